Background: an optimization exercise with open tools, aiming at small area, a short achievable clock period and few clock cycles. Do not read the settings as production practice. RTL that was checked went through simulation tests only; none was proved equivalent to the original. Runs are listed by start time; runs that overlapped did not see each other's results, and the first one shown may already differ from the original design. Not every run is shown, and edits may drop behaviour that the tests do not exercise. Function not checked in runs 2 to 9, 16, 18, 22, 23 and 28: the RTL went through the layout flow alone. Power figures rest on the tool's default switching activity, not on a simulated workload.

==> design.v <==
package edu_pkg;
    localparam int ELEM_W  = 16;                 
    localparam int DIFF_W  = ELEM_W + 1;         
    localparam int SQ_W    = 2 * DIFF_W;         
    localparam int ACC_W   = 46;                 
    localparam int ROOT_W  = ACC_W / 2;          
    localparam int REM_W   = ROOT_W + 3;         
    localparam int CNT_W   = $clog2(ROOT_W);     
    localparam int TDATA_IN_W  = 2 * ELEM_W;
    localparam int TDATA_OUT_W = ((ROOT_W + 7) / 8) * 8;
    typedef struct packed {
        logic accept;        
        logic load_root;     
        logic root_step;     
        logic load_out;      
    } cmd_t;
    typedef struct packed {
        logic last_sum;      
        logic out_free;      
    } stat_t;
endpackage
module edu_ctrl
(
    input  logic          clk,
    input  logic          rst_n,
    input  logic          in_valid,
    input  logic          in_last,
    input  edu_pkg::stat_t stat,
    output logic          in_ready,
    output edu_pkg::cmd_t cmd
);
    localparam logic [2:0] ST_ACC   = 3'd0;
    localparam logic [2:0] ST_DRAIN = 3'd1;
    localparam logic [2:0] ST_LOAD  = 3'd2;
    localparam logic [2:0] ST_ROOT  = 3'd3;
    localparam logic [2:0] ST_DONE  = 3'd4;
    localparam logic [edu_pkg::CNT_W-1:0] LAST_STEP =
        edu_pkg::CNT_W'(edu_pkg::ROOT_W - 1);
    logic [2:0]                state_reg, state_next;
    logic [edu_pkg::CNT_W-1:0] cnt_reg, cnt_next;
    assign in_ready = (state_reg == ST_ACC);
    always_comb
    begin
        state_next    = state_reg;
        cnt_next      = cnt_reg;
        cmd.accept    = 1'b0;
        cmd.load_root = 1'b0;
        cmd.root_step = 1'b0;
        cmd.load_out  = 1'b0;
        case (state_reg)
            ST_ACC:
            begin
                cmd.accept = in_valid;
                if (in_valid && in_last)
                begin
                    state_next = ST_DRAIN;
                end
            end
            ST_DRAIN:
            begin
                if (stat.last_sum)
                begin
                    state_next = ST_LOAD;
                end
            end
            ST_LOAD:
            begin
                cmd.load_root = 1'b1;
                cnt_next      = LAST_STEP;
                state_next    = ST_ROOT;
            end
            ST_ROOT:
            begin
                cmd.root_step = 1'b1;
                if (cnt_reg == '0)
                begin
                    state_next = ST_DONE;
                end
                else
                begin
                    cnt_next = cnt_reg - 1'b1;
                end
            end
            ST_DONE:
            begin
                if (stat.out_free)
                begin
                    cmd.load_out = 1'b1;
                    state_next   = ST_ACC;
                end
            end
            default:
            begin
                state_next = ST_ACC;
            end
        endcase
    end
    always_ff @(posedge clk or negedge rst_n)
    begin
        if (!rst_n)
        begin
            state_reg <= ST_ACC;
            cnt_reg   <= '0;
        end
        else
        begin
            state_reg <= state_next;
            cnt_reg   <= cnt_next;
        end
    end
endmodule
module edu_datapath
(
    input  logic                         clk,
    input  logic                         rst_n,
    input  logic [edu_pkg::ELEM_W-1:0]   element_a,
    input  logic [edu_pkg::ELEM_W-1:0]   element_b,
    input  logic                         last_element,
    input  edu_pkg::cmd_t                cmd,
    input  logic                         out_ready,
    output edu_pkg::stat_t               stat,
    output logic                         out_valid,
    output logic [edu_pkg::ROOT_W-1:0]   distance,
    output logic                         saturated
);
    logic signed [edu_pkg::DIFF_W-1:0] diff;
    logic [edu_pkg::DIFF_W-1:0]        mag;
    logic [edu_pkg::DIFF_W-1:0]        mag_reg;
    logic                              v1_reg, last1_reg;
    logic [edu_pkg::SQ_W-1:0]          sq_reg;
    logic                              v2_reg, last2_reg;
    logic [edu_pkg::ACC_W-1:0]         acc_reg;
    logic                              ovf_reg;
    logic [edu_pkg::ACC_W:0]           sum;
    logic [edu_pkg::ACC_W-1:0]         rad_reg;
    logic [edu_pkg::REM_W-1:0]         rem_reg;
    logic [edu_pkg::ROOT_W-1:0]        root_reg;
    logic                              root_sat_reg;
    logic [edu_pkg::REM_W-1:0]         rem_shift, trial;
    logic                              fits;
    logic                              out_valid_reg;
    logic [edu_pkg::ROOT_W-1:0]        dist_reg;
    logic                              sat_reg;
    function automatic logic signed [edu_pkg::DIFF_W-1:0] DIFF_W_SEXT
        (input logic [edu_pkg::ELEM_W-1:0] x);
        DIFF_W_SEXT = {x[edu_pkg::ELEM_W-1], x};
    endfunction
    assign diff = DIFF_W_SEXT(element_a) - DIFF_W_SEXT(element_b);
    assign mag  = diff[edu_pkg::DIFF_W-1] ? edu_pkg::DIFF_W'(-diff)
                                          : edu_pkg::DIFF_W'(diff);
    assign sum = {1'b0, acc_reg} + (edu_pkg::ACC_W + 1)'(sq_reg);
    assign rem_shift = {rem_reg[edu_pkg::REM_W-3:0],
                        rad_reg[edu_pkg::ACC_W-1 -: 2]};
    assign trial     = edu_pkg::REM_W'({root_reg, 2'b01});
    assign fits      = (rem_shift >= trial);
    assign stat.last_sum = v2_reg && last2_reg;
    assign stat.out_free = !out_valid_reg || out_ready;
    assign out_valid = out_valid_reg;
    assign distance  = dist_reg;
    assign saturated = sat_reg;
    always_ff @(posedge clk or negedge rst_n)
    begin
        if (!rst_n)
        begin
            v1_reg        <= 1'b0;
            v2_reg        <= 1'b0;
            acc_reg       <= '0;
            ovf_reg       <= 1'b0;
            out_valid_reg <= 1'b0;
        end
        else
        begin
            v1_reg <= cmd.accept;
            v2_reg <= v1_reg;
            if (cmd.load_root)
            begin
                acc_reg <= '0;
                ovf_reg <= 1'b0;
            end
            else if (v2_reg)
            begin
                if (sum[edu_pkg::ACC_W])
                begin
                    acc_reg <= '1;
                    ovf_reg <= 1'b1;
                end
                else
                begin
                    acc_reg <= sum[edu_pkg::ACC_W-1:0];
                end
            end
            if (cmd.load_out)
            begin
                out_valid_reg <= 1'b1;
            end
            else if (out_ready)
            begin
                out_valid_reg <= 1'b0;
            end
        end
    end
    always_ff @(posedge clk)
    begin
        mag_reg   <= mag;
        last1_reg <= last_element;
        sq_reg    <= mag_reg * mag_reg;
        last2_reg <= last1_reg;
        if (cmd.load_root)
        begin
            rad_reg      <= acc_reg;
            rem_reg      <= '0;
            root_reg     <= '0;
            root_sat_reg <= ovf_reg;
        end
        else if (cmd.root_step)
        begin
            rad_reg  <= {rad_reg[edu_pkg::ACC_W-3:0], 2'b00};
            rem_reg  <= fits ? (rem_shift - trial) : rem_shift;
            root_reg <= {root_reg[edu_pkg::ROOT_W-2:0], fits};
        end
        if (cmd.load_out)
        begin
            dist_reg <= root_reg;
            sat_reg  <= root_sat_reg;
        end
    end
endmodule
module euclidean_distance_unit
(
    input  logic                              clk,
    input  logic                              rst_n,
    input  logic                              s_axis_tvalid,
    output logic                              s_axis_tready,
    input  logic [edu_pkg::TDATA_IN_W-1:0]    s_axis_tdata,
    input  logic                              s_axis_tlast,    
    output logic                              m_axis_tvalid,
    input  logic                              m_axis_tready,
    output logic [edu_pkg::TDATA_OUT_W-1:0]   m_axis_tdata,
    output logic                              m_axis_tuser
);
    edu_pkg::cmd_t              cmd;
    edu_pkg::stat_t             stat;
    logic [edu_pkg::ROOT_W-1:0] distance;
    edu_ctrl u_ctrl
    (
        .clk      (clk),
        .rst_n    (rst_n),
        .in_valid (s_axis_tvalid),
        .in_last  (s_axis_tlast),
        .stat     (stat),
        .in_ready (s_axis_tready),
        .cmd      (cmd)
    );
    edu_datapath u_datapath
    (
        .clk          (clk),
        .rst_n        (rst_n),
        .element_a    (s_axis_tdata[edu_pkg::ELEM_W-1:0]),
        .element_b    (s_axis_tdata[edu_pkg::TDATA_IN_W-1:edu_pkg::ELEM_W]),
        .last_element (s_axis_tlast),
        .cmd          (cmd),
        .out_ready    (m_axis_tready),
        .stat         (stat),
        .out_valid    (m_axis_tvalid),
        .distance     (distance),
        .saturated    (m_axis_tuser)
    );
    assign m_axis_tdata = edu_pkg::TDATA_OUT_W'(distance);
endmodule
==> run.sh <==
#!/bin/bash
# synth_recipe.tcl (not shown) runs the flow's synth.tcl, then flattens the netlist and writes it again
# the make line also repeats each setting of config.mk as NAME=value (left out here)
make -C /OpenROAD-flow-scripts/flow DESIGN_CONFIG=/design/flow/config.mk WORK_HOME=/design/flow/orfs CLKGATE_MAP_FILE= SYNTH_SCRIPT=/design/flow/synth_recipe.tcl finish
==> config.mk <==
export PLATFORM = sky130hd
export DESIGN_NAME = euclidean_distance_unit
export DESIGN_NICKNAME = euclidean_distance_unit
export VERILOG_FILES = /design/flow/design.v
export SDC_FILE = /design/flow/constraint.sdc
export NUM_CORES = 4
export LEC_CHECK = 0
export CAP_MARGIN = 20
export CORE_MARGIN = 2
export CORE_UTILIZATION = 40
export SLEW_MARGIN = 20
==> constraint.sdc <==
create_clock -name core_clock -period 8.0 [get_ports {clk}]
set_input_delay 1.6000 -clock core_clock [delete_from_list [all_inputs] [get_ports {clk}]]
set_output_delay 1.6000 -clock core_clock [all_outputs]
set_load 0.01 [all_outputs]
==> results of run 1 <==
[cell usage in the layout (no fill, tap or decap), types with 11 or more instances in the layout]
| cell | instances |
|---|---|
| sky130_fd_sc_hd__a31oi_1 | 32 |
| sky130_fd_sc_hd__edfxtp_1 | 71 |
| sky130_fd_sc_hd__o311ai_0 | 14 |
| sky130_fd_sc_hd__dfrtp_1 | 57 |
| sky130_fd_sc_hd__fa_1 | 193 |
| sky130_fd_sc_hd__nand3_1 | 61 |
| sky130_fd_sc_hd__o21a_1 | 20 |
| sky130_fd_sc_hd__a21oi_1 | 139 |
| sky130_fd_sc_hd__nand2b_1 | 18 |
| sky130_fd_sc_hd__xnor2_1 | 62 |
| sky130_fd_sc_hd__nor2_1 | 97 |
| sky130_fd_sc_hd__inv_1 | 368 |
| sky130_fd_sc_hd__dfxtp_1 | 99 |
| sky130_fd_sc_hd__nor2b_1 | 21 |
| sky130_fd_sc_hd__o21bai_1 | 17 |
| sky130_fd_sc_hd__a21o_1 | 43 |
| sky130_fd_sc_hd__nand4_1 | 26 |
| sky130_fd_sc_hd__o21ai_0 | 91 |
| sky130_fd_sc_hd__mux2_2 | 47 |
| sky130_fd_sc_hd__ha_1 | 185 |
| sky130_fd_sc_hd__clkbuf_16 | 28 |
| sky130_fd_sc_hd__or3_1 | 11 |
| sky130_fd_sc_hd__and3_1 | 17 |
| sky130_fd_sc_hd__xor2_1 | 31 |
| sky130_fd_sc_hd__o31ai_1 | 11 |
| sky130_fd_sc_hd__clkdlybuf4s50_1 | 61 |
| sky130_fd_sc_hd__a211oi_1 | 14 |
| sky130_fd_sc_hd__nor3_1 | 35 |
| sky130_fd_sc_hd__mux2i_1 | 22 |
| sky130_fd_sc_hd__and2_1 | 64 |
| sky130_fd_sc_hd__nand2_1 | 182 |
[area by class of cell]
| cell class | instances | area, sq um |
|---|---|---|
| flip-flops and latches | 228 | 5567 |
| well taps | 680 | 850.8 |
| inverters | 370 | 1389 |
| clock inverters | 11 | 157.7 |
| fillers | 5007 | 28490 |
| multi-input cells | 1582 | 13680 |
| repair buffers | 72 | 710.7 |
| clock buffers | 39 | 772.0 |
[worst max path at each step]
stage                                      start               endpoint  slack, ps  depth (start not counted)
after CTS                 u_datapath.mag_reg[11]  u_datapath.sq_reg[31]       1260                         20
after detailed placement  u_datapath.mag_reg[10]  u_datapath.sq_reg[31]       1270                         19
after global placement     u_datapath.mag_reg[4]  u_datapath.sq_reg[30]       1500                         21
final                      u_datapath.mag_reg[9]  u_datapath.sq_reg[31]       1270                         20
after global routing      u_datapath.mag_reg[11]  u_datapath.sq_reg[31]        900                         20
after floorplan            u_datapath.mag_reg[2]  u_datapath.sq_reg[30]       1980                         22
[per-layer routing]
| metal | vias to the layer above | track usage (%) | part of all wire, % |
|---|---|---|---|
| met1 | 7483 | 22.94 | 46 |
| met5 | - | 0 | 0.028 |
| met4 | 2 | 5.613 | 2.9 |
| met3 | 88 | 1.593 | 2.9 |
| met2 | 270 | 30.85 | 48 |
| li1 | 7707 | - | - |
[logic make-up after synthesis]
kind of cell | after synthesis | synth area share, %
xor+xnor | 93 | 3.881
flops | 228 | 26.52
fa+ha+maj | 378 | 29.44
mux | 69 | 3.571
buf+inv | 461 | 8.383
compound gates | 470 | 14.69
other cells | 1 | 0.01787
simple gates | 571 | 13.50
[metrics by stage]
stage | instance area, sq um | worst slack (ps)
2_1_floorplan | 20990 | 1976
3_3_place_gp | 22170 | 1504
3_5_place_dp | 22200 | 1267
4_1_cts | 23120 | 1260
5_1_grt | 23130 | 900.3
6_report | 23130 | 1268
[critical path: cells and delay by family (launching register included)]
family / cells / cell delay, ps
simple gates: 3 / 940
compound gates: 5 / 1320
buf+inv: 5 / 230
flops: 1 / 830
fa+ha+maj: 7 / 3280
[synth_stat cells (all sizes together) (17+ instances only)]
cell    instances
nor2b          21
clkbuf         75
a21oi         139
nor3           35
ha            185
nand3          62
edfxtp         71
o21bai         17
a31oi          34
o21a           20
mux2           47
dfrtp          58
a21o           43
xnor2          62
nand2b         19
mux2i          22
and2           64
nor2           97
dfxtp          99
o21ai          96
nand2         182
xor2           31
and3           19
inv           370
nand4          27
fa            193
==> flow_summary.toml, run 1 <==
[cells_and_area]
synthToLayoutAreaGrowth_pct = 10.20
finish.net_count = 2696
layout.cells.non_filler = 2982
antenna_cells_inserted = 0
drive_gt1_share_pct = 5.647
finalCoreUtilization_pct = 44.81

[worst_hold_path]
worst_hold_startpoint = "u_datapath.last1_reg"
hold_path_class = "flip-flop to flip-flop"
min_delay_path_depth = 0
min_delay_worst_endpoint = "u_datapath.last2_reg"

[clocking]
cts_tree = "built"
clk_transition_reported_paths_ps = 60
cts_made_buffers = 27
ctsHoldBuffers = 0
cts_htree_levels = 1
clock_sink_count = 228
max-clock-path-buffers = 3
clockRootBuffer = "sky130_fd_sc_hd__clkbuf_16"
clock_latency_at_the_later_pin_of_the_worst_skew_pair_ps = 570
cts_setup_buffers = 0
postCtsResizedCells = 0

[routing]
route.final.wire_length_um = 46800
drt_iter0_drc = 642
detail_route.vias_per_cell = 5.215
detailroute.via_count = 15550
route.detailed.wl_per_inst_um = 15.69
drcViolationCount = 0
route.antenna.remaining_nets = 0
first_pass_iters = 4

[timing]
finalCritPeriodShare_pct = 84.16
timing.setup.tns_ps = 0
max-slew-margin-rel_pct = 29.80
slew_viol_final = 0
final_setup_violation_count = 0
rsz0062_at_grt = "no"
transition_time_at_the_pin_with_the_least_slew_margin_ps = 1048
final-hold-violation-count = 0
shortest_period_the_worst_path_allows_ps = 6732
fmax_mhz = 148.5
skew_ps = 26.21
fin_worst_hold_slack_ps = 340.6

[logic_synthesis]
yosysTopAreaCell = "sky130_fd_sc_hd__fa_1"
synth-seq-cells = 228
synth-warning-count = 2
synthCells = 2271
synth.cell_area_sq_mm = 0.02099
synth_top_cell_area_share_pct = 18.41
seq_area_frac_synth_pct = 26.52
postSynth.asyncResetShare_pct = 25.44
synth_area_leaders = "sky130_fd_sc_hd__fa_1, sky130_fd_sc_hd__ha_1, sky130_fd_sc_hd__edfxtp_1, sky130_fd_sc_hd__dfxtp_1, sky130_fd_sc_hd__dfrtp_1"
synth_area_per_cell_sq_um = 9.240
postSynthNetCount = 2686
synth.distinct_cells = 86
synth_flop_cell = "sky130_fd_sc_hd__dfxtp_1"
synth_edf_count = 71

[worst_setup_path]
worst-path-max-fanout = 17
worst_path_max_delay_cell = "sky130_fd_sc_hd__dfxtp_1"
startpoint_type_of_the_worst_setup_path = "flip-flop"
worst-endpoint-required_ps = 8440
critical_path_max_stage_delay_ps = 830
worst_r2r_startpoint = "u_datapath.mag_reg[9]"
endpoint_kind = "flip-flop"
regToRegSetupSlack_ps = 1270
worst_r2r_endpoint = "u_datapath.sq_reg[31]"
ff2ff_path_depth = 20
arrival_worst_endpoint_ps = 7170
path_class = "flip-flop to flip-flop"
cell_chain_critical_path = "nand2_1 -> fa_1 -> inv_1 -> fa_1 -> inv_1 -> fa_1 -> inv_1 -> ha_1 -> fa_1 -> inv_1 -> fa_1 -> inv_1 -> ha_1 -> a211oi_1 -> nor3_1 -> a21oi_1 -> a21oi_1 -> nor4_1 -> o31ai_1 -> o311ai_0"

[grt]
global_route.overflow_total = 0
grt_start_max_net_pins = 59
grt.total_usage_pct = 17.63
antenna_found_initial = 1
first_global_vias = 16130
grt_first_pass_wirelength_um = 79250

[placement]
portBuffers = 62
routabilityCongestion = 0.8619
placed_wire_length_estimate_after_detailed_placement_um = 36600
placed_cell_count = 2932

[floorplanning]
floorplan_row_count = 83
fp.dieH_um = 233.0
num_io_pins = 64
chipWidth_um = 233.0
initial_util_pct = 40.66
design.die.area_sq_mm = 0.05431
core_region_area_sq_mm = 0.05161

[status]
status = "timing/DRC/antenna clean"

[flow_run]
cap_viol_max_count = 0
Testbench counts, summed over its fixed seeds: cycles 45,963.
Power of run 1 is not shown: default switching activity piles up to over one toggle a cycle in this logic, so the estimate is an artifact.
==> run 2, diff against run 1 <==
==> design.v (replaced) <==
package edu_pkg;
    localparam int ELEM_W      = 16;             
    localparam int SQ_W        = 2 * ELEM_W;     
    localparam int ACC_W       = 46;             
    localparam int LO_W        = SQ_W;           
    localparam int HI_W        = ACC_W - LO_W;   
    localparam int ROOT_W      = ACC_W / 2;      
    localparam int REM_W       = ROOT_W + 1;     
    localparam int TDATA_IN_W  = 2 * ELEM_W;
    localparam int TDATA_OUT_W = ((ROOT_W + 7) / 8) * 8;
endpackage
module edu_sq_tree
(
    input  logic [16:0] d,
    output logic [33:0] row_s,
    output logic [33:0] row_c
);
    logic [15:0] u;
    logic        n;
    assign u = d[15:0];
    assign n = d[16];
    logic t1, t2, t3, t4, t5, t6, t7, t8, t9, t10, t11, t12, t13, t14, t15, t16, t17, t18, t19, t20, t21, t22, t23, t24, t25, t26, t27, t28, t29, t30, t31, t32, t33, t34, t35, t36, t37, t38, t39, t40, t41, t42, t43, t44, t45, t46, t47, t48, t49, t50, t51, t52, t53, t54, t55, t56, t57, t58, t59, t60, t61, t62, t63, t64, t65, t66, t67, t68, t69, t70, t71, t72, t73, t74, t75, t76, t77, t78, t79, t80, t81, t82, t83, t84, t85, t86, t87, t88, t89, t90, t91, t92, t93, t94, t95, t96, t97, t98, t99, t100, t101, t102, t103, t104, t105, t106, t107, t108, t109, t110, t111, t112, t113, t114, t115, t116, t117, t118, t119, t120, t121, t122, t123, t124, t125, t126, t127, t128, t129, t130, t131, t132, t133, t134, t135, t136, t137, t138, t139, t140, t141, t142, t143, t144, t145, t146, t147, t148, t149, t150, t151, t152, t153, t154, t155, t156, t157, t158, t159, t160, t161, t162, t163, t164, t165, t166, t167, t168, t169, t170, t171, t172, t173, t174, t175, t176, t177, t178, t179, t180, t181, t182, t183, t184, t185, t186, t187, t188, t189, t190, t191, t192, t193, t194, t195, t196, t197, t198, t199, t200, t201, t202, t203, t204, t205, t206, t207, t208, t209, t210;
    assign t1 = (u[0] & u[11]) ^ (u[1] & u[10]);
    assign t2 = (u[0] & u[11]) & (u[1] & u[10]);
    assign t3 = (u[0] & u[12]) ^ (u[1] & u[11]);
    assign t4 = (u[0] & u[12]) & (u[1] & u[11]);
    assign t5 = (u[0] & u[13]) ^ (u[1] & u[12]) ^ (u[2] & u[11]);
    assign t6 = ((u[0] & u[13]) & (u[1] & u[12])) | ((u[0] & u[13]) & (u[2] & u[11])) | ((u[1] & u[12]) & (u[2] & u[11]));
    assign t7 = (u[3] & u[10]) ^ (u[4] & u[9]);
    assign t8 = (u[3] & u[10]) & (u[4] & u[9]);
    assign t9 = (u[0] & u[14]) ^ (u[1] & u[13]) ^ (u[2] & u[12]);
    assign t10 = ((u[0] & u[14]) & (u[1] & u[13])) | ((u[0] & u[14]) & (u[2] & u[12])) | ((u[1] & u[13]) & (u[2] & u[12]));
    assign t11 = (u[3] & u[11]) ^ (u[4] & u[10]);
    assign t12 = (u[3] & u[11]) & (u[4] & u[10]);
    assign t13 = (u[0] & u[15]) ^ (u[1] & u[14]) ^ (u[2] & u[13]);
    assign t14 = ((u[0] & u[15]) & (u[1] & u[14])) | ((u[0] & u[15]) & (u[2] & u[13])) | ((u[1] & u[14]) & (u[2] & u[13]));
    assign t15 = (u[3] & u[12]) ^ (u[4] & u[11]) ^ (u[5] & u[10]);
    assign t16 = ((u[3] & u[12]) & (u[4] & u[11])) | ((u[3] & u[12]) & (u[5] & u[10])) | ((u[4] & u[11]) & (u[5] & u[10]));
    assign t17 = (u[6] & u[9]) ^ (u[7] & u[8]);
    assign t18 = (u[6] & u[9]) & (u[7] & u[8]);
    assign t19 = (u[1] & u[15]) ^ (u[2] & u[14]) ^ (u[3] & u[13]);
    assign t20 = ((u[1] & u[15]) & (u[2] & u[14])) | ((u[1] & u[15]) & (u[3] & u[13])) | ((u[2] & u[14]) & (u[3] & u[13]));
    assign t21 = (u[4] & u[12]) ^ (u[5] & u[11]) ^ (u[6] & u[10]);
    assign t22 = ((u[4] & u[12]) & (u[5] & u[11])) | ((u[4] & u[12]) & (u[6] & u[10])) | ((u[5] & u[11]) & (u[6] & u[10]));
    assign t23 = (u[7] & u[9]) ^ ~(n & u[0]) ^ 1'b1;
    assign t24 = ((u[7] & u[9]) & ~(n & u[0])) | ((u[7] & u[9]) & 1'b1) | (~(n & u[0]) & 1'b1);
    assign t25 = (u[2] & u[15]) ^ (u[3] & u[14]) ^ (u[4] & u[13]);
    assign t26 = ((u[2] & u[15]) & (u[3] & u[14])) | ((u[2] & u[15]) & (u[4] & u[13])) | ((u[3] & u[14]) & (u[4] & u[13]));
    assign t27 = (u[5] & u[12]) ^ (u[6] & u[11]) ^ (u[7] & u[10]);
    assign t28 = ((u[5] & u[12]) & (u[6] & u[11])) | ((u[5] & u[12]) & (u[7] & u[10])) | ((u[6] & u[11]) & (u[7] & u[10]));
    assign t29 = (u[8] & u[9]) ^ u[9] ^ ~(n & u[1]);
    assign t30 = ((u[8] & u[9]) & u[9]) | ((u[8] & u[9]) & ~(n & u[1])) | (u[9] & ~(n & u[1]));
    assign t31 = (u[3] & u[15]) ^ (u[4] & u[14]) ^ (u[5] & u[13]);
    assign t32 = ((u[3] & u[15]) & (u[4] & u[14])) | ((u[3] & u[15]) & (u[5] & u[13])) | ((u[4] & u[14]) & (u[5] & u[13]));
    assign t33 = (u[6] & u[12]) ^ (u[7] & u[11]) ^ (u[8] & u[10]);
    assign t34 = ((u[6] & u[12]) & (u[7] & u[11])) | ((u[6] & u[12]) & (u[8] & u[10])) | ((u[7] & u[11]) & (u[8] & u[10]));
    assign t35 = (u[4] & u[15]) ^ (u[5] & u[14]) ^ (u[6] & u[13]);
    assign t36 = ((u[4] & u[15]) & (u[5] & u[14])) | ((u[4] & u[15]) & (u[6] & u[13])) | ((u[5] & u[14]) & (u[6] & u[13]));
    assign t37 = (u[7] & u[12]) ^ (u[8] & u[11]) ^ (u[9] & u[10]);
    assign t38 = ((u[7] & u[12]) & (u[8] & u[11])) | ((u[7] & u[12]) & (u[9] & u[10])) | ((u[8] & u[11]) & (u[9] & u[10]));
    assign t39 = (u[5] & u[15]) ^ (u[6] & u[14]) ^ (u[7] & u[13]);
    assign t40 = ((u[5] & u[15]) & (u[6] & u[14])) | ((u[5] & u[15]) & (u[7] & u[13])) | ((u[6] & u[14]) & (u[7] & u[13]));
    assign t41 = (u[6] & u[15]) ^ (u[7] & u[14]) ^ (u[8] & u[13]);
    assign t42 = ((u[6] & u[15]) & (u[7] & u[14])) | ((u[6] & u[15]) & (u[8] & u[13])) | ((u[7] & u[14]) & (u[8] & u[13]));
    assign t43 = (u[0] & u[7]) ^ (u[1] & u[6]);
    assign t44 = (u[0] & u[7]) & (u[1] & u[6]);
    assign t45 = (u[0] & u[8]) ^ (u[1] & u[7]);
    assign t46 = (u[0] & u[8]) & (u[1] & u[7]);
    assign t47 = (u[0] & u[9]) ^ (u[1] & u[8]) ^ (u[2] & u[7]);
    assign t48 = ((u[0] & u[9]) & (u[1] & u[8])) | ((u[0] & u[9]) & (u[2] & u[7])) | ((u[1] & u[8]) & (u[2] & u[7]));
    assign t49 = (u[3] & u[6]) ^ (u[4] & u[5]);
    assign t50 = (u[3] & u[6]) & (u[4] & u[5]);
    assign t51 = (u[0] & u[10]) ^ (u[1] & u[9]) ^ (u[2] & u[8]);
    assign t52 = ((u[0] & u[10]) & (u[1] & u[9])) | ((u[0] & u[10]) & (u[2] & u[8])) | ((u[1] & u[9]) & (u[2] & u[8]));
    assign t53 = (u[3] & u[7]) ^ (u[4] & u[6]);
    assign t54 = (u[3] & u[7]) & (u[4] & u[6]);
    assign t55 = (u[2] & u[9]) ^ (u[3] & u[8]) ^ (u[4] & u[7]);
    assign t56 = ((u[2] & u[9]) & (u[3] & u[8])) | ((u[2] & u[9]) & (u[4] & u[7])) | ((u[3] & u[8]) & (u[4] & u[7]));
    assign t57 = (u[5] & u[6]) ^ u[6] ^ t1;
    assign t58 = ((u[5] & u[6]) & u[6]) | ((u[5] & u[6]) & t1) | (u[6] & t1);
    assign t59 = (u[2] & u[10]) ^ (u[3] & u[9]) ^ (u[4] & u[8]);
    assign t60 = ((u[2] & u[10]) & (u[3] & u[9])) | ((u[2] & u[10]) & (u[4] & u[8])) | ((u[3] & u[9]) & (u[4] & u[8]));
    assign t61 = (u[5] & u[7]) ^ t3 ^ t2;
    assign t62 = ((u[5] & u[7]) & t3) | ((u[5] & u[7]) & t2) | (t3 & t2);
    assign t63 = (u[5] & u[8]) ^ (u[6] & u[7]) ^ u[7];
    assign t64 = ((u[5] & u[8]) & (u[6] & u[7])) | ((u[5] & u[8]) & u[7]) | ((u[6] & u[7]) & u[7]);
    assign t65 = t5 ^ t7 ^ t4;
    assign t66 = (t5 & t7) | (t5 & t4) | (t7 & t4);
    assign t67 = (u[5] & u[9]) ^ (u[6] & u[8]) ^ t9;
    assign t68 = ((u[5] & u[9]) & (u[6] & u[8])) | ((u[5] & u[9]) & t9) | ((u[6] & u[8]) & t9);
    assign t69 = t11 ^ t6 ^ t8;
    assign t70 = (t11 & t6) | (t11 & t8) | (t6 & t8);
    assign t71 = u[8] ^ t13 ^ t15;
    assign t72 = (u[8] & t13) | (u[8] & t15) | (t13 & t15);
    assign t73 = t17 ^ t10 ^ t12;
    assign t74 = (t17 & t10) | (t17 & t12) | (t10 & t12);
    assign t75 = t19 ^ t21 ^ t23;
    assign t76 = (t19 & t21) | (t19 & t23) | (t21 & t23);
    assign t77 = t14 ^ t16 ^ t18;
    assign t78 = (t14 & t16) | (t14 & t18) | (t16 & t18);
    assign t79 = t25 ^ t27 ^ t29;
    assign t80 = (t25 & t27) | (t25 & t29) | (t27 & t29);
    assign t81 = t20 ^ t22 ^ t24;
    assign t82 = (t20 & t22) | (t20 & t24) | (t22 & t24);
    assign t83 = ~(n & u[2]) ^ t31 ^ t33;
    assign t84 = (~(n & u[2]) & t31) | (~(n & u[2]) & t33) | (t31 & t33);
    assign t85 = t26 ^ t28 ^ t30;
    assign t86 = (t26 & t28) | (t26 & t30) | (t28 & t30);
    assign t87 = u[10] ^ ~(n & u[3]) ^ t35;
    assign t88 = (u[10] & ~(n & u[3])) | (u[10] & t35) | (~(n & u[3]) & t35);
    assign t89 = t37 ^ t32 ^ t34;
    assign t90 = (t37 & t32) | (t37 & t34) | (t32 & t34);
    assign t91 = (u[8] & u[12]) ^ (u[9] & u[11]) ^ ~(n & u[4]);
    assign t92 = ((u[8] & u[12]) & (u[9] & u[11])) | ((u[8] & u[12]) & ~(n & u[4])) | ((u[9] & u[11]) & ~(n & u[4]));
    assign t93 = t39 ^ t36 ^ t38;
    assign t94 = (t39 & t36) | (t39 & t38) | (t36 & t38);
    assign t95 = (u[9] & u[12]) ^ (u[10] & u[11]) ^ u[11];
    assign t96 = ((u[9] & u[12]) & (u[10] & u[11])) | ((u[9] & u[12]) & u[11]) | ((u[10] & u[11]) & u[11]);
    assign t97 = ~(n & u[5]) ^ t41 ^ t40;
    assign t98 = (~(n & u[5]) & t41) | (~(n & u[5]) & t40) | (t41 & t40);
    assign t99 = (u[7] & u[15]) ^ (u[8] & u[14]) ^ (u[9] & u[13]);
    assign t100 = ((u[7] & u[15]) & (u[8] & u[14])) | ((u[7] & u[15]) & (u[9] & u[13])) | ((u[8] & u[14]) & (u[9] & u[13]));
    assign t101 = (u[10] & u[12]) ^ ~(n & u[6]) ^ t42;
    assign t102 = ((u[10] & u[12]) & ~(n & u[6])) | ((u[10] & u[12]) & t42) | (~(n & u[6]) & t42);
    assign t103 = (u[8] & u[15]) ^ (u[9] & u[14]) ^ (u[10] & u[13]);
    assign t104 = ((u[8] & u[15]) & (u[9] & u[14])) | ((u[8] & u[15]) & (u[10] & u[13])) | ((u[9] & u[14]) & (u[10] & u[13]));
    assign t105 = (u[11] & u[12]) ^ u[12] ^ ~(n & u[7]);
    assign t106 = ((u[11] & u[12]) & u[12]) | ((u[11] & u[12]) & ~(n & u[7])) | (u[12] & ~(n & u[7]));
    assign t107 = (u[9] & u[15]) ^ (u[10] & u[14]) ^ (u[11] & u[13]);
    assign t108 = ((u[9] & u[15]) & (u[10] & u[14])) | ((u[9] & u[15]) & (u[11] & u[13])) | ((u[10] & u[14]) & (u[11] & u[13]));
    assign t109 = (u[10] & u[15]) ^ (u[11] & u[14]) ^ (u[12] & u[13]);
    assign t110 = ((u[10] & u[15]) & (u[11] & u[14])) | ((u[10] & u[15]) & (u[12] & u[13])) | ((u[11] & u[14]) & (u[12] & u[13]));
    assign t111 = (u[0] & u[5]) ^ (u[1] & u[4]);
    assign t112 = (u[0] & u[5]) & (u[1] & u[4]);
    assign t113 = (u[0] & u[6]) ^ (u[1] & u[5]);
    assign t114 = (u[0] & u[6]) & (u[1] & u[5]);
    assign t115 = (u[2] & u[5]) ^ (u[3] & u[4]) ^ u[4];
    assign t116 = ((u[2] & u[5]) & (u[3] & u[4])) | ((u[2] & u[5]) & u[4]) | ((u[3] & u[4]) & u[4]);
    assign t117 = (u[2] & u[6]) ^ (u[3] & u[5]) ^ t45;
    assign t118 = ((u[2] & u[6]) & (u[3] & u[5])) | ((u[2] & u[6]) & t45) | ((u[3] & u[5]) & t45);
    assign t119 = u[5] ^ t47 ^ t49;
    assign t120 = (u[5] & t47) | (u[5] & t49) | (t47 & t49);
    assign t121 = t51 ^ t53 ^ t48;
    assign t122 = (t51 & t53) | (t51 & t48) | (t53 & t48);
    assign t123 = t55 ^ t57 ^ t52;
    assign t124 = (t55 & t57) | (t55 & t52) | (t57 & t52);
    assign t125 = t59 ^ t61 ^ t56;
    assign t126 = (t59 & t61) | (t59 & t56) | (t61 & t56);
    assign t127 = t63 ^ t65 ^ t60;
    assign t128 = (t63 & t65) | (t63 & t60) | (t65 & t60);
    assign t129 = t67 ^ t69 ^ t64;
    assign t130 = (t67 & t69) | (t67 & t64) | (t69 & t64);
    assign t131 = t71 ^ t73 ^ t68;
    assign t132 = (t71 & t73) | (t71 & t68) | (t73 & t68);
    assign t133 = t75 ^ t77 ^ t72;
    assign t134 = (t75 & t77) | (t75 & t72) | (t77 & t72);
    assign t135 = t79 ^ t81 ^ t76;
    assign t136 = (t79 & t81) | (t79 & t76) | (t81 & t76);
    assign t137 = t83 ^ t85 ^ t80;
    assign t138 = (t83 & t85) | (t83 & t80) | (t85 & t80);
    assign t139 = t87 ^ t89 ^ t84;
    assign t140 = (t87 & t89) | (t87 & t84) | (t89 & t84);
    assign t141 = t91 ^ t93 ^ t88;
    assign t142 = (t91 & t93) | (t91 & t88) | (t93 & t88);
    assign t143 = t95 ^ t97 ^ t92;
    assign t144 = (t95 & t97) | (t95 & t92) | (t97 & t92);
    assign t145 = t99 ^ t101 ^ t96;
    assign t146 = (t99 & t101) | (t99 & t96) | (t101 & t96);
    assign t147 = t103 ^ t105 ^ t100;
    assign t148 = (t103 & t105) | (t103 & t100) | (t105 & t100);
    assign t149 = ~(n & u[8]) ^ t107 ^ t104;
    assign t150 = (~(n & u[8]) & t107) | (~(n & u[8]) & t104) | (t107 & t104);
    assign t151 = u[13] ^ ~(n & u[9]) ^ t109;
    assign t152 = (u[13] & ~(n & u[9])) | (u[13] & t109) | (~(n & u[9]) & t109);
    assign t153 = (u[11] & u[15]) ^ (u[12] & u[14]) ^ ~(n & u[10]);
    assign t154 = ((u[11] & u[15]) & (u[12] & u[14])) | ((u[11] & u[15]) & ~(n & u[10])) | ((u[12] & u[14]) & ~(n & u[10]));
    assign t155 = (u[12] & u[15]) ^ (u[13] & u[14]) ^ u[14];
    assign t156 = ((u[12] & u[15]) & (u[13] & u[14])) | ((u[12] & u[15]) & u[14]) | ((u[13] & u[14]) & u[14]);
    assign t157 = (u[0] & u[3]) ^ (u[1] & u[2]);
    assign t158 = (u[0] & u[3]) & (u[1] & u[2]);
    assign t159 = (u[0] & u[4]) ^ (u[1] & u[3]);
    assign t160 = (u[0] & u[4]) & (u[1] & u[3]);
    assign t161 = (u[2] & u[3]) ^ u[3] ^ t111;
    assign t162 = ((u[2] & u[3]) & u[3]) | ((u[2] & u[3]) & t111) | (u[3] & t111);
    assign t163 = (u[2] & u[4]) ^ t113 ^ t112;
    assign t164 = ((u[2] & u[4]) & t113) | ((u[2] & u[4]) & t112) | (t113 & t112);
    assign t165 = t43 ^ t115 ^ t114;
    assign t166 = (t43 & t115) | (t43 & t114) | (t115 & t114);
    assign t167 = t44 ^ t117 ^ t116;
    assign t168 = (t44 & t117) | (t44 & t116) | (t117 & t116);
    assign t169 = t46 ^ t119 ^ t118;
    assign t170 = (t46 & t119) | (t46 & t118) | (t119 & t118);
    assign t171 = t50 ^ t121 ^ t120;
    assign t172 = (t50 & t121) | (t50 & t120) | (t121 & t120);
    assign t173 = t54 ^ t123 ^ t122;
    assign t174 = (t54 & t123) | (t54 & t122) | (t123 & t122);
    assign t175 = t58 ^ t125 ^ t124;
    assign t176 = (t58 & t125) | (t58 & t124) | (t125 & t124);
    assign t177 = t62 ^ t127 ^ t126;
    assign t178 = (t62 & t127) | (t62 & t126) | (t127 & t126);
    assign t179 = t66 ^ t129 ^ t128;
    assign t180 = (t66 & t129) | (t66 & t128) | (t129 & t128);
    assign t181 = t70 ^ t131 ^ t130;
    assign t182 = (t70 & t131) | (t70 & t130) | (t131 & t130);
    assign t183 = t74 ^ t133 ^ t132;
    assign t184 = (t74 & t133) | (t74 & t132) | (t133 & t132);
    assign t185 = t78 ^ t135 ^ t134;
    assign t186 = (t78 & t135) | (t78 & t134) | (t135 & t134);
    assign t187 = t82 ^ t137 ^ t136;
    assign t188 = (t82 & t137) | (t82 & t136) | (t137 & t136);
    assign t189 = t86 ^ t139 ^ t138;
    assign t190 = (t86 & t139) | (t86 & t138) | (t139 & t138);
    assign t191 = t90 ^ t141 ^ t140;
    assign t192 = (t90 & t141) | (t90 & t140) | (t141 & t140);
    assign t193 = t94 ^ t143 ^ t142;
    assign t194 = (t94 & t143) | (t94 & t142) | (t143 & t142);
    assign t195 = t98 ^ t145 ^ t144;
    assign t196 = (t98 & t145) | (t98 & t144) | (t145 & t144);
    assign t197 = t102 ^ t147 ^ t146;
    assign t198 = (t102 & t147) | (t102 & t146) | (t147 & t146);
    assign t199 = t106 ^ t149 ^ t148;
    assign t200 = (t106 & t149) | (t106 & t148) | (t149 & t148);
    assign t201 = t108 ^ t151 ^ t150;
    assign t202 = (t108 & t151) | (t108 & t150) | (t151 & t150);
    assign t203 = t110 ^ t153 ^ t152;
    assign t204 = (t110 & t153) | (t110 & t152) | (t153 & t152);
    assign t205 = ~(n & u[11]) ^ t155 ^ t154;
    assign t206 = (~(n & u[11]) & t155) | (~(n & u[11]) & t154) | (t155 & t154);
    assign t207 = (u[13] & u[15]) ^ ~(n & u[12]) ^ t156;
    assign t208 = ((u[13] & u[15]) & ~(n & u[12])) | ((u[13] & u[15]) & t156) | (~(n & u[12]) & t156);
    assign t209 = (u[14] & u[15]) ^ u[15] ^ ~(n & u[13]);
    assign t210 = ((u[14] & u[15]) & u[15]) | ((u[14] & u[15]) & ~(n & u[13])) | (u[15] & ~(n & u[13]));
    assign row_s = {1'b1, ~(n & u[15]), ~(n & u[14]), t209, t207, t205, t203, t201, t199, t197, t195, t193, t191, t189, t187, t185, t183, t181, t179, t177, t175, t173, t171, t169, t167, t165, t163, t161, t159, u[2], (u[0] & u[2]), (u[0] & u[1]), 1'b0, u[0]};
    assign row_c = {1'b0, n, t210, t208, t206, t204, t202, t200, t198, t196, t194, t192, t190, t188, t186, t184, t182, t180, t178, t176, t174, t172, t170, t168, t166, t164, t162, t160, t158, t157, 1'b0, u[1], 1'b0, 1'b0};
endmodule
module edu_root_top
(
    input  logic [7:0] x,
    output logic [3:0] root,
    output logic [4:0] rem
);
    always_comb
    begin
        case (x)
            8'd0: begin root = 4'd0; rem = 5'd0; end
            8'd1: begin root = 4'd1; rem = 5'd0; end
            8'd2: begin root = 4'd1; rem = 5'd1; end
            8'd3: begin root = 4'd1; rem = 5'd2; end
            8'd4: begin root = 4'd2; rem = 5'd0; end
            8'd5: begin root = 4'd2; rem = 5'd1; end
            8'd6: begin root = 4'd2; rem = 5'd2; end
            8'd7: begin root = 4'd2; rem = 5'd3; end
            8'd8: begin root = 4'd2; rem = 5'd4; end
            8'd9: begin root = 4'd3; rem = 5'd0; end
            8'd10: begin root = 4'd3; rem = 5'd1; end
            8'd11: begin root = 4'd3; rem = 5'd2; end
            8'd12: begin root = 4'd3; rem = 5'd3; end
            8'd13: begin root = 4'd3; rem = 5'd4; end
            8'd14: begin root = 4'd3; rem = 5'd5; end
            8'd15: begin root = 4'd3; rem = 5'd6; end
            8'd16: begin root = 4'd4; rem = 5'd0; end
            8'd17: begin root = 4'd4; rem = 5'd1; end
            8'd18: begin root = 4'd4; rem = 5'd2; end
            8'd19: begin root = 4'd4; rem = 5'd3; end
            8'd20: begin root = 4'd4; rem = 5'd4; end
            8'd21: begin root = 4'd4; rem = 5'd5; end
            8'd22: begin root = 4'd4; rem = 5'd6; end
            8'd23: begin root = 4'd4; rem = 5'd7; end
            8'd24: begin root = 4'd4; rem = 5'd8; end
            8'd25: begin root = 4'd5; rem = 5'd0; end
            8'd26: begin root = 4'd5; rem = 5'd1; end
            8'd27: begin root = 4'd5; rem = 5'd2; end
            8'd28: begin root = 4'd5; rem = 5'd3; end
            8'd29: begin root = 4'd5; rem = 5'd4; end
            8'd30: begin root = 4'd5; rem = 5'd5; end
            8'd31: begin root = 4'd5; rem = 5'd6; end
            8'd32: begin root = 4'd5; rem = 5'd7; end
            8'd33: begin root = 4'd5; rem = 5'd8; end
            8'd34: begin root = 4'd5; rem = 5'd9; end
            8'd35: begin root = 4'd5; rem = 5'd10; end
            8'd36: begin root = 4'd6; rem = 5'd0; end
            8'd37: begin root = 4'd6; rem = 5'd1; end
            8'd38: begin root = 4'd6; rem = 5'd2; end
            8'd39: begin root = 4'd6; rem = 5'd3; end
            8'd40: begin root = 4'd6; rem = 5'd4; end
            8'd41: begin root = 4'd6; rem = 5'd5; end
            8'd42: begin root = 4'd6; rem = 5'd6; end
            8'd43: begin root = 4'd6; rem = 5'd7; end
            8'd44: begin root = 4'd6; rem = 5'd8; end
            8'd45: begin root = 4'd6; rem = 5'd9; end
            8'd46: begin root = 4'd6; rem = 5'd10; end
            8'd47: begin root = 4'd6; rem = 5'd11; end
            8'd48: begin root = 4'd6; rem = 5'd12; end
            8'd49: begin root = 4'd7; rem = 5'd0; end
            8'd50: begin root = 4'd7; rem = 5'd1; end
            8'd51: begin root = 4'd7; rem = 5'd2; end
            8'd52: begin root = 4'd7; rem = 5'd3; end
            8'd53: begin root = 4'd7; rem = 5'd4; end
            8'd54: begin root = 4'd7; rem = 5'd5; end
            8'd55: begin root = 4'd7; rem = 5'd6; end
            8'd56: begin root = 4'd7; rem = 5'd7; end
            8'd57: begin root = 4'd7; rem = 5'd8; end
            8'd58: begin root = 4'd7; rem = 5'd9; end
            8'd59: begin root = 4'd7; rem = 5'd10; end
            8'd60: begin root = 4'd7; rem = 5'd11; end
            8'd61: begin root = 4'd7; rem = 5'd12; end
            8'd62: begin root = 4'd7; rem = 5'd13; end
            8'd63: begin root = 4'd7; rem = 5'd14; end
            8'd64: begin root = 4'd8; rem = 5'd0; end
            8'd65: begin root = 4'd8; rem = 5'd1; end
            8'd66: begin root = 4'd8; rem = 5'd2; end
            8'd67: begin root = 4'd8; rem = 5'd3; end
            8'd68: begin root = 4'd8; rem = 5'd4; end
            8'd69: begin root = 4'd8; rem = 5'd5; end
            8'd70: begin root = 4'd8; rem = 5'd6; end
            8'd71: begin root = 4'd8; rem = 5'd7; end
            8'd72: begin root = 4'd8; rem = 5'd8; end
            8'd73: begin root = 4'd8; rem = 5'd9; end
            8'd74: begin root = 4'd8; rem = 5'd10; end
            8'd75: begin root = 4'd8; rem = 5'd11; end
            8'd76: begin root = 4'd8; rem = 5'd12; end
            8'd77: begin root = 4'd8; rem = 5'd13; end
            8'd78: begin root = 4'd8; rem = 5'd14; end
            8'd79: begin root = 4'd8; rem = 5'd15; end
            8'd80: begin root = 4'd8; rem = 5'd16; end
            8'd81: begin root = 4'd9; rem = 5'd0; end
            8'd82: begin root = 4'd9; rem = 5'd1; end
            8'd83: begin root = 4'd9; rem = 5'd2; end
            8'd84: begin root = 4'd9; rem = 5'd3; end
            8'd85: begin root = 4'd9; rem = 5'd4; end
            8'd86: begin root = 4'd9; rem = 5'd5; end
            8'd87: begin root = 4'd9; rem = 5'd6; end
            8'd88: begin root = 4'd9; rem = 5'd7; end
            8'd89: begin root = 4'd9; rem = 5'd8; end
            8'd90: begin root = 4'd9; rem = 5'd9; end
            8'd91: begin root = 4'd9; rem = 5'd10; end
            8'd92: begin root = 4'd9; rem = 5'd11; end
            8'd93: begin root = 4'd9; rem = 5'd12; end
            8'd94: begin root = 4'd9; rem = 5'd13; end
            8'd95: begin root = 4'd9; rem = 5'd14; end
            8'd96: begin root = 4'd9; rem = 5'd15; end
            8'd97: begin root = 4'd9; rem = 5'd16; end
            8'd98: begin root = 4'd9; rem = 5'd17; end
            8'd99: begin root = 4'd9; rem = 5'd18; end
            8'd100: begin root = 4'd10; rem = 5'd0; end
            8'd101: begin root = 4'd10; rem = 5'd1; end
            8'd102: begin root = 4'd10; rem = 5'd2; end
            8'd103: begin root = 4'd10; rem = 5'd3; end
            8'd104: begin root = 4'd10; rem = 5'd4; end
            8'd105: begin root = 4'd10; rem = 5'd5; end
            8'd106: begin root = 4'd10; rem = 5'd6; end
            8'd107: begin root = 4'd10; rem = 5'd7; end
            8'd108: begin root = 4'd10; rem = 5'd8; end
            8'd109: begin root = 4'd10; rem = 5'd9; end
            8'd110: begin root = 4'd10; rem = 5'd10; end
            8'd111: begin root = 4'd10; rem = 5'd11; end
            8'd112: begin root = 4'd10; rem = 5'd12; end
            8'd113: begin root = 4'd10; rem = 5'd13; end
            8'd114: begin root = 4'd10; rem = 5'd14; end
            8'd115: begin root = 4'd10; rem = 5'd15; end
            8'd116: begin root = 4'd10; rem = 5'd16; end
            8'd117: begin root = 4'd10; rem = 5'd17; end
            8'd118: begin root = 4'd10; rem = 5'd18; end
            8'd119: begin root = 4'd10; rem = 5'd19; end
            8'd120: begin root = 4'd10; rem = 5'd20; end
            8'd121: begin root = 4'd11; rem = 5'd0; end
            8'd122: begin root = 4'd11; rem = 5'd1; end
            8'd123: begin root = 4'd11; rem = 5'd2; end
            8'd124: begin root = 4'd11; rem = 5'd3; end
            8'd125: begin root = 4'd11; rem = 5'd4; end
            8'd126: begin root = 4'd11; rem = 5'd5; end
            8'd127: begin root = 4'd11; rem = 5'd6; end
            8'd128: begin root = 4'd11; rem = 5'd7; end
            8'd129: begin root = 4'd11; rem = 5'd8; end
            8'd130: begin root = 4'd11; rem = 5'd9; end
            8'd131: begin root = 4'd11; rem = 5'd10; end
            8'd132: begin root = 4'd11; rem = 5'd11; end
            8'd133: begin root = 4'd11; rem = 5'd12; end
            8'd134: begin root = 4'd11; rem = 5'd13; end
            8'd135: begin root = 4'd11; rem = 5'd14; end
            8'd136: begin root = 4'd11; rem = 5'd15; end
            8'd137: begin root = 4'd11; rem = 5'd16; end
            8'd138: begin root = 4'd11; rem = 5'd17; end
            8'd139: begin root = 4'd11; rem = 5'd18; end
            8'd140: begin root = 4'd11; rem = 5'd19; end
            8'd141: begin root = 4'd11; rem = 5'd20; end
            8'd142: begin root = 4'd11; rem = 5'd21; end
            8'd143: begin root = 4'd11; rem = 5'd22; end
            8'd144: begin root = 4'd12; rem = 5'd0; end
            8'd145: begin root = 4'd12; rem = 5'd1; end
            8'd146: begin root = 4'd12; rem = 5'd2; end
            8'd147: begin root = 4'd12; rem = 5'd3; end
            8'd148: begin root = 4'd12; rem = 5'd4; end
            8'd149: begin root = 4'd12; rem = 5'd5; end
            8'd150: begin root = 4'd12; rem = 5'd6; end
            8'd151: begin root = 4'd12; rem = 5'd7; end
            8'd152: begin root = 4'd12; rem = 5'd8; end
            8'd153: begin root = 4'd12; rem = 5'd9; end
            8'd154: begin root = 4'd12; rem = 5'd10; end
            8'd155: begin root = 4'd12; rem = 5'd11; end
            8'd156: begin root = 4'd12; rem = 5'd12; end
            8'd157: begin root = 4'd12; rem = 5'd13; end
            8'd158: begin root = 4'd12; rem = 5'd14; end
            8'd159: begin root = 4'd12; rem = 5'd15; end
            8'd160: begin root = 4'd12; rem = 5'd16; end
            8'd161: begin root = 4'd12; rem = 5'd17; end
            8'd162: begin root = 4'd12; rem = 5'd18; end
            8'd163: begin root = 4'd12; rem = 5'd19; end
            8'd164: begin root = 4'd12; rem = 5'd20; end
            8'd165: begin root = 4'd12; rem = 5'd21; end
            8'd166: begin root = 4'd12; rem = 5'd22; end
            8'd167: begin root = 4'd12; rem = 5'd23; end
            8'd168: begin root = 4'd12; rem = 5'd24; end
            8'd169: begin root = 4'd13; rem = 5'd0; end
            8'd170: begin root = 4'd13; rem = 5'd1; end
            8'd171: begin root = 4'd13; rem = 5'd2; end
            8'd172: begin root = 4'd13; rem = 5'd3; end
            8'd173: begin root = 4'd13; rem = 5'd4; end
            8'd174: begin root = 4'd13; rem = 5'd5; end
            8'd175: begin root = 4'd13; rem = 5'd6; end
            8'd176: begin root = 4'd13; rem = 5'd7; end
            8'd177: begin root = 4'd13; rem = 5'd8; end
            8'd178: begin root = 4'd13; rem = 5'd9; end
            8'd179: begin root = 4'd13; rem = 5'd10; end
            8'd180: begin root = 4'd13; rem = 5'd11; end
            8'd181: begin root = 4'd13; rem = 5'd12; end
            8'd182: begin root = 4'd13; rem = 5'd13; end
            8'd183: begin root = 4'd13; rem = 5'd14; end
            8'd184: begin root = 4'd13; rem = 5'd15; end
            8'd185: begin root = 4'd13; rem = 5'd16; end
            8'd186: begin root = 4'd13; rem = 5'd17; end
            8'd187: begin root = 4'd13; rem = 5'd18; end
            8'd188: begin root = 4'd13; rem = 5'd19; end
            8'd189: begin root = 4'd13; rem = 5'd20; end
            8'd190: begin root = 4'd13; rem = 5'd21; end
            8'd191: begin root = 4'd13; rem = 5'd22; end
            8'd192: begin root = 4'd13; rem = 5'd23; end
            8'd193: begin root = 4'd13; rem = 5'd24; end
            8'd194: begin root = 4'd13; rem = 5'd25; end
            8'd195: begin root = 4'd13; rem = 5'd26; end
            8'd196: begin root = 4'd14; rem = 5'd0; end
            8'd197: begin root = 4'd14; rem = 5'd1; end
            8'd198: begin root = 4'd14; rem = 5'd2; end
            8'd199: begin root = 4'd14; rem = 5'd3; end
            8'd200: begin root = 4'd14; rem = 5'd4; end
            8'd201: begin root = 4'd14; rem = 5'd5; end
            8'd202: begin root = 4'd14; rem = 5'd6; end
            8'd203: begin root = 4'd14; rem = 5'd7; end
            8'd204: begin root = 4'd14; rem = 5'd8; end
            8'd205: begin root = 4'd14; rem = 5'd9; end
            8'd206: begin root = 4'd14; rem = 5'd10; end
            8'd207: begin root = 4'd14; rem = 5'd11; end
            8'd208: begin root = 4'd14; rem = 5'd12; end
            8'd209: begin root = 4'd14; rem = 5'd13; end
            8'd210: begin root = 4'd14; rem = 5'd14; end
            8'd211: begin root = 4'd14; rem = 5'd15; end
            8'd212: begin root = 4'd14; rem = 5'd16; end
            8'd213: begin root = 4'd14; rem = 5'd17; end
            8'd214: begin root = 4'd14; rem = 5'd18; end
            8'd215: begin root = 4'd14; rem = 5'd19; end
            8'd216: begin root = 4'd14; rem = 5'd20; end
            8'd217: begin root = 4'd14; rem = 5'd21; end
            8'd218: begin root = 4'd14; rem = 5'd22; end
            8'd219: begin root = 4'd14; rem = 5'd23; end
            8'd220: begin root = 4'd14; rem = 5'd24; end
            8'd221: begin root = 4'd14; rem = 5'd25; end
            8'd222: begin root = 4'd14; rem = 5'd26; end
            8'd223: begin root = 4'd14; rem = 5'd27; end
            8'd224: begin root = 4'd14; rem = 5'd28; end
            8'd225: begin root = 4'd15; rem = 5'd0; end
            8'd226: begin root = 4'd15; rem = 5'd1; end
            8'd227: begin root = 4'd15; rem = 5'd2; end
            8'd228: begin root = 4'd15; rem = 5'd3; end
            8'd229: begin root = 4'd15; rem = 5'd4; end
            8'd230: begin root = 4'd15; rem = 5'd5; end
            8'd231: begin root = 4'd15; rem = 5'd6; end
            8'd232: begin root = 4'd15; rem = 5'd7; end
            8'd233: begin root = 4'd15; rem = 5'd8; end
            8'd234: begin root = 4'd15; rem = 5'd9; end
            8'd235: begin root = 4'd15; rem = 5'd10; end
            8'd236: begin root = 4'd15; rem = 5'd11; end
            8'd237: begin root = 4'd15; rem = 5'd12; end
            8'd238: begin root = 4'd15; rem = 5'd13; end
            8'd239: begin root = 4'd15; rem = 5'd14; end
            8'd240: begin root = 4'd15; rem = 5'd15; end
            8'd241: begin root = 4'd15; rem = 5'd16; end
            8'd242: begin root = 4'd15; rem = 5'd17; end
            8'd243: begin root = 4'd15; rem = 5'd18; end
            8'd244: begin root = 4'd15; rem = 5'd19; end
            8'd245: begin root = 4'd15; rem = 5'd20; end
            8'd246: begin root = 4'd15; rem = 5'd21; end
            8'd247: begin root = 4'd15; rem = 5'd22; end
            8'd248: begin root = 4'd15; rem = 5'd23; end
            8'd249: begin root = 4'd15; rem = 5'd24; end
            8'd250: begin root = 4'd15; rem = 5'd25; end
            8'd251: begin root = 4'd15; rem = 5'd26; end
            8'd252: begin root = 4'd15; rem = 5'd27; end
            8'd253: begin root = 4'd15; rem = 5'd28; end
            8'd254: begin root = 4'd15; rem = 5'd29; end
            8'd255: begin root = 4'd15; rem = 5'd30; end
            default: begin root = '0; rem = '0; end
        endcase
    end
endmodule
module euclidean_distance_unit
(
    input  logic                              clk,
    input  logic                              rst_n,
    input  logic                              s_axis_tvalid,
    output logic                              s_axis_tready,
    input  logic [edu_pkg::TDATA_IN_W-1:0]    s_axis_tdata,
    input  logic                              s_axis_tlast,
    output logic                              m_axis_tvalid,
    input  logic                              m_axis_tready,
    output logic [edu_pkg::TDATA_OUT_W-1:0]   m_axis_tdata,
    output logic                              m_axis_tuser
);
    localparam int EW    = edu_pkg::ELEM_W;
    localparam int AW    = edu_pkg::ACC_W;
    localparam int LW    = edu_pkg::LO_W;
    localparam int HW    = edu_pkg::HI_W;
    localparam int RW    = edu_pkg::ROOT_W;
    localparam int MW    = edu_pkg::REM_W;
    localparam int FB    = 4;                    
    localparam int RADW  = AW - 2 * FB;          
    localparam int STEPS = RW - FB;              
    localparam int TW    = LW + 2;               
    logic              rdy_reg;
    logic              accept;
    logic [EW:0]       diff;
    logic [EW:0]       da_reg;
    logic              va_reg, lasta_reg;
    assign accept = s_axis_tvalid && rdy_reg;
    assign diff   = {s_axis_tdata[EW-1], s_axis_tdata[EW-1:0]}
                  - {s_axis_tdata[2*EW-1], s_axis_tdata[2*EW-1:EW]};
    always_ff @(posedge clk)
    begin
        da_reg    <= accept ? diff : '0;
        lasta_reg <= s_axis_tlast;
    end
    logic [TW-1:0]     row_s, row_c;
    logic [TW-1:0]     rsb_reg, rcb_reg;
    logic              vb_reg, lastb_reg;
    edu_sq_tree u_sq
    (
        .d     (da_reg),
        .row_s (row_s),
        .row_c (row_c)
    );
    always_ff @(posedge clk)
    begin
        rsb_reg   <= row_s;
        rcb_reg   <= row_c;
        lastb_reg <= lasta_reg;
    end
    logic [LW-1:0]     lo_reg;
    logic [HW-1:0]     hi_reg;
    logic              cy_reg, ovf_reg;
    logic              first_reg;    
    logic              clr_reg;      
    logic              full_reg;     
    logic [TW-1:0]     base, cs_s, cs_c, lo_sum;
    logic [HW:0]       hi_inc;
    logic              load;
    assign base   = clr_reg ? '0 : TW'(lo_reg);
    assign cs_s   = base ^ rsb_reg ^ rcb_reg;
    assign cs_c   = {(base[TW-2:0] & rsb_reg[TW-2:0])
                   | (base[TW-2:0] & rcb_reg[TW-2:0])
                   | (rsb_reg[TW-2:0] & rcb_reg[TW-2:0]), 1'b0};
    assign lo_sum = cs_s + cs_c;
    always_comb
    begin
        for (int i = 0; i < HW; i++)
            hi_inc[i] = hi_reg[i] ^ (cy_reg && ((hi_reg & HW'((1 << i) - 1)) == HW'((1 << i) - 1)));
        hi_inc[HW] = cy_reg && (&hi_reg);
    end
    always_ff @(posedge clk)
    begin
        lo_reg  <= lo_sum[LW-1:0];
        cy_reg  <= lo_sum[LW];
        hi_reg  <= clr_reg ? '0 : hi_inc[HW-1:0];
        ovf_reg <= clr_reg ? 1'b0 : (ovf_reg || hi_inc[HW]);
    end
    logic              busy_reg, valid_reg, sat_reg;
    logic [4:0]        cnt_reg;
    logic [RADW-1:0]   rad_reg;
    logic [MW-1:0]     rem_reg;
    logic [RW-1:0]     root_reg;
    logic [AW-1:0]     sum_c;        
    logic              sat_c;
    logic [FB-1:0]     root_t;
    logic [FB:0]       rem_t;
    logic              free, finish;
    logic [MW+1:0]     rs, dd;
    logic              fit;
    assign sum_c = {hi_inc[HW-1:0], lo_reg};
    assign sat_c = ovf_reg || hi_inc[HW];
    edu_root_top u_top
    (
        .x    (sum_c[AW-1 -: 2*FB]),
        .root (root_t),
        .rem  (rem_t)
    );
    assign rs  = {rem_reg, rad_reg[RADW-1 -: 2]};
    assign dd  = rs - (MW+2)'({root_reg, 2'b01});
    assign fit = !dd[MW+1] || sat_reg;
    assign free   = (!busy_reg && !valid_reg) || (valid_reg && m_axis_tready);
    assign load   = full_reg && free;
    assign finish = busy_reg && (cnt_reg == '0);
    always_ff @(posedge clk)
    begin
        if (load)
        begin
            rad_reg  <= sum_c[RADW-1:0];
            rem_reg  <= MW'(rem_t);
            root_reg <= RW'(root_t | {FB{sat_c}});
            sat_reg  <= sat_c;
        end
        else
        begin
            rad_reg  <= {rad_reg[RADW-3:0], 2'b00};
            rem_reg  <= fit ? dd[MW-1:0] : rs[MW-1:0];
            if (busy_reg)
                root_reg <= {root_reg[RW-2:0], fit};
        end
    end
    logic [2:0] pend;
    logic       idle_next;
    assign pend = 3'(full_reg && !load) + 3'(vb_reg && lastb_reg)
                + 3'(va_reg && lasta_reg) + 3'(accept && s_axis_tlast);
    assign idle_next = !load && !(busy_reg && !finish)
                    && !(finish || (valid_reg && !m_axis_tready));
    always_ff @(posedge clk or negedge rst_n)
    begin
        if (!rst_n)
        begin
            rdy_reg   <= 1'b0;
            va_reg    <= 1'b0;
            vb_reg    <= 1'b0;
            first_reg <= 1'b1;
            clr_reg   <= 1'b0;
            full_reg  <= 1'b0;
            busy_reg  <= 1'b0;
            valid_reg <= 1'b0;
            cnt_reg   <= '0;
        end
        else
        begin
            rdy_reg   <= (pend == '0) || ((pend == 3'd1) && idle_next);
            va_reg    <= accept;
            vb_reg    <= va_reg;
            if (vb_reg)
                first_reg <= lastb_reg;
            clr_reg   <= va_reg && (vb_reg ? lastb_reg : first_reg);
            full_reg  <= (full_reg && !load) || (vb_reg && lastb_reg);
            if (load)
            begin
                busy_reg <= 1'b1;
                cnt_reg  <= 5'(STEPS - 1);
            end
            else if (busy_reg)
            begin
                cnt_reg  <= cnt_reg - 1'b1;
                if (finish)
                    busy_reg <= 1'b0;
            end
            if (finish)
                valid_reg <= 1'b1;
            else if (m_axis_tready)
                valid_reg <= 1'b0;
        end
    end
    assign s_axis_tready = rdy_reg;
    assign m_axis_tvalid = valid_reg;
    assign m_axis_tdata  = edu_pkg::TDATA_OUT_W'(root_reg);
    assign m_axis_tuser  = sat_reg;
endmodule
--- a/config.mk
+++ b/config.mk
@@ -7,5 +7,7 @@
 export LEC_CHECK = 0
 export CAP_MARGIN = 20
 export CORE_MARGIN = 2
-export CORE_UTILIZATION = 40
+export CORE_UTILIZATION = 60
+export PLACE_DENSITY = 0.75
+export SETUP_SLACK_MARGIN = 5.0
 export SLEW_MARGIN = 20
==> run 2 against run 1 <==
Sequential cell count stayed put. Clock skew is 9.7 ps lower. Die area is 48% lower. Area after synthesis is 23% lower. Still clean. Core utilization is 30 points higher.
==> flow_summary.toml, run 2 <==
[cells_and_area]
antenna_cells_inserted = 0
synthToLayoutAreaGrowth_pct = 21.23
drive_gt1_share_pct = 17.43
layout_common_cells = "sky130_fd_sc_hd__inv_1, sky130_fd_sc_hd__nand2_1, sky130_fd_sc_hd__dfxtp_1, sky130_fd_sc_hd__nor2_1, sky130_fd_sc_hd__fa_1"
mostFrequentLayoutCell = "sky130_fd_sc_hd__inv_1"
finish.net_count = 2231
largest_reg_flops = 38
post-route-cell-area_sq_mm = 0.01953

[floorplanning]
core_region_area_sq_mm = 0.02621
design.die.area_sq_mm = 0.02818
initial_util_pct = 61.48
chipWidth_um = 167.9
num_io_pins = 64
floorplan_row_count = 59
fp.dieH_um = 167.9

[timing]
final.setup.worst_slack_ps = 4578
final_setup_violation_count = 0
timing.setup.tns_ps = 0
max-slew-margin-rel_pct = 47.75
fin_worst_hold_slack_ps = 346.4
fmax_mhz = 292.2
shortest_period_the_worst_path_allows_ps = 3422
final-hold-violation-count = 0
finalCritPeriodShare_pct = 42.78
transition_time_at_the_pin_with_the_least_slew_margin_ps = 779.1
skew_ps = 16.55
slew_viol_final = 0
rsz0062_at_grt = "yes"

[flow_run]
cap_viol_max_count = 0

[worst_setup_path]
startpoint_type_of_the_worst_setup_path = "flip-flop"
worst_r2r_startpoint = "clr_reg"
ff2ff_path_depth = 14
critical_path.startpoint = "clr_reg"
arrival_worst_endpoint_ps = 3840
worst_r2r_endpoint = "cy_reg"
worst-endpoint-required_ps = 8420
path_class = "flip-flop to flip-flop"
endpoint_kind = "flip-flop"
regToRegSetupSlack_ps = 4580
worst-path-max-fanout = 16

[placement]
placed_area_sq_mm = 0.01723
routabilityCongestion = 0.9473
placed_wire_length_estimate_after_detailed_placement_um = 25500
minimum_setup_slack_after_placement_ps = 3764
portBuffers = 62

[logic_synthesis]
synth_area_per_cell_sq_um = 8.597
postSynthNetCount = 2127
postSynth.asyncResetShare_pct = 5.702
seq_area_frac_synth_pct = 30.23
synth-warning-count = 2
synthTopCellsByCount = "sky130_fd_sc_hd__inv_1, sky130_fd_sc_hd__nand2_1, sky130_fd_sc_hd__dfxtp_1"
synthCells = 1874
synth_edf_count = 24
synth_top_cell_area_share_pct = 23.73
synth_area_leaders = "sky130_fd_sc_hd__dfxtp_1, sky130_fd_sc_hd__fa_1, sky130_fd_sc_hd__ha_1, sky130_fd_sc_hd__inv_1, sky130_fd_sc_hd__nand2_1"
synth-seq-cells = 228
synth.cell_area_sq_mm = 0.01611
synth.distinct_cells = 92
yosysTopAreaCell = "sky130_fd_sc_hd__dfxtp_1"
synth_flop_cell = "sky130_fd_sc_hd__dfxtp_1"
yosys.cell_count.top_type = "sky130_fd_sc_hd__inv_1"

[pwr]
power.density_cell_area_mw_per_mm2 = 419.6
p_leak_nw = 8.982
p_total_w = 0.008195
ir_drop_mv = 0.2151

[grt]
first_global_vias = 13630
grt_start_max_net_pins = 80
grt.total_usage_pct = 27.47
global_route.overflow_total = 0
antenna_found_initial = 0
grt_first_pass_wirelength_um = 64710

[routing]
route.antenna.remaining_nets = 0
drt_iter0_drc = 946
detail_route.vias_per_cell = 5.710
route.final.wire_length_um = 39170
first_pass_iters = 6
route.detailed.wl_per_inst_um = 16.81
detailroute.via_count = 13310
drcViolationCount = 0

[clocking]
cts_tree = "built"
max-clock-path-buffers = 3
clock_sink_count = 228
clockRootBuffer = "sky130_fd_sc_hd__clkbuf_16"
clk_transition_reported_paths_ps = 60
ctsHoldBuffers = 0
clock_latency_at_the_later_pin_of_the_worst_skew_pair_ps = 520
cts_made_buffers = 24
cts_htree_levels = 1

[worst_hold_path]
worst_hold_startpoint = "lasta_reg"
hold_path_class = "flip-flop to flip-flop"
min_delay_path_depth = 0
min_delay_worst_endpoint = "lastb_reg"

[status]
status = "timing/DRC/antenna clean"
run 2: cell count changes after synthesis, sizes merged, moves of 24 or more:
cell,before,now
mux2,47,3
ha,185,103
inv,370,266
dfrtp,58,12
nand2,182,236
a21oi,139,80
edfxtp,71,24
nor2,97,136
and2,64,88
fa,193,113
nand3,62,27
nand2b,19,48
dfxtp,99,191
run 2: how the worst max path moves through the flow:
stage | endpoint | cells past startpoint
after global placement | da_reg[16] | 13
final | cy_reg | 14
after global routing | cy_reg | 14
after floorplan | da_reg[16] | 12
after detailed placement | rdy_reg | 9
after CTS | lo_reg[29] | 15
run 2: repair_timing:
action                     4_1_cts  5_1_grt
setup buffers                   57       20
hold endpoints to repair         0        0
setup endpoints to repair      183       69
gates resized for setup        172      132
cloned                           2        0
pin swaps                       56       40
run 2: report_power, final:
group,leakage [nW],internal (W),switching (W)
sequential,2.00,0.00169,0.000331
combinational,6.60,0.00232,0.00276
clock,0.386,0.000644,0.000453
total,8.98,0.00465,0.00354
run 2: per-stage QoR:
stage,util (%),std cells
after floorplan,-,1874
after global placement,65.74,2208
after detailed placement,65.74,2208
after CTS,72.36,2311
after global routing,74.52,2331
final,74.52,2331
run 2: final cells by class:
type	count	area (sq um)
multi-input combinational	1305	10960
clock inverter	6	67.56
inverter	269	1049
sequential	228	4930
timing repair buffer	150	1394
fill	1841	6676
tap	335	419.2
clock buffer	38	713.2
run 2: cells by family (layout without fill, tap and decap cells):
family,after synthesis,after routing,synth area share (%)
fa+ha+maj,217,217,22.10
mux,22,22,1.413
compound gates,337,338,13.79
xor+xnor,88,88,4.877
other cells,1,1,0.02328
simple gates,639,639,19.21
flops,228,228,30.23
buf+inv,342,463,8.357
run 2: per-layer routing:
layer | GRT usage [%] | share of wire (%) | wire (um) | up-vias
met3 | 3.503 | 5.9 | 2297 | 107
met1 | 34.86 | 42 | 16360 | 6399
met2 | 47.99 | 49 | 19190 | 472
li1 | - | - | - | 6331
met5 | 0 | 0 | 0 | -
met4 | 10.51 | 3.4 | 1325 | 0
run 2: worst max-delay path, cell delays in order, from the launching register on:
cell,delay (ps)
sky130_fd_sc_hd__dfrtp_2,450
sky130_fd_sc_hd__buf_12,160
sky130_fd_sc_hd__nand2b_4,140
sky130_fd_sc_hd__fa_1,500
sky130_fd_sc_hd__inv_2,50
sky130_fd_sc_hd__ha_4,240
sky130_fd_sc_hd__a21oi_2,140
sky130_fd_sc_hd__o21ai_2,110
sky130_fd_sc_hd__a221oi_2,290
sky130_fd_sc_hd__nor3b_4,280
sky130_fd_sc_hd__a21oi_4,90
sky130_fd_sc_hd__o41a_1,380
sky130_fd_sc_hd__nor2_1,140
sky130_fd_sc_hd__a31oi_1,110
sky130_fd_sc_hd__xnor2_1,250
==> run 3, diff against run 2 <==
--- a/config.mk
+++ b/config.mk
@@ -7,7 +7,6 @@
 export LEC_CHECK = 0
 export CAP_MARGIN = 20
 export CORE_MARGIN = 2
-export CORE_UTILIZATION = 60
-export PLACE_DENSITY = 0.75
+export CORE_UTILIZATION = 40
 export SETUP_SLACK_MARGIN = 5.0
 export SLEW_MARGIN = 20
==> run 3 against run 2 <==
Still clean on timing, DRC and antenna. Area after synthesis did not move. Critical path depth did not move. Sequential power barely moved. Clock power rose by 7%. Clock-buffer cell count rose by 1. Sequential cell count did not move. Setup slack got worse by 60 ps. Cell area rose by 2.7%. Synthesized cell count did not move. Clock skew fell by 2.8 ps. First-iteration DRC count fell by 22%. Critical endpoint is now lo_reg[29].
==> flow_summary.toml, run 3 <==
[timing]
final_setup_violation_count = 0
skew_ps = 13.75
final-hold-violation-count = 0
fmax_mhz = 287.2
rsz0062_at_grt = "yes"
timing.setup.tns_ps = 0
shortest_period_the_worst_path_allows_ps = 3482
transition_time_at_the_pin_with_the_least_slew_margin_ps = 782.5
max-slew-margin-rel_pct = 47.64
slew_viol_final = 0
final.setup.worst_slack_ps = 4518
finalCritPeriodShare_pct = 43.53

[logic_synthesis]
yosys.cell_count.top_type = "sky130_fd_sc_hd__inv_1"
synth-seq-cells = 228
synth.distinct_cells = 92
synthTopCellsByCount = "sky130_fd_sc_hd__inv_1, sky130_fd_sc_hd__nand2_1, sky130_fd_sc_hd__dfxtp_1"
synth_area_per_cell_sq_um = 8.597
synth_flop_cell = "sky130_fd_sc_hd__dfxtp_1"
synth-warning-count = 2
synth.cell_area_sq_mm = 0.01611
yosysTopAreaCell = "sky130_fd_sc_hd__dfxtp_1"
synth_edf_count = 24
synth_top_cell_area_share_pct = 23.73
postSynthNetCount = 2127
seq_area_frac_synth_pct = 30.23
synthCells = 1874
synth_area_leaders = "sky130_fd_sc_hd__dfxtp_1, sky130_fd_sc_hd__fa_1, sky130_fd_sc_hd__ha_1, sky130_fd_sc_hd__inv_1, sky130_fd_sc_hd__nand2_1"
postSynth.asyncResetShare_pct = 5.702

[pwr]
power.density_cell_area_mw_per_mm2 = 418.8
ir_drop_mv = 0.1876
p_leak_nw = 9.045
p_total_w = 0.008402

[floorplanning]
num_io_pins = 64
core_region_area_sq_mm = 0.03973
chipWidth_um = 204.7
design.die.area_sq_mm = 0.04190
floorplan_row_count = 73
fp.dieH_um = 204.7
initial_util_pct = 40.55

[grt]
grt.total_usage_pct = 18.56
first_global_vias = 13070
grt_first_pass_wirelength_um = 64290
grt_start_max_net_pins = 63
global_route.overflow_total = 0
antenna_found_initial = 0

[worst_setup_path]
cell_chain_critical_path = "buf_12 -> nand2b_4 -> fa_1 -> inv_2 -> ha_4 -> a21o_1 -> a21oi_2 -> o21ai_2 -> a21o_1 -> a22oi_2 -> o41ai_4 -> or4_1 -> o311ai_2 -> xnor2_1"
startpoint_type_of_the_worst_setup_path = "flip-flop"
path_class = "flip-flop to flip-flop"
endpoint_kind = "flip-flop"
critical_path_buf_inv_count = 2
critical_path_max_stage_delay_ps = 540
worst-endpoint-required_ps = 8430
worst_r2r_startpoint = "clr_reg"
regToRegSetupSlack_ps = 4520
worst_path_max_delay_cell = "sky130_fd_sc_hd__dfrtp_4"
timing.critical_path.mode_cell = "sky130_fd_sc_hd__a21o_1"
cp_top_family = "compound AO/OA/AOI/OAI gates"
ff2ff_path_depth = 14
arrival_worst_endpoint_ps = 3910
worst_r2r_endpoint = "lo_reg[29]"
cp_num_cells = 14
worst-path-max-fanout = 8

[placement]
placed_cell_count = 2398
placed_wire_length_estimate_after_detailed_placement_um = 26740
placed_area_sq_mm = 0.01747
minimum_setup_slack_after_placement_ps = 3691
portBuffers = 62
routabilityCongestion = 0.9050

[cells_and_area]
finish.net_count = 2240
drive_gt1_share_pct = 18.91
mostFrequentLayoutCell = "sky130_fd_sc_hd__inv_1"
post-route-cell-area_sq_mm = 0.02006
layout.cells.non_filler = 2529
largest_reg_flops = 38
layout_common_cells = "sky130_fd_sc_hd__inv_1, sky130_fd_sc_hd__nand2_1, sky130_fd_sc_hd__dfxtp_1, sky130_fd_sc_hd__nor2_1, sky130_fd_sc_hd__fa_1"
antenna_cells_inserted = 0
synthToLayoutAreaGrowth_pct = 24.53

[flow_run]
cap_viol_max_count = 0

[routing]
route.top_layer_used = "met4"
route.final.wire_length_um = 39560
drcViolationCount = 0
route.antenna.remaining_nets = 0
wl_met2_um = 19310
first_pass_iters = 8
drt_iter0_drc = 739
met3_wirelength_um = 1633
detail_route.vias_per_cell = 5.108
route.detailed.wl_per_inst_um = 15.64
met1_wire_length_um = 17500
detailroute.via_count = 12920

[clocking]
max-clock-path-buffers = 3
clock_sink_count = 228
clock_latency_at_the_later_pin_of_the_worst_skew_pair_ps = 550
clockRootBuffer = "sky130_fd_sc_hd__clkbuf_16"
cts_tree = "built"
cts_made_buffers = 27
cts_htree_levels = 1
clk_transition_reported_paths_ps = 60

[worst_hold_path]
hold_path_class = "flip-flop to flip-flop"
min_delay_path_depth = 0
min_delay_worst_endpoint = "lastb_reg"
worst_hold_startpoint = "lasta_reg"

[status]
status = "timing/DRC/antenna clean"
-- run 3: worst max-delay path by stage --
stage | start | end | slack, ps
2_1_floorplan | s_axis_tdata[0] | da_reg[16] | 4560
3_3_place_gp | s_axis_tvalid | rdy_reg | 3730
3_5_place_dp | s_axis_tvalid | rdy_reg | 3690
4_1_cts | clr_reg | lo_reg[30] | 4610
5_1_grt | clr_reg | lo_reg[29] | 4400
6_report | clr_reg | lo_reg[29] | 4520
-- run 3: metrics by stage --
| stage | hold slack [ps] | utilization, % |
|---|---|---|
| 2_1_floorplan | 323.6 | - |
| 3_3_place_gp | 330.0 | 43.96 |
| 3_5_place_dp | 332.0 | 43.96 |
| 4_1_cts | 345.9 | 48.83 |
| 5_1_grt | 366.7 | 50.50 |
| 6_report | 344.0 | 50.50 |
-- run 3: repair_timing --
item                                    4_1_cts  5_1_grt
hold buffers                                  0        0
resized for setup                           209      115
setup buffers                                45       36
cloned                                        4        0
endpoints found under the setup margin      187       65
pin swaps                                    63       62
-- run 3: layer usage --
layer | vias to the layer above | track usage, %
li1 | 6364 | -
met1 | 6167 | 23.40
met2 | 309 | 32.63
met3 | 79 | 2.307
met4 | 0 | 6.392
met5 | - | 0
-- run 3: cells by family (layout without fill, tap and decap cells) --
family | Yosys count | count (layout) | synth area share, %
simple gates | 639 | 639 | 19.21
mux | 22 | 22 | 1.413
flops | 228 | 228 | 30.23
fa+ha+maj | 217 | 217 | 22.10
xor+xnor | 88 | 88 | 4.877
compound gates | 337 | 338 | 13.79
other cells | 1 | 1 | 0.02328
buf+inv | 342 | 471 | 8.357
-- run 3: where the power goes --
group          internal [W]  switching (W)
sequential          0.00170       0.000341
clock              0.000698       0.000481
combinational       0.00246        0.00273
-- run 3: final cells by class --
type | instances | area, sq um
flip-flops and latches | 228 | 4945
multi-input cells | 1305 | 11090
clock inverters | 7 | 76.32
clock buffers | 39 | 770.7
inverters | 269 | 1049
fillers | 3699 | 19670
repair buffers | 156 | 1474
well taps | 525 | 656.9
==> run 4, diff against run 3 <==
--- a/design.v
+++ b/design.v
@@ -535,7 +535,7 @@
                   - {s_axis_tdata[2*EW-1], s_axis_tdata[2*EW-1:EW]};
     always_ff @(posedge clk)
     begin
-        da_reg    <= accept ? diff : '0;
+        da_reg    <= diff;
         lasta_reg <= s_axis_tlast;
     end
     logic [TW-1:0]     row_s, row_c;
@@ -553,21 +553,25 @@
         rcb_reg   <= row_c;
         lastb_reg <= lasta_reg;
     end
+    logic [TW-1:0]     sq;
+    logic [LW:0]       sqq_reg;
+    logic              vq_reg, lastq_reg;
+    assign sq = rsb_reg + rcb_reg;
+    always_ff @(posedge clk)
+    begin
+        sqq_reg   <= vb_reg ? sq[LW:0] : '0;
+        lastq_reg <= lastb_reg;
+    end
     logic [LW-1:0]     lo_reg;
     logic [HW-1:0]     hi_reg;
     logic              cy_reg, ovf_reg;
     logic              first_reg;    
     logic              clr_reg;      
     logic              full_reg;     
-    logic [TW-1:0]     base, cs_s, cs_c, lo_sum;
+    logic [LW:0]       lo_sum;
     logic [HW:0]       hi_inc;
     logic              load;
-    assign base   = clr_reg ? '0 : TW'(lo_reg);
-    assign cs_s   = base ^ rsb_reg ^ rcb_reg;
-    assign cs_c   = {(base[TW-2:0] & rsb_reg[TW-2:0])
-                   | (base[TW-2:0] & rcb_reg[TW-2:0])
-                   | (rsb_reg[TW-2:0] & rcb_reg[TW-2:0]), 1'b0};
-    assign lo_sum = cs_s + cs_c;
+    assign lo_sum = {1'b0, clr_reg ? '0 : lo_reg} + sqq_reg;
     always_comb
     begin
         for (int i = 0; i < HW; i++)
@@ -575,6 +579,8 @@
         hi_inc[HW] = cy_reg && (&hi_reg);
     end
     always_ff @(posedge clk)
+        clr_reg <= vb_reg && (vq_reg ? lastq_reg : first_reg);
+    always_ff @(posedge clk)
     begin
         lo_reg  <= lo_sum[LW-1:0];
         cy_reg  <= lo_sum[LW];
@@ -593,8 +599,19 @@
     logic              free, finish;
     logic [MW+1:0]     rs, dd;
     logic              fit;
-    assign sum_c = {hi_inc[HW-1:0], lo_reg};
-    assign sat_c = ovf_reg || hi_inc[HW];
+    logic              bufv_reg, bsat_reg, move;
+    logic [AW-1:0]     bsum_reg;
+    assign move = full_reg && (!bufv_reg || load);
+    always_ff @(posedge clk)
+    begin
+        if (move)
+        begin
+            bsum_reg <= {hi_inc[HW-1:0], lo_reg};
+            bsat_reg <= ovf_reg || hi_inc[HW];
+        end
+    end
+    assign sum_c = bsum_reg;
+    assign sat_c = bsat_reg;
     edu_root_top u_top
     (
         .x    (sum_c[AW-1 -: 2*FB]),
@@ -605,7 +622,7 @@
     assign dd  = rs - (MW+2)'({root_reg, 2'b01});
     assign fit = !dd[MW+1] || sat_reg;
     assign free   = (!busy_reg && !valid_reg) || (valid_reg && m_axis_tready);
-    assign load   = full_reg && free;
+    assign load   = bufv_reg && free;
     assign finish = busy_reg && (cnt_reg == '0);
     always_ff @(posedge clk)
     begin
@@ -626,7 +643,7 @@
     end
     logic [2:0] pend;
     logic       idle_next;
-    assign pend = 3'(full_reg && !load) + 3'(vb_reg && lastb_reg)
+    assign pend = 3'((bufv_reg && !load) || move) + 3'(full_reg && !move) + 3'(vq_reg && lastq_reg) + 3'(vb_reg && lastb_reg)
                 + 3'(va_reg && lasta_reg) + 3'(accept && s_axis_tlast);
     assign idle_next = !load && !(busy_reg && !finish)
                     && !(finish || (valid_reg && !m_axis_tready));
@@ -637,22 +654,24 @@
             rdy_reg   <= 1'b0;
             va_reg    <= 1'b0;
             vb_reg    <= 1'b0;
+            vq_reg    <= 1'b0;
             first_reg <= 1'b1;
-            clr_reg   <= 1'b0;
             full_reg  <= 1'b0;
+            bufv_reg  <= 1'b0;
             busy_reg  <= 1'b0;
             valid_reg <= 1'b0;
             cnt_reg   <= '0;
         end
         else
         begin
-            rdy_reg   <= (pend == '0) || ((pend == 3'd1) && idle_next);
+            rdy_reg   <= (pend <= 3'd1) || ((pend == 3'd2) && idle_next);
             va_reg    <= accept;
             vb_reg    <= va_reg;
-            if (vb_reg)
-                first_reg <= lastb_reg;
-            clr_reg   <= va_reg && (vb_reg ? lastb_reg : first_reg);
-            full_reg  <= (full_reg && !load) || (vb_reg && lastb_reg);
+            vq_reg    <= vb_reg;
+            if (vq_reg)
+                first_reg <= lastq_reg;
+            full_reg  <= (full_reg && !move) || (vq_reg && lastq_reg);
+            bufv_reg  <= (bufv_reg && !load) || move;
             if (load)
             begin
                 busy_reg <= 1'b1;
==> run 4 against run 3 <==
Still clean. Global-route usage shrank 1.3 points. Critical path type is now input port to flip-flop. Core utilization decreased by 0.36 points. Wire length rose by 5.0%. Hold slack got worse by 3.7 ps. Clock skew up 13 ps. Die area rose by 14%. Clock-buffer cell count is 10 higher. Final cell count is 8.2% higher. Via count is 9.9% higher. Register-to-register slack improved by 530 ps.
==> flow_summary.toml, run 4 <==
[timing]
skew_ps = 26.62
max-slew-margin-rel_pct = 40.56
timing.setup.tns_ps = 0
slew_viol_final = 0
final_setup_violation_count = 0
final-hold-violation-count = 0
transition_time_at_the_pin_with_the_least_slew_margin_ps = 885.2
rsz0062_at_grt = "yes"
finalCritPeriodShare_pct = 41.83
shortest_period_the_worst_path_allows_ps = 3346
fmax_mhz = 298.8

[worst_setup_path]
regToRegSetupSlack_ps = 5050
worst-path-max-fanout = 6
startpoint_type_of_the_worst_setup_path = "input port"
arrival_worst_endpoint_ps = 3780
endpoint_kind = "flip-flop"
worst-endpoint-required_ps = 8440
path_class = "input port to flip-flop"

[logic_synthesis]
synth.distinct_cells = 97
synth_area_per_cell_sq_um = 9.377
postSynth.asyncResetShare_pct = 4.389
synth-seq-cells = 319
synth.cell_area_sq_mm = 0.01846
synthTopCellsByCount = "sky130_fd_sc_hd__nand2_1, sky130_fd_sc_hd__dfxtp_1, sky130_fd_sc_hd__inv_1"
seq_area_frac_synth_pct = 38.82
synthCells = 1969
postSynthNetCount = 2223
synth_edf_count = 71
synth_top_cell_area_share_pct = 25.37
synth_area_leaders = "sky130_fd_sc_hd__dfxtp_1, sky130_fd_sc_hd__edfxtp_1, sky130_fd_sc_hd__fa_1, sky130_fd_sc_hd__ha_1, sky130_fd_sc_hd__nand2_1"
yosysTopAreaCell = "sky130_fd_sc_hd__dfxtp_1"
yosys.cell_count.top_type = "sky130_fd_sc_hd__nand2_1"
synth-warning-count = 2
synth_flop_cell = "sky130_fd_sc_hd__dfxtp_1"

[routing]
route.antenna.remaining_nets = 0
detailroute.via_count = 14200
route.detailed.wl_per_inst_um = 15.17
route.final.wire_length_um = 41530
first_pass_iters = 6
detail_route.vias_per_cell = 5.189
drcViolationCount = 0
drt_iter0_drc = 782

[cells_and_area]
antenna_cells_inserted = 0
finish.net_count = 2363
mostFrequentLayoutCell = "sky130_fd_sc_hd__nand2_1"
fillerInstances = 4185
drive_gt1_share_pct = 17.17
layout_common_cells = "sky130_fd_sc_hd__nand2_1, sky130_fd_sc_hd__dfxtp_1, sky130_fd_sc_hd__inv_1, sky130_fd_sc_hd__nor2_1, sky130_fd_sc_hd__and2_1"
largest_reg_flops = 46
synthToLayoutAreaGrowth_pct = 23.49

[flow_run]
cap_viol_max_count = 0

[grt]
grt_start_max_net_pins = 57
grt.total_usage_pct = 17.24
global_route.overflow_total = 0
antenna_found_initial = 0
grt_first_pass_wirelength_um = 68430
first_global_vias = 14440

[status]
status = "timing/DRC/antenna clean"

[placement]
portBuffers = 62
placed_wire_length_estimate_after_detailed_placement_um = 26260
routabilityCongestion = 0.8327

[floorplanning]
num_io_pins = 64
chipWidth_um = 218.9
core_region_area_sq_mm = 0.04548
design.die.area_sq_mm = 0.04790
floorplan_row_count = 78
fp.dieH_um = 218.9
initial_util_pct = 40.60

[clocking]
cts_tree = "built"
clk_transition_reported_paths_ps = 60
clock_sink_count = 319
clock_latency_at_the_later_pin_of_the_worst_skew_pair_ps = 550
max-clock-path-buffers = 3
cts_htree_levels = 2
clockRootBuffer = "sky130_fd_sc_hd__clkbuf_16"
cts_made_buffers = 37

[worst_hold_path]
hold_path_class = "flip-flop to flip-flop"
[run 4: changes by cell type in the layout (fill, tap and decap cells not counted), sizes merged, moves of 25 or more]
cell / delta
a21oi: +25
dfxtp: +43
edfxtp: +47
fa: -27
ha: +28
inv: -94
nand2: +30
nand2b: -30
nor2b: +41
[run 4: path summary, 6_finish.rpt]
kind                       cells past startpoint          start          to
max                                           14  m_axis_tready    rem_t[3]
min                                            0      lastb_reg   lastq_reg
max reg2reg                                   12        clr_reg  lo_reg[31]
min reg2reg                                    0      lastb_reg   lastq_reg
max in group asynchronous                      1          rst_n      vq_reg
min in group asynchronous                      1          rst_n     rdy_reg
[run 4: per-stage QoR]
step	hold slack, ps	instances	cell area (sq um)	setup WS, ps	util [%]
after floorplan	323.0	1969	18700	4235	-
final	340.3	2737	22800	4654	50.13
after global routing	362.0	2737	22800	4581	50.13
after CTS	343.4	2718	22120	4660	48.63
after detailed placement	335.3	2570	19780	3342	43.49
after global placement	330.2	2570	19780	3402	43.49
[run 4: worst max-delay path: stages]
cell,delay (ps)
sky130_fd_sc_hd__buf_6,90
sky130_fd_sc_hd__nand2b_4,150
sky130_fd_sc_hd__buf_6,120
sky130_fd_sc_hd__a21bo_4,230
sky130_fd_sc_hd__nand2_8,110
sky130_fd_sc_hd__inv_16,50
sky130_fd_sc_hd__buf_12,130
sky130_fd_sc_hd__mux2_4,320
sky130_fd_sc_hd__clkinv_8,110
sky130_fd_sc_hd__xnor2_2,240
sky130_fd_sc_hd__o32ai_1,160
sky130_fd_sc_hd__a32oi_1,170
sky130_fd_sc_hd__o21ai_0,100
sky130_fd_sc_hd__o22a_1,200
[run 4: per-layer routing]
layer | share of wire (%) | wire [um] | global-route usage (%)
met1 | 41 | 17150 | 19.88
met2 | 51 | 20980 | 31.11
met3 | 4.4 | 1847 | 3.077
met4 | 3.7 | 1556 | 7.658
met5 | 0 | 0 | 0
[run 4: area by class of cell]
class | instances | area, sq um | area share (%)
multi-input cells | 1415 | 11410 | 50.04
flip-flops and latches | 319 | 7219 | 31.66
repair buffers | 161 | 1486 | 6.519
clock buffers | 49 | 1021 | 4.478
well taps | 600 | 750.7 | 3.293
inverters | 171 | 703.2 | 3.084
clock inverters | 18 | 175.2 | 0.7683
repair inverters | 4 | 35.03 | 0.1537
[run 4: cell families after synthesis]
family / Yosys count / share of synthesized area [%]
AO/OA/AOI/OAI: 374 / 13.32
XOR/XNOR: 101 / 4.832
adder cells (fa/ha/maj): 217 / 18.20
buffers and inverters: 239 / 5.123
flip-flops: 319 / 38.82
multiplexers: 16 / 1.010
other: 1 / 0.02031
AND/OR/NAND/NOR: 702 / 18.68
[run 4: what timing repair did]
item | in CTS | in global routing
pin swaps | 50 | 65
gates resized for setup | 189 | 111
setup buffers | 70 | 19
hold buffers | 0 | 0
cloned | 11 | 0
setup endpoints to repair | 178 | 134
Power of run 4 is not shown: the default activity estimate is doubtful for this run.
==> run 5, diff against run 4 <==
--- a/config.mk
+++ b/config.mk
@@ -5,8 +5,10 @@
 export SDC_FILE = /design/flow/constraint.sdc
 export NUM_CORES = 4
 export LEC_CHECK = 0
+export ABC_AREA = 1
 export CAP_MARGIN = 20
 export CORE_MARGIN = 2
-export CORE_UTILIZATION = 40
+export CORE_UTILIZATION = 60
+export PLACE_DENSITY = 0.75
 export SETUP_SLACK_MARGIN = 5.0
 export SLEW_MARGIN = 20
==> run 5 against run 4 <==
Wire length grew 6.3%. Critical endpoint is now rdy_reg. Final cell count is 11% higher. Via count grew 13%. Die area down 30%.
==> flow_summary.toml, run 5 <==
[status]
status = "timing/DRC/antenna clean"

[cells_and_area]
finish.net_count = 2853
finalCoreUtilization_pct = 71.15
drive_gt1_share_pct = 10.05
largest_reg_flops = 46
layout_common_cells = "sky130_fd_sc_hd__nand2_1, sky130_fd_sc_hd__inv_1, sky130_fd_sc_hd__dfxtp_1, sky130_fd_sc_hd__nor2_1, sky130_fd_sc_hd__a21oi_1"
layout.cells.non_filler = 3028
antenna_cells_inserted = 0
synthToLayoutAreaGrowth_pct = 16.40
mostFrequentLayoutCell = "sky130_fd_sc_hd__nand2_1"

[floorplanning]
num_io_pins = 64
core_region_area_sq_mm = 0.03172
fp.dieH_um = 183.8
initial_util_pct = 61.12
floorplan_row_count = 65
chipWidth_um = 183.8
design.die.area_sq_mm = 0.03377

[worst_setup_path]
startpoint_type_of_the_worst_setup_path = "input port"
path_class = "input port to flip-flop"
arrival_worst_endpoint_ps = 3810
worst-endpoint-required_ps = 8440
worst-path-max-fanout = 3
worst_r2r_startpoint = "valid_reg"
critical_path.startpoint = "m_axis_tready"
endpoint_kind = "flip-flop"

[routing]
route.final.wire_length_um = 44130
drt_iter0_drc = 826
first_pass_iters = 8
route.detailed.wl_per_inst_um = 14.57
route.antenna.remaining_nets = 0
drcViolationCount = 0
detailroute.via_count = 16030
detail_route.vias_per_cell = 5.293

[timing]
shortest_period_the_worst_path_allows_ps = 3367
timing.setup.tns_ps = 0
finalCritPeriodShare_pct = 42.08
slew_viol_final = 0
rsz0062_at_grt = "yes"
final-hold-violation-count = 0
final_setup_violation_count = 0
fmax_mhz = 297.0
skew_ps = 22.13
transition_time_at_the_pin_with_the_least_slew_margin_ps = 940.2
fin_worst_hold_slack_ps = 343.1
max-slew-margin-rel_pct = 37.32

[logic_synthesis]
synth_area_leaders = "sky130_fd_sc_hd__dfxtp_1, sky130_fd_sc_hd__nand2_1, sky130_fd_sc_hd__edfxtp_1, sky130_fd_sc_hd__fa_1, sky130_fd_sc_hd__ha_1"
synth_edf_count = 71
synth.cell_area_sq_mm = 0.01939
postSynthNetCount = 2760
synth_top_cell_area_share_pct = 24.16
seq_area_frac_synth_pct = 36.97
synthCells = 2506
synth_area_per_cell_sq_um = 7.736
synth_flop_cell = "sky130_fd_sc_hd__dfxtp_1"
yosysTopAreaCell = "sky130_fd_sc_hd__dfxtp_1"
synth-warning-count = 2
synth.distinct_cells = 57
synthTopCellsByCount = "sky130_fd_sc_hd__nand2_1, sky130_fd_sc_hd__inv_1, sky130_fd_sc_hd__dfxtp_1"
synth-seq-cells = 319
postSynth.asyncResetShare_pct = 4.389
yosys.cell_count.top_type = "sky130_fd_sc_hd__nand2_1"

[worst_hold_path]
worst_hold_startpoint = "lasta_reg"
hold_path_class = "flip-flop to flip-flop"

[grt]
grt.total_usage_pct = 26.46
grt_first_pass_wirelength_um = 73530
antenna_found_initial = 0
first_global_vias = 15990
global_route.overflow_total = 0
grt_start_max_net_pins = 57

[clocking]
cts_htree_levels = 2
max-clock-path-buffers = 3
clk_transition_reported_paths_ps = 60
clockRootBuffer = "sky130_fd_sc_hd__clkbuf_16"
ctsHoldBuffers = 0
clock_sink_count = 319
cts_made_buffers = 35
clock_latency_at_the_later_pin_of_the_worst_skew_pair_ps = 520
cts_tree = "built"

[placement]
placed_cell_count = 2901
placed_wire_length_estimate_after_detailed_placement_um = 30770
portBuffers = 62
routabilityCongestion = 0.9174

[flow_run]
cap_viol_max_count = 0
run 5: timing repair:
action / 4_1_cts / 5_1_grt
gates resized for setup: 107 / 76
endpoints found under the setup margin: 197 / 92
cloned: 2 / 2
pin swaps: 31 / 48
setup buffers: 34 / 25
run 5: worst max-delay path: stages:
cell	delay (ps)
sky130_fd_sc_hd__buf_12	110
sky130_fd_sc_hd__inv_16	50
sky130_fd_sc_hd__nand2_8	50
sky130_fd_sc_hd__nand2_8	60
sky130_fd_sc_hd__nand2_4	60
sky130_fd_sc_hd__nor2_4	110
sky130_fd_sc_hd__fa_1	410
sky130_fd_sc_hd__inv_1	80
sky130_fd_sc_hd__fa_1	400
sky130_fd_sc_hd__inv_1	70
sky130_fd_sc_hd__ha_2	260
sky130_fd_sc_hd__or3b_4	380
sky130_fd_sc_hd__a21oi_2	160
run 5: layer usage:
layer | part of all wire [%] | global-route usage, % | vias to the layer above
met3 | 3.8 | 3.685 | 101
met5 | 0 | 0 | -
met1 | 42 | 30.74 | 7556
li1 | - | - | 8045
met4 | 2.8 | 8.736 | 0
met2 | 52 | 49.86 | 324
run 5: area by class of cell:
cell class                 count  area (sq um)
inverter                     439          1703
multi-input combinational   1678         10830
clock inverter                15         120.1
fill                        2508          9151
sequential                   319          7227
clock buffer                  49          1010
timing repair buffer         126          1174
tap                          402         503.0
run 5: cells by family (layout without fill, tap and decap cells):
| kind of cell | count (synthesis) | in the layout | share of synthesized area [%] |
|---|---|---|---|
| other | 1 | 1 | 0.01934 |
| buffers and inverters | 513 | 629 | 10.34 |
| and+or+nand+nor | 1049 | 1052 | 22.52 |
| AOI/OAI and AO/OA | 336 | 337 | 9.603 |
| DFF | 319 | 319 | 36.97 |
| adders and majority gates | 217 | 217 | 17.33 |
| xor gates and xnor gates | 71 | 71 | 3.207 |
run 5: path summary, 6_finish.rpt:
| path | end | slack, ps | depth (start not counted) |
|---|---|---|---|
| worst max-delay path | rdy_reg | 4630 | 13 |
| worst max register to register | rdy_reg | 5070 | 13 |
| worst min register to register | lastb_reg | 340 | 0 |
| max in group asynchronous | valid_reg | 6110 | 1 |
| min in group asynchronous | cnt_reg[0] | 1460 | 1 |
| worst min-delay path | lastb_reg | 340 | 0 |
run 5: through the flow:
step	area, sq um	worst slack, ps
finish	22570	4633
global route	22570	4574
floorplan	19670	4319
CTS	22040	4653
detailed placement	20440	2923
global placement	20440	3053
Power of run 5 is not shown: the default activity estimate is doubtful for this run.
==> run 6, diff against run 5 <==
--- a/design.v
+++ b/design.v
@@ -522,8 +522,10 @@
     localparam int RW    = edu_pkg::ROOT_W;
     localparam int MW    = edu_pkg::REM_W;
     localparam int FB    = 4;                    
-    localparam int RADW  = AW - 2 * FB;          
-    localparam int STEPS = RW - FB;              
+    localparam int KL    = 0;                    
+    localparam int BW    = AW - 2 * FB;          
+    localparam int RADW  = BW - 2 * KL;          
+    localparam int STEPS = RW - FB - KL;         
     localparam int TW    = LW + 2;               
     logic              rdy_reg;
     logic              accept;
@@ -592,35 +594,72 @@
     logic [RADW-1:0]   rad_reg;
     logic [MW-1:0]     rem_reg;
     logic [RW-1:0]     root_reg;
+    logic              free, finish;
+    logic              bufv_reg, bsat_reg, move;
+    logic [BW-1:0]     bsum_reg;
+    logic [FB-1:0]     broot_reg;
+    logic [FB:0]       brem_reg;
     logic [AW-1:0]     sum_c;        
     logic              sat_c;
     logic [FB-1:0]     root_t;
     logic [FB:0]       rem_t;
-    logic              free, finish;
-    logic [MW+1:0]     rs, dd;
-    logic              fit;
-    logic              bufv_reg, bsat_reg, move;
-    logic [AW-1:0]     bsum_reg;
+    assign sum_c = {hi_inc[HW-1:0], lo_reg};
+    assign sat_c = ovf_reg || hi_inc[HW];
+    edu_root_top u_top
+    (
+        .x    (sum_c[AW-1 -: 2*FB]),
+        .root (root_t),
+        .rem  (rem_t)
+    );
     assign move = full_reg && (!bufv_reg || load);
     always_ff @(posedge clk)
     begin
         if (move)
         begin
-            bsum_reg <= {hi_inc[HW-1:0], lo_reg};
-            bsat_reg <= ovf_reg || hi_inc[HW];
+            bsum_reg  <= sum_c[BW-1:0];
+            broot_reg <= root_t | {FB{sat_c}};
+            brem_reg  <= rem_t;
+            bsat_reg  <= sat_c;
         end
     end
-    assign sum_c = bsum_reg;
-    assign sat_c = bsat_reg;
-    edu_root_top u_top
-    (
-        .x    (sum_c[AW-1 -: 2*FB]),
-        .root (root_t),
-        .rem  (rem_t)
-    );
-    assign rs  = {rem_reg, rad_reg[RADW-1 -: 2]};
-    assign dd  = rs - (MW+2)'({root_reg, 2'b01});
-    assign fit = !dd[MW+1] || sat_reg;
+    function automatic logic [MW+RW-1:0] root_step
+        (input logic [MW-1:0] rem, input logic [RW-1:0] root,
+         input logic [1:0] bits, input logic force1);
+        logic [MW+1:0] rs, dd;
+        logic          f;
+        rs = {rem, bits};
+        dd = rs - (MW+2)'({root, 2'b01});
+        f  = !dd[MW+1] || force1;
+        root_step = {f ? dd[MW-1:0] : rs[MW-1:0], root[RW-2:0], f};
+    endfunction
+    logic [MW-1:0]     rem_l, rem_n;
+    logic [RW-1:0]     root_l, root_n;
+    for (genvar k = 0; k <= KL; k++)
+    begin : g_ld
+        localparam int J = FB + k;               
+        logic [J-1:0]  root;
+        logic [J:0]    rem;
+        if (k == 0)
+        begin : g_first
+            assign root = broot_reg;
+            assign rem  = brem_reg;
+        end
+        else
+        begin : g_step
+            logic [J+1:0] rs, dd;
+            logic         f;
+            assign rs   = {g_ld[k-1].rem, bsum_reg[BW-1-2*(k-1) -: 2]};
+            assign dd   = rs - (J+2)'({g_ld[k-1].root, 2'b01});
+            assign f    = !dd[J+1] || bsat_reg;
+            assign rem  = f ? dd[J:0] : rs[J:0];
+            assign root = {g_ld[k-1].root, f};
+        end
+    end
+    assign rem_l  = MW'(g_ld[KL].rem);
+    assign root_l = RW'(g_ld[KL].root);
+    always_comb
+        {rem_n, root_n} = root_step(rem_reg, root_reg,
+                                    rad_reg[RADW-1 -: 2], sat_reg);
     assign free   = (!busy_reg && !valid_reg) || (valid_reg && m_axis_tready);
     assign load   = bufv_reg && free;
     assign finish = busy_reg && (cnt_reg == '0);
@@ -628,25 +667,45 @@
     begin
         if (load)
         begin
-            rad_reg  <= sum_c[RADW-1:0];
-            rem_reg  <= MW'(rem_t);
-            root_reg <= RW'(root_t | {FB{sat_c}});
-            sat_reg  <= sat_c;
+            rad_reg  <= bsum_reg[RADW-1:0];
+            rem_reg  <= rem_l;
+            root_reg <= root_l;
+            sat_reg  <= bsat_reg;
         end
         else
         begin
             rad_reg  <= {rad_reg[RADW-3:0], 2'b00};
-            rem_reg  <= fit ? dd[MW-1:0] : rs[MW-1:0];
+            rem_reg  <= rem_n;
             if (busy_reg)
-                root_reg <= {root_reg[RW-2:0], fit};
+                root_reg <= root_n;
         end
     end
-    logic [2:0] pend;
-    logic       idle_next;
-    assign pend = 3'((bufv_reg && !load) || move) + 3'(full_reg && !move) + 3'(vq_reg && lastq_reg) + 3'(vb_reg && lastb_reg)
-                + 3'(va_reg && lasta_reg) + 3'(accept && s_axis_tlast);
-    assign idle_next = !load && !(busy_reg && !finish)
-                    && !(finish || (valid_reg && !m_axis_tready));
+    logic       rdy_next;
+    function automatic logic ready_next(input logic mr, input logic lt);
+        logic       fr, ld, mv, idle;
+        logic [2:0] pend;
+        fr   = (!busy_reg && !valid_reg) || (valid_reg && mr);
+        ld   = bufv_reg && fr;
+        mv   = full_reg && (!bufv_reg || ld);
+        pend = 3'((bufv_reg && !ld) || mv) + 3'(full_reg && !mv)
+             + 3'(vq_reg && lastq_reg) + 3'(vb_reg && lastb_reg)
+             + 3'(va_reg && lasta_reg) + 3'(lt);
+        idle = !ld && !(busy_reg && !finish)
+            && !(finish || (valid_reg && !mr));
+        ready_next = (pend <= 3'd1) || ((pend == 3'd2) && idle);
+    endfunction
+    always_comb
+    begin
+        logic r00, r01, r10, r11;
+        r00 = ready_next(1'b0, 1'b0);
+        r01 = ready_next(1'b0, 1'b1);
+        r10 = ready_next(1'b1, 1'b0);
+        r11 = ready_next(1'b1, 1'b1);
+        if (accept && s_axis_tlast)
+            rdy_next = m_axis_tready ? r11 : r01;
+        else
+            rdy_next = m_axis_tready ? r10 : r00;
+    end
     always_ff @(posedge clk or negedge rst_n)
     begin
         if (!rst_n)
@@ -664,7 +723,7 @@
         end
         else
         begin
-            rdy_reg   <= (pend <= 3'd1) || ((pend == 3'd2) && idle_next);
+            rdy_reg   <= rdy_next;
             va_reg    <= accept;
             vb_reg    <= va_reg;
             vq_reg    <= vb_reg;
--- a/config.mk
+++ b/config.mk
@@ -5,7 +5,6 @@
 export SDC_FILE = /design/flow/constraint.sdc
 export NUM_CORES = 4
 export LEC_CHECK = 0
-export ABC_AREA = 1
 export CAP_MARGIN = 20
 export CORE_MARGIN = 2
 export CORE_UTILIZATION = 60
==> run 6 against run 5 <==
Still clean. Sequential share of layout area decreased by 2.3 points. Final cell count is 11% lower. Setup slack better by 120 ps. Largest cell class unchanged.
==> flow_summary.toml, run 6 <==
[timing]
skew_ps = 22.30
rsz0062_at_grt = "yes"
transition_time_at_the_pin_with_the_least_slew_margin_ps = 965.8
finalCritPeriodShare_pct = 40.64
fmax_mhz = 307.6
shortest_period_the_worst_path_allows_ps = 3251
final-hold-violation-count = 0
timing.setup.tns_ps = 0
slew_viol_final = 0
max-slew-margin-rel_pct = 35.15
final_setup_violation_count = 0

[cells_and_area]
mostFrequentLayoutCell = "sky130_fd_sc_hd__nand2_1"
drive_gt1_share_pct = 15.14
layout_common_cells = "sky130_fd_sc_hd__nand2_1, sky130_fd_sc_hd__dfxtp_1, sky130_fd_sc_hd__inv_1, sky130_fd_sc_hd__nor2_1, sky130_fd_sc_hd__and2_1"
finish.net_count = 2527
synthToLayoutAreaGrowth_pct = 20.32
antenna_cells_inserted = 0

[worst_setup_path]
critical_path_buf_inv_count = 3
cell_chain_critical_path = "buf_8 -> inv_8 -> ha_4 -> fa_2 -> nor2b_4 -> o21ai_4 -> a21boi_4 -> o211ai_1 -> a21oi_2 -> a2111oi_4 -> nor3_2 -> buf_4 -> a2111oi_4 -> nor3_2"
worst_r2r_endpoint = "rdy_reg"
cp_top_family = "compound AO/OA/AOI/OAI gates"
critical_path_max_stage_delay_ps = 310
endpoint_kind = "flip-flop"
startpoint_type_of_the_worst_setup_path = "input port"
worst_path_max_delay_cell = "sky130_fd_sc_hd__a2111oi_4"
ff2ff_path_depth = 12
cp_num_cells = 14
worst-endpoint-required_ps = 8380
arrival_worst_endpoint_ps = 3640
worst_r2r_startpoint = "busy_reg"
regToRegSetupSlack_ps = 4950
worst-path-max-fanout = 3
crit_path_end = "da_reg[14]"
path_class = "input port to flip-flop"
critical_path.startpoint = "s_axis_tdata[0]"

[status]
status = "timing/DRC/antenna clean"

[grt]
grt_first_pass_wirelength_um = 74050
global_route.overflow_total = 0
first_global_vias = 15340
grt_start_max_net_pins = 49
grt.total_usage_pct = 26.59
antenna_found_initial = 0

[logic_synthesis]
yosys.cell_count.top_type = "sky130_fd_sc_hd__nand2_1"
synth-seq-cells = 311
synthTopCellsByCount = "sky130_fd_sc_hd__nand2_1, sky130_fd_sc_hd__dfxtp_1, sky130_fd_sc_hd__inv_1"
synthCells = 2154
combinational_family_with_the_most_area_after_synthesis = "simple AND/OR/NAND/NOR gates"
synth_edf_count = 53
synth_top_cell_area_share_pct = 25.30
synth_flop_cell = "sky130_fd_sc_hd__dfxtp_1"
post_synthesis_share_of_cell_area_spent_on_xor_and_xnor_gates_pct = 5.398
synth_adder_area_share_pct = 18.58
seq_area_frac_synth_pct = 35.36
synth.cell_area_sq_mm = 0.01931
synth_area_leaders = "sky130_fd_sc_hd__dfxtp_1, sky130_fd_sc_hd__fa_1, sky130_fd_sc_hd__ha_1, sky130_fd_sc_hd__edfxtp_1, sky130_fd_sc_hd__nand2_1"
postSynthNetCount = 2422
synth.distinct_cells = 81
synth-warning-count = 2
synth_mux_area_share_pct = 1.711
synth_area_per_cell_sq_um = 8.964
synth_simple_gate_area_share_pct = 18.90
yosysTopAreaCell = "sky130_fd_sc_hd__dfxtp_1"
synth_compound_area_share_pct = 14.68
postSynth.asyncResetShare_pct = 4.502

[clocking]
max-clock-path-buffers = 3
cts_htree_levels = 2
cts_tree = "built"
clock_latency_at_the_later_pin_of_the_worst_skew_pair_ps = 530
cts_made_buffers = 35
clockRootBuffer = "sky130_fd_sc_hd__clkbuf_16"
ctsHoldBuffers = 0
clock_sink_count = 311
clk_transition_reported_paths_ps = 60

[routing]
drt_iter0_drc = 1293
route.detailed.wl_per_inst_um = 17.19
detail_route.vias_per_cell = 5.880
route.final.wire_length_um = 46190
drcViolationCount = 0
detailroute.via_count = 15800
route.antenna.remaining_nets = 0
first_pass_iters = 6

[flow_run]
cap_viol_max_count = 0

[placement]
portBuffers = 62
placed_wire_length_estimate_after_detailed_placement_um = 29830
routabilityCongestion = 0.8943

[floorplanning]
design.die.area_sq_mm = 0.03363
core_region_area_sq_mm = 0.03164
initial_util_pct = 61.03
floorplan_row_count = 65
chipWidth_um = 183.4
fp.dieH_um = 183.4
num_io_pins = 64

[worst_hold_path]
hold_path_class = "flip-flop to flip-flop"
min_delay_path_depth = 0
-- run 6: changes by cell type after synthesis, moves of 33 or more --
cell / delta
sky130_fd_sc_hd__xnor2_1: +55
sky130_fd_sc_hd__nand3_1: -57
sky130_fd_sc_hd__mux2i_1: +33
sky130_fd_sc_hd__nor2_1: -62
sky130_fd_sc_hd__and2_1: +128
sky130_fd_sc_hd__a21o_1: +34
sky130_fd_sc_hd__nor2b_1: +57
sky130_fd_sc_hd__nand2_1: -393
sky130_fd_sc_hd__inv_1: -256
sky130_fd_sc_hd__a21oi_1: -49
-- run 6: final cells by class --
class                           instances  area (sq um)
Inverter                              181         701.9
Multi-Input combinational cell       1570         12340
Tap cell                              402         503.0
Fill cell                            2241          8404
Clock buffer                           50          1023
Sequential cell                       311          6908
Timing Repair Buffer                  160          1643
Clock inverter                         13         108.9
-- run 6: what timing repair did --
item	4_1_cts	5_1_grt
resized for setup	193	120
cloned	4	6
pin swaps	52	53
setup endpoints to repair	170	96
setup buffers	41	34
-- run 6: worst min path at each step --
stage,end,slack [ps],start
after floorplan,lastq_reg,320,lastb_reg
after global placement,lastb_reg,340,lasta_reg
after detailed placement,lastb_reg,350,lasta_reg
after CTS,lastb_reg,370,lasta_reg
after global routing,lastb_reg,380,lasta_reg
final,lastb_reg,360,lasta_reg
-- run 6: cells by family (layout without fill, tap and decap cells) --
| group | after synthesis | in the layout |
|---|---|---|
| simple gates | 752 | 752 |
| compound gates | 431 | 431 |
| flops | 311 | 311 |
| buf+inv | 273 | 404 |
| fa+ha+maj | 234 | 234 |
| xor+xnor | 119 | 119 |
| mux | 33 | 33 |
| other cells | 1 | 1 |
-- run 6: worst register-to-register path, stage by stage (launching register included) --
cell	delay [ps]
sky130_fd_sc_hd__dfrtp_1	400
sky130_fd_sc_hd__buf_4	150
sky130_fd_sc_hd__a31o_2	200
sky130_fd_sc_hd__fa_1	480
sky130_fd_sc_hd__inv_1	60
sky130_fd_sc_hd__fa_2	560
sky130_fd_sc_hd__inv_1	80
sky130_fd_sc_hd__fa_1	490
sky130_fd_sc_hd__nor2_1	60
sky130_fd_sc_hd__a211oi_2	140
sky130_fd_sc_hd__nor2_1	70
sky130_fd_sc_hd__a21oi_1	160
sky130_fd_sc_hd__o21ai_1	100
-- run 6: metrics by stage --
step | setup slack (ps) | hold slack, ps | instance area [sq um] | utilization, % | instances
final | 4749 | 361.7 | 23230 | 73.43 | 2687
after detailed placement | 3406 | 354.1 | 20280 | 64.11 | 2539
after global routing | 4694 | 375.6 | 23230 | 73.43 | 2687
after floorplan | 4476 | 323.6 | 19430 | - | 2154
after CTS | 4649 | 365.4 | 22360 | 70.67 | 2647
after global placement | 3576 | 337.7 | 20280 | 64.11 | 2539
-- run 6: layer usage --
metal  wire (um)  GRT usage (%)  share of wire, %  vias to the layer above
li1            -              -                 -                     7550
met1       20300          36.27                44                     7594
met2       22100          45.07                48                      568
met3        2917          3.157               6.3                       88
met4         867          6.912               1.9                        0
met5           0              0                 0                        -
Power of run 6 is not shown: the default activity estimate is doubtful for this run.
==> run 7, diff against run 6 <==
--- a/config.mk
+++ b/config.mk
@@ -9,5 +9,5 @@
 export CORE_MARGIN = 2
 export CORE_UTILIZATION = 60
 export PLACE_DENSITY = 0.75
-export SETUP_SLACK_MARGIN = 5.0
+export SETUP_SLACK_MARGIN = 4.6
 export SLEW_MARGIN = 20
==> run 7 against run 6 <==
Non-clock buffer count is 61 lower. Sequential share of layout area is 1.5 points higher. Critical path depth is 5 lower. Hold slack better by 4.6 ps. Setup slack worse by 40 ps. Die area stayed put. Maximum frequency is 1.2% lower.
==> flow_summary.toml, run 7 <==
[worst_setup_path]
arrival_worst_endpoint_ps = 3700
worst-endpoint-required_ps = 8400
startpoint_type_of_the_worst_setup_path = "input port"
worst-path-max-fanout = 5
path_class = "input port to flip-flop"
endpoint_kind = "flip-flop"

[clocking]
clk_transition_reported_paths_ps = 70
ctsHoldBuffers = 0
cts_htree_levels = 2
clockRootBuffer = "sky130_fd_sc_hd__clkbuf_16"
clock_latency_at_the_later_pin_of_the_worst_skew_pair_ps = 520
max-clock-path-buffers = 3
clock_sink_count = 311
cts_tree = "built"
cts_made_buffers = 35

[routing]
detailroute.via_count = 15220
route.antenna.remaining_nets = 0
detail_route.vias_per_cell = 5.794
drt_iter0_drc = 1127
route.detailed.wl_per_inst_um = 16.27
first_pass_iters = 8
route.final.wire_length_um = 42730
drcViolationCount = 0

[cells_and_area]
layout.cells.non_filler = 2627
seq_area_sq_mm = 0.006839
fillerInstances = 2450
drive_gt1_share_pct = 7.194
synthToLayoutAreaGrowth_pct = 13.31
multi_input_combinational_cell_area_sq_mm = 0.01174
mostFrequentLayoutCell = "sky130_fd_sc_hd__nand2_1"
finalCoreUtilization_pct = 69.16
post-route-cell-area_sq_mm = 0.02188
finish.net_count = 2466
layout_common_cells = "sky130_fd_sc_hd__nand2_1, sky130_fd_sc_hd__dfxtp_1, sky130_fd_sc_hd__inv_1, sky130_fd_sc_hd__nor2_1, sky130_fd_sc_hd__ha_1"

[logic_synthesis]
synth_area_per_cell_sq_um = 8.964
synth-seq-cells = 311
synthCells = 2154
postSynthNetCount = 2422
synth.distinct_cells = 81
synth-warning-count = 2
yosysTopAreaCell = "sky130_fd_sc_hd__dfxtp_1"
yosys.cell_count.top_type = "sky130_fd_sc_hd__nand2_1"
synth_flop_cell = "sky130_fd_sc_hd__dfxtp_1"
synth.cell_area_sq_mm = 0.01931
synthTopCellsByCount = "sky130_fd_sc_hd__nand2_1, sky130_fd_sc_hd__dfxtp_1, sky130_fd_sc_hd__inv_1"
synth_top_cell_area_share_pct = 25.30
postSynth.asyncResetShare_pct = 4.502
synth_edf_count = 53
seq_area_frac_synth_pct = 35.36
synth_area_leaders = "sky130_fd_sc_hd__dfxtp_1, sky130_fd_sc_hd__fa_1, sky130_fd_sc_hd__ha_1, sky130_fd_sc_hd__edfxtp_1, sky130_fd_sc_hd__nand2_1"

[grt]
groute.layer.met1.usage_pct = 35.56
antenna_found_initial = 0
global_route.usage.met3_pct = 3.177
first_global_vias = 14790
globalRouteMet2Util_pct = 41.54
grt.total_usage_pct = 25.27
grt_start_max_net_pins = 56
grt_busiest_layer = "met2"
global_route.overflow_total = 0
grt_first_pass_wirelength_um = 70900

[floorplanning]
fp.dieH_um = 183.4
core_region_area_sq_mm = 0.03164
num_io_pins = 64
design.die.area_sq_mm = 0.03363
initial_util_pct = 61.03
chipWidth_um = 183.4
floorplan_row_count = 65

[timing]
max-slew-margin-rel_pct = 30.59
fmax_mhz = 303.9
finalCritPeriodShare_pct = 41.14
final-hold-violation-count = 0
final_setup_violation_count = 0
timing.setup.tns_ps = 0
transition_time_at_the_pin_with_the_least_slew_margin_ps = 1034
slew_viol_final = 0
rsz0062_at_grt = "yes"
shortest_period_the_worst_path_allows_ps = 3291
skew_ps = 16.46

[status]
status = "timing/DRC/antenna clean"

[flow_run]
cap_viol_max_count = 0

[placement]
placed_cell_count = 2541
routabilityCongestion = 0.9425
placed_wire_length_estimate_after_detailed_placement_um = 29500
placed_area_sq_mm = 0.02026
portBuffers = 62

[worst_hold_path]
hold_path_class = "flip-flop to flip-flop"
==> run 7: cell families after synthesis <==
kind of cell	after synthesis	synth area share [%]
multiplexers	33	1.711
flip-flops	311	35.36
XOR/XNOR	119	5.398
AND/OR/NAND/NOR	752	18.90
buffers and inverters	273	5.352
AO/OA/AOI/OAI	431	14.68
other	1	0.01942
adder cells (fa/ha/maj)	234	18.58
==> run 7: worst paths after layout <==
kind                                        from    endpoint  slack [ps]  cells past startpoint
worst min-delay path                   lastb_reg   lastq_reg         370                      0
worst max register to register           clr_reg  lo_reg[25]        4710                     12
max in group asynchronous                  rst_n      vb_reg        6080                      1
worst max-delay path            s_axis_tdata[27]  da_reg[14]        4710                      9
min in group asynchronous                  rst_n    full_reg        1470                      1
worst min register to register         lastb_reg   lastq_reg         370                      0
==> run 7: critical path, cell delays in order <==
cell and delay (ps):
sky130_fd_sc_hd__clkdlybuf4s50_1 450, sky130_fd_sc_hd__inv_1 40, sky130_fd_sc_hd__ha_1 220, sky130_fd_sc_hd__or3_1 400
sky130_fd_sc_hd__a2111oi_2 380, sky130_fd_sc_hd__nor3_1 80, sky130_fd_sc_hd__buf_4 160, sky130_fd_sc_hd__a2111oi_4 290
sky130_fd_sc_hd__nor3_2 80
==> run 7: metal layers <==
layer | share of wire [%] | wire length (um)
met1 | 47 | 19910
met3 | 5.7 | 2456
met5 | 0 | 0
met2 | 46 | 19770
met4 | 1.4 | 606
==> run 7: what timing repair did <==
item	in CTS	in global routing
setup endpoints to repair	36	21
setup buffers	10	11
gates resized for setup	53	32
pin swaps	14	12
cloned	0	1
==> run 7: per-stage QoR <==
step                      worst slack [ps]  hold slack (ps)
final                                 4709            366.3
after detailed placement              3445            338.2
after CTS                             4507            358.3
after global placement                3563            333.4
after global routing                  4521            372.7
after floorplan                       4476            323.6
==> run 7: final cells by class <==
cell class                      instances  area share, %
Inverter                              181          3.157
Antenna cell                            1        0.01144
Clock buffer                           44          4.249
Multi-Input combinational cell       1570          53.66
Clock inverter                         19          1.075
Tap cell                              402          2.299
Timing Repair Buffer                   99          4.289
Sequential cell                       311          31.26
Power of run 7 is not shown: the default activity estimate is doubtful for this run.
==> run 8, diff against run 7 <==
--- a/design.v
+++ b/design.v
@@ -529,16 +529,18 @@
     localparam int TW    = LW + 2;               
     logic              rdy_reg;
     logic              accept;
-    logic [EW:0]       diff;
+    logic [EW-1:0]     ai_reg, bi_reg;
+    logic              vi_reg, lasti_reg;
     logic [EW:0]       da_reg;
     logic              va_reg, lasta_reg;
     assign accept = s_axis_tvalid && rdy_reg;
-    assign diff   = {s_axis_tdata[EW-1], s_axis_tdata[EW-1:0]}
-                  - {s_axis_tdata[2*EW-1], s_axis_tdata[2*EW-1:EW]};
     always_ff @(posedge clk)
     begin
-        da_reg    <= diff;
-        lasta_reg <= s_axis_tlast;
+        ai_reg    <= s_axis_tdata[EW-1:0];
+        bi_reg    <= s_axis_tdata[2*EW-1:EW];
+        lasti_reg <= s_axis_tlast;
+        da_reg    <= {ai_reg[EW-1], ai_reg} - {bi_reg[EW-1], bi_reg};
+        lasta_reg <= lasti_reg;
     end
     logic [TW-1:0]     row_s, row_c;
     logic [TW-1:0]     rsb_reg, rcb_reg;
@@ -689,7 +691,7 @@
         mv   = full_reg && (!bufv_reg || ld);
         pend = 3'((bufv_reg && !ld) || mv) + 3'(full_reg && !mv)
              + 3'(vq_reg && lastq_reg) + 3'(vb_reg && lastb_reg)
-             + 3'(va_reg && lasta_reg) + 3'(lt);
+             + 3'(va_reg && lasta_reg) + 3'(vi_reg && lasti_reg) + 3'(lt);
         idle = !ld && !(busy_reg && !finish)
             && !(finish || (valid_reg && !mr));
         ready_next = (pend <= 3'd1) || ((pend == 3'd2) && idle);
@@ -711,6 +713,7 @@
         if (!rst_n)
         begin
             rdy_reg   <= 1'b0;
+            vi_reg    <= 1'b0;
             va_reg    <= 1'b0;
             vb_reg    <= 1'b0;
             vq_reg    <= 1'b0;
@@ -724,7 +727,8 @@
         else
         begin
             rdy_reg   <= rdy_next;
-            va_reg    <= accept;
+            vi_reg    <= accept;
+            va_reg    <= vi_reg;
             vb_reg    <= va_reg;
             vq_reg    <= vb_reg;
             if (vq_reg)
==> run 8 against run 7 <==
Core utilization is 0.63 points higher. Maximum frequency is 2.8% lower. Sequential share of layout area is 1.7 points higher. Critical endpoint is now rdy_reg.
==> flow_summary.toml, run 8 <==
[timing]
timing.setup.tns_ps = 0
finalCritPeriodShare_pct = 42.33
transition_time_at_the_pin_with_the_least_slew_margin_ps = 814.2
final.setup.worst_slack_ps = 4614
fin_worst_hold_slack_ps = 349.2
shortest_period_the_worst_path_allows_ps = 3386
skew_ps = 15.13
fmax_mhz = 295.3
final_setup_violation_count = 0
final-hold-violation-count = 0
max-slew-margin-rel_pct = 45.65
rsz0062_at_grt = "yes"
slew_viol_final = 0

[logic_synthesis]
seq_area_frac_synth_pct = 37.54
synth_edf_count = 53
postSynth.asyncResetShare_pct = 4.348
post_synthesis_share_of_cell_area_spent_on_xor_and_xnor_gates_pct = 4.814
synth-warning-count = 2
synth_top_cell_area_share_pct = 27.71
yosys.cell_count.top_type = "sky130_fd_sc_hd__dfxtp_1"
synth_area_per_cell_sq_um = 9.147
synth_adder_area_share_pct = 17.99
synthCells = 2188
postSynthNetCount = 2458
synth_mux_area_share_pct = 1.988
synth_flop_cell = "sky130_fd_sc_hd__dfxtp_1"
synth_compound_area_share_pct = 14.92
combinational_family_with_the_most_area_after_synthesis = "adder cells"
synth-seq-cells = 345
yosysTopAreaCell = "sky130_fd_sc_hd__dfxtp_1"
synth.distinct_cells = 91
synth_area_leaders = "sky130_fd_sc_hd__dfxtp_1, sky130_fd_sc_hd__fa_1, sky130_fd_sc_hd__ha_1, sky130_fd_sc_hd__edfxtp_1, sky130_fd_sc_hd__nand2_1"
synth.cell_area_sq_mm = 0.02001
synthTopCellsByCount = "sky130_fd_sc_hd__dfxtp_1, sky130_fd_sc_hd__nand2_1, sky130_fd_sc_hd__inv_1"
synth_simple_gate_area_share_pct = 17.42

[routing]
route.final.wire_length_um = 41410
drt_iter0_drc = 872
first_pass_iters = 5
route.antenna.remaining_nets = 0
detailroute.via_count = 15220
detail_route.vias_per_cell = 5.611
drcViolationCount = 0
route.detailed.wl_per_inst_um = 15.27

[grt]
grt_first_pass_wirelength_um = 69920
global_route.overflow_total = 0
first_global_vias = 15170
antenna_found_initial = 0
grt.total_usage_pct = 23.58
grt_start_max_net_pins = 72

[clocking]
cts_htree_levels = 2
cts_made_buffers = 39
max-clock-path-buffers = 3
clock_sink_count = 345
clock_latency_at_the_later_pin_of_the_worst_skew_pair_ps = 530
clk_transition_reported_paths_ps = 60
cts_tree = "built"
clockRootBuffer = "sky130_fd_sc_hd__clkbuf_16"
ctsHoldBuffers = 0

[floorplanning]
design.die.area_sq_mm = 0.03483
floorplan_row_count = 66
num_io_pins = 64
chipWidth_um = 186.6
initial_util_pct = 61.20
fp.dieH_um = 186.6
core_region_area_sq_mm = 0.03270

[placement]
placed_wire_length_estimate_after_detailed_placement_um = 28400
minimum_setup_slack_after_placement_ps = 3858
routabilityCongestion = 0.9271
portBuffers = 62
placed_area_sq_mm = 0.02095

[worst_setup_path]
startpoint_type_of_the_worst_setup_path = "flip-flop"
ff2ff_path_depth = 13
endpoint_kind = "flip-flop"
regToRegSetupSlack_ps = 4610
arrival_worst_endpoint_ps = 3780
worst-endpoint-required_ps = 8400
path_class = "flip-flop to flip-flop"
worst-path-max-fanout = 3

[worst_hold_path]
min_delay_path_depth = 0
hold_path_class = "flip-flop to flip-flop"

[status]
status = "timing/DRC/antenna clean"

[flow_run]
cap_viol_max_count = 0

[cells_and_area]
post-route-cell-area_sq_mm = 0.02282
antenna_cells_inserted = 0
fillerInstances = 2523
drive_gt1_share_pct = 7.313
finish.net_count = 2510
layout_common_cells = "sky130_fd_sc_hd__dfxtp_1, sky130_fd_sc_hd__nand2_1, sky130_fd_sc_hd__inv_1, sky130_fd_sc_hd__nor2_1, sky130_fd_sc_hd__ha_1"
mostFrequentLayoutCell = "sky130_fd_sc_hd__dfxtp_1"
synthToLayoutAreaGrowth_pct = 14.02
run 8: cell count changes after synthesis, moves of 10 or more:
cell	before	now
sky130_fd_sc_hd__nand3_1	33	22
sky130_fd_sc_hd__o21ai_0	91	72
sky130_fd_sc_hd__o21ai_1	0	33
sky130_fd_sc_hd__dfxtp_1	244	277
sky130_fd_sc_hd__and2_1	129	108
sky130_fd_sc_hd__xnor2_1	85	68
sky130_fd_sc_hd__nor2_1	142	156
sky130_fd_sc_hd__clkbuf_1	81	70
sky130_fd_sc_hd__a21oi_1	111	121
run 8: worst max-delay path, cell delays in order, from the launching register on:
cell                       delay (ps)
sky130_fd_sc_hd__dfrtp_1          410
sky130_fd_sc_hd__buf_12           140
sky130_fd_sc_hd__o21ai_4          120
sky130_fd_sc_hd__fa_1             440
sky130_fd_sc_hd__fa_1             490
sky130_fd_sc_hd__inv_1             40
sky130_fd_sc_hd__ha_2             170
sky130_fd_sc_hd__fa_2             570
sky130_fd_sc_hd__inv_2             70
sky130_fd_sc_hd__ha_2             180
sky130_fd_sc_hd__a221oi_2         240
sky130_fd_sc_hd__nor3_2            90
sky130_fd_sc_hd__a311oi_2         210
sky130_fd_sc_hd__a21oi_2           80
run 8: worst paths after layout:
check	from	endpoint
max in group asynchronous	rst_n	valid_reg
hold / removal	lasti_reg	lasta_reg
setup / recovery	busy_reg	rdy_reg
hold reg to reg	lasti_reg	lasta_reg
setup reg to reg	busy_reg	rdy_reg
min in group asynchronous	rst_n	rdy_reg
run 8: kinds of logic after synthesis:
logic type	Yosys count
AOI/OAI and AO/OA	454
xor gates and xnor gates	110
adders and majority gates	234
buffers and inverters	276
DFF	345
muxes	38
other	1
and+or+nand+nor	730
run 8: area by class of cell:
type | instances | area [sq um] | area share, %
Timing Repair Buffer | 97 | 1016 | 4.452
Inverter | 190 | 714.4 | 3.131
Sequential cell | 345 | 7521 | 32.96
Clock inverter | 27 | 317.8 | 1.393
Clock buffer | 44 | 1046 | 4.584
Tap cell | 442 | 553.0 | 2.423
Multi-Input combinational cell | 1567 | 11650 | 51.06
run 8: stage by stage:
step | instances | utilization, %
2_1_floorplan | 2188 | -
3_3_place_gp | 2618 | 64.06
3_5_place_dp | 2618 | 64.06
4_1_cts | 2698 | 69.01
5_1_grt | 2712 | 69.79
6_report | 2712 | 69.79
run 8: layer usage:
layer	global-route usage [%]	vias to the layer above	part of all wire (%)
met1	28.48	7205	43
met4	8.455	0	2.8
li1	-	7543	-
met2	43.24	366	51
met5	0	-	0
met3	2.727	102	3.8
run 8: timing repair:
action                                  4_1_cts  5_1_grt
pin swaps                                     6       15
gates cloned                                  2        1
endpoints found under the setup margin       46       38
gates resized for setup                      38       28
setup buffers                                 7       13
Power of run 8 is not shown: the default activity estimate is doubtful for this run.
==> run 9, diff against run 8 <==
--- a/design.v
+++ b/design.v
@@ -529,18 +529,16 @@
     localparam int TW    = LW + 2;               
     logic              rdy_reg;
     logic              accept;
-    logic [EW-1:0]     ai_reg, bi_reg;
-    logic              vi_reg, lasti_reg;
+    logic [EW:0]       diff;
     logic [EW:0]       da_reg;
     logic              va_reg, lasta_reg;
     assign accept = s_axis_tvalid && rdy_reg;
+    assign diff   = {s_axis_tdata[EW-1], s_axis_tdata[EW-1:0]}
+                  - {s_axis_tdata[2*EW-1], s_axis_tdata[2*EW-1:EW]};
     always_ff @(posedge clk)
     begin
-        ai_reg    <= s_axis_tdata[EW-1:0];
-        bi_reg    <= s_axis_tdata[2*EW-1:EW];
-        lasti_reg <= s_axis_tlast;
-        da_reg    <= {ai_reg[EW-1], ai_reg} - {bi_reg[EW-1], bi_reg};
-        lasta_reg <= lasti_reg;
+        da_reg    <= diff;
+        lasta_reg <= s_axis_tlast;
     end
     logic [TW-1:0]     row_s, row_c;
     logic [TW-1:0]     rsb_reg, rcb_reg;
@@ -691,7 +689,7 @@
         mv   = full_reg && (!bufv_reg || ld);
         pend = 3'((bufv_reg && !ld) || mv) + 3'(full_reg && !mv)
              + 3'(vq_reg && lastq_reg) + 3'(vb_reg && lastb_reg)
-             + 3'(va_reg && lasta_reg) + 3'(vi_reg && lasti_reg) + 3'(lt);
+             + 3'(va_reg && lasta_reg) + 3'(lt);
         idle = !ld && !(busy_reg && !finish)
             && !(finish || (valid_reg && !mr));
         ready_next = (pend <= 3'd1) || ((pend == 3'd2) && idle);
@@ -713,7 +711,6 @@
         if (!rst_n)
         begin
             rdy_reg   <= 1'b0;
-            vi_reg    <= 1'b0;
             va_reg    <= 1'b0;
             vb_reg    <= 1'b0;
             vq_reg    <= 1'b0;
@@ -727,8 +724,7 @@
         else
         begin
             rdy_reg   <= rdy_next;
-            vi_reg    <= accept;
-            va_reg    <= vi_reg;
+            va_reg    <= accept;
             vb_reg    <= va_reg;
             vq_reg    <= vb_reg;
             if (vq_reg)
--- a/config.mk
+++ b/config.mk
@@ -9,5 +9,5 @@
 export CORE_MARGIN = 2
 export CORE_UTILIZATION = 60
 export PLACE_DENSITY = 0.75
-export SETUP_SLACK_MARGIN = 4.6
+export SETUP_SLACK_MARGIN = 4.0
 export SLEW_MARGIN = 20
==> run 9 against run 8 <==
Highest routed layer is now met5. Critical path depth did not move. Global-route usage grew 1.7 points. Sequential cell count down 34. Cell area down 6.1%. Largest cell class unchanged. Register-to-register slack lost 380 ps. First-iteration DRC count grew 37%. Clock-buffer cell count unchanged.
==> flow_summary.toml, run 9 <==
[status]
status = "timing/DRC/antenna clean"

[grt]
grt_start_max_net_pins = 61
first_global_vias = 14820
grt.total_usage_pct = 25.24
grt_first_pass_wirelength_um = 70750
global_route.overflow_total = 0
antenna_found_initial = 1

[logic_synthesis]
synth-seq-cells = 311
yosysTopAreaCell = "sky130_fd_sc_hd__dfxtp_1"
synth.cell_area_sq_mm = 0.01931
postSynth.asyncResetShare_pct = 4.502
synthCells = 2154
seq_area_frac_synth_pct = 35.36
synth-warning-count = 2
synth_top_cell_area_share_pct = 25.30
synthTopCellsByCount = "sky130_fd_sc_hd__nand2_1, sky130_fd_sc_hd__dfxtp_1, sky130_fd_sc_hd__inv_1"
postSynthNetCount = 2422
synth_flop_cell = "sky130_fd_sc_hd__dfxtp_1"
synth.distinct_cells = 81
yosys.cell_count.top_type = "sky130_fd_sc_hd__nand2_1"
synth_edf_count = 53
synth_area_per_cell_sq_um = 8.964
synth_area_leaders = "sky130_fd_sc_hd__dfxtp_1, sky130_fd_sc_hd__fa_1, sky130_fd_sc_hd__ha_1, sky130_fd_sc_hd__edfxtp_1, sky130_fd_sc_hd__nand2_1"

[timing]
final_setup_violation_count = 0
fmax_mhz = 254.9
final-hold-violation-count = 0
skew_ps = 17.20
finalCritPeriodShare_pct = 49.04
timing.setup.tns_ps = 0
transition_time_at_the_pin_with_the_least_slew_margin_ps = 1107
rsz0062_at_grt = "yes"
shortest_period_the_worst_path_allows_ps = 3923
slew_viol_final = 0
max-slew-margin-rel_pct = 25.70

[worst_setup_path]
critical_path_max_stage_delay_ps = 450
endpoint_kind = "flip-flop"
ff2ff_path_depth = 12
worst_path_max_delay_cell = "sky130_fd_sc_hd__clkdlybuf4s50_1"
worst_r2r_startpoint = "hi_reg[8]"
regToRegSetupSlack_ps = 4230
worst_r2r_endpoint = "brem_reg[3]"
startpoint_type_of_the_worst_setup_path = "input port"
cell_chain_critical_path = "clkdlybuf4s50_1 -> inv_1 -> ha_1 -> nor2b_1 -> o21ai_0 -> a21boi_1 -> o211ai_1 -> a21oi_2 -> a2111oi_2 -> nor3_1 -> buf_4 -> a2111oi_2 -> nor3_1"
worst-path-max-fanout = 3
path_class = "input port to flip-flop"
arrival_worst_endpoint_ps = 4320
worst-endpoint-required_ps = 8390

[routing]
detail_route.vias_per_cell = 5.789
drt_iter0_drc = 1194
detailroute.via_count = 15110
route.detailed.wl_per_inst_um = 16.01
route.antenna.remaining_nets = 0
drcViolationCount = 0
first_pass_iters = 5
route.final.wire_length_um = 41790

[worst_hold_path]
hold_path_class = "flip-flop to flip-flop"
min_delay_worst_endpoint = "lastq_reg"
min_delay_path_depth = 0
worst_hold_startpoint = "lastb_reg"

[cells_and_area]
finish.net_count = 2449
mostFrequentLayoutCell = "sky130_fd_sc_hd__nand2_1"
drive_gt1_share_pct = 4.801
synthToLayoutAreaGrowth_pct = 11.00
layout_common_cells = "sky130_fd_sc_hd__nand2_1, sky130_fd_sc_hd__dfxtp_1, sky130_fd_sc_hd__inv_1, sky130_fd_sc_hd__ha_1, sky130_fd_sc_hd__nor2_1"
antenna_cells_inserted = 0

[floorplanning]
chipWidth_um = 183.4
num_io_pins = 64
core_region_area_sq_mm = 0.03164
floorplan_row_count = 65
fp.dieH_um = 183.4
initial_util_pct = 61.03
design.die.area_sq_mm = 0.03363

[clocking]
clock_sink_count = 311
clock_latency_at_the_later_pin_of_the_worst_skew_pair_ps = 530
cts_htree_levels = 2
clockRootBuffer = "sky130_fd_sc_hd__clkbuf_16"
max-clock-path-buffers = 3
cts_tree = "built"
clk_transition_reported_paths_ps = 60
cts_made_buffers = 35

[flow_run]
cap_viol_max_count = 0

[placement]
portBuffers = 62
routabilityCongestion = 0.9466
placed_wire_length_estimate_after_detailed_placement_um = 29500
run 9: routing by layer:
metal / global-route usage [%] / vias up / share of wire [%]
met2: 41.39 / 436 / 46
met5: 0 / - / 0.036
met3: 4.468 / 66 / 6.1
met4: 5.504 / 2 / 1.6
li1: - / 7396 / -
met1: 35.09 / 7210 / 46
run 9: worst max-delay path, delay by kind of cell:
family	cells	cell delay, ps
fa+ha+maj	1	310
buf+inv	3	640
compound gates	6	1470
simple gates	3	310
run 9: cells by family after synthesis:
group / share of synthesized area (%)
AND/OR/NAND/NOR: 18.90
flip-flops: 35.36
buffers and inverters: 5.352
AO/OA/AOI/OAI: 14.68
adder cells (fa/ha/maj): 18.58
multiplexers: 1.711
XOR/XNOR: 5.398
other: 0.01942
run 9: stage by stage:
step                      hold slack, ps  setup WS [ps]  area (sq um)  util (%)  cells
after CTS                          362.7           3997         21350     67.50   2605
after detailed placement           334.7           3369         20210     63.88   2539
after global placement             331.0           3435         20210     63.88   2539
after floorplan                    323.6           4236         19310         -   2154
final                              365.9           4077         21430     67.75   2610
after global routing               379.3           3870         21430     67.75   2610
run 9: cell type report:
cell class              count  area (sq um)
inverters                 181         679.4
multi-input cells        1570         11520
flip-flops and latches    311          6828
clock inverters            20         197.7
well taps                 402         503.0
fillers                  2510         10200
clock buffers              44         929.6
repair buffers             82         774.5
run 9: what timing repair did:
| item | 4_1_cts | 5_1_grt |
|---|---|---|
| pin swaps | 1 | 2 |
| setup buffers | 2 | 5 |
| hold buffers | 0 | 0 |
| gates resized for setup | 2 | 9 |
| hold endpoints to repair | 0 | 0 |
| endpoints found under the setup margin | 3 | 14 |
run 9: how the worst max path moves through the flow:
stage / to / start / depth (start not counted)
after floorplan: da_reg[16] / s_axis_tdata[0] / 12
after global placement: da_reg[16] / s_axis_tdata[0] / 13
after detailed placement: da_reg[14] / s_axis_tdata[0] / 13
after CTS: da_reg[14] / s_axis_tdata[18] / 13
after global routing: da_reg[14] / s_axis_tdata[18] / 13
final: da_reg[14] / s_axis_tdata[18] / 13
Power of run 9 is not shown: the default activity estimate is doubtful for this run.
==> run 10, diff against run 9 <==
--- a/design.v
+++ b/design.v
@@ -537,7 +537,7 @@
                   - {s_axis_tdata[2*EW-1], s_axis_tdata[2*EW-1:EW]};
     always_ff @(posedge clk)
     begin
-        da_reg    <= diff;
+        da_reg    <= accept ? diff : '0;
         lasta_reg <= s_axis_tlast;
     end
     logic [TW-1:0]     row_s, row_c;
@@ -555,25 +555,21 @@
         rcb_reg   <= row_c;
         lastb_reg <= lasta_reg;
     end
-    logic [TW-1:0]     sq;
-    logic [LW:0]       sqq_reg;
-    logic              vq_reg, lastq_reg;
-    assign sq = rsb_reg + rcb_reg;
-    always_ff @(posedge clk)
-    begin
-        sqq_reg   <= vb_reg ? sq[LW:0] : '0;
-        lastq_reg <= lastb_reg;
-    end
     logic [LW-1:0]     lo_reg;
     logic [HW-1:0]     hi_reg;
     logic              cy_reg, ovf_reg;
     logic              first_reg;    
     logic              clr_reg;      
     logic              full_reg;     
-    logic [LW:0]       lo_sum;
+    logic [TW-1:0]     base, cs_s, cs_c, lo_sum;
     logic [HW:0]       hi_inc;
     logic              load;
-    assign lo_sum = {1'b0, clr_reg ? '0 : lo_reg} + sqq_reg;
+    assign base   = clr_reg ? '0 : TW'(lo_reg);
+    assign cs_s   = base ^ rsb_reg ^ rcb_reg;
+    assign cs_c   = {(base[TW-2:0] & rsb_reg[TW-2:0])
+                   | (base[TW-2:0] & rcb_reg[TW-2:0])
+                   | (rsb_reg[TW-2:0] & rcb_reg[TW-2:0]), 1'b0};
+    assign lo_sum = cs_s + cs_c;
     always_comb
     begin
         for (int i = 0; i < HW; i++)
@@ -581,7 +577,7 @@
         hi_inc[HW] = cy_reg && (&hi_reg);
     end
     always_ff @(posedge clk)
-        clr_reg <= vb_reg && (vq_reg ? lastq_reg : first_reg);
+        clr_reg <= va_reg && (vb_reg ? lastb_reg : first_reg);
     always_ff @(posedge clk)
     begin
         lo_reg  <= lo_sum[LW-1:0];
@@ -681,18 +677,14 @@
         end
     end
     logic       rdy_next;
+    logic [1:0] pend_reg;    
     function automatic logic ready_next(input logic mr, input logic lt);
-        logic       fr, ld, mv, idle;
-        logic [2:0] pend;
-        fr   = (!busy_reg && !valid_reg) || (valid_reg && mr);
-        ld   = bufv_reg && fr;
-        mv   = full_reg && (!bufv_reg || ld);
-        pend = 3'((bufv_reg && !ld) || mv) + 3'(full_reg && !mv)
-             + 3'(vq_reg && lastq_reg) + 3'(vb_reg && lastb_reg)
-             + 3'(va_reg && lasta_reg) + 3'(lt);
-        idle = !ld && !(busy_reg && !finish)
-            && !(finish || (valid_reg && !mr));
-        ready_next = (pend <= 3'd1) || ((pend == 3'd2) && idle);
+        logic       ld, idle;
+        logic [1:0] pend;
+        ld   = bufv_reg && ((!busy_reg && !valid_reg) || (valid_reg && mr));
+        pend = pend_reg + 2'(lt) - 2'(ld);
+        idle = !ld && !busy_reg && !(valid_reg && !mr);
+        ready_next = (pend <= 2'd1) || ((pend == 2'd2) && idle);
     endfunction
     always_comb
     begin
@@ -711,9 +703,9 @@
         if (!rst_n)
         begin
             rdy_reg   <= 1'b0;
+            pend_reg  <= '0;
             va_reg    <= 1'b0;
             vb_reg    <= 1'b0;
-            vq_reg    <= 1'b0;
             first_reg <= 1'b1;
             full_reg  <= 1'b0;
             bufv_reg  <= 1'b0;
@@ -724,12 +716,12 @@
         else
         begin
             rdy_reg   <= rdy_next;
+            pend_reg  <= pend_reg + 2'(accept && s_axis_tlast) - 2'(load);
             va_reg    <= accept;
             vb_reg    <= va_reg;
-            vq_reg    <= vb_reg;
-            if (vq_reg)
-                first_reg <= lastq_reg;
-            full_reg  <= (full_reg && !move) || (vq_reg && lastq_reg);
+            if (vb_reg)
+                first_reg <= lastb_reg;
+            full_reg  <= (full_reg && !move) || (vb_reg && lastb_reg);
             bufv_reg  <= (bufv_reg && !load) || move;
             if (load)
             begin
--- a/config.mk
+++ b/config.mk
@@ -9,5 +9,5 @@
 export CORE_MARGIN = 2
 export CORE_UTILIZATION = 60
 export PLACE_DENSITY = 0.75
-export SETUP_SLACK_MARGIN = 4.0
+export SETUP_SLACK_MARGIN = 4.9
 export SLEW_MARGIN = 20
==> run 10 against run 9 <==
Still clean. Clock skew is 0.96 ps higher. Synthesized cell count is 10% lower. Setup slack better by 520 ps. Sequential cell count is 32 lower. Wire length is 7.1% lower. Die area is 8.5% lower. Global-route usage is 0.70 points lower. Cell area is 1.9% lower. Critical path depth is 1 higher.
==> flow_summary.toml, run 10 <==
[status]
status = "timing/DRC/antenna clean"

[timing]
max-slew-margin-rel_pct = 32.17
rsz0062_at_grt = "yes"
final.setup.worst_slack_ps = 4600
fmax_mhz = 294.1
fin_worst_hold_slack_ps = 326.8
timing.setup.tns_ps = 0
finalCritPeriodShare_pct = 42.50
final-hold-violation-count = 0
shortest_period_the_worst_path_allows_ps = 3400
slew_viol_final = 0
skew_ps = 18.17
final_setup_violation_count = 0
transition_time_at_the_pin_with_the_least_slew_margin_ps = 1010

[worst_setup_path]
endpoint_kind = "flip-flop"
worst_path_max_delay_cell = "sky130_fd_sc_hd__fa_1"
critical_path_buf_inv_count = 2
cp_top_family = "compound AO/OA/AOI/OAI gates"
startpoint_type_of_the_worst_setup_path = "flip-flop"
arrival_worst_endpoint_ps = 3850
worst-endpoint-required_ps = 8450
path_class = "flip-flop to flip-flop"
worst-path-max-fanout = 7
critical_path_max_stage_delay_ps = 500
cell_chain_critical_path = "buf_6 -> nand2b_4 -> fa_1 -> inv_2 -> ha_4 -> nand4b_1 -> a21oi_2 -> o41a_1 -> a221oi_4 -> nand3_2 -> a41oi_2 -> o21ai_1 -> a21oi_1 -> xnor2_1"

[logic_synthesis]
yosysTopAreaCell = "sky130_fd_sc_hd__dfxtp_1"
synth-warning-count = 2
synth_flop_cell = "sky130_fd_sc_hd__dfxtp_1"
postSynth.asyncResetShare_pct = 5.376
synth_area_per_cell_sq_um = 9.139
synth.distinct_cells = 84
yosys.cell_count.top_type = "sky130_fd_sc_hd__inv_1"
synth.cell_area_sq_mm = 0.01763
synth_top_cell_area_share_pct = 23.96
postSynthNetCount = 2187
seq_area_frac_synth_pct = 35.12
synthCells = 1929
synthTopCellsByCount = "sky130_fd_sc_hd__inv_1, sky130_fd_sc_hd__nand2_1, sky130_fd_sc_hd__dfxtp_1"
synth-seq-cells = 279
synth_area_leaders = "sky130_fd_sc_hd__dfxtp_1, sky130_fd_sc_hd__fa_1, sky130_fd_sc_hd__edfxtp_1, sky130_fd_sc_hd__ha_1, sky130_fd_sc_hd__inv_1"
synth_edf_count = 53

[worst_hold_path]
hold_path_class = "flip-flop to flip-flop"

[placement]
placed_cell_count = 2311
portBuffers = 62
routabilityCongestion = 0.9361
placed_wire_length_estimate_after_detailed_placement_um = 24450
minimum_setup_slack_after_placement_ps = 3642

[clocking]
cts_made_buffers = 29
cts_htree_levels = 1
cts_tree = "built"
clockRootBuffer = "sky130_fd_sc_hd__clkbuf_16"
clock_latency_at_the_later_pin_of_the_worst_skew_pair_ps = 560
max-clock-path-buffers = 3
ctsHoldBuffers = 0
clock_sink_count = 279
clk_transition_reported_paths_ps = 60

[grt]
antenna_found_initial = 0
first_global_vias = 13220
global_route.overflow_total = 0
grt_first_pass_wirelength_um = 63000
grt.total_usage_pct = 24.55
grt_start_max_net_pins = 69

[routing]
detailroute.via_count = 13360
route.detailed.wl_per_inst_um = 16.00
drcViolationCount = 0
drt_iter0_drc = 829
detail_route.vias_per_cell = 5.511
first_pass_iters = 5
route.antenna.remaining_nets = 0
route.final.wire_length_um = 38810

[floorplanning]
initial_util_pct = 61.26
chipWidth_um = 175.4
floorplan_row_count = 62
design.die.area_sq_mm = 0.03077
fp.dieH_um = 175.4
core_region_area_sq_mm = 0.02878
num_io_pins = 64

[pwr]
ir_drop_mv = 0.2188
p_leak_nw = 9.841
power.density_cell_area_mw_per_mm2 = 404.9

[cells_and_area]
antenna_cells_inserted = 0
seq_area_sq_mm = 0.006231
mostFrequentLayoutCell = "sky130_fd_sc_hd__inv_1"
finish.net_count = 2276
multi_input_combinational_cell_area_sq_mm = 0.01100
synthToLayoutAreaGrowth_pct = 19.22
fillerInstances = 1966
layout_common_cells = "sky130_fd_sc_hd__inv_1, sky130_fd_sc_hd__nand2_1, sky130_fd_sc_hd__dfxtp_1, sky130_fd_sc_hd__nor2_1, sky130_fd_sc_hd__fa_1"
layout.cells.non_filler = 2425
drive_gt1_share_pct = 15.58

[flow_run]
cap_viol_max_count = 0
run 10: layout make-up:
| type | count | share of cell area, % |
|---|---|---|
| Clock inverter | 18 | 0.5655 |
| Clock buffer | 36 | 3.822 |
| Inverter | 281 | 5.173 |
| Multi-Input combinational cell | 1296 | 52.35 |
| Sequential cell | 279 | 29.65 |
| Timing Repair Buffer | 131 | 6.161 |
| Tap cell | 384 | 2.286 |
run 10: stage by stage:
stage	total power (W)	utilization [%]	instance area [sq um]
2_1_floorplan	0.005628	-	17860
3_3_place_gp	0.006338	64.86	18670
3_5_place_dp	0.006505	64.86	18670
4_1_cts	0.008084	70.45	20280
5_1_grt	0.009203	73.03	21020
6_report	0.008510	73.03	21020
run 10: metal layers:
metal	vias up	GRT usage, %	routed length [um]
li1	6457	-	-
met1	6386	31.18	16340
met2	417	42.91	19200
met3	103	3.095	2017
met4	0	9.298	1256
met5	-	0	0
run 10: worst paths after layout:
check                            end  slack, ps       from  cells past startpoint
max in group asynchronous     va_reg       6080      rst_n                      1
hold reg to reg            lastb_reg        330  lasta_reg                      0
setup reg to reg              cy_reg       4600    clr_reg                     14
hold / removal             lastb_reg        330  lasta_reg                      0
setup / recovery              cy_reg       4600    clr_reg                     14
min in group asynchronous    rdy_reg       1470      rst_n                      1
run 10: timing repair:
action / CTS / global route
setup buffers: 23 / 33
endpoints found under the setup margin: 192 / 76
pin swaps: 44 / 47
resized for setup: 128 / 125
cloned: 2 / 2
run 10: kinds of logic after synthesis:
| family | after synthesis | share of synthesized area (%) |
|---|---|---|
| buffers and inverters | 354 | 7.750 |
| adder cells (fa/ha/maj) | 223 | 20.57 |
| XOR/XNOR | 95 | 4.869 |
| multiplexers | 52 | 3.201 |
| other | 1 | 0.02127 |
| AO/OA/AOI/OAI | 299 | 11.27 |
| flip-flops | 279 | 35.12 |
| AND/OR/NAND/NOR | 626 | 17.20 |
run 10: report_power, final:
group | leakage (nW) | internal, W | switching, W
combinational | 6.97 | 0.00221 | 0.00258
sequential | 2.43 | 0.00207 | 0.000354
clock | 0.444 | 0.000718 | 0.000581
Testbench counts for the RTL of run 10, summed over its fixed seeds: cycles 22,995.
==> run 11, diff against run 10 <==
--- a/config.mk
+++ b/config.mk
@@ -9,5 +9,5 @@
 export CORE_MARGIN = 2
 export CORE_UTILIZATION = 60
 export PLACE_DENSITY = 0.75
-export SETUP_SLACK_MARGIN = 4.9
+export SETUP_SLACK_MARGIN = 4.6
 export SLEW_MARGIN = 20
==> run 11 against run 10 <==
Critical path depth did not move. Via count fell by 2.0%. Maximum frequency rose by 0.83%. Die area did not move. Critical endpoint is now lo_reg[22].
==> flow_summary.toml, run 11 <==
[clocking]
clock_latency_at_the_later_pin_of_the_worst_skew_pair_ps = 560
clock_sink_count = 279
cts_tree = "built"
ctsHoldBuffers = 0
cts_htree_levels = 1
clockRootBuffer = "sky130_fd_sc_hd__clkbuf_16"
clk_transition_reported_paths_ps = 60
cts_made_buffers = 30
max-clock-path-buffers = 3

[worst_setup_path]
worst-endpoint-required_ps = 8490
startpoint_type_of_the_worst_setup_path = "flip-flop"
critical_path_max_stage_delay_ps = 490
path_class = "flip-flop to flip-flop"
worst-path-max-fanout = 16
cell_chain_critical_path = "buf_12 -> nand2b_4 -> fa_1 -> inv_2 -> ha_4 -> a21oi_2 -> o21ai_2 -> o41a_1 -> a221oi_4 -> buf_4 -> a21oi_1 -> a21o_1 -> a21oi_1 -> xnor2_1"
endpoint_kind = "flip-flop"
timing.critical_path.mode_cell = "sky130_fd_sc_hd__a21oi_1"
arrival_worst_endpoint_ps = 3860
worst_path_max_delay_cell = "sky130_fd_sc_hd__fa_1"

[placement]
placed_area_sq_mm = 0.01856
portBuffers = 62
placed_wire_length_estimate_after_detailed_placement_um = 24550
routabilityCongestion = 0.9257
minimum_setup_slack_after_placement_ps = 3153

[timing]
shortest_period_the_worst_path_allows_ps = 3372
rsz0062_at_grt = "yes"
final.setup.worst_slack_ps = 4628
skew_ps = 31.81
final_setup_violation_count = 0
max-slew-margin-rel_pct = 32.55
timing.setup.tns_ps = 0
transition_time_at_the_pin_with_the_least_slew_margin_ps = 1005
slew_viol_final = 0
finalCritPeriodShare_pct = 42.15
fmax_mhz = 296.6
final-hold-violation-count = 0

[cells_and_area]
mostFrequentLayoutCell = "sky130_fd_sc_hd__inv_1"
finish.net_count = 2256
synthToLayoutAreaGrowth_pct = 15.51
layout_common_cells = "sky130_fd_sc_hd__inv_1, sky130_fd_sc_hd__nand2_1, sky130_fd_sc_hd__dfxtp_1, sky130_fd_sc_hd__nor2_1, sky130_fd_sc_hd__fa_1"
antenna_cells_inserted = 0
post-route-cell-area_sq_mm = 0.02036
drive_gt1_share_pct = 9.743

[pwr]
power.density_cell_area_mw_per_mm2 = 402.7
p_total_w = 0.008201
p_leak_nw = 9.515
ir_drop_mv = 0.2136

[logic_synthesis]
synth_edf_count = 53
synth_area_per_cell_sq_um = 9.139
synth-seq-cells = 279
synthCells = 1929
seq_area_frac_synth_pct = 35.12
yosys.cell_count.top_type = "sky130_fd_sc_hd__inv_1"
yosysTopAreaCell = "sky130_fd_sc_hd__dfxtp_1"
synth.cell_area_sq_mm = 0.01763
synth-warning-count = 2
synth_top_cell_area_share_pct = 23.96
postSynth.asyncResetShare_pct = 5.376
synthTopCellsByCount = "sky130_fd_sc_hd__inv_1, sky130_fd_sc_hd__nand2_1, sky130_fd_sc_hd__dfxtp_1"
synth_area_leaders = "sky130_fd_sc_hd__dfxtp_1, sky130_fd_sc_hd__fa_1, sky130_fd_sc_hd__edfxtp_1, sky130_fd_sc_hd__ha_1, sky130_fd_sc_hd__inv_1"
postSynthNetCount = 2187
synth.distinct_cells = 84
synth_flop_cell = "sky130_fd_sc_hd__dfxtp_1"

[routing]
first_pass_iters = 5
detailroute.via_count = 13090
detail_route.vias_per_cell = 5.441
route.antenna.remaining_nets = 0
route.final.wire_length_um = 36240
drt_iter0_drc = 757
drcViolationCount = 0
route.detailed.wl_per_inst_um = 15.06

[floorplanning]
chipWidth_um = 175.4
core_region_area_sq_mm = 0.02878
design.die.area_sq_mm = 0.03077
floorplan_row_count = 62
fp.dieH_um = 175.4
num_io_pins = 64
initial_util_pct = 61.26

[grt]
global_route.overflow_total = 0
grt_start_max_net_pins = 54
grt.total_usage_pct = 22.99
grt_busiest_layer = "met2"
globalRouteMet2Util_pct = 40.90
first_global_vias = 12810
groute.layer.met1.usage_pct = 29.76
grt_first_pass_wirelength_um = 59520
global_route.usage.met3_pct = 2.619
antenna_found_initial = 0

[flow_run]
cap_viol_max_count = 0

[status]
status = "timing/DRC/antenna clean"

[worst_hold_path]
hold_path_class = "flip-flop to flip-flop"
-- run 11: changes by cell type in the layout (fill, tap and decap cells not counted), moves of 8 or more --
| cell | before | now |
|---|---|---|
| sky130_fd_sc_hd__inv_2 | 13 | 4 |
| sky130_fd_sc_hd__buf_4 | 55 | 43 |
| sky130_fd_sc_hd__dfxtp_1 | 184 | 207 |
| sky130_fd_sc_hd__nand2_1 | 238 | 246 |
| sky130_fd_sc_hd__ha_4 | 25 | 11 |
| sky130_fd_sc_hd__inv_1 | 264 | 275 |
| sky130_fd_sc_hd__dfxtp_2 | 25 | 3 |
| sky130_fd_sc_hd__clkdlybuf4s50_1 | 22 | 56 |
| sky130_fd_sc_hd__dlygate4sd2_1 | 23 | 2 |
| sky130_fd_sc_hd__ha_1 | 78 | 94 |
-- run 11: cell type report --
cell class	instances	area [sq um]
Sequential cell	279	6200
Multi-Input combinational cell	1298	10520
Clock buffer	35	820.8
Fill cell	2130	8416
Timing Repair Buffer	108	1016
Inverter	281	1070
Tap cell	384	480.5
Clock inverter	21	254.0
-- run 11: report_power, final --
part	total, W	internal (W)	switching (W)
logic	0.00433	0.00195	0.00238
registers	0.00241	0.00206	0.000351
clock network	0.00146	0.000896	0.000563
-- run 11: worst paths after layout --
check	startpoint	endpoint	slack [ps]	cells past startpoint
max in group asynchronous	rst_n	full_reg	6100	1
min in group asynchronous	rst_n	rdy_reg	1470	1
setup reg to reg	clr_reg	lo_reg[22]	4630	14
hold / removal	lasta_reg	lastb_reg	340	0
hold reg to reg	lasta_reg	lastb_reg	340	0
setup / recovery	clr_reg	lo_reg[22]	4630	14
-- run 11: routing by layer --
layer	vias up	wire (um)
met5	-	0
met4	0	904
met3	66	1652
met2	346	18130
met1	6268	15550
li1	6412	-
-- run 11: repair_timing --
item,4_1_cts,5_1_grt
pin swaps,20,37
gates cloned,0,3
resized for setup,41,48
setup buffers,11,24
endpoints found under the setup margin,115,26
-- run 11: per-stage QoR --
stage	utilization, %	std cells	hold WS [ps]
finish	70.76	2406	341.7
global route	70.76	2406	346.5
CTS	69.13	2379	345.2
detailed placement	64.48	2312	314.7
global placement	64.48	2312	313.8
floorplan	-	1929	309.6
-- run 11: logic make-up (layout without fill, tap and decap cells) --
| logic type | count (synthesis) | in the layout | share of synthesized area [%] |
|---|---|---|---|
| flip-flops | 279 | 279 | 35.12 |
| buffers and inverters | 354 | 445 | 7.750 |
| AO/OA/AOI/OAI | 299 | 299 | 11.27 |
| multiplexers | 52 | 52 | 3.201 |
| adder cells (fa/ha/maj) | 223 | 223 | 20.57 |
| other | 1 | 1 | 0.02127 |
| XOR/XNOR | 95 | 95 | 4.869 |
| AND/OR/NAND/NOR | 626 | 628 | 17.20 |
-- run 11: worst max-delay path, delay by kind of cell, from the launching register on --
kind                       cells  cell delay [ps]
AOI/OAI and AO/OA              7             1570
xor gates and xnor gates       1              140
adders and majority gates      2              750
buffers and inverters          3              370
DFF                            1              360
and+or+nand+nor                1              130
==> run 12, diff against run 11 <==
--- a/config.mk
+++ b/config.mk
@@ -5,6 +5,7 @@
 export SDC_FILE = /design/flow/constraint.sdc
 export NUM_CORES = 4
 export LEC_CHECK = 0
+export ABC_CLOCK_PERIOD_IN_PS = 3400
 export CAP_MARGIN = 20
 export CORE_MARGIN = 2
 export CORE_UTILIZATION = 60
==> run 12 against run 11 <==
Critical path type unchanged. Non-clock buffer count unchanged. Still clean on timing, DRC and antenna. First-iteration DRC count unchanged. Via count is the same. Total power did not move. Area after synthesis stayed put. Core utilization unchanged. Sequential share of layout area stayed put. Setup slack did not move. Clock skew unchanged.
==> flow_summary.toml, run 12 <==
[placement]
placed_wire_length_estimate_after_detailed_placement_um = 24550
portBuffers = 62
placed_area_sq_mm = 0.01856
routabilityCongestion = 0.9257

[routing]
route.detailed.wl_per_inst_um = 15.06
route.antenna.remaining_nets = 0
drt_iter0_drc = 757
drcViolationCount = 0
route.final.wire_length_um = 36240
detail_route.vias_per_cell = 5.441
first_pass_iters = 5
detailroute.via_count = 13090

[pwr]
intPower_w = 0.004907
p_sw_share_pct = 40.17
ir_drop_mv = 0.2136
share_comb_of_total_power_pct = 52.8
switchingPower_w = 0.003295
seq_pwr_share_pct = 29.4
power.density_cell_area_mw_per_mm2 = 402.7
pwr-share-clk_pct = 17.8
p_leak_nw = 9.515

[timing]
max-slew-margin-rel_pct = 32.55
finalCritPeriodShare_pct = 42.15
fin_worst_hold_slack_ps = 341.7
final-hold-violation-count = 0
fmax_mhz = 296.6
shortest_period_the_worst_path_allows_ps = 3372
slew_viol_final = 0
timing.setup.tns_ps = 0
final_setup_violation_count = 0
skew_ps = 31.81
transition_time_at_the_pin_with_the_least_slew_margin_ps = 1005
rsz0062_at_grt = "yes"

[clocking]
clock_sink_count = 279
cts_tree = "built"
cts_htree_levels = 1
max-clock-path-buffers = 3
cts_made_buffers = 30
clockRootBuffer = "sky130_fd_sc_hd__clkbuf_16"
ctsHoldBuffers = 0
clock_latency_at_the_later_pin_of_the_worst_skew_pair_ps = 560
clk_transition_reported_paths_ps = 60

[worst_setup_path]
worst_r2r_startpoint = "clr_reg"
cell_chain_critical_path = "buf_12 -> nand2b_4 -> fa_1 -> inv_2 -> ha_4 -> a21oi_2 -> o21ai_2 -> o41a_1 -> a221oi_4 -> buf_4 -> a21oi_1 -> a21o_1 -> a21oi_1 -> xnor2_1"
worst-path-max-fanout = 16
critical_path.startpoint = "clr_reg"
timing.critical_path.mode_cell = "sky130_fd_sc_hd__a21oi_1"
worst-endpoint-required_ps = 8490
startpoint_type_of_the_worst_setup_path = "flip-flop"
worst_path_max_delay_cell = "sky130_fd_sc_hd__fa_1"
cp_top_family = "compound AO/OA/AOI/OAI gates"
critical_path_max_stage_delay_ps = 490
endpoint_kind = "flip-flop"
path_class = "flip-flop to flip-flop"
arrival_worst_endpoint_ps = 3860
critical_path_buf_inv_count = 3

[cells_and_area]
drive_gt1_share_pct = 9.743
mostFrequentLayoutCell = "sky130_fd_sc_hd__inv_1"
post-route-cell-area_sq_mm = 0.02036
finish.net_count = 2256
antenna_cells_inserted = 0
layout_common_cells = "sky130_fd_sc_hd__inv_1, sky130_fd_sc_hd__nand2_1, sky130_fd_sc_hd__dfxtp_1, sky130_fd_sc_hd__nor2_1, sky130_fd_sc_hd__fa_1"
synthToLayoutAreaGrowth_pct = 15.51

[worst_hold_path]
worst_hold_startpoint = "lasta_reg"
hold_path_class = "flip-flop to flip-flop"

[grt]
first_global_vias = 12810
global_route.overflow_total = 0
grt_start_max_net_pins = 54
grt_first_pass_wirelength_um = 59520
grt.total_usage_pct = 22.99
antenna_found_initial = 0

[status]
status = "timing/DRC/antenna clean"

[flow_run]
cap_viol_max_count = 0

[floorplanning]
floorplan_row_count = 62
core_region_area_sq_mm = 0.02878
chipWidth_um = 175.4
fp.dieH_um = 175.4
design.die.area_sq_mm = 0.03077
num_io_pins = 64
initial_util_pct = 61.26

[logic_synthesis]
synth_top_cell_area_share_pct = 23.96
synth_area_leaders = "sky130_fd_sc_hd__dfxtp_1, sky130_fd_sc_hd__fa_1, sky130_fd_sc_hd__edfxtp_1, sky130_fd_sc_hd__ha_1, sky130_fd_sc_hd__inv_1"
postSynth.asyncResetShare_pct = 5.376
synthCells = 1929
synth-seq-cells = 279
synth_area_per_cell_sq_um = 9.139
synth-warning-count = 2
synthTopCellsByCount = "sky130_fd_sc_hd__inv_1, sky130_fd_sc_hd__nand2_1, sky130_fd_sc_hd__dfxtp_1"
postSynthNetCount = 2187
yosys.cell_count.top_type = "sky130_fd_sc_hd__inv_1"
seq_area_frac_synth_pct = 35.12
synth.cell_area_sq_mm = 0.01763
yosysTopAreaCell = "sky130_fd_sc_hd__dfxtp_1"
synth.distinct_cells = 84
synth_flop_cell = "sky130_fd_sc_hd__dfxtp_1"
synth_edf_count = 53
## run 12: cell counts after synthesis
Identical to the previous run, type by type.
## run 12: cell families (layout without fill, tap and decap cells)
logic type / after synthesis / count (layout) / share of synthesized area, %
compound gates: 299 / 299 / 11.27
xor+xnor: 95 / 95 / 4.869
fa+ha+maj: 223 / 223 / 20.57
buf+inv: 354 / 445 / 7.750
flops: 279 / 279 / 35.12
mux: 52 / 52 / 3.201
other cells: 1 / 1 / 0.02127
simple gates: 626 / 628 / 17.20
## run 12: final timing paths
check / depth (start not counted) / slack (ps) / to
min in group asynchronous: 1 / 1470 / rdy_reg
max: 14 / 4630 / lo_reg[22]
min: 0 / 340 / lastb_reg
min reg2reg: 0 / 340 / lastb_reg
max reg2reg: 14 / 4630 / lo_reg[22]
max in group asynchronous: 1 / 6100 / full_reg
## run 12: per-layer routing
layer  part of all wire [%]  routed length [um]  track usage [%]
met2                     50               18130            40.90
met3                    4.6                1652            2.619
met4                    2.5                 904            6.302
met5                      0                   0                0
met1                     43               15550            29.76
## run 12: repair_timing
item	in CTS	in global routing
endpoints found under the setup margin	115	26
pin swaps	20	37
gates resized for setup	41	48
hold endpoints to repair	0	0
cloned	0	3
setup buffers	11	24
## run 12: area by class of cell
| class | count | area, sq um |
|---|---|---|
| multi-input cells | 1298 | 10520 |
| fillers | 2130 | 8416 |
| flip-flops and latches | 279 | 6200 |
| inverters | 281 | 1070 |
| repair buffers | 108 | 1016 |
| clock buffers | 35 | 820.8 |
| well taps | 384 | 480.5 |
| clock inverters | 21 | 254.0 |
## run 12: power groups by stage
stage	registers, W	clock network [W]	logic [W]
2_1_floorplan	0.00231	0	0.00327
3_3_place_gp	0.00242	0	0.00389
3_5_place_dp	0.00244	0	0.00404
4_1_cts	0.00241	0.00148	0.00417
5_1_grt	0.00248	0.00154	0.00489
6_report	0.00241	0.00146	0.00433
## run 12: through the flow
stage | util, % | total power (W) | setup WS, ps | std cells
after floorplan | - | 0.005579 | 4536 | 1929
after global placement | 64.48 | 0.006309 | 3286 | 2312
after detailed placement | 64.48 | 0.006472 | 3153 | 2312
after CTS | 69.13 | 0.008061 | 4560 | 2379
after global routing | 70.76 | 0.008905 | 4504 | 2406
final | 70.76 | 0.008201 | 4628 | 2406
==> run 13, diff against run 12 <==
--- a/config.mk
+++ b/config.mk
@@ -5,10 +5,10 @@
 export SDC_FILE = /design/flow/constraint.sdc
 export NUM_CORES = 4
 export LEC_CHECK = 0
-export ABC_CLOCK_PERIOD_IN_PS = 3400
 export CAP_MARGIN = 20
 export CORE_MARGIN = 2
 export CORE_UTILIZATION = 60
 export PLACE_DENSITY = 0.75
 export SETUP_SLACK_MARGIN = 4.6
 export SLEW_MARGIN = 20
+export TNS_END_PERCENT = 10
==> run 13 against run 12 <==
Clock skew fell by 3.1 ps. Non-clock buffer count fell by 19. Sequential share of layout area grew 0.59 points. Total power shrank 2.0%. Hold slack improved by 3.5 ps. Critical endpoint is now lo_reg[23].
==> flow_summary.toml, run 13 <==
[timing]
shortest_period_the_worst_path_allows_ps = 3513
rsz0062_at_grt = "yes"
fmax_mhz = 284.7
max-slew-margin-rel_pct = 35.69
final-hold-violation-count = 0
final_setup_violation_count = 0
slew_viol_final = 0
timing.setup.tns_ps = 0
skew_ps = 28.68
finalCritPeriodShare_pct = 43.91
transition_time_at_the_pin_with_the_least_slew_margin_ps = 957.7
fin_worst_hold_slack_ps = 345.2

[logic_synthesis]
yosysTopAreaCell = "sky130_fd_sc_hd__dfxtp_1"
yosys.cell_count.top_type = "sky130_fd_sc_hd__inv_1"
synthCells = 1929
synth-seq-cells = 279
synth_area_per_cell_sq_um = 9.139
synth-warning-count = 2
seq_area_frac_synth_pct = 35.12
synth_flop_cell = "sky130_fd_sc_hd__dfxtp_1"
synth_area_leaders = "sky130_fd_sc_hd__dfxtp_1, sky130_fd_sc_hd__fa_1, sky130_fd_sc_hd__edfxtp_1, sky130_fd_sc_hd__ha_1, sky130_fd_sc_hd__inv_1"
synth.distinct_cells = 84
postSynthNetCount = 2187
synth.cell_area_sq_mm = 0.01763
synth_top_cell_area_share_pct = 23.96
synth_edf_count = 53
postSynth.asyncResetShare_pct = 5.376
synthTopCellsByCount = "sky130_fd_sc_hd__inv_1, sky130_fd_sc_hd__nand2_1, sky130_fd_sc_hd__dfxtp_1"

[worst_setup_path]
cp_top_family = "compound AO/OA/AOI/OAI gates"
endpoint_kind = "flip-flop"
cell_chain_critical_path = "buf_8 -> nand2b_1 -> fa_1 -> inv_1 -> ha_1 -> a21o_1 -> a21oi_2 -> o21ai_1 -> a221oi_2 -> o221ai_2 -> a211oi_1 -> o31ai_1 -> a21oi_1 -> xnor2_1"
arrival_worst_endpoint_ps = 4000
critical_path_max_stage_delay_ps = 490
startpoint_type_of_the_worst_setup_path = "flip-flop"
worst-path-max-fanout = 32
worst_path_max_delay_cell = "sky130_fd_sc_hd__fa_1"
worst-endpoint-required_ps = 8490
critical_path_buf_inv_count = 2
path_class = "flip-flop to flip-flop"

[clocking]
max-clock-path-buffers = 3
cts_made_buffers = 30
cts_htree_levels = 1
clock_latency_at_the_later_pin_of_the_worst_skew_pair_ps = 560
ctsHoldBuffers = 0
cts_tree = "built"
clock_sink_count = 279
clockRootBuffer = "sky130_fd_sc_hd__clkbuf_16"
clk_transition_reported_paths_ps = 60

[grt]
first_global_vias = 12790
grt_start_max_net_pins = 54
antenna_found_initial = 0
global_route.overflow_total = 0
grt_first_pass_wirelength_um = 59370
grt.total_usage_pct = 22.93

[cells_and_area]
antenna_cells_inserted = 0
fillerInstances = 2198
mostFrequentLayoutCell = "sky130_fd_sc_hd__inv_1"
layout.cells.non_filler = 2385
layout_common_cells = "sky130_fd_sc_hd__inv_1, sky130_fd_sc_hd__nand2_1, sky130_fd_sc_hd__dfxtp_1, sky130_fd_sc_hd__nor2_1, sky130_fd_sc_hd__fa_1"
drive_gt1_share_pct = 7.446
finish.net_count = 2235
synthToLayoutAreaGrowth_pct = 13.29
post-route-cell-area_sq_mm = 0.01997

[floorplanning]
design.die.area_sq_mm = 0.03077
initial_util_pct = 61.26
chipWidth_um = 175.4
num_io_pins = 64
core_region_area_sq_mm = 0.02878
fp.dieH_um = 175.4
floorplan_row_count = 62

[routing]
detailroute.via_count = 12950
drt_iter0_drc = 802
drcViolationCount = 0
route.antenna.remaining_nets = 0
detail_route.vias_per_cell = 5.428
first_pass_iters = 5
route.detailed.wl_per_inst_um = 14.50
route.final.wire_length_um = 34580

[placement]
placed_cell_count = 2312
routabilityCongestion = 0.9257
placed_area_sq_mm = 0.01856
portBuffers = 62
placed_wire_length_estimate_after_detailed_placement_um = 24550

[pwr]
power.density_cell_area_mw_per_mm2 = 402.3
ir_drop_mv = 0.2123
p_leak_nw = 9.397

[worst_hold_path]
hold_path_class = "flip-flop to flip-flop"

[status]
status = "timing/DRC/antenna clean"

[flow_run]
cap_viol_max_count = 0
run 13: changes by cell type in the layout (fill, tap and decap cells not counted), moves of 4 or more:
cell	delta
sky130_fd_sc_hd__a21oi_1	+4
sky130_fd_sc_hd__buf_4	-17
sky130_fd_sc_hd__ha_1	+11
sky130_fd_sc_hd__ha_2	-4
sky130_fd_sc_hd__ha_4	-7
sky130_fd_sc_hd__nand2b_1	+4
sky130_fd_sc_hd__nand2b_4	-4
run 13: worst reg2reg max path, cell delays in order (launching register included):
cell                       delay, ps
sky130_fd_sc_hd__dfxtp_4         350
sky130_fd_sc_hd__buf_8           160
sky130_fd_sc_hd__nand2b_1        170
sky130_fd_sc_hd__fa_1            490
sky130_fd_sc_hd__inv_1            70
sky130_fd_sc_hd__ha_1            230
sky130_fd_sc_hd__a21o_1          180
sky130_fd_sc_hd__a21oi_2         200
sky130_fd_sc_hd__o21ai_1         120
sky130_fd_sc_hd__a221oi_2        400
sky130_fd_sc_hd__o221ai_2        260
sky130_fd_sc_hd__a211oi_1        380
sky130_fd_sc_hd__o31ai_1         140
sky130_fd_sc_hd__a21oi_1         190
sky130_fd_sc_hd__xnor2_1         130
run 13: timing repair:
item,in CTS,in global routing
pin swaps,16,9
resized for setup,34,16
setup buffers,7,10
setup endpoints to repair,115,40
run 13: metrics by stage:
stage	worst slack (ps)	power, W	utilization [%]
CTS	4506	0.008046	68.95
detailed placement	3153	0.006472	64.48
finish	4487	0.008035	69.39
global placement	3286	0.006309	64.48
global route	4363	0.008750	69.39
floorplan	4536	0.005579	-
run 13: worst paths after layout:
kind | end | slack [ps] | depth (start not counted) | from
max | lo_reg[23] | 4490 | 14 | clr_reg
min | lastb_reg | 350 | 0 | lasta_reg
max reg2reg | lo_reg[23] | 4490 | 14 | clr_reg
min reg2reg | lastb_reg | 350 | 0 | lasta_reg
max in group asynchronous | full_reg | 6100 | 1 | rst_n
min in group asynchronous | rdy_reg | 1470 | 1 | rst_n
run 13: layout make-up:
class | instances | area (sq um) | share of cell area [%]
Inverter | 281 | 1065 | 5.331
Multi-Input combinational cell | 1296 | 10320 | 51.65
Timing Repair Buffer | 89 | 837.1 | 4.191
Tap cell | 384 | 480.5 | 2.406
Sequential cell | 279 | 6198 | 31.04
Clock buffer | 35 | 820.8 | 4.110
Clock inverter | 21 | 254.0 | 1.272
run 13: kinds of logic (layout without fill, tap and decap cells):
family                     after synthesis  after routing  synth area share [%]
other                                    1              1               0.02127
muxes                                   52             52                 3.201
DFF                                    279            279                 35.12
and+or+nand+nor                        626            626                 17.20
AOI/OAI and AO/OA                      299            299                 11.27
adders and majority gates              223            223                 20.57
buffers and inverters                  354            426                 7.750
xor gates and xnor gates                95             95                 4.869
run 13: where the power goes:
| group | internal [W] | switching, W | leakage [nW] |
|---|---|---|---|
| logic | 0.00187 | 0.00231 | 6.46 |
| registers | 0.00206 | 0.000342 | 2.42 |
| clock network | 0.000896 | 0.000560 | 0.521 |
run 13: layer usage:
metal	up-vias	routed length, um	GRT usage [%]
li1	6372	-	-
met1	6170	14980	29.63
met2	352	17230	40.90
met3	51	1641	2.619
met4	0	725	6.164
met5	-	0	0
==> run 14, diff against run 13 <==
--- a/config.mk
+++ b/config.mk
@@ -8,7 +8,8 @@
 export CAP_MARGIN = 20
 export CORE_MARGIN = 2
 export CORE_UTILIZATION = 60
+export CTS_CLUSTER_DIAMETER = 60
+export CTS_CLUSTER_SIZE = 30
 export PLACE_DENSITY = 0.75
 export SETUP_SLACK_MARGIN = 4.6
 export SLEW_MARGIN = 20
-export TNS_END_PERCENT = 10
==> run 14 against run 13 <==
Sequential share of layout area shrank 0.36 points. Largest cell class unchanged. Still clean. Final cell count about the same. Critical path type unchanged. Combinational power rose by 4%.
==> flow_summary.toml, run 14 <==
[timing]
slew_viol_final = 0
rsz0062_at_grt = "yes"
timing.setup.tns_ps = 0
fmax_mhz = 294.7
finalCritPeriodShare_pct = 42.42
transition_time_at_the_pin_with_the_least_slew_margin_ps = 976.1
final.setup.worst_slack_ps = 4606
max-slew-margin-rel_pct = 34.43
final_setup_violation_count = 0
final-hold-violation-count = 0
skew_ps = 33.85
fin_worst_hold_slack_ps = 334.8
shortest_period_the_worst_path_allows_ps = 3394

[placement]
placed_wire_length_estimate_after_detailed_placement_um = 24550
routabilityCongestion = 0.9257
minimum_setup_slack_after_placement_ps = 3153
portBuffers = 62

[logic_synthesis]
seq_area_frac_synth_pct = 35.12
synth_area_leaders = "sky130_fd_sc_hd__dfxtp_1, sky130_fd_sc_hd__fa_1, sky130_fd_sc_hd__edfxtp_1, sky130_fd_sc_hd__ha_1, sky130_fd_sc_hd__inv_1"
synth_area_per_cell_sq_um = 9.139
synth.cell_area_sq_mm = 0.01763
yosys.cell_count.top_type = "sky130_fd_sc_hd__inv_1"
synth_top_cell_area_share_pct = 23.96
synth-warning-count = 2
synthTopCellsByCount = "sky130_fd_sc_hd__inv_1, sky130_fd_sc_hd__nand2_1, sky130_fd_sc_hd__dfxtp_1"
synth.distinct_cells = 84
synthCells = 1929
synth-seq-cells = 279
yosysTopAreaCell = "sky130_fd_sc_hd__dfxtp_1"
synth_flop_cell = "sky130_fd_sc_hd__dfxtp_1"
synth_edf_count = 53
postSynthNetCount = 2187
postSynth.asyncResetShare_pct = 5.376

[floorplanning]
chipWidth_um = 175.4
floorplan_row_count = 62
core_region_area_sq_mm = 0.02878
fp.dieH_um = 175.4
num_io_pins = 64
design.die.area_sq_mm = 0.03077
initial_util_pct = 61.26

[routing]
route.final.wire_length_um = 36460
detailroute.via_count = 13100
drt_iter0_drc = 770
route.detailed.wl_per_inst_um = 15.27
detail_route.vias_per_cell = 5.488
drcViolationCount = 0
first_pass_iters = 5
route.antenna.remaining_nets = 0

[cells_and_area]
drive_gt1_share_pct = 9.086
antenna_cells_inserted = 0
synthToLayoutAreaGrowth_pct = 14.61
finish.net_count = 2243
fillerInstances = 2153
layout_common_cells = "sky130_fd_sc_hd__inv_1, sky130_fd_sc_hd__nand2_1, sky130_fd_sc_hd__dfxtp_1, sky130_fd_sc_hd__nor2_1, sky130_fd_sc_hd__fa_1"
mostFrequentLayoutCell = "sky130_fd_sc_hd__inv_1"

[grt]
global_route.overflow_total = 0
grt_start_max_net_pins = 54
groute.layer.met1.usage_pct = 29.45
grt_first_pass_wirelength_um = 60310
first_global_vias = 12990
global_route.usage.met3_pct = 2.597
grt_busiest_layer = "met2"
antenna_found_initial = 0
globalRouteMet2Util_pct = 41.98
grt.total_usage_pct = 23.36

[clocking]
clock_latency_at_the_later_pin_of_the_worst_skew_pair_ps = 560
cts_tree = "built"
max-clock-path-buffers = 3
clockRootBuffer = "sky130_fd_sc_hd__clkbuf_16"
ctsHoldBuffers = 0
cts_made_buffers = 24
cts_htree_levels = 1
clk_transition_reported_paths_ps = 110
clock_sink_count = 279

[worst_setup_path]
endpoint_kind = "flip-flop"
startpoint_type_of_the_worst_setup_path = "flip-flop"
worst-path-max-fanout = 32
worst-endpoint-required_ps = 8470
path_class = "flip-flop to flip-flop"
arrival_worst_endpoint_ps = 3860
critical_path_max_stage_delay_ps = 500
critical_path.startpoint = "clr_reg"
worst_r2r_startpoint = "clr_reg"
worst_path_max_delay_cell = "sky130_fd_sc_hd__fa_1"
critical_path_buf_inv_count = 2
cp_top_family = "adder cells"
cell_chain_critical_path = "buf_12 -> nand2b_1 -> fa_1 -> inv_1 -> ha_2 -> nand4_1 -> nor2_4 -> nand2_1 -> o221ai_4 -> a211oi_2 -> o31ai_1 -> a21oi_1 -> xnor2_1"

[pwr]
p_leak_nw = 9.426
power.density_cell_area_mw_per_mm2 = 402.5
ir_drop_mv = 0.1941

[flow_run]
cap_viol_max_count = 0

[worst_hold_path]
hold_path_class = "flip-flop to flip-flop"
worst_hold_startpoint = "lasta_reg"

[status]
status = "timing/DRC/antenna clean"
-- run 14: routing by layer --
metal | vias up | wire (um)
met2 | 401 | 18440
met3 | 69 | 1878
met5 | - | 0
li1 | 6386 | -
met4 | 0 | 989
met1 | 6245 | 15150
-- run 14: through the flow --
step	std cells	cell area, sq um	total power (W)	utilization (%)
after global placement	2312	18560	0.006309	64.48
after CTS	2367	19810	0.007979	68.84
after floorplan	1929	17690	0.005579	-
final	2387	20210	0.008133	70.21
after global routing	2387	20210	0.008830	70.21
after detailed placement	2312	18560	0.006472	64.48
-- run 14: path summary, 6_finish.rpt --
| kind | to | slack (ps) | cells past startpoint |
|---|---|---|---|
| max | lo_reg[23] | 4610 | 13 |
| min | lastb_reg | 330 | 0 |
| max reg2reg | lo_reg[23] | 4610 | 13 |
| min reg2reg | lastb_reg | 330 | 0 |
| max in group asynchronous | cnt_reg[3] | 6120 | 1 |
| min in group asynchronous | rdy_reg | 1460 | 1 |
-- run 14: cell type report --
type                    count  area (sq um)  share of cell area, %
clock inverters            20         380.4                  1.882
well taps                 384         480.5                  2.378
clock buffers              24         600.6                  2.972
repair buffers            101         937.1                  4.638
inverters                 281          1070                  5.294
flip-flops and latches    279          6198                  30.68
multi-input cells        1298         10540                  52.16
-- run 14: repair_timing --
item                       in CTS  in global routing
setup endpoints to repair     116                 29
cloned                          0                  2
resized for setup              41                 48
pin swaps                      18                 32
setup buffers                  11                 18
-- run 14: kinds of logic after synthesis --
logic type | Yosys count | share of synthesized area [%]
AND/OR/NAND/NOR | 626 | 17.20
buffers and inverters | 354 | 7.750
AO/OA/AOI/OAI | 299 | 11.27
flip-flops | 279 | 35.12
adder cells (fa/ha/maj) | 223 | 20.57
XOR/XNOR | 95 | 4.869
multiplexers | 52 | 3.201
other | 1 | 0.02127
-- run 14: power breakdown --
part	leakage (nW)	switching (W)	internal, W
sequential	2.42	0.000352	0.00206
combinational	6.53	0.00241	0.00196
clock	0.471	0.000709	0.000655
total	9.43	0.00347	0.00467
-- run 14: worst register-to-register path, cell delays in order, from the launching register on --
cell and delay [ps]:
sky130_fd_sc_hd__dfxtp_4 360, sky130_fd_sc_hd__buf_12 160, sky130_fd_sc_hd__nand2b_1 200, sky130_fd_sc_hd__fa_1 500
sky130_fd_sc_hd__inv_1 50, sky130_fd_sc_hd__ha_2 400, sky130_fd_sc_hd__nand4_1 260, sky130_fd_sc_hd__nor2_4 240
sky130_fd_sc_hd__nand2_1 120, sky130_fd_sc_hd__o221ai_4 330, sky130_fd_sc_hd__a211oi_2 150, sky130_fd_sc_hd__o31ai_1 300
sky130_fd_sc_hd__a21oi_1 130, sky130_fd_sc_hd__xnor2_1 130
==> run 15, diff against run 14 <==
--- a/config.mk
+++ b/config.mk
@@ -7,9 +7,7 @@
 export LEC_CHECK = 0
 export CAP_MARGIN = 20
 export CORE_MARGIN = 2
-export CORE_UTILIZATION = 60
-export CTS_CLUSTER_DIAMETER = 60
-export CTS_CLUSTER_SIZE = 30
-export PLACE_DENSITY = 0.75
+export CORE_UTILIZATION = 70
+export PLACE_DENSITY = 0.85
 export SETUP_SLACK_MARGIN = 4.6
 export SLEW_MARGIN = 20
==> run 15 against run 14 <==
Global-route usage increased by 6.0 points. Total power up 4.7%. Cell area increased by 0.27%. Largest cell class unchanged.
==> flow_summary.toml, run 15 <==
[grt]
antenna_found_initial = 0
grt_first_pass_wirelength_um = 63540
global_route.overflow_total = 0
first_global_vias = 13520
grt_start_max_net_pins = 85
grt.total_usage_pct = 29.41

[routing]
detail_route.vias_per_cell = 5.874
route.final.wire_length_um = 42260
drcViolationCount = 0
route.detailed.wl_per_inst_um = 17.99
route.antenna.remaining_nets = 0
detailroute.via_count = 13800
drt_iter0_drc = 1179
first_pass_iters = 8

[pwr]
p_leak_nw = 9.480
p_total_w = 0.008518
pwr-share-clk_pct = 15.6
power.density_cell_area_mw_per_mm2 = 420.5
p_sw_share_pct = 42.78
intPower_w = 0.004874
switchingPower_w = 0.003644
ir_drop_mv = 0.3299
share_comb_of_total_power_pct = 55.8
seq_pwr_share_pct = 28.6

[clocking]
cts_made_buffers = 29
max-clock-path-buffers = 3
clk_transition_reported_paths_ps = 60
cts_tree = "built"
clock_latency_at_the_later_pin_of_the_worst_skew_pair_ps = 560
clockRootBuffer = "sky130_fd_sc_hd__clkbuf_16"
ctsHoldBuffers = 0
clock_sink_count = 279
cts_htree_levels = 1

[logic_synthesis]
synth_top_cell_area_share_pct = 23.96
postSynthNetCount = 2187
seq_area_frac_synth_pct = 35.12
synth-warning-count = 2
synthTopCellsByCount = "sky130_fd_sc_hd__inv_1, sky130_fd_sc_hd__nand2_1, sky130_fd_sc_hd__dfxtp_1"
synth_edf_count = 53
synth-seq-cells = 279
synth_area_per_cell_sq_um = 9.139
postSynth.asyncResetShare_pct = 5.376
yosys.cell_count.top_type = "sky130_fd_sc_hd__inv_1"
synth_mux_area_share_pct = 3.201
synthCells = 1929
synth_simple_gate_area_share_pct = 17.20
synth_adder_area_share_pct = 20.57
yosysTopAreaCell = "sky130_fd_sc_hd__dfxtp_1"
post_synthesis_share_of_cell_area_spent_on_xor_and_xnor_gates_pct = 4.869
combinational_family_with_the_most_area_after_synthesis = "adder cells"
synth_flop_cell = "sky130_fd_sc_hd__dfxtp_1"
synth.cell_area_sq_mm = 0.01763
synth.distinct_cells = 84
synth_compound_area_share_pct = 11.27
synth_area_leaders = "sky130_fd_sc_hd__dfxtp_1, sky130_fd_sc_hd__fa_1, sky130_fd_sc_hd__edfxtp_1, sky130_fd_sc_hd__ha_1, sky130_fd_sc_hd__inv_1"

[cells_and_area]
seq_area_sq_mm = 0.006205
multi_input_combinational_cell_area_sq_mm = 0.01062
finish.net_count = 2254
fillerInstances = 1425
antenna_cells_inserted = 0
synthToLayoutAreaGrowth_pct = 14.92
drive_gt1_share_pct = 10.45
mostFrequentLayoutCell = "sky130_fd_sc_hd__inv_1"
layout.cells.non_filler = 2349
layout_common_cells = "sky130_fd_sc_hd__inv_1, sky130_fd_sc_hd__nand2_1, sky130_fd_sc_hd__dfxtp_1, sky130_fd_sc_hd__nor2_1, sky130_fd_sc_hd__fa_1"

[timing]
max-slew-margin-rel_pct = 34.12
rsz0062_at_grt = "yes"
transition_time_at_the_pin_with_the_least_slew_margin_ps = 980.6
final-hold-violation-count = 0
finalCritPeriodShare_pct = 46.36
fin_worst_hold_slack_ps = 326.9
final_setup_violation_count = 0
fmax_mhz = 269.6
skew_ps = 9.257
shortest_period_the_worst_path_allows_ps = 3709
slew_viol_final = 0
timing.setup.tns_ps = 0

[worst_setup_path]
startpoint_type_of_the_worst_setup_path = "flip-flop"
worst-endpoint-required_ps = 8490
regToRegSetupSlack_ps = 4290
path_class = "flip-flop to flip-flop"
worst_path_max_delay_cell = "sky130_fd_sc_hd__fa_1"
cp_top_family = "compound AO/OA/AOI/OAI gates"
cell_chain_critical_path = "buf_12 -> nand2b_1 -> fa_1 -> inv_1 -> ha_1 -> a21o_1 -> a211o_1 -> a2111o_1 -> a21oi_2 -> nand3_2 -> a41oi_4 -> buf_6 -> o21bai_1 -> a21oi_1 -> xnor2_1"
arrival_worst_endpoint_ps = 4200
worst-path-max-fanout = 24
critical_path_max_stage_delay_ps = 520
endpoint_kind = "flip-flop"
critical_path_buf_inv_count = 3

[placement]
placed_wire_length_estimate_after_detailed_placement_um = 25340
portBuffers = 62
placed_cell_count = 2257
routabilityCongestion = 0.9176

[floorplanning]
fp.dieH_um = 162.7
initial_util_pct = 70.62
chipWidth_um = 162.7
floorplan_row_count = 58
num_io_pins = 64
core_region_area_sq_mm = 0.02496
design.die.area_sq_mm = 0.02647

[flow_run]
cap_viol_max_count = 0

[status]
status = "timing/DRC/antenna clean"

[worst_hold_path]
hold_path_class = "flip-flop to flip-flop"
-- run 15: worst paths after layout --
path / depth (start not counted) / startpoint / to
worst max-delay path: 15 / clr_reg / lo_reg[30]
worst max register to register: 15 / clr_reg / lo_reg[30]
worst min register to register: 0 / lasta_reg / lastb_reg
max in group asynchronous: 1 / rst_n / pend_reg[0]
min in group asynchronous: 1 / rst_n / cnt_reg[3]
worst min-delay path: 0 / lasta_reg / lastb_reg
-- run 15: metrics by stage --
step                instance area [sq um]  setup slack (ps)  utilization, %
detailed placement                  18490              3720           74.07
global placement                    18480              3825           74.04
global route                        20260              4209           81.15
floorplan                           17690              4536               -
finish                              20260              4291           81.15
CTS                                 19680              4519           78.84
-- run 15: per-layer routing --
metal	track usage (%)	vias to the layer above	routed length (um)
li1	-	6407	-
met1	35.55	6605	16490
met2	53.43	619	21300
met3	3.641	166	2635
met4	11.58	0	1836
met5	0	-	0
-- run 15: power groups by stage --
stage | sequential [W] | combinational (W) | clock (W)
after floorplan | 0.00231 | 0.00327 | 0
final | 0.00244 | 0.00475 | 0.00133
after global placement | 0.00240 | 0.00386 | 0
after global routing | 0.00249 | 0.00518 | 0.00140
after detailed placement | 0.00243 | 0.00409 | 0
after CTS | 0.00241 | 0.00427 | 0.00134
-- run 15: area by class of cell --
cell class | instances | area share, %
multi-input combinational | 1296 | 52.40
sequential | 279 | 30.63
inverter | 281 | 5.219
timing repair buffer | 109 | 5.064
clock buffer | 34 | 3.934
tap | 330 | 2.038
clock inverter | 20 | 0.7226
-- run 15: cell families after synthesis --
| family | count (synthesis) |
|---|---|
| and+or+nand+nor | 626 |
| AOI/OAI and AO/OA | 299 |
| DFF | 279 |
| muxes | 52 |
| xor gates and xnor gates | 95 |
| other | 1 |
| buffers and inverters | 354 |
| adders and majority gates | 223 |
-- run 15: timing repair --
action                                  4_1_cts  5_1_grt
endpoints found under the setup margin       31       40
setup buffers                                 8       29
gates cloned                                  0        1
pin swaps                                    19       41
resized for setup                            40       74
==> run 16, diff against run 15 <==
--- a/design.v
+++ b/design.v
@@ -676,6 +676,8 @@
                 root_reg <= root_n;
         end
     end
+    always_ff @(posedge clk)
+        cnt_reg <= load ? 5'(STEPS - 1) : cnt_reg - 1'b1;
     logic       rdy_next;
     logic [1:0] pend_reg;    
     function automatic logic ready_next(input logic mr, input logic lt);
@@ -711,7 +713,6 @@
             bufv_reg  <= 1'b0;
             busy_reg  <= 1'b0;
             valid_reg <= 1'b0;
-            cnt_reg   <= '0;
         end
         else
         begin
@@ -724,16 +725,9 @@
             full_reg  <= (full_reg && !move) || (vb_reg && lastb_reg);
             bufv_reg  <= (bufv_reg && !load) || move;
             if (load)
-            begin
                 busy_reg <= 1'b1;
-                cnt_reg  <= 5'(STEPS - 1);
-            end
-            else if (busy_reg)
-            begin
-                cnt_reg  <= cnt_reg - 1'b1;
-                if (finish)
-                    busy_reg <= 1'b0;
-            end
+            else if (finish)
+                busy_reg <= 1'b0;
             if (finish)
                 valid_reg <= 1'b1;
             else if (m_axis_tready)
--- a/config.mk
+++ b/config.mk
@@ -7,7 +7,7 @@
 export LEC_CHECK = 0
 export CAP_MARGIN = 20
 export CORE_MARGIN = 2
-export CORE_UTILIZATION = 70
-export PLACE_DENSITY = 0.85
+export CORE_UTILIZATION = 60
+export PLACE_DENSITY = 0.75
 export SETUP_SLACK_MARGIN = 4.6
 export SLEW_MARGIN = 20
==> run 16 against run 15 <==
Clock-buffer cell count grew 6. Total power shrank 3.9%. Die area grew 17%. Critical path depth shrank 5. Global-route usage shrank 5.8 points. Wire length shrank 14%. Setup slack gained 410 ps. Register-to-register slack gained 430 ps. Area after synthesis grew 0.98%. Non-clock buffer count shrank 16.
==> flow_summary.toml, run 16 <==
[status]
status = "timing/DRC/antenna clean"

[logic_synthesis]
synth_mux_area_share_pct = 2.629
synth_simple_gate_area_share_pct = 17.80
synth_top_cell_area_share_pct = 24.29
post_synthesis_share_of_cell_area_spent_on_xor_and_xnor_gates_pct = 4.519
postSynthNetCount = 2232
synthTopCellsByCount = "sky130_fd_sc_hd__inv_1, sky130_fd_sc_hd__nand2_1, sky130_fd_sc_hd__dfxtp_1"
synthCells = 1975
yosys.cell_count.top_type = "sky130_fd_sc_hd__inv_1"
postSynth.asyncResetShare_pct = 3.584
combinational_family_with_the_most_area_after_synthesis = "adder cells"
synth_compound_area_share_pct = 12.23
synth_area_leaders = "sky130_fd_sc_hd__dfxtp_1, sky130_fd_sc_hd__fa_1, sky130_fd_sc_hd__edfxtp_1, sky130_fd_sc_hd__ha_1, sky130_fd_sc_hd__inv_1"
seq_area_frac_synth_pct = 34.64
synth.distinct_cells = 94
synth_edf_count = 53
synth_adder_area_share_pct = 20.24
synth.cell_area_sq_mm = 0.01780
synth_flop_cell = "sky130_fd_sc_hd__dfxtp_1"
synth-seq-cells = 279
synth-warning-count = 2
yosysTopAreaCell = "sky130_fd_sc_hd__dfxtp_1"
synth_area_per_cell_sq_um = 9.014

[timing]
final-hold-violation-count = 0
skew_ps = 30.70
max-slew-margin-rel_pct = 27.36
shortest_period_the_worst_path_allows_ps = 3303
fmax_mhz = 302.8
rsz0062_at_grt = "yes"
slew_viol_final = 0
final_setup_violation_count = 0
finalCritPeriodShare_pct = 41.28
timing.setup.tns_ps = 0
transition_time_at_the_pin_with_the_least_slew_margin_ps = 1082

[routing]
route.antenna.remaining_nets = 0
route.final.wire_length_um = 36490
detail_route.vias_per_cell = 5.451
first_pass_iters = 5
drt_iter0_drc = 758
detailroute.via_count = 13260
route.detailed.wl_per_inst_um = 15.00
drcViolationCount = 0

[worst_setup_path]
crit_path_end = "da_reg[13]"
critical_path.startpoint = "s_axis_tdata[19]"
ff2ff_path_depth = 14
worst_r2r_endpoint = "lo_reg[29]"
worst-endpoint-required_ps = 8420
endpoint_kind = "flip-flop"
startpoint_type_of_the_worst_setup_path = "input port"
arrival_worst_endpoint_ps = 3720
worst_r2r_startpoint = "clr_reg"
path_class = "input port to flip-flop"
worst-path-max-fanout = 3
regToRegSetupSlack_ps = 4720

[grt]
global_route.usage.met3_pct = 2.498
grt_start_max_net_pins = 86
first_global_vias = 13350
grt.total_usage_pct = 23.57
groute.layer.met1.usage_pct = 29.13
grt_busiest_layer = "met2"
global_route.overflow_total = 0
antenna_found_initial = 0
globalRouteMet2Util_pct = 42.99
grt_first_pass_wirelength_um = 61220

[cells_and_area]
antenna_cells_inserted = 0
synthToLayoutAreaGrowth_pct = 13.28
drive_gt1_share_pct = 8.423
mostFrequentLayoutCell = "sky130_fd_sc_hd__inv_1"
layout_common_cells = "sky130_fd_sc_hd__inv_1, sky130_fd_sc_hd__nand2_1, sky130_fd_sc_hd__dfxtp_1, sky130_fd_sc_hd__nor2_1, sky130_fd_sc_hd__fa_1"
finish.net_count = 2276
finalCoreUtilization_pct = 68.59
fillerInstances = 2253

[floorplanning]
chipWidth_um = 176.3
initial_util_pct = 60.55
core_region_area_sq_mm = 0.02940
num_io_pins = 64
fp.dieH_um = 176.3
design.die.area_sq_mm = 0.03106
floorplan_row_count = 63

[clocking]
clockRootBuffer = "sky130_fd_sc_hd__clkbuf_16"
clock_latency_at_the_later_pin_of_the_worst_skew_pair_ps = 560
clock_sink_count = 279
max-clock-path-buffers = 3
cts_htree_levels = 1
clk_transition_reported_paths_ps = 60
ctsHoldBuffers = 0
cts_tree = "built"
cts_made_buffers = 29

[worst_hold_path]
worst_hold_startpoint = "lasta_reg"
hold_path_class = "flip-flop to flip-flop"

[pwr]
ir_drop_mv = 0.2166
p_leak_nw = 9.342
power.density_cell_area_mw_per_mm2 = 405.8

[placement]
placed_wire_length_estimate_after_detailed_placement_um = 25290
routabilityCongestion = 0.9025
portBuffers = 62

[flow_run]
cap_viol_max_count = 0
-- run 16: stage by stage --
stage	setup slack (ps)	cell area, sq um	std cells	power, W	hold slack, ps
after floorplan	4558	17820	1975	0.005633	309.6
after global placement	3781	18650	2355	0.006364	330.2
after detailed placement	3739	18650	2355	0.006545	334.8
after CTS	4607	19910	2423	0.008080	348.8
after global routing	4520	20170	2432	0.008918	361.5
final	4697	20170	2432	0.008184	340.8
-- run 16: how the worst min path moves through the flow --
stage	endpoint	depth (start not counted)
3_3_place_gp	lastb_reg	0
3_5_place_dp	lastb_reg	0
4_1_cts	lastb_reg	0
5_1_grt	lastb_reg	0
6_report	lastb_reg	0
2_1_floorplan	lastb_reg	0
-- run 16: cells by family (layout without fill, tap and decap cells) --
| family | after synthesis | after routing |
|---|---|---|
| mux | 45 | 45 |
| fa+ha+maj | 221 | 221 |
| simple gates | 653 | 653 |
| xor+xnor | 85 | 85 |
| flops | 279 | 279 |
| compound gates | 328 | 328 |
| other cells | 1 | 1 |
| buf+inv | 363 | 430 |
-- run 16: timing repair --
action,4_1_cts,5_1_grt
setup buffers,14,8
pin swaps,19,24
gates resized for setup,38,38
endpoints found under the setup margin,114,23
cloned,0,1
-- run 16: power by group --
part	leakage [nW]	internal (W)	switching [W]
registers	2.40	0.00206	0.000352
clock network	0.483	0.000814	0.000554
logic	6.45	0.00196	0.00244
total	9.34	0.00484	0.00334
-- run 16: layout make-up --
cell class	count	area, sq um	share of cell area [%]
Clock inverter	14	163.9	0.8128
Inverter	283	1062	5.267
Tap cell	390	488.0	2.420
Multi-Input combinational cell	1333	10580	52.45
Timing Repair Buffer	93	884.6	4.386
Sequential cell	279	6173	30.61
Clock buffer	40	817.0	4.051
-- run 16: critical path: stages --
cell and delay, ps:
sky130_fd_sc_hd__clkdlybuf4s50_1 450, sky130_fd_sc_hd__inv_1 40, sky130_fd_sc_hd__ha_1 320, sky130_fd_sc_hd__a21boi_1 160, sky130_fd_sc_hd__o21ai_1 250, sky130_fd_sc_hd__a21boi_2 140
sky130_fd_sc_hd__o41ai_4 370, sky130_fd_sc_hd__o21ai_1 140, sky130_fd_sc_hd__xnor2_1 190, sky130_fd_sc_hd__nor2_1 50
-- run 16: layer usage --
layer | up-vias | wire length, um
met5 | - | 0
met4 | 0 | 944
met1 | 6319 | 15530
met3 | 78 | 1382
met2 | 308 | 18630
li1 | 6553 | -
==> run 17, diff against run 16 <==
--- a/design.v
+++ b/design.v
@@ -522,10 +522,9 @@
     localparam int RW    = edu_pkg::ROOT_W;
     localparam int MW    = edu_pkg::REM_W;
     localparam int FB    = 4;                    
-    localparam int KL    = 0;                    
     localparam int BW    = AW - 2 * FB;          
-    localparam int RADW  = BW - 2 * KL;          
-    localparam int STEPS = RW - FB - KL;         
+    localparam int RADW  = BW;                   
+    localparam int STEPS = RW - FB;              
     localparam int TW    = LW + 2;               
     logic              rdy_reg;
     logic              accept;
@@ -588,7 +587,7 @@
     logic              busy_reg, valid_reg, sat_reg;
     logic [4:0]        cnt_reg;
     logic [RADW-1:0]   rad_reg;
-    logic [MW-1:0]     rem_reg;
+    logic [MW:0]       rem_reg;      
     logic [RW-1:0]     root_reg;
     logic              free, finish;
     logic              bufv_reg, bsat_reg, move;
@@ -618,44 +617,11 @@
             bsat_reg  <= sat_c;
         end
     end
-    function automatic logic [MW+RW-1:0] root_step
-        (input logic [MW-1:0] rem, input logic [RW-1:0] root,
-         input logic [1:0] bits, input logic force1);
-        logic [MW+1:0] rs, dd;
-        logic          f;
-        rs = {rem, bits};
-        dd = rs - (MW+2)'({root, 2'b01});
-        f  = !dd[MW+1] || force1;
-        root_step = {f ? dd[MW-1:0] : rs[MW-1:0], root[RW-2:0], f};
-    endfunction
-    logic [MW-1:0]     rem_l, rem_n;
-    logic [RW-1:0]     root_l, root_n;
-    for (genvar k = 0; k <= KL; k++)
-    begin : g_ld
-        localparam int J = FB + k;               
-        logic [J-1:0]  root;
-        logic [J:0]    rem;
-        if (k == 0)
-        begin : g_first
-            assign root = broot_reg;
-            assign rem  = brem_reg;
-        end
-        else
-        begin : g_step
-            logic [J+1:0] rs, dd;
-            logic         f;
-            assign rs   = {g_ld[k-1].rem, bsum_reg[BW-1-2*(k-1) -: 2]};
-            assign dd   = rs - (J+2)'({g_ld[k-1].root, 2'b01});
-            assign f    = !dd[J+1] || bsat_reg;
-            assign rem  = f ? dd[J:0] : rs[J:0];
-            assign root = {g_ld[k-1].root, f};
-        end
-    end
-    assign rem_l  = MW'(g_ld[KL].rem);
-    assign root_l = RW'(g_ld[KL].root);
-    always_comb
-        {rem_n, root_n} = root_step(rem_reg, root_reg,
-                                    rad_reg[RADW-1 -: 2], sat_reg);
+    logic [MW:0]       rem_n, step_op;
+    logic [RW-1:0]     root_n;
+    assign step_op = rem_reg[MW] ? {root_reg, 2'b11} : {~root_reg, 2'b11};
+    assign rem_n   = {rem_reg[MW-2:0], rad_reg[RADW-1 -: 2]} + step_op;
+    assign root_n  = {root_reg[RW-2:0], !rem_n[MW] || sat_reg};
     assign free   = (!busy_reg && !valid_reg) || (valid_reg && m_axis_tready);
     assign load   = bufv_reg && free;
     assign finish = busy_reg && (cnt_reg == '0);
@@ -664,8 +630,8 @@
         if (load)
         begin
             rad_reg  <= bsum_reg[RADW-1:0];
-            rem_reg  <= rem_l;
-            root_reg <= root_l;
+            rem_reg  <= (MW+1)'(brem_reg);
+            root_reg <= RW'(broot_reg);
             sat_reg  <= bsat_reg;
         end
         else
==> run 17 against run 16 <==
Largest cell class unchanged. Core utilization up 1.1 points. Die area is 1.1% lower. Clock power increased by 12%. Final cell count shrank 1.9%. Still clean on timing, DRC and antenna. Sequential power is essentially flat. Combinational power grew 3%. Sequential share of layout area increased by 0.17 points. Clock-buffer cell count down 6. Global-route usage down 0.078 points. Critical endpoint is now da_reg[12].
==> flow_summary.toml, run 17 <==
[floorplanning]
initial_util_pct = 61.14
fp.dieH_um = 175.3
floorplan_row_count = 62
core_region_area_sq_mm = 0.02878
chipWidth_um = 175.3
design.die.area_sq_mm = 0.03071
num_io_pins = 64

[timing]
skew_ps = 12.05
max-slew-margin-rel_pct = 26.51
finalCritPeriodShare_pct = 41.66
slew_viol_final = 0
timing.setup.tns_ps = 0
final-hold-violation-count = 0
shortest_period_the_worst_path_allows_ps = 3333
final_setup_violation_count = 0
fmax_mhz = 300.0
rsz0062_at_grt = "no"
transition_time_at_the_pin_with_the_least_slew_margin_ps = 1097

[worst_hold_path]
min_delay_worst_endpoint = "lastb_reg"
min_delay_path_depth = 0
hold_path_class = "flip-flop to flip-flop"
worst_hold_startpoint = "lasta_reg"

[clocking]
cts_htree_levels = 1
cts_made_buffers = 29
max-clock-path-buffers = 3
clk_transition_reported_paths_ps = 60
clock_sink_count = 279
cts_tree = "built"
clock_latency_at_the_later_pin_of_the_worst_skew_pair_ps = 560
clockRootBuffer = "sky130_fd_sc_hd__clkbuf_16"

[logic_synthesis]
postSynthNetCount = 2197
postSynth.asyncResetShare_pct = 3.584
synth_area_per_cell_sq_um = 9.065
synth_top_cell_area_share_pct = 24.58
yosys.cell_count.top_type = "sky130_fd_sc_hd__nand2_1"
synth_edf_count = 53
synth-warning-count = 2
synthTopCellsByCount = "sky130_fd_sc_hd__nand2_1, sky130_fd_sc_hd__inv_1, sky130_fd_sc_hd__dfxtp_1"
synthCells = 1941
synth.distinct_cells = 83
synth.cell_area_sq_mm = 0.01760
seq_area_frac_synth_pct = 35.05
yosysTopAreaCell = "sky130_fd_sc_hd__dfxtp_1"
synth_flop_cell = "sky130_fd_sc_hd__dfxtp_1"
synth-seq-cells = 279
synth_area_leaders = "sky130_fd_sc_hd__dfxtp_1, sky130_fd_sc_hd__fa_1, sky130_fd_sc_hd__edfxtp_1, sky130_fd_sc_hd__ha_1, sky130_fd_sc_hd__nand2_1"

[cells_and_area]
layout_common_cells = "sky130_fd_sc_hd__inv_1, sky130_fd_sc_hd__nand2_1, sky130_fd_sc_hd__dfxtp_1, sky130_fd_sc_hd__nor2_1, sky130_fd_sc_hd__fa_1"
antenna_cells_inserted = 0
drive_gt1_share_pct = 7.546
finalCoreUtilization_pct = 69.74
synthToLayoutAreaGrowth_pct = 14.07
finish.net_count = 2234

[worst_setup_path]
worst_r2r_startpoint = "clr_reg"
worst_r2r_endpoint = "lo_reg[30]"
worst-path-max-fanout = 3
regToRegSetupSlack_ps = 4700
arrival_worst_endpoint_ps = 3810
ff2ff_path_depth = 13
endpoint_kind = "flip-flop"
path_class = "input port to flip-flop"
startpoint_type_of_the_worst_setup_path = "input port"
worst-endpoint-required_ps = 8470

[placement]
routabilityCongestion = 0.8982
placed_wire_length_estimate_after_detailed_placement_um = 25150
portBuffers = 62

[flow_run]
cap_viol_max_count = 0

[routing]
detail_route.vias_per_cell = 5.554
drcViolationCount = 0
route.antenna.remaining_nets = 0
route.final.wire_length_um = 36590
drt_iter0_drc = 800
route.detailed.wl_per_inst_um = 15.34
first_pass_iters = 9
detailroute.via_count = 13250

[grt]
grt.total_usage_pct = 23.49
antenna_found_initial = 0
grt_first_pass_wirelength_um = 60430
first_global_vias = 12900
grt_start_max_net_pins = 58
global_route.overflow_total = 0

[pwr]
p_leak_nw = 9.295
power.density_cell_area_mw_per_mm2 = 422.8
ir_drop_mv = 0.2239

[status]
status = "timing/DRC/antenna clean"
-- run 17: cell type report --
class,count,area (sq um)
clock inverters,20,327.8
clock buffers,34,775.7
flip-flops and latches,279,6177
inverters,249,937.1
fillers,2135,8710
repair buffers,88,900.9
multi-input cells,1331,10470
well taps,384,480.5
-- run 17: how the worst max path moves through the flow --
stage	start	to
3_5_place_dp	m_axis_tready	pend_reg[1]
2_1_floorplan	s_axis_tdata[0]	da_reg[16]
3_3_place_gp	m_axis_tready	pend_reg[1]
6_report	s_axis_tdata[18]	da_reg[12]
4_1_cts	s_axis_tdata[0]	da_reg[14]
5_1_grt	hi_reg[3]	brem_reg[3]
-- run 17: per-stage QoR --
step           instances  total power, W  instance area (sq um)  setup WS [ps]  hold WS (ps)
2_1_floorplan       1941        0.005811                  17600           4579         309.6
3_3_place_gp        2316        0.006610                  18470           3311         315.8
3_5_place_dp        2316        0.006777                  18470           3210         319.0
4_1_cts             2377        0.008422                  19790           4603         340.4
5_1_grt             2385        0.009217                  20070           4576         347.9
6_report            2385        0.008487                  20070           4667         333.3
-- run 17: logic make-up after synthesis --
kind of cell             share of synthesized area [%]
flip-flops                                       35.05
AND/OR/NAND/NOR                                  17.76
AO/OA/AOI/OAI                                    12.10
XOR/XNOR                                         5.603
buffers and inverters                            7.203
other                                          0.02131
multiplexers                                     1.906
adder cells (fa/ha/maj)                          20.35
-- run 17: critical path, cell delays in order --
cell	delay (ps)
sky130_fd_sc_hd__clkdlybuf4s50_1	450
sky130_fd_sc_hd__inv_1	60
sky130_fd_sc_hd__ha_4	220
sky130_fd_sc_hd__nor2b_2	160
sky130_fd_sc_hd__o21a_1	200
sky130_fd_sc_hd__o21ai_2	150
sky130_fd_sc_hd__a21oi_2	90
sky130_fd_sc_hd__a2111o_1	320
sky130_fd_sc_hd__buf_4	150
sky130_fd_sc_hd__buf_4	120
sky130_fd_sc_hd__and3_1	150
sky130_fd_sc_hd__nor3_1	120
-- run 17: repair_timing --
| action | 4_1_cts | 5_1_grt |
|---|---|---|
| setup endpoints to repair | 103 | 26 |
| cloned | 1 | 2 |
| resized for setup | 29 | 54 |
| setup buffers | 6 | 6 |
| pin swaps | 8 | 24 |
| hold buffers | 0 | 0 |
-- run 17: routing by layer --
| metal | wire (um) | vias to the layer above | track usage (%) |
|---|---|---|---|
| met5 | 0 | - | 0 |
| met4 | 866 | 0 | 6.667 |
| met3 | 1775 | 72 | 2.662 |
| met2 | 18210 | 382 | 42.01 |
| met1 | 15740 | 6325 | 30.08 |
| li1 | - | 6468 | - |
-- run 17: power breakdown --
group          switching, W  internal [W]  leakage [nW]
sequential         0.000350       0.00207          2.41
clock              0.000573      0.000957         0.541
combinational       0.00254       0.00200          6.35
total               0.00346       0.00502          9.29
Testbench counts for the RTL of run 17, summed over its fixed seeds: cycles 22,995.
==> run 18, diff against run 17 <==
==> design.v: back to that of run 16 <==
--- a/config.mk
+++ b/config.mk
@@ -9,5 +9,5 @@
 export CORE_MARGIN = 2
 export CORE_UTILIZATION = 60
 export PLACE_DENSITY = 0.75
-export SETUP_SLACK_MARGIN = 4.6
+export SETUP_SLACK_MARGIN = 4.75
 export SLEW_MARGIN = 20
==> run 18 against run 17 <==
Synthesized cell count up 1.8%. Area after synthesis is 1.2% higher. Highest routed layer unchanged. Critical path depth increased by 2. Combinational power barely moved. Global-route usage rose by 0.29 points. Total power shrank 1.0%. Largest cell class unchanged.
==> flow_summary.toml, run 18 <==
[worst_setup_path]
worst-endpoint-required_ps = 8400
ff2ff_path_depth = 15
regToRegSetupSlack_ps = 4750
worst_r2r_endpoint = "cy_reg"
arrival_worst_endpoint_ps = 3660
path_class = "input port to flip-flop"
startpoint_type_of_the_worst_setup_path = "input port"
worst_r2r_startpoint = "clr_reg"
endpoint_kind = "flip-flop"
worst-path-max-fanout = 3

[timing]
shortest_period_the_worst_path_allows_ps = 3257
final-hold-violation-count = 0
final_setup_violation_count = 0
slew_viol_final = 0
finalCritPeriodShare_pct = 40.72
timing.setup.tns_ps = 0
transition_time_at_the_pin_with_the_least_slew_margin_ps = 1053
skew_ps = 34.82
max-slew-margin-rel_pct = 29.28
rsz0062_at_grt = "yes"
fmax_mhz = 307.0

[clocking]
cts_htree_levels = 1
clockRootBuffer = "sky130_fd_sc_hd__clkbuf_16"
clock_sink_count = 279
clk_transition_reported_paths_ps = 70
cts_made_buffers = 28
clock_latency_at_the_later_pin_of_the_worst_skew_pair_ps = 570
max-clock-path-buffers = 3
cts_tree = "built"

[grt]
grt_first_pass_wirelength_um = 61840
global_route.overflow_total = 0
first_global_vias = 13200
grt.total_usage_pct = 23.79
antenna_found_initial = 0
grt_start_max_net_pins = 86

[routing]
route.antenna.remaining_nets = 0
first_pass_iters = 6
detailroute.via_count = 13450
detail_route.vias_per_cell = 5.485
route.detailed.wl_per_inst_um = 15.28
drt_iter0_drc = 933
drcViolationCount = 0
route.final.wire_length_um = 37470

[logic_synthesis]
synth.distinct_cells = 94
synth_area_leaders = "sky130_fd_sc_hd__dfxtp_1, sky130_fd_sc_hd__fa_1, sky130_fd_sc_hd__edfxtp_1, sky130_fd_sc_hd__ha_1, sky130_fd_sc_hd__inv_1"
synth_mux_area_share_pct = 2.629
synthTopCellsByCount = "sky130_fd_sc_hd__inv_1, sky130_fd_sc_hd__nand2_1, sky130_fd_sc_hd__dfxtp_1"
synth_compound_area_share_pct = 12.23
combinational_family_with_the_most_area_after_synthesis = "adder cells"
postSynth.asyncResetShare_pct = 3.584
post_synthesis_share_of_cell_area_spent_on_xor_and_xnor_gates_pct = 4.519
synth_area_per_cell_sq_um = 9.014
yosysTopAreaCell = "sky130_fd_sc_hd__dfxtp_1"
synth_top_cell_area_share_pct = 24.29
yosys.cell_count.top_type = "sky130_fd_sc_hd__inv_1"
seq_area_frac_synth_pct = 34.64
postSynthNetCount = 2232
synth_flop_cell = "sky130_fd_sc_hd__dfxtp_1"
synth.cell_area_sq_mm = 0.01780
synth-seq-cells = 279
synth_edf_count = 53
synth_adder_area_share_pct = 20.24
synth-warning-count = 2
synthCells = 1975
synth_simple_gate_area_share_pct = 17.80

[floorplanning]
num_io_pins = 64
core_region_area_sq_mm = 0.02940
fp.dieH_um = 176.3
initial_util_pct = 60.55
chipWidth_um = 176.3
floorplan_row_count = 63
design.die.area_sq_mm = 0.03106

[worst_hold_path]
hold_path_class = "flip-flop to flip-flop"
worst_hold_startpoint = "lasta_reg"
min_delay_path_depth = 0
min_delay_worst_endpoint = "lastb_reg"

[pwr]
p_leak_nw = 9.506
power.density_cell_area_mw_per_mm2 = 408.3
pwr-share-clk_pct = 17.0
seq_pwr_share_pct = 28.8
ir_drop_mv = 0.2178
share_comb_of_total_power_pct = 54.2
p_sw_share_pct = 40.75
intPower_w = 0.004978
switchingPower_w = 0.003424

[flow_run]
cap_viol_max_count = 0

[cells_and_area]
layout.cells.non_filler = 2452
fillerInstances = 2198
drive_gt1_share_pct = 11.35
mostFrequentLayoutCell = "sky130_fd_sc_hd__inv_1"
layout_common_cells = "sky130_fd_sc_hd__inv_1, sky130_fd_sc_hd__nand2_1, sky130_fd_sc_hd__dfxtp_1, sky130_fd_sc_hd__nor2_1, sky130_fd_sc_hd__fa_1"
finish.net_count = 2297
synthToLayoutAreaGrowth_pct = 15.60
antenna_cells_inserted = 0

[status]
status = "timing/DRC/antenna clean"

[placement]
placed_wire_length_estimate_after_detailed_placement_um = 25070
routabilityCongestion = 0.9184
placed_cell_count = 2356
portBuffers = 62
[run 18: routing by layer]
layer  part of all wire, %  up-vias  GRT usage, %  routed length, um
li1                      -     6603             -                  -
met1                    42     6422         29.56              15890
met2                    51      354         43.92              19130
met3                   4.4       70         2.692               1666
met4                   2.1        0         6.061                792
met5                     0        -             0                  0
[run 18: stage by stage]
| stage | utilization (%) | setup WS (ps) | instance area, sq um | power, W | hold WS, ps |
|---|---|---|---|---|---|
| finish | 69.99 | 4743 | 20580 | 0.008402 | 342.3 |
| global route | 69.99 | 4633 | 20580 | 0.009123 | 353.5 |
| CTS | 68.56 | 4709 | 20160 | 0.008221 | 344.2 |
| detailed placement | 63.52 | 3687 | 18680 | 0.006538 | 312.1 |
| global placement | 63.52 | 3771 | 18680 | 0.006377 | 312.2 |
| floorplan | - | 4585 | 17840 | 0.005635 | 309.6 |
[run 18: power groups by stage]
stage                     Clock (W)  Sequential (W)  Combinational, W
after floorplan                   0         0.00230           0.00334
after global placement            0         0.00241           0.00397
after detailed placement          0         0.00242           0.00411
after CTS                   0.00146         0.00241           0.00435
after global routing        0.00152         0.00248           0.00512
final                       0.00143         0.00242           0.00456
[run 18: what timing repair did]
item,CTS,global route
gates cloned,1,1
pin swaps,21,39
setup buffers,18,24
hold buffers,0,0
resized for setup,69,62
setup endpoints to repair,93,59
[run 18: final cells by class]
cell class	count	area, sq um	share of cell area [%]
Tap cell	390	488.0	2.371
Clock inverter	22	309.0	1.502
Inverter	283	1074	5.216
Multi-Input combinational cell	1334	10720	52.08
Timing Repair Buffer	114	1080	5.247
Clock buffer	30	718.2	3.490
Sequential cell	279	6193	30.09
[run 18: cell families (layout without fill, tap and decap cells)]
logic type | Yosys count | count (layout)
other | 1 | 1
AO/OA/AOI/OAI | 328 | 328
flip-flops | 279 | 279
adder cells (fa/ha/maj) | 221 | 221
multiplexers | 45 | 45
XOR/XNOR | 85 | 85
buffers and inverters | 363 | 449
AND/OR/NAND/NOR | 653 | 654
[run 18: worst max path at each step]
stage / endpoint / start
finish: da_reg[10] / s_axis_tdata[0]
global route: cy_reg / clr_reg
CTS: cy_reg / clr_reg
detailed placement: da_reg[14] / s_axis_tdata[0]
global placement: da_reg[14] / s_axis_tdata[0]
floorplan: da_reg[14] / s_axis_tdata[0]
[run 18: critical path, stage by stage]
cell and delay (ps):
sky130_fd_sc_hd__buf_2 130, sky130_fd_sc_hd__inv_8 30, sky130_fd_sc_hd__ha_4 150, sky130_fd_sc_hd__fa_2 380
sky130_fd_sc_hd__nor2b_4 130, sky130_fd_sc_hd__o21ai_2 70, sky130_fd_sc_hd__a21boi_2 200, sky130_fd_sc_hd__o21ai_2 110
sky130_fd_sc_hd__a21boi_2 190, sky130_fd_sc_hd__buf_4 150, sky130_fd_sc_hd__o21bai_1 100, sky130_fd_sc_hd__a21boi_2 190
sky130_fd_sc_hd__o21a_1 170, sky130_fd_sc_hd__nor3_2 40
==> run 19, diff against run 18 <==
==> design.v: back to that of run 17 <==
==> flow/run.sh (new file) <==
#!/bin/bash
# Layout: the standard flow, with the port buffers made as buf_2
# cells instead of the delay buffers buffer_ports picks by itself.
set -euo pipefail
export BUFFER_PORTS_ARGS="-buffer_cell sky130_fd_sc_hd__buf_2"
bash standard.sh > standard.log 2>&1
==> standard.sh (new file) <==
#!/bin/bash
# synth_recipe.tcl (not shown) runs the flow's synth.tcl, then flattens the netlist and writes it again
# the make line also repeats each setting of config.mk as NAME=value (left out here)
make -C /OpenROAD-flow-scripts/flow DESIGN_CONFIG=/design/flow/config.mk WORK_HOME=/design/flow/orfs CLKGATE_MAP_FILE= SYNTH_SCRIPT=/design/flow/synth_recipe.tcl "${@:-finish}"
--- a/config.mk
+++ b/config.mk
@@ -9,5 +9,5 @@
 export CORE_MARGIN = 2
 export CORE_UTILIZATION = 60
 export PLACE_DENSITY = 0.75
-export SETUP_SLACK_MARGIN = 4.75
+export SETUP_SLACK_MARGIN = 4.6
 export SLEW_MARGIN = 20
removed: run.sh
==> run 19 against run 18 <==
Clock power is essentially flat. Final cell count is 2.9% lower. Global-route usage fell by 0.47 points. Non-clock buffer count down 31. Maximum frequency is 1.4% lower. First-iteration DRC count decreased by 10%. Sequential power barely moved.
==> flow_summary.toml, run 19 <==
[status]
status = "timing/DRC/antenna clean"

[placement]
portBuffers = 62
routabilityCongestion = 0.8931
placed_wire_length_estimate_after_detailed_placement_um = 25370
placed_area_sq_mm = 0.01815

[logic_synthesis]
synth_flop_cell = "sky130_fd_sc_hd__dfxtp_1"
yosysTopAreaCell = "sky130_fd_sc_hd__dfxtp_1"
combinational_family_with_the_most_area_after_synthesis = "adder cells"
post_synthesis_share_of_cell_area_spent_on_xor_and_xnor_gates_pct = 5.603
synth_compound_area_share_pct = 12.10
synth-warning-count = 2
synth_mux_area_share_pct = 1.906
synth_area_per_cell_sq_um = 9.065
postSynthNetCount = 2197
synthCells = 1941
synth_area_leaders = "sky130_fd_sc_hd__dfxtp_1, sky130_fd_sc_hd__fa_1, sky130_fd_sc_hd__edfxtp_1, sky130_fd_sc_hd__ha_1, sky130_fd_sc_hd__nand2_1"
synthTopCellsByCount = "sky130_fd_sc_hd__nand2_1, sky130_fd_sc_hd__inv_1, sky130_fd_sc_hd__dfxtp_1"
synth_edf_count = 53
synth_top_cell_area_share_pct = 24.58
synth.distinct_cells = 83
yosys.cell_count.top_type = "sky130_fd_sc_hd__nand2_1"
synth_simple_gate_area_share_pct = 17.76
synth_adder_area_share_pct = 20.35
synth-seq-cells = 279
postSynth.asyncResetShare_pct = 3.584
synth.cell_area_sq_mm = 0.01760
seq_area_frac_synth_pct = 35.05

[timing]
rsz0062_at_grt = "yes"
finalCritPeriodShare_pct = 41.30
timing.setup.tns_ps = 0
max-slew-margin-rel_pct = 25.87
final_setup_violation_count = 0
fmax_mhz = 302.6
shortest_period_the_worst_path_allows_ps = 3304
final-hold-violation-count = 0
slew_viol_final = 0
transition_time_at_the_pin_with_the_least_slew_margin_ps = 1104
skew_ps = 23.72

[clocking]
max-clock-path-buffers = 3
cts_made_buffers = 30
clk_transition_reported_paths_ps = 60
clock_sink_count = 279
ctsHoldBuffers = 0
cts_htree_levels = 1
clock_latency_at_the_later_pin_of_the_worst_skew_pair_ps = 560
clockRootBuffer = "sky130_fd_sc_hd__clkbuf_16"
cts_tree = "built"

[grt]
antenna_found_initial = 0
grt.total_usage_pct = 23.31
grt_start_max_net_pins = 84
global_route.overflow_total = 0
grt_first_pass_wirelength_um = 59970
first_global_vias = 12780

[worst_setup_path]
cp_top_family = "simple AND/OR/NAND/NOR gates"
endpoint_kind = "flip-flop"
path_class = "flip-flop to flip-flop"
regToRegSetupSlack_ps = 4700
worst_path_max_delay_cell = "sky130_fd_sc_hd__a2111oi_0"
cell_chain_critical_path = "buf_4 -> nand2_1 -> nor2_1 -> nand3_2 -> xnor2_2 -> buf_4 -> nand2_1 -> o21ai_0 -> a2111oi_0 -> nor4_2"
worst_r2r_startpoint = "hi_reg[8]"
critical_path_buf_inv_count = 2
ff2ff_path_depth = 10
startpoint_type_of_the_worst_setup_path = "flip-flop"
arrival_worst_endpoint_ps = 3570
critical_path_max_stage_delay_ps = 580
worst_r2r_endpoint = "brem_reg[2]"
worst-path-max-fanout = 32
worst-endpoint-required_ps = 8270
cp_num_cells = 10

[floorplanning]
num_io_pins = 64
fp.dieH_um = 175.3
design.die.area_sq_mm = 0.03071
initial_util_pct = 61.14
core_region_area_sq_mm = 0.02878
chipWidth_um = 175.3
floorplan_row_count = 62

[worst_hold_path]
worst_hold_startpoint = "lasta_reg"
hold_path_class = "flip-flop to flip-flop"
min_delay_worst_endpoint = "lastb_reg"
min_delay_path_depth = 0

[routing]
drt_iter0_drc = 839
detail_route.vias_per_cell = 5.487
detailroute.via_count = 13070
route.antenna.remaining_nets = 0
drcViolationCount = 0
route.detailed.wl_per_inst_um = 15.06
first_pass_iters = 5
route.final.wire_length_um = 35860

[cells_and_area]
synthToLayoutAreaGrowth_pct = 10.47
fillerInstances = 2312
finalCoreUtilization_pct = 67.54
mostFrequentLayoutCell = "sky130_fd_sc_hd__nand2_1"
post-route-cell-area_sq_mm = 0.01944
antenna_cells_inserted = 0
layout_common_cells = "sky130_fd_sc_hd__nand2_1, sky130_fd_sc_hd__inv_1, sky130_fd_sc_hd__dfxtp_1, sky130_fd_sc_hd__nor2_1, sky130_fd_sc_hd__fa_1"
finish.net_count = 2229
drive_gt1_share_pct = 8.913

[pwr]
power.density_cell_area_mw_per_mm2 = 421.6
p_leak_nw = 9.187
ir_drop_mv = 0.1953

[flow_run]
cap_viol_max_count = 0
[run 19: cell types whose count changed after synthesis, moves of 8 or more]
cell and delta:
sky130_fd_sc_hd__inv_1 -33, sky130_fd_sc_hd__xnor2_1 +21, sky130_fd_sc_hd__mux2i_1 -13, sky130_fd_sc_hd__nand3_1 +10
sky130_fd_sc_hd__nor2_1 -9, sky130_fd_sc_hd__a211oi_1 +8, sky130_fd_sc_hd__a21o_1 -8, sky130_fd_sc_hd__o21a_1 +8
[run 19: cells by family after synthesis]
group,count (synthesis)
compound gates,321
xor+xnor,110
fa+ha+maj,219
buf+inv,332
flops,279
mux,32
other cells,1
simple gates,647
[run 19: worst max path at each step]
| stage | startpoint | endpoint | slack (ps) |
|---|---|---|---|
| 2_1_floorplan | s_axis_tdata[0] | da_reg[16] | 4580 |
| 3_3_place_gp | m_axis_tready | pend_reg[1] | 4040 |
| 3_5_place_dp | m_axis_tready | pend_reg[1] | 4000 |
| 4_1_cts | clr_reg | lo_reg[30] | 4590 |
| 5_1_grt | cy_reg | brem_reg[3] | 4540 |
| 6_report | hi_reg[8] | brem_reg[2] | 4700 |
[run 19: stage by stage]
step	setup slack, ps	std cells	power [W]	hold slack [ps]
2_1_floorplan	4579	1941	0.005811	309.6
3_3_place_gp	4036	2315	0.006573	312.7
3_5_place_dp	3999	2315	0.006698	332.0
4_1_cts	4586	2378	0.008206	350.1
5_1_grt	4544	2381	0.008976	354.1
6_report	4696	2381	0.008195	346.5
[run 19: layer usage]
layer	track usage, %	share of wire, %	routed length (um)
met1	30.52	44	15880
met2	40.47	48	17300
met3	2.424	4.4	1593
met4	7.917	3.0	1085
met5	0	0	0
[run 19: area by class of cell]
| type | instances | area (sq um) | area share, % |
|---|---|---|---|
| flip-flops and latches | 279 | 6176 | 31.77 |
| well taps | 384 | 480.5 | 2.472 |
| inverters | 249 | 934.6 | 4.808 |
| clock buffers | 36 | 793.3 | 4.081 |
| multi-input cells | 1330 | 10310 | 53.03 |
| repair buffers | 83 | 498.0 | 2.562 |
| clock inverters | 20 | 247.7 | 1.274 |
[run 19: what timing repair did]
item	CTS	global route
gates cloned	0	1
endpoints found under the setup margin	20	16
pin swaps	2	6
resized for setup	11	21
setup buffers	7	2
[run 19: report_power, final]
group / internal, W / switching (W)
clock network: 0.000871 / 0.000567
registers: 0.00207 / 0.000346
logic: 0.00188 / 0.00246
[run 19: worst register-to-register path, cell delays in order (launching register included)]
cell and delay, ps:
sky130_fd_sc_hd__dfxtp_1 320, sky130_fd_sc_hd__buf_4 330, sky130_fd_sc_hd__nand2_1 310, sky130_fd_sc_hd__nor2_1 330, sky130_fd_sc_hd__nand3_2 290, sky130_fd_sc_hd__xnor2_2 290
sky130_fd_sc_hd__buf_4 230, sky130_fd_sc_hd__nand2_1 120, sky130_fd_sc_hd__o21ai_0 100, sky130_fd_sc_hd__a2111oi_0 580, sky130_fd_sc_hd__nor4_2 130
Testbench counts for the RTL of run 19, summed over its fixed seeds: cycles 22,995.
==> run 20, diff against run 19 <==
==> flow/run.sh (replaced) <==
#!/bin/bash
# Layout: the standard flow, with the port buffers made as buf_1
# cells instead of the delay buffers buffer_ports picks by itself.
set -euo pipefail
export BUFFER_PORTS_ARGS="-buffer_cell sky130_fd_sc_hd__buf_1"
bash standard.sh > standard.log 2>&1
==> run 20 against run 19 <==
Still clean on timing, DRC and antenna. Non-clock buffer count is 7 higher. Area after synthesis stayed put. Wire length is 2.1% lower. Clock-buffer cell count is 10 higher. Sequential share of layout area is 0.075 points higher. Synthesized cell count stayed put. Total power is 0.61% lower. Global-route usage is 0.18 points lower. Hold slack worse by 19 ps. Final cell count is 0.29% higher. Core utilization is 0.19 points lower. Maximum frequency is 0.22% lower. Critical endpoint is now lo_reg[30]. Highest routed layer unchanged.
==> flow_summary.toml, run 20 <==
[status]
status = "timing/DRC/antenna clean"

[floorplanning]
fp.dieH_um = 175.3
design.die.area_sq_mm = 0.03071
chipWidth_um = 175.3
floorplan_row_count = 62
num_io_pins = 64
initial_util_pct = 61.14
core_region_area_sq_mm = 0.02878

[logic_synthesis]
synth_area_per_cell_sq_um = 9.065
yosys.cell_count.top_type = "sky130_fd_sc_hd__nand2_1"
synth_area_leaders = "sky130_fd_sc_hd__dfxtp_1, sky130_fd_sc_hd__fa_1, sky130_fd_sc_hd__edfxtp_1, sky130_fd_sc_hd__ha_1, sky130_fd_sc_hd__nand2_1"
seq_area_frac_synth_pct = 35.05
postSynthNetCount = 2197
synth_edf_count = 53
synthTopCellsByCount = "sky130_fd_sc_hd__nand2_1, sky130_fd_sc_hd__inv_1, sky130_fd_sc_hd__dfxtp_1"
synth_flop_cell = "sky130_fd_sc_hd__dfxtp_1"
postSynth.asyncResetShare_pct = 3.584
synth-warning-count = 2
synth-seq-cells = 279
synth.distinct_cells = 83
synth.cell_area_sq_mm = 0.01760
yosysTopAreaCell = "sky130_fd_sc_hd__dfxtp_1"
synth_top_cell_area_share_pct = 24.58
synthCells = 1941

[routing]
drcViolationCount = 0
first_pass_iters = 5
detail_route.vias_per_cell = 5.479
route.final.wire_length_um = 35120
drt_iter0_drc = 719
detailroute.via_count = 13080
route.antenna.remaining_nets = 0
route.detailed.wl_per_inst_um = 14.71

[pwr]
ir_drop_mv = 0.1995
power.density_cell_area_mw_per_mm2 = 420.2
p_leak_nw = 9.018

[placement]
placed_wire_length_estimate_after_detailed_placement_um = 25150
portBuffers = 62
routabilityCongestion = 0.9389
placed_area_sq_mm = 0.01809
minimum_setup_slack_after_placement_ps = 4259

[worst_setup_path]
arrival_worst_endpoint_ps = 3750
path_class = "flip-flop to flip-flop"
worst-endpoint-required_ps = 8430
critical_path.startpoint = "clr_reg"
endpoint_kind = "flip-flop"
critical_path_max_stage_delay_ps = 480
regToRegSetupSlack_ps = 4690
worst-path-max-fanout = 47
worst_r2r_startpoint = "clr_reg"
startpoint_type_of_the_worst_setup_path = "flip-flop"
cell_chain_critical_path = "buf_12 -> nand2b_1 -> fa_1 -> inv_1 -> ha_1 -> or3_1 -> o221a_4 -> a211oi_4 -> o21ai_2 -> nand3_2 -> a21oi_2 -> a211o_1 -> xor2_1"
worst_path_max_delay_cell = "sky130_fd_sc_hd__fa_1"

[timing]
timing.setup.tns_ps = 0
final-hold-violation-count = 0
rsz0062_at_grt = "yes"
slew_viol_final = 0
finalCritPeriodShare_pct = 41.39
max-slew-margin-rel_pct = 44.64
skew_ps = 13.85
fmax_mhz = 302.0
transition_time_at_the_pin_with_the_least_slew_margin_ps = 830.4
final_setup_violation_count = 0
final.setup.worst_slack_ps = 4688
shortest_period_the_worst_path_allows_ps = 3312

[cells_and_area]
synthToLayoutAreaGrowth_pct = 10.17
post-route-cell-area_sq_mm = 0.01938
antenna_cells_inserted = 0
layout_common_cells = "sky130_fd_sc_hd__nand2_1, sky130_fd_sc_hd__inv_1, sky130_fd_sc_hd__dfxtp_1, sky130_fd_sc_hd__nor2_1, sky130_fd_sc_hd__fa_1"
multi_input_combinational_cell_area_sq_mm = 0.01033
seq_area_sq_mm = 0.006173
mostFrequentLayoutCell = "sky130_fd_sc_hd__nand2_1"
drive_gt1_share_pct = 6.587
fillerInstances = 2254
finish.net_count = 2236

[grt]
antenna_found_initial = 0
grt.total_usage_pct = 23.14
grt_first_pass_wirelength_um = 60060
first_global_vias = 13110
grt_start_max_net_pins = 83
global_route.overflow_total = 0

[clocking]
clockRootBuffer = "sky130_fd_sc_hd__clkbuf_16"
clk_transition_reported_paths_ps = 60
clock_latency_at_the_later_pin_of_the_worst_skew_pair_ps = 550
cts_made_buffers = 30
cts_tree = "built"
ctsHoldBuffers = 0
clock_sink_count = 279
cts_htree_levels = 1
max-clock-path-buffers = 3

[flow_run]
cap_viol_max_count = 0

[worst_hold_path]
hold_path_class = "flip-flop to flip-flop"
worst_hold_startpoint = "lasta_reg"
[run 20: metrics by stage]
stage / hold slack, ps / util [%] / instances / power (W)
floorplan: 309.6 / - / 1941 / 0.005811
global placement: 318.5 / 62.85 / 2317 / 0.006557
detailed placement: 322.9 / 62.85 / 2317 / 0.006697
CTS: 331.3 / 66.62 / 2375 / 0.008121
global route: 345.9 / 67.36 / 2388 / 0.008884
finish: 327.5 / 67.36 / 2388 / 0.008145
[run 20: timing repair]
item,4_1_cts,5_1_grt
setup endpoints to repair,13,15
setup buffers,2,12
pin swaps,2,9
gates resized for setup,13,30
cloned,0,1
[run 20: final cells by class]
class	count	area share, %
multi-input combinational	1330	53.30
tap	384	2.479
clock buffer	46	4.770
clock inverter	10	0.4066
timing repair buffer	90	2.375
sequential	279	31.85
inverter	249	4.822
[run 20: worst max-delay path: cells and delay by family (launching register included)]
family	cells	cell delay [ps]
buffers and inverters	2	210
xor gates and xnor gates	1	140
AOI/OAI and AO/OA	5	1090
and+or+nand+nor	3	720
adders and majority gates	2	700
DFF	1	320
[run 20: power breakdown]
group          switching [W]  internal (W)
combinational        0.00251       0.00188
sequential          0.000335       0.00207
clock               0.000550      0.000801
total                0.00339       0.00475
[run 20: routing by layer]
metal,GRT usage (%),part of all wire (%)
met1,29.75,43
met2,41.31,49
met3,2.446,4.8
met4,6.701,2.6
met5,0,0
[run 20: cell families after synthesis]
| family | after synthesis | synth area share [%] |
|---|---|---|
| simple gates | 647 | 17.76 |
| buf+inv | 332 | 7.203 |
| compound gates | 321 | 12.10 |
| flops | 279 | 35.05 |
| fa+ha+maj | 219 | 20.35 |
| xor+xnor | 110 | 5.603 |
| mux | 32 | 1.906 |
| other cells | 1 | 0.02131 |
[run 20: path summary, 6_finish.rpt]
check / endpoint / cells after the start
max in group asynchronous: pend_reg[1] / 1
min: lastb_reg / 0
max: lo_reg[30] / 13
max reg2reg: lo_reg[30] / 13
min reg2reg: lastb_reg / 0
min in group asynchronous: full_reg / 1
==> run 21, diff against run 20 <==
==> flow/run.sh (replaced) <==
#!/bin/bash
# Layout: the standard flow, with the port buffers made as buf_2
# cells instead of the delay buffers buffer_ports picks by itself.
set -euo pipefail
export BUFFER_PORTS_ARGS="-buffer_cell sky130_fd_sc_hd__buf_2"
bash standard.sh > standard.log 2>&1
--- a/config.mk
+++ b/config.mk
@@ -8,6 +8,8 @@
 export CAP_MARGIN = 20
 export CORE_MARGIN = 2
 export CORE_UTILIZATION = 60
+export CTS_CLUSTER_DIAMETER = 60
+export CTS_CLUSTER_SIZE = 30
 export PLACE_DENSITY = 0.75
 export SETUP_SLACK_MARGIN = 4.6
 export SLEW_MARGIN = 20
==> run 21 against run 20 <==
Core utilization down 0.26 points. Non-clock buffer count down 7. Die area unchanged. Synthesized cell count unchanged. Clock-buffer cell count down 19. Setup slack better by 28 ps. Final cell count down 0.80%. Sequential cell count unchanged. Maximum frequency up 0.85%. Wire length up 2.3%. Clock power down 5%. Sequential power about the same. Critical endpoint unchanged. Largest cell class unchanged.
==> flow_summary.toml, run 21 <==
[timing]
final-hold-violation-count = 0
timing.setup.tns_ps = 0
transition_time_at_the_pin_with_the_least_slew_margin_ps = 1075
final_setup_violation_count = 0
slew_viol_final = 0
max-slew-margin-rel_pct = 28.01
shortest_period_the_worst_path_allows_ps = 3284
skew_ps = 43.61
fmax_mhz = 304.5
rsz0062_at_grt = "yes"
finalCritPeriodShare_pct = 41.05

[floorplanning]
floorplan_row_count = 62
num_io_pins = 64
initial_util_pct = 61.14
design.die.area_sq_mm = 0.03071
chipWidth_um = 175.3
fp.dieH_um = 175.3
core_region_area_sq_mm = 0.02878

[cells_and_area]
fillerInstances = 2336
multi_input_combinational_cell_area_sq_mm = 0.01031
synthToLayoutAreaGrowth_pct = 9.742
seq_area_sq_mm = 0.006176
finish.net_count = 2223
finalCoreUtilization_pct = 67.09
mostFrequentLayoutCell = "sky130_fd_sc_hd__nand2_1"
layout_common_cells = "sky130_fd_sc_hd__nand2_1, sky130_fd_sc_hd__inv_1, sky130_fd_sc_hd__dfxtp_1, sky130_fd_sc_hd__nor2_1, sky130_fd_sc_hd__fa_1"
antenna_cells_inserted = 0
drive_gt1_share_pct = 8.816

[worst_setup_path]
startpoint_type_of_the_worst_setup_path = "flip-flop"
path_class = "flip-flop to flip-flop"
worst_path_max_delay_cell = "sky130_fd_sc_hd__fa_1"
worst-endpoint-required_ps = 8420
cp_num_cells = 12
critical_path_max_stage_delay_ps = 480
cell_chain_critical_path = "nand2b_1 -> fa_1 -> inv_1 -> ha_1 -> or3_1 -> o221a_2 -> a211oi_2 -> o21ai_2 -> nand3_2 -> a21oi_2 -> a211o_1 -> xor2_1"
ff2ff_path_depth = 12
worst-path-max-fanout = 14
arrival_worst_endpoint_ps = 3700
cp_top_family = "compound AO/OA/AOI/OAI gates"
critical_path_buf_inv_count = 1
endpoint_kind = "flip-flop"

[clocking]
cts_made_buffers = 24
max-clock-path-buffers = 3
clock_sink_count = 279
cts_tree = "built"
cts_htree_levels = 1
clock_latency_at_the_later_pin_of_the_worst_skew_pair_ps = 550
clk_transition_reported_paths_ps = 90
clockRootBuffer = "sky130_fd_sc_hd__clkbuf_16"

[logic_synthesis]
synth_top_cell_area_share_pct = 24.58
synth_area_per_cell_sq_um = 9.065
yosysTopAreaCell = "sky130_fd_sc_hd__dfxtp_1"
synth_area_leaders = "sky130_fd_sc_hd__dfxtp_1, sky130_fd_sc_hd__fa_1, sky130_fd_sc_hd__edfxtp_1, sky130_fd_sc_hd__ha_1, sky130_fd_sc_hd__nand2_1"
synth-seq-cells = 279
postSynthNetCount = 2197
synth.cell_area_sq_mm = 0.01760
synth_flop_cell = "sky130_fd_sc_hd__dfxtp_1"
seq_area_frac_synth_pct = 35.05
postSynth.asyncResetShare_pct = 3.584
synth.distinct_cells = 83
synth-warning-count = 2
synthTopCellsByCount = "sky130_fd_sc_hd__nand2_1, sky130_fd_sc_hd__inv_1, sky130_fd_sc_hd__dfxtp_1"
synthCells = 1941
synth_edf_count = 53
yosys.cell_count.top_type = "sky130_fd_sc_hd__nand2_1"

[grt]
global_route.overflow_total = 0
antenna_found_initial = 0
grt_start_max_net_pins = 84
grt.total_usage_pct = 23.17
first_global_vias = 12690
grt_first_pass_wirelength_um = 59600

[routing]
detailroute.via_count = 12960
drcViolationCount = 0
route.antenna.remaining_nets = 0
detail_route.vias_per_cell = 5.472
route.detailed.wl_per_inst_um = 15.16
first_pass_iters = 5
drt_iter0_drc = 839
route.final.wire_length_um = 35920

[placement]
routabilityCongestion = 0.8931
portBuffers = 62
placed_wire_length_estimate_after_detailed_placement_um = 25370

[pwr]
ir_drop_mv = 0.2089
power.density_cell_area_mw_per_mm2 = 416.5
p_leak_nw = 9.112

[flow_run]
cap_viol_max_count = 0

[worst_hold_path]
min_delay_path_depth = 0
hold_path_class = "flip-flop to flip-flop"

[status]
status = "timing/DRC/antenna clean"
[run 21: logic make-up (layout without fill, tap and decap cells)]
logic type / Yosys count / in the layout / share of synthesized area (%)
AND/OR/NAND/NOR: 647 / 647 / 17.76
buffers and inverters: 332 / 376 / 7.203
AO/OA/AOI/OAI: 321 / 321 / 12.10
flip-flops: 279 / 279 / 35.05
adder cells (fa/ha/maj): 219 / 219 / 20.35
XOR/XNOR: 110 / 110 / 5.603
multiplexers: 32 / 32 / 1.906
other: 1 / 1 / 0.02131
[run 21: final cells by class]
class | count | share of cell area, %
clock buffer | 27 | 3.331
clock inverter | 17 | 1.315
inverter | 249 | 4.840
multi-input combinational | 1330 | 53.41
sequential | 279 | 31.98
tap | 384 | 2.488
timing repair buffer | 83 | 2.631
[run 21: routing by layer]
metal / routed length, um / track usage (%) / share of wire (%)
met5: 0 / 0 / 0
met4: 1156 / 7.396 / 3.2
met3: 1329 / 2.381 / 3.7
met2: 17330 / 40.44 / 48
met1: 16100 / 30.35 / 45
[run 21: path summary, 6_finish.rpt]
| path | start | endpoint | slack (ps) |
|---|---|---|---|
| worst max-delay path | clr_reg | lo_reg[30] | 4720 |
| worst min-delay path | lasta_reg | lastb_reg | 350 |
| worst max register to register | clr_reg | lo_reg[30] | 4720 |
| worst min register to register | lasta_reg | lastb_reg | 350 |
| max in group asynchronous | rst_n | first_reg | 6850 |
| min in group asynchronous | rst_n | full_reg | 900 |
[run 21: where the power goes]
group | switching [W] | leakage, nW | internal (W) | total (W)
Combinational | 0.00247 | 6.27 | 0.00189 | 0.00436
Clock | 0.000631 | 0.433 | 0.000646 | 0.00128
Sequential | 0.000344 | 2.41 | 0.00207 | 0.00241
Total | 0.00344 | 9.11 | 0.00460 | 0.00804
[run 21: repair_timing]
item	4_1_cts	5_1_grt
gates cloned	0	1
endpoints found under the setup margin	19	17
setup buffers	7	2
gates resized for setup	11	22
pin swaps	3	5
hold buffers	0	0
[run 21: through the flow]
| stage | instance area (sq um) | std cells | hold slack [ps] | worst slack [ps] | power, W |
|---|---|---|---|---|---|
| finish | 19310 | 2369 | 354.0 | 4716 | 0.008043 |
| global route | 19310 | 2369 | 359.0 | 4530 | 0.008805 |
| detailed placement | 18150 | 2315 | 332.0 | 3999 | 0.006698 |
| CTS | 19180 | 2366 | 356.2 | 4573 | 0.008047 |
| global placement | 18150 | 2315 | 312.7 | 4036 | 0.006573 |
| floorplan | 17600 | 1941 | 309.6 | 4579 | 0.005811 |
==> run 22, diff against run 21 <==
--- a/design.v
+++ b/design.v
@@ -646,25 +646,27 @@
         cnt_reg <= load ? 5'(STEPS - 1) : cnt_reg - 1'b1;
     logic       rdy_next;
     logic [1:0] pend_reg;    
-    function automatic logic ready_next(input logic mr, input logic lt);
-        logic       ld, idle;
+    logic [1:0] pend_next;
+    function automatic logic [2:0] ctrl_next(input logic mr, input logic lt);
+        logic       ld, idle, rdy;
         logic [1:0] pend;
         ld   = bufv_reg && ((!busy_reg && !valid_reg) || (valid_reg && mr));
         pend = pend_reg + 2'(lt) - 2'(ld);
         idle = !ld && !busy_reg && !(valid_reg && !mr);
-        ready_next = (pend <= 2'd1) || ((pend == 2'd2) && idle);
+        rdy  = (pend <= 2'd1) || ((pend == 2'd2) && idle);
+        ctrl_next = {pend, rdy};
     endfunction
     always_comb
     begin
-        logic r00, r01, r10, r11;
-        r00 = ready_next(1'b0, 1'b0);
-        r01 = ready_next(1'b0, 1'b1);
-        r10 = ready_next(1'b1, 1'b0);
-        r11 = ready_next(1'b1, 1'b1);
+        logic [2:0] c00, c01, c10, c11;
+        c00 = ctrl_next(1'b0, 1'b0);
+        c01 = ctrl_next(1'b0, 1'b1);
+        c10 = ctrl_next(1'b1, 1'b0);
+        c11 = ctrl_next(1'b1, 1'b1);
         if (accept && s_axis_tlast)
-            rdy_next = m_axis_tready ? r11 : r01;
+            {pend_next, rdy_next} = m_axis_tready ? c11 : c01;
         else
-            rdy_next = m_axis_tready ? r10 : r00;
+            {pend_next, rdy_next} = m_axis_tready ? c10 : c00;
     end
     always_ff @(posedge clk or negedge rst_n)
     begin
@@ -683,7 +685,7 @@
         else
         begin
             rdy_reg   <= rdy_next;
-            pend_reg  <= pend_reg + 2'(accept && s_axis_tlast) - 2'(load);
+            pend_reg  <= pend_next;
             va_reg    <= accept;
             vb_reg    <= va_reg;
             if (vb_reg)
==> run 22 against run 21 <==
Cell area grew 3.1%. Non-clock buffer count grew 7. Die area grew 1.1%. Via count grew 6.0%. Still clean on timing, DRC and antenna. Maximum frequency shrank 1.4%. Critical path type unchanged. Synthesized cell count grew 4.2%. Hold slack lost 21 ps. Area after synthesis grew 1.2%. Highest routed layer unchanged. Clock-buffer cell count is the same. Clock power grew 14%.
==> flow_summary.toml, run 22 <==
[routing]
drcViolationCount = 0
route.detailed.wl_per_inst_um = 15.37
route.antenna.remaining_nets = 0
detailroute.via_count = 13740
drt_iter0_drc = 900
route.final.wire_length_um = 37740
first_pass_iters = 6
detail_route.vias_per_cell = 5.596

[grt]
groute.layer.met1.usage_pct = 30.74
grt_start_max_net_pins = 57
globalRouteMet2Util_pct = 43.58
first_global_vias = 13460
grt_busiest_layer = "met2"
global_route.usage.met3_pct = 2.756
grt.total_usage_pct = 24.30
antenna_found_initial = 0
global_route.overflow_total = 0
grt_first_pass_wirelength_um = 62920

[cells_and_area]
post-route-cell-area_sq_mm = 0.01991
layout_common_cells = "sky130_fd_sc_hd__nand2_1, sky130_fd_sc_hd__inv_1, sky130_fd_sc_hd__dfxtp_1, sky130_fd_sc_hd__nor2_1, sky130_fd_sc_hd__fa_1"
finish.net_count = 2298
layout.cells.non_filler = 2455
drive_gt1_share_pct = 10.80
antenna_cells_inserted = 0
mostFrequentLayoutCell = "sky130_fd_sc_hd__nand2_1"
synthToLayoutAreaGrowth_pct = 11.85

[worst_setup_path]
worst_r2r_endpoint = "lo_reg[22]"
worst_r2r_startpoint = "clr_reg"
regToRegSetupSlack_ps = 4670
startpoint_type_of_the_worst_setup_path = "flip-flop"
endpoint_kind = "flip-flop"
worst-endpoint-required_ps = 8470
path_class = "flip-flop to flip-flop"
critical_path.startpoint = "clr_reg"
worst-path-max-fanout = 17
ff2ff_path_depth = 13
arrival_worst_endpoint_ps = 3790

[pwr]
p_leak_nw = 9.133
seq_pwr_share_pct = 28.8
pwr-share-clk_pct = 17.5
switchingPower_w = 0.003623
p_sw_share_pct = 43.27
ir_drop_mv = 0.2052
power.density_cell_area_mw_per_mm2 = 420.6
intPower_w = 0.004749
share_comb_of_total_power_pct = 53.8

[clocking]
clk_transition_reported_paths_ps = 90
clock_latency_at_the_later_pin_of_the_worst_skew_pair_ps = 590
ctsHoldBuffers = 0
cts_tree = "built"
clock_sink_count = 279
max-clock-path-buffers = 3
cts_made_buffers = 27
cts_htree_levels = 1
clockRootBuffer = "sky130_fd_sc_hd__clkbuf_16"

[logic_synthesis]
synth.distinct_cells = 77
synth_edf_count = 53
synth_top_cell_area_share_pct = 24.30
synth_flop_cell = "sky130_fd_sc_hd__dfxtp_1"
yosys.cell_count.top_type = "sky130_fd_sc_hd__nand2_1"
synthTopCellsByCount = "sky130_fd_sc_hd__nand2_1, sky130_fd_sc_hd__inv_1, sky130_fd_sc_hd__dfxtp_1"
synth-seq-cells = 279
yosysTopAreaCell = "sky130_fd_sc_hd__dfxtp_1"
synth-warning-count = 2
postSynthNetCount = 2276
synth.cell_area_sq_mm = 0.01780
synthCells = 2022
synth_area_leaders = "sky130_fd_sc_hd__dfxtp_1, sky130_fd_sc_hd__fa_1, sky130_fd_sc_hd__edfxtp_1, sky130_fd_sc_hd__ha_1, sky130_fd_sc_hd__nand2_1"
seq_area_frac_synth_pct = 34.65
synth_area_per_cell_sq_um = 8.802
postSynth.asyncResetShare_pct = 3.584

[timing]
timing.setup.tns_ps = 0
final-hold-violation-count = 0
slew_viol_final = 0
fmax_mhz = 300.3
max-slew-margin-rel_pct = 39.69
transition_time_at_the_pin_with_the_least_slew_margin_ps = 897.8
finalCritPeriodShare_pct = 41.62
shortest_period_the_worst_path_allows_ps = 3330
rsz0062_at_grt = "yes"
skew_ps = 38.41
final.setup.worst_slack_ps = 4670
final_setup_violation_count = 0

[placement]
placed_area_sq_mm = 0.01835
portBuffers = 62
placed_cell_count = 2388
placed_wire_length_estimate_after_detailed_placement_um = 26070
routabilityCongestion = 0.9519
minimum_setup_slack_after_placement_ps = 4004

[worst_hold_path]
hold_path_class = "flip-flop to flip-flop"
worst_hold_startpoint = "lasta_reg"
min_delay_path_depth = 0
min_delay_worst_endpoint = "lastb_reg"

[status]
status = "timing/DRC/antenna clean"

[floorplanning]
initial_util_pct = 60.53
core_region_area_sq_mm = 0.02940
chipWidth_um = 176.2
num_io_pins = 64
design.die.area_sq_mm = 0.03106
fp.dieH_um = 176.2
floorplan_row_count = 63

[flow_run]
cap_viol_max_count = 0
## run 22: cells by family after synthesis
logic type	count (synthesis)	share of synthesized area (%)
compound gates	360	13.00
mux	24	1.350
xor+xnor	111	5.462
buf+inv	357	7.585
simple gates	671	17.84
fa+ha+maj	219	20.09
other cells	1	0.02107
flops	279	34.65
## run 22: routing by layer
layer	vias up	share of wire (%)
li1	6677	-
met1	6543	42
met2	437	50
met3	80	5.0
met4	0	2.6
met5	-	0
## run 22: worst max path at each step
stage	to
final	lo_reg[22]
after CTS	brem_reg[3]
after global routing	lo_reg[31]
after global placement	da_reg[16]
after detailed placement	brem_reg[3]
after floorplan	da_reg[16]
## run 22: area by class of cell
type	count	area, sq um
clock buffer	27	675.6
clock inverter	23	390.4
fill	2280	9495
inverter	260	985.9
multi-input combinational	1386	10610
sequential	279	6186
tap	390	488.0
timing repair buffer	90	571.8
## run 22: power groups by stage
stage	registers (W)	logic [W]	clock network [W]
floorplan	0.00229	0.00347	0
global placement	0.00242	0.00411	0
detailed placement	0.00243	0.00424	0
CTS	0.00241	0.00432	0.00149
global route	0.00247	0.00509	0.00155
finish	0.00241	0.00450	0.00146
## run 22: worst max-delay path, stage by stage (launching register included)
cell                       delay, ps
sky130_fd_sc_hd__dfxtp_4         380
sky130_fd_sc_hd__buf_12          150
sky130_fd_sc_hd__nand2b_1        150
sky130_fd_sc_hd__fa_1            490
sky130_fd_sc_hd__inv_1            50
sky130_fd_sc_hd__ha_1            360
sky130_fd_sc_hd__a21oi_1         270
sky130_fd_sc_hd__and3_1          260
sky130_fd_sc_hd__a21boi_2         80
sky130_fd_sc_hd__a21bo_1         220
sky130_fd_sc_hd__a21o_1          200
sky130_fd_sc_hd__a21oi_2         180
sky130_fd_sc_hd__nor4bb_1         70
sky130_fd_sc_hd__or3_1           360
## run 22: per-stage QoR
step | hold slack, ps | total power [W] | utilization [%]
after floorplan | 309.6 | 0.005760 | -
after global placement | 316.0 | 0.006525 | 62.42
after detailed placement | 313.8 | 0.006673 | 62.42
after CTS | 335.2 | 0.008219 | 66.56
after global routing | 349.6 | 0.009110 | 67.71
final | 332.6 | 0.008372 | 67.71
## run 22: timing repair
action | in CTS | in global routing
setup buffers | 4 | 12
cloned | 0 | 1
setup endpoints to repair | 19 | 18
resized for setup | 28 | 56
pin swaps | 3 | 19
==> run 23, diff against run 22 <==
--- a/config.mk
+++ b/config.mk
@@ -8,8 +8,9 @@
 export CAP_MARGIN = 20
 export CORE_MARGIN = 2
 export CORE_UTILIZATION = 60
+export CTS_BUF_LIST = sky130_fd_sc_hd__clkbuf_8
 export CTS_CLUSTER_DIAMETER = 60
-export CTS_CLUSTER_SIZE = 30
+export CTS_CLUSTER_SIZE = 20
 export PLACE_DENSITY = 0.75
 export SETUP_SLACK_MARGIN = 4.6
 export SLEW_MARGIN = 20
==> run 23 against run 22 <==
Final cell count is the same. Non-clock buffer count is the same. Core utilization shrank 1.5 points. Register-to-register slack improved by 40 ps. Cell area fell by 2.2%. Critical path depth stayed put. Sequential cell count did not move. Clock skew grew 3.9 ps. Maximum frequency up 1.1%. First-iteration DRC count shrank 13%. Total power fell by 5.9%. Wire length down 2.4%. Critical path type unchanged. Largest power group unchanged.
==> flow_summary.toml, run 23 <==
[cells_and_area]
layout_common_cells = "sky130_fd_sc_hd__nand2_1, sky130_fd_sc_hd__inv_1, sky130_fd_sc_hd__dfxtp_1, sky130_fd_sc_hd__nor2_1, sky130_fd_sc_hd__fa_1"
synthToLayoutAreaGrowth_pct = 9.350
mostFrequentLayoutCell = "sky130_fd_sc_hd__nand2_1"
drive_gt1_share_pct = 10.17
finalCoreUtilization_pct = 66.19
fillerInstances = 2340
finish.net_count = 2298
antenna_cells_inserted = 0
layout.cells.non_filler = 2455

[pwr]
power.density_cell_area_mw_per_mm2 = 404.9
switchingPower_w = 0.003435
p_leak_nw = 8.952
seq_pwr_share_pct = 30.6
share_comb_of_total_power_pct = 56.2
ir_drop_mv = 0.1909
intPower_w = 0.004446
pwr-share-clk_pct = 13.2
p_sw_share_pct = 43.58

[floorplanning]
fp.dieH_um = 176.2
initial_util_pct = 60.53
chipWidth_um = 176.2
num_io_pins = 64
floorplan_row_count = 63
design.die.area_sq_mm = 0.03106
core_region_area_sq_mm = 0.02940

[logic_synthesis]
seq_area_frac_synth_pct = 34.65
synth_edf_count = 53
synthCells = 2022
synth_area_per_cell_sq_um = 8.802
postSynthNetCount = 2276
synth-warning-count = 2
synth_top_cell_area_share_pct = 24.30
postSynth.asyncResetShare_pct = 3.584
synthTopCellsByCount = "sky130_fd_sc_hd__nand2_1, sky130_fd_sc_hd__inv_1, sky130_fd_sc_hd__dfxtp_1"
yosys.cell_count.top_type = "sky130_fd_sc_hd__nand2_1"
synth_area_leaders = "sky130_fd_sc_hd__dfxtp_1, sky130_fd_sc_hd__fa_1, sky130_fd_sc_hd__edfxtp_1, sky130_fd_sc_hd__ha_1, sky130_fd_sc_hd__nand2_1"
synth_flop_cell = "sky130_fd_sc_hd__dfxtp_1"
synth-seq-cells = 279
synth.distinct_cells = 77
yosysTopAreaCell = "sky130_fd_sc_hd__dfxtp_1"
synth.cell_area_sq_mm = 0.01780

[routing]
drcViolationCount = 0
route.antenna.remaining_nets = 0
detailroute.via_count = 13620
route.detailed.wl_per_inst_um = 15.00
detail_route.vias_per_cell = 5.549
first_pass_iters = 6
drt_iter0_drc = 785
route.final.wire_length_um = 36820

[timing]
rsz0062_at_grt = "yes"
transition_time_at_the_pin_with_the_least_slew_margin_ps = 909.6
timing.setup.tns_ps = 0
finalCritPeriodShare_pct = 41.17
shortest_period_the_worst_path_allows_ps = 3294
slew_viol_final = 0
final_setup_violation_count = 0
skew_ps = 42.32
final-hold-violation-count = 0
fmax_mhz = 303.6
final.setup.worst_slack_ps = 4706
max-slew-margin-rel_pct = 38.89
fin_worst_hold_slack_ps = 336.5

[flow_run]
cap_viol_max_count = 0

[grt]
grt.total_usage_pct = 23.92
global_route.overflow_total = 0
antenna_found_initial = 0
grt_first_pass_wirelength_um = 62170
first_global_vias = 13330
grt_start_max_net_pins = 57

[worst_setup_path]
arrival_worst_endpoint_ps = 3790
endpoint_kind = "flip-flop"
path_class = "flip-flop to flip-flop"
startpoint_type_of_the_worst_setup_path = "flip-flop"
worst-endpoint-required_ps = 8490
worst-path-max-fanout = 17

[clocking]
cts_htree_levels = 1
cts_made_buffers = 27
cts_tree = "built"
clock_latency_at_the_later_pin_of_the_worst_skew_pair_ps = 610
max-clock-path-buffers = 3
clockRootBuffer = "sky130_fd_sc_hd__clkbuf_8"
clk_transition_reported_paths_ps = 100
clock_sink_count = 279

[placement]
placed_cell_count = 2388
placed_wire_length_estimate_after_detailed_placement_um = 26070
portBuffers = 62
routabilityCongestion = 0.9519
minimum_setup_slack_after_placement_ps = 4004

[status]
status = "timing/DRC/antenna clean"

[worst_hold_path]
hold_path_class = "flip-flop to flip-flop"
[run 23: cell counts after synthesis]
No cell type changed its count.
[run 23: kinds of logic (layout without fill, tap and decap cells)]
family | count (synthesis) | after routing | synth area share, %
fa+ha+maj | 219 | 219 | 20.09
flops | 279 | 279 | 34.65
xor+xnor | 111 | 111 | 5.462
compound gates | 360 | 360 | 13.00
other cells | 1 | 1 | 0.02107
simple gates | 671 | 671 | 17.84
mux | 24 | 24 | 1.350
buf+inv | 357 | 400 | 7.585
[run 23: metal layers]
| metal | GRT usage (%) | vias up | part of all wire (%) |
|---|---|---|---|
| li1 | - | 6684 | - |
| met1 | 30.47 | 6463 | 43 |
| met2 | 42.91 | 409 | 49 |
| met3 | 2.455 | 66 | 4.8 |
| met4 | 7.335 | 0 | 2.3 |
| met5 | 0 | - | 0 |
[run 23: final cells by class]
type | count | area [sq um] | area share (%)
Clock buffer | 27 | 371.6 | 1.909
Clock inverter | 23 | 314.1 | 1.614
Inverter | 260 | 985.9 | 5.066
Multi-Input combinational cell | 1386 | 10540 | 54.16
Sequential cell | 279 | 6190 | 31.80
Tap cell | 390 | 488.0 | 2.507
Timing Repair Buffer | 90 | 571.8 | 2.938
[run 23: repair_timing]
action / 4_1_cts / 5_1_grt
hold buffers: 0 / 0
pin swaps: 5 / 14
endpoints found under the setup margin: 20 / 18
setup buffers: 6 / 10
resized for setup: 29 / 43
cloned: 0 / 1
[run 23: worst paths after layout]
check / start / to / slack, ps / depth (start not counted)
setup / recovery: clr_reg / lo_reg[22] / 4710 / 13
hold / removal: lasta_reg / lastb_reg / 340 / 0
setup reg to reg: clr_reg / lo_reg[22] / 4710 / 13
hold reg to reg: lasta_reg / lastb_reg / 340 / 0
max in group asynchronous: rst_n / first_reg / 6910 / 1
min in group asynchronous: rst_n / busy_reg / 830 / 1
[run 23: stage by stage]
step           cell area [sq um]  total power, W
3_3_place_gp               18350        0.006525
4_1_cts                    19210        0.007790
5_1_grt                    19460        0.008609
3_5_place_dp               18350        0.006673
6_report                   19460        0.007881
2_1_floorplan              17840        0.005760
[run 23: power by group through the flow]
stage                     clock network (W)  logic [W]  registers (W)
after global placement                    0    0.00411        0.00242
final                               0.00104    0.00443        0.00241
after global routing                0.00112    0.00502        0.00247
after CTS                           0.00107    0.00431        0.00241
after detailed placement                  0    0.00424        0.00243
after floorplan                           0    0.00347        0.00229
[run 23: worst max-delay path: stages (launching register included)]
cell,delay (ps)
sky130_fd_sc_hd__dfxtp_4,390
sky130_fd_sc_hd__buf_12,150
sky130_fd_sc_hd__nand2b_1,150
sky130_fd_sc_hd__fa_1,490
sky130_fd_sc_hd__inv_1,50
sky130_fd_sc_hd__ha_1,350
sky130_fd_sc_hd__a21oi_1,250
sky130_fd_sc_hd__o21ai_1,140
sky130_fd_sc_hd__a21boi_2,180
sky130_fd_sc_hd__a21bo_1,210
sky130_fd_sc_hd__a21o_1,200
sky130_fd_sc_hd__a21oi_2,180
sky130_fd_sc_hd__nor4bb_1,80
sky130_fd_sc_hd__or3_1,360
==> run 24, diff against run 23 <==
--- a/design.v
+++ b/design.v
@@ -646,27 +646,25 @@
         cnt_reg <= load ? 5'(STEPS - 1) : cnt_reg - 1'b1;
     logic       rdy_next;
     logic [1:0] pend_reg;    
-    logic [1:0] pend_next;
-    function automatic logic [2:0] ctrl_next(input logic mr, input logic lt);
-        logic       ld, idle, rdy;
+    function automatic logic ready_next(input logic mr, input logic lt);
+        logic       ld, idle;
         logic [1:0] pend;
         ld   = bufv_reg && ((!busy_reg && !valid_reg) || (valid_reg && mr));
         pend = pend_reg + 2'(lt) - 2'(ld);
         idle = !ld && !busy_reg && !(valid_reg && !mr);
-        rdy  = (pend <= 2'd1) || ((pend == 2'd2) && idle);
-        ctrl_next = {pend, rdy};
+        ready_next = (pend <= 2'd1) || ((pend == 2'd2) && idle);
     endfunction
     always_comb
     begin
-        logic [2:0] c00, c01, c10, c11;
-        c00 = ctrl_next(1'b0, 1'b0);
-        c01 = ctrl_next(1'b0, 1'b1);
-        c10 = ctrl_next(1'b1, 1'b0);
-        c11 = ctrl_next(1'b1, 1'b1);
+        logic r00, r01, r10, r11;
+        r00 = ready_next(1'b0, 1'b0);
+        r01 = ready_next(1'b0, 1'b1);
+        r10 = ready_next(1'b1, 1'b0);
+        r11 = ready_next(1'b1, 1'b1);
         if (accept && s_axis_tlast)
-            {pend_next, rdy_next} = m_axis_tready ? c11 : c01;
+            rdy_next = m_axis_tready ? r11 : r01;
         else
-            {pend_next, rdy_next} = m_axis_tready ? c10 : c00;
+            rdy_next = m_axis_tready ? r10 : r00;
     end
     always_ff @(posedge clk or negedge rst_n)
     begin
@@ -685,7 +683,7 @@
         else
         begin
             rdy_reg   <= rdy_next;
-            pend_reg  <= pend_next;
+            pend_reg  <= pend_reg + 2'(accept && s_axis_tlast) - 2'(load);
             va_reg    <= accept;
             vb_reg    <= va_reg;
             if (vb_reg)
==> run 24 against run 23 <==
Sequential power barely moved. Total power is 2.3% lower. Critical path depth shrank 3. Via count decreased by 5.4%. Critical path type unchanged. Largest power group unchanged.
==> flow_summary.toml, run 24 <==
[floorplanning]
floorplan_row_count = 62
initial_util_pct = 61.14
num_io_pins = 64
chipWidth_um = 175.3
fp.dieH_um = 175.3
design.die.area_sq_mm = 0.03071
core_region_area_sq_mm = 0.02878

[clocking]
cts_tree = "built"
cts_htree_levels = 1
clk_transition_reported_paths_ps = 110
clock_sink_count = 279
clockRootBuffer = "sky130_fd_sc_hd__clkbuf_8"
cts_made_buffers = 26
ctsHoldBuffers = 0
max-clock-path-buffers = 3
clock_latency_at_the_later_pin_of_the_worst_skew_pair_ps = 590

[placement]
placed_wire_length_estimate_after_detailed_placement_um = 25370
portBuffers = 62
placed_area_sq_mm = 0.01815
minimum_setup_slack_after_placement_ps = 3999
routabilityCongestion = 0.8931

[routing]
route.final.wire_length_um = 35200
route.detailed.wl_per_inst_um = 14.83
first_pass_iters = 5
detailroute.via_count = 12890
detail_route.vias_per_cell = 5.429
drcViolationCount = 0
route.antenna.remaining_nets = 0
drt_iter0_drc = 866

[cells_and_area]
drive_gt1_share_pct = 8.945
mostFrequentLayoutCell = "sky130_fd_sc_hd__inv_1"
post-route-cell-area_sq_mm = 0.01902
layout_common_cells = "sky130_fd_sc_hd__inv_1, sky130_fd_sc_hd__nand2_1, sky130_fd_sc_hd__dfxtp_1, sky130_fd_sc_hd__nor2_1, sky130_fd_sc_hd__fa_1"
synthToLayoutAreaGrowth_pct = 8.085
antenna_cells_inserted = 0
finish.net_count = 2226

[timing]
fin_worst_hold_slack_ps = 355.8
fmax_mhz = 301.5
rsz0062_at_grt = "yes"
shortest_period_the_worst_path_allows_ps = 3317
final_setup_violation_count = 0
final-hold-violation-count = 0
max-slew-margin-rel_pct = 23.53
skew_ps = 29.30
finalCritPeriodShare_pct = 41.46
final.setup.worst_slack_ps = 4683
timing.setup.tns_ps = 0
transition_time_at_the_pin_with_the_least_slew_margin_ps = 1139
slew_viol_final = 0

[logic_synthesis]
synth.distinct_cells = 83
synth_top_cell_area_share_pct = 24.58
synthCells = 1941
synth-warning-count = 2
yosysTopAreaCell = "sky130_fd_sc_hd__dfxtp_1"
postSynth.asyncResetShare_pct = 3.584
synth-seq-cells = 279
synth.cell_area_sq_mm = 0.01760
synth_edf_count = 53
synth_area_leaders = "sky130_fd_sc_hd__dfxtp_1, sky130_fd_sc_hd__fa_1, sky130_fd_sc_hd__edfxtp_1, sky130_fd_sc_hd__ha_1, sky130_fd_sc_hd__nand2_1"
synthTopCellsByCount = "sky130_fd_sc_hd__nand2_1, sky130_fd_sc_hd__inv_1, sky130_fd_sc_hd__dfxtp_1"
synth_flop_cell = "sky130_fd_sc_hd__dfxtp_1"
seq_area_frac_synth_pct = 35.05
synth_area_per_cell_sq_um = 9.065
postSynthNetCount = 2197
yosys.cell_count.top_type = "sky130_fd_sc_hd__nand2_1"

[grt]
antenna_found_initial = 0
grt_first_pass_wirelength_um = 58890
grt.total_usage_pct = 22.84
global_route.overflow_total = 0
grt_start_max_net_pins = 84
first_global_vias = 12610

[worst_setup_path]
regToRegSetupSlack_ps = 4680
worst-endpoint-required_ps = 8320
startpoint_type_of_the_worst_setup_path = "flip-flop"
worst_r2r_startpoint = "hi_reg[8]"
ff2ff_path_depth = 10
worst_r2r_endpoint = "brem_reg[2]"
endpoint_kind = "flip-flop"
critical_path.startpoint = "hi_reg[8]"
worst-path-max-fanout = 32
path_class = "flip-flop to flip-flop"
arrival_worst_endpoint_ps = 3640
crit_path_end = "brem_reg[2]"

[status]
status = "timing/DRC/antenna clean"

[pwr]
power.density_cell_area_mw_per_mm2 = 405.0
p_leak_nw = 9.001
ir_drop_mv = 0.2218

[flow_run]
cap_viol_max_count = 0

[worst_hold_path]
hold_path_class = "flip-flop to flip-flop"
==> run 24: changes by cell type in the layout (fill, tap and decap cells not counted), sizes merged, moves of 6 or more <==
cell,delta
a31oi,-12
o21ai,-37
inv,-13
nand2,-12
a211o,+6
xnor2,-6
or3,-7
and2,-9
o21a,+6
a211oi,+6
nor2,-12
o311ai,-8
==> run 24: power breakdown <==
part	switching (W)	internal [W]
clock network	0.000576	0.000389
registers	0.000341	0.00206
logic	0.00245	0.00188
==> run 24: what timing repair did <==
action	in CTS	in global routing
gates cloned	0	1
pin swaps	3	5
endpoints found under the setup margin	18	16
setup buffers	7	3
gates resized for setup	10	22
==> run 24: worst max-delay path: stages, from the launching register on <==
cell	delay, ps
sky130_fd_sc_hd__dfxtp_1	340
sky130_fd_sc_hd__buf_4	330
sky130_fd_sc_hd__nand2_1	290
sky130_fd_sc_hd__nor2_1	330
sky130_fd_sc_hd__nand3_2	300
sky130_fd_sc_hd__xnor2_2	300
sky130_fd_sc_hd__buf_4	230
sky130_fd_sc_hd__nand2_1	110
sky130_fd_sc_hd__o21ai_0	100
sky130_fd_sc_hd__a2111oi_0	570
sky130_fd_sc_hd__nor4_2	130
==> run 24: worst min-delay path by stage <==
stage	start	to	slack, ps	depth (start not counted)
after floorplan	lasta_reg	lastb_reg	310	0
after global placement	lasta_reg	lastb_reg	310	0
after detailed placement	lasta_reg	lastb_reg	330	0
after CTS	lasta_reg	lastb_reg	360	0
after global routing	lasta_reg	lastb_reg	360	0
final	lasta_reg	lastb_reg	360	0
==> run 24: layer usage <==
layer  track usage (%)  vias up  routed length (um)
li1                  -     6434                   -
met1             30.28     6052               16040
met2             39.04      324               16680
met3             2.684       78                1523
met4             7.604        0                 950
met5                 0        -                   0
==> run 24: layout make-up <==
| class | instances | area (sq um) |
|---|---|---|
| clock inverter | 19 | 226.5 |
| inverter | 249 | 934.6 |
| fill | 2378 | 9762 |
| sequential | 279 | 6176 |
| timing repair buffer | 84 | 503.0 |
| tap | 384 | 480.5 |
| clock buffer | 29 | 399.1 |
| multi-input combinational | 1330 | 10300 |
==> run 24: kinds of logic (layout without fill, tap and decap cells) <==
| logic type | Yosys count | count (layout) | share of synthesized area, % |
|---|---|---|---|
| AND/OR/NAND/NOR | 647 | 647 | 17.76 |
| buffers and inverters | 332 | 381 | 7.203 |
| AO/OA/AOI/OAI | 321 | 321 | 12.10 |
| flip-flops | 279 | 279 | 35.05 |
| adder cells (fa/ha/maj) | 219 | 219 | 20.35 |
| XOR/XNOR | 110 | 110 | 5.603 |
| multiplexers | 32 | 32 | 1.906 |
| other | 1 | 1 | 0.02131 |
==> run 24: stage by stage <==
step | util [%] | instances | power (W)
floorplan | - | 1941 | 0.005811
global placement | 63.07 | 2315 | 0.006573
detailed placement | 63.07 | 2315 | 0.006698
CTS | 65.64 | 2370 | 0.007704
global route | 66.08 | 2374 | 0.008477
finish | 66.08 | 2374 | 0.007702
Testbench counts for the RTL of run 24, summed over its fixed seeds: cycles 22,995.
==> run 25, diff against run 24 <==
--- a/config.mk
+++ b/config.mk
@@ -8,9 +8,8 @@
 export CAP_MARGIN = 20
 export CORE_MARGIN = 2
 export CORE_UTILIZATION = 60
-export CTS_BUF_LIST = sky130_fd_sc_hd__clkbuf_8
 export CTS_CLUSTER_DIAMETER = 60
-export CTS_CLUSTER_SIZE = 20
+export CTS_CLUSTER_SIZE = 30
 export PLACE_DENSITY = 0.75
-export SETUP_SLACK_MARGIN = 4.6
+export SETUP_SLACK_MARGIN = 4.85
 export SLEW_MARGIN = 20
==> run 25 against run 24 <==
Clock-buffer cell count is 5 lower. Maximum frequency is 4.8% higher. Hold slack worse by 5.2 ps. Critical path depth is 1 lower. Final cell count is 0.67% higher. Clock power is 32% higher. Wire length is 5.1% higher. Register-to-register slack better by 150 ps. Cell area is 5.0% higher. Global-route usage is 1.0 points higher. Critical path type unchanged. Largest power group unchanged.
==> flow_summary.toml, run 25 <==
[worst_hold_path]
worst_hold_startpoint = "lasta_reg"
hold_path_class = "flip-flop to flip-flop"
min_delay_worst_endpoint = "lastb_reg"
min_delay_path_depth = 0

[worst_setup_path]
endpoint_kind = "flip-flop"
arrival_worst_endpoint_ps = 3490
worst-path-max-fanout = 43
startpoint_type_of_the_worst_setup_path = "flip-flop"
regToRegSetupSlack_ps = 4830
ff2ff_path_depth = 9
worst_r2r_startpoint = "hi_reg[9]"
path_class = "flip-flop to flip-flop"
critical_path_max_stage_delay_ps = 470
cp_top_family = "simple AND/OR/NAND/NOR gates"
worst_r2r_endpoint = "brem_reg[2]"
worst_path_max_delay_cell = "sky130_fd_sc_hd__xnor2_4"
worst-endpoint-required_ps = 8320
critical_path_buf_inv_count = 1
cell_chain_critical_path = "buf_6 -> nand2_1 -> nor2_1 -> nand3_1 -> xnor2_4 -> nor2_2 -> o41ai_1 -> o22ai_1 -> nor4_2"

[pwr]
power.density_cell_area_mw_per_mm2 = 424.1
p_leak_nw = 9.281
ir_drop_mv = 0.1995

[logic_synthesis]
seq_area_frac_synth_pct = 35.05
synth_adder_area_share_pct = 20.35
synth.distinct_cells = 83
synth_edf_count = 53
synth-seq-cells = 279
yosys.cell_count.top_type = "sky130_fd_sc_hd__nand2_1"
synth-warning-count = 2
synth_mux_area_share_pct = 1.906
postSynthNetCount = 2197
synth.cell_area_sq_mm = 0.01760
synth_compound_area_share_pct = 12.10
synthCells = 1941
synth_flop_cell = "sky130_fd_sc_hd__dfxtp_1"
synth_area_leaders = "sky130_fd_sc_hd__dfxtp_1, sky130_fd_sc_hd__fa_1, sky130_fd_sc_hd__edfxtp_1, sky130_fd_sc_hd__ha_1, sky130_fd_sc_hd__nand2_1"
combinational_family_with_the_most_area_after_synthesis = "adder cells"
synth_area_per_cell_sq_um = 9.065
synth_simple_gate_area_share_pct = 17.76
postSynth.asyncResetShare_pct = 3.584
synth_top_cell_area_share_pct = 24.58
yosysTopAreaCell = "sky130_fd_sc_hd__dfxtp_1"
synthTopCellsByCount = "sky130_fd_sc_hd__nand2_1, sky130_fd_sc_hd__inv_1, sky130_fd_sc_hd__dfxtp_1"
post_synthesis_share_of_cell_area_spent_on_xor_and_xnor_gates_pct = 5.603

[clocking]
cts_htree_levels = 1
clk_transition_reported_paths_ps = 100
clockRootBuffer = "sky130_fd_sc_hd__clkbuf_16"
max-clock-path-buffers = 3
ctsHoldBuffers = 0
clock_latency_at_the_later_pin_of_the_worst_skew_pair_ps = 540
cts_made_buffers = 23
clock_sink_count = 279
cts_tree = "built"

[timing]
final.setup.worst_slack_ps = 4834
slew_viol_final = 0
rsz0062_at_grt = "yes"
fmax_mhz = 315.9
max-slew-margin-rel_pct = 32.36
skew_ps = 24.18
transition_time_at_the_pin_with_the_least_slew_margin_ps = 1010
finalCritPeriodShare_pct = 39.57
final-hold-violation-count = 0
final_setup_violation_count = 0
shortest_period_the_worst_path_allows_ps = 3166
timing.setup.tns_ps = 0

[routing]
route.final.wire_length_um = 37000
route.antenna.remaining_nets = 0
first_pass_iters = 5
drcViolationCount = 0
detail_route.vias_per_cell = 5.564
route.detailed.wl_per_inst_um = 15.48
drt_iter0_drc = 1129
detailroute.via_count = 13300

[floorplanning]
core_region_area_sq_mm = 0.02878
initial_util_pct = 61.14
fp.dieH_um = 175.3
floorplan_row_count = 62
num_io_pins = 64
chipWidth_um = 175.3
design.die.area_sq_mm = 0.03071

[cells_and_area]
seq_area_sq_mm = 0.006202
finish.net_count = 2245
antenna_cells_inserted = 0
layout_common_cells = "sky130_fd_sc_hd__nand2_1, sky130_fd_sc_hd__inv_1, sky130_fd_sc_hd__dfxtp_1, sky130_fd_sc_hd__nor2_1, sky130_fd_sc_hd__fa_1"
multi_input_combinational_cell_area_sq_mm = 0.01071
fillerInstances = 2186
mostFrequentLayoutCell = "sky130_fd_sc_hd__nand2_1"
drive_gt1_share_pct = 13.31
post-route-cell-area_sq_mm = 0.01998
layout.cells.non_filler = 2390
synthToLayoutAreaGrowth_pct = 13.53

[grt]
grt_start_max_net_pins = 83
first_global_vias = 12770
global_route.overflow_total = 0
grt.total_usage_pct = 23.87
grt_first_pass_wirelength_um = 61120
antenna_found_initial = 0

[status]
status = "timing/DRC/antenna clean"

[placement]
placed_cell_count = 2317
minimum_setup_slack_after_placement_ps = 4340
placed_wire_length_estimate_after_detailed_placement_um = 25160
routabilityCongestion = 0.9704
placed_area_sq_mm = 0.01823
portBuffers = 62

[flow_run]
cap_viol_max_count = 0
-- run 25: kinds of logic after synthesis --
| group | after synthesis |
|---|---|
| AOI/OAI and AO/OA | 321 |
| xor gates and xnor gates | 110 |
| adders and majority gates | 219 |
| buffers and inverters | 332 |
| DFF | 279 |
| muxes | 32 |
| other | 1 |
| and+or+nand+nor | 647 |
-- run 25: worst register-to-register path: cells and delay by family (launching register included) --
kind | cells | cell delay (ps)
xor+xnor | 1 | 470
simple gates | 5 | 1540
buf+inv | 1 | 310
compound gates | 2 | 270
flops | 1 | 360
-- run 25: metrics by stage --
step	hold WS (ps)	utilization, %	power [W]
6_report	350.6	69.41	0.008472
5_1_grt	358.3	69.41	0.009239
4_1_cts	350.2	67.79	0.008149
3_5_place_dp	319.7	63.33	0.006710
3_3_place_gp	318.0	63.33	0.006570
2_1_floorplan	309.6	-	0.005817
-- run 25: how the worst max path moves through the flow --
stage	end	cells after the start	startpoint	slack [ps]
after floorplan	da_reg[14]	10	s_axis_tdata[18]	4700
after global placement	brem_reg[2]	9	hi_reg[9]	4200
after detailed placement	brem_reg[3]	12	cy_reg	4340
after CTS	brem_reg[2]	10	hi_reg[9]	4800
after global routing	brem_reg[2]	13	hi_reg[2]	4720
final	brem_reg[2]	9	hi_reg[9]	4830
-- run 25: power by group --
group	switching, W	internal (W)	leakage, nW
sequential	0.000345	0.00207	2.41
clock	0.000649	0.000626	0.437
combinational	0.00265	0.00213	6.43
-- run 25: what timing repair did --
action / CTS / global route
resized for setup: 55 / 72
pin swaps: 17 / 28
gates cloned: 2 / 1
setup endpoints to repair: 35 / 34
setup buffers: 12 / 16
-- run 25: cell type report --
class,count,area share [%]
clock inverter,18,1.622
clock buffer,24,3.006
timing repair buffer,106,3.601
tap,384,2.405
sequential,279,31.05
inverter,249,4.716
multi-input combinational,1330,53.60
-- run 25: layer usage --
metal | GRT usage (%) | share of wire (%) | up-vias
met5 | 0 | 0 | -
li1 | - | - | 6475
met3 | 2.554 | 4.8 | 97
met1 | 31.42 | 43 | 6307
met4 | 7.292 | 3.0 | 0
met2 | 41.58 | 49 | 419
==> run 26, diff against run 25 <==
--- a/config.mk
+++ b/config.mk
@@ -11,5 +11,5 @@
 export CTS_CLUSTER_DIAMETER = 60
 export CTS_CLUSTER_SIZE = 30
 export PLACE_DENSITY = 0.75
-export SETUP_SLACK_MARGIN = 4.85
+export SETUP_SLACK_MARGIN = 4.7
 export SLEW_MARGIN = 20
==> run 26 against run 25 <==
Still clean on timing, DRC and antenna. Final cell count fell by 0.38%. Sequential cell count unchanged. Non-clock buffer count down 11. Wire length down 2.5%. First-iteration DRC count down 31%. Sequential power is essentially flat. Critical endpoint is now lo_reg[22]. Largest power group unchanged.
==> flow_summary.toml, run 26 <==
[logic_synthesis]
combinational_family_with_the_most_area_after_synthesis = "adder cells"
postSynth.asyncResetShare_pct = 3.584
synth_area_per_cell_sq_um = 9.065
postSynthNetCount = 2197
synth_top_cell_area_share_pct = 24.58
synth-seq-cells = 279
synth.cell_area_sq_mm = 0.01760
yosysTopAreaCell = "sky130_fd_sc_hd__dfxtp_1"
synth_adder_area_share_pct = 20.35
synth_edf_count = 53
synthTopCellsByCount = "sky130_fd_sc_hd__nand2_1, sky130_fd_sc_hd__inv_1, sky130_fd_sc_hd__dfxtp_1"
seq_area_frac_synth_pct = 35.05
post_synthesis_share_of_cell_area_spent_on_xor_and_xnor_gates_pct = 5.603
synth_area_leaders = "sky130_fd_sc_hd__dfxtp_1, sky130_fd_sc_hd__fa_1, sky130_fd_sc_hd__edfxtp_1, sky130_fd_sc_hd__ha_1, sky130_fd_sc_hd__nand2_1"
synth.distinct_cells = 83
synth-warning-count = 2
yosys.cell_count.top_type = "sky130_fd_sc_hd__nand2_1"
synth_flop_cell = "sky130_fd_sc_hd__dfxtp_1"
synth_mux_area_share_pct = 1.906
synthCells = 1941
synth_compound_area_share_pct = 12.10
synth_simple_gate_area_share_pct = 17.76

[clocking]
clock_latency_at_the_later_pin_of_the_worst_skew_pair_ps = 550
clk_transition_reported_paths_ps = 90
cts_htree_levels = 1
cts_made_buffers = 24
clockRootBuffer = "sky130_fd_sc_hd__clkbuf_16"
cts_tree = "built"
max-clock-path-buffers = 3
ctsHoldBuffers = 0
clock_sink_count = 279

[placement]
portBuffers = 62
routabilityCongestion = 0.9008
placed_wire_length_estimate_after_detailed_placement_um = 25340
placed_cell_count = 2315
minimum_setup_slack_after_placement_ps = 4160

[timing]
final-hold-violation-count = 0
final_setup_violation_count = 0
skew_ps = 26.82
shortest_period_the_worst_path_allows_ps = 3213
rsz0062_at_grt = "yes"
final.setup.worst_slack_ps = 4787
fmax_mhz = 311.3
timing.setup.tns_ps = 0
transition_time_at_the_pin_with_the_least_slew_margin_ps = 1047
slew_viol_final = 0
finalCritPeriodShare_pct = 40.16
max-slew-margin-rel_pct = 29.83
fin_worst_hold_slack_ps = 344.4

[cells_and_area]
layout.cells.non_filler = 2381
antenna_cells_inserted = 0
fillerInstances = 2272
layout_common_cells = "sky130_fd_sc_hd__nand2_1, sky130_fd_sc_hd__inv_1, sky130_fd_sc_hd__dfxtp_1, sky130_fd_sc_hd__nor2_1, sky130_fd_sc_hd__fa_1"
synthToLayoutAreaGrowth_pct = 11.51
finish.net_count = 2235
drive_gt1_share_pct = 10.97
mostFrequentLayoutCell = "sky130_fd_sc_hd__nand2_1"

[worst_setup_path]
endpoint_kind = "flip-flop"
worst_r2r_startpoint = "clr_reg"
ff2ff_path_depth = 15
path_class = "flip-flop to flip-flop"
worst-endpoint-required_ps = 8470
worst-path-max-fanout = 24
regToRegSetupSlack_ps = 4790
arrival_worst_endpoint_ps = 3680
worst_r2r_endpoint = "lo_reg[22]"
startpoint_type_of_the_worst_setup_path = "flip-flop"

[worst_hold_path]
min_delay_worst_endpoint = "lastb_reg"
min_delay_path_depth = 0
worst_hold_startpoint = "lasta_reg"
hold_path_class = "flip-flop to flip-flop"

[grt]
antenna_found_initial = 0
grt_first_pass_wirelength_um = 61380
first_global_vias = 13080
global_route.overflow_total = 0
grt_start_max_net_pins = 83
grt.total_usage_pct = 23.84

[routing]
route.final.wire_length_um = 36080
drcViolationCount = 0
route.detailed.wl_per_inst_um = 15.15
drt_iter0_drc = 782
detailroute.via_count = 13100
detail_route.vias_per_cell = 5.504
route.antenna.remaining_nets = 0
first_pass_iters = 5

[pwr]
seq_pwr_share_pct = 29.3
p_sw_share_pct = 42.87
switchingPower_w = 0.003529
p_leak_nw = 9.225
pwr-share-clk_pct = 15.8
p_total_w = 0.008230
ir_drop_mv = 0.2096
share_comb_of_total_power_pct = 54.8
power.density_cell_area_mw_per_mm2 = 419.5
intPower_w = 0.004702

[flow_run]
cap_viol_max_count = 0

[status]
status = "timing/DRC/antenna clean"

[floorplanning]
floorplan_row_count = 62
fp.dieH_um = 175.3
design.die.area_sq_mm = 0.03071
num_io_pins = 64
chipWidth_um = 175.3
core_region_area_sq_mm = 0.02878
initial_util_pct = 61.14
## run 26: cell types whose count changed in the layout (fill, tap and decap cells not counted), sizes merged
cell,change
buf,-10
bufbuf,-1
bufinv,+1
clkbuf,+1
clkinv,-1
clkinvlp,+1
## run 26: power groups by stage
stage	registers (W)	clock network (W)	logic, W
after floorplan	0.00231	0	0.00350
after global placement	0.00241	0	0.00414
after detailed placement	0.00243	0	0.00430
after CTS	0.00241	0.00133	0.00440
after global routing	0.00247	0.00138	0.00512
final	0.00241	0.00130	0.00451
## run 26: area by class of cell
cell class | instances | area [sq um] | area share [%]
Tap cell | 384 | 480.5 | 2.449
Clock buffer | 25 | 625.6 | 3.188
Timing Repair Buffer | 95 | 618.1 | 3.150
Sequential cell | 279 | 6186 | 31.53
Multi-Input combinational cell | 1330 | 10480 | 53.39
Inverter | 249 | 934.6 | 4.763
Clock inverter | 19 | 300.3 | 1.530
## run 26: cells by family (layout without fill, tap and decap cells)
group	Yosys count	count (layout)
buf+inv	332	388
xor+xnor	110	110
compound gates	321	321
flops	279	279
other cells	1	1
mux	32	32
fa+ha+maj	219	219
simple gates	647	647
## run 26: repair_timing
action,4_1_cts,5_1_grt
gates resized for setup,32,43
gates cloned,1,1
setup endpoints to repair,18,108
setup buffers,12,8
pin swaps,9,14
## run 26: worst max path at each step
stage	from	to	slack [ps]	cells past startpoint
2_1_floorplan	s_axis_tdata[18]	da_reg[14]	4700	10
3_3_place_gp	m_axis_tready	sat_reg	4170	5
3_5_place_dp	m_axis_tready	rem_reg[21]	4160	7
4_1_cts	clr_reg	lo_reg[29]	4700	13
5_1_grt	clr_reg	lo_reg[22]	4680	15
6_report	clr_reg	lo_reg[22]	4790	15
## run 26: routing by layer
metal	up-vias	part of all wire, %	global-route usage, %
met2	344	50	43.59
met1	6233	43	29.39
met5	-	0	0
li1	6448	-	-
met4	0	2.9	7.326
met3	79	4.6	2.879
## run 26: critical path: stages (launching register included)
cell	delay, ps
sky130_fd_sc_hd__dfxtp_4	360
sky130_fd_sc_hd__buf_12	150
sky130_fd_sc_hd__nand2b_1	170
sky130_fd_sc_hd__fa_1	480
sky130_fd_sc_hd__inv_1	40
sky130_fd_sc_hd__ha_2	200
sky130_fd_sc_hd__or3_4	380
sky130_fd_sc_hd__o221a_4	250
sky130_fd_sc_hd__a211oi_4	250
sky130_fd_sc_hd__o21ai_2	120
sky130_fd_sc_hd__buf_4	150
sky130_fd_sc_hd__buf_4	120
sky130_fd_sc_hd__nand2_1	50
sky130_fd_sc_hd__o21ai_0	70
sky130_fd_sc_hd__a21oi_1	190
sky130_fd_sc_hd__xnor2_1	130
## run 26: through the flow
stage	utilization, %	instance area, sq um
after floorplan	-	17610
after global placement	63.09	18160
after detailed placement	63.16	18180
after CTS	67.22	19350
after global routing	68.18	19620
final	68.18	19620
==> run 27, diff against run 26 <==
--- a/config.mk
+++ b/config.mk
@@ -8,8 +8,9 @@
 export CAP_MARGIN = 20
 export CORE_MARGIN = 2
 export CORE_UTILIZATION = 60
+export CTS_BUF_LIST = sky130_fd_sc_hd__clkbuf_8
 export CTS_CLUSTER_DIAMETER = 60
-export CTS_CLUSTER_SIZE = 30
+export CTS_CLUSTER_SIZE = 20
 export PLACE_DENSITY = 0.75
 export SETUP_SLACK_MARGIN = 4.7
 export SLEW_MARGIN = 20
==> run 27 against run 26 <==
Sequential cell count unchanged. Sequential power about the same. Synthesized cell count unchanged. Largest cell class unchanged. Critical endpoint is now rsb_reg[17].
==> flow_summary.toml, run 27 <==
[grt]
global_route.overflow_total = 0
grt_start_max_net_pins = 83
grt_first_pass_wirelength_um = 60130
first_global_vias = 12880
grt.total_usage_pct = 23.31
antenna_found_initial = 0

[logic_synthesis]
yosys.cell_count.top_type = "sky130_fd_sc_hd__nand2_1"
synthTopCellsByCount = "sky130_fd_sc_hd__nand2_1, sky130_fd_sc_hd__inv_1, sky130_fd_sc_hd__dfxtp_1"
yosysTopAreaCell = "sky130_fd_sc_hd__dfxtp_1"
postSynthNetCount = 2197
synth_top_cell_area_share_pct = 24.58
seq_area_frac_synth_pct = 35.05
synth_edf_count = 53
postSynth.asyncResetShare_pct = 3.584
synth-seq-cells = 279
synth.distinct_cells = 83
synth-warning-count = 2
synth_area_leaders = "sky130_fd_sc_hd__dfxtp_1, sky130_fd_sc_hd__fa_1, sky130_fd_sc_hd__edfxtp_1, sky130_fd_sc_hd__ha_1, sky130_fd_sc_hd__nand2_1"
synth.cell_area_sq_mm = 0.01760
synth_area_per_cell_sq_um = 9.065
synth_flop_cell = "sky130_fd_sc_hd__dfxtp_1"
synthCells = 1941

[routing]
route.final.wire_length_um = 35360
drcViolationCount = 0
route.antenna.remaining_nets = 0
first_pass_iters = 5
detail_route.vias_per_cell = 5.460
drt_iter0_drc = 740
detailroute.via_count = 13000
route.detailed.wl_per_inst_um = 14.86

[cells_and_area]
drive_gt1_share_pct = 10.92
antenna_cells_inserted = 0
synthToLayoutAreaGrowth_pct = 9.649
mostFrequentLayoutCell = "sky130_fd_sc_hd__inv_1"
layout_common_cells = "sky130_fd_sc_hd__inv_1, sky130_fd_sc_hd__nand2_1, sky130_fd_sc_hd__dfxtp_1, sky130_fd_sc_hd__nor2_1, sky130_fd_sc_hd__fa_1"
finish.net_count = 2234

[timing]
shortest_period_the_worst_path_allows_ps = 3196
final-hold-violation-count = 0
slew_viol_final = 0
fin_worst_hold_slack_ps = 337.8
finalCritPeriodShare_pct = 39.95
max-slew-margin-rel_pct = 31.51
skew_ps = 27.23
rsz0062_at_grt = "no"
fmax_mhz = 312.9
transition_time_at_the_pin_with_the_least_slew_margin_ps = 1022
final_setup_violation_count = 0
timing.setup.tns_ps = 0

[pwr]
seq_pwr_share_pct = 30.6
ir_drop_mv = 0.1848
intPower_w = 0.004437
power.density_cell_area_mw_per_mm2 = 407.9
share_comb_of_total_power_pct = 57.2
p_leak_nw = 9.071
p_sw_share_pct = 43.62
switchingPower_w = 0.003433
pwr-share-clk_pct = 12.1

[placement]
routabilityCongestion = 0.9008
portBuffers = 62
placed_wire_length_estimate_after_detailed_placement_um = 25340

[floorplanning]
initial_util_pct = 61.14
chipWidth_um = 175.3
num_io_pins = 64
core_region_area_sq_mm = 0.02878
floorplan_row_count = 62
design.die.area_sq_mm = 0.03071
fp.dieH_um = 175.3

[worst_setup_path]
worst-endpoint-required_ps = 8440
arrival_worst_endpoint_ps = 3630
worst_r2r_startpoint = "da_reg[13]"
ff2ff_path_depth = 7
critical_path.startpoint = "da_reg[13]"
startpoint_type_of_the_worst_setup_path = "flip-flop"
path_class = "flip-flop to flip-flop"
endpoint_kind = "flip-flop"
worst-path-max-fanout = 18

[worst_hold_path]
hold_path_class = "flip-flop to flip-flop"
min_delay_path_depth = 0
worst_hold_startpoint = "lasta_reg"

[clocking]
clock_sink_count = 279
cts_htree_levels = 1
clk_transition_reported_paths_ps = 110
ctsHoldBuffers = 0
cts_tree = "built"
cts_made_buffers = 25
max-clock-path-buffers = 3
clock_latency_at_the_later_pin_of_the_worst_skew_pair_ps = 570
clockRootBuffer = "sky130_fd_sc_hd__clkbuf_8"

[flow_run]
cap_viol_max_count = 0

[status]
status = "timing/DRC/antenna clean"
run 27: cell counts after synthesis:
Identical to the previous run, type by type.
run 27: timing repair:
item / in CTS / in global routing
setup buffers: 10 / 8
resized for setup: 29 / 48
pin swaps: 7 / 16
cloned: 1 / 1
endpoints found under the setup margin: 18 / 106
run 27: layout make-up:
class / instances / area [sq um]
multi-input combinational: 1330 / 10480
fill: 2325 / 9487
sequential: 279 / 6192
inverter: 249 / 934.6
timing repair buffer: 93 / 603.1
tap: 384 / 480.5
clock buffer: 25 / 344.1
clock inverter: 20 / 257.7
run 27: logic make-up after synthesis:
logic type      synth area share (%)
xor+xnor                       5.603
compound gates                 12.10
other cells                  0.02131
simple gates                   17.76
buf+inv                        7.203
fa+ha+maj                      20.35
flops                          35.05
mux                            1.906
run 27: critical path, cell delays in order (launching register included):
cell	delay, ps
sky130_fd_sc_hd__dfxtp_1	760
sky130_fd_sc_hd__and2_1	250
sky130_fd_sc_hd__fa_1	450
sky130_fd_sc_hd__fa_1	550
sky130_fd_sc_hd__inv_1	60
sky130_fd_sc_hd__fa_1	530
sky130_fd_sc_hd__inv_1	50
sky130_fd_sc_hd__fa_1	430
run 27: path summary, 6_finish.rpt:
check	slack, ps	endpoint
min in group asynchronous	870	busy_reg
setup / recovery	4800	rsb_reg[17]
hold reg to reg	340	lastb_reg
max in group asynchronous	6870	first_reg
setup reg to reg	4800	rsb_reg[17]
hold / removal	340	lastb_reg
run 27: metal layers:
| metal | part of all wire (%) | GRT usage (%) |
|---|---|---|
| met1 | 43 | 28.89 |
| met2 | 49 | 42.16 |
| met3 | 4.9 | 3.268 |
| met4 | 2.8 | 7.014 |
| met5 | 0 | 0 |
run 27: metrics by stage:
stage	std cells	util (%)	cell area, sq um	total power, W	setup slack, ps
5_1_grt	2380	67.04	19290	0.008620	4704
3_3_place_gp	2314	63.09	18160	0.006558	4173
2_1_floorplan	1941	-	17610	0.005810	4697
6_report	2380	67.04	19290	0.007870	4804
3_5_place_dp	2315	63.16	18180	0.006730	4160
4_1_cts	2371	66.02	19000	0.007764	4701
run 27: power by group through the flow:
stage                     combinational [W]  clock [W]  sequential (W)
final                               0.00451   0.000955         0.00241
after floorplan                     0.00350          0         0.00231
after CTS                           0.00437   0.000987         0.00241
after global routing                0.00512    0.00103         0.00247
after detailed placement            0.00430          0         0.00243
after global placement              0.00414          0         0.00241
==> run 28, diff against run 27 <==
--- a/design.v
+++ b/design.v
@@ -646,25 +646,27 @@
         cnt_reg <= load ? 5'(STEPS - 1) : cnt_reg - 1'b1;
     logic       rdy_next;
     logic [1:0] pend_reg;    
-    function automatic logic ready_next(input logic mr, input logic lt);
-        logic       ld, idle;
+    logic [1:0] pend_next;
+    function automatic logic [2:0] ctrl_next(input logic mr, input logic lt);
+        logic       ld, idle, rdy;
         logic [1:0] pend;
         ld   = bufv_reg && ((!busy_reg && !valid_reg) || (valid_reg && mr));
         pend = pend_reg + 2'(lt) - 2'(ld);
         idle = !ld && !busy_reg && !(valid_reg && !mr);
-        ready_next = (pend <= 2'd1) || ((pend == 2'd2) && idle);
+        rdy  = (pend <= 2'd1) || ((pend == 2'd2) && idle);
+        ctrl_next = {pend, rdy};
     endfunction
     always_comb
     begin
-        logic r00, r01, r10, r11;
-        r00 = ready_next(1'b0, 1'b0);
-        r01 = ready_next(1'b0, 1'b1);
-        r10 = ready_next(1'b1, 1'b0);
-        r11 = ready_next(1'b1, 1'b1);
+        logic [2:0] c00, c01, c10, c11;
+        c00 = ctrl_next(1'b0, 1'b0);
+        c01 = ctrl_next(1'b0, 1'b1);
+        c10 = ctrl_next(1'b1, 1'b0);
+        c11 = ctrl_next(1'b1, 1'b1);
         if (accept && s_axis_tlast)
-            rdy_next = m_axis_tready ? r11 : r01;
+            {pend_next, rdy_next} = m_axis_tready ? c11 : c01;
         else
-            rdy_next = m_axis_tready ? r10 : r00;
+            {pend_next, rdy_next} = m_axis_tready ? c10 : c00;
     end
     always_ff @(posedge clk or negedge rst_n)
     begin
@@ -683,7 +685,7 @@
         else
         begin
             rdy_reg   <= rdy_next;
-            pend_reg  <= pend_reg + 2'(accept && s_axis_tlast) - 2'(load);
+            pend_reg  <= pend_next;
             va_reg    <= accept;
             vb_reg    <= va_reg;
             if (vb_reg)
==> run 28 against run 27 <==
Still clean on timing, DRC and antenna. Via count rose by 5.5%. Combinational power is 3% higher. Non-clock buffer count rose by 22. Critical path type is now input port to flip-flop. Critical endpoint is now da_reg[16]. Highest routed layer unchanged.
==> flow_summary.toml, run 28 <==
[timing]
shortest_period_the_worst_path_allows_ps = 3229
final.setup.worst_slack_ps = 4771
finalCritPeriodShare_pct = 40.36
rsz0062_at_grt = "yes"
max-slew-margin-rel_pct = 39.74
fmax_mhz = 309.7
slew_viol_final = 0
final-hold-violation-count = 0
transition_time_at_the_pin_with_the_least_slew_margin_ps = 897.5
skew_ps = 29.94
timing.setup.tns_ps = 0
final_setup_violation_count = 0

[logic_synthesis]
postSynthNetCount = 2276
synth_flop_cell = "sky130_fd_sc_hd__dfxtp_1"
synth_area_leaders = "sky130_fd_sc_hd__dfxtp_1, sky130_fd_sc_hd__fa_1, sky130_fd_sc_hd__edfxtp_1, sky130_fd_sc_hd__ha_1, sky130_fd_sc_hd__nand2_1"
synth_top_cell_area_share_pct = 24.30
synthTopCellsByCount = "sky130_fd_sc_hd__nand2_1, sky130_fd_sc_hd__inv_1, sky130_fd_sc_hd__dfxtp_1"
synth.distinct_cells = 77
postSynth.asyncResetShare_pct = 3.584
synth-seq-cells = 279
yosys.cell_count.top_type = "sky130_fd_sc_hd__nand2_1"
synth_area_per_cell_sq_um = 8.802
synth_edf_count = 53
yosysTopAreaCell = "sky130_fd_sc_hd__dfxtp_1"
synth.cell_area_sq_mm = 0.01780
synthCells = 2022
seq_area_frac_synth_pct = 34.65
synth-warning-count = 2

[routing]
detail_route.vias_per_cell = 5.544
drcViolationCount = 0
detailroute.via_count = 13710
first_pass_iters = 5
drt_iter0_drc = 852
route.detailed.wl_per_inst_um = 15.19
route.antenna.remaining_nets = 0
route.final.wire_length_um = 37570

[worst_setup_path]
worst_r2r_startpoint = "clr_reg"
worst_path_max_delay_cell = "sky130_fd_sc_hd__fa_2"
path_class = "input port to flip-flop"
cp_top_family = "compound AO/OA/AOI/OAI gates"
timing.critical_path.mode_cell = "sky130_fd_sc_hd__o21ai_2"
startpoint_type_of_the_worst_setup_path = "input port"
endpoint_kind = "flip-flop"
critical_path_buf_inv_count = 2
cell_chain_critical_path = "buf_8 -> inv_8 -> ha_4 -> fa_2 -> nor2b_4 -> o21ai_2 -> a21boi_2 -> o21ai_2 -> a211oi_2 -> nor3_2 -> o31ai_2 -> a21oi_1 -> a31o_1"
arrival_worst_endpoint_ps = 3690
worst-endpoint-required_ps = 8460
critical_path.startpoint = "s_axis_tdata[0]"
critical_path_max_stage_delay_ps = 380
worst-path-max-fanout = 3

[pwr]
pwr-share-clk_pct = 11.8
switchingPower_w = 0.003451
power.density_cell_area_mw_per_mm2 = 405.2
share_comb_of_total_power_pct = 58.1
seq_pwr_share_pct = 30.1
ir_drop_mv = 0.1977
p_leak_nw = 9.076
p_sw_share_pct = 43.11
intPower_w = 0.004554

[cells_and_area]
layout_common_cells = "sky130_fd_sc_hd__nand2_1, sky130_fd_sc_hd__inv_1, sky130_fd_sc_hd__dfxtp_1, sky130_fd_sc_hd__nor2_1, sky130_fd_sc_hd__fa_1"
synthToLayoutAreaGrowth_pct = 11.00
drive_gt1_share_pct = 12.24
mostFrequentLayoutCell = "sky130_fd_sc_hd__nand2_1"
antenna_cells_inserted = 0
post-route-cell-area_sq_mm = 0.01976
finish.net_count = 2320
layout.cells.non_filler = 2473

[placement]
minimum_setup_slack_after_placement_ps = 3988
placed_cell_count = 2390
placed_wire_length_estimate_after_detailed_placement_um = 25690
routabilityCongestion = 0.8970
portBuffers = 62
placed_area_sq_mm = 0.01840

[clocking]
cts_made_buffers = 24
clk_transition_reported_paths_ps = 120
clock_sink_count = 279
cts_tree = "built"
cts_htree_levels = 1
clock_latency_at_the_later_pin_of_the_worst_skew_pair_ps = 580
clockRootBuffer = "sky130_fd_sc_hd__clkbuf_8"
max-clock-path-buffers = 3

[grt]
antenna_found_initial = 0
grt_first_pass_wirelength_um = 61810
grt.total_usage_pct = 23.90
first_global_vias = 13180
grt_start_max_net_pins = 81
global_route.overflow_total = 0

[floorplanning]
initial_util_pct = 60.53
core_region_area_sq_mm = 0.02940
fp.dieH_um = 176.2
chipWidth_um = 176.2
design.die.area_sq_mm = 0.03106
floorplan_row_count = 63
num_io_pins = 64

[worst_hold_path]
hold_path_class = "flip-flop to flip-flop"
worst_hold_startpoint = "lasta_reg"

[flow_run]
cap_viol_max_count = 0

[status]
status = "timing/DRC/antenna clean"
## run 28: cell types whose count changed in the layout (fill, tap and decap cells not counted), sizes merged, moves of 7 or more
cell    delta
nor2      +12
nand2     +12
inv       +14
a31oi     +12
o21ai     +37
buf       +22
or3        +7
and2       +9
o311ai     +8
## run 28: cell type report
class / count / area [sq um]
clock inverters: 18 / 227.7
flip-flops and latches: 279 / 6193
clock buffers: 25 / 344.1
inverters: 260 / 996.0
well taps: 390 / 488.0
multi-input cells: 1386 / 10710
fillers: 2323 / 9646
repair buffers: 115 / 798.3
## run 28: path summary, 6_finish.rpt
| check | to | slack, ps | cells past startpoint |
|---|---|---|---|
| min reg2reg | lastb_reg | 340 | 0 |
| max | da_reg[16] | 4770 | 13 |
| min in group asynchronous | pend_reg[0] | 860 | 1 |
| max reg2reg | lo_reg[31] | 4770 | 14 |
| min | lastb_reg | 340 | 0 |
| max in group asynchronous | first_reg | 6880 | 1 |
## run 28: through the flow
step / power, W / hold WS, ps / util (%)
finish: 0.008005 / 341.8 / 67.19
global route: 0.008757 / 348.3 / 67.19
CTS: 0.007774 / 342.9 / 65.70
detailed placement: 0.006647 / 313.6 / 62.57
global placement: 0.006485 / 314.3 / 62.57
floorplan: 0.005764 / 309.6 / -
## run 28: cells by family (layout without fill, tap and decap cells)
family                     Yosys count  in the layout  share of synthesized area, %
buffers and inverters              357            418                         7.585
and+or+nand+nor                    671            671                         17.84
adders and majority gates          219            219                         20.09
AOI/OAI and AO/OA                  360            360                         13.00
DFF                                279            279                         34.65
muxes                               24             24                         1.350
xor gates and xnor gates           111            111                         5.462
other                                1              1                       0.02107
## run 28: power by group through the flow
stage,combinational [W],sequential (W),clock [W]
final,0.00465,0.00241,0.000941
after global routing,0.00527,0.00247,0.00101
after CTS,0.00440,0.00240,0.000969
after detailed placement,0.00421,0.00244,0
after global placement,0.00406,0.00243,0
after floorplan,0.00347,0.00229,0
## run 28: worst reg2reg max path: cells and delay by family (launching register included)
| family | cells | cell delay, ps |
|---|---|---|
| DFF | 1 | 400 |
| and+or+nand+nor | 2 | 270 |
| AOI/OAI and AO/OA | 7 | 1370 |
| muxes | 1 | 190 |
| adders and majority gates | 2 | 680 |
| buffers and inverters | 2 | 200 |
## run 28: per-layer routing
layer  part of all wire [%]  track usage, %
met5                      0               0
met4                    3.2           8.023
met3                    5.3           3.338
met2                     48           41.60
met1                     43           30.70
## run 28: timing repair
action,4_1_cts,5_1_grt
cloned,1,0
setup buffers,11,28
hold buffers,0,0
pin swaps,19,43
endpoints found under the setup margin,28,19
resized for setup,45,62

## re-timing with driven ports
Ports are ideal in the flow. The routed layouts listed here were re-timed in OpenROAD. Step 1, drivers: a clkbuf_16 drives clk and a buf_2 each remaining input, both assumed. Step 2 also shifts input and output timing later by t, the mid clock arrival at the registers, as if the neighbouring blocks saw the same clock. Slacks: ideal ports / drivers / drivers and shift; pairs: ideal ports / drivers.
| run | t, ns | setup WS [ns] | hold WS [ns] | worst setup path after step 2 |
|---|---|---|---|---|
| run 1 | 0.611 | 1.268 / 1.268 / 1.268 | 0.341 / 0.341 / 0.341 | register to register |
| run 2 | 0.562 | 4.578 / 4.578 / 4.232 | 0.346 / 0.346 / 0.346 | input to register |
| run 3 | 0.598 | 4.518 / 4.518 / 4.272 | 0.344 / 0.344 / 0.344 | input to register |
| run 4 | 0.589 | 4.654 / 4.675 / 4.087 | 0.340 / 0.340 / 0.340 | input to register |
| run 5 | 0.564 | 4.633 / 4.635 / 4.071 | 0.343 / 0.343 / 0.343 | input to register |
| run 6 | 0.567 | 4.749 / 4.758 / 4.191 | 0.362 / 0.362 / 0.362 | input to register |
| run 7 | 0.564 | 4.709 / 4.710 / 4.174 | 0.366 / 0.366 / 0.366 | input to register |
| run 8 | 0.568 | 4.614 / 4.614 / 4.278 | 0.349 / 0.349 / 0.349 | input to register |
| run 9 | 0.564 | 4.077 / 4.102 / 3.538 | 0.366 / 0.366 / 0.366 | input to register |
| run 10 | 0.599 | 4.600 / 4.600 / 4.144 | 0.327 / 0.327 / 0.327 | input to register |
| run 11 | 0.594 | 4.628 / 4.601 / 4.100 | 0.342 / 0.342 / 0.342 | input to register |
| run 12 | 0.594 | 4.628 / 4.601 / 4.100 | 0.342 / 0.342 / 0.342 | input to register |
| run 13 | 0.593 | 4.487 / 4.487 / 3.933 | 0.345 / 0.345 / 0.345 | input to register |
| run 14 | 0.595 | 4.606 / 4.603 / 4.073 | 0.335 / 0.335 / 0.335 | input to register |
| run 15 | 0.601 | 4.291 / 4.291 / 4.042 | 0.327 / 0.327 / 0.327 | input to register |
| run 16 | 0.595 | 4.697 / 4.718 / 4.134 | 0.341 / 0.341 / 0.341 | input to register |
| run 17 | 0.601 | 4.667 / 4.646 / 4.090 | 0.333 / 0.333 / 0.333 | input to register |
| run 18 | 0.605 | 4.743 / 4.751 / 4.161 | 0.342 / 0.342 / 0.342 | input to register |
| run 19 | 0.597 | 4.696 / 4.696 / 4.232 | 0.346 / 0.346 / 0.346 | input to register |
| run 20 | 0.597 | 4.688 / 4.688 / 4.259 | 0.327 / 0.327 / 0.327 | input to register |
| run 21 | 0.574 | 4.716 / 4.716 / 4.224 | 0.354 / 0.354 / 0.354 | input to register |
| run 22 | 0.622 | 4.670 / 4.670 / 4.117 | 0.333 / 0.333 / 0.333 | input to register |
| run 23 | 0.636 | 4.706 / 4.706 / 4.128 | 0.336 / 0.336 / 0.336 | input to register |
| run 24 | 0.617 | 4.683 / 4.683 / 4.250 | 0.356 / 0.356 / 0.356 | input to register |
| run 25 | 0.576 | 4.834 / 4.834 / 4.365 | 0.351 / 0.351 / 0.351 | input to register |
| run 26 | 0.581 | 4.787 / 4.787 / 4.329 | 0.344 / 0.344 / 0.344 | input to register |
| run 27 | 0.601 | 4.804 / 4.804 / 4.338 | 0.338 / 0.338 / 0.338 | input to register |
| run 28 | 0.615 | 4.771 / 4.769 / 4.154 | 0.342 / 0.342 / 0.342 | input to register |
After both steps setup and hold are still met in every run listed. For run 28, which loses most, drivers alone change the setup slack by -0.002 ns; drivers and shift together by -0.617 ns.
